This design comes from an exercise in tuning for small area, a short achievable clock period and few clock cycles per item on the open sky130 flow, not from production work.
At most, simulation tests tie the RTL to the original design; equivalence was not proved.
Order is by start time. A run may have started before the one above it ended, and the first run may already hold edits.
The series may have gaps, and a smaller design here may also do less where the tests do not look.
No functional check of the RTL was part of runs 3, 4, 6 to 8, 19 and 24.

`config.mk`:
```
export PLATFORM = sky130hd
export DESIGN_NAME = position_report_ascii_encoder
export DESIGN_NICKNAME = position_report_ascii_encoder
export VERILOG_FILES = /design/flow/design.v
export SDC_FILE = /design/flow/constraint.sdc
export NUM_CORES = 4
export LEC_CHECK = 0
export CAP_MARGIN = 20
export CORE_MARGIN = 2
export CORE_UTILIZATION = 40
export SLEW_MARGIN = 20
```
`constraint.sdc`:
```
create_clock -name core_clock -period 9.0 [get_ports {clk}]
set_input_delay 1.8000 -clock core_clock [delete_from_list [all_inputs] [get_ports {clk}]]
set_output_delay 1.8000 -clock core_clock [all_outputs]
set_load 0.01 [all_outputs]
```
`design.v`:
```
package prae_pkg;
    localparam int LatW   = 28;
    localparam int LonW   = 29;
    localparam int CoordW = 29;
    localparam int FixW   = 3;
    localparam int CharW  = 8;
    localparam int DigW   = 4;
    localparam int AddrW  = 3;
    localparam int DataW  = 32;
    localparam int NStages = 10;
    localparam int RptLen  = 20;
    localparam int CntW    = 5;
    localparam logic [22:0] RecipMillion = 23'd4398047;
    localparam int          RecipShift1  = 36;
    localparam logic [16:0] RecipTenK    = 17'd107375;
    localparam int          RecipShift3  = 26;
    localparam logic [19:0] Million   = 20'd1000000;
    localparam logic [19:0] HalfHund  = 20'd5000;
    localparam logic [CharW-1:0] AsciiBang  = 8'h21;
    localparam logic [CharW-1:0] AsciiZero  = 8'h30;
    localparam logic [CharW-1:0] AsciiDot   = 8'h2e;
    localparam logic [CharW-1:0] AsciiN     = 8'h4e;
    localparam logic [CharW-1:0] AsciiS     = 8'h53;
    localparam logic [CharW-1:0] AsciiE     = 8'h45;
    localparam logic [CharW-1:0] AsciiW     = 8'h57;
    localparam logic [CharW-1:0] AsciiNul   = 8'h00;
    localparam logic RegSymTable = 1'b0;
    localparam logic RegSymCode  = 1'b1;
    localparam int   RegSelBit   = 2;
    localparam logic [CharW-1:0] SymTableRst = 8'd47;
    localparam logic [CharW-1:0] SymCodeRst  = 8'd62;
    typedef struct packed {
        logic            neg;
        logic [DigW-1:0] deg_h;
        logic [DigW-1:0] deg_t;
        logic [DigW-1:0] deg_o;
        logic [DigW-1:0] min_t;
        logic [DigW-1:0] min_o;
        logic [DigW-1:0] hun_t;
        logic [DigW-1:0] hun_o;
    } prae_digits_t;
endpackage
import prae_pkg::*;
module prae_coord
(
    input  logic                     clk,
    input  logic                     en,
    input  logic signed [CoordW-1:0] value,
    output prae_pkg::prae_digits_t   digits
);
    localparam int DegW  = 9;
    localparam int FracW = 20;
    localparam int ScW   = 26;
    localparam int MinW  = 6;
    localparam int RemW  = 20;
    localparam int HW    = 3;
    localparam int RdW   = 7;
    localparam int HunW  = 7;
    localparam int P1W   = 46;
    localparam int P2W   = 43;
    localparam int P3W   = 33;
    localparam int MulW  = 15;
    logic [CoordW-1:0] mag1_reg, mag1_next;
    logic              neg1_reg;
    logic [P1W-1:0]    p1_reg, p1_next;
    logic [CoordW-1:0] mag2_reg;
    logic              neg2_reg;
    logic [DegW-1:0]   deg3_reg, deg3_next;
    logic [FracW-1:0]  frac3_reg, frac3_next;
    logic              neg3_reg;
    logic [DegW-1:0]   deg4_reg;
    logic [HW-1:0]     h4_reg, h4_next;
    logic [ScW-1:0]    sc4_reg, sc4_next;
    logic              neg4_reg;
    logic [HW-1:0]     h5_reg;
    logic [RdW-1:0]    rd5_reg, rd5_next;
    logic [P2W-1:0]    p2_reg, p2_next;
    logic [ScW-1:0]    sc5_reg;
    logic              neg5_reg;
    logic [HW-1:0]     h6_reg;
    logic [RdW-1:0]    rd6_reg;
    logic [DigW-1:0]   dt6_reg, dt6_next;
    logic [MinW-1:0]   min6_reg, min6_next;
    logic [RemW-1:0]   rem6_reg, rem6_next;
    logic              neg6_reg;
    logic [HW-1:0]     h7_reg;
    logic [DigW-1:0]   dt7_reg;
    logic [DigW-1:0]   do7_reg, do7_next;
    logic [MinW-1:0]   min7_reg;
    logic [DigW-1:0]   mt7_reg, mt7_next;
    logic [P3W-1:0]    p3_reg, p3_next;
    logic              neg7_reg;
    logic [HW-1:0]     h8_reg;
    logic [DigW-1:0]   dt8_reg, do8_reg, mt8_reg;
    logic [DigW-1:0]   mo8_reg, mo8_next;
    logic [HunW-1:0]   hund8_reg, hund8_next;
    logic              neg8_reg;
    logic [HW-1:0]     h9_reg;
    logic [DigW-1:0]   dt9_reg, do9_reg, mt9_reg, mo9_reg;
    logic [HunW-1:0]   hund9_reg;
    logic [DigW-1:0]   ht9_reg, ht9_next;
    logic              neg9_reg;
    prae_pkg::prae_digits_t dig_reg, dig_next;
    logic [RemW-1:0]   rnd_sum;
    logic [HunW-1:0]   hund_raw;
    always_comb
    begin
        mag1_next  = value[CoordW-1] ? unsigned'(-value) : unsigned'(value);
        p1_next    = P1W'(mag1_reg[CoordW-1:6]) * P1W'(RecipMillion);
        deg3_next  = p1_reg[RecipShift1 +: DegW];
        frac3_next = FracW'(mag2_reg - CoordW'(deg3_next) * CoordW'(Million));
        sc4_next   = ScW'(frac3_reg) * ScW'(6'd60);
        h4_next    = HW'((MulW'(deg3_reg) * MulW'(41)) >> 12);
        p2_next    = P2W'(sc4_reg[ScW-1:6]) * P2W'(RecipMillion);
        rd5_next   = RdW'(deg4_reg - DegW'(h4_reg) * DegW'(100));
        min6_next  = p2_reg[RecipShift1 +: MinW];
        rem6_next  = RemW'(sc5_reg - ScW'(min6_next) * ScW'(Million));
        dt6_next   = DigW'((MulW'(rd5_reg) * MulW'(205)) >> 11);
        rnd_sum    = rem6_reg + HalfHund;
        p3_next    = P3W'(rnd_sum[RemW-1:4]) * P3W'(RecipTenK);
        do7_next   = DigW'(rd6_reg - RdW'(dt6_reg) * RdW'(10));
        mt7_next   = DigW'((MulW'(min6_reg) * MulW'(205)) >> 11);
        hund_raw   = p3_reg[RecipShift3 +: HunW];
        hund8_next = (hund_raw == HunW'(100)) ? '0 : hund_raw;
        mo8_next   = DigW'(min7_reg - MinW'(mt7_reg) * MinW'(10));
        ht9_next   = DigW'((MulW'(hund8_reg) * MulW'(205)) >> 11);
        dig_next.neg   = neg9_reg;
        dig_next.deg_h = DigW'(h9_reg);
        dig_next.deg_t = dt9_reg;
        dig_next.deg_o = do9_reg;
        dig_next.min_t = mt9_reg;
        dig_next.min_o = mo9_reg;
        dig_next.hun_t = ht9_reg;
        dig_next.hun_o = DigW'(hund9_reg - HunW'(ht9_reg) * HunW'(10));
    end
    always_ff @(posedge clk)
    begin
        if (en)
        begin
            mag1_reg  <= mag1_next;
            neg1_reg  <= value[CoordW-1];
            p1_reg    <= p1_next;
            mag2_reg  <= mag1_reg;
            neg2_reg  <= neg1_reg;
            deg3_reg  <= deg3_next;
            frac3_reg <= frac3_next;
            neg3_reg  <= neg2_reg;
            deg4_reg  <= deg3_reg;
            h4_reg    <= h4_next;
            sc4_reg   <= sc4_next;
            neg4_reg  <= neg3_reg;
            h5_reg    <= h4_reg;
            rd5_reg   <= rd5_next;
            p2_reg    <= p2_next;
            sc5_reg   <= sc4_reg;
            neg5_reg  <= neg4_reg;
            h6_reg    <= h5_reg;
            rd6_reg   <= rd5_reg;
            dt6_reg   <= dt6_next;
            min6_reg  <= min6_next;
            rem6_reg  <= rem6_next;
            neg6_reg  <= neg5_reg;
            h7_reg    <= h6_reg;
            dt7_reg   <= dt6_reg;
            do7_reg   <= do7_next;
            min7_reg  <= min6_reg;
            mt7_reg   <= mt7_next;
            p3_reg    <= p3_next;
            neg7_reg  <= neg6_reg;
            h8_reg    <= h7_reg;
            dt8_reg   <= dt7_reg;
            do8_reg   <= do7_reg;
            mt8_reg   <= mt7_reg;
            mo8_reg   <= mo8_next;
            hund8_reg <= hund8_next;
            neg8_reg  <= neg7_reg;
            h9_reg    <= h8_reg;
            dt9_reg   <= dt8_reg;
            do9_reg   <= do8_reg;
            mt9_reg   <= mt8_reg;
            mo9_reg   <= mo8_reg;
            hund9_reg <= hund8_reg;
            ht9_reg   <= ht9_next;
            neg9_reg  <= neg8_reg;
            dig_reg   <= dig_next;
        end
    end
    assign digits = dig_reg;
endmodule
import prae_pkg::*;
module position_report_ascii_encoder
(
    input  logic              clk,
    input  logic              rst_n,
    input  logic              pos_valid,
    output logic              pos_ready,
    input  logic signed [LatW-1:0] pos_lat_micro,
    input  logic signed [LonW-1:0] pos_lon_micro,
    input  logic [FixW-1:0]   pos_fix_level,
    output logic              rpt_valid,
    input  logic              rpt_ready,
    output logic [CharW-1:0]  rpt_out_char,
    output logic              rpt_last_char,
    output logic              rpt_pos_invalid,
    input  logic              psel,
    input  logic              penable,
    input  logic              pwrite,
    input  logic [AddrW-1:0]  paddr,
    input  logic [DataW-1:0]  pwdata,
    output logic [DataW-1:0]  prdata,
    output logic              pready
);
    logic [CharW-1:0]   sym_table_reg;
    logic [CharW-1:0]   sym_code_reg;
    logic               cfg_wr;
    logic [NStages-1:0] vld_reg, vld_next;
    logic [NStages-1:0] inv_reg, inv_next;
    logic               adv;
    logic               pos_inv;
    prae_pkg::prae_digits_t lat_dig;
    prae_pkg::prae_digits_t lon_dig;
    logic [RptLen-1:0][CharW-1:0] txt_reg;
    logic [RptLen-1:0][CharW-1:0] txt_next;
    logic [RptLen-1:0][CharW-1:0] rpt_bytes;
    logic [CntW-1:0]    cnt_reg, cnt_next;
    logic               ser_vld_reg, ser_vld_next;
    logic               ser_inv_reg, ser_inv_next;
    logic               ser_take;
    logic               ser_load;
    logic               rpt_acc;
    function automatic logic [CharW-1:0] to_ascii(input logic [DigW-1:0] d);
        to_ascii = AsciiZero | CharW'(d);
    endfunction
    assign pready = 1'b1;
    assign cfg_wr = psel && penable && pwrite;
    always_ff @(posedge clk or negedge rst_n)
    begin
        if (!rst_n)
        begin
            sym_table_reg <= SymTableRst;
            sym_code_reg  <= SymCodeRst;
        end
        else if (cfg_wr)
        begin
            unique case (paddr[RegSelBit])
                RegSymTable: sym_table_reg <= pwdata[CharW-1:0];
                RegSymCode:  sym_code_reg  <= pwdata[CharW-1:0];
                default:     sym_table_reg <= sym_table_reg;
            endcase
        end
    end
    always_comb
    begin
        unique case (paddr[RegSelBit])
            RegSymTable: prdata = DataW'(sym_table_reg);
            RegSymCode:  prdata = DataW'(sym_code_reg);
            default:     prdata = '0;
        endcase
    end
    assign ser_take = !ser_vld_reg || (rpt_ready && cnt_reg == CntW'(1));
    assign adv      = !vld_reg[NStages-1] || ser_take;
    assign ser_load = vld_reg[NStages-1] && ser_take;
    assign rpt_acc  = rpt_valid && rpt_ready;
    assign pos_ready = adv;
    assign pos_inv   = (pos_fix_level == '0)
                       || (pos_lat_micro == '0 && pos_lon_micro == '0);
    always_comb
    begin
        vld_next = {vld_reg[NStages-2:0], pos_valid && pos_ready};
        inv_next = {inv_reg[NStages-2:0], pos_inv};
    end
    always_ff @(posedge clk or negedge rst_n)
    begin
        if (!rst_n)
        begin
            vld_reg <= '0;
        end
        else if (adv)
        begin
            vld_reg <= vld_next;
        end
    end
    always_ff @(posedge clk)
    begin
        if (adv)
        begin
            inv_reg <= inv_next;
        end
    end
    prae_coord u_lat (
        .clk    (clk),
        .en     (adv),
        .value  (CoordW'(pos_lat_micro)),
        .digits (lat_dig)
    );
    prae_coord u_lon (
        .clk    (clk),
        .en     (adv),
        .value  (CoordW'(pos_lon_micro)),
        .digits (lon_dig)
    );
    always_comb
    begin
        rpt_bytes[0]  = AsciiBang;
        rpt_bytes[1]  = to_ascii(lat_dig.deg_t);
        rpt_bytes[2]  = to_ascii(lat_dig.deg_o);
        rpt_bytes[3]  = to_ascii(lat_dig.min_t);
        rpt_bytes[4]  = to_ascii(lat_dig.min_o);
        rpt_bytes[5]  = AsciiDot;
        rpt_bytes[6]  = to_ascii(lat_dig.hun_t);
        rpt_bytes[7]  = to_ascii(lat_dig.hun_o);
        rpt_bytes[8]  = lat_dig.neg ? AsciiS : AsciiN;
        rpt_bytes[9]  = sym_table_reg;
        rpt_bytes[10] = to_ascii(lon_dig.deg_h);
        rpt_bytes[11] = to_ascii(lon_dig.deg_t);
        rpt_bytes[12] = to_ascii(lon_dig.deg_o);
        rpt_bytes[13] = to_ascii(lon_dig.min_t);
        rpt_bytes[14] = to_ascii(lon_dig.min_o);
        rpt_bytes[15] = AsciiDot;
        rpt_bytes[16] = to_ascii(lon_dig.hun_t);
        rpt_bytes[17] = to_ascii(lon_dig.hun_o);
        rpt_bytes[18] = lon_dig.neg ? AsciiW : AsciiE;
        rpt_bytes[19] = sym_code_reg;
        if (inv_reg[NStages-1])
        begin
            rpt_bytes[0] = AsciiNul;
        end
    end
    always_comb
    begin
        txt_next     = txt_reg;
        cnt_next     = cnt_reg;
        ser_vld_next = ser_vld_reg;
        ser_inv_next = ser_inv_reg;
        if (ser_load)
        begin
            txt_next     = rpt_bytes;
            cnt_next     = inv_reg[NStages-1] ? CntW'(1) : CntW'(RptLen);
            ser_vld_next = 1'b1;
            ser_inv_next = inv_reg[NStages-1];
        end
        else if (rpt_acc)
        begin
            for (int i = 0; i < RptLen - 1; i++)
            begin
                txt_next[i] = txt_reg[i+1];
            end
            txt_next[RptLen-1] = AsciiNul;
            cnt_next           = cnt_reg - CntW'(1);
            ser_vld_next       = (cnt_reg != CntW'(1));
        end
        else
        begin
            ser_vld_next = ser_vld_reg;
        end
    end
    always_ff @(posedge clk or negedge rst_n)
    begin
        if (!rst_n)
        begin
            ser_vld_reg <= 1'b0;
            cnt_reg     <= '0;
        end
        else
        begin
            ser_vld_reg <= ser_vld_next;
            cnt_reg     <= cnt_next;
        end
    end
    always_ff @(posedge clk)
    begin
        txt_reg     <= txt_next;
        ser_inv_reg <= ser_inv_next;
    end
    assign rpt_valid       = ser_vld_reg;
    assign rpt_out_char    = txt_reg[0];
    assign rpt_last_char   = (cnt_reg == CntW'(1));
    assign rpt_pos_invalid = ser_inv_reg;
endmodule
```
`run.sh`:
```
#!/bin/bash
# synth_recipe.tcl (not shown) runs the flow's synth.tcl, then flattens the netlist and writes it again
# the make line also repeats each setting of config.mk as NAME=value (left out here)
make -C /OpenROAD-flow-scripts/flow DESIGN_CONFIG=/design/flow/config.mk WORK_HOME=/design/flow/orfs CLKGATE_MAP_FILE= SYNTH_SCRIPT=/design/flow/synth_recipe.tcl finish
```
==> impl_metrics.yaml, run 1 <==
hold_path:
  worstHoldStart: "u_lon.dt9_reg[3]"
  min_path_cells: 0
  worstHoldEndpoint: "u_lon.dig_reg[23]"
  hold_class: "register to register"
layout:
  seqCellArea_mm2: 0.02268
  largest_reg_flops: 160
  n_antenna_cell: 0
  multiInputGateArea_mm2: 0.05413
  drive_above_1_share_pct: 3.313
  area_growth_pct: 8.692
  num-nets-final: 10371
  fillers: 19667
global_route:
  grt_max_degree: 171
  grt_remaining_overflow: 0
  antenna_found_initial: 4
  grt_usage_pct: 15.50
  grt_pass1_wl_mm: 273.0
  first_global_vias: 54030
route:
  vias: 49521
  viasPerCell: 4.729
  ant_nets: 0
  wl_per_cell_um: 15.19
  routed_wl_mm: 159.0
  dr.pass1.iters: 5
  first_iter_violations: 1982
  drcViolationCount: 0
clocking:
  cts_tree: "built"
  post-cts-setup-buffers: 0
  clockRootBuffer: "clkbuf_16"
  clock_path_buffers: 3
  clk_latency_ns: 0.74
  cts_buffers: 88
  cts-resized-gates: 0
  cts_hold_buf: 0
  clkSinkCount: 783
  path_clk_slew_ns: 0.06
  htree_num_levels: 3
floorplan:
  die_width_um: 463.5
  die_y_um: 463.5
  die_area_mm2: 0.2148
  ios: 147
  coreArea_mm2: 0.2098
  initial_core_util_pct: 40.26
  rows: 168
worst_setup_path:
  critPathTopFamily: "adder cells"
  slowest_stage: "fa_1"
  end_kind: "register"
  worstReg2RegEnd: "u_lat.p3_reg[32]"
  criticalPathCategory: "register to register"
  r2r_slack_ns: 0.99
  cp_num_buf_inv: 4
  arrival_ns: 8.50
  startpoint_type: "register"
  rr_startpoint: "u_lat.rem6_reg[3]"
  cp_max_fo: 4
  cp_slowest_stage_delay_ns: 0.50
  rr_worst_depth: 29
  timing.critical_path.required_ns: 9.48
  cp_common_cell: "fa_1"
synthesis:
  syn_area_mm2: 0.08445
  yosys_warnings: 2
  synth.distinct_cells: 84
  synth_ff_type: "edfxtp_1"
  yosysSeqAreaShare_pct: 26.86
  syn_inst: 7463
  synth_edf_count: 683
  async_reset_ff_share_pct: 4.087
  avgSynthCellArea_um2: 11.32
  yosys_register_bits: 783
timing:
  skew_ns: 0.07292
  relSlewSlack_pct: 31.02
  post-route-period-util_pct: 89.02
  setup_viol: 0
  slew_violations: 0
  fmax_mhz: 124.8
  rsz0062_at_grt: "false"
  final.setup.tns_ns: 0
  min_period_ns: 8.012
  hold_violations: 0
  worstMarginPinSlew_ns: 1.035
run_status:
  status: "complete, no violations"
place:
  io_buffer_count: 95
  gp_congestion: 0.8849
  dp_hpwl_mm: 133.5
flow_run:
  drv_cap: 0
worst max path at each step:
| stage | endpoint | cells after the start | slack, ns | startpoint |
|---|---|---|---|---|
| after floorplan | pos_ready | 3 | 0.97 | rpt_ready |
| after global placement | u_lat.p3_reg[32] | 29 | 0.94 | u_lat.rem6_reg[3] |
| after detailed placement | u_lat.p3_reg[32] | 29 | 0.96 | u_lat.rem6_reg[3] |
| after CTS | u_lat.p3_reg[32] | 29 | 0.96 | u_lat.rem6_reg[3] |
| after global routing | u_lat.p3_reg[32] | 29 | 0.43 | u_lat.rem6_reg[4] |
| final | u_lat.p3_reg[32] | 29 | 0.99 | u_lat.rem6_reg[3] |
kinds of logic after synthesis:
group                    count (synthesis)  synth area share [%]
multiplexers                            34                0.4519
buffers and inverters                 2033                 9.182
AO/OA/AOI/OAI                          623                 4.757
AND/OR/NAND/NOR                        995                 5.522
XOR/XNOR                               321                 3.338
flip-flops                             783                 26.86
adder cells (fa/ha/maj)               2672                 49.88
other                                    2              0.008892
final cells by class:
| class | instances | area share (%) |
|---|---|---|
| Inverter | 1939 | 7.933 |
| Sequential cell | 783 | 24.71 |
| Clock buffer | 107 | 2.567 |
| Timing Repair Buffer | 114 | 1.209 |
| Multi-Input combinational cell | 4671 | 58.97 |
| Clock inverter | 53 | 0.7838 |
| Tap cell | 2805 | 3.823 |
per-layer routing:
layer,share of wire (%),vias up,global-route usage [%]
met2,49,532,26.83
met3,2.9,167,1.891
met4,1.6,0,2.734
met1,47,24626,21.03
met5,0,-,0
li1,-,24196,-
cell usage after synthesis, drive strengths merged (9+ instances only):
cell type / number / area share (%)
nor2: 168 / 0.75
ha: 1514 / 22
xnor2: 245 / 2.5
edfxtp: 683 / 24
or2: 27 / 0.20
and3: 18 / 0.13
dfstp: 10 / 0.31
inv: 1939 / 8.6
nand3: 137 / 0.81
a21oi: 200 / 1.2
a21boi: 15 / 0.13
o21a: 29 / 0.26
and2: 35 / 0.26
buf: 38 / 0.32
nor3: 50 / 0.30
xor2: 76 / 0.80
a31o: 9 / 0.093
dfrtp: 22 / 0.65
or3: 21 / 0.16
o41ai: 18 / 0.20
dfxtp: 68 / 1.6
clkbuf: 56 / 0.25
nand2b: 39 / 0.30
o31ai: 28 / 0.25
nor4: 9 / 0.074
nor2b: 38 / 0.28
a21o: 85 / 0.76
a31oi: 15 / 0.11
fa: 1158 / 27
o21ai: 114 / 0.68
nand4: 36 / 0.27
nand2: 393 / 1.7
mux2: 33 / 0.44
a211oi: 20 / 0.18
o211ai: 11 / 0.098
o21bai: 18 / 0.16
per-stage QoR:
| stage | instance area (µm²) | utilization, % | hold slack [ns] | worst slack [ns] | cells |
|---|---|---|---|---|---|
| final | 91790 | 43.76 | 0.3825 | 0.9881 | 10472 |
| after floorplan | 84550 | - | 0.4003 | 0.9675 | 7487 |
| after global routing | 91790 | 43.76 | 0.3955 | 0.4267 | 10472 |
| after CTS | 91780 | 43.75 | 0.3739 | 0.9587 | 10472 |
| after global placement | 88710 | 42.29 | 0.4013 | 0.9413 | 10312 |
| after detailed placement | 88710 | 42.29 | 0.4045 | 0.9640 | 10312 |
worst reg2reg max path: cells and delay by family, from the launching register on:
family	cells	cell delay, ns
AO/OA/AOI/OAI	7	1.79
XOR/XNOR	2	0.30
adder cells (fa/ha/maj)	9	3.53
buffers and inverters	4	0.33
flip-flops	1	0.41
AND/OR/NAND/NOR	7	1.40
cells in the final DEF (no fill, tap or decap), types with 11 or more instances in the layout:
cell / n
clkdlybuf4s50_1: 95
nor2b_1: 38
conb_1: 26
clkbuf_1: 13
o31ai_1: 28
fa_1: 1158
inv_1: 1937
nand3_1: 137
o21ai_0: 112
dfxtp_1: 68
a21o_1: 85
or2_2: 25
a21oi_1: 199
o21a_1: 29
and2_1: 33
edfxtp_1: 683
o41ai_1: 17
nor3_1: 50
clkbuf_16: 90
nor2_1: 166
a31oi_1: 15
dfrtp_1: 22
buf_4: 17
nand2_1: 391
ha_1: 1514
o211ai_1: 11
and3_1: 17
o21bai_1: 18
mux2_2: 33
xor2_1: 75
nand2b_1: 36
xnor2_1: 245
nand4_1: 36
a21boi_0: 15
clkinv_2: 13
or3_1: 21
a211oi_1: 20
Testbench counts, summed over its fixed seeds: cycles 17,502, reports 960.
Power of run 1 is not shown: default switching activity piles up to over one toggle a cycle in this logic, so the estimate is an artifact.
==> inputs of run 2 (changes only) <==
==> design.v (replaced) <==
package prae_pkg;
    localparam int LatW   = 28;
    localparam int LonW   = 29;
    localparam int FixW   = 3;
    localparam int CharW  = 8;
    localparam int AddrW  = 3;
    localparam int DataW  = 32;
    localparam logic [CharW-1:0] AsciiBang  = 8'h21;
    localparam logic [CharW-1:0] AsciiDot   = 8'h2e;
    localparam logic [CharW-1:0] AsciiN     = 8'h4e;
    localparam logic [CharW-1:0] AsciiS     = 8'h53;
    localparam logic [CharW-1:0] AsciiE     = 8'h45;
    localparam logic [CharW-1:0] AsciiW     = 8'h57;
    localparam logic [CharW-1:0] AsciiNul   = 8'h00;
    localparam logic [CharW-1:0] SymTableRst = 8'd47;
    localparam logic [CharW-1:0] SymCodeRst  = 8'd62;
endpackage
module prae_coord #(
    parameter bit HasDh = 1'b0
)
(
    input  logic       clk,
    input  logic       step,
    input  logic       first,
    input  logic [4:0] mbits,    
    input  logic [2:0] pos,      
    output logic [3:0] dig
);
    logic [2:0] b0, b1, b2;
    logic [1:0] t0, t1;
    logic [3:0] ho, ht, mo;
    logic [2:0] mt;
    logic [3:0] dg0, dg1, dg2;
    logic [44:0] acc_reg, acc_next, s1, s2, s3, ini;
    logic [6:0]  x3;
    assign {dg2, dg1, dg0, mt, mo, ht, ho, t1, t0, b2, b1, b0} = acc_reg;
    prae_dbl #(.HasDh(HasDh)) u_s1 (.a(acc_reg), .b(mbits[2]), .n(s1));
    prae_dbl #(.HasDh(HasDh)) u_s2 (.a(s1),      .b(mbits[1]), .n(s2));
    prae_dbl #(.HasDh(HasDh)) u_s3 (.a(s2),      .b(mbits[0]), .n(s3));
    always_comb
    begin
        x3  = 7'(mbits) + {1'b0, mbits, 1'b0};
        ini = '0;
        ini[2:0] = 3'(x3 % 7'd5);
        ini[5:3] = 3'((x3 / 7'd5) % 7'd5);
        ini[8:6] = 3'(x3 / 7'd25);
        acc_next = first ? ini : s3;
    end
    always_ff @(posedge clk)
    begin
        if (step)
            acc_reg <= acc_next;
    end
    logic c_b1, c_b2, c_t0, c_t1, c_ho, c_ht, c_mo, c_mt, c_d0, c_d1, c_d2;
    logic rnd;
    logic [3:0] n_ho;
    always_comb
    begin
        c_b1 = (b0 >= 3'd5);
        c_b2 = (b1 >= 3'd5) || (b1 == 3'd4 && c_b1);
        c_t0 = (b2 >= 3'd5) || (b2 == 3'd4 && c_b2);
        c_t1 = (t0 >= 2'd2) || (t0 == 2'd1 && c_t0);
        c_ho = (t1 >= 2'd2) || (t1 == 2'd1 && c_t1);
        c_ht = (ho >= 4'd10) || (ho == 4'd9 && c_ho);
        c_mo = (ht >= 4'd10) || (ht == 4'd9 && c_ht);
        c_mt = (mo >= 4'd10) || (mo == 4'd9 && c_mo);
        c_d0 = (mt >= 3'd6) || (mt == 3'd5 && c_mt);
        c_d1 = (dg0 >= 4'd10) || (dg0 == 4'd9 && c_d0);
        c_d2 = (dg1 >= 4'd10) || (dg1 == 4'd9 && c_d1);
        rnd  = t1[0] ^ c_t1;
        n_ho = ((ho + 4'(c_ho)) >= 4'd10) ? (ho + 4'(c_ho) - 4'd10)
                                                  : (ho + 4'(c_ho));
    end
    logic [3:0] sel_d;
    logic [1:0] sel_i;
    logic       sel_6;
    logic [3:0] sum;
    always_comb
    begin
        sel_6 = 1'b0;
        case (pos)
            3'd0:    begin sel_d = dg2;     sel_i = 2'(c_d2); end
            3'd1:    begin sel_d = dg1;     sel_i = 2'(c_d1); end
            3'd2:    begin sel_d = dg0;     sel_i = 2'(c_d0); end
            3'd3:    begin sel_d = 4'(mt);  sel_i = 2'(c_mt); sel_6 = 1'b1; end
            3'd4:    begin sel_d = mo;      sel_i = 2'(c_mo); end
            3'd5:    begin sel_d = ht;      sel_i = 2'(c_ht) + 2'(rnd && n_ho == 4'd9); end
            default: begin sel_d = ho;      sel_i = 2'(c_ho) + 2'(rnd); end
        endcase
        sum = sel_d + 4'(sel_i);
        if (sel_6)
            dig = (sum >= 4'd6) ? sum - 4'd6 : sum;
        else
            dig = (sum >= 4'd10) ? sum - 4'd10 : sum;
    end
endmodule
module prae_dbl #(
    parameter bit HasDh = 1'b0
)
(
    input  logic [44:0] a,
    input  logic        b,
    output logic [44:0] n
);
    logic [2:0] b0, b1, b2;
    logic [1:0] t0, t1;
    logic [3:0] ho, ht, mo;
    logic [2:0] mt;
    logic [3:0] dg0, dg1, dg2;
    assign {dg2, dg1, dg0, mt, mo, ht, ho, t1, t0, b2, b1, b0} = a;
    function automatic logic [1:0] k5(input logic [2:0] d);
        case (d)
            3'd0, 3'd1, 3'd2: k5 = 2'd0;
            3'd3, 3'd4:       k5 = 2'd1;
            default:          k5 = 2'd2;
        endcase
    endfunction
    function automatic logic [2:0] r5(input logic [2:0] d);
        case (d)
            3'd0:    r5 = 3'd0;
            3'd1:    r5 = 3'd2;
            3'd2:    r5 = 3'd4;
            3'd3:    r5 = 3'd1;
            3'd4:    r5 = 3'd3;
            3'd5:    r5 = 3'd0;
            3'd6:    r5 = 3'd2;
            default: r5 = 3'd4;
        endcase
    endfunction
    function automatic logic [1:0] k10(input logic [3:0] d);
        if (d >= 4'd10)     k10 = 2'd2;
        else if (d >= 4'd5) k10 = 2'd1;
        else                k10 = 2'd0;
    endfunction
    function automatic logic [2:0] h10(input logic [3:0] d);
        if (d >= 4'd10)     h10 = 3'(d - 4'd10);
        else if (d >= 4'd5) h10 = 3'(d - 4'd5);
        else                h10 = d[2:0];
    endfunction
    function automatic logic [1:0] k6(input logic [2:0] d);
        if (d >= 3'd6)      k6 = 2'd2;
        else if (d >= 3'd3) k6 = 2'd1;
        else                k6 = 2'd0;
    endfunction
    function automatic logic [1:0] h6(input logic [2:0] d);
        if (d >= 3'd6)      h6 = 2'(d - 3'd6);
        else if (d >= 3'd3) h6 = 2'(d - 3'd3);
        else                h6 = d[1:0];
    endfunction
    logic [2:0] nb0, nb1, nb2;
    logic [1:0] nt0, nt1;
    logic [3:0] nho, nht, nmo;
    logic [2:0] nmt;
    logic [3:0] nd0, nd1, nd2;
    always_comb
    begin
        nb0 = r5(b0) + (b ? 3'd3 : 3'd0);
        nb1 = r5(b1) + 3'(k5(b0));
        nb2 = r5(b2) + 3'(k5(b1));
        nt0 = k5(b2);
        nt1 = t0;
        nho = {h10(ho), 1'b0} + 4'(t1);
        nht = {h10(ht), 1'b0} + 4'(k10(ho));
        nmo = {h10(mo), 1'b0} + 4'(k10(ht));
        nmt = {h6(mt), 1'b0}  + 3'(k10(mo));
        nd0 = {h10(dg0), 1'b0} + 4'(k6(mt));
        nd1 = {h10(dg1), 1'b0} + 4'(k10(dg0));
        nd2 = HasDh ? ({h10(dg2), 1'b0} + 4'(k10(dg1))) : 4'd0;
    end
    assign n = {nd2, nd1, nd0, nmt, nmo, nht, nho, nt1, nt0, nb2, nb1, nb0};
endmodule
import prae_pkg::*;
module position_report_ascii_encoder
(
    input  logic              clk,
    input  logic              rst_n,
    input  logic              pos_valid,
    output logic              pos_ready,
    input  logic signed [LatW-1:0] pos_lat_micro,
    input  logic signed [LonW-1:0] pos_lon_micro,
    input  logic [FixW-1:0]   pos_fix_level,
    output logic              rpt_valid,
    input  logic              rpt_ready,
    output logic [CharW-1:0]  rpt_out_char,
    output logic              rpt_last_char,
    output logic              rpt_pos_invalid,
    input  logic              psel,
    input  logic              penable,
    input  logic              pwrite,
    input  logic [AddrW-1:0]  paddr,
    input  logic [DataW-1:0]  pwdata,
    output logic [DataW-1:0]  prdata,
    output logic              pready
);
    logic [CharW-1:0] sym_table_reg;
    logic [CharW-1:0] sym_code_reg;
    logic [CharW-1:0] prdata_reg;
    assign pready = 1'b1;
    always_ff @(posedge clk or negedge rst_n)
    begin
        if (!rst_n)
        begin
            sym_table_reg <= SymTableRst;
            sym_code_reg  <= SymCodeRst;
        end
        else if (psel && penable && pwrite)
        begin
            if (paddr[2])
                sym_code_reg  <= pwdata[CharW-1:0];
            else
                sym_table_reg <= pwdata[CharW-1:0];
        end
    end
    always_ff @(posedge clk)
    begin
        prdata_reg <= paddr[2] ? sym_code_reg : sym_table_reg;
    end
    assign prdata = {{(DataW-CharW){1'b0}}, prdata_reg};
    logic             known_q;      
    logic             inv_q;        
    logic             lat_done;
    logic [3:0]       lat_cnt;
    logic             lon_pend;     
    logic [3:0]       lon_cnt;
    logic [LonW-1:0]  lon_raw;
    logic [6:0]       lat_pf;       
    logic             vld;
    logic             cur_inv;
    logic [4:0]       idx;
    logic [CharW-1:0] out_reg;
    logic             last_reg;
    logic             cur_slat, cur_slon;
    logic             nxt_full, nxt_inv, nxt_slat, nxt_slon;
    logic             pins_inv;
    logic             acc_now;
    logic             take;
    logic             cur_free;
    logic             lat_free, lon_free;
    logic             lat_go, lat_step, lon_go, lon_step;
    assign pins_inv = (pos_fix_level == '0)
                      || (pos_lat_micro == '0 && pos_lon_micro == '0);
    assign pos_ready = known_q && !nxt_full && (inv_q || (lat_done && !lon_pend));
    assign acc_now   = pos_valid && pos_ready;
    assign take      = vld && rpt_ready;
    assign cur_free  = !vld || (take && last_reg);
    assign lat_free = !(vld && !cur_inv && idx < 5'd7) && !(nxt_full && !nxt_inv);
    assign lon_free = !(vld && !cur_inv && idx < 5'd17) || !(nxt_full && !nxt_inv);
    assign lat_go   = known_q && !inv_q && lat_free && !lat_done && lat_cnt == 4'd0;
    assign lat_step = lat_go || lat_cnt != 4'd0;
    assign lon_go   = lon_pend && lon_cnt == 4'd0;
    assign lon_step = (lon_go && lon_free) || lon_cnt != 4'd0;
    always_ff @(posedge clk or negedge rst_n)
    begin
        if (!rst_n)
        begin
            known_q  <= 1'b0;
            lat_done <= 1'b0;
            lat_cnt  <= '0;
            lon_pend <= 1'b0;
            lon_cnt  <= '0;
        end
        else
        begin
            known_q <= pos_valid && !acc_now;
            if (acc_now)
                lat_done <= 1'b0;
            else if (lat_cnt == 4'd8)
                lat_done <= 1'b1;
            if (lat_step)
                lat_cnt <= (lat_cnt == 4'd8) ? 4'd0 : lat_cnt + 4'd1;
            if (lon_step)
                lon_cnt <= (lon_cnt == 4'd8) ? 4'd0 : lon_cnt + 4'd1;
            if (acc_now && !inv_q)
                lon_pend <= 1'b1;
            else if (lon_cnt == 4'd8)
                lon_pend <= 1'b0;
        end
    end
    always_ff @(posedge clk)
    begin
        inv_q <= pins_inv;
        if (acc_now && !inv_q)
            lon_raw <= pos_lon_micro;
    end
    function automatic logic [6:0] pick(input logic [LonW-1:0] v, input logic [3:0] sel);
        logic [6:0] r;
        r = '0;
        r[6] = v[LonW-1];
        if (sel == 4'd0)
        begin
            r[4:0] = v[28:24];
            r[5]   = |v[23:0];
        end
        else
        begin
            for (int j = 0; j < 8; j++)
            begin
                if (sel == 4'(j + 1))
                begin
                    r[2:0] = v[23 - 3*j -: 3];
                    r[5]   = (j == 7) ? 1'b0 : |(v & ((29'd1 << (21 - 3*j)) - 29'd1));
                end
            end
        end
        pick = r;
    endfunction
    function automatic logic [4:0] mag(input logic [6:0] p, input logic first);
        logic [4:0] m;
        logic       below;
        below = p[5];
        for (int i = 0; i < 5; i++)
        begin
            m[i]  = p[i] ^ (p[6] && below);
            below = below || p[i];
        end
        if (!first)
            m[4:3] = 2'b00;
        mag = m;
    endfunction
    logic [LonW-1:0] lat_sx;
    assign lat_sx = LonW'(pos_lat_micro);
    always_ff @(posedge clk)
    begin
        lat_pf <= pick(lat_sx, lat_step ? lat_cnt + 4'd1 : 4'd0);
    end
    logic [4:0] lat_m, lon_m;
    assign lat_m = mag(lat_pf, lat_cnt == 4'd0);
    assign lon_m = mag(pick(lon_raw, lon_cnt), lon_cnt == 4'd0);
    logic [2:0] lat_pos, lon_pos;
    logic [3:0] lat_dig, lon_dig;
    prae_coord #(.HasDh(1'b0)) u_lat (
        .clk   (clk),
        .step  (lat_step),
        .first (lat_cnt == 4'd0),
        .mbits (lat_m),
        .pos   (lat_pos),
        .dig   (lat_dig)
    );
    prae_coord #(.HasDh(1'b1)) u_lon (
        .clk   (clk),
        .step  (lon_step),
        .first (lon_cnt == 4'd0),
        .mbits (lon_m),
        .pos   (lon_pos),
        .dig   (lon_dig)
    );
    logic [4:0]       nidx;
    logic [CharW-1:0] nchar;
    assign nidx = idx + 5'd1;
    always_comb
    begin
        lat_pos = 3'd1;
        lon_pos = 3'd0;
        case (nidx)
            5'd1:  lat_pos = 3'd1;
            5'd2:  lat_pos = 3'd2;
            5'd3:  lat_pos = 3'd3;
            5'd4:  lat_pos = 3'd4;
            5'd6:  lat_pos = 3'd5;
            5'd7:  lat_pos = 3'd6;
            5'd10: lon_pos = 3'd0;
            5'd11: lon_pos = 3'd1;
            5'd12: lon_pos = 3'd2;
            5'd13: lon_pos = 3'd3;
            5'd14: lon_pos = 3'd4;
            5'd16: lon_pos = 3'd5;
            5'd17: lon_pos = 3'd6;
            default: ;
        endcase
        case (nidx)
            5'd1, 5'd2, 5'd3, 5'd4, 5'd6, 5'd7:
                nchar = {4'h3, lat_dig};
            5'd10, 5'd11, 5'd12, 5'd13, 5'd14, 5'd16, 5'd17:
                nchar = {4'h3, lon_dig};
            5'd5, 5'd15:
                nchar = AsciiDot;
            5'd8:
                nchar = cur_slat ? AsciiS : AsciiN;
            5'd9:
                nchar = sym_table_reg;
            5'd18:
                nchar = cur_slon ? AsciiW : AsciiE;
            default:
                nchar = sym_code_reg;
        endcase
    end
    always_ff @(posedge clk or negedge rst_n)
    begin
        if (!rst_n)
        begin
            vld      <= 1'b0;
            nxt_full <= 1'b0;
        end
        else
        begin
            if (cur_free)
            begin
                vld      <= nxt_full || acc_now;
                nxt_full <= nxt_full && acc_now;
            end
            else if (acc_now)
            begin
                nxt_full <= 1'b1;
            end
        end
    end
    always_ff @(posedge clk)
    begin
        if (cur_free)
        begin
            idx      <= '0;
            cur_inv  <= nxt_full ? nxt_inv  : inv_q;
            cur_slat <= nxt_full ? nxt_slat : pos_lat_micro[LatW-1];
            cur_slon <= nxt_full ? nxt_slon : pos_lon_micro[LonW-1];
            out_reg  <= (nxt_full ? nxt_inv : inv_q) ? AsciiNul : AsciiBang;
            last_reg <= nxt_full ? nxt_inv : inv_q;
        end
        else if (take)
        begin
            idx      <= nidx;
            out_reg  <= nchar;
            last_reg <= (nidx == 5'd19);
        end
        if (acc_now)
        begin
            nxt_inv  <= inv_q;
            nxt_slat <= pos_lat_micro[LatW-1];
            nxt_slon <= pos_lon_micro[LonW-1];
        end
    end
    assign rpt_valid       = vld;
    assign rpt_out_char    = out_reg;
    assign rpt_last_char   = last_reg;
    assign rpt_pos_invalid = cur_inv;
endmodule
==> impl_metrics.yaml, run 2 <==
timing:
  worstMarginPinSlew_ns: 0.9799
  relSlewSlack_pct: 34.21
  skew_ns: 0.01454
  final.setup.tns_ns: 0
  min_period_ns: 8.305
  slew_violations: 0
  post-route-period-util_pct: 92.28
  fmax_mhz: 120.4
  rsz0062_at_grt: "false"
  setup_viol: 0
  hold_violations: 0
global_route:
  grt_pass1_wl_mm: 82.84
  grt_max_degree: 46
  grt_remaining_overflow: 0
  first_global_vias: 16945
  antenna_found_initial: 1
  grt_usage_pct: 18.77
worst_setup_path:
  startpoint_type: "register"
  cp_common_cell: "ha_1"
  cp_slowest_stage_delay_ns: 0.50
  crit_cells: 33
  rr_worst_depth: 33
  criticalPathCategory: "register to register"
  cp_num_buf_inv: 4
  timing.critical_path.required_ns: 9.32
  arrival_ns: 8.62
  end_kind: "register"
  cp_max_fo: 14
  r2r_slack_ns: 0.69
  critPathTopFamily: "compound AO/OA/AOI/OAI gates"
  slowest_stage: "a311oi_1"
floorplan:
  rows: 82
  coreArea_mm2: 0.05027
  ios: 147
  die_width_um: 229.9
  die_y_um: 229.9
  die_area_mm2: 0.05287
  initial_core_util_pct: 40.61
synthesis:
  synth.distinct_cells: 96
  syn_area_mm2: 0.02042
  synth_area_leader_cell: "edfxtp_1"
  async_reset_ff_share_pct: 17.16
  yosys_register_bits: 169
  synth_ff_type: "edfxtp_1"
  syn_inst: 2447
  synthTopCellsByArea: "edfxtp_1, ha_1, xnor2_1, nor2_1, a21oi_1"
  yosys_warnings: 5
  synth_top_cells_by_count: "ha_1, nor2_1, nand2_1"
  avgSynthCellArea_um2: 8.344
  yosysTopAreaCellShare_pct: 17.65
  synth_edf_count: 120
  yosysSeqAreaShare_pct: 23.22
  synth_most_common_cell: "ha_1"
route:
  dr.pass1.iters: 5
  drcViolationCount: 0
  first_iter_violations: 1090
  wl_per_cell_um: 15.83
  ant_nets: 0
  routed_wl_mm: 50.69
  viasPerCell: 5.563
  vias: 17817
layout:
  multiInputGateArea_mm2: 0.01473
  largest_reg_flops: 40
  seqCellArea_mm2: 0.004742
  fillers: 4945
  post-route-cell-area_mm2: 0.02266
  num-nets-final: 2912
  layout_common_cells: "ha_1, nor2_1, nand2_1"
  area_growth_pct: 10.96
  drive_above_1_share_pct: 6.206
  layout_commonest_cell: "ha_1"
clocking:
  clkSinkCount: 169
  htree_num_levels: 4
  cts_buffers: 17
  path_clk_slew_ns: 0.08
  clock_path_buffers: 2
  clk_latency_ns: 0.46
  cts_tree: "built"
  clockRootBuffer: "clkbuf_16"
hold_path:
  min_path_cells: 1
  hold_class: "register to register"
place:
  gp_congestion: 0.8635
  io_buffer_count: 95
  dp_hpwl_mm: 40.03
  place_area_mm2: 0.02201
flow_run:
  drv_cap: 0
run_status:
  status: "complete, no violations"
==> run 2: final timing paths <==
check	startpoint	endpoint
max	lon_cnt[0]	u_lon.acc_reg[5]
min	sym_table_reg[7]	prdata_reg[7]
max reg2reg	lon_cnt[0]	u_lon.acc_reg[5]
min reg2reg	sym_table_reg[7]	prdata_reg[7]
max in group asynchronous	rst_n	sym_table_reg[2]
min in group asynchronous	rst_n	lon_pend
==> run 2: timing repair <==
action                                  CTS  global route
setup buffers                             0             0
hold buffers                              0             0
endpoints found under the setup margin    0             3
gates resized for setup                   0             3
==> run 2: metal layers <==
| metal | vias to the layer above | share of wire (%) | GRT usage [%] | wire [µm] |
|---|---|---|---|---|
| li1 | 8978 | - | - | - |
| met1 | 8468 | 48 | 25.04 | 24190 |
| met2 | 324 | 48 | 32.29 | 24200 |
| met3 | 47 | 3.2 | 2.195 | 1622 |
| met4 | 0 | 1.3 | 4.496 | 677 |
| met5 | - | 0 | 0 | 0 |
==> run 2: metrics by stage <==
step / hold WS [ns] / worst slack (ns) / cells / util, %
6_report: 0.5444 / 0.6950 / 3203 / 45.07
5_1_grt: 0.5689 / 0.004273 / 3203 / 45.07
4_1_cts: 0.5474 / 0.4825 / 3202 / 45.02
3_5_place_dp: 0.5253 / 0.5667 / 3170 / 43.78
3_3_place_gp: 0.5165 / 0.6501 / 3170 / 43.78
2_1_floorplan: 0.4833 / 1.799 / 2470 / -
==> run 2: cell families after synthesis <==
family | synth area share [%]
fa+ha+maj | 18.96
xor+xnor | 6.777
flops | 23.22
buf+inv | 5.215
simple gates | 20.20
other cells | 0.03678
mux | 5.221
compound gates | 20.36
==> run 2: layout make-up <==
type | instances | area share, %
flip-flops and latches | 169 | 20.93
clock buffers | 17 | 1.878
well taps | 672 | 3.711
multi-input cells | 2046 | 65.03
clock inverters | 15 | 0.8615
inverters | 172 | 2.850
repair buffers | 111 | 4.727
diodes | 1 | 0.01104
Testbench counts for the RTL of run 2, summed over its fixed seeds: cycles 17,553, reports 960.
Power of run 2 is left out for the same reason.
==> inputs of run 3 (changes only) <==
==> design.v (replaced) <==
package prae_pkg;
    localparam int LatW   = 28;
    localparam int LonW   = 29;
    localparam int FixW   = 3;
    localparam int CharW  = 8;
    localparam int AddrW  = 3;
    localparam int DataW  = 32;
    localparam logic [CharW-1:0] AsciiBang  = 8'h21;
    localparam logic [CharW-1:0] AsciiDot   = 8'h2e;
    localparam logic [CharW-1:0] AsciiN     = 8'h4e;
    localparam logic [CharW-1:0] AsciiS     = 8'h53;
    localparam logic [CharW-1:0] AsciiE     = 8'h45;
    localparam logic [CharW-1:0] AsciiW     = 8'h57;
    localparam logic [CharW-1:0] AsciiNul   = 8'h00;
    localparam logic [CharW-1:0] SymTableRst = 8'd47;
    localparam logic [CharW-1:0] SymCodeRst  = 8'd62;
endpackage
module prae_dbl
(
    input  logic [39:0] a,
    input  logic        b,
    output logic [39:0] n
);
    function automatic logic [2:0] n5(input logic [4:0] x);
        n5 = {((x == 5'd6) | (x == 5'd7) | (x == 5'd8) | (x == 5'd9) | (x == 5'd10) | (x == 5'd11) | (x == 5'd15) | (x == 5'd17) | (x == 5'd18) | (x == 5'd19) | (x == 5'd26) | (x == 5'd27) | (x == 5'd28) | (x == 5'd29) | (x == 5'd30) | (x == 5'd31)),
            ((x == 5'd2) | (x == 5'd3) | (x == 5'd4) | (x == 5'd5) | (x == 5'd10) | (x == 5'd11) | (x == 5'd13) | (x == 5'd14) | (x == 5'd16) | (x == 5'd19) | (x == 5'd22) | (x == 5'd23) | (x == 5'd24) | (x == 5'd25) | (x == 5'd30) | (x == 5'd31)),
            ((x == 5'd1) | (x == 5'd3) | (x == 5'd5) | (x == 5'd7) | (x == 5'd9) | (x == 5'd11) | (x == 5'd12) | (x == 5'd14) | (x == 5'd16) | (x == 5'd18) | (x == 5'd21) | (x == 5'd23) | (x == 5'd25) | (x == 5'd27) | (x == 5'd29) | (x == 5'd31))};
    endfunction
    function automatic logic [1:0] k5(input logic [2:0] x);
        k5 = {((x == 3'd5) | (x == 3'd6) | (x == 3'd7)),
            ((x == 3'd3) | (x == 3'd4))};
    endfunction
    function automatic logic [3:0] n10(input logic [5:0] x);
        n10 = {((x == 6'd14) | (x == 6'd15) | (x == 6'd16) | (x == 6'd17) | (x == 6'd18) | (x == 6'd19) | (x == 6'd34) | (x == 6'd35) | (x == 6'd36) | (x == 6'd37) | (x == 6'd38) | (x == 6'd39) | (x == 6'd54) | (x == 6'd55) | (x == 6'd56) | (x == 6'd57) | (x == 6'd58) | (x == 6'd59)),
            ((x == 6'd6) | (x == 6'd7) | (x == 6'd8) | (x == 6'd9) | (x == 6'd10) | (x == 6'd11) | (x == 6'd12) | (x == 6'd13) | (x == 6'd26) | (x == 6'd27) | (x == 6'd28) | (x == 6'd29) | (x == 6'd30) | (x == 6'd31) | (x == 6'd32) | (x == 6'd33) | (x == 6'd46) | (x == 6'd47) | (x == 6'd48) | (x == 6'd49) | (x == 6'd50) | (x == 6'd51) | (x == 6'd52) | (x == 6'd53)),
            ((x == 6'd2) | (x == 6'd3) | (x == 6'd4) | (x == 6'd5) | (x == 6'd10) | (x == 6'd11) | (x == 6'd12) | (x == 6'd13) | (x == 6'd18) | (x == 6'd19) | (x == 6'd22) | (x == 6'd23) | (x == 6'd24) | (x == 6'd25) | (x == 6'd30) | (x == 6'd31) | (x == 6'd32) | (x == 6'd33) | (x == 6'd38) | (x == 6'd39) | (x == 6'd42) | (x == 6'd43) | (x == 6'd44) | (x == 6'd45) | (x == 6'd50) | (x == 6'd51) | (x == 6'd52) | (x == 6'd53) | (x == 6'd58) | (x == 6'd59) | (x == 6'd62) | (x == 6'd63)),
            ((x == 6'd1) | (x == 6'd3) | (x == 6'd5) | (x == 6'd7) | (x == 6'd9) | (x == 6'd11) | (x == 6'd13) | (x == 6'd15) | (x == 6'd17) | (x == 6'd19) | (x == 6'd21) | (x == 6'd23) | (x == 6'd25) | (x == 6'd27) | (x == 6'd29) | (x == 6'd31) | (x == 6'd33) | (x == 6'd35) | (x == 6'd37) | (x == 6'd39) | (x == 6'd41) | (x == 6'd43) | (x == 6'd45) | (x == 6'd47) | (x == 6'd49) | (x == 6'd51) | (x == 6'd53) | (x == 6'd55) | (x == 6'd57) | (x == 6'd59) | (x == 6'd61) | (x == 6'd63))};
    endfunction
    function automatic logic [1:0] k10(input logic [3:0] x);
        k10 = {((x == 4'd10) | (x == 4'd11) | (x == 4'd12) | (x == 4'd13) | (x == 4'd14) | (x == 4'd15)),
            ((x == 4'd5) | (x == 4'd6) | (x == 4'd7) | (x == 4'd8) | (x == 4'd9) | (x == 4'd15))};
    endfunction
    function automatic logic [2:0] n6(input logic [4:0] x);
        n6 = {((x == 5'd6) | (x == 5'd7) | (x == 5'd8) | (x == 5'd9) | (x == 5'd10) | (x == 5'd11) | (x == 5'd18) | (x == 5'd19) | (x == 5'd20) | (x == 5'd21) | (x == 5'd22) | (x == 5'd23) | (x == 5'd30) | (x == 5'd31)),
            ((x == 5'd2) | (x == 5'd3) | (x == 5'd4) | (x == 5'd5) | (x == 5'd10) | (x == 5'd11) | (x == 5'd14) | (x == 5'd15) | (x == 5'd16) | (x == 5'd17) | (x == 5'd22) | (x == 5'd23) | (x == 5'd26) | (x == 5'd27) | (x == 5'd28) | (x == 5'd29)),
            ((x == 5'd1) | (x == 5'd3) | (x == 5'd5) | (x == 5'd7) | (x == 5'd9) | (x == 5'd11) | (x == 5'd13) | (x == 5'd15) | (x == 5'd17) | (x == 5'd19) | (x == 5'd21) | (x == 5'd23) | (x == 5'd25) | (x == 5'd27) | (x == 5'd29) | (x == 5'd31))};
    endfunction
    function automatic logic [1:0] k6(input logic [2:0] x);
        k6 = {((x == 3'd6) | (x == 3'd7)),
            ((x == 3'd3) | (x == 3'd4) | (x == 3'd5))};
    endfunction
    logic [2:0] b0, b1, b2, mt;
    logic [1:0] t0, t1;
    logic [3:0] ho, ht, mo, d0, d1, d2;
    assign {d2, d1, d0, mt, mo, ht, ho, t1, t0, b2, b1, b0} = a;
    assign n = {n10({d2, k10(d1)}),
                n10({d1, k10(d0)}),
                n10({d0, k6(mt)}),
                n6({mt, k10(mo)}),
                n10({mo, k10(ht)}),
                n10({ht, k10(ho)}),
                n10({ho, t1}),
                t0,
                k5(b2),
                n5({b2, k5(b1)}),
                n5({b1, k5(b0)}),
                n5({b0, b, b})};
endmodule
module prae_eng
(
    input  logic [39:0] a,
    input  logic        first,
    input  logic [4:0]  t,
    input  logic [2:0]  m,
    output logic [39:0] n
);
    function automatic logic [8:0] ini(input logic [4:0] x);
        ini = {1'b0,
            ((x == 5'd17) | (x == 5'd18) | (x == 5'd19) | (x == 5'd20) | (x == 5'd21) | (x == 5'd22) | (x == 5'd23) | (x == 5'd24) | (x == 5'd25) | (x == 5'd26) | (x == 5'd27) | (x == 5'd28) | (x == 5'd29) | (x == 5'd30) | (x == 5'd31)),
            ((x == 5'd9) | (x == 5'd10) | (x == 5'd11) | (x == 5'd12) | (x == 5'd13) | (x == 5'd14) | (x == 5'd15) | (x == 5'd16) | (x == 5'd25) | (x == 5'd26) | (x == 5'd27) | (x == 5'd28) | (x == 5'd29) | (x == 5'd30) | (x == 5'd31)),
            ((x == 5'd7) | (x == 5'd8) | (x == 5'd15) | (x == 5'd16) | (x == 5'd24)),
            ((x == 5'd4) | (x == 5'd5) | (x == 5'd6) | (x == 5'd12) | (x == 5'd13) | (x == 5'd14) | (x == 5'd20) | (x == 5'd21) | (x == 5'd22) | (x == 5'd23) | (x == 5'd29) | (x == 5'd30) | (x == 5'd31)),
            ((x == 5'd2) | (x == 5'd3) | (x == 5'd5) | (x == 5'd6) | (x == 5'd10) | (x == 5'd11) | (x == 5'd14) | (x == 5'd19) | (x == 5'd22) | (x == 5'd23) | (x == 5'd27) | (x == 5'd28) | (x == 5'd30) | (x == 5'd31)),
            ((x == 5'd3) | (x == 5'd8) | (x == 5'd13) | (x == 5'd18) | (x == 5'd23) | (x == 5'd28)),
            ((x == 5'd1) | (x == 5'd4) | (x == 5'd6) | (x == 5'd9) | (x == 5'd11) | (x == 5'd14) | (x == 5'd16) | (x == 5'd19) | (x == 5'd21) | (x == 5'd24) | (x == 5'd26) | (x == 5'd29) | (x == 5'd31)),
            ((x == 5'd1) | (x == 5'd2) | (x == 5'd6) | (x == 5'd7) | (x == 5'd11) | (x == 5'd12) | (x == 5'd16) | (x == 5'd17) | (x == 5'd21) | (x == 5'd22) | (x == 5'd26) | (x == 5'd27) | (x == 5'd31))};
    endfunction
    logic [39:0] s1, s2, s3;
    prae_dbl u_s1 (.a(a),  .b(m[2]), .n(s1));
    prae_dbl u_s2 (.a(s1), .b(m[1]), .n(s2));
    prae_dbl u_s3 (.a(s2), .b(m[0]), .n(s3));
    assign n = first ? {31'd0, ini(t)} : s3;
endmodule
module prae_disp
(
    input  logic [39:0] a,
    input  logic [2:0]  pos,
    output logic [3:0]  dig
);
    function automatic logic [1:0] gp5(input logic [2:0] x);
        gp5 = {((x == 3'd5) | (x == 3'd6) | (x == 3'd7)),
            ((x == 3'd4))};
    endfunction
    function automatic logic [1:0] gp2(input logic [1:0] x);
        gp2 = {((x == 2'd2) | (x == 2'd3)),
            ((x == 2'd1))};
    endfunction
    function automatic logic [1:0] gp10(input logic [3:0] x);
        gp10 = {((x == 4'd10) | (x == 4'd11) | (x == 4'd12) | (x == 4'd13) | (x == 4'd14) | (x == 4'd15)),
            ((x == 4'd9))};
    endfunction
    function automatic logic [1:0] gp6(input logic [2:0] x);
        gp6 = {((x == 3'd6) | (x == 3'd7)),
            ((x == 3'd5))};
    endfunction
    function automatic logic [3:0] fin(input logic [6:0] x);
        fin = {((x == 7'd23) | (x == 7'd26) | (x == 7'd27) | (x == 7'd29) | (x == 7'd30) | (x == 7'd32) | (x == 7'd33) | (x == 7'd36) | (x == 7'd63)),
            ((x == 7'd7) | (x == 7'd10) | (x == 7'd11) | (x == 7'd13) | (x == 7'd14) | (x == 7'd15) | (x == 7'd16) | (x == 7'd17) | (x == 7'd18) | (x == 7'd19) | (x == 7'd20) | (x == 7'd21) | (x == 7'd22) | (x == 7'd24) | (x == 7'd25) | (x == 7'd28) | (x == 7'd47) | (x == 7'd50) | (x == 7'd51) | (x == 7'd53) | (x == 7'd54) | (x == 7'd55) | (x == 7'd56) | (x == 7'd57) | (x == 7'd58) | (x == 7'd59) | (x == 7'd60) | (x == 7'd61) | (x == 7'd62) | (x == 7'd71) | (x == 7'd74) | (x == 7'd75) | (x == 7'd77) | (x == 7'd78) | (x == 7'd80) | (x == 7'd81) | (x == 7'd84) | (x == 7'd95) | (x == 7'd98) | (x == 7'd99) | (x == 7'd101) | (x == 7'd102) | (x == 7'd104) | (x == 7'd105) | (x == 7'd108) | (x == 7'd119) | (x == 7'd122) | (x == 7'd123) | (x == 7'd125) | (x == 7'd126)),
            ((x == 7'd2) | (x == 7'd3) | (x == 7'd5) | (x == 7'd6) | (x == 7'd8) | (x == 7'd9) | (x == 7'd12) | (x == 7'd15) | (x == 7'd18) | (x == 7'd19) | (x == 7'd21) | (x == 7'd22) | (x == 7'd24) | (x == 7'd25) | (x == 7'd28) | (x == 7'd39) | (x == 7'd42) | (x == 7'd43) | (x == 7'd45) | (x == 7'd46) | (x == 7'd48) | (x == 7'd49) | (x == 7'd52) | (x == 7'd55) | (x == 7'd58) | (x == 7'd59) | (x == 7'd61) | (x == 7'd62) | (x == 7'd66) | (x == 7'd67) | (x == 7'd69) | (x == 7'd70) | (x == 7'd72) | (x == 7'd73) | (x == 7'd76) | (x == 7'd87) | (x == 7'd90) | (x == 7'd91) | (x == 7'd93) | (x == 7'd94) | (x == 7'd96) | (x == 7'd97) | (x == 7'd100) | (x == 7'd111) | (x == 7'd114) | (x == 7'd115) | (x == 7'd117) | (x == 7'd118) | (x == 7'd120) | (x == 7'd121) | (x == 7'd124)),
            ((x == 7'd1) | (x == 7'd3) | (x == 7'd4) | (x == 7'd6) | (x == 7'd9) | (x == 7'd11) | (x == 7'd12) | (x == 7'd14) | (x == 7'd17) | (x == 7'd19) | (x == 7'd20) | (x == 7'd22) | (x == 7'd25) | (x == 7'd27) | (x == 7'd28) | (x == 7'd30) | (x == 7'd33) | (x == 7'd35) | (x == 7'd36) | (x == 7'd38) | (x == 7'd41) | (x == 7'd43) | (x == 7'd44) | (x == 7'd46) | (x == 7'd49) | (x == 7'd51) | (x == 7'd52) | (x == 7'd54) | (x == 7'd57) | (x == 7'd59) | (x == 7'd60) | (x == 7'd62) | (x == 7'd65) | (x == 7'd67) | (x == 7'd68) | (x == 7'd70) | (x == 7'd73) | (x == 7'd75) | (x == 7'd76) | (x == 7'd78) | (x == 7'd81) | (x == 7'd83) | (x == 7'd84) | (x == 7'd86) | (x == 7'd89) | (x == 7'd91) | (x == 7'd92) | (x == 7'd94) | (x == 7'd97) | (x == 7'd99) | (x == 7'd100) | (x == 7'd102) | (x == 7'd105) | (x == 7'd107) | (x == 7'd108) | (x == 7'd110) | (x == 7'd113) | (x == 7'd115) | (x == 7'd116) | (x == 7'd118) | (x == 7'd121) | (x == 7'd123) | (x == 7'd124) | (x == 7'd126))};
    endfunction
    logic [2:0] b0, b1, b2, mt;
    logic [1:0] t0, t1;
    logic [3:0] ho, ht, mo, d0, d1, d2;
    logic [1:0] g_b0, g_b1, g_b2, g_t0, g_t1, g_ho, g_ht, g_mo, g_mt, g_d0, g_d1;
    logic c_b2, c_t0, c_t1, c_ho, c_ht, c_mo, c_mt, c_d0, c_d1, c_d2;
    logic rnd, ho9;
    logic [3:0] sd;
    logic [1:0] si;
    logic       s6;
    assign {d2, d1, d0, mt, mo, ht, ho, t1, t0, b2, b1, b0} = a;
    always_comb
    begin
        g_b0 = gp5(b0);
        g_b1 = gp5(b1);
        g_b2 = gp5(b2);
        g_t0 = gp2(t0);
        g_t1 = gp2(t1);
        g_ho = gp10(ho);
        g_ht = gp10(ht);
        g_mo = gp10(mo);
        g_mt = gp6(mt);
        g_d0 = gp10(d0);
        g_d1 = gp10(d1);
        c_b2 = g_b1[1] || (g_b1[0] && g_b0[1]);
        c_t0 = g_b2[1] || (g_b2[0] && c_b2);
        c_t1 = g_t0[1] || (g_t0[0] && c_t0);
        c_ho = g_t1[1] || (g_t1[0] && c_t1);
        c_ht = g_ho[1] || (g_ho[0] && c_ho);
        c_mo = g_ht[1] || (g_ht[0] && c_ht);
        c_mt = g_mo[1] || (g_mo[0] && c_mo);
        c_d0 = g_mt[1] || (g_mt[0] && c_mt);
        c_d1 = g_d0[1] || (g_d0[0] && c_d0);
        c_d2 = g_d1[1] || (g_d1[0] && c_d1);
        rnd  = t1[0] ^ c_t1;
        ho9  = (ho == 4'd9 && !c_ho) || (ho == 4'd8 && c_ho);
        s6   = 1'b0;
        case (pos)
            3'd0:    begin sd = d2;         si = {1'b0, c_d2}; end
            3'd1:    begin sd = d1;         si = {1'b0, c_d1}; end
            3'd2:    begin sd = d0;         si = {1'b0, c_d0}; end
            3'd3:    begin sd = {1'b0, mt}; si = {1'b0, c_mt}; s6 = 1'b1; end
            3'd4:    begin sd = mo;         si = {1'b0, c_mo}; end
            3'd5:    begin sd = ht;         si = {c_ht && rnd && ho9, c_ht ^ (rnd && ho9)}; end
            default: begin sd = ho;         si = {c_ho && rnd, c_ho ^ rnd}; end
        endcase
        dig = fin({s6, sd, si});
    end
endmodule
import prae_pkg::*;
module position_report_ascii_encoder
(
    input  logic              clk,
    input  logic              rst_n,
    input  logic              pos_valid,
    output logic              pos_ready,
    input  logic signed [LatW-1:0] pos_lat_micro,
    input  logic signed [LonW-1:0] pos_lon_micro,
    input  logic [FixW-1:0]   pos_fix_level,
    output logic              rpt_valid,
    input  logic              rpt_ready,
    output logic [CharW-1:0]  rpt_out_char,
    output logic              rpt_last_char,
    output logic              rpt_pos_invalid,
    input  logic              psel,
    input  logic              penable,
    input  logic              pwrite,
    input  logic [AddrW-1:0]  paddr,
    input  logic [DataW-1:0]  pwdata,
    output logic [DataW-1:0]  prdata,
    output logic              pready
);
    logic [CharW-1:0] sym_table_reg;
    logic [CharW-1:0] sym_code_reg;
    logic [CharW-1:0] prdata_reg;
    assign pready = 1'b1;
    always_ff @(posedge clk or negedge rst_n)
    begin
        if (!rst_n)
        begin
            sym_table_reg <= SymTableRst;
            sym_code_reg  <= SymCodeRst;
        end
        else if (psel && penable && pwrite)
        begin
            if (paddr[2])
                sym_code_reg  <= pwdata[CharW-1:0];
            else
                sym_table_reg <= pwdata[CharW-1:0];
        end
    end
    always_ff @(posedge clk)
    begin
        prdata_reg <= paddr[2] ? sym_code_reg : sym_table_reg;
    end
    assign prdata = {{(DataW-CharW){1'b0}}, prdata_reg};
    logic             known_q;      
    logic             inv_q;        
    logic             lat_done;     
    logic             lon_pend;     
    logic [LonW-1:0]  lon_raw;
    logic [3:0]       cnt;          
    logic             src;          
    logic [6:0]       lat_ipf;      
    logic [4:0]       pf;           
    logic [35:0]      lat_acc;
    logic [39:0]      lon_acc;
    logic             vld;
    logic             cur_inv;
    logic [4:0]       nb;           
    logic [CharW-1:0] out_reg;
    logic             last_reg;
    logic             cur_lat;      
    logic             cur_lon;      
    logic             cur_slat, cur_slon;
    logic             nxt_full, nxt_inv, nxt_slat, nxt_slon;
    logic             pins_inv;
    logic             acc_now;
    logic             take;
    logic             cur_free;
    logic             lat_ok, lon_ok, go, go_src, step, fin;
    assign pins_inv = (pos_fix_level == '0)
                      || (pos_lat_micro == '0 && pos_lon_micro == '0);
    assign pos_ready = known_q && !nxt_full && (inv_q || (lat_done && !lon_pend));
    assign acc_now   = pos_valid && pos_ready;
    assign take      = vld && rpt_ready;
    assign cur_free  = !vld || (take && last_reg);
    assign lat_ok = known_q && !inv_q && !lat_done
                    && !(vld && cur_lat) && !(nxt_full && !nxt_inv);
    assign lon_ok = lon_pend && (!(vld && cur_lon) || !(nxt_full && !nxt_inv));
    assign go     = (cnt == 4'd0) && (lat_ok || lon_ok);
    assign go_src = lon_ok;
    assign step   = go || (cnt != 4'd0);
    assign fin    = (cnt == 4'd8);
    always_ff @(posedge clk or negedge rst_n)
    begin
        if (!rst_n)
        begin
            known_q  <= 1'b0;
            lat_done <= 1'b0;
            lon_pend <= 1'b0;
            cnt      <= '0;
            src      <= 1'b0;
        end
        else
        begin
            known_q <= pos_valid && !acc_now;
            if (acc_now)
                lat_done <= 1'b0;
            else if (fin && !src)
                lat_done <= 1'b1;
            if (acc_now && !inv_q)
                lon_pend <= 1'b1;
            else if (fin && src)
                lon_pend <= 1'b0;
            if (step)
                cnt <= fin ? 4'd0 : cnt + 4'd1;
            if (go)
                src <= go_src;
        end
    end
    always_ff @(posedge clk)
    begin
        inv_q <= pins_inv;
        if (acc_now && !inv_q)
            lon_raw <= pos_lon_micro;
    end
    logic [LonW-1:0] lat_sx;
    logic [LonW-1:0] src_v;
    logic            src_n;
    logic [3:0]      lo_or;
    assign lat_sx = LonW'(pos_lat_micro);
    assign src_n  = go ? go_src : src;
    assign src_v  = src_n ? lon_raw : lat_sx;
    function automatic logic [4:0] pick(input logic [LonW-1:0] v, input logic [3:0] j);
        logic [4:0] r;
        r[4] = v[LonW-1];
        case (j)
            4'd0:    r[3:0] = {|v[20:0], v[23:21]};
            4'd1:    r[3:0] = {|v[17:0], v[20:18]};
            4'd2:    r[3:0] = {|v[14:0], v[17:15]};
            4'd3:    r[3:0] = {|v[11:0], v[14:12]};
            4'd4:    r[3:0] = {|v[8:0],  v[11:9]};
            4'd5:    r[3:0] = {|v[5:0],  v[8:6]};
            4'd6:    r[3:0] = {|v[2:0],  v[5:3]};
            default: r[3:0] = {1'b0,     v[2:0]};
        endcase
        pick = r;
    endfunction
    function automatic logic [4:0] mag(input logic [6:0] p);
        logic [4:0] m;
        logic       below;
        below = p[5];
        for (int i = 0; i < 5; i++)
        begin
            m[i]  = p[i] ^ (p[6] && below);
            below = below || p[i];
        end
        mag = m;
    endfunction
    always_ff @(posedge clk)
    begin
        lat_ipf <= {lat_sx[LonW-1], |lat_sx[23:0], lat_sx[28:24]};
        pf      <= pick(src_v, cnt);
    end
    logic [4:0]  ini_t, grp_m;
    logic [39:0] eng_a, eng_n;
    assign ini_t = go_src ? mag({lon_raw[LonW-1], |lon_raw[23:0], lon_raw[28:24]})
                          : mag(lat_ipf);
    assign grp_m = mag({pf[4:3], 2'b00, pf[2:0]});
    assign eng_a = src ? lon_acc : {4'd0, lat_acc};
    prae_eng u_eng (
        .a     (eng_a),
        .first (cnt == 4'd0),
        .t     (ini_t),
        .m     (grp_m[2:0]),
        .n     (eng_n)
    );
    always_ff @(posedge clk)
    begin
        if (step && !src_n)
            lat_acc <= eng_n[35:0];
        if (step && src_n)
            lon_acc <= eng_n;
    end
    logic [2:0]       lat_pos, lon_pos;
    logic [3:0]       lat_dig, lon_dig;
    logic [CharW-1:0] nchar;
    prae_disp u_lat_disp (.a({4'd0, lat_acc}), .pos(lat_pos), .dig(lat_dig));
    prae_disp u_lon_disp (.a(lon_acc),         .pos(lon_pos), .dig(lon_dig));
    always_comb
    begin
        lat_pos = 3'd1;
        lon_pos = 3'd0;
        case (nb)
            5'd2:  lat_pos = 3'd2;
            5'd3:  lat_pos = 3'd3;
            5'd4:  lat_pos = 3'd4;
            5'd6:  lat_pos = 3'd5;
            5'd7:  lat_pos = 3'd6;
            5'd11: lon_pos = 3'd1;
            5'd12: lon_pos = 3'd2;
            5'd13: lon_pos = 3'd3;
            5'd14: lon_pos = 3'd4;
            5'd16: lon_pos = 3'd5;
            5'd17: lon_pos = 3'd6;
            default: ;
        endcase
        case (nb)
            5'd1, 5'd2, 5'd3, 5'd4, 5'd6, 5'd7:
                nchar = {4'h3, lat_dig};
            5'd10, 5'd11, 5'd12, 5'd13, 5'd14, 5'd16, 5'd17:
                nchar = {4'h3, lon_dig};
            5'd5, 5'd15:
                nchar = AsciiDot;
            5'd8:
                nchar = cur_slat ? AsciiS : AsciiN;
            5'd9:
                nchar = sym_table_reg;
            5'd18:
                nchar = cur_slon ? AsciiW : AsciiE;
            default:
                nchar = sym_code_reg;
        endcase
    end
    always_ff @(posedge clk or negedge rst_n)
    begin
        if (!rst_n)
        begin
            vld      <= 1'b0;
            nxt_full <= 1'b0;
        end
        else
        begin
            if (cur_free)
            begin
                vld      <= nxt_full || acc_now;
                nxt_full <= nxt_full && acc_now;
            end
            else if (acc_now)
            begin
                nxt_full <= 1'b1;
            end
        end
    end
    logic load_inv;
    assign load_inv = nxt_full ? nxt_inv : inv_q;
    always_ff @(posedge clk)
    begin
        if (cur_free)
        begin
            nb       <= 5'd1;
            cur_inv  <= load_inv;
            cur_lat  <= !load_inv;
            cur_lon  <= !load_inv;
            cur_slat <= nxt_full ? nxt_slat : pos_lat_micro[LatW-1];
            cur_slon <= nxt_full ? nxt_slon : pos_lon_micro[LonW-1];
            out_reg  <= load_inv ? AsciiNul : AsciiBang;
            last_reg <= load_inv;
        end
        else if (take)
        begin
            nb       <= nb + 5'd1;
            out_reg  <= nchar;
            last_reg <= (nb == 5'd19);
            if (nb == 5'd7)
                cur_lat <= 1'b0;
            if (nb == 5'd17)
                cur_lon <= 1'b0;
        end
        if (acc_now)
        begin
            nxt_inv  <= inv_q;
            nxt_slat <= pos_lat_micro[LatW-1];
            nxt_slon <= pos_lon_micro[LonW-1];
        end
    end
    assign rpt_valid       = vld;
    assign rpt_out_char    = out_reg;
    assign rpt_last_char   = last_reg;
    assign rpt_pos_invalid = cur_inv;
endmodule
--- a/config.mk
+++ b/config.mk
@@ -8,4 +8,5 @@
 export CAP_MARGIN = 20
 export CORE_MARGIN = 2
 export CORE_UTILIZATION = 40
+export SETUP_SLACK_MARGIN = 5
 export SLEW_MARGIN = 20
==> impl_metrics.yaml, run 3 <==
synthesis:
  synthTopCellsByArea: "edfxtp_1, nand2_1, mux2i_1, nor2_1, mux2_2"
  yosysTopAreaCellShare_pct: 20.47
  synth_edf_count: 122
  avgSynthCellArea_um2: 8.195
  synth_top_cells_by_count: "nand2_1, nor2_1, a21oi_1"
  syn_area_mm2: 0.01790
  yosys_register_bits: 178
  syn_inst: 2184
  synth_area_leader_cell: "edfxtp_1"
  yosys_warnings: 4
  synth_ff_type: "edfxtp_1"
  synth_most_common_cell: "nand2_1"
  yosysSeqAreaShare_pct: 27.53
  synth.distinct_cells: 124
  async_reset_ff_share_pct: 14.61
global_route:
  grt_remaining_overflow: 0
  grt_max_degree: 42
  grt_usage_pct: 23.71
  grt_pass1_wl_mm: 90.67
  antenna_found_initial: 0
  first_global_vias: 17400
route:
  first_iter_violations: 1791
  wl_per_cell_um: 20.29
  ant_nets: 0
  dr.pass1.iters: 6
  vias: 18891
  routed_wl_mm: 60.40
  viasPerCell: 6.346
  drcViolationCount: 0
clocking:
  cts_buffers: 17
  path_clk_slew_ns: 0.08
  clock_path_buffers: 2
  cts_tree: "built"
  clockRootBuffer: "clkbuf_16"
  clkSinkCount: 178
  htree_num_levels: 4
  clk_latency_ns: 0.47
timing:
  min_period_ns: 4.270
  final.setup.tns_ns: 0
  hold_violations: 0
  relSlewSlack_pct: 29.84
  post-route-period-util_pct: 47.45
  slew_violations: 0
  rsz0062_at_grt: "true"
  worstMarginPinSlew_ns: 1.039
  skew_ns: 0.01424
  fmax_mhz: 234.2
  setup_viol: 0
worst_setup_path:
  startpoint_type: "register"
  timing.critical_path.required_ns: 9.29
  cp_max_fo: 17
  arrival_ns: 4.56
  criticalPathCategory: "register to register"
  end_kind: "register"
floorplan:
  rows: 77
  die_width_um: 215.5
  initial_core_util_pct: 40.47
  die_y_um: 215.5
  die_area_mm2: 0.04645
  coreArea_mm2: 0.04422
  ios: 147
layout:
  drive_above_1_share_pct: 25.87
  num-nets-final: 2490
  layout_commonest_cell: "nand2_1"
  largest_reg_flops: 40
  n_antenna_cell: 0
  area_growth_pct: 29.54
  layout_common_cells: "nand2_1, nor2_1, buf_4"
  fillers: 3970
  layoutNonFillerInstCount: 2977
run_status:
  status: "complete, no violations"
place:
  dp_hpwl_mm: 39.96
  placedCellCount: 2762
  io_buffer_count: 95
  gp_congestion: 0.9113
flow_run:
  drv_cap: 0
hold_path:
  hold_class: "register to register"
[run 3: changes by cell type after synthesis, moves of 31 or more]
cell	previous run	this run
ha_1	271	16
inv_1	168	36
xnor2_1	109	26
and2_1	64	27
nand2_1	186	223
a21oi_1	155	124
[run 3: metrics by stage]
stage	worst slack [ns]	utilization (%)	hold slack (ns)	cell area (µm²)
after floorplan	5.012	-	0.4790	17990
after global placement	3.030	42.99	0.4996	19010
after detailed placement	2.871	42.99	0.5067	19010
after CTS	4.827	48.10	0.5258	21270
after global routing	4.566	52.43	0.5374	23190
final	4.730	52.43	0.5234	23190
[run 3: layout make-up]
cell class / count / area (µm²) / share of cell area [%]
Clock inverter: 15 / 196.4 / 0.8472
Clock buffer: 17 / 425.4 / 1.835
Tap cell: 592 / 740.7 / 3.195
Timing Repair Buffer: 289 / 2773 / 11.96
Inverter: 41 / 161.4 / 0.6961
Multi-Input combinational cell: 1845 / 13960 / 60.20
Sequential cell: 178 / 4932 / 21.27
[run 3: kinds of logic after synthesis]
family	count (synthesis)	share of synthesized area, %
adder cells (fa/ha/maj)	19	1.286
AND/OR/NAND/NOR	847	23.54
flip-flops	178	27.53
XOR/XNOR	49	2.482
buffers and inverters	189	5.369
multiplexers	164	10.46
other	2	0.04196
AO/OA/AOI/OAI	736	29.29
[run 3: worst max-delay path, cell delays in order (launching register included)]
cell and delay [ns]:
dfrtp_4 0.56, buf_16 0.17, buf_4 0.16, inv_8 0.09
o31ai_1 0.61, a21oi_1 0.17, o221a_2 0.28, nand4_1 0.26
or2_4 0.26, xnor2_2 0.12, o211ai_1 0.14, a211oi_4 0.48
inv_1 0.12, o41a_1 0.43, a31oi_1 0.22
[run 3: what timing repair did]
item | in CTS | in global routing
pin swaps | 38 | 50
resized for setup | 196 | 190
endpoints found under the setup margin | 63 | 61
setup buffers | 60 | 110
hold endpoints to repair | 0 | 0
cloned | 4 | 9
hold buffers | 0 | 0
[run 3: final timing paths]
path / to / cells after the start / slack [ns] / start
worst min-delay path: lat_done / 2 / 0.52 / lat_done
max in group asynchronous: sym_table_reg[5] / 2 / 6.98 / rst_n
worst max register to register: lon_acc[23] / 14 / 4.73 / src
worst max-delay path: lon_acc[23] / 14 / 4.73 / src
min in group asynchronous: sym_code_reg[0] / 2 / 1.71 / rst_n
worst min register to register: lat_done / 2 / 0.52 / lat_done
[run 3: layer usage]
metal  GRT usage, %  share of wire, %  up-vias
li1               -                 -     8821
met2          41.66                50      736
met1          30.49                42     9222
met5              0                 0        -
met3          2.847               5.3      112
met4          6.966               2.3        0
Power of run 3 is left out for the same reason.
==> inputs of run 4 (changes only) <==
==> design.v (replaced) <==
package prae_pkg;
    localparam int LatW   = 28;
    localparam int LonW   = 29;
    localparam int FixW   = 3;
    localparam int CharW  = 8;
    localparam int AddrW  = 3;
    localparam int DataW  = 32;
    localparam logic [CharW-1:0] AsciiBang  = 8'h21;
    localparam logic [CharW-1:0] AsciiDot   = 8'h2e;
    localparam logic [CharW-1:0] AsciiN     = 8'h4e;
    localparam logic [CharW-1:0] AsciiS     = 8'h53;
    localparam logic [CharW-1:0] AsciiE     = 8'h45;
    localparam logic [CharW-1:0] AsciiW     = 8'h57;
    localparam logic [CharW-1:0] AsciiNul   = 8'h00;
    localparam logic [CharW-1:0] SymTableRst = 8'd47;
    localparam logic [CharW-1:0] SymCodeRst  = 8'd62;
endpackage
module prae_dbl
(
    input  logic [51:0] a,
    input  logic        b,
    output logic [51:0] n
);
    function automatic logic [4:0] g5(input logic [4:0] x);
        g5[0] = (x[4] && !x[1] && !x[0]) || (!x[3] && x[2] && x[1]) || (x[3] && x[0]) || (x[3] && !x[2] && x[1]) || (x[3] && x[2] && !x[1]);
        g5[1] = (x[4] && !x[0]) || (!x[4] && !x[3] && !x[2] && x[0]) || (x[3] && !x[2] && x[1]) || (!x[3] && x[2] && !x[1] && !x[0]) || (x[3] && x[2] && x[0]);
        g5[2] = (x[3] && !x[2] && !x[1] && !x[0]) || (!x[4] && !x[3] && !x[2] && x[1]) || (!x[3] && x[2] && x[0]);
        g5[3] = (x[4] && !x[1] && !x[0]) || (!x[3] && x[2] && x[1]) || (x[3] && x[0]) || (x[3] && !x[2] && x[1]) || (x[3] && x[2] && !x[1]);
        g5[4] = (x[4] && x[0]) || (x[4] && x[1]) || (x[3] && x[2] && x[1]);
    endfunction
    function automatic logic [4:0] g5b(input logic [3:0] x);
        g5b[0] = (x[3] && !x[0]) || (!x[3] && !x[2] && x[0]) || (x[2] && x[1] && !x[0]);
        g5b[1] = (x[3] && !x[0]) || (!x[2] && x[1]) || (x[1] && x[0]);
        g5b[2] = (x[3] && x[0]) || (x[2] && !x[1] && !x[0]);
        g5b[3] = (x[3] && !x[0]) || (!x[3] && !x[2] && x[0]) || (x[2] && x[1] && !x[0]);
        g5b[4] = (x[3] && x[0]) || (x[2] && x[0]);
    endfunction
    function automatic logic [4:0] g10(input logic [4:0] x);
        g10[0] = (x[4] && !x[1] && !x[0]) || (!x[4] && !x[3] && x[0]) || (x[3] && x[1]) || (x[3] && x[2] && !x[0]);
        g10[1] = (x[4] && !x[1] && !x[0]) || (!x[4] && !x[3] && !x[2] && x[1]) || (x[2] && x[0]) || (!x[3] && x[2] && !x[1]) || (x[3] && x[2] && x[1]);
        g10[2] = (x[3] && !x[2] && !x[1] && !x[0]) || (x[4] && x[0]) || (!x[3] && x[2] && x[1]);
        g10[3] = (x[4] && !x[1]) || (x[3] && x[0]) || (x[3] && x[1]) || (x[3] && x[2]);
        g10[4] = (x[4] && x[1]);
    endfunction
    function automatic logic [3:0] g6(input logic [3:0] x);
        g6[0] = (x[3] && !x[1] && !x[0]) || (!x[3] && !x[2] && x[0]) || (x[2] && x[1]);
        g6[1] = (x[3] && x[0]) || (!x[3] && !x[2] && x[1]) || (x[2] && !x[1] && !x[0]);
        g6[2] = (x[3] && !x[1]) || (x[2] && x[0]) || (x[2] && x[1]);
        g6[3] = (x[3] && x[1]);
    endfunction
    logic [4:0] s0, s1, s2, sho, sht, smo, sd0, sd1, sd2;
    logic [3:0] smt;
    always_comb
    begin
        s0  = g5b(a[3:0]);
        s1  = g5(a[8:4]);
        s2  = g5(a[13:9]);
        sho = g10(a[22:18]);
        sht = g10(a[27:23]);
        smo = g10(a[32:28]);
        smt = g6(a[36:33]);
        sd0 = g10(a[41:37]);
        sd1 = g10(a[46:42]);
        sd2 = g10(a[51:47]);
        n   = {sd2[2:0], sd1[4:3],
               sd1[2:0], sd0[4:3],
               sd0[2:0], smt[3:2],
               smt[1:0], smo[4:3],
               smo[2:0], sht[4:3],
               sht[2:0], sho[4:3],
               sho[2:0], a[17:16],
               a[15:14],
               s2[4:3],
               s2[2:0], s1[4:3],
               s1[2:0], s0[4:3],
               s0[2:0], b};
    end
endmodule
module prae_eng
(
    input  logic [51:0] a,
    input  logic        first,
    input  logic [4:0]  t,
    input  logic [2:0]  m,
    output logic [51:0] n
);
    function automatic logic [8:0] ini(input logic [4:0] x);
        ini[0] = (!x[3] && !x[2] && !x[1] && x[0]) || (!x[4] && !x[3] && x[1] && !x[0]) || (!x[4] && !x[3] && x[2] && x[1]) || (x[3] && !x[2] && x[1] && x[0]) || (!x[4] && x[3] && x[2] && !x[1] && !x[0]) || (x[4] && !x[3] && !x[2] && !x[1]) || (x[4] && x[3] && !x[2] && x[1]) || (x[4] && !x[3] && !x[1] && x[0]) || (!x[3] && x[2] && x[1] && !x[0]) || (x[4] && x[3] && x[1] && x[0]);
        ini[1] = (!x[4] && !x[2] && !x[1] && x[0]) || (!x[4] && !x[3] && x[2] && !x[0]) || (!x[4] && x[3] && !x[2] && x[0]) || (!x[4] && x[2] && x[1] && !x[0]) || (x[4] && !x[2] && !x[1] && !x[0]) || (x[4] && !x[3] && !x[2] && x[1] && x[0]) || (x[4] && x[3] && !x[2] && !x[0]) || (x[4] && x[2] && !x[1] && x[0]) || (x[4] && x[3] && x[2] && x[0]);
        ini[2] = (x[4] && !x[3] && !x[2] && x[1] && !x[0]) || (!x[4] && !x[3] && !x[2] && x[1] && x[0]) || (!x[4] && x[3] && !x[2] && !x[1] && !x[0]) || (x[4] && x[3] && x[2] && !x[1] && !x[0]) || (!x[4] && x[3] && x[2] && !x[1] && x[0]) || (x[4] && !x[3] && x[2] && x[1] && x[0]);
        ini[3] = (!x[4] && !x[3] && x[2] && !x[1] && x[0]) || (x[4] && x[3] && x[2] && !x[0]) || (!x[4] && !x[2] && x[1]) || (x[4] && x[1] && x[0]) || (x[2] && x[1] && !x[0]);
        ini[4] = (!x[3] && x[2] && !x[0]) || (x[4] && x[2] && x[0]) || (!x[4] && x[2] && !x[1]) || (x[2] && x[1] && !x[0]);
        ini[5] = (x[4] && !x[2] && !x[1] && !x[0]) || (x[3] && !x[2] && !x[1] && !x[0]) || (!x[4] && x[2] && x[1] && x[0]);
        ini[6] = (x[3] && x[0]) || (x[3] && x[1]) || (x[4] && !x[3] && !x[2] && !x[1] && !x[0]) || (x[3] && x[2]);
        ini[7] = (x[4] && x[0]) || (x[4] && x[1]) || (x[4] && x[3]) || (x[4] && x[2]);
        ini[8] = 1'b0;
    endfunction
    logic [51:0] s1, s2, s3;
    logic [8:0]  i3;
    prae_dbl u_s1 (.a(a),  .b(m[2]), .n(s1));
    prae_dbl u_s2 (.a(s1), .b(m[1]), .n(s2));
    prae_dbl u_s3 (.a(s2), .b(m[0]), .n(s3));
    assign i3 = ini(t);
    assign n  = first ? {38'd0, i3[8:6], 2'd0, i3[5:3], 2'd0, i3[2:0], 1'b0} : s3;
endmodule
module prae_norm
(
    input  logic [51:0] a,
    output logic [24:0] dig
);
    function automatic logic [1:0] gp5(input logic [4:0] x);
        gp5[0] = (x[4] && !x[1] && !x[0]) || (x[3] && !x[2] && x[1]) || (x[3] && x[2] && x[0]);
        gp5[1] = (x[4] && x[0]) || (x[4] && x[1]) || (x[3] && x[2] && x[1]);
    endfunction
    function automatic logic [1:0] gp5b(input logic [3:0] x);
        gp5b[0] = (x[3] && !x[0]) || (!x[2] && x[1] && x[0]);
        gp5b[1] = (x[3] && x[0]) || (x[2] && x[0]);
    endfunction
    function automatic logic [1:0] gp2(input logic [1:0] x);
        gp2[0] = (x[0]);
        gp2[1] = (x[1]);
    endfunction
    function automatic logic [1:0] gp10(input logic [4:0] x);
        gp10[0] = (x[4] && x[0]);
        gp10[1] = (x[4] && x[1]);
    endfunction
    function automatic logic [1:0] gp6(input logic [3:0] x);
        gp6[0] = (x[3] && x[0]);
        gp6[1] = (x[3] && x[1]);
    endfunction
    function automatic logic [3:0] fin(input logic [7:0] x);
        fin[0] = (!x[2] && x[0]) || (x[2] && !x[0]);
        fin[1] = (x[6] && x[3] && x[1]) || (!x[7] && !x[5] && x[4] && x[3] && x[1]) || (x[7] && x[5] && x[3] && x[1]) || (x[4] && !x[3] && !x[2] && !x[1]) || (!x[6] && !x[5] && !x[4] && !x[3] && x[1]) || (!x[6] && !x[5] && !x[4] && x[3] && !x[1]) || (x[4] && x[2] && !x[1] && !x[0]) || (!x[7] && !x[6] && !x[4] && x[2] && x[0]) || (!x[7] && x[5] && !x[4] && !x[3] && x[1]) || (!x[7] && x[5] && !x[4] && x[3] && !x[1]) || (x[7] && !x[5] && !x[4] && x[2] && x[0]);
        fin[2] = (!x[5] && x[4] && x[2] && x[0]) || (!x[7] && x[5] && !x[4] && !x[3]) || (!x[7] && x[5] && !x[4] && !x[1]) || (!x[5] && x[4] && !x[3] && x[1]) || (!x[5] && x[4] && x[3] && !x[1]) || (x[5] && !x[3] && !x[2] && !x[1]) || (x[5] && x[2] && !x[1] && !x[0]) || (!x[7] && !x[6] && !x[5] && x[3] && x[1]) || (!x[6] && !x[5] && !x[4] && x[3] && x[1]);
        fin[3] = (!x[7] && x[5] && !x[4] && x[3] && x[1]) || (x[5] && x[4] && !x[3] && x[1]) || (x[5] && x[4] && x[2] && x[0]) || (x[5] && x[4] && x[3] && !x[1]) || (x[6] && !x[3] && !x[2] && !x[1]) || (x[6] && !x[3] && !x[1] && !x[0]);
    endfunction
    function automatic logic [0:0] is9(input logic [5:0] x);
        is9[0] = (x[5] && !x[2] && !x[1] && x[0]) || (x[5] && x[1] && !x[0]) || (x[4] && x[3] && x[2] && x[0]);
    endfunction
    logic [1:0] g_b0, g_b1, g_b2, g_t0, g_t1, g_ho, g_ht, g_mo, g_mt, g_d0, g_d1;
    logic c_b2, c_t0, c_t1, c_ho, c_ht, c_mo, c_mt, c_d0, c_d1, c_d2;
    logic rnd, ho9;
    logic [3:0] n_d2, n_d1, n_d0, n_mt, n_mo, n_ht, n_ho;
    always_comb
    begin
        g_b0 = gp5b(a[3:0]);
        g_b1 = gp5(a[8:4]);
        g_b2 = gp5(a[13:9]);
        g_t0 = gp2(a[15:14]);
        g_t1 = gp2(a[17:16]);
        g_ho = gp10(a[22:18]);
        g_ht = gp10(a[27:23]);
        g_mo = gp10(a[32:28]);
        g_mt = gp6(a[36:33]);
        g_d0 = gp10(a[41:37]);
        g_d1 = gp10(a[46:42]);
        c_b2 = g_b1[1] || (g_b1[0] && g_b0[1]);
        c_t0 = g_b2[1] || (g_b2[0] && c_b2);
        c_t1 = g_t0[1] || (g_t0[0] && c_t0);
        c_ho = g_t1[1] || (g_t1[0] && c_t1);
        c_ht = g_ho[1] || (g_ho[0] && c_ho);
        c_mo = g_ht[1] || (g_ht[0] && c_ht);
        c_mt = g_mo[1] || (g_mo[0] && c_mo);
        c_d0 = g_mt[1] || (g_mt[0] && c_mt);
        c_d1 = g_d0[1] || (g_d0[0] && c_d0);
        c_d2 = g_d1[1] || (g_d1[0] && c_d1);
        rnd  = a[16] ^ c_t1;
        ho9  = is9({a[22:18], c_ho});
        n_d2 = fin({1'b0, a[51:47], 1'b0, c_d2});
        n_d1 = fin({1'b0, a[46:42], 1'b0, c_d1});
        n_d0 = fin({1'b0, a[41:37], 1'b0, c_d0});
        n_mt = fin({2'b10, a[36:33], 1'b0, c_mt});
        n_mo = fin({1'b0, a[32:28], 1'b0, c_mo});
        n_ht = fin({1'b0, a[27:23], c_ht && rnd && ho9, c_ht ^ (rnd && ho9)});
        n_ho = fin({1'b0, a[22:18], c_ho && rnd, c_ho ^ rnd});
        dig  = {n_d2[1:0], n_d1, n_d0, n_mt[2:0], n_mo, n_ht, n_ho};
    end
endmodule
import prae_pkg::*;
module position_report_ascii_encoder
(
    input  logic              clk,
    input  logic              rst_n,
    input  logic              pos_valid,
    output logic              pos_ready,
    input  logic signed [LatW-1:0] pos_lat_micro,
    input  logic signed [LonW-1:0] pos_lon_micro,
    input  logic [FixW-1:0]   pos_fix_level,
    output logic              rpt_valid,
    input  logic              rpt_ready,
    output logic [CharW-1:0]  rpt_out_char,
    output logic              rpt_last_char,
    output logic              rpt_pos_invalid,
    input  logic              psel,
    input  logic              penable,
    input  logic              pwrite,
    input  logic [AddrW-1:0]  paddr,
    input  logic [DataW-1:0]  pwdata,
    output logic [DataW-1:0]  prdata,
    output logic              pready
);
    logic [CharW-1:0] sym_table_reg;
    logic [CharW-1:0] sym_code_reg;
    logic [CharW-1:0] prdata_reg;
    assign pready = 1'b1;
    always_ff @(posedge clk or negedge rst_n)
    begin
        if (!rst_n)
        begin
            sym_table_reg <= SymTableRst;
            sym_code_reg  <= SymCodeRst;
        end
        else if (psel && penable && pwrite)
        begin
            if (paddr[2])
                sym_code_reg  <= pwdata[CharW-1:0];
            else
                sym_table_reg <= pwdata[CharW-1:0];
        end
    end
    always_ff @(posedge clk)
    begin
        prdata_reg <= paddr[2] ? sym_code_reg : sym_table_reg;
    end
    assign prdata = {{(DataW-CharW){1'b0}}, prdata_reg};
    logic             known_q;      
    logic             inv_q;        
    logic             lat_done;     
    logic             lat_hold;     
    logic             lon_pend;     
    logic             lon_hold;     
    logic [LonW-1:0]  lon_raw;
    logic [3:0]       cnt;          
    logic             src;          
    logic             post;         
    logic [6:0]       lat_ipf;      
    logic [4:0]       pf;           
    logic [51:0]      work;
    logic [22:0]      lat_dsp;      
    logic [24:0]      lon_dsp;      
    logic             vld;
    logic             cur_inv;
    logic [4:0]       nb;           
    logic [CharW-1:0] out_reg;
    logic             last_reg;
    logic             cur_slat, cur_slon;
    logic             nxt_full, nxt_inv, nxt_slat, nxt_slon;
    logic             pins_inv;
    logic             acc_now;
    logic             take;
    logic             cur_free;
    logic             lat_ok, lon_ok, go, go_src, step, fin;
    assign pins_inv = (pos_fix_level == '0)
                      || (pos_lat_micro == '0 && pos_lon_micro == '0);
    assign pos_ready = known_q && !nxt_full && (inv_q || (lat_done && !lon_pend));
    assign acc_now   = pos_valid && pos_ready;
    assign take      = vld && rpt_ready;
    assign cur_free  = !vld || (take && last_reg);
    assign lat_ok = known_q && !inv_q && !lat_done && !lat_hold;
    assign lon_ok = lon_pend && !lon_hold;
    assign go     = (cnt == 4'd0) && (lat_ok || lon_ok);
    assign go_src = lon_ok;
    assign step   = go || (cnt != 4'd0);
    assign fin    = (cnt == 4'd8);
    always_ff @(posedge clk or negedge rst_n)
    begin
        if (!rst_n)
        begin
            known_q  <= 1'b0;
            lat_done <= 1'b0;
            lat_hold <= 1'b0;
            lon_pend <= 1'b0;
            lon_hold <= 1'b0;
            cnt      <= '0;
            src      <= 1'b0;
            post     <= 1'b0;
        end
        else
        begin
            known_q <= pos_valid && !acc_now;
            post    <= fin;
            if (acc_now)
                lat_done <= 1'b0;
            else if (fin && !src)
                lat_done <= 1'b1;
            if (fin && !src)
                lat_hold <= 1'b1;
            else if (take && nb == 5'd7)
                lat_hold <= 1'b0;
            if (acc_now && !inv_q)
                lon_pend <= 1'b1;
            else if (fin && src)
                lon_pend <= 1'b0;
            if (fin && src)
                lon_hold <= 1'b1;
            else if (take && nb == 5'd17)
                lon_hold <= 1'b0;
            if (step)
                cnt <= fin ? 4'd0 : cnt + 4'd1;
            if (go)
                src <= go_src;
        end
    end
    always_ff @(posedge clk)
    begin
        inv_q <= pins_inv;
        if (acc_now && !inv_q)
            lon_raw <= pos_lon_micro;
    end
    logic [LonW-1:0] lat_sx;
    logic [LonW-1:0] src_v;
    logic            src_n;
    assign lat_sx = LonW'(pos_lat_micro);
    assign src_n  = go ? go_src : src;
    assign src_v  = src_n ? lon_raw : lat_sx;
    function automatic logic [4:0] pick(input logic [LonW-1:0] v, input logic [3:0] j);
        logic [4:0] r;
        r[4] = v[LonW-1];
        case (j)
            4'd0:    r[3:0] = {|v[20:0], v[23:21]};
            4'd1:    r[3:0] = {|v[17:0], v[20:18]};
            4'd2:    r[3:0] = {|v[14:0], v[17:15]};
            4'd3:    r[3:0] = {|v[11:0], v[14:12]};
            4'd4:    r[3:0] = {|v[8:0],  v[11:9]};
            4'd5:    r[3:0] = {|v[5:0],  v[8:6]};
            4'd6:    r[3:0] = {|v[2:0],  v[5:3]};
            default: r[3:0] = {1'b0,     v[2:0]};
        endcase
        pick = r;
    endfunction
    function automatic logic [4:0] mag(input logic [6:0] p);
        logic [4:0] m;
        logic       below;
        below = p[5];
        for (int i = 0; i < 5; i++)
        begin
            m[i]  = p[i] ^ (p[6] && below);
            below = below || p[i];
        end
        mag = m;
    endfunction
    always_ff @(posedge clk)
    begin
        lat_ipf <= {lat_sx[LonW-1], |lat_sx[23:0], lat_sx[28:24]};
        pf      <= pick(src_v, cnt);
    end
    logic [4:0]  ini_t, grp_m;
    logic [51:0] eng_n;
    logic [24:0] norm;
    assign ini_t = go_src ? mag({lon_raw[LonW-1], |lon_raw[23:0], lon_raw[28:24]})
                          : mag(lat_ipf);
    assign grp_m = mag({pf[4:3], 2'b00, pf[2:0]});
    prae_eng u_eng (
        .a     (work),
        .first (cnt == 4'd0),
        .t     (ini_t),
        .m     (grp_m[2:0]),
        .n     (eng_n)
    );
    prae_norm u_norm (.a(work), .dig(norm));
    always_ff @(posedge clk)
    begin
        work <= eng_n;
        if (post && !src)
            lat_dsp <= norm[22:0];
        if (post && src)
            lon_dsp <= norm;
    end
    logic [3:0]       ddig;
    logic [CharW-1:0] nchar;
    always_comb
    begin
        case (nb)
            5'd1:    ddig = lat_dsp[22:19];
            5'd2:    ddig = lat_dsp[18:15];
            5'd3:    ddig = {1'b0, lat_dsp[14:12]};
            5'd4:    ddig = lat_dsp[11:8];
            5'd6:    ddig = lat_dsp[7:4];
            5'd7:    ddig = lat_dsp[3:0];
            5'd10:   ddig = {2'b00, lon_dsp[24:23]};
            5'd11:   ddig = lon_dsp[22:19];
            5'd12:   ddig = lon_dsp[18:15];
            5'd13:   ddig = {1'b0, lon_dsp[14:12]};
            5'd14:   ddig = lon_dsp[11:8];
            5'd16:   ddig = lon_dsp[7:4];
            default: ddig = lon_dsp[3:0];
        endcase
        case (nb)
            5'd1, 5'd2, 5'd3, 5'd4, 5'd6, 5'd7,
            5'd10, 5'd11, 5'd12, 5'd13, 5'd14, 5'd16, 5'd17:
                nchar = {4'h3, ddig};
            5'd5, 5'd15:
                nchar = AsciiDot;
            5'd8:
                nchar = cur_slat ? AsciiS : AsciiN;
            5'd9:
                nchar = sym_table_reg;
            5'd18:
                nchar = cur_slon ? AsciiW : AsciiE;
            default:
                nchar = sym_code_reg;
        endcase
    end
    logic load_now;
    assign load_now = nxt_full || (acc_now && inv_q);
    always_ff @(posedge clk or negedge rst_n)
    begin
        if (!rst_n)
        begin
            vld      <= 1'b0;
            nxt_full <= 1'b0;
        end
        else
        begin
            if (cur_free)
            begin
                vld      <= load_now;
                nxt_full <= acc_now && (nxt_full || !inv_q);
            end
            else if (acc_now)
            begin
                nxt_full <= 1'b1;
            end
        end
    end
    always_ff @(posedge clk)
    begin
        if (cur_free)
        begin
            nb       <= 5'd1;
            cur_inv  <= nxt_full ? nxt_inv : 1'b1;
            cur_slat <= nxt_slat;
            cur_slon <= nxt_slon;
            out_reg  <= (!nxt_full || nxt_inv) ? AsciiNul : AsciiBang;
            last_reg <= !nxt_full || nxt_inv;
        end
        else if (take)
        begin
            nb       <= nb + 5'd1;
            out_reg  <= nchar;
            last_reg <= (nb == 5'd19);
        end
        if (acc_now)
        begin
            nxt_inv  <= inv_q;
            nxt_slat <= pos_lat_micro[LatW-1];
            nxt_slon <= pos_lon_micro[LonW-1];
        end
    end
    assign rpt_valid       = vld;
    assign rpt_out_char    = out_reg;
    assign rpt_last_char   = last_reg;
    assign rpt_pos_invalid = cur_inv;
endmodule
==> impl_metrics.yaml, run 4 <==
clocking:
  clk_latency_ns: 0.45
  htree_num_levels: 4
  cts_tree: "built"
  cts_hold_buf: 0
  clockRootBuffer: "clkbuf_16"
  cts_buffers: 17
  path_clk_slew_ns: 0.07
  clock_path_buffers: 2
  clkSinkCount: 197
worst_setup_path:
  slowest_stage: "dfxtp_4"
  startpoint_type: "register"
  end_kind: "register"
  r2r_slack_ns: 5.19
  critPathTopFamily: "compound AO/OA/AOI/OAI gates"
  cp_num_buf_inv: 1
  rr_startpoint: "work[2]"
  worstReg2RegEnd: "lat_dsp[21]"
  arrival_ns: 4.00
  timing.critical_path.required_ns: 9.19
  cp_common_cell: "o21ai_1"
  cp_cell_sequence: "o21ai_4, nor2_1, o21ai_1, o211ai_1, and2_1, o21ai_1, o221a_2, o21ai_1, ha_2, o21a_1, o2111ai_4, a21oi_2, o31a_1, a21oi_2, mux2_4, a222oi_1, inv_1"
  criticalPathCategory: "register to register"
  cp_slowest_stage_delay_ns: 0.38
  cp_max_fo: 6
  rr_worst_depth: 17
floorplan:
  ios: 147
  die_area_mm2: 0.03314
  die_width_um: 182.1
  rows: 65
  initial_core_util_pct: 40.39
  coreArea_mm2: 0.03139
  die_y_um: 182.1
timing:
  min_period_ns: 3.811
  rsz0062_at_grt: "false"
  post-route-period-util_pct: 42.34
  fmax_mhz: 262.4
  final.setup.tns_ns: 0
  setup_viol: 0
  relSlewSlack_pct: 24.93
  fin_ws_ns: 5.189
  worstMarginPinSlew_ns: 1.117
  skew_ns: 0.01281
  slew_violations: 0
  hold_violations: 0
layout:
  largest_reg_flops: 52
  layout_common_cells: "nand2_1, nor2_1, o21ai_0"
  layout_commonest_cell: "nand2_1"
  post-route-cell-area_mm2: 0.01452
  n_antenna_cell: 0
  num-nets-final: 1595
  area_growth_pct: 14.53
  layoutNonFillerInstCount: 1897
  drive_above_1_share_pct: 11.10
synthesis:
  syn_area_mm2: 0.01268
  yosys_register_bits: 197
  syn_inst: 1431
  avgSynthCellArea_um2: 8.862
  yosysSeqAreaShare_pct: 39.61
  synth_ff_type: "edfxtp_1"
  async_reset_ff_share_pct: 14.72
  synth_area_leader_cell: "edfxtp_1"
  synth_top_cells_by_count: "nand2_1, o21ai_0, nor2_1"
  synth.distinct_cells: 104
  yosysTopAreaCellShare_pct: 21.79
  synth_edf_count: 92
  synthTopCellsByArea: "edfxtp_1, dfxtp_1, nand2_1, o21ai_0, a21oi_1"
  yosys_warnings: 4
  synth_most_common_cell: "nand2_1"
route:
  ant_nets: 0
  routed_wl_mm: 33.01
  wl_per_cell_um: 17.40
  first_iter_violations: 852
  viasPerCell: 5.856
  dr.pass1.iters: 5
  drcViolationCount: 0
  vias: 11109
place:
  gp_congestion: 0.9098
  io_buffer_count: 95
  pre_cts_ws_ns: 4.328
  dp_hpwl_mm: 23.59
  place_area_mm2: 0.01373
  placedCellCount: 1851
hold_path:
  worstHoldStart: "nxt_slat"
  min_path_cells: 0
  hold_class: "register to register"
  worstHoldEndpoint: "cur_slat"
global_route:
  grt_usage_pct: 19.35
  antenna_found_initial: 1
  grt_max_degree: 40
  grt_remaining_overflow: 0
  first_global_vias: 10144
  grt_pass1_wl_mm: 52.34
run_status:
  status: "complete, no violations"
flow_run:
  drv_cap: 0
-- run 4: changes by cell type in the layout (fill, tap and decap cells not counted), moves of 33 or more --
cell | before | now
buf_4 | 159 | 22
dfxtp_1 | 29 | 73
mux2i_1 | 66 | 33
nand2_1 | 207 | 142
nand3_1 | 72 | 37
nor2_1 | 176 | 102
-- run 4: worst max path at each step --
| stage | startpoint | to | slack, ns | cells after the start |
|---|---|---|---|---|
| after floorplan | work[2] | lat_dsp[21] | 5.14 | 18 |
| after global placement | work[0] | lat_dsp[21] | 4.32 | 17 |
| after detailed placement | work[2] | lat_dsp[21] | 4.33 | 17 |
| after CTS | work[2] | lat_dsp[21] | 5.01 | 17 |
| after global routing | work[2] | lat_dsp[21] | 4.99 | 17 |
| final | work[2] | lat_dsp[21] | 5.19 | 17 |
-- run 4: layer usage --
metal	up-vias	track usage [%]	share of wire [%]
li1	5447	-	-
met1	5345	25.87	46
met2	277	32.37	48
met3	38	3.672	4.2
met4	2	4.774	1.4
met5	-	0	0.14
-- run 4: logic make-up (layout without fill, tap and decap cells) --
group	count (synthesis)	after routing	synth area share, %
adders and majority gates	11	11	1.085
buffers and inverters	157	198	5.950
xor gates and xnor gates	27	27	1.865
AOI/OAI and AO/OA	451	451	24.25
and+or+nand+nor	510	510	20.37
muxes	76	76	6.808
other	2	25	0.05922
DFF	197	197	39.61
-- run 4: cell type report --
type | instances | area (µm²)
flip-flops and latches | 197 | 5034
repair buffers | 118 | 1121
well taps | 402 | 503.0
multi-input cells | 1100 | 7063
fillers | 3025 | 16870
clock buffers | 20 | 467.9
inverters | 48 | 180.2
clock inverters | 12 | 155.1
-- run 4: what timing repair did --
item / 4_1_cts / 5_1_grt
setup endpoints to repair: 22 / 14
setup buffers: 1 / 13
gates resized for setup: 14 / 9
pin swaps: 4 / 9
-- run 4: per-stage QoR --
| stage | util (%) | hold WS (ns) |
|---|---|---|
| after detailed placement | 43.73 | 0.4045 |
| after CTS | 45.91 | 0.4216 |
| after global placement | 43.73 | 0.4084 |
| final | 46.27 | 0.4196 |
| after floorplan | - | 0.4003 |
| after global routing | 46.27 | 0.4337 |
-- run 4: worst reg2reg max path: stages (launching register included) --
cell	delay (ns)
dfxtp_4	0.38
o21ai_4	0.19
nor2_1	0.07
o21ai_1	0.13
o211ai_1	0.18
and2_1	0.21
o21ai_1	0.11
o221a_2	0.19
o21ai_1	0.08
ha_2	0.19
o21a_1	0.21
o2111ai_4	0.25
a21oi_2	0.10
o31a_1	0.34
a21oi_2	0.19
mux2_4	0.32
a222oi_1	0.30
inv_1	0.11
Power of run 4 is not shown: the default activity estimate is doubtful for this run.
==> inputs of run 5 (changes only) <==
--- a/design.v
+++ b/design.v
@@ -103,10 +103,11 @@
     assign i3 = ini(t);
     assign n  = first ? {38'd0, i3[8:6], 2'd0, i3[5:3], 2'd0, i3[2:0], 1'b0} : s3;
 endmodule
-module prae_norm
+module prae_disp
 (
     input  logic [51:0] a,
-    output logic [24:0] dig
+    input  logic [2:0]  pos,
+    output logic [3:0]  dig
 );
     function automatic logic [1:0] gp5(input logic [4:0] x);
         gp5[0] = (x[4] && !x[1] && !x[0]) || (x[3] && !x[2] && x[1]) || (x[3] && x[2] && x[0]);
@@ -140,7 +141,9 @@
     logic [1:0] g_b0, g_b1, g_b2, g_t0, g_t1, g_ho, g_ht, g_mo, g_mt, g_d0, g_d1;
     logic c_b2, c_t0, c_t1, c_ho, c_ht, c_mo, c_mt, c_d0, c_d1, c_d2;
     logic rnd, ho9;
-    logic [3:0] n_d2, n_d1, n_d0, n_mt, n_mo, n_ht, n_ho;
+    logic [2:0] sh;
+    logic [1:0] sc, si;
+    logic       s6;
     always_comb
     begin
         g_b0 = gp5b(a[3:0]);
@@ -166,14 +169,18 @@
         c_d2 = g_d1[1] || (g_d1[0] && c_d1);
         rnd  = a[16] ^ c_t1;
         ho9  = is9({a[22:18], c_ho});
-        n_d2 = fin({1'b0, a[51:47], 1'b0, c_d2});
-        n_d1 = fin({1'b0, a[46:42], 1'b0, c_d1});
-        n_d0 = fin({1'b0, a[41:37], 1'b0, c_d0});
-        n_mt = fin({2'b10, a[36:33], 1'b0, c_mt});
-        n_mo = fin({1'b0, a[32:28], 1'b0, c_mo});
-        n_ht = fin({1'b0, a[27:23], c_ht && rnd && ho9, c_ht ^ (rnd && ho9)});
-        n_ho = fin({1'b0, a[22:18], c_ho && rnd, c_ho ^ rnd});
-        dig  = {n_d2[1:0], n_d1, n_d0, n_mt[2:0], n_mo, n_ht, n_ho};
+        s6   = 1'b0;
+        case (pos)
+            3'd0:    begin sh = a[51:49];         sc = a[48:47]; si = {1'b0, c_d2}; end
+            3'd1:    begin sh = a[46:44];         sc = a[43:42]; si = {1'b0, c_d1}; end
+            3'd2:    begin sh = a[41:39];         sc = a[38:37]; si = {1'b0, c_d0}; end
+            3'd3:    begin sh = {1'b0, a[36:35]}; sc = a[34:33]; si = {1'b0, c_mt}; s6 = 1'b1; end
+            3'd4:    begin sh = a[32:30];         sc = a[29:28]; si = {1'b0, c_mo}; end
+            3'd5:    begin sh = a[27:25];         sc = a[24:23];
+                           si = {c_ht && rnd && ho9, c_ht ^ (rnd && ho9)}; end
+            default: begin sh = a[22:20];         sc = a[19:18]; si = {c_ho && rnd, c_ho ^ rnd}; end
+        endcase
+        dig = fin({s6, sh, sc, si});
     end
 endmodule
 import prae_pkg::*;
@@ -226,23 +233,21 @@
     logic             known_q;      
     logic             inv_q;        
     logic             lat_done;     
-    logic             lat_hold;     
     logic             lon_pend;     
-    logic             lon_hold;     
     logic [LonW-1:0]  lon_raw;
     logic [3:0]       cnt;          
     logic             src;          
-    logic             post;         
     logic [6:0]       lat_ipf;      
     logic [4:0]       pf;           
-    logic [51:0]      work;
-    logic [22:0]      lat_dsp;      
-    logic [24:0]      lon_dsp;      
+    logic [46:0]      lat_acc;
+    logic [51:0]      lon_acc;
     logic             vld;
     logic             cur_inv;
     logic [4:0]       nb;           
     logic [CharW-1:0] out_reg;
     logic             last_reg;
+    logic             cur_lat;      
+    logic             cur_lon;      
     logic             cur_slat, cur_slon;
     logic             nxt_full, nxt_inv, nxt_slat, nxt_slon;
     logic             pins_inv;
@@ -256,8 +261,9 @@
     assign acc_now   = pos_valid && pos_ready;
     assign take      = vld && rpt_ready;
     assign cur_free  = !vld || (take && last_reg);
-    assign lat_ok = known_q && !inv_q && !lat_done && !lat_hold;
-    assign lon_ok = lon_pend && !lon_hold;
+    assign lat_ok = known_q && !inv_q && !lat_done
+                    && !(vld && cur_lat) && !(nxt_full && !nxt_inv);
+    assign lon_ok = lon_pend && (!(vld && cur_lon) || !(nxt_full && !nxt_inv));
     assign go     = (cnt == 4'd0) && (lat_ok || lon_ok);
     assign go_src = lon_ok;
     assign step   = go || (cnt != 4'd0);
@@ -268,33 +274,21 @@
         begin
             known_q  <= 1'b0;
             lat_done <= 1'b0;
-            lat_hold <= 1'b0;
             lon_pend <= 1'b0;
-            lon_hold <= 1'b0;
             cnt      <= '0;
             src      <= 1'b0;
-            post     <= 1'b0;
         end
         else
         begin
             known_q <= pos_valid && !acc_now;
-            post    <= fin;
             if (acc_now)
                 lat_done <= 1'b0;
             else if (fin && !src)
                 lat_done <= 1'b1;
-            if (fin && !src)
-                lat_hold <= 1'b1;
-            else if (take && nb == 5'd7)
-                lat_hold <= 1'b0;
             if (acc_now && !inv_q)
                 lon_pend <= 1'b1;
             else if (fin && src)
                 lon_pend <= 1'b0;
-            if (fin && src)
-                lon_hold <= 1'b1;
-            else if (take && nb == 5'd17)
-                lon_hold <= 1'b0;
             if (step)
                 cnt <= fin ? 4'd0 : cnt + 4'd1;
             if (go)
@@ -310,6 +304,7 @@
     logic [LonW-1:0] lat_sx;
     logic [LonW-1:0] src_v;
     logic            src_n;
+    logic [3:0]      lo_or;
     assign lat_sx = LonW'(pos_lat_micro);
     assign src_n  = go ? go_src : src;
     assign src_v  = src_n ? lon_raw : lat_sx;
@@ -345,45 +340,39 @@
         pf      <= pick(src_v, cnt);
     end
     logic [4:0]  ini_t, grp_m;
-    logic [51:0] eng_n;
-    logic [24:0] norm;
+    logic [51:0] eng_a, eng_n;
     assign ini_t = go_src ? mag({lon_raw[LonW-1], |lon_raw[23:0], lon_raw[28:24]})
                           : mag(lat_ipf);
     assign grp_m = mag({pf[4:3], 2'b00, pf[2:0]});
+    assign eng_a = src ? lon_acc : {5'd0, lat_acc};
     prae_eng u_eng (
-        .a     (work),
+        .a     (eng_a),
         .first (cnt == 4'd0),
         .t     (ini_t),
         .m     (grp_m[2:0]),
         .n     (eng_n)
     );
-    prae_norm u_norm (.a(work), .dig(norm));
     always_ff @(posedge clk)
     begin
-        work <= eng_n;
-        if (post && !src)
-            lat_dsp <= norm[22:0];
-        if (post && src)
-            lon_dsp <= norm;
+        if (step && !src_n)
+            lat_acc <= eng_n[46:0];
+        if (step && src_n)
+            lon_acc <= eng_n;
     end
+    logic [2:0]       dpos;
     logic [3:0]       ddig;
     logic [CharW-1:0] nchar;
+    prae_disp u_disp (.a(cur_lat ? {5'd0, lat_acc} : lon_acc), .pos(dpos), .dig(ddig));
     always_comb
     begin
         case (nb)
-            5'd1:    ddig = lat_dsp[22:19];
-            5'd2:    ddig = lat_dsp[18:15];
-            5'd3:    ddig = {1'b0, lat_dsp[14:12]};
-            5'd4:    ddig = lat_dsp[11:8];
-            5'd6:    ddig = lat_dsp[7:4];
-            5'd7:    ddig = lat_dsp[3:0];
-            5'd10:   ddig = {2'b00, lon_dsp[24:23]};
-            5'd11:   ddig = lon_dsp[22:19];
-            5'd12:   ddig = lon_dsp[18:15];
-            5'd13:   ddig = {1'b0, lon_dsp[14:12]};
-            5'd14:   ddig = lon_dsp[11:8];
-            5'd16:   ddig = lon_dsp[7:4];
-            default: ddig = lon_dsp[3:0];
+            5'd1, 5'd11: dpos = 3'd1;
+            5'd2, 5'd12: dpos = 3'd2;
+            5'd3, 5'd13: dpos = 3'd3;
+            5'd4, 5'd14: dpos = 3'd4;
+            5'd6, 5'd16: dpos = 3'd5;
+            5'd7, 5'd17: dpos = 3'd6;
+            default:     dpos = 3'd0;
         endcase
         case (nb)
             5'd1, 5'd2, 5'd3, 5'd4, 5'd6, 5'd7,
@@ -401,8 +390,6 @@
                 nchar = sym_code_reg;
         endcase
     end
-    logic load_now;
-    assign load_now = nxt_full || (acc_now && inv_q);
     always_ff @(posedge clk or negedge rst_n)
     begin
         if (!rst_n)
@@ -414,8 +401,8 @@
         begin
             if (cur_free)
             begin
-                vld      <= load_now;
-                nxt_full <= acc_now && (nxt_full || !inv_q);
+                vld      <= nxt_full || acc_now;
+                nxt_full <= nxt_full && acc_now;
             end
             else if (acc_now)
             begin
@@ -423,22 +410,30 @@
             end
         end
     end
+    logic load_inv;
+    assign load_inv = nxt_full ? nxt_inv : inv_q;
     always_ff @(posedge clk)
     begin
         if (cur_free)
         begin
             nb       <= 5'd1;
-            cur_inv  <= nxt_full ? nxt_inv : 1'b1;
-            cur_slat <= nxt_slat;
-            cur_slon <= nxt_slon;
-            out_reg  <= (!nxt_full || nxt_inv) ? AsciiNul : AsciiBang;
-            last_reg <= !nxt_full || nxt_inv;
+            cur_inv  <= load_inv;
+            cur_lat  <= !load_inv;
+            cur_lon  <= !load_inv;
+            cur_slat <= nxt_full ? nxt_slat : pos_lat_micro[LatW-1];
+            cur_slon <= nxt_full ? nxt_slon : pos_lon_micro[LonW-1];
+            out_reg  <= load_inv ? AsciiNul : AsciiBang;
+            last_reg <= load_inv;
         end
         else if (take)
         begin
             nb       <= nb + 5'd1;
             out_reg  <= nchar;
             last_reg <= (nb == 5'd19);
+            if (nb == 5'd7)
+                cur_lat <= 1'b0;
+            if (nb == 5'd17)
+                cur_lon <= 1'b0;
         end
         if (acc_now)
         begin
==> impl_metrics.yaml, run 5 <==
layout:
  area_growth_pct: 14.98
  largest_reg_flops: 52
  post-route-cell-area_mm2: 0.01616
  layout_common_cells: "edfxtp_1, nor2_1, nand2_1"
  drive_above_1_share_pct: 14.33
  n_antenna_cell: 0
  layout_commonest_cell: "edfxtp_1"
  num-nets-final: 1663
  layoutNonFillerInstCount: 2018
synthesis:
  yosys_warnings: 4
  synth_edf_count: 145
  synth_ff_type: "edfxtp_1"
  synth_most_common_cell: "edfxtp_1"
  synth.distinct_cells: 99
  synth_area_leader_cell: "edfxtp_1"
  syn_inst: 1474
  synthXorXnorAreaFrac_pct: 1.683
  synthSimpleGateAreaFrac_pct: 18.40
  yosys.area_share.adder_pct: 0.9794
  synth_top_cells_by_count: "edfxtp_1, nor2_1, nand2_1"
  yosysSeqAreaShare_pct: 39.55
  yosysTopAreaCellShare_pct: 30.99
  muxShareOfSynthArea_pct: 14.24
  synth_compound_area_share_pct: 20.72
  syn_area_mm2: 0.01405
  yosys_register_bits: 198
  synth_comb_area_leader: "compound AO/OA/AOI/OAI gates"
  avgSynthCellArea_um2: 9.533
  synthTopCellsByArea: "edfxtp_1, mux2_2, mux2i_1, dfxtp_1, nor2_1"
  async_reset_ff_share_pct: 13.13
worst_setup_path:
  rr_worst_depth: 20
  criticalPathCategory: "register to register"
  rr_startpoint: "cur_lat"
  arrival_ns: 4.05
  cp_max_fo: 7
  end_kind: "register"
  critPathLaunch: "cur_lat"
  timing.critical_path.required_ns: 9.18
  worstReg2RegEnd: "out_reg[1]"
  endpoint: "out_reg[1]"
  startpoint_type: "register"
  r2r_slack_ns: 5.13
  slowest_stage: "edfxtp_1"
  cp_cell_sequence: "buf_6, mux2_4, nand3_2, nand2_2, a21oi_2, o31ai_2, o21ai_1, nand3_1, a21oi_2, a22oi_2, ha_4, nor3_4, inv_1, ha_1, nor2_2, o31ai_2, a21oi_4, or3_1, a21oi_1, o31a_1"
  cp_slowest_stage_delay_ns: 0.38
route:
  viasPerCell: 5.944
  routed_wl_mm: 36.43
  first_iter_violations: 956
  vias: 11996
  ant_nets: 0
  wl_per_cell_um: 18.05
  dr.pass1.iters: 6
  drcViolationCount: 0
global_route:
  grt_remaining_overflow: 0
  grt_usage_pct: 19.77
  grt_max_degree: 60
  grt_pass1_wl_mm: 58.32
  antenna_found_initial: 0
  first_global_vias: 11185
timing:
  post-route-period-util_pct: 42.96
  worstMarginPinSlew_ns: 1.027
  min_period_ns: 3.866
  setup_viol: 0
  rsz0062_at_grt: "true"
  final.setup.tns_ns: 0
  fmax_mhz: 258.7
  skew_ns: 0.01333
  fin_ws_ns: 5.134
  slew_violations: 0
  relSlewSlack_pct: 29.77
  hold_violations: 0
clocking:
  htree_num_levels: 4
  clock_path_buffers: 2
  cts_hold_buf: 0
  path_clk_slew_ns: 0.07
  clkSinkCount: 198
  clk_latency_ns: 0.44
  cts_buffers: 17
  clockRootBuffer: "clkbuf_16"
  cts_tree: "built"
floorplan:
  die_y_um: 191.4
  die_width_um: 191.4
  coreArea_mm2: 0.03454
  die_area_mm2: 0.03665
  ios: 147
  rows: 68
  initial_core_util_pct: 40.68
place:
  io_buffer_count: 95
  gp_congestion: 0.8961
  placedCellCount: 1980
  dp_hpwl_mm: 26.66
  place_area_mm2: 0.01532
  pre_cts_ws_ns: 4.471
flow_run:
  drv_cap: 0
hold_path:
  hold_class: "register to register"
run_status:
  status: "complete, no violations"
-- run 5: layout make-up --
cell class	count	area [µm²]
repair buffers	112	1115
inverters	31	116.4
well taps	455	569.3
clock inverters	13	123.9
multi-input cells	1190	8195
clock buffers	19	475.5
flip-flops and latches	198	5562
fillers	3310	18390
-- run 5: timing repair --
| item | CTS | global route |
|---|---|---|
| resized for setup | 9 | 32 |
| setup endpoints to repair | 48 | 36 |
| pin swaps | 6 | 16 |
| setup buffers | 2 | 4 |
| cloned | 0 | 0 |
-- run 5: metrics by stage --
| stage | hold WS (ns) | util [%] |
|---|---|---|
| 6_report | 0.5303 | 46.77 |
| 5_1_grt | 0.5738 | 46.77 |
| 4_1_cts | 0.5368 | 46.28 |
| 3_5_place_dp | 0.5188 | 44.34 |
| 3_3_place_gp | 0.5100 | 44.34 |
| 2_1_floorplan | 0.4895 | - |
-- run 5: routing by layer --
metal	part of all wire, %	track usage (%)	wire (µm)
met1	47	26.73	17010
met2	46	32.31	16940
met3	4.7	3.598	1701
met4	2.1	5.621	778
met5	0	0	0
-- run 5: worst min-delay path by stage --
stage | from | endpoint | slack [ns] | cells past startpoint
floorplan | lat_done | lat_done | 0.49 | 2
detailed placement | lon_pend | lon_pend | 0.52 | 2
global route | lat_done | lat_done | 0.57 | 2
CTS | lon_pend | lon_pend | 0.54 | 2
finish | lat_done | lat_done | 0.53 | 2
global placement | lat_done | lat_done | 0.51 | 2
-- run 5: cell families (layout without fill, tap and decap cells) --
group / after synthesis / count (layout)
mux: 175 / 175
fa+ha+maj: 11 / 11
compound gates: 425 / 425
flops: 198 / 198
buf+inv: 109 / 175
xor+xnor: 27 / 27
simple gates: 527 / 527
other cells: 2 / 25
-- run 5: worst max-delay path, delay by kind of cell, from the launching register on --
family	cells	cell delay [ns]
DFF	1	0.38
muxes	1	0.31
and+or+nand+nor	6	0.79
adders and majority gates	2	0.54
buffers and inverters	2	0.23
AOI/OAI and AO/OA	9	1.36
Testbench counts for the RTL of run 5, summed over its fixed seeds: cycles 17,553, reports 960.
Power of run 5 is left out: the tool's default activity adds up to more than one toggle a clock period on the data nets, which glitch-free logic cannot reach.
==> inputs of run 6 (changes only) <==
==> design.v: back to that of run 4 <==
==> flow/run.sh (new file) <==
#!/bin/bash
set -euo pipefail
bash standard.sh SETUP_SLACK_MARGIN=6.0 finish > orfs_flow.log 2>&1
==> standard.sh (new file) <==
#!/bin/bash
# synth_recipe.tcl (not shown) runs the flow's synth.tcl, then flattens the netlist and writes it again
# the make line also repeats each setting of config.mk as NAME=value (left out here)
make -C /OpenROAD-flow-scripts/flow DESIGN_CONFIG=/design/flow/config.mk WORK_HOME=/design/flow/orfs CLKGATE_MAP_FILE= SYNTH_SCRIPT=/design/flow/synth_recipe.tcl "${@:-finish}"
--- a/config.mk
+++ b/config.mk
@@ -8,5 +8,4 @@
 export CAP_MARGIN = 20
 export CORE_MARGIN = 2
 export CORE_UTILIZATION = 40
-export SETUP_SLACK_MARGIN = 5
 export SLEW_MARGIN = 20
removed: run.sh
==> impl_metrics.yaml, run 6 <==
synthesis:
  synth_top_cells_by_count: "nand2_1, o21ai_0, nor2_1"
  yosys_warnings: 4
  syn_area_mm2: 0.01268
  synth_edf_count: 92
  synth_area_leader_cell: "edfxtp_1"
  synth_compound_area_share_pct: 24.25
  synth.distinct_cells: 104
  yosys.area_share.adder_pct: 1.085
  synth_ff_type: "edfxtp_1"
  syn_inst: 1431
  async_reset_ff_share_pct: 14.72
  synthSimpleGateAreaFrac_pct: 20.37
  yosys_register_bits: 197
  avgSynthCellArea_um2: 8.862
  yosysTopAreaCellShare_pct: 21.79
  synthTopCellsByArea: "edfxtp_1, dfxtp_1, nand2_1, o21ai_0, a21oi_1"
  synthXorXnorAreaFrac_pct: 1.865
  yosysSeqAreaShare_pct: 39.61
  muxShareOfSynthArea_pct: 6.808
  synth_comb_area_leader: "compound AO/OA/AOI/OAI gates"
  synth_most_common_cell: "nand2_1"
clocking:
  clock_path_buffers: 2
  clkSinkCount: 197
  clk_latency_ns: 0.45
  htree_num_levels: 4
  clockRootBuffer: "clkbuf_16"
  cts_buffers: 17
  cts_tree: "built"
  path_clk_slew_ns: 0.07
global_route:
  grt_pass1_wl_mm: 54.67
  antenna_found_initial: 1
  grt_usage_pct: 20.27
  grt_max_degree: 40
  first_global_vias: 10474
  grt_remaining_overflow: 0
worst_setup_path:
  critPathTopFamily: "compound AO/OA/AOI/OAI gates"
  cp_slowest_stage_delay_ns: 0.37
  timing.critical_path.required_ns: 9.19
  slowest_stage: "dfxtp_4"
  cp_max_fo: 4
  criticalPathCategory: "register to register"
  startpoint_type: "register"
  end_kind: "register"
  cp_num_buf_inv: 2
  cp_cell_sequence: "o21ai_4, nor2_1, o21ai_1, o211ai_1, and2_1, o21ai_1, o221a_2, o21ai_2, ha_2, o21a_1, o2111ai_4, a21oi_4, o31a_1, buf_6, a21oi_4, mux2_4, a222oi_1, inv_1"
  arrival_ns: 3.84
route:
  viasPerCell: 5.833
  routed_wl_mm: 33.88
  drcViolationCount: 0
  dr.pass1.iters: 6
  vias: 11194
  wl_per_cell_um: 17.66
  first_iter_violations: 968
  ant_nets: 0
layout:
  n_antenna_cell: 0
  layout_common_cells: "nand2_1, nor2_1, a21oi_1, edfxtp_1, o21ai_0"
  largest_reg_flops: 52
  num-nets-final: 1617
  fillers: 2965
  seqCellArea_mm2: 0.005050
  area_growth_pct: 17.87
  drive_above_1_share_pct: 16.08
  multiInputGateArea_mm2: 0.007386
  final_util_pct: 47.61
  layout_commonest_cell: "nand2_1"
run_status:
  status: "complete, no violations"
floorplan:
  die_y_um: 182.1
  ios: 147
  die_width_um: 182.1
  coreArea_mm2: 0.03139
  rows: 65
  die_area_mm2: 0.03314
  initial_core_util_pct: 40.39
timing:
  min_period_ns: 3.650
  hold_violations: 0
  setup_viol: 0
  post-route-period-util_pct: 40.55
  worstMarginPinSlew_ns: 1.059
  fmax_mhz: 274.0
  relSlewSlack_pct: 28.85
  final.setup.tns_ns: 0
  rsz0062_at_grt: "true"
  slew_violations: 0
  skew_ns: 0.01353
place:
  dp_hpwl_mm: 23.85
  io_buffer_count: 95
  gp_congestion: 0.9088
flow_run:
  drv_cap: 0
hold_path:
  hold_class: "register to register"
-- run 6: logic make-up (layout without fill, tap and decap cells) --
| kind of cell | Yosys count | after routing |
|---|---|---|
| mux | 76 | 76 |
| compound gates | 451 | 452 |
| buf+inv | 157 | 218 |
| other cells | 2 | 25 |
| fa+ha+maj | 11 | 11 |
| simple gates | 510 | 511 |
| flops | 197 | 197 |
| xor+xnor | 27 | 27 |
-- run 6: what timing repair did --
item                       CTS  global route
hold endpoints to repair     0             0
resized for setup           84            40
pin swaps                   20            20
setup buffers               23            13
setup endpoints to repair  124            65
gates cloned                 2             0
hold buffers                 0             0
-- run 6: final cells by class --
| class | count | area share (%) |
|---|---|---|
| tap | 402 | 3.365 |
| clock buffer | 24 | 3.223 |
| clock inverter | 8 | 0.4102 |
| sequential | 197 | 33.79 |
| inverter | 48 | 1.239 |
| multi-input combinational | 1102 | 49.41 |
| timing repair buffer | 138 | 8.564 |
-- run 6: routing by layer --
metal	GRT usage (%)	part of all wire, %	up-vias
li1	-	-	5489
met1	27.16	45	5384
met2	34.44	49	291
met3	3.193	4.4	30
met4	4.774	1.1	0
met5	0	0	-
-- run 6: path summary, 6_finish.rpt --
| check | end | cells past startpoint | from | slack [ns] |
|---|---|---|---|---|
| max in group asynchronous | sym_table_reg[2] | 2 | rst_n | 6.94 |
| setup / recovery | lat_dsp[21] | 18 | work[3] | 5.35 |
| hold reg to reg | cur_slon | 0 | nxt_slon | 0.43 |
| setup reg to reg | lat_dsp[21] | 18 | work[3] | 5.35 |
| min in group asynchronous | known_q | 2 | rst_n | 1.73 |
| hold / removal | cur_slon | 0 | nxt_slon | 0.43 |
-- run 6: stage by stage --
stage | cell area (µm²) | hold WS [ns] | cells | setup WS, ns
after floorplan | 12850 | 0.4003 | 1454 | 5.573
after global placement | 13790 | 0.4049 | 1849 | 4.747
after detailed placement | 13790 | 0.4090 | 1849 | 4.684
after CTS | 14680 | 0.4258 | 1906 | 5.227
after global routing | 14950 | 0.4525 | 1919 | 5.098
final | 14950 | 0.4269 | 1919 | 5.350
Power of run 6 is not shown: the default activity estimate is doubtful for this run.
==> inputs of run 7 (changes only) <==
--- a/design.v
+++ b/design.v
@@ -138,7 +138,8 @@
         is9[0] = (x[5] && !x[2] && !x[1] && x[0]) || (x[5] && x[1] && !x[0]) || (x[4] && x[3] && x[2] && x[0]);
     endfunction
     logic [1:0] g_b0, g_b1, g_b2, g_t0, g_t1, g_ho, g_ht, g_mo, g_mt, g_d0, g_d1;
-    logic c_b2, c_t0, c_t1, c_ho, c_ht, c_mo, c_mt, c_d0, c_d1, c_d2;
+    logic c_t1, c_ho, c_ht, c_mo, c_mt, c_d0, c_d1, c_d2;
+    logic [10:0] gg, pp, gn, pn;
     logic rnd, ho9;
     logic [3:0] n_d2, n_d1, n_d0, n_mt, n_mo, n_ht, n_ho;
     always_comb
@@ -154,16 +155,28 @@
         g_mt = gp6(a[36:33]);
         g_d0 = gp10(a[41:37]);
         g_d1 = gp10(a[46:42]);
-        c_b2 = g_b1[1] || (g_b1[0] && g_b0[1]);
-        c_t0 = g_b2[1] || (g_b2[0] && c_b2);
-        c_t1 = g_t0[1] || (g_t0[0] && c_t0);
-        c_ho = g_t1[1] || (g_t1[0] && c_t1);
-        c_ht = g_ho[1] || (g_ho[0] && c_ho);
-        c_mo = g_ht[1] || (g_ht[0] && c_ht);
-        c_mt = g_mo[1] || (g_mo[0] && c_mo);
-        c_d0 = g_mt[1] || (g_mt[0] && c_mt);
-        c_d1 = g_d0[1] || (g_d0[0] && c_d0);
-        c_d2 = g_d1[1] || (g_d1[0] && c_d1);
+        gg = {g_d1[1], g_d0[1], g_mt[1], g_mo[1], g_ht[1], g_ho[1], g_t1[1], g_t0[1], g_b2[1], g_b1[1], g_b0[1]};
+        pp = {g_d1[0], g_d0[0], g_mt[0], g_mo[0], g_ht[0], g_ho[0], g_t1[0], g_t0[0], g_b2[0], g_b1[0], 1'b0};
+        for (int d = 1; d < 11; d = d * 2)
+        begin
+            gn = gg;
+            pn = pp;
+            for (int i = d; i < 11; i++)
+            begin
+                gn[i] = gg[i] || (pp[i] && gg[i-d]);
+                pn[i] = pp[i] && pp[i-d];
+            end
+            gg = gn;
+            pp = pn;
+        end
+        c_t1 = gg[3];
+        c_ho = gg[4];
+        c_ht = gg[5];
+        c_mo = gg[6];
+        c_mt = gg[7];
+        c_d0 = gg[8];
+        c_d1 = gg[9];
+        c_d2 = gg[10];
         rnd  = a[16] ^ c_t1;
         ho9  = is9({a[22:18], c_ho});
         n_d2 = fin({1'b0, a[51:47], 1'b0, c_d2});
==> flow/run.sh (replaced) <==
#!/bin/bash
set -euo pipefail
bash standard.sh SETUP_SLACK_MARGIN=5.5 finish > orfs_flow.log 2>&1
==> impl_metrics.yaml, run 7 <==
run_status:
  status: "complete, no violations"
global_route:
  grt_pass1_wl_mm: 54.61
  grt_remaining_overflow: 0
  grt_max_degree: 47
  antenna_found_initial: 1
  grt_usage_pct: 20.04
  first_global_vias: 10780
worst_setup_path:
  critPathLaunch: "pos_lat_micro[2]"
  cp_cell_sequence: "dlygate4sd2_1, or3_4, nor4_4, nand3_2, nor4_4, mux2i_1, nor2_1, nand4_1, a2bb2o_4"
  arrival_ns: 3.75
  cp_max_fo: 2
  critPathTopFamily: "simple AND/OR/NAND/NOR gates"
  criticalPathCategory: "primary input to register"
  end_kind: "register"
  timing.critical_path.required_ns: 9.33
  rr_startpoint: "cnt[0]"
  cp_common_cell: "nor4_4"
  cp_num_buf_inv: 1
  slowest_stage: "or3_4"
  startpoint_type: "primary input"
  cp_slowest_stage_delay_ns: 0.40
timing:
  rsz0062_at_grt: "true"
  min_period_ns: 3.415
  setup_viol: 0
  slew_violations: 0
  relSlewSlack_pct: 37.87
  worstMarginPinSlew_ns: 0.9320
  final.setup.tns_ns: 0
  hold_violations: 0
  post-route-period-util_pct: 37.94
  skew_ns: 0.01178
  fmax_mhz: 292.8
clocking:
  cts_tree: "built"
  htree_num_levels: 4
  cts_hold_buf: 0
  path_clk_slew_ns: 0.07
  clk_latency_ns: 0.44
  clockRootBuffer: "clkbuf_16"
  clock_path_buffers: 2
  clkSinkCount: 197
  cts_buffers: 17
layout:
  largest_reg_flops: 52
  layout_common_cells: "nand2_1, nor2_1, edfxtp_1"
  layout_commonest_cell: "nand2_1"
  num-nets-final: 1603
  area_growth_pct: 13.21
  drive_above_1_share_pct: 9.707
  n_antenna_cell: 0
synthesis:
  async_reset_ff_share_pct: 14.72
  yosys_register_bits: 197
  synth_area_leader_cell: "edfxtp_1"
  synth_edf_count: 92
  syn_inst: 1454
  synth_comb_area_leader: "compound AO/OA/AOI/OAI gates"
  synth_compound_area_share_pct: 24.46
  synthXorXnorAreaFrac_pct: 2.034
  syn_area_mm2: 0.01292
  synthSimpleGateAreaFrac_pct: 21.66
  yosysSeqAreaShare_pct: 38.88
  synthTopCellsByArea: "edfxtp_1, dfxtp_1, nand2_1, dfrtp_1, mux2_2"
  synth_top_cells_by_count: "nand2_1, nor2_1, edfxtp_1"
  avgSynthCellArea_um2: 8.884
  synth.distinct_cells: 103
  yosys_warnings: 4
  yosysTopAreaCellShare_pct: 21.39
  yosys.area_share.adder_pct: 0.9686
  synth_most_common_cell: "nand2_1"
  muxShareOfSynthArea_pct: 6.335
  synth_ff_type: "edfxtp_1"
route:
  viasPerCell: 5.937
  first_iter_violations: 913
  routed_wl_mm: 34.08
  ant_nets: 0
  wl_per_cell_um: 17.88
  drcViolationCount: 0
  dr.pass1.iters: 5
  vias: 11316
floorplan:
  ios: 147
  rows: 65
  die_area_mm2: 0.03375
  initial_core_util_pct: 40.73
  die_y_um: 183.7
  coreArea_mm2: 0.03172
  die_width_um: 183.7
place:
  io_buffer_count: 95
  dp_hpwl_mm: 25.42
  gp_congestion: 0.8724
hold_path:
  hold_class: "register to register"
  worstHoldStart: "nxt_slon"
flow_run:
  drv_cap: 0
==> run 7: changes by cell type after synthesis, moves of 8 or more <==
cell / change
a21oi_1: -22
a221o_1: +9
and3_1: +10
buf_2: -9
clkbuf_1: +10
inv_1: -9
nand2_1: -8
nor2b_1: +8
o21ai_0: -20
o21bai_1: +8
==> run 7: metrics by stage <==
stage                     setup WS [ns]  util, %  area [µm²]  hold WS [ns]  std cells
after global routing              5.484    46.11       14620        0.4401       1906
after floorplan                   5.557        -       13010        0.4003       1477
final                             5.585    46.11       14620        0.4321       1906
after detailed placement          4.668    43.91       13930        0.4152       1869
after CTS                         5.451    46.01       14590        0.4355       1904
after global placement            4.674    43.91       13930        0.4086       1869
==> run 7: metal layers <==
layer | track usage, % | vias up | part of all wire (%)
met4 | 6.976 | 0 | 2.3
met3 | 3.150 | 50 | 3.8
met2 | 36.38 | 321 | 50
li1 | - | 5552 | -
met5 | 0 | - | 0
met1 | 23.97 | 5393 | 44
==> run 7: final cells by class <==
| type | instances | area [µm²] |
|---|---|---|
| repair buffers | 106 | 1028 |
| flip-flops and latches | 197 | 5026 |
| clock buffers | 18 | 429.2 |
| clock inverters | 14 | 176.4 |
| fillers | 3024 | 17090 |
| inverters | 37 | 138.9 |
| multi-input cells | 1132 | 7322 |
| well taps | 402 | 503.0 |
==> run 7: path summary, 6_finish.rpt <==
kind / end / cells after the start / slack (ns)
setup / recovery: pf[3] / 9 / 5.59
hold / removal: cur_slon / 0 / 0.43
setup reg to reg: pf[1] / 9 / 5.59
hold reg to reg: cur_slon / 0 / 0.43
max in group asynchronous: sym_code_reg[5] / 2 / 6.92
min in group asynchronous: sym_code_reg[7] / 2 / 1.75
==> run 7: cell families after synthesis <==
kind of cell,count (synthesis)
simple gates,545
xor+xnor,30
flops,197
mux,77
fa+ha+maj,10
other cells,2
compound gates,445
buf+inv,148
==> run 7: what timing repair did <==
action | 4_1_cts | 5_1_grt
setup buffers | 3 | 2
resized for setup | 13 | 4
gates cloned | 0 | 0
pin swaps | 5 | 1
endpoints found under the setup margin | 3 | 5
Power of run 7 is not shown: the default activity estimate is doubtful for this run.
==> inputs of run 8 (changes only) <==
==> flow/run.sh (replaced) <==
#!/bin/bash
set -euo pipefail
bash standard.sh SETUP_SLACK_MARGIN=6.0 finish > orfs_flow.log 2>&1
==> impl_metrics.yaml, run 8 <==
floorplan:
  die_y_um: 183.7
  die_width_um: 183.7
  die_area_mm2: 0.03375
  ios: 147
  rows: 65
  coreArea_mm2: 0.03172
  initial_core_util_pct: 40.73
layout:
  drive_above_1_share_pct: 14.26
  n_antenna_cell: 0
  layout_commonest_cell: "nand2_1"
  layout_common_cells: "nand2_1, nor2_1, edfxtp_1"
  area_growth_pct: 16.39
  largest_reg_flops: 52
  num-nets-final: 1628
timing:
  post-route-period-util_pct: 35.17
  skew_ns: 0.01173
  relSlewSlack_pct: 42.67
  setup_viol: 0
  fmax_mhz: 315.9
  min_period_ns: 3.165
  slew_violations: 0
  hold_violations: 0
  final.setup.tns_ns: 0
  worstMarginPinSlew_ns: 0.8527
  rsz0062_at_grt: "true"
synthesis:
  syn_inst: 1454
  synth_area_leader_cell: "edfxtp_1"
  synth_ff_type: "edfxtp_1"
  yosys_warnings: 4
  avgSynthCellArea_um2: 8.884
  yosysTopAreaCellShare_pct: 21.39
  synthTopCellsByArea: "edfxtp_1, dfxtp_1, nand2_1, dfrtp_1, mux2_2"
  synth.distinct_cells: 103
  synth_edf_count: 92
  synth_most_common_cell: "nand2_1"
  async_reset_ff_share_pct: 14.72
  syn_area_mm2: 0.01292
  synth_top_cells_by_count: "nand2_1, nor2_1, edfxtp_1"
  yosys_register_bits: 197
  yosysSeqAreaShare_pct: 38.88
route:
  wl_met1_mm: 15.00
  met2_length_mm: 17.59
  routed_wl_mm: 34.84
  top_layer: "met4"
  vias: 11553
  dr.pass1.iters: 7
  ant_nets: 0
  drcViolationCount: 0
  viasPerCell: 5.983
  dr_wl_met3_mm: 1.487
  wl_per_cell_um: 18.04
  first_iter_violations: 928
clocking:
  clk_latency_ns: 0.44
  clockRootBuffer: "clkbuf_16"
  cts_hold_buf: 0
  clock_path_buffers: 2
  cts_tree: "built"
  htree_num_levels: 4
  cts_buffers: 17
  path_clk_slew_ns: 0.07
  clkSinkCount: 197
global_route:
  grt_max_degree: 47
  first_global_vias: 10780
  grt_pass1_wl_mm: 55.48
  grt_usage_pct: 20.32
  antenna_found_initial: 1
  grt_remaining_overflow: 0
hold_path:
  worstHoldStart: "nxt_slat"
  hold_class: "register to register"
  worstHoldEndpoint: "cur_slat"
  min_path_cells: 0
worst_setup_path:
  arrival_ns: 3.51
  rr_worst_depth: 8
  timing.critical_path.required_ns: 9.34
  cp_max_fo: 2
  criticalPathCategory: "primary input to register"
  rr_startpoint: "work[9]"
  r2r_slack_ns: 6.08
  startpoint_type: "primary input"
  worstReg2RegEnd: "lon_dsp[10]"
  end_kind: "register"
run_status:
  status: "complete, no violations"
flow_run:
  drv_cap: 0
place:
  dp_hpwl_mm: 25.44
  gp_congestion: 0.8710
  io_buffer_count: 95
## run 8: cell count changes in the layout (fill, tap and decap cells not counted), sizes merged, moves of 3 or more
cell,delta
dlygate4sd2,+17
clkinvlp,+3
buf,+27
clkdlybuf4s50,-34
dlymetal6s2s,+11
## run 8: timing repair
| item | 4_1_cts | 5_1_grt |
|---|---|---|
| pin swaps | 16 | 20 |
| endpoints found under the hold margin | 0 | 0 |
| gates cloned | 1 | 1 |
| gates resized for setup | 73 | 55 |
| endpoints found under the setup margin | 118 | 81 |
| setup buffers | 23 | 6 |
## run 8: routing by layer
| layer | up-vias | global-route usage (%) |
|---|---|---|
| met5 | - | 0 |
| met4 | 0 | 6.752 |
| met3 | 51 | 2.813 |
| met2 | 364 | 37.07 |
| met1 | 5534 | 24.51 |
| li1 | 5604 | - |
## run 8: worst max path at each step
stage	startpoint	end	slack [ns]	depth (start not counted)
CTS	pos_lat_micro[2]	pf[3]	5.78	9
global route	pos_lat_micro[1]	pf[3]	5.78	9
floorplan	pos_lat_micro[0]	pf[3]	5.73	8
finish	pos_lat_micro[1]	pf[3]	5.83	9
global placement	pos_lat_micro[27]	inv_q	4.81	6
detailed placement	pos_lat_micro[27]	inv_q	4.86	6
## run 8: critical path: stages
cell and delay (ns):
buf_6 0.09, or3_4 0.40, nor4_4 0.20, nand3_2 0.14, nor4_4 0.18, mux2i_1 0.15
nor2_1 0.19, nand4_1 0.12, a2bb2o_4 0.22
## run 8: cell type report
cell class	count	area [µm²]
Sequential cell	197	5050
Timing Repair Buffer	129	1216
Inverter	37	141.4
Multi-Input combinational cell	1134	7580
Clock inverter	12	107.6
Fill cell	3019	16680
Tap cell	402	503.0
Clock buffer	20	436.7
## run 8: per-stage QoR
| step | std cells | hold WS [ns] | area (µm²) | util, % | setup slack, ns |
|---|---|---|---|---|---|
| after floorplan | 1477 | 0.4003 | 13050 | - | 5.726 |
| after global placement | 1868 | 0.4159 | 13960 | 44.02 | 4.813 |
| after detailed placement | 1868 | 0.4187 | 13960 | 44.02 | 4.862 |
| after CTS | 1924 | 0.4331 | 14790 | 46.64 | 5.779 |
| after global routing | 1931 | 0.4434 | 15030 | 47.40 | 5.780 |
| final | 1931 | 0.4275 | 15030 | 47.40 | 5.835 |
## run 8: logic make-up (layout without fill, tap and decap cells)
logic type      after synthesis  after routing  share of synthesized area [%]
compound gates              445            445                          24.46
flops                       197            197                          38.88
xor+xnor                     30             30                          2.034
mux                          77             77                          6.335
simple gates                545            547                          21.66
buf+inv                     148            198                          5.608
other cells                   2             25                        0.05814
fa+ha+maj                    10             10                         0.9686
Power of run 8 is not shown: the default activity estimate is doubtful for this run.
==> inputs of run 9 (changes only) <==
--- a/design.v
+++ b/design.v
@@ -22,30 +22,30 @@
     output logic [51:0] n
 );
     function automatic logic [4:0] g5(input logic [4:0] x);
-        g5[0] = (x[4] && !x[1] && !x[0]) || (!x[3] && x[2] && x[1]) || (x[3] && x[0]) || (x[3] && !x[2] && x[1]) || (x[3] && x[2] && !x[1]);
-        g5[1] = (x[4] && !x[0]) || (!x[4] && !x[3] && !x[2] && x[0]) || (x[3] && !x[2] && x[1]) || (!x[3] && x[2] && !x[1] && !x[0]) || (x[3] && x[2] && x[0]);
-        g5[2] = (x[3] && !x[2] && !x[1] && !x[0]) || (!x[4] && !x[3] && !x[2] && x[1]) || (!x[3] && x[2] && x[0]);
-        g5[3] = (x[4] && !x[1] && !x[0]) || (!x[3] && x[2] && x[1]) || (x[3] && x[0]) || (x[3] && !x[2] && x[1]) || (x[3] && x[2] && !x[1]);
-        g5[4] = (x[4] && x[0]) || (x[4] && x[1]) || (x[3] && x[2] && x[1]);
+        g5[0] = (!x[3] && x[2] && !x[0]) || (x[3] && x[1]) || (x[4] && !x[1]) || (!x[4] && !x[2] && x[0]);
+        g5[1] = (x[4] && !x[0]) || (!x[4] && !x[2] && x[0]) || (!x[4] && x[3] && x[1]) || (x[4] && x[3] && !x[1]);
+        g5[2] = (!x[2] && !x[0]) || (x[3] && !x[1] && x[0]) || (!x[4] && !x[3] && x[1]);
+        g5[3] = (!x[2] && x[0]) || (x[3] && x[1]) || (x[4]);
+        g5[4] = (x[4] && x[1]) || (x[4] && !x[2] && x[0]);
     endfunction
     function automatic logic [4:0] g5b(input logic [3:0] x);
-        g5b[0] = (x[3] && !x[0]) || (!x[3] && !x[2] && x[0]) || (x[2] && x[1] && !x[0]);
-        g5b[1] = (x[3] && !x[0]) || (!x[2] && x[1]) || (x[1] && x[0]);
-        g5b[2] = (x[3] && x[0]) || (x[2] && !x[1] && !x[0]);
-        g5b[3] = (x[3] && !x[0]) || (!x[3] && !x[2] && x[0]) || (x[2] && x[1] && !x[0]);
-        g5b[4] = (x[3] && x[0]) || (x[2] && x[0]);
+        g5b[0] = (!x[3] && x[0]) || (x[3] && !x[0]) || (!x[2] && x[1]);
+        g5b[1] = (x[3] && !x[0]) || (!x[3] && x[1] && x[0]);
+        g5b[2] = (!x[1] && !x[0]) || (!x[3] && x[2] && x[0]) || (x[3] && !x[2]);
+        g5b[3] = (x[0]) || (x[3]);
+        g5b[4] = (!x[1] && x[0]) || (x[3] && x[0]);
     endfunction
     function automatic logic [4:0] g10(input logic [4:0] x);
-        g10[0] = (x[4] && !x[1] && !x[0]) || (!x[4] && !x[3] && x[0]) || (x[3] && x[1]) || (x[3] && x[2] && !x[0]);
-        g10[1] = (x[4] && !x[1] && !x[0]) || (!x[4] && !x[3] && !x[2] && x[1]) || (x[2] && x[0]) || (!x[3] && x[2] && !x[1]) || (x[3] && x[2] && x[1]);
-        g10[2] = (x[3] && !x[2] && !x[1] && !x[0]) || (x[4] && x[0]) || (!x[3] && x[2] && x[1]);
-        g10[3] = (x[4] && !x[1]) || (x[3] && x[0]) || (x[3] && x[1]) || (x[3] && x[2]);
-        g10[4] = (x[4] && x[1]);
+        g10[0] = (x[4] && !x[3] && !x[0]) || (!x[3] && !x[2] && x[1]) || (x[3] && !x[1] && x[0]);
+        g10[1] = (x[4] && !x[3] && !x[2] && x[0]) || (x[3] && x[2] && !x[1]) || (x[2] && !x[0]) || (x[3] && !x[2] && x[1]);
+        g10[2] = (!x[3] && x[1]) || (x[3] && !x[1]) || (!x[2] && x[0]) || (x[4] && !x[0]);
+        g10[3] = (x[2] && x[0]) || (x[3]);
+        g10[4] = (x[3] && x[2] && x[1]);
     endfunction
     function automatic logic [3:0] g6(input logic [3:0] x);
-        g6[0] = (x[3] && !x[1] && !x[0]) || (!x[3] && !x[2] && x[0]) || (x[2] && x[1]);
-        g6[1] = (x[3] && x[0]) || (!x[3] && !x[2] && x[1]) || (x[2] && !x[1] && !x[0]);
-        g6[2] = (x[3] && !x[1]) || (x[2] && x[0]) || (x[2] && x[1]);
+        g6[0] = (x[3] && !x[0]) || (!x[3] && !x[2] && !x[1] && x[0]) || (x[2] && x[1]);
+        g6[1] = (x[3] && !x[1] && x[0]) || (!x[3] && !x[2] && x[1]) || (x[2] && !x[0]);
+        g6[2] = (x[2] && x[0]) || (x[3]);
         g6[3] = (x[3] && x[1]);
     endfunction
     logic [4:0] s0, s1, s2, sho, sht, smo, sd0, sd1, sd2;
@@ -85,15 +85,15 @@
     output logic [51:0] n
 );
     function automatic logic [8:0] ini(input logic [4:0] x);
-        ini[0] = (!x[3] && !x[2] && !x[1] && x[0]) || (!x[4] && !x[3] && x[1] && !x[0]) || (!x[4] && !x[3] && x[2] && x[1]) || (x[3] && !x[2] && x[1] && x[0]) || (!x[4] && x[3] && x[2] && !x[1] && !x[0]) || (x[4] && !x[3] && !x[2] && !x[1]) || (x[4] && x[3] && !x[2] && x[1]) || (x[4] && !x[3] && !x[1] && x[0]) || (!x[3] && x[2] && x[1] && !x[0]) || (x[4] && x[3] && x[1] && x[0]);
-        ini[1] = (!x[4] && !x[2] && !x[1] && x[0]) || (!x[4] && !x[3] && x[2] && !x[0]) || (!x[4] && x[3] && !x[2] && x[0]) || (!x[4] && x[2] && x[1] && !x[0]) || (x[4] && !x[2] && !x[1] && !x[0]) || (x[4] && !x[3] && !x[2] && x[1] && x[0]) || (x[4] && x[3] && !x[2] && !x[0]) || (x[4] && x[2] && !x[1] && x[0]) || (x[4] && x[3] && x[2] && x[0]);
-        ini[2] = (x[4] && !x[3] && !x[2] && x[1] && !x[0]) || (!x[4] && !x[3] && !x[2] && x[1] && x[0]) || (!x[4] && x[3] && !x[2] && !x[1] && !x[0]) || (x[4] && x[3] && x[2] && !x[1] && !x[0]) || (!x[4] && x[3] && x[2] && !x[1] && x[0]) || (x[4] && !x[3] && x[2] && x[1] && x[0]);
-        ini[3] = (!x[4] && !x[3] && x[2] && !x[1] && x[0]) || (x[4] && x[3] && x[2] && !x[0]) || (!x[4] && !x[2] && x[1]) || (x[4] && x[1] && x[0]) || (x[2] && x[1] && !x[0]);
-        ini[4] = (!x[3] && x[2] && !x[0]) || (x[4] && x[2] && x[0]) || (!x[4] && x[2] && !x[1]) || (x[2] && x[1] && !x[0]);
-        ini[5] = (x[4] && !x[2] && !x[1] && !x[0]) || (x[3] && !x[2] && !x[1] && !x[0]) || (!x[4] && x[2] && x[1] && x[0]);
-        ini[6] = (x[3] && x[0]) || (x[3] && x[1]) || (x[4] && !x[3] && !x[2] && !x[1] && !x[0]) || (x[3] && x[2]);
-        ini[7] = (x[4] && x[0]) || (x[4] && x[1]) || (x[4] && x[3]) || (x[4] && x[2]);
-        ini[8] = 1'b0;
+        ini[0] = (!x[4] && x[3] && x[2] && !x[1] && !x[0]) || (x[3] && x[1] && x[0]) || (!x[3] && !x[2] && !x[1]) || (x[3] && !x[2] && x[1]) || (!x[3] && !x[1] && x[0]) || (x[4] && !x[3] && x[2] && !x[0]) || (!x[4] && !x[3] && x[1] && !x[0]) || (x[4] && x[3] && x[1]) || (x[4] && !x[2] && !x[1] && x[0]) || (!x[4] && x[2] && x[1] && x[0]);
+        ini[1] = (!x[3] && !x[2] && !x[1] && x[0]) || (!x[4] && !x[3] && x[1] && !x[0]) || (!x[4] && !x[3] && x[2] && x[1]) || (x[3] && !x[2] && x[1] && x[0]) || (!x[4] && x[3] && x[2] && !x[1] && !x[0]) || (x[4] && !x[3] && !x[2] && !x[1]) || (x[4] && x[3] && !x[2] && x[1]) || (x[4] && !x[3] && !x[1] && x[0]) || (!x[3] && x[2] && x[1] && !x[0]) || (x[4] && x[3] && x[1] && x[0]);
+        ini[2] = (!x[4] && !x[3] && !x[2] && x[0]) || (!x[4] && !x[3] && x[2] && x[1] && !x[0]) || (!x[4] && x[3] && !x[2] && !x[1] && !x[0]) || (!x[4] && !x[2] && x[1] && x[0]) || (!x[4] && x[3] && x[2] && !x[1] && x[0]) || (x[4] && !x[3] && !x[2] && !x[0]) || (x[4] && !x[3] && x[2] && x[0]) || (x[4] && !x[2] && x[1] && !x[0]) || (x[4] && x[3] && x[2] && !x[1] && !x[0]) || (x[4] && x[2] && x[1] && x[0]);
+        ini[3] = (!x[4] && !x[3] && !x[2]) || (!x[4] && !x[3] && !x[1] && x[0]) || (x[1] && !x[0]) || (!x[2] && x[0]) || (x[4] && x[3] && x[2] && !x[0]) || (x[4] && x[1]);
+        ini[4] = (!x[4] && !x[3] && x[2] && !x[1] && x[0]) || (x[4] && x[3] && x[2] && !x[0]) || (!x[4] && !x[2] && x[1]) || (x[4] && x[1] && x[0]) || (x[2] && x[1] && !x[0]);
+        ini[5] = (!x[4] && !x[3] && x[2] && x[0]) || (x[2] && x[1]) || (x[3] && !x[2] && !x[1] && !x[0]) || (x[4] && !x[2] && !x[1] && !x[0]);
+        ini[6] = (!x[4]) || (!x[3] && !x[2] && !x[1] && !x[0]) || (x[3] && x[0]) || (x[3] && x[1]) || (x[3] && x[2]);
+        ini[7] = (x[3] && x[0]) || (x[3] && x[1]) || (x[4] && !x[3] && !x[2] && !x[1] && !x[0]) || (x[3] && x[2]);
+        ini[8] = (x[4] && x[3] && x[0]) || (x[4] && x[3] && x[1]) || (x[4] && x[3] && x[2]);
     endfunction
     logic [51:0] s1, s2, s3;
     logic [8:0]  i3;
@@ -109,33 +109,36 @@
     output logic [24:0] dig
 );
     function automatic logic [1:0] gp5(input logic [4:0] x);
-        gp5[0] = (x[4] && !x[1] && !x[0]) || (x[3] && !x[2] && x[1]) || (x[3] && x[2] && x[0]);
-        gp5[1] = (x[4] && x[0]) || (x[4] && x[1]) || (x[3] && x[2] && x[1]);
+        gp5[0] = (!x[4] && !x[2] && x[1]) || (x[4] && !x[2] && !x[0]) || (x[4] && x[2] && !x[1] && x[0]);
+        gp5[1] = (x[4] && x[1]) || (x[4] && !x[2] && x[0]);
     endfunction
     function automatic logic [1:0] gp5b(input logic [3:0] x);
-        gp5b[0] = (x[3] && !x[0]) || (!x[2] && x[1] && x[0]);
-        gp5b[1] = (x[3] && x[0]) || (x[2] && x[0]);
+        gp5b[0] = (!x[3] && x[2] && x[0]) || (x[3] && !x[1] && !x[0]);
+        gp5b[1] = (!x[1] && x[0]) || (x[3] && x[0]);
     endfunction
     function automatic logic [1:0] gp2(input logic [1:0] x);
-        gp2[0] = (x[0]);
+        gp2[0] = (!x[1] && x[0]);
         gp2[1] = (x[1]);
     endfunction
+    function automatic logic [0:0] odd2(input logic [1:0] x);
+        odd2[0] = (!x[1] && x[0]);
+    endfunction
     function automatic logic [1:0] gp10(input logic [4:0] x);
-        gp10[0] = (x[4] && x[0]);
-        gp10[1] = (x[4] && x[1]);
+        gp10[0] = (x[3] && x[2] && !x[1] && x[0]);
+        gp10[1] = (x[3] && x[2] && x[1]);
     endfunction
     function automatic logic [1:0] gp6(input logic [3:0] x);
-        gp6[0] = (x[3] && x[0]);
+        gp6[0] = (x[3] && !x[1] && x[0]);
         gp6[1] = (x[3] && x[1]);
     endfunction
     function automatic logic [3:0] fin(input logic [7:0] x);
-        fin[0] = (!x[2] && x[0]) || (x[2] && !x[0]);
-        fin[1] = (x[6] && x[3] && x[1]) || (!x[7] && !x[5] && x[4] && x[3] && x[1]) || (x[7] && x[5] && x[3] && x[1]) || (x[4] && !x[3] && !x[2] && !x[1]) || (!x[6] && !x[5] && !x[4] && !x[3] && x[1]) || (!x[6] && !x[5] && !x[4] && x[3] && !x[1]) || (x[4] && x[2] && !x[1] && !x[0]) || (!x[7] && !x[6] && !x[4] && x[2] && x[0]) || (!x[7] && x[5] && !x[4] && !x[3] && x[1]) || (!x[7] && x[5] && !x[4] && x[3] && !x[1]) || (x[7] && !x[5] && !x[4] && x[2] && x[0]);
-        fin[2] = (!x[5] && x[4] && x[2] && x[0]) || (!x[7] && x[5] && !x[4] && !x[3]) || (!x[7] && x[5] && !x[4] && !x[1]) || (!x[5] && x[4] && !x[3] && x[1]) || (!x[5] && x[4] && x[3] && !x[1]) || (x[5] && !x[3] && !x[2] && !x[1]) || (x[5] && x[2] && !x[1] && !x[0]) || (!x[7] && !x[6] && !x[5] && x[3] && x[1]) || (!x[6] && !x[5] && !x[4] && x[3] && x[1]);
-        fin[3] = (!x[7] && x[5] && !x[4] && x[3] && x[1]) || (x[5] && x[4] && !x[3] && x[1]) || (x[5] && x[4] && x[2] && x[0]) || (x[5] && x[4] && x[3] && !x[1]) || (x[6] && !x[3] && !x[2] && !x[1]) || (x[6] && !x[3] && !x[1] && !x[0]);
+        fin[0] = (!x[2] && x[0]) || (!x[3] && x[2] && !x[0]) || (x[3] && x[0]);
+        fin[1] = (x[6] && !x[4] && !x[3] && !x[1] && !x[0]) || (x[6] && !x[5] && !x[4] && x[3] && x[1]) || (x[5] && x[4] && x[3] && x[1]) || (!x[6] && !x[5] && !x[4] && x[2] && x[0]) || (!x[6] && !x[5] && !x[4] && !x[3] && x[1]) || (x[6] && !x[4] && !x[2] && x[0]) || (!x[6] && x[4] && !x[2] && !x[1]) || (!x[7] && !x[5] && x[4] && x[2] && x[0]) || (x[6] && !x[5] && x[4] && !x[3] && x[1]) || (!x[6] && !x[5] && !x[4] && x[3] && !x[1]) || (!x[6] && x[5] && x[3] && x[1]) || (x[7] && x[4] && !x[3] && !x[1] && !x[0]) || (x[6] && !x[5] && x[4] && x[3] && !x[1]);
+        fin[2] = (x[6] && !x[5] && x[2] && x[0]) || (!x[5] && !x[4] && x[3] && x[1]) || (x[5] && !x[4] && !x[3] && !x[1] && !x[0]) || (x[6] && !x[5] && x[4] && !x[3]) || (!x[5] && x[4] && x[3] && !x[1]) || (x[6] && !x[5] && !x[4] && x[1]) || (x[5] && !x[4] && !x[2] && !x[1]) || (!x[5] && x[4] && !x[3] && x[1]) || (x[6] && !x[5] && x[3] && !x[1]) || (!x[6] && x[4] && x[2] && x[0]);
+        fin[3] = (x[5] && x[4] && !x[3] && !x[1] && !x[0]) || (!x[7] && x[5] && !x[4] && !x[3] && x[1]) || (x[6] && x[5] && !x[4] && x[3] && !x[1]) || (x[5] && x[4] && !x[2] && !x[1]) || (x[6] && !x[5] && x[4] && x[3] && x[1]) || (!x[7] && x[5] && !x[4] && x[2] && x[0]);
     endfunction
     function automatic logic [0:0] is9(input logic [5:0] x);
-        is9[0] = (x[5] && !x[2] && !x[1] && x[0]) || (x[5] && x[1] && !x[0]) || (x[4] && x[3] && x[2] && x[0]);
+        is9[0] = (x[4] && x[3] && !x[1] && x[0]) || (x[4] && x[3] && !x[2] && x[1] && !x[0]) || (x[4] && !x[3] && x[2] && x[0]);
     endfunction
     logic [1:0] g_b0, g_b1, g_b2, g_t0, g_t1, g_ho, g_ht, g_mo, g_mt, g_d0, g_d1;
     logic c_t1, c_ho, c_ht, c_mo, c_mt, c_d0, c_d1, c_d2;
@@ -177,7 +180,7 @@
         c_d0 = gg[8];
         c_d1 = gg[9];
         c_d2 = gg[10];
-        rnd  = a[16] ^ c_t1;
+        rnd  = odd2(a[17:16]) ^ c_t1;
         ho9  = is9({a[22:18], c_ho});
         n_d2 = fin({1'b0, a[51:47], 1'b0, c_d2});
         n_d1 = fin({1'b0, a[46:42], 1'b0, c_d1});
==> flow/run.sh (replaced) <==
#!/bin/bash
set -euo pipefail
bash standard.sh SETUP_SLACK_MARGIN=6.5 finish > orfs_flow.log 2>&1
==> impl_metrics.yaml, run 9 <==
synthesis:
  synth_most_common_cell: "nand2_1"
  synth.distinct_cells: 99
  yosys_register_bits: 197
  syn_inst: 1346
  synth_ff_type: "edfxtp_1"
  synth_area_leader_cell: "edfxtp_1"
  async_reset_ff_share_pct: 14.72
  synth_top_cells_by_count: "nand2_1, a21oi_1, nor2_1"
  synthTopCellsByArea: "edfxtp_1, dfxtp_1, nand2_1, a21oi_1, dfrtp_1"
  syn_area_mm2: 0.01215
  yosysSeqAreaShare_pct: 41.33
  yosysTopAreaCellShare_pct: 22.73
  yosys_warnings: 4
  avgSynthCellArea_um2: 9.028
  synth_edf_count: 92
worst_setup_path:
  startpoint_type: "primary input"
  end_kind: "register"
  slowest_stage: "or4_4"
  timing.critical_path.required_ns: 9.30
  cp_slowest_stage_delay_ns: 0.44
  arrival_ns: 3.45
  criticalPathCategory: "primary input to register"
  rr_worst_depth: 12
  cp_cell_sequence: "buf_6, or3_4, or4_4, nor2_2, a31oi_1, a221oi_2, nor4_1, o21ai_1, o31ai_1"
  cp_max_fo: 2
timing:
  worstMarginPinSlew_ns: 0.6350
  final.setup.tns_ns: 0
  relSlewSlack_pct: 57.34
  fmax_mhz: 317.4
  min_period_ns: 3.151
  post-route-period-util_pct: 35.01
  hold_violations: 0
  setup_viol: 0
  skew_ns: 0.01721
  rsz0062_at_grt: "true"
  slew_violations: 0
layout:
  n_antenna_cell: 0
  largest_reg_flops: 52
  layout_commonest_cell: "nand2_1"
  fillers: 2686
  final_util_pct: 51.88
  num-nets-final: 1597
  area_growth_pct: 27.21
  drive_above_1_share_pct: 25.03
  layout_common_cells: "nand2_1, edfxtp_1, a21oi_1"
  post-route-cell-area_mm2: 0.01546
floorplan:
  die_area_mm2: 0.03179
  initial_core_util_pct: 40.78
  die_width_um: 178.3
  rows: 63
  die_y_um: 178.3
  ios: 147
  coreArea_mm2: 0.02980
global_route:
  grt_pass1_wl_mm: 49.26
  grt_usage_pct: 19.20
  first_global_vias: 9772
  grt_remaining_overflow: 0
  grt_max_degree: 50
  antenna_found_initial: 0
hold_path:
  min_path_cells: 0
  hold_class: "register to register"
route:
  drcViolationCount: 0
  dr.pass1.iters: 8
  viasPerCell: 5.759
  routed_wl_mm: 31.91
  vias: 10734
  wl_per_cell_um: 17.12
  first_iter_violations: 939
  ant_nets: 0
place:
  io_buffer_count: 95
  place_area_mm2: 0.01345
  gp_congestion: 0.8887
  dp_hpwl_mm: 21.91
clocking:
  clock_path_buffers: 2
  cts_buffers: 17
  htree_num_levels: 4
  clockRootBuffer: "clkbuf_16"
  cts_hold_buf: 0
  path_clk_slew_ns: 0.08
  clk_latency_ns: 0.45
  clkSinkCount: 197
  cts_tree: "built"
run_status:
  status: "complete, no violations"
flow_run:
  drv_cap: 0
-- run 9: changes by cell type in the layout (fill, tap and decap cells not counted), sizes merged, moves of 11 or more --
cell / change
clkdlybuf4s50: -20
nand2b: +16
and2: -24
nand3: +13
o21ai: -11
dlygate4sd2: -13
ha: +24
a21oi: +21
o21a: -11
dlymetal6s2s: +12
o21bai: -11
nor3: -27
inv: +35
buf: +50
-- run 9: area by class of cell --
class | count | area (µm²) | area share, %
flip-flops and latches | 197 | 5087 | 32.91
well taps | 390 | 488.0 | 3.157
multi-input cells | 1020 | 7516 | 48.62
inverters | 66 | 260.3 | 1.684
clock buffers | 17 | 425.4 | 2.752
clock inverters | 15 | 178.9 | 1.157
repair buffers | 159 | 1503 | 9.721
-- run 9: worst max-delay path: cells and delay by family --
kind	cells	cell delay [ns]
simple gates	4	1.00
buf+inv	1	0.09
compound gates	4	0.56
-- run 9: repair_timing --
action | in CTS | in global routing
resized for setup | 216 | 156
pin swaps | 42 | 69
cloned | 1 | 2
setup endpoints to repair | 168 | 97
setup buffers | 35 | 22
-- run 9: worst paths after layout --
kind | start | endpoint | slack (ns)
setup / recovery | pos_lat_micro[17] | pf[3] | 5.85
hold / removal | nxt_slon | cur_slon | 0.43
setup reg to reg | work[0] | lat_dsp[7] | 6.32
hold reg to reg | nxt_slon | cur_slon | 0.43
max in group asynchronous | rst_n | sym_table_reg[0] | 6.95
min in group asynchronous | rst_n | sym_code_reg[6] | 1.73
-- run 9: logic make-up (layout without fill, tap and decap cells) --
kind of cell	Yosys count	count (layout)	synth area share [%]
AND/OR/NAND/NOR	475	476	19.60
AO/OA/AOI/OAI	390	390	22.01
adder cells (fa/ha/maj)	35	35	3.583
flip-flops	197	197	41.33
multiplexers	59	60	5.159
other	2	25	0.06180
XOR/XNOR	34	34	2.512
buffers and inverters	154	257	5.735
-- run 9: metal layers --
metal  vias up  share of wire (%)  GRT usage, %  routed length, µm
li1       5205                  -             -                  -
met1      5191                 45         25.60              14310
met4         0                1.6         5.183                521
met2       297                 49         32.70              15540
met3        41                4.8         2.600               1536
met5         -                  0             0                  0
-- run 9: stage by stage --
| stage | setup WS [ns] | hold slack (ns) | std cells |
|---|---|---|---|
| after global routing | 5.813 | 0.4394 | 1864 |
| after global placement | 5.006 | 0.4034 | 1772 |
| after CTS | 5.793 | 0.4271 | 1840 |
| after detailed placement | 5.037 | 0.4071 | 1772 |
| final | 5.849 | 0.4253 | 1864 |
| after floorplan | 5.647 | 0.4003 | 1369 |
Testbench counts for the RTL of run 9, summed over its fixed seeds: cycles 17,649, reports 960.
Power of run 9 is not shown: the default activity estimate is doubtful for this run.
==> inputs of run 10 (changes only) <==
==> flow/run.sh (replaced) <==
#!/bin/bash
set -euo pipefail
bash standard.sh SETUP_SLACK_MARGIN=6.0 finish > orfs_flow.log 2>&1
==> impl_metrics.yaml, run 10 <==
route:
  dr.pass1.iters: 5
  met2_length_mm: 14.50
  top_layer: "met4"
  ant_nets: 0
  first_iter_violations: 958
  dr_wl_met3_mm: 1.307
  vias: 10447
  routed_wl_mm: 30.60
  wl_met1_mm: 14.42
  wl_per_cell_um: 16.76
  viasPerCell: 5.721
  drcViolationCount: 0
place:
  gp_congestion: 0.8975
  dp_hpwl_mm: 22.12
  io_buffer_count: 95
synthesis:
  synth_edf_count: 92
  async_reset_ff_share_pct: 14.72
  yosys_register_bits: 197
  synth_most_common_cell: "nand2_1"
  yosys_warnings: 4
  avgSynthCellArea_um2: 9.028
  synth_top_cells_by_count: "nand2_1, a21oi_1, nor2_1"
  yosysSeqAreaShare_pct: 41.33
  syn_area_mm2: 0.01215
  synth.distinct_cells: 99
  yosysTopAreaCellShare_pct: 22.73
  synth_area_leader_cell: "edfxtp_1"
  synthTopCellsByArea: "edfxtp_1, dfxtp_1, nand2_1, a21oi_1, dfrtp_1"
  synth_ff_type: "edfxtp_1"
  syn_inst: 1346
global_route:
  grt_remaining_overflow: 0
  grt_usage_pct: 18.82
  antenna_found_initial: 0
  grt_max_degree: 51
  grt_pass1_wl_mm: 47.93
  first_global_vias: 9533
layout:
  num-nets-final: 1559
  final_util_pct: 47.88
  n_antenna_cell: 0
  layout_common_cells: "nand2_1, a21oi_1, nor2_1"
  area_growth_pct: 17.41
  fillers: 2809
  drive_above_1_share_pct: 13.16
  largest_reg_flops: 52
  layout_commonest_cell: "nand2_1"
timing:
  min_period_ns: 3.205
  skew_ns: 0.01549
  hold_violations: 0
  setup_viol: 0
  rsz0062_at_grt: "true"
  final.setup.tns_ns: 0
  post-route-period-util_pct: 35.62
  relSlewSlack_pct: 31.00
  slew_violations: 0
  fmax_mhz: 312.0
  worstMarginPinSlew_ns: 1.035
clocking:
  path_clk_slew_ns: 0.08
  clk_latency_ns: 0.45
  htree_num_levels: 4
  clock_path_buffers: 2
  clkSinkCount: 197
  cts_tree: "built"
  clockRootBuffer: "clkbuf_16"
  cts_buffers: 17
  cts_hold_buf: 0
floorplan:
  die_y_um: 178.3
  rows: 63
  die_width_um: 178.3
  initial_core_util_pct: 40.78
  die_area_mm2: 0.03179
  coreArea_mm2: 0.02980
  ios: 147
worst_setup_path:
  criticalPathCategory: "primary input to register"
  critPathTopFamily: "simple AND/OR/NAND/NOR gates"
  timing.critical_path.required_ns: 9.08
  slowest_stage: "nor2_2"
  startpoint_type: "primary input"
  end_kind: "register"
  cp_cell_sequence: "clkdlybuf4s50_1, nand2_1, nor2_2"
  cp_slowest_stage_delay_ns: 0.79
  cp_max_fo: 15
  cp_num_buf_inv: 1
  arrival_ns: 3.28
flow_run:
  drv_cap: 0
hold_path:
  hold_class: "register to register"
run_status:
  status: "complete, no violations"
==> run 10: cell types whose count changed in the layout (fill, tap and decap cells not counted), sizes merged <==
cell           before  now
buf                88   32
clkbuf             19   17
clkdlybuf4s50      37   57
clkinv              7    5
dlygate4sd2         8   20
dlymetal6s2s       23   12
inv                72   74
mux2i              31   30
==> run 10: per-stage QoR <==
stage                     cell area (µm²)  hold slack [ns]  setup slack, ns  std cells
after floorplan                     12250           0.4003            5.647       1369
after global placement              13280           0.4046            5.041       1771
after detailed placement            13280           0.4079            5.037       1771
after CTS                           14010           0.4270            5.768       1817
after global routing                14270           0.4413            5.772       1826
final                               14270           0.4280            5.795       1826
==> run 10: worst paths after layout <==
kind	startpoint	slack (ns)	to	depth (start not counted)
min reg2reg	nxt_slon	0.43	cur_slon	0
max in group asynchronous	rst_n	6.93	sym_code_reg[1]	2
max	pos_valid	5.79	lon_raw[20]	3
min in group asynchronous	rst_n	1.74	sym_code_reg[6]	2
min	nxt_slon	0.43	cur_slon	0
max reg2reg	nb[2]	6.13	out_reg[3]	7
==> run 10: final cells by class <==
cell class                      instances  area [µm²]  share of cell area (%)
Inverter                               66       251.5                   1.763
Timing Repair Buffer                  122        1150                   8.059
Multi-Input combinational cell       1019        6744                   47.27
Clock buffer                           17       425.4                   2.982
Clock inverter                         15       172.7                   1.210
Sequential cell                       197        5036                   35.30
Tap cell                              390       488.0                   3.420
==> run 10: cell families after synthesis <==
kind of cell               after synthesis  share of synthesized area, %
xor gates and xnor gates                34                         2.512
DFF                                    197                         41.33
and+or+nand+nor                        475                         19.60
AOI/OAI and AO/OA                      390                         22.01
buffers and inverters                  154                         5.735
muxes                                   59                         5.159
adders and majority gates               35                         3.583
other                                    2                       0.06180
==> run 10: worst register-to-register path, delay by kind of cell, from the launching register on <==
kind            cells  cell delay [ns]
simple gates        5             1.26
compound gates      2             0.65
flops               1             0.71
==> run 10: what timing repair did <==
action / 4_1_cts / 5_1_grt
cloned: 1 / 0
endpoints found under the setup margin: 116 / 66
pin swaps: 12 / 21
resized for setup: 62 / 50
setup buffers: 13 / 9
==> run 10: layer usage <==
| layer | track usage, % | vias up |
|---|---|---|
| li1 | - | 5110 |
| met1 | 25.75 | 5014 |
| met2 | 31.01 | 294 |
| met3 | 2.685 | 29 |
| met4 | 5.420 | 0 |
| met5 | 0 | - |
Power of run 10 is not shown: the default activity estimate is doubtful for this run.
==> inputs of run 11 (changes only) <==
--- a/config.mk
+++ b/config.mk
@@ -7,5 +7,5 @@
 export LEC_CHECK = 0
 export CAP_MARGIN = 20
 export CORE_MARGIN = 2
-export CORE_UTILIZATION = 40
+export CORE_UTILIZATION = 60
 export SLEW_MARGIN = 20
==> impl_metrics.yaml, run 11 <==
place:
  io_buffer_count: 95
  dp_hpwl_mm: 20.79
  pre_cts_ws_ns: 5.011
  place_area_mm2: 0.01313
  gp_congestion: 0.9058
timing:
  setup_viol: 0
  rsz0062_at_grt: "true"
  post-route-period-util_pct: 36.03
  worstMarginPinSlew_ns: 0.8077
  final.setup.tns_ns: 0
  min_period_ns: 3.242
  slew_violations: 0
  fin_ws_ns: 5.758
  relSlewSlack_pct: 46.10
  hold_violations: 0
  fmax_mhz: 308.4
  skew_ns: 0.01261
synthesis:
  syn_area_mm2: 0.01215
  yosys_register_bits: 197
  synth_comb_area_leader: "compound AO/OA/AOI/OAI gates"
  synthXorXnorAreaFrac_pct: 2.512
  synth_top_cells_by_count: "nand2_1, a21oi_1, nor2_1"
  synth_ff_type: "edfxtp_1"
  muxShareOfSynthArea_pct: 5.159
  synth.distinct_cells: 99
  avgSynthCellArea_um2: 9.028
  synth_compound_area_share_pct: 22.01
  yosysTopAreaCellShare_pct: 22.73
  synth_edf_count: 92
  syn_inst: 1346
  async_reset_ff_share_pct: 14.72
  yosys_warnings: 4
  synthSimpleGateAreaFrac_pct: 19.60
  synth_most_common_cell: "nand2_1"
  yosysSeqAreaShare_pct: 41.33
  synthTopCellsByArea: "edfxtp_1, dfxtp_1, nand2_1, a21oi_1, dfrtp_1"
  yosys.area_share.adder_pct: 3.583
  synth_area_leader_cell: "edfxtp_1"
route:
  ant_nets: 0
  viasPerCell: 6.158
  dr.pass1.iters: 6
  drcViolationCount: 0
  wl_per_cell_um: 16.90
  first_iter_violations: 808
  vias: 10548
  routed_wl_mm: 28.95
clocking:
  cts_tree: "built"
  clkSinkCount: 197
  cts_hold_buf: 0
  clk_latency_ns: 0.44
  clockRootBuffer: "clkbuf_16"
  path_clk_slew_ns: 0.08
  cts_buffers: 17
  htree_num_levels: 4
  clock_path_buffers: 2
layout:
  drive_above_1_share_pct: 13.44
  n_antenna_cell: 0
  area_growth_pct: 16.72
  layout_common_cells: "nand2_1, a21oi_1, nor2_1"
  num-nets-final: 1566
  post-route-cell-area_mm2: 0.01418
  layout_commonest_cell: "nand2_1"
  largest_reg_flops: 52
global_route:
  first_global_vias: 9642
  grt_remaining_overflow: 0
  grt_usage_pct: 26.74
  grt_max_degree: 37
  grt_pass1_wl_mm: 47.13
  antenna_found_initial: 0
floorplan:
  rows: 52
  die_width_um: 146.3
  initial_core_util_pct: 60.64
  ios: 147
  die_area_mm2: 0.02141
  coreArea_mm2: 0.02004
  die_y_um: 146.3
hold_path:
  hold_class: "register to register"
worst_setup_path:
  r2r_slack_ns: 6.10
  arrival_ns: 3.56
  startpoint_type: "primary input"
  criticalPathCategory: "primary input to register"
  cp_max_fo: 2
  end_kind: "register"
  timing.critical_path.required_ns: 9.32
flow_run:
  drv_cap: 0
run_status:
  status: "complete, no violations"
-- run 11: cell counts after synthesis --
No cell type changed its count.
-- run 11: through the flow --
| stage | util [%] | std cells | hold slack, ns |
|---|---|---|---|
| global route | 70.78 | 1713 | 0.4357 |
| floorplan | - | 1369 | 0.4003 |
| CTS | 69.19 | 1697 | 0.4356 |
| global placement | 65.53 | 1651 | 0.4131 |
| finish | 70.78 | 1713 | 0.4312 |
| detailed placement | 65.53 | 1651 | 0.4185 |
-- run 11: layout make-up --
type                       instances  area, µm²
fill                            1587       5856
timing repair buffer             129       1190
multi-input combinational       1019       6758
clock inverter                    15      182.7
sequential                       197       5039
clock buffer                      17      425.4
inverter                          66      251.5
tap                              270      337.8
-- run 11: metal layers --
layer	routed length, µm	GRT usage [%]	up-vias	share of wire, %
met5	0	0	-	0
met4	442	7.670	0	1.5
met3	1519	3.438	45	5.2
met2	14400	45.80	355	50
met1	12590	35.82	5013	43
li1	-	-	5135	-
-- run 11: logic make-up (layout without fill, tap and decap cells) --
kind of cell / after synthesis / after routing
and+or+nand+nor: 475 / 476
buffers and inverters: 154 / 227
xor gates and xnor gates: 34 / 34
muxes: 59 / 59
other: 2 / 25
AOI/OAI and AO/OA: 390 / 390
DFF: 197 / 197
adders and majority gates: 35 / 35
-- run 11: timing repair --
action | 4_1_cts | 5_1_grt
setup endpoints to repair | 103 | 65
resized for setup | 56 | 46
pin swaps | 9 | 16
setup buffers | 13 | 16
cloned | 1 | 0
-- run 11: worst paths after layout --
check,start,endpoint,cells past startpoint
hold / removal,nxt_slat,cur_slat,0
hold reg to reg,nxt_slat,cur_slat,0
max in group asynchronous,rst_n,sym_code_reg[2],2
setup reg to reg,work[0],lon_dsp[7],13
min in group asynchronous,rst_n,sym_table_reg[6],2
setup / recovery,pos_lat_micro[19],pf[3],8
-- run 11: worst max-delay path: stages --
cell             delay, ns
clkdlybuf4s50_1       0.45
or4_4                 0.55
nor2_2                0.12
a31oi_1               0.05
a221oi_2              0.30
nor4_2                0.07
o21ai_1               0.13
o31ai_1               0.08
Power of run 11 is not shown: the default activity estimate is doubtful for this run.
==> inputs of run 12 (changes only) <==
==> flow/run.sh (replaced) <==
#!/bin/bash
set -euo pipefail
bash standard.sh SETUP_SLACK_MARGIN=6.0 "BUFFER_PORTS_ARGS=-buffer_cell sky130_fd_sc_hd__buf_2" finish > orfs_flow.log 2>&1
--- a/config.mk
+++ b/config.mk
@@ -7,5 +7,5 @@
 export LEC_CHECK = 0
 export CAP_MARGIN = 20
 export CORE_MARGIN = 2
-export CORE_UTILIZATION = 60
+export CORE_UTILIZATION = 40
 export SLEW_MARGIN = 20
==> impl_metrics.yaml, run 12 <==
clocking:
  clkSinkCount: 197
  cts_tree: "built"
  clk_latency_ns: 0.46
  cts_buffers: 17
  clockRootBuffer: "clkbuf_16"
  htree_num_levels: 4
  path_clk_slew_ns: 0.08
  clock_path_buffers: 2
flow_run:
  drv_cap: 0
timing:
  rsz0062_at_grt: "true"
  slew_violations: 0
  relSlewSlack_pct: 31.28
  worstMarginPinSlew_ns: 1.031
  fmax_mhz: 317.6
  skew_ns: 0.02360
  setup_viol: 0
  hold_violations: 0
  post-route-period-util_pct: 34.98
  final.setup.tns_ns: 0
  fin_ws_ns: 5.851
  min_period_ns: 3.149
hold_path:
  hold_class: "register to register"
global_route:
  use_met2_pct: 31.28
  grt_remaining_overflow: 0
  antenna_found_initial: 0
  grt_pass1_wl_mm: 47.73
  use_met3_pct: 3.048
  grt_usage_pct: 18.67
  met1_usage_pct: 24.81
  grt_max_degree: 51
  gr-max-usage-layer: "met2"
  first_global_vias: 9576
worst_setup_path:
  startpoint_type: "register"
  arrival_ns: 1.35
  timing.critical_path.required_ns: 7.20
  criticalPathCategory: "register to output port"
  cp_max_fo: 2
  end_kind: "output port"
synthesis:
  syn_area_mm2: 0.01215
  yosys_register_bits: 197
  avgSynthCellArea_um2: 9.028
  synthTopCellsByArea: "edfxtp_1, dfxtp_1, nand2_1, a21oi_1, dfrtp_1"
  yosys_warnings: 4
  synth_most_common_cell: "nand2_1"
  synth.distinct_cells: 99
  synth_ff_type: "edfxtp_1"
  synth_area_leader_cell: "edfxtp_1"
  async_reset_ff_share_pct: 14.72
  yosysSeqAreaShare_pct: 41.33
  yosysTopAreaCellShare_pct: 22.73
  synth_top_cells_by_count: "nand2_1, a21oi_1, nor2_1"
  synth_edf_count: 92
  syn_inst: 1346
route:
  vias: 10355
  wl_per_cell_um: 16.33
  first_iter_violations: 839
  routed_wl_mm: 29.69
  drcViolationCount: 0
  dr.pass1.iters: 7
  ant_nets: 0
  viasPerCell: 5.696
run_status:
  status: "complete, no violations"
layout:
  layout_common_cells: "nand2_1, a21oi_1, nor2_1, buf_2, edfxtp_1"
  num-nets-final: 1550
  fillers: 2869
  post-route-cell-area_mm2: 0.01371
  drive_above_1_share_pct: 18.64
  largest_reg_flops: 52
  layout_commonest_cell: "nand2_1"
  area_growth_pct: 12.86
place:
  dp_hpwl_mm: 21.63
  pre_cts_ws_ns: 5.361
  io_buffer_count: 95
  gp_congestion: 0.9002
  place_area_mm2: 0.01280
floorplan:
  initial_core_util_pct: 40.78
  ios: 147
  die_area_mm2: 0.03179
  die_width_um: 178.3
  coreArea_mm2: 0.02980
  die_y_um: 178.3
  rows: 63
## run 12: cell counts after synthesis
No cell type changed its count.
## run 12: metal layers
| metal | share of wire [%] | up-vias | routed length (µm) |
|---|---|---|---|
| met2 | 48 | 262 | 14180 |
| met5 | 0 | - | 0 |
| met4 | 1.6 | 0 | 464 |
| met1 | 46 | 4950 | 13800 |
| li1 | - | 5110 | - |
| met3 | 4.2 | 33 | 1240 |
## run 12: cell families after synthesis
| kind of cell | after synthesis | synth area share, % |
|---|---|---|
| simple gates | 475 | 19.60 |
| compound gates | 390 | 22.01 |
| flops | 197 | 41.33 |
| buf+inv | 154 | 5.735 |
| mux | 59 | 5.159 |
| fa+ha+maj | 35 | 3.583 |
| xor+xnor | 34 | 2.512 |
| other cells | 2 | 0.06180 |
## run 12: path summary, 6_finish.rpt
path	start	end	slack, ns	depth (start not counted)
worst min register to register	nxt_slat	cur_slat	0.45	0
worst max-delay path	lon_pend	pos_ready	5.85	4
min in group asynchronous	rst_n	sym_code_reg[7]	1.37	1
worst min-delay path	nxt_slat	cur_slat	0.45	0
worst max register to register	work[0]	lat_dsp[7]	6.13	12
max in group asynchronous	rst_n	vld	7.17	1
## run 12: repair_timing
action                     in CTS  in global routing
cloned                          0                  0
setup buffers                   5                 10
pin swaps                       5                  7
setup endpoints to repair      38                 46
resized for setup              19                 33
hold buffers                    0                  0
## run 12: layout make-up
| class | instances | area [µm²] | share of cell area [%] |
|---|---|---|---|
| Antenna cell | 1 | 2.502 | 0.01825 |
| Timing Repair Buffer | 114 | 621.8 | 4.534 |
| Clock buffer | 18 | 450.4 | 3.284 |
| Inverter | 66 | 251.5 | 1.834 |
| Multi-Input combinational cell | 1018 | 6704 | 48.88 |
| Tap cell | 390 | 488.0 | 3.558 |
| Sequential cell | 197 | 5036 | 36.72 |
| Clock inverter | 14 | 160.2 | 1.168 |
## run 12: through the flow
stage	util, %	instances	hold slack (ns)
floorplan	-	1369	0.4003
global placement	42.96	1770	0.4019
detailed placement	42.96	1770	0.4219
CTS	45.33	1807	0.4474
global route	46.02	1817	0.4570
finish	46.03	1818	0.4463
## run 12: critical path: stages (launching register included)
cell     delay [ns]
dfrtp_1        0.41
inv_2          0.08
a21oi_2        0.05
nor3b_2        0.19
buf_2          0.16
Power of run 12 is not shown: the default activity estimate is doubtful for this run.
==> inputs of run 13 (changes only) <==
==> flow/run.sh (replaced) <==
#!/bin/bash
set -euo pipefail
bash standard.sh SETUP_SLACK_MARGIN=6.5 "BUFFER_PORTS_ARGS=-buffer_cell sky130_fd_sc_hd__buf_2" finish > orfs_flow.log 2>&1
==> impl_metrics.yaml, run 13 <==
run_status:
  status: "complete, no violations"
floorplan:
  initial_core_util_pct: 40.78
  ios: 147
  die_area_mm2: 0.03179
  rows: 63
  die_width_um: 178.3
  coreArea_mm2: 0.02980
  die_y_um: 178.3
route:
  ant_nets: 0
  first_iter_violations: 840
  viasPerCell: 5.686
  drcViolationCount: 0
  wl_per_cell_um: 16.73
  routed_wl_mm: 31.25
  vias: 10622
  dr.pass1.iters: 8
timing:
  fin_ws_ns: 5.857
  final.setup.tns_ns: 0
  hold_violations: 0
  setup_viol: 0
  min_period_ns: 3.143
  fmax_mhz: 318.1
  relSlewSlack_pct: 55.53
  slew_violations: 0
  worst_hold_slack_ns: 0.4226
  post-route-period-util_pct: 34.93
  skew_ns: 0.01528
  worstMarginPinSlew_ns: 0.6671
  rsz0062_at_grt: "true"
place:
  gp_congestion: 0.8990
  pre_cts_ws_ns: 5.345
  io_buffer_count: 95
  dp_hpwl_mm: 21.67
  placedCellCount: 1770
global_route:
  grt_pass1_wl_mm: 48.33
  grt_usage_pct: 18.85
  antenna_found_initial: 0
  grt_remaining_overflow: 0
  first_global_vias: 9642
  grt_max_degree: 51
layout:
  layout_commonest_cell: "nand2_1"
  layoutNonFillerInstCount: 1868
  layout_common_cells: "nand2_1, edfxtp_1, a21oi_1"
  area_growth_pct: 22.18
  largest_reg_flops: 52
  n_antenna_cell: 0
  drive_above_1_share_pct: 28.69
  num-nets-final: 1601
  fillers: 2751
clocking:
  htree_num_levels: 4
  cts_tree: "built"
  cts_buffers: 17
  clock_path_buffers: 2
  clkSinkCount: 197
  clockRootBuffer: "clkbuf_16"
  path_clk_slew_ns: 0.08
  clk_latency_ns: 0.44
synthesis:
  synth_ff_type: "edfxtp_1"
  synthTopCellsByArea: "edfxtp_1, dfxtp_1, nand2_1, a21oi_1, dfrtp_1"
  synth_area_leader_cell: "edfxtp_1"
  avgSynthCellArea_um2: 9.028
  yosys_register_bits: 197
  synth_edf_count: 92
  yosys_warnings: 4
  synth.distinct_cells: 99
  synth_top_cells_by_count: "nand2_1, a21oi_1, nor2_1"
  synth_most_common_cell: "nand2_1"
  yosysSeqAreaShare_pct: 41.33
  syn_inst: 1346
  yosysTopAreaCellShare_pct: 22.73
  syn_area_mm2: 0.01215
  async_reset_ff_share_pct: 14.72
worst_setup_path:
  timing.critical_path.required_ns: 7.20
  arrival_ns: 1.34
  r2r_slack_ns: 6.20
  criticalPathCategory: "register to output port"
  end_kind: "output port"
  startpoint_type: "register"
  rr_startpoint: "cnt[2]"
  cp_max_fo: 7
  worstReg2RegEnd: "pf[0]"
  rr_worst_depth: 8
hold_path:
  worstHoldEndpoint: "cur_slat"
  min_path_cells: 0
  hold_class: "register to register"
  worstHoldStart: "nxt_slat"
flow_run:
  drv_cap: 0
## run 13: changes by cell type in the layout (fill, tap and decap cells not counted), sizes merged
cell	change
clkinv	+4
diode	-1
clkinvlp	+2
buf	+50
inv	-9
bufinv	+1
nor2	+1
clkbuf	+2
## run 13: worst max-delay path by stage
stage / from / endpoint / depth (start not counted)
after global placement: pos_lat_micro[15] / pf[3] / 9
after global routing: pos_lat_micro[15] / pf[3] / 9
final: inv_q / pos_ready / 3
after detailed placement: pos_lat_micro[15] / pf[3] / 9
after floorplan: pos_lat_micro[15] / pf[3] / 8
after CTS: lon_pend / pos_ready / 4
## run 13: worst max-delay path: stages (launching register included)
cell and delay, ns:
dfxtp_2 0.48, a21oi_2 0.08, nor3b_4 0.18, buf_2 0.16
## run 13: layer usage
layer / vias to the layer above / track usage [%] / part of all wire [%]
li1: 5200 / - / -
met1: 5066 / 25.61 / 45
met2: 327 / 31.38 / 49
met3: 29 / 2.813 / 5.0
met4: 0 / 5.047 / 0.97
met5: - / 0 / 0
## run 13: logic make-up after synthesis
logic type / Yosys count / synth area share (%)
AOI/OAI and AO/OA: 390 / 22.01
xor gates and xnor gates: 34 / 2.512
and+or+nand+nor: 475 / 19.60
other: 2 / 0.06180
DFF: 197 / 41.33
adders and majority gates: 35 / 3.583
muxes: 59 / 5.159
buffers and inverters: 154 / 5.735
## run 13: area by class of cell
class,instances,area (µm²),share of cell area (%)
Tap cell,390,488.0,3.287
Sequential cell,197,5086,34.26
Timing Repair Buffer,164,1099,7.399
Clock buffer,20,471.7,3.177
Clock inverter,12,113.9,0.7669
Multi-Input combinational cell,1019,7328,49.36
Inverter,66,260.3,1.753
## run 13: what timing repair did
| item | 4_1_cts | 5_1_grt |
|---|---|---|
| hold endpoints to repair | 0 | 0 |
| pin swaps | 30 | 45 |
| hold buffers | 0 | 0 |
| resized for setup | 104 | 97 |
| gates cloned | 0 | 1 |
| endpoints found under the setup margin | 140 | 121 |
| setup buffers | 33 | 32 |
## run 13: metrics by stage
step	utilization (%)	cell area [µm²]
2_1_floorplan	-	12440
3_3_place_gp	43.49	12960
3_5_place_dp	43.49	12960
4_1_cts	47.67	14200
5_1_grt	49.83	14850
6_report	49.83	14850
Power of run 13 is not shown: the default activity estimate is doubtful for this run.
==> inputs of run 14 (changes only) <==
==> flow/run.sh (replaced) <==
#!/bin/bash
set -euo pipefail
bash standard.sh SETUP_SLACK_MARGIN=6.0 "BUFFER_PORTS_ARGS=-buffer_cell sky130_fd_sc_hd__buf_2" finish > orfs_flow.log 2>&1
--- a/config.mk
+++ b/config.mk
@@ -5,6 +5,7 @@
 export SDC_FILE = /design/flow/constraint.sdc
 export NUM_CORES = 4
 export LEC_CHECK = 0
+export ABC_CLOCK_PERIOD_IN_PS = 3000
 export CAP_MARGIN = 20
 export CORE_MARGIN = 2
 export CORE_UTILIZATION = 40
==> impl_metrics.yaml, run 14 <==
run_status:
  status: "complete, no violations"
synthesis:
  yosys_register_bits: 197
  async_reset_ff_share_pct: 14.72
  avgSynthCellArea_um2: 9.028
  synthTopCellsByArea: "edfxtp_1, dfxtp_1, nand2_1, a21oi_1, dfrtp_1"
  synth_top_cells_by_count: "nand2_1, a21oi_1, nor2_1"
  syn_area_mm2: 0.01215
  synth_edf_count: 92
  yosysSeqAreaShare_pct: 41.33
  yosysTopAreaCellShare_pct: 22.73
  synth.distinct_cells: 99
  syn_inst: 1346
  synth_ff_type: "edfxtp_1"
  yosys_warnings: 4
  synth_most_common_cell: "nand2_1"
  synth_area_leader_cell: "edfxtp_1"
worst_setup_path:
  critPathLaunch: "lon_pend"
  cp_max_fo: 2
  arrival_ns: 1.35
  r2r_slack_ns: 6.13
  rr_startpoint: "work[0]"
  startpoint_type: "register"
  criticalPathCategory: "register to output port"
  rr_worst_depth: 12
  worstReg2RegEnd: "lat_dsp[7]"
  slowest_stage: "dfrtp_1"
  end_kind: "output port"
  timing.critical_path.required_ns: 7.20
  cp_slowest_stage_delay_ns: 0.41
  endpoint: "pos_ready"
  cp_cell_sequence: "inv_2, a21oi_2, nor3b_2, buf_2"
timing:
  relSlewSlack_pct: 31.28
  min_period_ns: 3.149
  skew_ns: 0.02360
  slew_violations: 0
  rsz0062_at_grt: "true"
  final.setup.tns_ns: 0
  hold_violations: 0
  worstMarginPinSlew_ns: 1.031
  setup_viol: 0
  post-route-period-util_pct: 34.98
  fmax_mhz: 317.6
  fin_ws_ns: 5.851
place:
  placedCellCount: 1770
  dp_hpwl_mm: 21.63
  gp_congestion: 0.9002
  pre_cts_ws_ns: 5.361
  io_buffer_count: 95
floorplan:
  die_area_mm2: 0.03179
  rows: 63
  ios: 147
  initial_core_util_pct: 40.78
  die_y_um: 178.3
  die_width_um: 178.3
  coreArea_mm2: 0.02980
route:
  drcViolationCount: 0
  routed_wl_mm: 29.69
  vias: 10355
  dr.pass1.iters: 7
  viasPerCell: 5.696
  wl_per_cell_um: 16.33
  first_iter_violations: 839
  ant_nets: 0
global_route:
  grt_pass1_wl_mm: 47.73
  grt_usage_pct: 18.67
  first_global_vias: 9576
  grt_remaining_overflow: 0
  antenna_found_initial: 0
  grt_max_degree: 51
layout:
  num-nets-final: 1550
  largest_reg_flops: 52
  layout_commonest_cell: "nand2_1"
  layout_common_cells: "nand2_1, a21oi_1, nor2_1, buf_2, edfxtp_1"
  drive_above_1_share_pct: 18.64
  layoutNonFillerInstCount: 1818
  area_growth_pct: 12.86
  fillers: 2869
  final_util_pct: 46.03
clocking:
  clkSinkCount: 197
  clk_latency_ns: 0.46
  clockRootBuffer: "clkbuf_16"
  cts_tree: "built"
  htree_num_levels: 4
  cts_buffers: 17
  path_clk_slew_ns: 0.08
  clock_path_buffers: 2
hold_path:
  hold_class: "register to register"
flow_run:
  drv_cap: 0
## run 14: what timing repair did
action / 4_1_cts / 5_1_grt
setup buffers: 5 / 10
setup endpoints to repair: 38 / 46
gates resized for setup: 19 / 33
pin swaps: 5 / 7
hold buffers: 0 / 0
## run 14: cell type report
cell class | instances | area (µm²) | area share (%)
sequential | 197 | 5036 | 36.72
antenna | 1 | 2.502 | 0.01825
clock inverter | 14 | 160.2 | 1.168
clock buffer | 18 | 450.4 | 3.284
timing repair buffer | 114 | 621.8 | 4.534
inverter | 66 | 251.5 | 1.834
multi-input combinational | 1018 | 6704 | 48.88
tap | 390 | 488.0 | 3.558
## run 14: worst min-delay path by stage
stage | to | startpoint | slack, ns | depth (start not counted)
final | cur_slat | nxt_slat | 0.45 | 0
after floorplan | cur_slat | nxt_slat | 0.40 | 0
after global routing | cur_slat | nxt_slat | 0.46 | 0
after CTS | cur_slon | nxt_slon | 0.45 | 0
after detailed placement | cur_slon | nxt_slon | 0.42 | 0
after global placement | cur_slon | nxt_slon | 0.40 | 0
## run 14: cells by family (layout without fill, tap and decap cells)
group	count (synthesis)	after routing	share of synthesized area, %
other	2	26	0.06180
flip-flops	197	197	41.33
AO/OA/AOI/OAI	390	390	22.01
AND/OR/NAND/NOR	475	475	19.60
XOR/XNOR	34	34	2.512
adder cells (fa/ha/maj)	35	35	3.583
multiplexers	59	59	5.159
buffers and inverters	154	212	5.735
## run 14: routing by layer
layer | routed length (µm) | vias to the layer above | GRT usage, %
li1 | - | 5110 | -
met2 | 14180 | 262 | 31.28
met4 | 464 | 0 | 5.522
met5 | 0 | - | 0
met1 | 13800 | 4950 | 24.81
met3 | 1240 | 33 | 3.048
## run 14: worst max-delay path, delay by kind of cell, from the launching register on
kind | cells | cell delay (ns)
AOI/OAI and AO/OA | 1 | 0.05
and+or+nand+nor | 1 | 0.19
buffers and inverters | 2 | 0.24
DFF | 1 | 0.41
## run 14: metrics by stage
step                cell area (µm²)  hold slack (ns)
finish                        13710           0.4463
detailed placement            12800           0.4219
floorplan                     12250           0.4003
CTS                           13510           0.4474
global route                  13710           0.4570
global placement              12800           0.4019
Power of run 14 is not shown: the default activity estimate is doubtful for this run.
==> inputs of run 15 (changes only) <==
--- a/config.mk
+++ b/config.mk
@@ -5,8 +5,8 @@
 export SDC_FILE = /design/flow/constraint.sdc
 export NUM_CORES = 4
 export LEC_CHECK = 0
-export ABC_CLOCK_PERIOD_IN_PS = 3000
 export CAP_MARGIN = 20
 export CORE_MARGIN = 2
 export CORE_UTILIZATION = 40
+export CTS_BUF_LIST = sky130_fd_sc_hd__clkbuf_8
 export SLEW_MARGIN = 20
==> impl_metrics.yaml, run 15 <==
synthesis:
  avgSynthCellArea_um2: 9.028
  syn_area_mm2: 0.01215
  synth_area_leader_cell: "edfxtp_1"
  yosys_register_bits: 197
  yosys.area_share.adder_pct: 3.583
  synth_compound_area_share_pct: 22.01
  synthTopCellsByArea: "edfxtp_1, dfxtp_1, nand2_1, a21oi_1, dfrtp_1"
  synthXorXnorAreaFrac_pct: 2.512
  synth_edf_count: 92
  synth_top_cells_by_count: "nand2_1, a21oi_1, nor2_1"
  yosysTopAreaCellShare_pct: 22.73
  synth.distinct_cells: 99
  synth_ff_type: "edfxtp_1"
  yosysSeqAreaShare_pct: 41.33
  yosys_warnings: 4
  synthSimpleGateAreaFrac_pct: 19.60
  syn_inst: 1346
  synth_comb_area_leader: "compound AO/OA/AOI/OAI gates"
  async_reset_ff_share_pct: 14.72
  muxShareOfSynthArea_pct: 5.159
  synth_most_common_cell: "nand2_1"
place:
  io_buffer_count: 95
  dp_hpwl_mm: 21.63
  gp_congestion: 0.9002
floorplan:
  die_y_um: 178.3
  rows: 63
  die_area_mm2: 0.03179
  die_width_um: 178.3
  ios: 147
  initial_core_util_pct: 40.78
  coreArea_mm2: 0.02980
worst_setup_path:
  arrival_ns: 1.38
  critPathTopFamily: "flip-flops"
  startpoint_type: "register"
  end_kind: "output port"
  cp_num_buf_inv: 2
  cp_slowest_stage_delay_ns: 0.42
  timing.critical_path.required_ns: 7.20
  cp_max_fo: 2
  criticalPathCategory: "register to output port"
  slowest_stage: "dfrtp_1"
  cp_cell_sequence: "inv_2, a21oi_2, nor3b_2, buf_2"
clocking:
  clockRootBuffer: "clkbuf_8"
  cts_tree: "built"
  htree_num_levels: 4
  cts_buffers: 17
  clk_latency_ns: 0.49
  path_clk_slew_ns: 0.12
  clock_path_buffers: 2
  clkSinkCount: 197
layout:
  n_antenna_cell: 0
  drive_above_1_share_pct: 18.56
  largest_reg_flops: 52
  area_growth_pct: 11.16
  final_util_pct: 45.33
  fillers: 2884
  layout_common_cells: "nand2_1, a21oi_1, nor2_1, buf_2, edfxtp_1"
  num-nets-final: 1551
  layout_commonest_cell: "nand2_1"
timing:
  fmax_mhz: 314.4
  min_period_ns: 3.181
  final.setup.tns_ns: 0
  relSlewSlack_pct: 30.86
  slew_violations: 0
  rsz0062_at_grt: "true"
  hold_violations: 0
  post-route-period-util_pct: 35.34
  worstMarginPinSlew_ns: 1.037
  setup_viol: 0
  skew_ns: 0.02252
global_route:
  antenna_found_initial: 0
  first_global_vias: 9550
  grt_max_degree: 51
  grt_pass1_wl_mm: 47.64
  grt_remaining_overflow: 0
  grt_usage_pct: 18.60
hold_path:
  hold_class: "register to register"
route:
  ant_nets: 0
  viasPerCell: 5.675
  dr.pass1.iters: 6
  first_iter_violations: 897
  routed_wl_mm: 29.62
  vias: 10317
  drcViolationCount: 0
  wl_per_cell_um: 16.29
flow_run:
  drv_cap: 0
run_status:
  status: "complete, no violations"
## run 15: final timing paths
path	startpoint	to	slack, ns	cells after the start
min in group asynchronous	rst_n	sym_code_reg[7]	1.32	1
hold / removal	nxt_slat	cur_slat	0.46	0
setup reg to reg	work[0]	lat_dsp[7]	6.12	12
setup / recovery	lon_pend	pos_ready	5.82	4
hold reg to reg	nxt_slat	cur_slat	0.46	0
max in group asynchronous	rst_n	vld	7.23	1
## run 15: worst reg2reg max path, cell delays in order, from the launching register on
cell	delay, ns
dfxtp_4	0.41
ha_1	0.15
inv_1	0.07
a21oi_2	0.17
o32ai_4	0.15
buf_4	0.18
o2111a_2	0.27
o311ai_4	0.34
nand2_2	0.13
xnor2_2	0.18
a222oi_1	0.24
o21ai_1	0.09
a22o_1	0.27
## run 15: area by class of cell
cell class / count / area [µm²] / share of cell area (%)
Tap cell: 390 / 488.0 / 3.612
Clock inverter: 15 / 190.2 / 1.408
Clock buffer: 17 / 234.0 / 1.732
Multi-Input combinational cell: 1018 / 6678 / 49.43
Sequential cell: 197 / 5037 / 37.29
Timing Repair Buffer: 115 / 629.4 / 4.659
Inverter: 66 / 251.5 / 1.862
## run 15: metrics by stage
step	cells	worst slack (ns)	cell area (µm²)	hold slack, ns
CTS	1808	5.763	13330	0.4624
global route	1818	5.684	13510	0.4659
floorplan	1369	5.647	12250	0.4003
detailed placement	1770	5.361	12800	0.4219
global placement	1770	5.379	12800	0.4019
finish	1818	5.819	13510	0.4551
## run 15: kinds of logic (layout without fill, tap and decap cells)
family	after synthesis	after routing
and+or+nand+nor	475	475
AOI/OAI and AO/OA	390	390
DFF	197	197
buffers and inverters	154	213
muxes	59	59
adders and majority gates	35	35
xor gates and xnor gates	34	34
other	2	25
## run 15: per-layer routing
metal  global-route usage [%]  vias up  wire length (µm)
li1                         -     5109                 -
met1                    24.93     4929             14020
met2                    31.30      256             14070
met3                    2.856       23              1195
met4                    4.946        0               333
met5                        0        -                 0
## run 15: repair_timing
| item | in CTS | in global routing |
|---|---|---|
| gates resized for setup | 19 | 30 |
| hold buffers | 0 | 0 |
| setup buffers | 6 | 10 |
| cloned | 0 | 0 |
| pin swaps | 4 | 8 |
| endpoints found under the setup margin | 38 | 47 |
Power of run 15 is not shown: the default activity estimate is doubtful for this run.
==> inputs of run 16 (changes only) <==
--- a/config.mk
+++ b/config.mk
@@ -5,8 +5,7 @@
 export SDC_FILE = /design/flow/constraint.sdc
 export NUM_CORES = 4
 export LEC_CHECK = 0
-export CAP_MARGIN = 20
+export CAP_MARGIN = 5
 export CORE_MARGIN = 2
 export CORE_UTILIZATION = 40
-export CTS_BUF_LIST = sky130_fd_sc_hd__clkbuf_8
-export SLEW_MARGIN = 20
+export SLEW_MARGIN = 5
==> impl_metrics.yaml, run 16 <==
clocking:
  path_clk_slew_ns: 0.08
  clk_latency_ns: 0.46
  clock_path_buffers: 2
  clockRootBuffer: "clkbuf_16"
  htree_num_levels: 4
  clkSinkCount: 197
  cts_tree: "built"
  cts_buffers: 17
run_status:
  status: "complete, no violations"
floorplan:
  die_y_um: 178.3
  coreArea_mm2: 0.02980
  initial_core_util_pct: 40.78
  die_width_um: 178.3
  rows: 63
  ios: 147
  die_area_mm2: 0.03179
timing:
  final.setup.tns_ns: 0
  post-route-period-util_pct: 34.98
  min_period_ns: 3.149
  setup_viol: 0
  slew_violations: 0
  fin_ws_ns: 5.851
  fmax_mhz: 317.6
  rsz0062_at_grt: "true"
  hold_violations: 0
  worstMarginPinSlew_ns: 1.031
  skew_ns: 0.02360
  relSlewSlack_pct: 31.28
synthesis:
  yosys_register_bits: 197
  synth.distinct_cells: 99
  avgSynthCellArea_um2: 9.028
  synthTopCellsByArea: "edfxtp_1, dfxtp_1, nand2_1, a21oi_1, dfrtp_1"
  synth_edf_count: 92
  synth_top_cells_by_count: "nand2_1, a21oi_1, nor2_1"
  synth_most_common_cell: "nand2_1"
  synth_ff_type: "edfxtp_1"
  synth_area_leader_cell: "edfxtp_1"
  yosys_warnings: 4
  yosysSeqAreaShare_pct: 41.33
  yosysTopAreaCellShare_pct: 22.73
  syn_inst: 1346
  async_reset_ff_share_pct: 14.72
  syn_area_mm2: 0.01215
worst_setup_path:
  cp_slowest_stage_delay_ns: 0.41
  criticalPathCategory: "register to output port"
  arrival_ns: 1.35
  startpoint_type: "register"
  cp_max_fo: 2
  cp_cell_sequence: "inv_2, a21oi_2, nor3b_2, buf_2"
  slowest_stage: "dfrtp_1"
  timing.critical_path.required_ns: 7.20
  end_kind: "output port"
route:
  wl_per_cell_um: 16.33
  drcViolationCount: 0
  ant_nets: 0
  first_iter_violations: 839
  viasPerCell: 5.696
  routed_wl_mm: 29.69
  vias: 10355
  dr.pass1.iters: 7
place:
  dp_hpwl_mm: 21.63
  io_buffer_count: 95
  gp_congestion: 0.9002
  pre_cts_ws_ns: 5.361
global_route:
  grt_pass1_wl_mm: 47.73
  grt_usage_pct: 18.67
  grt_max_degree: 51
  first_global_vias: 9576
  antenna_found_initial: 0
  grt_remaining_overflow: 0
layout:
  largest_reg_flops: 52
  layout_common_cells: "nand2_1, a21oi_1, nor2_1, buf_2, edfxtp_1"
  layout_commonest_cell: "nand2_1"
  area_growth_pct: 12.86
  num-nets-final: 1550
  drive_above_1_share_pct: 18.64
hold_path:
  hold_class: "register to register"
flow_run:
  drv_cap: 0
-- run 16: changes by cell type in the layout (fill, tap and decap cells not counted), sizes merged --
cell    previous run  this run
diode              0         1
bufinv             1         0
buf              115       114
clkbuf            17        18
-- run 16: final timing paths --
kind                            startpoint              end  slack, ns  depth (start not counted)
max in group asynchronous            rst_n              vld       7.17                          1
worst min-delay path              nxt_slat         cur_slat       0.45                          0
worst max register to register     work[0]       lat_dsp[7]       6.13                         12
worst max-delay path              lon_pend        pos_ready       5.85                          4
min in group asynchronous            rst_n  sym_code_reg[7]       1.37                          1
worst min register to register    nxt_slat         cur_slat       0.45                          0
-- run 16: routing by layer --
metal  vias to the layer above  wire length (µm)  share of wire [%]  global-route usage, %
met4                         0               464                1.6                  5.522
met1                      4950             13800                 46                  24.81
met2                       262             14180                 48                  31.28
met5                         -                 0                  0                      0
met3                        33              1240                4.2                  3.048
li1                       5110                 -                  -                      -
-- run 16: timing repair --
| action | in CTS | in global routing |
|---|---|---|
| hold buffers | 0 | 0 |
| setup buffers | 5 | 10 |
| pin swaps | 5 | 7 |
| endpoints found under the setup margin | 38 | 46 |
| gates resized for setup | 19 | 33 |
-- run 16: through the flow --
step / hold slack [ns] / instance area (µm²) / cells / utilization [%]
after floorplan: 0.4003 / 12250 / 1369 / -
after global placement: 0.4019 / 12800 / 1770 / 42.96
after detailed placement: 0.4219 / 12800 / 1770 / 42.96
after CTS: 0.4474 / 13510 / 1807 / 45.33
after global routing: 0.4570 / 13710 / 1817 / 46.02
final: 0.4463 / 13710 / 1818 / 46.03
-- run 16: cell families after synthesis --
| group | after synthesis | synth area share, % |
|---|---|---|
| other cells | 2 | 0.06180 |
| compound gates | 390 | 22.01 |
| buf+inv | 154 | 5.735 |
| flops | 197 | 41.33 |
| fa+ha+maj | 35 | 3.583 |
| xor+xnor | 34 | 2.512 |
| mux | 59 | 5.159 |
| simple gates | 475 | 19.60 |
-- run 16: worst max-delay path, delay by kind of cell, from the launching register on --
kind	cells	cell delay (ns)
AOI/OAI and AO/OA	1	0.05
and+or+nand+nor	1	0.19
DFF	1	0.41
buffers and inverters	2	0.24
-- run 16: cell type report --
type,instances,area [µm²]
Inverter,66,251.5
Fill cell,2869,16080
Clock inverter,14,160.2
Tap cell,390,488.0
Clock buffer,18,450.4
Antenna cell,1,2.502
Timing Repair Buffer,114,621.8
Multi-Input combinational cell,1018,6704
Sequential cell,197,5036
Power of run 16 is not shown: the default activity estimate is doubtful for this run.
==> inputs of run 17 (changes only) <==
==> flow/run.sh (replaced) <==
#!/bin/bash
set -euo pipefail
bash standard.sh SETUP_SLACK_MARGIN=6.0 "BUFFER_PORTS_ARGS=-buffer_cell sky130_fd_sc_hd__buf_1" finish > orfs_flow.log 2>&1
--- a/config.mk
+++ b/config.mk
@@ -5,7 +5,7 @@
 export SDC_FILE = /design/flow/constraint.sdc
 export NUM_CORES = 4
 export LEC_CHECK = 0
-export CAP_MARGIN = 5
+export CAP_MARGIN = 20
 export CORE_MARGIN = 2
 export CORE_UTILIZATION = 40
-export SLEW_MARGIN = 5
+export SLEW_MARGIN = 20
==> impl_metrics.yaml, run 17 <==
worst_setup_path:
  timing.critical_path.required_ns: 7.20
  startpoint_type: "register"
  end_kind: "output port"
  rr_startpoint: "nb[0]"
  arrival_ns: 1.32
  r2r_slack_ns: 6.17
  critPathLaunch: "lon_pend"
  rr_worst_depth: 11
  criticalPathCategory: "register to output port"
  worstReg2RegEnd: "out_reg[3]"
  cp_max_fo: 2
synthesis:
  synth.distinct_cells: 99
  yosys_warnings: 4
  syn_area_mm2: 0.01215
  synth_most_common_cell: "nand2_1"
  avgSynthCellArea_um2: 9.028
  synth_ff_type: "edfxtp_1"
  async_reset_ff_share_pct: 14.72
  synth_area_leader_cell: "edfxtp_1"
  syn_inst: 1346
  synth_top_cells_by_count: "nand2_1, a21oi_1, nor2_1"
  yosys_register_bits: 197
  yosysSeqAreaShare_pct: 41.33
  synth_edf_count: 92
  synthTopCellsByArea: "edfxtp_1, dfxtp_1, nand2_1, a21oi_1, dfrtp_1"
  yosysTopAreaCellShare_pct: 22.73
floorplan:
  coreArea_mm2: 0.02980
  initial_core_util_pct: 40.78
  rows: 63
  die_width_um: 178.3
  die_area_mm2: 0.03179
  ios: 147
  die_y_um: 178.3
layout:
  fillers: 2851
  area_growth_pct: 11.66
  layout_common_cells: "nand2_1, a21oi_1, nor2_1"
  num-nets-final: 1546
  n_antenna_cell: 0
  largest_reg_flops: 52
  seqCellArea_mm2: 0.005031
  layoutNonFillerInstCount: 1813
  drive_above_1_share_pct: 11.74
  layout_commonest_cell: "nand2_1"
  multiInputGateArea_mm2: 0.006694
clocking:
  clockRootBuffer: "clkbuf_16"
  cts_hold_buf: 0
  path_clk_slew_ns: 0.07
  htree_num_levels: 4
  clkSinkCount: 197
  clk_latency_ns: 0.44
  clock_path_buffers: 2
  cts_buffers: 17
  cts_tree: "built"
timing:
  relSlewSlack_pct: 30.23
  post-route-period-util_pct: 34.61
  min_period_ns: 3.115
  worstMarginPinSlew_ns: 1.046
  final.setup.tns_ns: 0
  slew_violations: 0
  hold_violations: 0
  skew_ns: 0.01158
  setup_viol: 0
  rsz0062_at_grt: "true"
  fmax_mhz: 321.0
route:
  met2_length_mm: 14.11
  dr.pass1.iters: 5
  first_iter_violations: 828
  viasPerCell: 5.688
  wl_met1_mm: 13.68
  dr_wl_met3_mm: 1.249
  ant_nets: 0
  drcViolationCount: 0
  routed_wl_mm: 29.35
  top_layer: "met4"
  wl_per_cell_um: 16.19
  vias: 10313
place:
  gp_congestion: 0.8869
  dp_hpwl_mm: 21.54
  io_buffer_count: 95
  placedCellCount: 1771
global_route:
  grt_max_degree: 51
  grt_usage_pct: 18.30
  antenna_found_initial: 0
  grt_pass1_wl_mm: 46.95
  first_global_vias: 9322
  grt_remaining_overflow: 0
run_status:
  status: "complete, no violations"
hold_path:
  hold_class: "register to register"
  worstHoldEndpoint: "cur_slon"
  min_path_cells: 0
  worstHoldStart: "nxt_slon"
flow_run:
  drv_cap: 0
run 17: cell counts after synthesis:
Identical to the previous run, type by type.
run 17: worst max-delay path, stage by stage (launching register included):
cell and delay, ns:
dfrtp_1 0.40, inv_2 0.07, a21oi_2 0.05, nor3b_2 0.19, buf_2 0.17
run 17: cell families after synthesis:
family / share of synthesized area (%)
buffers and inverters: 5.735
other: 0.06180
and+or+nand+nor: 19.60
xor gates and xnor gates: 2.512
muxes: 5.159
AOI/OAI and AO/OA: 22.01
adders and majority gates: 3.583
DFF: 41.33
run 17: through the flow:
stage / util [%] / hold WS [ns] / area, µm² / setup slack [ns]
floorplan: - / 0.4003 / 12250 / 5.647
global placement: 42.59 / 0.4006 / 12690 / 5.383
detailed placement: 42.59 / 0.4084 / 12690 / 5.383
CTS: 44.99 / 0.4261 / 13410 / 5.844
global route: 45.54 / 0.4425 / 13570 / 5.776
finish: 45.54 / 0.4242 / 13570 / 5.885
run 17: worst max-delay path by stage:
stage	end	slack, ns	cells past startpoint
2_1_floorplan	pf[3]	5.65	8
3_3_place_gp	pf[3]	5.38	9
3_5_place_dp	pf[3]	5.38	9
4_1_cts	pos_ready	5.84	4
5_1_grt	pos_ready	5.78	4
6_report	pos_ready	5.89	4
run 17: routing by layer:
metal,track usage [%],vias to the layer above
li1,-,5081
met1,24.96,4974
met2,30.38,237
met3,2.835,21
met4,4.641,0
met5,0,-
run 17: layout make-up:
cell class,count,area share [%]
inverter,66,1.854
sequential,197,37.08
multi-input combinational,1018,49.34
tap,390,3.596
timing repair buffer,110,3.504
clock buffer,21,3.624
clock inverter,11,1.005
run 17: what timing repair did:
action | CTS | global route
hold endpoints to repair | 0 | 0
setup buffers | 4 | 6
pin swaps | 4 | 7
resized for setup | 19 | 30
setup endpoints to repair | 36 | 47
Power of run 17 is not shown: the default activity estimate is doubtful for this run.
==> inputs of run 18 (changes only) <==
--- a/design.v
+++ b/design.v
@@ -106,16 +106,20 @@
 module prae_norm
 (
     input  logic [51:0] a,
+    input  logic        neg,
     output logic [24:0] dig
 );
+    function automatic logic [1:0] cb1(input logic [4:0] x);
+        cb1[0] = (!x[2] && x[0]) || (!x[2] && x[1]) || (x[1] && x[0]) || (x[4] && x[0]) || (x[4] && x[1]);
+        cb1[1] = (x[4] && !x[2] && x[1] && x[0]);
+    endfunction
+    function automatic logic [0:0] cb2(input logic [6:0] x);
+        cb2[0] = (!x[4] && x[2] && x[1]) || (!x[4] && x[3] && x[0]) || (x[5] && x[3] && x[1]) || (x[6] && x[1]) || (x[6] && x[2] && x[0]) || (x[6] && x[3]) || (x[6] && !x[4] && x[0]) || (x[6] && !x[5] && x[2]);
+    endfunction
     function automatic logic [1:0] gp5(input logic [4:0] x);
         gp5[0] = (!x[4] && !x[2] && x[1]) || (x[4] && !x[2] && !x[0]) || (x[4] && x[2] && !x[1] && x[0]);
         gp5[1] = (x[4] && x[1]) || (x[4] && !x[2] && x[0]);
     endfunction
-    function automatic logic [1:0] gp5b(input logic [3:0] x);
-        gp5b[0] = (!x[3] && x[2] && x[0]) || (x[3] && !x[1] && !x[0]);
-        gp5b[1] = (!x[1] && x[0]) || (x[3] && x[0]);
-    endfunction
     function automatic logic [1:0] gp2(input logic [1:0] x);
         gp2[0] = (!x[1] && x[0]);
         gp2[1] = (x[1]);
@@ -140,15 +144,15 @@
     function automatic logic [0:0] is9(input logic [5:0] x);
         is9[0] = (x[4] && x[3] && !x[1] && x[0]) || (x[4] && x[3] && !x[2] && x[1] && !x[0]) || (x[4] && !x[3] && x[2] && x[0]);
     endfunction
-    logic [1:0] g_b0, g_b1, g_b2, g_t0, g_t1, g_ho, g_ht, g_mo, g_mt, g_d0, g_d1;
+    logic [1:0] c_b1;
+    logic [1:0] g_b2, g_t0, g_t1, g_ho, g_ht, g_mo, g_mt, g_d0, g_d1;
     logic c_t1, c_ho, c_ht, c_mo, c_mt, c_d0, c_d1, c_d2;
     logic [10:0] gg, pp, gn, pn;
     logic rnd, ho9;
     logic [3:0] n_d2, n_d1, n_d0, n_mt, n_mo, n_ht, n_ho;
     always_comb
     begin
-        g_b0 = gp5b(a[3:0]);
-        g_b1 = gp5(a[8:4]);
+        c_b1 = cb1({a[3:0], neg});
         g_b2 = gp5(a[13:9]);
         g_t0 = gp2(a[15:14]);
         g_t1 = gp2(a[17:16]);
@@ -158,8 +162,8 @@
         g_mt = gp6(a[36:33]);
         g_d0 = gp10(a[41:37]);
         g_d1 = gp10(a[46:42]);
-        gg = {g_d1[1], g_d0[1], g_mt[1], g_mo[1], g_ht[1], g_ho[1], g_t1[1], g_t0[1], g_b2[1], g_b1[1], g_b0[1]};
-        pp = {g_d1[0], g_d0[0], g_mt[0], g_mo[0], g_ht[0], g_ho[0], g_t1[0], g_t0[0], g_b2[0], g_b1[0], 1'b0};
+        gg = {g_d1[1], g_d0[1], g_mt[1], g_mo[1], g_ht[1], g_ho[1], g_t1[1], g_t0[1], g_b2[1], cb2({a[8:4], c_b1}), 1'b0};
+        pp = {g_d1[0], g_d0[0], g_mt[0], g_mo[0], g_ht[0], g_ho[0], g_t1[0], g_t0[0], g_b2[0], 2'b00};
         for (int d = 1; d < 11; d = d * 2)
         begin
             gn = gg;
@@ -249,8 +253,10 @@
     logic [3:0]       cnt;          
     logic             src;          
     logic             post;         
-    logic [6:0]       lat_ipf;      
-    logic [4:0]       pf;           
+    logic [5:0]       lat_ipf;      
+    logic [2:0]       pf;           
+    logic             neg;          
+    logic             kr, ki;       
     logic [51:0]      work;
     logic [22:0]      lat_dsp;      
     logic [24:0]      lon_dsp;      
@@ -268,7 +274,7 @@
     logic             lat_ok, lon_ok, go, go_src, step, fin;
     assign pins_inv = (pos_fix_level == '0)
                       || (pos_lat_micro == '0 && pos_lon_micro == '0);
-    assign pos_ready = known_q && !nxt_full && (inv_q || (lat_done && !lon_pend));
+    assign pos_ready = kr || (ki && inv_q);
     assign acc_now   = pos_valid && pos_ready;
     assign take      = vld && rpt_ready;
     assign cur_free  = !vld || (take && last_reg);
@@ -278,11 +284,21 @@
     assign go_src = lon_ok;
     assign step   = go || (cnt != 4'd0);
     assign fin    = (cnt == 4'd8);
+    logic known_n, lat_done_n, lon_pend_n, nxt_full_n;
+    always_comb
+    begin
+        known_n    = pos_valid && !acc_now;
+        lat_done_n = acc_now ? 1'b0 : ((fin && !src) || lat_done);
+        lon_pend_n = (acc_now && !inv_q) || (lon_pend && !(fin && src));
+        nxt_full_n = cur_free ? (acc_now && (nxt_full || !inv_q)) : (nxt_full || acc_now);
+    end
     always_ff @(posedge clk or negedge rst_n)
     begin
         if (!rst_n)
         begin
             known_q  <= 1'b0;
+            kr       <= 1'b0;
+            ki       <= 1'b0;
             lat_done <= 1'b0;
             lat_hold <= 1'b0;
             lon_pend <= 1'b0;
@@ -293,20 +309,16 @@
         end
         else
         begin
-            known_q <= pos_valid && !acc_now;
-            post    <= fin;
-            if (acc_now)
-                lat_done <= 1'b0;
-            else if (fin && !src)
-                lat_done <= 1'b1;
+            known_q  <= known_n;
+            ki       <= known_n && !nxt_full_n;
+            kr       <= known_n && !nxt_full_n && lat_done_n && !lon_pend_n;
+            post     <= fin;
+            lat_done <= lat_done_n;
+            lon_pend <= lon_pend_n;
             if (fin && !src)
                 lat_hold <= 1'b1;
             else if (take && nb == 5'd7)
                 lat_hold <= 1'b0;
-            if (acc_now && !inv_q)
-                lon_pend <= 1'b1;
-            else if (fin && src)
-                lon_pend <= 1'b0;
             if (fin && src)
                 lon_hold <= 1'b1;
             else if (take && nb == 5'd17)
@@ -329,51 +341,40 @@
     assign lat_sx = LonW'(pos_lat_micro);
     assign src_n  = go ? go_src : src;
     assign src_v  = src_n ? lon_raw : lat_sx;
-    function automatic logic [4:0] pick(input logic [LonW-1:0] v, input logic [3:0] j);
-        logic [4:0] r;
-        r[4] = v[LonW-1];
+    function automatic logic [2:0] pick(input logic [LonW-1:0] v, input logic [3:0] j);
         case (j)
-            4'd0:    r[3:0] = {|v[20:0], v[23:21]};
-            4'd1:    r[3:0] = {|v[17:0], v[20:18]};
-            4'd2:    r[3:0] = {|v[14:0], v[17:15]};
-            4'd3:    r[3:0] = {|v[11:0], v[14:12]};
-            4'd4:    r[3:0] = {|v[8:0],  v[11:9]};
-            4'd5:    r[3:0] = {|v[5:0],  v[8:6]};
-            4'd6:    r[3:0] = {|v[2:0],  v[5:3]};
-            default: r[3:0] = {1'b0,     v[2:0]};
+            4'd0:    pick = v[23:21];
+            4'd1:    pick = v[20:18];
+            4'd2:    pick = v[17:15];
+            4'd3:    pick = v[14:12];
+            4'd4:    pick = v[11:9];
+            4'd5:    pick = v[8:6];
+            4'd6:    pick = v[5:3];
+            default: pick = v[2:0];
         endcase
-        pick = r;
-    endfunction
-    function automatic logic [4:0] mag(input logic [6:0] p);
-        logic [4:0] m;
-        logic       below;
-        below = p[5];
-        for (int i = 0; i < 5; i++)
-        begin
-            m[i]  = p[i] ^ (p[6] && below);
-            below = below || p[i];
-        end
-        mag = m;
     endfunction
     always_ff @(posedge clk)
     begin
-        lat_ipf <= {lat_sx[LonW-1], |lat_sx[23:0], lat_sx[28:24]};
+        lat_ipf <= {lat_sx[LonW-1], lat_sx[28:24]};
         pf      <= pick(src_v, cnt);
+        if (go)
+            neg <= go_src ? lon_raw[LonW-1] : lat_ipf[5];
     end
-    logic [4:0]  ini_t, grp_m;
+    logic [4:0]  ini_t;
+    logic [2:0]  grp_m;
     logic [51:0] eng_n;
     logic [24:0] norm;
-    assign ini_t = go_src ? mag({lon_raw[LonW-1], |lon_raw[23:0], lon_raw[28:24]})
-                          : mag(lat_ipf);
-    assign grp_m = mag({pf[4:3], 2'b00, pf[2:0]});
+    assign ini_t = go_src ? (lon_raw[28:24] ^ {5{lon_raw[LonW-1]}})
+                          : (lat_ipf[4:0] ^ {5{lat_ipf[5]}});
+    assign grp_m = pf ^ {3{neg}};
     prae_eng u_eng (
         .a     (work),
         .first (cnt == 4'd0),
         .t     (ini_t),
-        .m     (grp_m[2:0]),
+        .m     (grp_m),
         .n     (eng_n)
     );
-    prae_norm u_norm (.a(work), .dig(norm));
+    prae_norm u_norm (.a(work), .neg(neg), .dig(norm));
     always_ff @(posedge clk)
     begin
         work <= eng_n;
@@ -429,14 +430,8 @@
         else
         begin
             if (cur_free)
-            begin
-                vld      <= load_now;
-                nxt_full <= acc_now && (nxt_full || !inv_q);
-            end
-            else if (acc_now)
-            begin
-                nxt_full <= 1'b1;
-            end
+                vld  <= load_now;
+            nxt_full <= nxt_full_n;
         end
     end
     always_ff @(posedge clk)
==> impl_metrics.yaml, run 18 <==
timing:
  fmax_mhz: 332.0
  final.setup.tns_ns: 0
  min_period_ns: 3.012
  skew_ns: 0.01170
  fin_ws_ns: 5.988
  hold_violations: 0
  post-route-period-util_pct: 33.47
  setup_viol: 0
  rsz0062_at_grt: "true"
  slew_violations: 0
  worstMarginPinSlew_ns: 0.9636
  relSlewSlack_pct: 35.67
worst_setup_path:
  end_kind: "register"
  critPathTopFamily: "compound AO/OA/AOI/OAI gates"
  slowest_stage: "edfxtp_1"
  rr_startpoint: "neg"
  cp_cell_sequence: "or2_2, a31oi_4, o221a_4, nand2_1, a21oi_2, xnor2_1, ha_2, nand2_2, a21oi_1, a311oi_1, nor2_1, a221o_1"
  startpoint_type: "register"
  cp_slowest_stage_delay_ns: 0.43
  timing.critical_path.required_ns: 9.19
  cp_max_fo: 3
  worstReg2RegEnd: "lon_dsp[1]"
  criticalPathCategory: "register to register"
  rr_worst_depth: 12
  arrival_ns: 3.20
  cp_num_buf_inv: 0
  r2r_slack_ns: 5.99
synthesis:
  yosys.area_share.adder_pct: 3.769
  synth.distinct_cells: 97
  synthTopCellsByArea: "edfxtp_1, dfxtp_1, dfrtp_1, nand2_1, a21oi_1"
  yosysTopAreaCellShare_pct: 23.11
  synth_ff_type: "edfxtp_1"
  synth_edf_count: 93
  yosys_warnings: 4
  synthSimpleGateAreaFrac_pct: 18.74
  synth_top_cells_by_count: "nand2_1, nor2_1, edfxtp_1"
  async_reset_ff_share_pct: 15.74
  synth_compound_area_share_pct: 22.52
  syn_inst: 1341
  synth_comb_area_leader: "compound AO/OA/AOI/OAI gates"
  synth_most_common_cell: "nand2_1"
  yosysSeqAreaShare_pct: 41.73
  yosys_register_bits: 197
  syn_area_mm2: 0.01208
  synthXorXnorAreaFrac_pct: 2.537
  avgSynthCellArea_um2: 9.011
  muxShareOfSynthArea_pct: 4.659
  synth_area_leader_cell: "edfxtp_1"
hold_path:
  min_path_cells: 0
  worstHoldStart: "nxt_slon"
  hold_class: "register to register"
  worstHoldEndpoint: "cur_slon"
floorplan:
  die_y_um: 177.8
  ios: 147
  die_width_um: 177.8
  initial_core_util_pct: 40.66
  die_area_mm2: 0.03162
  rows: 63
  coreArea_mm2: 0.02972
route:
  vias: 10264
  wl_per_cell_um: 16.57
  drcViolationCount: 0
  first_iter_violations: 719
  viasPerCell: 5.693
  ant_nets: 0
  routed_wl_mm: 29.88
  dr.pass1.iters: 5
global_route:
  grt_remaining_overflow: 0
  grt_max_degree: 46
  grt_usage_pct: 18.96
  grt_pass1_wl_mm: 48.13
  antenna_found_initial: 1
  first_global_vias: 9565
layout:
  layoutNonFillerInstCount: 1803
  multiInputGateArea_mm2: 0.006505
  fillers: 2885
  num-nets-final: 1536
  layout_commonest_cell: "nand2_1"
  layout_common_cells: "nand2_1, nor2_1, edfxtp_1"
  largest_reg_flops: 52
  seqCellArea_mm2: 0.005060
  n_antenna_cell: 0
  drive_above_1_share_pct: 10.97
  area_growth_pct: 10.52
clocking:
  htree_num_levels: 4
  cts_buffers: 17
  cts_hold_buf: 0
  clock_path_buffers: 2
  clkSinkCount: 197
  path_clk_slew_ns: 0.07
  cts_tree: "built"
  clk_latency_ns: 0.45
  clockRootBuffer: "clkbuf_16"
place:
  io_buffer_count: 95
  gp_congestion: 0.9105
  pre_cts_ws_ns: 5.455
  placedCellCount: 1761
  dp_hpwl_mm: 21.60
flow_run:
  drv_cap: 0
run_status:
  status: "complete, no violations"
run 18: per-layer routing:
layer  vias up  global-route usage (%)  wire [µm]
met1      4938                   25.79      14040
li1       5047                       -          -
met3        23                   3.363       1326
met5         -                       0          0
met4         0                   4.303        264
met2       256                   31.41      14250
run 18: cells by family after synthesis:
group	count (synthesis)
simple gates	464
compound gates	394
flops	197
buf+inv	160
mux	52
fa+ha+maj	37
xor+xnor	35
other cells	2
run 18: through the flow:
| step | hold WS, ns | utilization [%] | instance area, µm² |
|---|---|---|---|
| floorplan | 0.4003 | - | 12180 |
| global placement | 0.4061 | 42.35 | 12590 |
| detailed placement | 0.4074 | 42.35 | 12590 |
| CTS | 0.4249 | 44.60 | 13260 |
| global route | 0.4507 | 44.94 | 13360 |
| finish | 0.4416 | 44.94 | 13360 |
run 18: area by class of cell:
| type | count | area share (%) |
|---|---|---|
| Clock buffer | 19 | 3.476 |
| Clock inverter | 13 | 0.8713 |
| Timing Repair Buffer | 108 | 3.429 |
| Multi-Input combinational cell | 1007 | 48.71 |
| Inverter | 69 | 1.977 |
| Sequential cell | 197 | 37.89 |
| Tap cell | 390 | 3.654 |
run 18: worst max-delay path by stage:
stage                     slack [ns]  cells past startpoint      start         endpoint
final                           5.99                     12        neg       lon_dsp[1]
after global routing            5.87                     13        neg       lon_dsp[1]
after CTS                       6.01                      1        vld        rpt_valid
after detailed placement        5.45                      8  rpt_ready       out_reg[0]
after global placement          5.47                      8  rpt_ready       out_reg[0]
after floorplan                 6.07                      3   paddr[2]  sym_code_reg[0]
run 18: repair_timing:
action | CTS | global route
cloned | 0 | 0
setup endpoints to repair | 14 | 22
resized for setup | 14 | 22
setup buffers | 5 | 5
pin swaps | 6 | 6
Testbench counts for the RTL of run 18, summed over its fixed seeds: cycles 17,649, reports 960.
Power of run 18 is not shown: the default activity estimate is doubtful for this run.
==> inputs of run 19 (changes only) <==
--- a/design.v
+++ b/design.v
@@ -221,7 +221,7 @@
 );
     logic [CharW-1:0] sym_table_reg;
     logic [CharW-1:0] sym_code_reg;
-    logic [CharW-1:0] prdata_reg;
+    logic             rd_sel;       
     assign pready = 1'b1;
     always_ff @(posedge clk or negedge rst_n)
     begin
@@ -240,9 +240,9 @@
     end
     always_ff @(posedge clk)
     begin
-        prdata_reg <= paddr[2] ? sym_code_reg : sym_table_reg;
+        rd_sel <= paddr[2];
     end
-    assign prdata = {{(DataW-CharW){1'b0}}, prdata_reg};
+    assign prdata = {{(DataW-CharW){1'b0}}, rd_sel ? sym_code_reg : sym_table_reg};
     logic             known_q;      
     logic             inv_q;        
     logic             lat_done;     
==> impl_metrics.yaml, run 19 <==
run_status:
  status: "complete, no violations"
layout:
  num-nets-final: 1519
  layout_common_cells: "nand2_1, nor2_1, edfxtp_1"
  post-route-cell-area_mm2: 0.01323
  largest_reg_flops: 52
  layoutNonFillerInstCount: 1786
  n_antenna_cell: 0
  fillers: 2796
  layout_commonest_cell: "nand2_1"
  area_growth_pct: 10.88
  drive_above_1_share_pct: 10.82
  final_util_pct: 44.87
floorplan:
  coreArea_mm2: 0.02948
  initial_core_util_pct: 40.47
  ios: 147
  die_width_um: 176.7
  die_area_mm2: 0.03122
  rows: 63
  die_y_um: 176.7
timing:
  fmax_mhz: 318.7
  worstMarginPinSlew_ns: 0.9542
  slew_violations: 0
  setup_viol: 0
  relSlewSlack_pct: 36.30
  hold_violations: 0
  post-route-period-util_pct: 34.87
  rsz0062_at_grt: "true"
  final.setup.tns_ns: 0
  skew_ns: 0.01629
  min_period_ns: 3.138
hold_path:
  min_path_cells: 0
  hold_class: "register to register"
clocking:
  cts_hold_buf: 0
  clock_path_buffers: 2
  cts_tree: "built"
  htree_num_levels: 4
  clockRootBuffer: "clkbuf_16"
  path_clk_slew_ns: 0.08
  clk_latency_ns: 0.44
  clkSinkCount: 190
  cts_buffers: 17
route:
  vias: 10070
  first_iter_violations: 1163
  dr.pass1.iters: 5
  ant_nets: 0
  viasPerCell: 5.638
  routed_wl_mm: 28.56
  wl_per_cell_um: 15.99
  drcViolationCount: 0
worst_setup_path:
  criticalPathCategory: "register to output port"
  worstReg2RegEnd: "lat_dsp[2]"
  startpoint_type: "register"
  timing.critical_path.required_ns: 7.20
  cp_max_fo: 8
  endpoint: "prdata[2]"
  rr_worst_depth: 9
  r2r_slack_ns: 6.13
  critPathLaunch: "rd_sel"
  end_kind: "output port"
  rr_startpoint: "work[3]"
  arrival_ns: 1.34
synthesis:
  synth_most_common_cell: "nand2_1"
  muxShareOfSynthArea_pct: 4.520
  synth_compound_area_share_pct: 22.94
  synth_ff_type: "edfxtp_1"
  yosysSeqAreaShare_pct: 41.09
  yosysTopAreaCellShare_pct: 23.41
  synth.distinct_cells: 93
  yosys.area_share.adder_pct: 3.660
  synth_edf_count: 93
  synth_top_cells_by_count: "nand2_1, nor2_1, edfxtp_1"
  async_reset_ff_share_pct: 16.32
  synthTopCellsByArea: "edfxtp_1, dfxtp_1, dfrtp_1, nand2_1, a21oi_1"
  avgSynthCellArea_um2: 8.963
  yosys_warnings: 4
  synth_comb_area_leader: "compound AO/OA/AOI/OAI gates"
  syn_inst: 1331
  synth_area_leader_cell: "edfxtp_1"
  synthXorXnorAreaFrac_pct: 2.863
  syn_area_mm2: 0.01193
  synthSimpleGateAreaFrac_pct: 18.69
  yosys_register_bits: 190
flow_run:
  drv_cap: 0
global_route:
  grt_usage_pct: 18.50
  first_global_vias: 9532
  grt_max_degree: 50
  grt_pass1_wl_mm: 47.71
  antenna_found_initial: 0
  grt_remaining_overflow: 0
place:
  dp_hpwl_mm: 20.61
  place_area_mm2: 0.01243
  placedCellCount: 1745
  io_buffer_count: 95
  gp_congestion: 0.9111
[run 19: cell types whose count changed in the layout (fill, tap and decap cells not counted), moves of 8 or more]
cell / delta
a31oi_1: +9
buf_1: -8
buf_6: +8
mux2_2: -11
mux2_4: +8
nand2_1: +11
nor2_1: -12
[run 19: critical path: stages, from the launching register on]
cell	delay (ns)
dfxtp_4	0.45
mux2_4	0.33
buf_6	0.12
[run 19: logic make-up after synthesis]
logic type	after synthesis
simple gates	453
compound gates	395
flops	190
buf+inv	167
mux	50
xor+xnor	39
fa+ha+maj	35
other cells	2
[run 19: worst min-delay path by stage]
stage                        start        to  slack, ns
after floorplan           nxt_slat  cur_slat       0.40
after global placement    nxt_slat  cur_slat       0.41
after detailed placement  nxt_slon  cur_slon       0.41
after CTS                 nxt_slon  cur_slon       0.42
after global routing      nxt_slon  cur_slon       0.44
final                     nxt_slon  cur_slon       0.42
[run 19: stage by stage]
stage          worst slack [ns]  hold slack (ns)
4_1_cts                   5.839           0.4247
6_report                  5.862           0.4243
3_3_place_gp              5.461           0.4084
5_1_grt                   5.816           0.4353
2_1_floorplan             6.080           0.4003
3_5_place_dp              5.426           0.4102
[run 19: layout make-up]
class                   count  area (µm²)  share of cell area, %
inverters                  70       266.5                  2.015
clock inverters            13       125.1                 0.9459
repair buffers            107       510.5                  3.859
flip-flops and latches    190        4918                  37.18
multi-input cells         997        6486                  49.04
well taps                 390       488.0                  3.689
clock buffers              19       432.9                  3.273
[run 19: repair_timing]
item | CTS | global route
setup endpoints to repair | 23 | 48
gates cloned | 0 | 0
gates resized for setup | 34 | 18
pin swaps | 1 | 4
setup buffers | 2 | 7
[run 19: metal layers]
layer	share of wire, %	vias up	wire [µm]	track usage, %
li1	-	4987	-	-
met1	47	4826	13330	24.88
met2	49	232	13890	31.43
met3	3.2	25	909	2.212
met4	1.5	0	440	5.062
met5	0	-	0	0
Power of run 19 is not shown: the default activity estimate is doubtful for this run.
==> inputs of run 20 (changes only) <==
--- a/design.v
+++ b/design.v
@@ -221,7 +221,7 @@
 );
     logic [CharW-1:0] sym_table_reg;
     logic [CharW-1:0] sym_code_reg;
-    logic             rd_sel;       
+    logic [CharW-1:0] prdata_reg;
     assign pready = 1'b1;
     always_ff @(posedge clk or negedge rst_n)
     begin
@@ -240,9 +240,9 @@
     end
     always_ff @(posedge clk)
     begin
-        rd_sel <= paddr[2];
+        prdata_reg <= paddr[2] ? sym_code_reg : sym_table_reg;
     end
-    assign prdata = {{(DataW-CharW){1'b0}}, rd_sel ? sym_code_reg : sym_table_reg};
+    assign prdata = {{(DataW-CharW){1'b0}}, prdata_reg};
     logic             known_q;      
     logic             inv_q;        
     logic             lat_done;     
--- a/config.mk
+++ b/config.mk
@@ -7,5 +7,5 @@
 export LEC_CHECK = 0
 export CAP_MARGIN = 20
 export CORE_MARGIN = 2
-export CORE_UTILIZATION = 40
+export CORE_UTILIZATION = 60
 export SLEW_MARGIN = 20
==> impl_metrics.yaml, run 20 <==
layout:
  largest_reg_flops: 52
  n_antenna_cell: 0
  layout_commonest_cell: "nand2_1"
  layout_common_cells: "nand2_1, nor2_1, edfxtp_1"
  multiInputGateArea_mm2: 0.006548
  drive_above_1_share_pct: 11.57
  fillers: 1614
  num-nets-final: 1541
  seqCellArea_mm2: 0.005061
  area_growth_pct: 10.30
clocking:
  htree_num_levels: 4
  clockRootBuffer: "clkbuf_16"
  clkSinkCount: 197
  clock_path_buffers: 2
  cts_tree: "built"
  clk_latency_ns: 0.45
  path_clk_slew_ns: 0.08
  cts_hold_buf: 0
  cts_buffers: 17
timing:
  slew_violations: 0
  min_period_ns: 2.967
  fin_ws_ns: 6.033
  worstMarginPinSlew_ns: 0.9889
  setup_viol: 0
  fmax_mhz: 337.1
  skew_ns: 0.01288
  rsz0062_at_grt: "true"
  relSlewSlack_pct: 33.99
  hold_violations: 0
  final.setup.tns_ns: 0
  post-route-period-util_pct: 32.97
synthesis:
  synth_top_cells_by_count: "nand2_1, nor2_1, edfxtp_1"
  synthSimpleGateAreaFrac_pct: 18.74
  yosysTopAreaCellShare_pct: 23.11
  synthTopCellsByArea: "edfxtp_1, dfxtp_1, dfrtp_1, nand2_1, a21oi_1"
  async_reset_ff_share_pct: 15.74
  avgSynthCellArea_um2: 9.011
  synth_most_common_cell: "nand2_1"
  yosys_warnings: 4
  synth_compound_area_share_pct: 22.52
  synth.distinct_cells: 97
  synthXorXnorAreaFrac_pct: 2.537
  yosysSeqAreaShare_pct: 41.73
  yosys_register_bits: 197
  syn_area_mm2: 0.01208
  synth_ff_type: "edfxtp_1"
  synth_area_leader_cell: "edfxtp_1"
  synth_comb_area_leader: "compound AO/OA/AOI/OAI gates"
  muxShareOfSynthArea_pct: 4.659
  syn_inst: 1341
  synth_edf_count: 93
  yosys.area_share.adder_pct: 3.769
hold_path:
  hold_class: "register to register"
floorplan:
  ios: 147
  rows: 51
  coreArea_mm2: 0.01959
  die_width_um: 145.9
  die_y_um: 145.9
  die_area_mm2: 0.02129
  initial_core_util_pct: 61.68
worst_setup_path:
  cp_slowest_stage_delay_ns: 0.46
  cp_max_fo: 4
  criticalPathCategory: "register to register"
  end_kind: "register"
  slowest_stage: "edfxtp_1"
  timing.critical_path.required_ns: 9.18
  critPathTopFamily: "compound AO/OA/AOI/OAI gates"
  arrival_ns: 3.15
  startpoint_type: "register"
  cp_num_buf_inv: 1
  cp_cell_sequence: "buf_4, or2_4, a31oi_4, o221a_4, nand2_4, a21oi_4, xnor2_2, ha_4, nand3b_1, a21oi_2, a311oi_2, nor2_1, a221o_1"
flow_run:
  drv_cap: 0
global_route:
  grt_pass1_wl_mm: 45.73
  first_global_vias: 9360
  grt_usage_pct: 25.95
  antenna_found_initial: 0
  grt_max_degree: 46
  grt_remaining_overflow: 0
route:
  routed_wl_mm: 28.19
  first_iter_violations: 838
  viasPerCell: 6.135
  vias: 10326
  drcViolationCount: 0
  ant_nets: 0
  wl_per_cell_um: 16.75
  dr.pass1.iters: 5
place:
  io_buffer_count: 95
  pre_cts_ws_ns: 5.480
  gp_congestion: 0.8834
  dp_hpwl_mm: 20.15
run_status:
  status: "complete, no violations"
-- run 20: final cells by class --
cell class | count | area share [%]
Multi-Input combinational cell | 1007 | 49.12
Timing Repair Buffer | 113 | 3.811
Clock buffer | 17 | 3.192
Inverter | 69 | 1.981
Tap cell | 265 | 2.488
Clock inverter | 15 | 1.436
Sequential cell | 197 | 37.97
-- run 20: layer usage --
metal / GRT usage (%) / vias up / wire length, µm / share of wire, %
met3: 2.947 / 44 / 1362 / 4.8
met5: 0 / - / 0 / 0
li1: - / 5048 / - / -
met2: 43.61 / 331 / 13750 / 49
met1: 35.16 / 4903 / 12520 / 44
met4: 8.529 / 0 / 559 / 2.0
-- run 20: stage by stage --
stage	area, µm²	cells	util, %	hold WS (ns)
floorplan	12180	1364	-	0.4003
CTS	13180	1676	67.28	0.4270
global placement	12440	1637	63.49	0.4006
detailed placement	12440	1637	63.49	0.4071
global route	13330	1683	68.04	0.4297
finish	13330	1683	68.04	0.4335
-- run 20: worst paths after layout --
check | startpoint | end | slack, ns | depth (start not counted)
min | nxt_slat | cur_slat | 0.43 | 0
min in group asynchronous | rst_n | sym_table_reg[4] | 1.42 | 1
max reg2reg | neg | lat_dsp[1] | 6.03 | 13
max | neg | lat_dsp[1] | 6.03 | 13
max in group asynchronous | rst_n | vld | 7.05 | 1
min reg2reg | nxt_slat | cur_slat | 0.43 | 0
-- run 20: timing repair --
item,in CTS,in global routing
setup buffers,7,7
resized for setup,16,26
setup endpoints to repair,10,26
pin swaps,5,10
-- run 20: logic make-up after synthesis --
| kind of cell | after synthesis |
|---|---|
| xor+xnor | 35 |
| compound gates | 394 |
| simple gates | 464 |
| buf+inv | 160 |
| mux | 52 |
| other cells | 2 |
| fa+ha+maj | 37 |
| flops | 197 |
Testbench counts for the RTL of run 20, summed over its fixed seeds: cycles 17,649, reports 960.
Power of run 20 is not shown: the default activity estimate is doubtful for this run.
==> inputs of run 21 (changes only) <==
--- a/design.v
+++ b/design.v
@@ -135,11 +135,19 @@
         gp6[0] = (x[3] && !x[1] && x[0]);
         gp6[1] = (x[3] && x[1]);
     endfunction
-    function automatic logic [3:0] fin(input logic [7:0] x);
-        fin[0] = (!x[2] && x[0]) || (!x[3] && x[2] && !x[0]) || (x[3] && x[0]);
-        fin[1] = (x[6] && !x[4] && !x[3] && !x[1] && !x[0]) || (x[6] && !x[5] && !x[4] && x[3] && x[1]) || (x[5] && x[4] && x[3] && x[1]) || (!x[6] && !x[5] && !x[4] && x[2] && x[0]) || (!x[6] && !x[5] && !x[4] && !x[3] && x[1]) || (x[6] && !x[4] && !x[2] && x[0]) || (!x[6] && x[4] && !x[2] && !x[1]) || (!x[7] && !x[5] && x[4] && x[2] && x[0]) || (x[6] && !x[5] && x[4] && !x[3] && x[1]) || (!x[6] && !x[5] && !x[4] && x[3] && !x[1]) || (!x[6] && x[5] && x[3] && x[1]) || (x[7] && x[4] && !x[3] && !x[1] && !x[0]) || (x[6] && !x[5] && x[4] && x[3] && !x[1]);
-        fin[2] = (x[6] && !x[5] && x[2] && x[0]) || (!x[5] && !x[4] && x[3] && x[1]) || (x[5] && !x[4] && !x[3] && !x[1] && !x[0]) || (x[6] && !x[5] && x[4] && !x[3]) || (!x[5] && x[4] && x[3] && !x[1]) || (x[6] && !x[5] && !x[4] && x[1]) || (x[5] && !x[4] && !x[2] && !x[1]) || (!x[5] && x[4] && !x[3] && x[1]) || (x[6] && !x[5] && x[3] && !x[1]) || (!x[6] && x[4] && x[2] && x[0]);
-        fin[3] = (x[5] && x[4] && !x[3] && !x[1] && !x[0]) || (!x[7] && x[5] && !x[4] && !x[3] && x[1]) || (x[6] && x[5] && !x[4] && x[3] && !x[1]) || (x[5] && x[4] && !x[2] && !x[1]) || (x[6] && !x[5] && x[4] && x[3] && x[1]) || (!x[7] && x[5] && !x[4] && x[2] && x[0]);
+    function automatic logic [2:0] esplit(input logic [3:0] x);
+        esplit[0] = (!x[2] && x[0]) || (!x[3] && x[2] && !x[0]) || (x[3] && x[0]);
+        esplit[1] = (x[2] && x[0]) || (x[3] && !x[1]) || (!x[3] && x[1]);
+        esplit[2] = (x[3] && x[1]);
+    endfunction
+    function automatic logic [2:0] hm5(input logic [4:0] x);
+        hm5[0] = (!x[4] && x[0]) || (!x[3] && x[2] && x[0]) || (x[3] && x[2] && x[1]) || (x[4] && !x[3] && !x[2] && !x[0]) || (x[4] && !x[2] && !x[1] && !x[0]);
+        hm5[1] = (x[4] && !x[3] && x[0]) || (x[3] && !x[2] && !x[1] && !x[0]) || (!x[3] && !x[2] && x[1]) || (!x[3] && x[2] && !x[1]);
+        hm5[2] = (x[3] && !x[2] && x[0]) || (x[3] && x[2] && !x[1] && !x[0]) || (!x[3] && x[2] && x[1]);
+    endfunction
+    function automatic logic [1:0] hm3(input logic [3:0] x);
+        hm3[0] = (!x[3] && !x[2] && x[0]) || (x[3] && x[1]) || (x[2] && !x[1] && !x[0]);
+        hm3[1] = (x[3] && !x[1] && !x[0]) || (!x[3] && !x[2] && x[1]) || (x[2] && x[0]);
     endfunction
     function automatic logic [0:0] is9(input logic [5:0] x);
         is9[0] = (x[4] && x[3] && !x[1] && x[0]) || (x[4] && x[3] && !x[2] && x[1] && !x[0]) || (x[4] && !x[3] && x[2] && x[0]);
@@ -150,6 +158,7 @@
     logic [10:0] gg, pp, gn, pn;
     logic rnd, ho9;
     logic [3:0] n_d2, n_d1, n_d0, n_mt, n_mo, n_ht, n_ho;
+    logic [2:0] e_d2, e_d1, e_d0, e_mt, e_mo, e_ht, e_ho;
     always_comb
     begin
         c_b1 = cb1({a[3:0], neg});
@@ -186,13 +195,20 @@
         c_d2 = gg[10];
         rnd  = odd2(a[17:16]) ^ c_t1;
         ho9  = is9({a[22:18], c_ho});
-        n_d2 = fin({1'b0, a[51:47], 1'b0, c_d2});
-        n_d1 = fin({1'b0, a[46:42], 1'b0, c_d1});
-        n_d0 = fin({1'b0, a[41:37], 1'b0, c_d0});
-        n_mt = fin({2'b10, a[36:33], 1'b0, c_mt});
-        n_mo = fin({1'b0, a[32:28], 1'b0, c_mo});
-        n_ht = fin({1'b0, a[27:23], c_ht && rnd && ho9, c_ht ^ (rnd && ho9)});
-        n_ho = fin({1'b0, a[22:18], c_ho && rnd, c_ho ^ rnd});
+        e_d2 = esplit({a[48:47], 1'b0, c_d2});
+        e_d1 = esplit({a[43:42], 1'b0, c_d1});
+        e_d0 = esplit({a[38:37], 1'b0, c_d0});
+        e_mt = esplit({a[34:33], 1'b0, c_mt});
+        e_mo = esplit({a[29:28], 1'b0, c_mo});
+        e_ht = esplit({a[24:23], c_ht && rnd && ho9, c_ht ^ (rnd && ho9)});
+        e_ho = esplit({a[19:18], c_ho && rnd, c_ho ^ rnd});
+        n_d2 = {hm5({a[51:49], e_d2[2:1]}), e_d2[0]};
+        n_d1 = {hm5({a[46:44], e_d1[2:1]}), e_d1[0]};
+        n_d0 = {hm5({a[41:39], e_d0[2:1]}), e_d0[0]};
+        n_mt = {1'b0, hm3({a[36:35], e_mt[2:1]}), e_mt[0]};
+        n_mo = {hm5({a[32:30], e_mo[2:1]}), e_mo[0]};
+        n_ht = {hm5({a[27:25], e_ht[2:1]}), e_ht[0]};
+        n_ho = {hm5({a[22:20], e_ho[2:1]}), e_ho[0]};
         dig  = {n_d2[1:0], n_d1, n_d0, n_mt[2:0], n_mo, n_ht, n_ho};
     end
 endmodule
--- a/config.mk
+++ b/config.mk
@@ -7,5 +7,5 @@
 export LEC_CHECK = 0
 export CAP_MARGIN = 20
 export CORE_MARGIN = 2
-export CORE_UTILIZATION = 60
+export CORE_UTILIZATION = 40
 export SLEW_MARGIN = 20
==> impl_metrics.yaml, run 21 <==
timing:
  relSlewSlack_pct: 30.49
  skew_ns: 0.01593
  fmax_mhz: 334.8
  worstMarginPinSlew_ns: 1.035
  rsz0062_at_grt: "true"
  worst_hold_slack_ns: 0.4226
  slew_violations: 0
  fin_ws_ns: 6.013
  post-route-period-util_pct: 33.19
  final.setup.tns_ns: 0
  setup_viol: 0
  hold_violations: 0
  min_period_ns: 2.987
synthesis:
  synth_ff_type: "edfxtp_1"
  synth_edf_count: 93
  synth.distinct_cells: 83
  yosysSeqAreaShare_pct: 42.89
  yosys_warnings: 4
  syn_inst: 1263
  syn_area_mm2: 0.01176
  synth_top_cells_by_count: "nand2_1, nor2_1, edfxtp_1"
  yosys_register_bits: 197
  synth_most_common_cell: "nand2_1"
  synth_area_leader_cell: "edfxtp_1"
  synthTopCellsByArea: "edfxtp_1, dfxtp_1, dfrtp_1, nand2_1, mux2_2"
  async_reset_ff_share_pct: 15.74
  yosysTopAreaCellShare_pct: 23.75
  avgSynthCellArea_um2: 9.309
global_route:
  first_global_vias: 9128
  grt_pass1_wl_mm: 45.73
  antenna_found_initial: 0
  grt_remaining_overflow: 0
  grt_usage_pct: 18.04
  grt_max_degree: 50
clocking:
  cts_tree: "built"
  cts_buffers: 17
  path_clk_slew_ns: 0.08
  clkSinkCount: 197
  clockRootBuffer: "clkbuf_16"
  htree_num_levels: 4
  cts_hold_buf: 0
  clk_latency_ns: 0.44
  clock_path_buffers: 2
layout:
  largest_reg_flops: 52
  seqCellArea_mm2: 0.005056
  fillers: 2819
  n_antenna_cell: 0
  final_util_pct: 45.30
  multiInputGateArea_mm2: 0.006243
  layout_commonest_cell: "nand2_1"
  drive_above_1_share_pct: 10.27
  area_growth_pct: 11.20
  num-nets-final: 1457
  layout_common_cells: "nand2_1, nor2_1, edfxtp_1, buf_1, a21oi_1"
worst_setup_path:
  rr_worst_depth: 9
  critPathTopFamily: "compound AO/OA/AOI/OAI gates"
  cp_slowest_stage_delay_ns: 0.42
  slowest_stage: "a221o_1"
  cp_num_buf_inv: 2
  arrival_ns: 3.16
  rr_startpoint: "work[0]"
  timing.critical_path.required_ns: 9.17
  crit_cells: 9
  startpoint_type: "register"
  critPathLaunch: "work[0]"
  end_kind: "register"
  cp_cell_sequence: "ha_1, inv_1, o31ai_1, a221o_1, buf_4, a221o_2, o211a_1, a31o_2, mux2_1"
  criticalPathCategory: "register to register"
  cp_max_fo: 10
route:
  dr.pass1.iters: 6
  wl_per_cell_um: 15.97
  viasPerCell: 5.573
  first_iter_violations: 549
  ant_nets: 0
  drcViolationCount: 0
  routed_wl_mm: 27.44
  vias: 9574
floorplan:
  rows: 62
  initial_core_util_pct: 40.74
  die_width_um: 175.4
  die_area_mm2: 0.03078
  die_y_um: 175.4
  coreArea_mm2: 0.02886
  ios: 147
place:
  pre_cts_ws_ns: 5.368
  io_buffer_count: 95
  dp_hpwl_mm: 20.00
  gp_congestion: 0.8213
hold_path:
  hold_class: "register to register"
  worstHoldStart: "nxt_slat"
  min_path_cells: 0
run_status:
  status: "complete, no violations"
flow_run:
  drv_cap: 0
run 21: changes by cell type after synthesis, sizes merged, moves of 10 or more:
cell    delta
a21oi     -22
a22oi     -10
buf       -15
clkbuf    +13
inv       -11
nand2     -12
nor2      -20
nor3      -10
o21ai     -29
run 21: layout make-up:
cell class,count,share of cell area (%)
clock buffers,18,3.445
repair buffers,105,3.417
flip-flops and latches,197,38.67
inverters,56,1.637
well taps,384,3.675
multi-input cells,944,47.76
clock inverters,14,1.397
run 21: worst register-to-register path, cell delays in order, from the launching register on:
cell     delay [ns]
dfxtp_4        0.39
ha_1           0.22
inv_1          0.08
o31ai_1        0.08
a221o_1        0.42
buf_4          0.16
a221o_2        0.42
o211a_1        0.30
a31o_2         0.29
mux2_1         0.37
run 21: worst paths after layout:
check	endpoint	slack, ns
setup / recovery	lat_dsp[16]	6.01
hold / removal	cur_slat	0.42
setup reg to reg	lat_dsp[16]	6.01
hold reg to reg	cur_slat	0.42
max in group asynchronous	vld	7.02
min in group asynchronous	sym_table_reg[6]	1.42
run 21: kinds of logic after synthesis:
logic type                 count (synthesis)  share of synthesized area (%)
adders and majority gates                 34                          3.618
other                                      2                        0.06387
buffers and inverters                    145                          5.449
DFF                                      197                          42.89
muxes                                     60                          5.523
xor gates and xnor gates                  40                          2.980
and+or+nand+nor                          456                          19.75
AOI/OAI and AO/OA                        329                          19.73
run 21: timing repair:
action | CTS | global route
resized for setup | 14 | 16
endpoints found under the setup margin | 13 | 7
pin swaps | 0 | 1
setup buffers | 3 | 4
run 21: routing by layer:
| layer | wire length (µm) | share of wire (%) | vias to the layer above | track usage [%] |
|---|---|---|---|---|
| li1 | - | - | 4773 | - |
| met1 | 13160 | 48 | 4583 | 24.66 |
| met3 | 1008 | 3.7 | 22 | 3.095 |
| met4 | 287 | 1.0 | 0 | 3.994 |
| met5 | 0 | 0 | - | 0 |
| met2 | 12990 | 47 | 196 | 30.00 |
run 21: per-stage QoR:
stage	area, µm²	cells
2_1_floorplan	11850	1286
3_3_place_gp	12290	1679
3_5_place_dp	12290	1679
4_1_cts	13000	1714
5_1_grt	13070	1718
6_report	13070	1718
Testbench counts for the RTL of run 21, summed over its fixed seeds: cycles 17,649, reports 960.
Power of run 21 is not shown: the default activity estimate is doubtful for this run.
==> inputs of run 22 (changes only) <==
--- a/config.mk
+++ b/config.mk
@@ -8,4 +8,6 @@
 export CAP_MARGIN = 20
 export CORE_MARGIN = 2
 export CORE_UTILIZATION = 40
+export CTS_CLUSTER_DIAMETER = 100
+export CTS_CLUSTER_SIZE = 40
 export SLEW_MARGIN = 20
==> impl_metrics.yaml, run 22 <==
synthesis:
  synth_ff_type: "edfxtp_1"
  yosys_register_bits: 197
  syn_area_mm2: 0.01176
  avgSynthCellArea_um2: 9.309
  yosys_warnings: 4
  synth_area_leader_cell: "edfxtp_1"
  synth_most_common_cell: "nand2_1"
  synth.distinct_cells: 83
  synth_edf_count: 93
  synthTopCellsByArea: "edfxtp_1, dfxtp_1, dfrtp_1, nand2_1, mux2_2"
  yosysTopAreaCellShare_pct: 23.75
  yosysSeqAreaShare_pct: 42.89
  synth_top_cells_by_count: "nand2_1, nor2_1, edfxtp_1"
  syn_inst: 1263
  async_reset_ff_share_pct: 15.74
clocking:
  clk_latency_ns: 0.44
  clkSinkCount: 197
  path_clk_slew_ns: 0.08
  clock_path_buffers: 2
  clockRootBuffer: "clkbuf_16"
  cts_buffers: 17
  cts_tree: "built"
  htree_num_levels: 4
worst_setup_path:
  rr_startpoint: "work[0]"
  critPathLaunch: "work[0]"
  criticalPathCategory: "register to register"
  timing.critical_path.required_ns: 9.17
  cp_slowest_stage_delay_ns: 0.42
  cp_cell_sequence: "ha_1, inv_1, o31ai_1, a221o_1, buf_4, a221o_2, o211a_1, a31o_2, mux2_1"
  end_kind: "register"
  startpoint_type: "register"
  slowest_stage: "a221o_1"
  arrival_ns: 3.16
  cp_max_fo: 10
  r2r_slack_ns: 6.01
route:
  ant_nets: 0
  dr.pass1.iters: 6
  viasPerCell: 5.573
  first_iter_violations: 549
  routed_wl_mm: 27.44
  wl_per_cell_um: 15.97
  drcViolationCount: 0
  vias: 9574
hold_path:
  worstHoldStart: "nxt_slat"
  hold_class: "register to register"
timing:
  hold_violations: 0
  relSlewSlack_pct: 30.49
  slew_violations: 0
  min_period_ns: 2.987
  fmax_mhz: 334.8
  worstMarginPinSlew_ns: 1.035
  skew_ns: 0.01593
  setup_viol: 0
  rsz0062_at_grt: "true"
  final.setup.tns_ns: 0
  post-route-period-util_pct: 33.19
layout:
  layout_commonest_cell: "nand2_1"
  largest_reg_flops: 52
  drive_above_1_share_pct: 10.27
  layoutNonFillerInstCount: 1718
  fillers: 2819
  area_growth_pct: 11.20
  num-nets-final: 1457
  layout_common_cells: "nand2_1, nor2_1, edfxtp_1, buf_1, a21oi_1"
  n_antenna_cell: 0
global_route:
  grt_usage_pct: 18.04
  grt_max_degree: 50
  first_global_vias: 9128
  antenna_found_initial: 0
  grt_pass1_wl_mm: 45.73
  grt_remaining_overflow: 0
floorplan:
  coreArea_mm2: 0.02886
  die_area_mm2: 0.03078
  die_y_um: 175.4
  die_width_um: 175.4
  initial_core_util_pct: 40.74
  ios: 147
  rows: 62
place:
  io_buffer_count: 95
  gp_congestion: 0.8213
  placedCellCount: 1679
  dp_hpwl_mm: 20.00
flow_run:
  drv_cap: 0
run_status:
  status: "complete, no violations"
run 22: cell counts in the layout (fill, tap and decap cells not counted):
No cell type changed its count.
run 22: kinds of logic (layout without fill, tap and decap cells):
kind of cell	after synthesis	in the layout	synth area share (%)
adder cells (fa/ha/maj)	34	34	3.618
AO/OA/AOI/OAI	329	329	19.73
XOR/XNOR	40	40	2.980
flip-flops	197	197	42.89
multiplexers	60	60	5.523
other	2	25	0.06387
buffers and inverters	145	193	5.449
AND/OR/NAND/NOR	456	456	19.75
run 22: final timing paths:
check                                   endpoint  cells after the start
worst max register to register       lat_dsp[16]                      9
min in group asynchronous       sym_table_reg[6]                      1
worst min register to register          cur_slat                      0
worst min-delay path                    cur_slat                      0
max in group asynchronous                    vld                      1
worst max-delay path                 lat_dsp[16]                      9
run 22: metrics by stage:
step                worst slack, ns  instance area, µm²  hold slack [ns]  util [%]
floorplan                     6.072               11850           0.4003         -
global placement              5.394               12290           0.4028     42.59
detailed placement            5.368               12290           0.4045     42.59
CTS                           5.969               13000           0.4239     45.06
global route                  5.944               13070           0.4315     45.30
finish                        6.013               13070           0.4226     45.30
run 22: metal layers:
layer  track usage, %  wire length (µm)
met1            24.66             13160
met2            30.00             12990
met4            3.994               287
met3            3.095              1008
met5                0                 0
run 22: layout make-up:
class	count	area, µm²	area share (%)
clock buffers	18	450.4	3.445
repair buffers	105	446.7	3.417
multi-input cells	944	6243	47.76
inverters	56	214.0	1.637
clock inverters	14	182.7	1.397
flip-flops and latches	197	5056	38.67
well taps	384	480.5	3.675
run 22: timing repair:
action | 4_1_cts | 5_1_grt
endpoints found under the setup margin | 13 | 7
gates resized for setup | 14 | 16
hold endpoints to repair | 0 | 0
setup buffers | 3 | 4
hold buffers | 0 | 0
pin swaps | 0 | 1
run 22: worst max-delay path: cells and delay by family (launching register included):
kind / cells / cell delay (ns)
AO/OA/AOI/OAI: 5 / 1.51
flip-flops: 1 / 0.39
buffers and inverters: 2 / 0.24
multiplexers: 1 / 0.37
adder cells (fa/ha/maj): 1 / 0.21
Power of run 22 is not shown: the default activity estimate is doubtful for this run.
==> inputs of run 23 (changes only) <==
--- a/config.mk
+++ b/config.mk
@@ -7,7 +7,5 @@
 export LEC_CHECK = 0
 export CAP_MARGIN = 20
 export CORE_MARGIN = 2
-export CORE_UTILIZATION = 40
-export CTS_CLUSTER_DIAMETER = 100
-export CTS_CLUSTER_SIZE = 40
+export CORE_UTILIZATION = 50
 export SLEW_MARGIN = 20
==> impl_metrics.yaml, run 23 <==
worst_setup_path:
  critPathLaunch: "ki"
  slowest_stage: "dfrtp_1"
  arrival_ns: 1.12
  cp_cell_sequence: "a21o_1, clkbuf_2"
  r2r_slack_ns: 6.09
  criticalPathCategory: "register to output port"
  cp_slowest_stage_delay_ns: 0.36
  critPathTopFamily: "flip-flops"
  end_kind: "output port"
  timing.critical_path.required_ns: 7.20
  cp_max_fo: 3
  startpoint_type: "register"
  rr_startpoint: "work[0]"
  cp_num_buf_inv: 1
flow_run:
  drv_cap: 0
clocking:
  path_clk_slew_ns: 0.08
  clockRootBuffer: "clkbuf_16"
  clock_path_buffers: 2
  cts_tree: "built"
  clk_latency_ns: 0.45
  cts_buffers: 17
  clkSinkCount: 197
  htree_num_levels: 4
synthesis:
  synth_top_cells_by_count: "nand2_1, nor2_1, edfxtp_1"
  synth.distinct_cells: 83
  yosys_register_bits: 197
  synth_edf_count: 93
  synth_ff_type: "edfxtp_1"
  yosys_warnings: 4
  async_reset_ff_share_pct: 15.74
  syn_area_mm2: 0.01176
  yosysSeqAreaShare_pct: 42.89
  synth_most_common_cell: "nand2_1"
  syn_inst: 1263
  synthTopCellsByArea: "edfxtp_1, dfxtp_1, dfrtp_1, nand2_1, mux2_2"
  synth_area_leader_cell: "edfxtp_1"
  avgSynthCellArea_um2: 9.309
  yosysTopAreaCellShare_pct: 23.75
run_status:
  status: "complete, no violations"
timing:
  final.setup.tns_ns: 0
  slew_violations: 0
  setup_viol: 0
  hold_violations: 0
  relSlewSlack_pct: 30.28
  worstMarginPinSlew_ns: 1.038
  fmax_mhz: 341.9
  min_period_ns: 2.925
  post-route-period-util_pct: 32.50
  skew_ns: 0.01898
  fin_ws_ns: 6.075
  rsz0062_at_grt: "true"
place:
  pre_cts_ws_ns: 5.435
  dp_hpwl_mm: 19.30
  io_buffer_count: 95
  place_area_mm2: 0.01222
  gp_congestion: 0.7984
route:
  ant_nets: 0
  dr.pass1.iters: 8
  wl_per_cell_um: 16.32
  routed_wl_mm: 26.96
  viasPerCell: 5.778
  first_iter_violations: 753
  drcViolationCount: 0
  vias: 9546
layout:
  drive_above_1_share_pct: 10.28
  final_util_pct: 55.85
  num-nets-final: 1456
  n_antenna_cell: 0
  layout_common_cells: "nand2_1, nor2_1, edfxtp_1, buf_1"
  largest_reg_flops: 52
  post-route-cell-area_mm2: 0.01299
  layout_commonest_cell: "nand2_1"
  area_growth_pct: 10.49
floorplan:
  initial_core_util_pct: 50.54
  die_y_um: 157.3
  die_area_mm2: 0.02476
  die_width_um: 157.3
  coreArea_mm2: 0.02326
  rows: 56
  ios: 147
global_route:
  grt_usage_pct: 21.99
  antenna_found_initial: 0
  first_global_vias: 8724
  grt_pass1_wl_mm: 43.79
  grt_max_degree: 50
  grt_remaining_overflow: 0
hold_path:
  worstHoldStart: "nxt_slon"
  hold_class: "register to register"
[run 23: cell counts after synthesis]
No cell type changed its count.
[run 23: layer usage]
| layer | routed length [µm] | global-route usage, % | share of wire [%] | vias up |
|---|---|---|---|---|
| met5 | 0 | 0 | 0 | - |
| met3 | 1013 | 3.304 | 3.8 | 17 |
| li1 | - | - | - | 4767 |
| met2 | 12570 | 35.77 | 47 | 207 |
| met1 | 13190 | 31.35 | 49 | 4555 |
| met4 | 181 | 4.156 | 0.67 | 0 |
[run 23: stage by stage]
step / hold slack, ns / cells
finish: 0.4226 / 1652
floorplan: 0.4003 / 1286
global route: 0.4394 / 1652
detailed placement: 0.4052 / 1615
global placement: 0.4039 / 1615
CTS: 0.4293 / 1651
[run 23: cells by family (layout without fill, tap and decap cells)]
group / Yosys count / in the layout / synth area share, %
AOI/OAI and AO/OA: 329 / 329 / 19.73
xor gates and xnor gates: 40 / 40 / 2.980
adders and majority gates: 34 / 34 / 3.618
buffers and inverters: 145 / 192 / 5.449
DFF: 197 / 197 / 42.89
muxes: 60 / 60 / 5.523
other: 2 / 25 / 0.06387
and+or+nand+nor: 456 / 456 / 19.75
[run 23: path summary, 6_finish.rpt]
kind,end,depth (start not counted)
hold reg to reg,cur_slon,0
max in group asynchronous,vld,1
hold / removal,cur_slon,0
setup / recovery,pos_ready,2
min in group asynchronous,sym_table_reg[7],1
setup reg to reg,lon_dsp[16],8
[run 23: what timing repair did]
action	CTS	global route
hold buffers	0	0
pin swaps	0	1
setup endpoints to repair	11	10
setup buffers	4	1
resized for setup	14	18
[run 23: cell type report]
| cell class | count | area [µm²] |
|---|---|---|
| multi-input cells | 944 | 6262 |
| clock inverters | 15 | 200.2 |
| fillers | 2126 | 10270 |
| clock buffers | 17 | 425.4 |
| inverters | 56 | 214.0 |
| repair buffers | 104 | 439.2 |
| well taps | 319 | 399.1 |
| flip-flops and latches | 197 | 5051 |
Power of run 23 is not shown: the default activity estimate is doubtful for this run.
==> inputs of run 24 (changes only) <==
--- a/design.v
+++ b/design.v
@@ -282,7 +282,8 @@
     logic [CharW-1:0] out_reg;
     logic             last_reg;
     logic             cur_slat, cur_slon;
-    logic             nxt_full, nxt_inv, nxt_slat, nxt_slon;
+    logic [1:0]       ninv;         
+    logic             nxt_full, nxt_slat, nxt_slon;    
     logic             pins_inv;
     logic             acc_now;
     logic             take;
@@ -290,7 +291,7 @@
     logic             lat_ok, lon_ok, go, go_src, step, fin;
     assign pins_inv = (pos_fix_level == '0)
                       || (pos_lat_micro == '0 && pos_lon_micro == '0);
-    assign pos_ready = kr || (ki && inv_q);
+    assign pos_ready = inv_q ? ki : kr;
     assign acc_now   = pos_valid && pos_ready;
     assign take      = vld && rpt_ready;
     assign cur_free  = !vld || (take && last_reg);
@@ -301,12 +302,16 @@
     assign step   = go || (cnt != 4'd0);
     assign fin    = (cnt == 4'd8);
     logic known_n, lat_done_n, lon_pend_n, nxt_full_n;
+    logic bypass;
+    logic [1:0] ninv_n;
     always_comb
     begin
         known_n    = pos_valid && !acc_now;
         lat_done_n = acc_now ? 1'b0 : ((fin && !src) || lat_done);
         lon_pend_n = (acc_now && !inv_q) || (lon_pend && !(fin && src));
-        nxt_full_n = cur_free ? (acc_now && (nxt_full || !inv_q)) : (nxt_full || acc_now);
+        bypass     = cur_free && ninv == 2'd0 && !nxt_full;
+        nxt_full_n = (acc_now && !inv_q) || (nxt_full && !(cur_free && ninv == 2'd0));
+        ninv_n     = ninv - 2'((cur_free && ninv != 2'd0)) + 2'((acc_now && inv_q && !bypass));
     end
     always_ff @(posedge clk or negedge rst_n)
     begin
@@ -326,7 +331,7 @@
         else
         begin
             known_q  <= known_n;
-            ki       <= known_n && !nxt_full_n;
+            ki       <= known_n && !nxt_full_n && ninv_n != 2'd3;
             kr       <= known_n && !nxt_full_n && lat_done_n && !lon_pend_n;
             post     <= fin;
             lat_done <= lat_done_n;
@@ -434,20 +439,23 @@
                 nchar = sym_code_reg;
         endcase
     end
-    logic load_now;
-    assign load_now = nxt_full || (acc_now && inv_q);
+    logic load_now, load_inv;
+    assign load_now = ninv != 2'd0 || nxt_full || (acc_now && inv_q);
+    assign load_inv = ninv != 2'd0 || !nxt_full;
     always_ff @(posedge clk or negedge rst_n)
     begin
         if (!rst_n)
         begin
             vld      <= 1'b0;
             nxt_full <= 1'b0;
+            ninv     <= 2'd0;
         end
         else
         begin
             if (cur_free)
                 vld  <= load_now;
             nxt_full <= nxt_full_n;
+            ninv     <= ninv_n;
         end
     end
     always_ff @(posedge clk)
@@ -455,11 +463,11 @@
         if (cur_free)
         begin
             nb       <= 5'd1;
-            cur_inv  <= nxt_full ? nxt_inv : 1'b1;
+            cur_inv  <= load_inv;
             cur_slat <= nxt_slat;
             cur_slon <= nxt_slon;
-            out_reg  <= (!nxt_full || nxt_inv) ? AsciiNul : AsciiBang;
-            last_reg <= !nxt_full || nxt_inv;
+            out_reg  <= load_inv ? AsciiNul : AsciiBang;
+            last_reg <= load_inv;
         end
         else if (take)
         begin
@@ -467,9 +475,8 @@
             out_reg  <= nchar;
             last_reg <= (nb == 5'd19);
         end
-        if (acc_now)
+        if (acc_now && !inv_q)
         begin
-            nxt_inv  <= inv_q;
             nxt_slat <= pos_lat_micro[LatW-1];
             nxt_slon <= pos_lon_micro[LonW-1];
         end
==> impl_metrics.yaml, run 24 <==
run_status:
  status: "complete, no violations"
timing:
  rsz0062_at_grt: "true"
  final.setup.tns_ns: 0
  slew_violations: 0
  fmax_mhz: 329.7
  hold_violations: 0
  min_period_ns: 3.033
  setup_viol: 0
  worstMarginPinSlew_ns: 0.9963
  relSlewSlack_pct: 31.86
  skew_ns: 0.01352
  post-route-period-util_pct: 33.70
synthesis:
  synthXorXnorAreaFrac_pct: 2.937
  yosys.area_share.adder_pct: 3.776
  syn_area_mm2: 0.01193
  synthSimpleGateAreaFrac_pct: 19.46
  synthTopCellsByArea: "edfxtp_1, dfxtp_1, dfrtp_1, nand2_1, ha_1"
  yosysTopAreaCellShare_pct: 22.91
  async_reset_ff_share_pct: 16.75
  yosysSeqAreaShare_pct: 42.19
  synth_top_cells_by_count: "nand2_1, edfxtp_1, nor2_1"
  syn_inst: 1289
  yosys_warnings: 4
  synth_compound_area_share_pct: 20.07
  synth.distinct_cells: 98
  synth_most_common_cell: "nand2_1"
  synth_area_leader_cell: "edfxtp_1"
  synth_ff_type: "edfxtp_1"
  muxShareOfSynthArea_pct: 5.371
  synth_edf_count: 91
  synth_comb_area_leader: "compound AO/OA/AOI/OAI gates"
  avgSynthCellArea_um2: 9.253
  yosys_register_bits: 197
route:
  dr.pass1.iters: 8
  drcViolationCount: 0
  vias: 9582
  first_iter_violations: 873
  viasPerCell: 5.707
  wl_per_cell_um: 16.60
  routed_wl_mm: 27.87
  ant_nets: 0
layout:
  num-nets-final: 1485
  post-route-cell-area_mm2: 0.01309
  n_antenna_cell: 0
  largest_reg_flops: 52
  layout_common_cells: "nand2_1, buf_1, edfxtp_1"
  layoutNonFillerInstCount: 1679
  area_growth_pct: 9.735
  final_util_pct: 55.76
  layout_commonest_cell: "nand2_1"
  drive_above_1_share_pct: 11.47
flow_run:
  drv_cap: 0
floorplan:
  coreArea_mm2: 0.02347
  die_width_um: 158.5
  die_area_mm2: 0.02511
  die_y_um: 158.5
  rows: 56
  initial_core_util_pct: 50.82
  ios: 147
global_route:
  grt_max_degree: 52
  grt_pass1_wl_mm: 45.51
  grt_usage_pct: 22.93
  grt_remaining_overflow: 0
  first_global_vias: 8838
  antenna_found_initial: 0
clocking:
  clock_path_buffers: 2
  clkSinkCount: 197
  clockRootBuffer: "clkbuf_16"
  clk_latency_ns: 0.44
  htree_num_levels: 4
  cts_buffers: 17
  cts_tree: "built"
  path_clk_slew_ns: 0.08
hold_path:
  min_path_cells: 0
  hold_class: "register to register"
  worstHoldStart: "nxt_slat"
  worstHoldEndpoint: "cur_slat"
worst_setup_path:
  timing.critical_path.required_ns: 7.20
  rr_worst_depth: 7
  criticalPathCategory: "register to output port"
  end_kind: "output port"
  r2r_slack_ns: 6.06
  cp_max_fo: 2
  worstReg2RegEnd: "out_reg[1]"
  startpoint_type: "register"
  arrival_ns: 1.23
  rr_startpoint: "nb[4]"
place:
  io_buffer_count: 95
  dp_hpwl_mm: 20.27
  place_area_mm2: 0.01233
  placedCellCount: 1641
  gp_congestion: 0.8958
## run 24: cell types whose count changed after synthesis, sizes merged, moves of 6 or more
cell and change:
a21oi +19, o21ai +26, clkbuf -6, o22ai +6
nand2b -10, a22oi +6, mux2 -9, nand2 +26
buf +8, o211ai +8, and3 -8, nor3 +7
## run 24: metrics by stage
stage          worst slack [ns]  hold WS, ns
3_3_place_gp              5.331       0.4124
6_report                  5.967       0.4230
4_1_cts                   5.945       0.4245
5_1_grt                   5.842       0.4312
3_5_place_dp              5.323       0.4065
2_1_floorplan             5.874       0.4003
## run 24: cell type report
| type | instances | area, µm² |
|---|---|---|
| clock buffers | 17 | 425.4 |
| clock inverters | 15 | 200.2 |
| fillers | 2124 | 10380 |
| inverters | 57 | 221.5 |
| multi-input cells | 967 | 6324 |
| flip-flops and latches | 197 | 5044 |
| well taps | 319 | 399.1 |
| repair buffers | 107 | 475.5 |
## run 24: per-layer routing
layer	track usage (%)	vias to the layer above	part of all wire, %
met2	35.42	225	45
met5	0	-	0
met3	3.593	19	4.8
met4	5.320	0	0.92
li1	-	4801	-
met1	33.87	4537	50
## run 24: cell families after synthesis
| logic type | count (synthesis) |
|---|---|
| other | 2 |
| adder cells (fa/ha/maj) | 36 |
| XOR/XNOR | 40 |
| multiplexers | 57 |
| flip-flops | 197 |
| AND/OR/NAND/NOR | 462 |
| AO/OA/AOI/OAI | 347 |
| buffers and inverters | 148 |
## run 24: worst max-delay path by stage
stage,slack [ns],cells past startpoint,end,start
2_1_floorplan,5.87,10,ki,rpt_ready
3_3_place_gp,5.33,11,ki,rpt_ready
3_5_place_dp,5.32,11,ki,rpt_ready
4_1_cts,5.94,3,pos_ready,kr
5_1_grt,5.84,9,out_reg[1],nb[0]
6_report,5.97,3,pos_ready,kr
## run 24: what timing repair did
| item | 4_1_cts | 5_1_grt |
|---|---|---|
| endpoints found under the hold margin | 0 | 0 |
| resized for setup | 7 | 22 |
| pin swaps | 0 | 1 |
| setup buffers | 2 | 4 |
| hold buffers | 0 | 0 |
| setup endpoints to repair | 7 | 18 |
## run 24: worst max-delay path, stage by stage (launching register included)
cell	delay, ns
dfrtp_1	0.37
nor2b_4	0.12
a21o_1	0.18
buf_6	0.12
Power of run 24 is not shown: the default activity estimate is doubtful for this run.
==> inputs of run 25 (changes only) <==
--- a/design.v
+++ b/design.v
@@ -302,7 +302,7 @@
     assign step   = go || (cnt != 4'd0);
     assign fin    = (cnt == 4'd8);
     logic known_n, lat_done_n, lon_pend_n, nxt_full_n;
-    logic bypass;
+    logic bypass, inc, dec;
     logic [1:0] ninv_n;
     always_comb
     begin
@@ -311,7 +311,13 @@
         lon_pend_n = (acc_now && !inv_q) || (lon_pend && !(fin && src));
         bypass     = cur_free && ninv == 2'd0 && !nxt_full;
         nxt_full_n = (acc_now && !inv_q) || (nxt_full && !(cur_free && ninv == 2'd0));
-        ninv_n     = ninv - 2'((cur_free && ninv != 2'd0)) + 2'((acc_now && inv_q && !bypass));
+        inc        = acc_now && inv_q && !bypass;
+        dec        = cur_free && ninv != 2'd0;
+        ninv_n     = ninv;
+        if (inc && !dec)
+            ninv_n = {ninv[1] || ninv[0], !ninv[0]};
+        else if (dec && !inc)
+            ninv_n = {ninv[1] && ninv[0], !ninv[0]};
     end
     always_ff @(posedge clk or negedge rst_n)
     begin
==> impl_metrics.yaml, run 25 <==
run_status:
  status: "complete, no violations"
hold_path:
  hold_class: "register to register"
clocking:
  cts_tree: "built"
  clk_latency_ns: 0.44
  htree_num_levels: 4
  cts_hold_buf: 0
  clock_path_buffers: 2
  path_clk_slew_ns: 0.08
  cts_buffers: 17
  clockRootBuffer: "clkbuf_16"
  clkSinkCount: 197
place:
  dp_hpwl_mm: 19.33
  pre_cts_ws_ns: 5.581
  gp_congestion: 0.8618
  io_buffer_count: 95
synthesis:
  synth.distinct_cells: 85
  async_reset_ff_share_pct: 16.75
  synth_area_leader_cell: "edfxtp_1"
  synth_top_cells_by_count: "nand2_1, nor2_1, edfxtp_1"
  syn_area_mm2: 0.01163
  yosysTopAreaCellShare_pct: 23.49
  synthTopCellsByArea: "edfxtp_1, dfxtp_1, dfrtp_1, nand2_1, o21ai_0"
  yosys_register_bits: 197
  avgSynthCellArea_um2: 9.038
  synth_ff_type: "edfxtp_1"
  syn_inst: 1287
  yosys_warnings: 4
  synth_most_common_cell: "nand2_1"
  yosysSeqAreaShare_pct: 43.26
  synth_edf_count: 91
worst_setup_path:
  timing.critical_path.required_ns: 7.20
  critPathLaunch: "kr"
  rr_worst_depth: 10
  criticalPathCategory: "register to output port"
  r2r_slack_ns: 6.12
  worstReg2RegEnd: "lat_dsp[3]"
  endpoint: "pos_ready"
  startpoint_type: "register"
  rr_startpoint: "neg"
  arrival_ns: 1.23
  end_kind: "output port"
  cp_max_fo: 2
global_route:
  grt_usage_pct: 22.03
  antenna_found_initial: 0
  first_global_vias: 8893
  grt_pass1_wl_mm: 43.70
  grt_max_degree: 51
  grt_remaining_overflow: 0
timing:
  final.setup.tns_ns: 0
  rsz0062_at_grt: "true"
  setup_viol: 0
  worstMarginPinSlew_ns: 1.041
  hold_violations: 0
  slew_violations: 0
  min_period_ns: 3.031
  fmax_mhz: 329.9
  fin_ws_ns: 5.969
  skew_ns: 0.01571
  post-route-period-util_pct: 33.68
  relSlewSlack_pct: 30.60
route:
  drcViolationCount: 0
  viasPerCell: 5.788
  first_iter_violations: 599
  routed_wl_mm: 26.46
  dr.pass1.iters: 5
  vias: 9527
  ant_nets: 0
  wl_per_cell_um: 16.07
floorplan:
  die_y_um: 156.5
  die_width_um: 156.5
  ios: 147
  coreArea_mm2: 0.02271
  die_area_mm2: 0.02450
  rows: 55
  initial_core_util_pct: 51.22
layout:
  layout_common_cells: "nand2_1, nor2_1, buf_1"
  area_growth_pct: 9.681
  drive_above_1_share_pct: 9.478
  num-nets-final: 1484
  layout_commonest_cell: "nand2_1"
  largest_reg_flops: 52
  n_antenna_cell: 0
flow_run:
  drv_cap: 0
[run 25: cell types whose count changed after synthesis, moves of 6 or more]
cell,change
nand2_1,-8
nor3b_1,-6
inv_1,+17
and3_1,+6
o21ai_0,+14
mux2_2,+7
nor2_1,+7
a31oi_1,+12
mux2i_1,-9
nand2b_1,+13
a21oi_1,-6
nor2b_1,-7
nand3b_1,-7
[run 25: worst max-delay path, cell delays in order, from the launching register on]
cell and delay (ns):
dfrtp_1 0.37, nor2b_4 0.12, a21o_1 0.16, buf_2 0.14
[run 25: logic make-up (layout without fill, tap and decap cells)]
| kind of cell | Yosys count | after routing | synth area share, % |
|---|---|---|---|
| compound gates | 360 | 360 | 20.67 |
| simple gates | 450 | 450 | 18.98 |
| other cells | 2 | 25 | 0.06456 |
| xor+xnor | 34 | 34 | 2.560 |
| buf+inv | 159 | 210 | 6.002 |
| fa+ha+maj | 34 | 34 | 3.657 |
| mux | 51 | 51 | 4.797 |
| flops | 197 | 197 | 43.26 |
[run 25: per-layer routing]
| layer | share of wire, % | track usage, % | vias to the layer above |
|---|---|---|---|
| met1 | 46 | 29.62 | 4490 |
| met3 | 3.7 | 3.074 | 28 |
| met2 | 49 | 37.59 | 217 |
| met5 | 0 | 0 | - |
| met4 | 1.2 | 5.505 | 0 |
| li1 | - | - | 4792 |
[run 25: worst min-delay path by stage]
stage          cells after the start  endpoint  slack, ns      from
3_3_place_gp                       0  cur_slat       0.47  nxt_slat
6_report                           0  cur_slat       0.47  nxt_slat
3_5_place_dp                       0  cur_slat       0.44  nxt_slat
5_1_grt                            0  cur_slat       0.49  nxt_slat
2_1_floorplan                      0  cur_slat       0.40  nxt_slat
4_1_cts                            0  cur_slat       0.47  nxt_slat
[run 25: cell type report]
| type | count | area (µm²) |
|---|---|---|
| Clock buffer | 17 | 425.4 |
| Tap cell | 285 | 356.6 |
| Fill cell | 2108 | 9951 |
| Inverter | 72 | 270.3 |
| Clock inverter | 15 | 180.2 |
| Multi-Input combinational cell | 954 | 6047 |
| Sequential cell | 197 | 5036 |
| Timing Repair Buffer | 106 | 442.9 |
[run 25: repair_timing]
action / 4_1_cts / 5_1_grt
setup endpoints to repair: 4 / 24
endpoints found under the hold margin: 0 / 0
pin swaps: 0 / 1
setup buffers: 1 / 7
resized for setup: 5 / 13
[run 25: stage by stage]
step / hold slack [ns] / util, % / area, µm² / std cells
2_1_floorplan: 0.4003 / - / 11740 / 1310
3_3_place_gp: 0.4672 / 53.02 / 12040 / 1606
3_5_place_dp: 0.4446 / 53.04 / 12050 / 1606
4_1_cts: 0.4669 / 55.82 / 12680 / 1639
5_1_grt: 0.4891 / 56.18 / 12760 / 1646
6_report: 0.4675 / 56.18 / 12760 / 1646
Testbench counts for the RTL of run 25, summed over its fixed seeds: cycles 17,511, reports 960.
Power of run 25 is not shown: the default activity estimate is doubtful for this run.
==> inputs of run 26 (changes only) <==
--- a/design.v
+++ b/design.v
@@ -272,7 +272,7 @@
     logic [5:0]       lat_ipf;      
     logic [2:0]       pf;           
     logic             neg;          
-    logic             kr, ki;       
+    logic             pr_q;         
     logic [51:0]      work;
     logic [22:0]      lat_dsp;      
     logic [24:0]      lon_dsp;      
@@ -291,7 +291,7 @@
     logic             lat_ok, lon_ok, go, go_src, step, fin;
     assign pins_inv = (pos_fix_level == '0)
                       || (pos_lat_micro == '0 && pos_lon_micro == '0);
-    assign pos_ready = inv_q ? ki : kr;
+    assign pos_ready = pr_q;
     assign acc_now   = pos_valid && pos_ready;
     assign take      = vld && rpt_ready;
     assign cur_free  = !vld || (take && last_reg);
@@ -324,8 +324,7 @@
         if (!rst_n)
         begin
             known_q  <= 1'b0;
-            kr       <= 1'b0;
-            ki       <= 1'b0;
+            pr_q     <= 1'b0;
             lat_done <= 1'b0;
             lat_hold <= 1'b0;
             lon_pend <= 1'b0;
@@ -337,8 +336,8 @@
         else
         begin
             known_q  <= known_n;
-            ki       <= known_n && !nxt_full_n && ninv_n != 2'd3;
-            kr       <= known_n && !nxt_full_n && lat_done_n && !lon_pend_n;
+            pr_q     <= known_n && !nxt_full_n
+                        && (pins_inv ? ninv_n != 2'd3 : (lat_done_n && !lon_pend_n));
             post     <= fin;
             lat_done <= lat_done_n;
             lon_pend <= lon_pend_n;
==> impl_metrics.yaml, run 26 <==
synthesis:
  yosys_warnings: 4
  synth_ff_type: "edfxtp_1"
  synth_most_common_cell: "nand2_1"
  synthTopCellsByArea: "edfxtp_1, dfxtp_1, dfrtp_1, nand2_1, ha_1"
  syn_inst: 1284
  synth_top_cells_by_count: "nand2_1, nor2_1, edfxtp_1"
  avgSynthCellArea_um2: 9.016
  async_reset_ff_share_pct: 16.33
  synth_area_leader_cell: "edfxtp_1"
  yosys_register_bits: 196
  syn_area_mm2: 0.01158
  synth_edf_count: 91
  yosysTopAreaCellShare_pct: 23.61
  yosysSeqAreaShare_pct: 43.26
  synth.distinct_cells: 88
global_route:
  antenna_found_initial: 0
  first_global_vias: 8579
  grt_usage_pct: 22.58
  grt_remaining_overflow: 0
  grt_pass1_wl_mm: 44.39
  grt_max_degree: 51
clocking:
  clock_path_buffers: 2
  cts_buffers: 17
  clk_latency_ns: 0.43
  htree_num_levels: 4
  clkSinkCount: 196
  path_clk_slew_ns: 0.07
  cts_hold_buf: 0
  cts_tree: "built"
  clockRootBuffer: "clkbuf_16"
route:
  first_iter_violations: 816
  drcViolationCount: 0
  ant_nets: 0
  wl_per_cell_um: 16.79
  dr.pass1.iters: 5
  viasPerCell: 5.849
  routed_wl_mm: 27.58
  vias: 9604
worst_setup_path:
  rr_startpoint: "work[3]"
  worstReg2RegEnd: "lon_dsp[24]"
  rr_worst_depth: 8
  startpoint_type: "primary input"
  criticalPathCategory: "primary input to register"
  timing.critical_path.required_ns: 9.32
  cp_max_fo: 3
  arrival_ns: 3.29
  end_kind: "register"
  r2r_slack_ns: 6.12
timing:
  rsz0062_at_grt: "true"
  setup_viol: 0
  fin_ws_ns: 6.031
  relSlewSlack_pct: 45.23
  slew_violations: 0
  min_period_ns: 2.969
  final.setup.tns_ns: 0
  skew_ns: 0.01717
  fmax_mhz: 336.8
  hold_violations: 0
  post-route-period-util_pct: 32.99
  worstMarginPinSlew_ns: 0.8198
layout:
  area_growth_pct: 11.19
  drive_above_1_share_pct: 10.39
  layout_commonest_cell: "nand2_1"
  layoutNonFillerInstCount: 1642
  largest_reg_flops: 52
  post-route-cell-area_mm2: 0.01287
  layout_common_cells: "nand2_1, nor2_1, buf_1"
  num-nets-final: 1480
  n_antenna_cell: 0
hold_path:
  hold_class: "register to register"
  worstHoldStart: "nxt_slat"
  min_path_cells: 0
  worstHoldEndpoint: "cur_slat"
floorplan:
  die_width_um: 156.2
  die_y_um: 156.2
  coreArea_mm2: 0.02271
  initial_core_util_pct: 50.98
  rows: 55
  die_area_mm2: 0.02439
  ios: 147
place:
  dp_hpwl_mm: 19.82
  io_buffer_count: 95
  gp_congestion: 0.8253
  placedCellCount: 1601
  place_area_mm2: 0.01204
  pre_cts_ws_ns: 5.307
run_status:
  status: "complete, no violations"
flow_run:
  drv_cap: 0
run 26: worst max-delay path by stage:
stage | start | end | slack [ns] | depth (start not counted)
2_1_floorplan | pos_lat_micro[22] | pr_q | 5.90 | 6
3_3_place_gp | rpt_ready | out_reg[0] | 5.33 | 9
3_5_place_dp | rpt_ready | out_reg[0] | 5.31 | 9
4_1_cts | pos_lat_micro[5] | pr_q | 6.01 | 7
5_1_grt | work[25] | lon_dsp[24] | 5.97 | 7
6_report | pos_lat_micro[22] | pr_q | 6.03 | 7
run 26: cell families (layout without fill, tap and decap cells):
| kind of cell | count (synthesis) | count (layout) | share of synthesized area (%) |
|---|---|---|---|
| AO/OA/AOI/OAI | 342 | 342 | 19.31 |
| other | 2 | 25 | 0.06488 |
| AND/OR/NAND/NOR | 467 | 468 | 20.05 |
| multiplexers | 56 | 56 | 5.231 |
| XOR/XNOR | 35 | 35 | 2.648 |
| flip-flops | 196 | 196 | 43.26 |
| buffers and inverters | 152 | 201 | 5.761 |
| adder cells (fa/ha/maj) | 34 | 34 | 3.675 |
run 26: cell type report:
type / count / area [µm²]
fill: 2068 / 9838
multi-input combinational: 960 / 6177
sequential: 196 / 5014
timing repair buffer: 107 / 455.4
clock buffer: 18 / 429.2
tap: 285 / 356.6
inverter: 62 / 245.2
clock inverter: 14 / 193.9
run 26: what timing repair did:
item	4_1_cts	5_1_grt
setup endpoints to repair	18	37
pin swaps	5	11
gates resized for setup	13	26
setup buffers	4	4
gates cloned	0	1
run 26: through the flow:
stage | util, % | hold slack [ns]
2_1_floorplan | - | 0.4003
3_3_place_gp | 53.00 | 0.4298
3_5_place_dp | 53.00 | 0.4321
4_1_cts | 56.06 | 0.4484
5_1_grt | 56.68 | 0.4637
6_report | 56.68 | 0.4417
run 26: critical path, stage by stage:
cell      delay, ns
buf_1          0.13
nor4_4         0.28
nand4_1        0.14
or4_4          0.58
o31ai_2        0.10
nand3_1        0.12
o2111a_1       0.14
run 26: per-layer routing:
layer | global-route usage, % | wire, µm
met1 | 32.26 | 13270
met5 | 0 | 0
met4 | 4.806 | 235
met3 | 2.806 | 937
met2 | 36.98 | 13130
Testbench counts for the RTL of run 26, summed over its fixed seeds: cycles 17,511, reports 960.
Power of run 26 is not shown: the default activity estimate is doubtful for this run.

-- what the ideal ports hide --
Ports are ideal in the flow. The routed layouts listed here were re-timed in OpenROAD.
Step 1 sets driving cells, clkbuf_16 on the clock port and buf_2 on the other inputs (assumed; they add their load-dependent delay and slew).
Step 2 moves the port delays by t, midway between the first and last clock arrival at a register: inputs arrive t later, outputs are due t later. That takes back most of the time a late clock gives input paths.
Slacks: no drivers / after step 1 / after step 2; pairs: no drivers / after step 1.
run	t (ns)	setup WS [ns]	worst setup path at the end	latest minus earliest clock arrival (ns)	worst register clock-pin slew, ns
run 1	0.781	0.988 / 0.988 / 0.988	register to register	0.073 / 0.073	0.06 / 0.06
run 2	0.499	0.695 / 0.695 / 0.695	register to register	0.015 / 0.015	0.08 / 0.08
run 3	0.517	4.730 / 4.730 / 4.730	register to register	0.014 / 0.014	0.08 / 0.08
run 4	0.497	5.189 / 5.189 / 4.914	input to register	0.013 / 0.013	0.08 / 0.08
run 5	0.481	5.134 / 5.134 / 4.872	input to register	0.014 / 0.014	0.08 / 0.08
run 6	0.493	5.350 / 5.350 / 5.350	register to register	0.014 / 0.014	0.08 / 0.08
run 7	0.485	5.585 / 5.593 / 5.130	input to register	0.012 / 0.012	0.08 / 0.08
run 8	0.486	5.835 / 5.822 / 5.362	input to register	0.013 / 0.013	0.08 / 0.08
run 9	0.487	5.849 / 5.835 / 5.375	input to register	0.020 / 0.020	0.09 / 0.09
run 10	0.486	5.795 / 5.817 / 5.331	input to register	0.016 / 0.016	0.08 / 0.08
run 11	0.480	5.758 / 5.743 / 5.297	input to register	0.013 / 0.013	0.08 / 0.08
run 12	0.499	5.851 / 5.803 / 5.460	input to register	0.024 / 0.024	0.08 / 0.08
run 13	0.484	5.857 / 5.809 / 5.389	input to register	0.015 / 0.016	0.08 / 0.08
run 14	0.499	5.851 / 5.803 / 5.460	input to register	0.024 / 0.024	0.08 / 0.08
run 15	0.524	5.819 / 5.776 / 5.464	input to register	0.022 / 0.022	0.12 / 0.12
run 16	0.499	5.851 / 5.803 / 5.460	input to register	0.024 / 0.024	0.08 / 0.08
run 17	0.487	5.885 / 5.837 / 5.460	input to register	0.013 / 0.012	0.08 / 0.08
run 18	0.486	5.988 / 5.988 / 5.573	input to register	0.016 / 0.016	0.08 / 0.08
run 19	0.479	5.862 / 5.815 / 5.725	input to register	0.017 / 0.017	0.08 / 0.08
run 20	0.486	6.033 / 6.014 / 5.733	input to register	0.017 / 0.016	0.09 / 0.09
run 21	0.486	6.013 / 6.013 / 5.619	input to register	0.018 / 0.018	0.09 / 0.09
run 22	0.486	6.013 / 6.013 / 5.619	input to register	0.018 / 0.018	0.09 / 0.09
run 23	0.486	6.075 / 6.027 / 5.618	input to register	0.019 / 0.020	0.09 / 0.09
run 24	0.483	5.967 / 5.919 / 5.624	input to register	0.017 / 0.017	0.08 / 0.08
run 25	0.479	5.969 / 5.922 / 5.695	input to register	0.017 / 0.017	0.08 / 0.08
run 26	0.475	6.031 / 6.050 / 5.587	input to register	0.020 / 0.020	0.08 / 0.08
After both steps setup and hold are still met in every run listed. The setup slack of run 9, which loses most, moves by -0.014 ns with the drivers and by -0.474 ns with both steps.
